This design comes from an exercise in tuning for small area, a short achievable clock period and few clock cycles on the open sky130 flow, not from production work.
RTL that was checked went through simulation tests only; none was proved equivalent to the original.
Order is by start time. A run may have started before the one above it ended, and the first run may already hold edits.
Not every run is shown, and edits may drop behaviour that the tests do not exercise.
Only the layout flow was run in runs 1, 5 to 7, 9, 10, 12 to 14, 17 to 19, 21, 23, 27, 33 and 34; the RTL was not checked for function there.
No activity file was given, so power comes from the tool's default toggle rates.

--- design/flow/design.v ---
module neuron_state_mem #(
    parameter int DATA_W = 32,
    parameter int DEPTH  = 64,
    parameter int ADDR_W = $clog2(DEPTH)
) (
    input  logic              clk,
    input  logic              reset,
    input  logic              init_start,
    input  logic [DATA_W-1:0] init_value,
    output logic              init_busy,
    output logic              ready,
    input  logic              rd_en,
    input  logic [ADDR_W-1:0] rd_addr,
    output logic [DATA_W-1:0] rd_data,
    output logic              rd_valid,
    input  logic              wr_en,
    input  logic [ADDR_W-1:0] wr_addr,
    input  logic [DATA_W-1:0] wr_data
);
    typedef enum logic {INIT, RUN} state_t;
    state_t              state_q, state_d;
    logic [ADDR_W-1:0]   cnt_q, cnt_d;
    logic [DATA_W-1:0]   rd_data_q, rd_data_d;
    logic                rd_valid_q, rd_valid_d;
    logic [DATA_W-1:0]   mem [DEPTH];
    logic                mem_we;
    logic [ADDR_W-1:0]   mem_waddr;
    logic [DATA_W-1:0]   mem_wdata;
    logic                rd_ok, wr_ok;
    assign rd_ok     = {1'b0, rd_addr} < (ADDR_W+1)'(DEPTH);
    assign wr_ok     = {1'b0, wr_addr} < (ADDR_W+1)'(DEPTH);
    assign ready     = state_q == RUN;
    assign init_busy = !ready;
    assign rd_data   = rd_data_q;
    assign rd_valid  = rd_valid_q;
    always_comb begin
        state_d    = state_q;
        cnt_d      = cnt_q;
        rd_data_d  = rd_data_q;
        rd_valid_d = 1'b0;
        mem_we     = 1'b0;
        mem_waddr  = wr_addr;
        mem_wdata  = wr_data;
        if (state_q == INIT) begin
            mem_we    = 1'b1;
            mem_waddr = cnt_q;
            mem_wdata = init_value;
            cnt_d     = cnt_q + 1'b1;
            if (cnt_q == ADDR_W'(DEPTH-1)) begin
                state_d = RUN;
                cnt_d   = '0;
            end
        end else begin
            if (init_start) begin
                state_d = INIT;
                cnt_d   = '0;
            end
            mem_we = wr_en && wr_ok;
            if (rd_en) begin
                rd_valid_d = 1'b1;
                rd_data_d  = !rd_ok ? '0 : (mem_we && wr_addr == rd_addr) ? wr_data : mem[rd_addr];
            end
        end
    end
    always_ff @(posedge clk or negedge reset) begin
        if (!reset) begin
            state_q    <= INIT;
            cnt_q      <= '0;
            rd_data_q  <= '0;
            rd_valid_q <= 1'b0;
        end else begin
            state_q    <= state_d;
            cnt_q      <= cnt_d;
            rd_data_q  <= rd_data_d;
            rd_valid_q <= rd_valid_d;
        end
    end
    always_ff @(posedge clk) begin
        if (mem_we) mem[mem_waddr] <= mem_wdata;
    end
endmodule
--- design/flow/run.sh ---
#!/bin/bash
# synth_recipe.tcl (not shown) runs the flow's synth.tcl, then flattens the netlist and writes it again
# the make line also repeats each setting of config.mk as NAME=value (left out here)
make -C /OpenROAD-flow-scripts/flow DESIGN_CONFIG=/design/flow/config.mk WORK_HOME=/design/flow/orfs CLKGATE_MAP_FILE= SYNTH_SCRIPT=/design/flow/synth_recipe.tcl finish
--- design/flow/config.mk ---
export PLATFORM = sky130hd
export DESIGN_NAME = neuron_state_mem
export DESIGN_NICKNAME = neuron_state_mem
export VERILOG_FILES = /design/flow/design.v
export SDC_FILE = /design/flow/constraint.sdc
export NUM_CORES = 4
export LEC_CHECK = 0
export CAP_MARGIN = 20
export CORE_MARGIN = 2
export CORE_UTILIZATION = 40
export SLEW_MARGIN = 20
--- design/flow/constraint.sdc ---
create_clock -name core_clock -period 4.5 [get_ports {clk}]
set_input_delay 0.9000 -clock core_clock [delete_from_list [all_inputs] [get_ports {clk}]]
set_output_delay 0.9000 -clock core_clock [all_outputs]
set_load 0.01 [all_outputs]
==> results_dict.tcl, run 1 <==
set metrics [dict create \
    worst_slew_pin_slew_ns 1.07 \
    post_cts.resized_instances 0 \
    routabilityCongestion 0.869 \
    timing.final.max_slew_violations 0 \
    synthAdderAreaFrac_pct 0.0156 \
    result_of_the_run "no timing/DRC/antenna violations" \
    final.min_clock_period_ns 3.72 \
    fp-row-count 164 \
    htree_levels 4 \
    drt_drc_violations_left 0 \
    p_comb_share_pct 13.0 \
    timing.rr.start "state_q" \
    initial_antenna_violation_count 10 \
    power.switching_fraction_pct 25.7 \
    drt-pass1-iter-count 6 \
    finalHoldWorstSlack_ns 0.0392 \
    hold_path.class "primary input to asynchronous set/reset pin" \
    synthesis.nets 3702 \
    rrSetupSlack_ns 1.02 \
    yosysTopAreaCell "edfxtp_1" \
    rr_worst_depth 6 \
    cts_tree "done" \
    hold_buffers 0 \
    die_area_um2 204000 \
    starting_density_of_the_core_pct 40.2 \
    pwr_density_cell_nw_per_um2 501 \
    ys_warn_count 1 \
    post_drt_wl_per_cell_um 33.4 \
    worst_setup_path_start_kind "flip-flop" \
    endpoint_kind "primary output" \
    seqPwrFrac_pct 51.4 \
    grt_max_degree 69 \
    synth.ff_latch_count 2088 \
    synth-compound-area-share_pct 4.10 \
    die_h_um 451 \
    tritoncts.num_buffers 202 \
    place_hpwl_um 138000 \
    grt_pass1_vias 40760 \
    worstSetupEndpoint "ready" \
    power.static_leakage_nw 29.0 \
    numPortBuffers 115 \
    internal-power_w 0.0348 \
    worst_ep_arrival_time_ns 2.82 \
    synthTopCellsByArea "edfxtp_1 77%, mux4_2 14%, a22oi_1 2.2%" \
    area_growth_syn_to_layout_pct 16.8 \
    clk_transition_reported_paths_ns 0.06 \
    root_buffer "clkbuf_16" \
    synth.area.mux_share_pct 14.9 \
    async_flop_share_pct 1.92 \
    cap_viol_max_count 0 \
    placeableCoreArea_um2 199000 \
    layout-drive-gt1-share_pct 28.4 \
    p_sw_w 0.0120 \
    timing.clock.skew_ns 0.0625 \
    rsz_0062_raised_after_global_routing "false" \
    report.final.hold_viol_count 0 \
    clk_latency_ns 0.86 \
    relSlewSlack_pct 28.2 \
    synth_edf_count 2048 \
    ir_drop_uv 323 \
    setup_viol 0 \
    worst_setup_path_startpoint "state_q" \
    combinational_family_with_the_most_area_after_synthesis "multiplexers" \
    critical_path_required_ns 3.60 \
    yosysTopAreaCellShare_pct 76.8 \
    synth_simple_gate_area_share_pct 1.38 \
    setup_total_negative_slack_ns 0 \
    overflow 0 \
    ios 116 \
    postCtsSetupBuffers 0 \
    synth_ff_type "edfxtp_1" \
    postSynthCellCount 3620 \
    die_width_um 451 \
    drt_wl_total_um 229000 \
    detail_route.iter0.violations 5412 \
    synth_area_per_cell_um2 22.1 \
    fmaxAchievable_mhz 269 \
    timing.final.crit_share_pct 82.7 \
    post_synthesis_cell_area_um2 80000 \
    crit_fanout 34 \
    layout.filler_cells 16225 \
    max-clock-path-buffers 3 \
    synth_cell_type_count 56 \
    layout_nets 4094 \
    globalRouteTotalUtil_pct 22.3 \
    power_frac_clock_pct 35.6 \
    tritoncts_num_sinks 2088 \
    total_power_w 0.0468 \
    regToRegEndpoint "rd_data_q[27]" \
    grt_first_pass_wirelength_um 320000 \
    dr_total_vias 40976 \
    antenna_left 0 \
    setup.worst_path.class "flip-flop to primary output" \
    synth_seq_area_share_pct 78.1 \
    post_drt_via_cell_ratio 5.99 \
    synth_xor_xnor_area_share_pct 0.0766 \
]
[power groups by stage]
stage                     Sequential, W  Clock, W  Combinational, W
after floorplan                  0.0242         0           0.00281
after global placement           0.0244         0           0.00600
after detailed placement         0.0245         0           0.00608
after CTS                        0.0241    0.0169           0.00608
after global routing             0.0241    0.0176           0.00635
final                            0.0241    0.0167           0.00608
[cell usage in the layout (no fill, tap or decap), types with 4 or more instances in the layout]
| cell | n |
|---|---|
| edfxtp_1 | 2048 |
| mux4_2 | 482 |
| a22oi_1 | 239 |
| buf_4 | 212 |
| clkbuf_16 | 203 |
| a21oi_1 | 114 |
| clkdlybuf4s50_1 | 110 |
| buf_12 | 76 |
| nand2_1 | 65 |
| nor2_4 | 65 |
| mux2i_1 | 57 |
| nor2_1 | 46 |
| clkbuf_1 | 46 |
| clkinv_2 | 44 |
| dfrtp_1 | 39 |
| mux2_2 | 38 |
| a31oi_1 | 35 |
| clkinv_1 | 34 |
| o41ai_1 | 24 |
| nand3_1 | 18 |
| bufinv_16 | 17 |
| nor2b_1 | 16 |
| a211oi_1 | 14 |
| o21ai_0 | 10 |
| o22ai_1 | 10 |
| nand2b_1 | 9 |
| inv_6 | 7 |
| clkinvlp_4 | 7 |
| nand3b_1 | 6 |
| xnor2_1 | 6 |
| and2_1 | 5 |
| o221ai_1 | 5 |
| nand4_1 | 5 |
| clkbuf_8 | 5 |
| diode_2 | 4 |
[state kept, by name (all words and copies together) (netlist names)]
signal and count:
cnt_q 6, mem 2048, rd_data_q 32, rd_valid_q 1, state_q 1
[per-layer routing]
metal  vias up  global-route usage (%)  wire length [µm]
met5         -                       0                13
met4         2                    8.09              8960
met3       382                    4.24             19900
met2      2104                    35.6            109000
li1      16244                       -                 -
met1     22244                    30.9             90500
[synth_stat cells, types with 3 or more instances]
cell	count
edfxtp_1	2048
mux4_2	482
a22oi_1	239
a21oi_1	114
nor2_1	111
clkbuf_1	102
nand2_1	65
mux2i_1	57
buf_2	44
mux2_2	41
dfrtp_1	40
a31oi_1	35
buf_4	28
o41ai_1	24
buf_6	22
buf_1	18
nand3_1	18
nor2b_1	18
a211oi_1	14
o21ai_0	10
o22ai_1	10
nand2b_1	9
and2_1	7
nand3b_1	6
xnor2_1	6
nand4_1	5
o221ai_1	5
a22o_1	3
nor3_1	3
or2_2	3
[layout make-up]
class	count	area (µm²)	area share (%)
inverter	2	7.51	0.00803
multi-input combinational	1315	16900	18.1
tap	2656	3320	3.55
timing repair buffer	403	4260	4.56
antenna	4	10.0	0.0107
sequential	2088	62500	66.9
clock buffer	254	5320	5.69
clock inverter	119	1150	1.23
[worst min-delay path by stage]
stage             start       endpoint  slack (ns)  depth (start not counted)
3_5_place_dp   cnt_q[5]       cnt_q[5]        0.53                          1
3_3_place_gp   cnt_q[5]       cnt_q[5]        0.52                          1
4_1_cts           reset  rd_data_q[31]       0.004                          1
5_1_grt           reset  rd_data_q[31]        0.02                          1
2_1_floorplan  cnt_q[5]       cnt_q[5]        0.49                          1
6_report          reset  rd_data_q[31]        0.04                          1
[metrics by stage]
stage | instances | setup slack [ns] | util [%] | area (µm²)
2_1_floorplan | 3620 | 1.06 | - | 80000
3_3_place_gp | 6463 | 0.178 | 43.7 | 87000
3_5_place_dp | 6463 | 0.144 | 43.7 | 87000
4_1_cts | 6836 | 0.728 | 46.9 | 93500
5_1_grt | 6839 | 0.671 | 46.9 | 93500
6_report | 6841 | 0.780 | 46.9 | 93500
[cell families (layout without fill, tap and decap cells)]
kind of cell	count (synthesis)	count (layout)
AO/OA/AOI/OAI	475	475
adder cells (fa/ha/maj)	1	1
multiplexers	583	583
AND/OR/NAND/NOR	249	249
flip-flops	2088	2088
XOR/XNOR	7	7
other	0	4
buffers and inverters	217	778
[critical path, stage by stage, from the launching register on]
cell and delay, ns:
dfrtp_2 0.82, buf_4 0.52, clkdlybuf4s50_1 0.63
==> run 2: changes to the inputs <==
==> design/flow/design.v (replaced) <==
module neuron_state_mem #(
    parameter int DATA_W = 32,
    parameter int DEPTH  = 64,
    parameter int ADDR_W = $clog2(DEPTH)
) (
    input  logic              clk,
    input  logic              reset,
    input  logic              init_start,
    input  logic [DATA_W-1:0] init_value,
    output logic              init_busy,
    output logic              ready,
    input  logic              rd_en,
    input  logic [ADDR_W-1:0] rd_addr,
    output logic [DATA_W-1:0] rd_data,
    output logic              rd_valid,
    input  logic              wr_en,
    input  logic [ADDR_W-1:0] wr_addr,
    input  logic [DATA_W-1:0] wr_data
);
    logic                ready_q;
    logic                busy_q;
    logic [DATA_W-1:0]   init_q;
    logic [DEPTH-1:0]    written_q;
    logic [DATA_W-1:0]   rd_data_q;
    logic                rd_valid_q;
    logic [DATA_W-1:0]   mem [DEPTH];
    logic [DATA_W-1:0]   rd_word;
    logic                keep;
    assign ready     = ready_q;
    assign init_busy = busy_q;
    assign rd_data   = rd_data_q;
    assign rd_valid  = rd_valid_q;
    assign keep = ready_q && !init_start;
    always_comb begin
        if (wr_en && wr_addr == rd_addr) rd_word = wr_data;
        else if (written_q[rd_addr])     rd_word = mem[rd_addr];
        else                             rd_word = init_q;
    end
    always_ff @(posedge clk or negedge reset) begin
        if (!reset) begin
            ready_q    <= 1'b0;
            busy_q     <= 1'b1;
            rd_data_q  <= '0;
            rd_valid_q <= 1'b0;
        end else begin
            ready_q    <= 1'b1;
            busy_q     <= 1'b0;
            rd_valid_q <= ready_q && rd_en;
            if (ready_q && rd_en) rd_data_q <= rd_word;
        end
    end
    always_ff @(posedge clk) begin
        if (!ready_q || init_start) init_q <= init_value;
        for (int i = 0; i < DEPTH; i++)
            written_q[i] <= keep && (written_q[i] || (wr_en && wr_addr == ADDR_W'(i)));
    end
    always_ff @(posedge clk) begin
        if (wr_en) mem[wr_addr] <= wr_data;
    end
endmodule
==> results_dict.tcl, run 2 <==
set metrics [dict create \
    timing.clock.skew_ns 0.0395 \
    p_comb_share_pct 5.7 \
    crit_fanout 26 \
    hold_buffers 0 \
    worst_slew_pin_slew_ns 1.07 \
    final_cell_mix "2,080 x edfxtp_1, 461 x mux4_2, 240 x mux2i_1, 215 x clkbuf_16, 186 x buf_4" \
    post_synthesis_cell_area_um2 84000 \
    ios 116 \
    area_growth_syn_to_layout_pct 15.6 \
    synth.ff_latch_count 2179 \
    grt_pass1_vias 42823 \
    worst_ep_arrival_time_ns 3.85 \
    postCtsSetupBuffers 0 \
    largest_register_ffs 2048 \
    clk_transition_reported_paths_ns 0.06 \
    synth_edf_count 2080 \
    fmaxAchievable_mhz 322 \
    synth.area.mux_share_pct 15.6 \
    die_h_um 462 \
    drt_wl_total_um 244000 \
    dr_total_vias 43375 \
    post_dp_cell_area_um2 90200 \
    starting_density_of_the_core_pct 40.1 \
    timing.final.crit_share_pct 68.9 \
    dpl_worst_slack_ns 0.545 \
    layout_nets 4380 \
    synth_xor_xnor_area_share_pct 0.0626 \
    largest_registers "mem (2048), written_q (64)" \
    antenna_left 0 \
    yosysTopAreaCellShare_pct 74.4 \
    detail_route.iter0.violations 5786 \
    postSynthCellCount 3963 \
    endpoint_kind "flip-flop" \
    yosysTopAreaCell "edfxtp_1" \
    finalCoreUtilization_pct 46.4 \
    max_flop_register "mem" \
    grt_first_pass_wirelength_um 338000 \
    worst_path_largest_cell_delay_ns 0.54 \
    synthTopCellsByArea "edfxtp_1 74%, mux4_2 12%, mux2i_1 2.9%" \
    numPortBuffers 115 \
    setup_viol 0 \
    synth_ff_type "edfxtp_1" \
    ir_drop_uv 436 \
    synth-compound-area-share_pct 3.35 \
    combinational_family_with_the_most_area_after_synthesis "multiplexers" \
    p_sw_w 0.00930 \
    setup_total_negative_slack_ns 0 \
    power.switching_fraction_pct 21.9 \
    die_area_um2 214000 \
    synth.cells.most_frequent "2,080 x edfxtp_1, 461 x mux4_2, 240 x mux2i_1" \
    ys_warn_count 1 \
    drt_drc_violations_left 0 \
    overflow 0 \
    htree_levels 4 \
    cap_viol_max_count 0 \
    globalRouteTotalUtil_pct 22.8 \
    tritoncts_num_sinks 2179 \
    relSlewSlack_pct 28.5 \
    fp-row-count 168 \
    place_hpwl_um 140000 \
    max-clock-path-buffers 3 \
    synth_cell_type_count 67 \
    cts_tree "done" \
    post_drt_via_cell_ratio 5.95 \
    total_power_w 0.0424 \
    internal-power_w 0.0331 \
    power.static_leakage_nw 30.9 \
    setup_ws_ns 1.40 \
    seqPwrFrac_pct 53.2 \
    final.min_clock_period_ns 3.10 \
    worst_path_max_delay_cell "nand2b_4" \
    timing.final.max_slew_violations 0 \
    async_flop_share_pct 1.61 \
    hold_path.class "primary input to asynchronous set/reset pin" \
    root_buffer "clkbuf_16" \
    layout-drive-gt1-share_pct 25.2 \
    critical_path_required_ns 5.25 \
    result_of_the_run "no timing/DRC/antenna violations" \
    routabilityCongestion 0.827 \
    initial_antenna_violation_count 13 \
    synthesis.nets 4044 \
    power_frac_clock_pct 41.1 \
    placeableCoreArea_um2 209000 \
    post_cts.resized_instances 0 \
    worst_setup_path_start_kind "primary input" \
    report.final.hold_viol_count 0 \
    cp_cell_sequence "clkbuf_8 -> nand2b_4 -> buf_4 -> o22ai_1 -> a2111o_1 -> a31o_2 -> nand3_2 -> buf_12 -> a2111oi_0 -> a211o_1" \
    tritoncts.num_buffers 212 \
    synth_simple_gate_area_share_pct 2.22 \
    drt-pass1-iter-count 5 \
    synth_area_per_cell_um2 21.2 \
    synth_seq_area_share_pct 77.0 \
    yosysMostFrequentCell "edfxtp_1" \
    grt_max_degree 70 \
    mostFrequentLayoutCell "edfxtp_1" \
    post_drt_wl_per_cell_um 33.5 \
    pwr_density_cell_nw_per_um2 437 \
    clk_latency_ns 0.86 \
    die_width_um 462 \
    synthAdderAreaFrac_pct 0 \
    rr_worst_depth 8 \
    setup.worst_path.class "primary input to flip-flop" \
    timing.rr.start "written_q[18]" \
    design_area_um2 97000 \
    worst_setup_path_startpoint "rd_addr[2]" \
    rsz_0062_raised_after_global_routing "false" \
]
## run 2: final cells by class
cell class,count,area (µm²)
Timing Repair Buffer,355,3690
Sequential cell,2179,64600
Clock buffer,284,5790
Antenna cell,5,12.5
Clock inverter,112,1000
Fill cell,17249,112000
Multi-Input combinational cell,1545,18400
Inverter,6,30.0
Tap cell,2805,3510
## run 2: critical path: cells and delay by family
kind / cells / cell delay (ns)
AOI/OAI and AO/OA: 5 / 1.27
and+or+nand+nor: 2 / 0.80
buffers and inverters: 3 / 0.79
## run 2: through the flow
stage,std cells,hold WS (ns)
2_1_floorplan,3963,0.432
4_1_cts,7285,0.0119
3_5_place_dp,6889,0.453
6_report,7291,0.0975
3_3_place_gp,6889,0.441
5_1_grt,7288,0.0647
## run 2: kinds of logic after synthesis
logic type / count (synthesis)
DFF: 2179
xor gates and xnor gates: 6
AOI/OAI and AO/OA: 409
other: 2
buffers and inverters: 239
muxes: 716
and+or+nand+nor: 412
## run 2: layer usage
metal  global-route usage (%)  routed length [µm]  vias to the layer above
met5                        0                  46                        -
li1                         -                   -                    17354
met3                     4.27               21400                      401
met2                     36.4              117000                     2197
met4                     8.15                8960                        6
met1                     31.5               96700                    23417
## run 2: path summary, 6_finish.rpt
path / endpoint / slack (ns)
max in group asynchronous: rd_data_q[24] / 3.41
min: rd_data_q[3] / 0.1
max: rd_data_q[21] / 1.40
min in group core_clock: mem[34][27] / 0.42
max reg2reg: rd_data_q[21] / 1.69
min reg2reg: written_q[44] / 0.46
## run 2: power groups by stage
stage / combinational [W] / clock [W] / sequential [W]
2_1_floorplan: 0.00125 / 0 / 0.0229
3_3_place_gp: 0.00240 / 0 / 0.0230
3_5_place_dp: 0.00242 / 0 / 0.0230
4_1_cts: 0.00243 / 0.0177 / 0.0226
5_1_grt: 0.00255 / 0.0184 / 0.0225
6_report: 0.00243 / 0.0174 / 0.0226
Testbench counts for the RTL of run 2, summed over its fixed seeds: cycles 6,955.
==> run 3: changes to the inputs <==
--- a/design/flow/config.mk
+++ b/design/flow/config.mk
@@ -5,7 +5,10 @@
 export SDC_FILE = /design/flow/constraint.sdc
 export NUM_CORES = 4
 export LEC_CHECK = 0
+export ABC_CLOCK_PERIOD_IN_PS = 2000
 export CAP_MARGIN = 20
 export CORE_MARGIN = 2
-export CORE_UTILIZATION = 40
+export CORE_UTILIZATION = 60
+export PLACE_DENSITY = 0.75
+export SETUP_SLACK_MARGIN = 2.0
 export SLEW_MARGIN = 20
==> results_dict.tcl, run 3 <==
set metrics [dict create \
    result_of_the_run "no timing/DRC/antenna violations" \
    final.min_clock_period_ns 2.69 \
    hold_buffers 0 \
    crit_fanout 34 \
    dr_total_vias 45411 \
    report.final.hold_viol_count 0 \
    synth_ff_type "edfxtp_1" \
    critical_path_required_ns 5.22 \
    setup_ws_ns 1.81 \
    synth.ff_latch_count 2179 \
    fp-row-count 137 \
    worst_path_max_delay_cell "o211ai_1" \
    post_synthesis_cell_area_um2 84000 \
    mostFrequentLayoutCell "edfxtp_1" \
    timing.rr.start "mem[28][29]" \
    largest_registers "mem (2048), written_q (64)" \
    detail_route.iter0.violations 8563 \
    yosysTopAreaCellShare_pct 74.4 \
    grt_pass1_vias 44242 \
    area_growth_syn_to_layout_pct 16.7 \
    setup_viol 0 \
    final_cell_mix "2,080 x edfxtp_1, 463 x mux4_2, 236 x mux2i_1, 218 x clkbuf_16, 208 x buf_4" \
    dpl_worst_slack_ns 0.588 \
    drt_wl_total_um 241000 \
    grt_first_pass_wirelength_um 330000 \
    worst_path_largest_cell_delay_ns 0.67 \
    worst_ep_arrival_time_ns 3.41 \
    power_frac_clock_pct 40.2 \
    die_h_um 378 \
    p_comb_share_pct 6.4 \
    rsz_0062_raised_after_global_routing "true" \
    power.static_leakage_nw 31.9 \
    pwr_density_cell_nw_per_um2 431 \
    synth_cell_type_count 67 \
    drt-pass1-iter-count 8 \
    synth_area_per_cell_um2 21.2 \
    ys_warn_count 1 \
    antenna_left 0 \
    tritoncts.num_buffers 205 \
    root_buffer "clkbuf_16" \
    synthTopCellsByArea "edfxtp_1 74%, mux4_2 12%, mux2i_1 2.9%" \
    layout_nets 4473 \
    cp_cell_sequence "buf_2 -> inv_2 -> buf_12 -> mux4_2 -> o211ai_1 -> o21ai_1 -> mux2i_1 -> o21ai_1" \
    synth_seq_area_share_pct 77.0 \
    internal-power_w 0.0330 \
    max-clock-path-buffers 3 \
    worst_setup_path_startpoint "rd_addr[4]" \
    placeableCoreArea_um2 139000 \
    post_drt_via_cell_ratio 7.05 \
    yosysMostFrequentCell "edfxtp_1" \
    htree_levels 4 \
    cap_viol_max_count 0 \
    timing.final.max_slew_violations 0 \
    postSynthCellCount 3963 \
    worst_slew_pin_slew_ns 1.10 \
    numPortBuffers 115 \
    grt_max_degree 74 \
    timing.final.crit_share_pct 59.7 \
    layout.filler_cells 8005 \
    endpoint_kind "flip-flop" \
    cts_tree "done" \
    max_flop_register "mem" \
    fmaxAchievable_mhz 372 \
    yosysTopAreaCell "edfxtp_1" \
    hold_path.class "primary input to asynchronous set/reset pin" \
    relSlewSlack_pct 27.0 \
    post_drt_wl_per_cell_um 37.4 \
    setup_total_negative_slack_ns 0 \
    die_width_um 378 \
    place_hpwl_um 124000 \
    largest_register_ffs 2048 \
    synth.cells.most_frequent "2,080 x edfxtp_1, 461 x mux4_2, 240 x mux2i_1" \
    p_sw_w 0.00931 \
    tritoncts_num_sinks 2179 \
    setup.worst_path.class "primary input to flip-flop" \
    async_flop_share_pct 1.61 \
    clk_latency_ns 0.87 \
    globalRouteTotalUtil_pct 33.5 \
    initial_antenna_violation_count 9 \
    starting_density_of_the_core_pct 60.3 \
    worst_setup_path_start_kind "primary input" \
    power.switching_fraction_pct 22.0 \
    overflow 0 \
    layout-drive-gt1-share_pct 29.1 \
    drt_drc_violations_left 0 \
    die_area_um2 143000 \
    clk_transition_reported_paths_ns 0.07 \
    synthesis.nets 4044 \
    critical-path-top-cell-by-count "o21ai_1" \
    ir_drop_uv 488 \
    timing.clock.skew_ns 0.0482 \
    ios 116 \
    seqPwrFrac_pct 53.4 \
    synth_edf_count 2080 \
    routabilityCongestion 0.851 \
]
[run 3: changes by cell type in the layout (fill, tap and decap cells not counted), sizes merged, moves of 3 or more]
cell	delta
buf	+88
clkdlybuf4s50	-42
clkdlybuf4s15	+17
bufbuf	+11
dlygate4sd2	+11
clkbuf	-9
clkinv	+7
clkinvlp	+3
diode	-3
inv	-3
[run 3: path summary, 6_finish.rpt]
check / slack (ns) / to / cells after the start
max in group asynchronous: 3.54 / rd_data_q[3] / 2
worst max register to register: 1.92 / rd_data_q[29] / 6
worst max-delay path: 1.81 / rd_data_q[29] / 8
min in group core_clock: 0.39 / mem[30][24] / 1
worst min-delay path: 0.06 / rd_data_q[2] / 1
worst min register to register: 0.46 / written_q[60] / 1
[run 3: cell families after synthesis]
| logic type | count (synthesis) | share of synthesized area [%] |
|---|---|---|
| DFF | 2179 | 77.0 |
| other | 2 | 0.00894 |
| xor gates and xnor gates | 6 | 0.0626 |
| AOI/OAI and AO/OA | 409 | 3.35 |
| and+or+nand+nor | 412 | 2.22 |
| buffers and inverters | 239 | 1.76 |
| muxes | 716 | 15.6 |
[run 3: metrics by stage]
step | cells | area [µm²] | power, W | utilization, % | hold slack [ns]
detailed placement | 5930 | 88900 | 0.0253 | 63.9 | 0.446
floorplan | 3963 | 84400 | 0.0242 | - | 0.432
global route | 6443 | 98000 | 0.0432 | 70.4 | 0.0656
CTS | 6363 | 96700 | 0.0421 | 69.5 | 0.0199
global placement | 5930 | 88900 | 0.0253 | 63.9 | 0.441
finish | 6444 | 98000 | 0.0423 | 70.4 | 0.0627
[run 3: layout make-up]
| cell class | count | area (µm²) | area share (%) |
|---|---|---|---|
| sequential | 2179 | 64600 | 65.9 |
| multi-input combinational | 1545 | 18800 | 19.2 |
| timing repair buffer | 455 | 5580 | 5.69 |
| clock buffer | 260 | 5460 | 5.57 |
| tap | 1876 | 2350 | 2.39 |
| clock inverter | 121 | 1150 | 1.18 |
| inverter | 6 | 41.3 | 0.0421 |
| antenna | 2 | 5.00 | 0.00511 |
[run 3: repair_timing]
| action | in CTS | in global routing |
|---|---|---|
| cloned | 16 | 12 |
| endpoints found under the setup margin | 1312 | 475 |
| pin swaps | 9 | 21 |
| setup buffers | 36 | 66 |
| resized for setup | 197 | 91 |
[run 3: critical path, delay by kind of cell]
family | cells | cell delay, ns
AO/OA/AOI/OAI | 3 | 0.90
multiplexers | 2 | 0.76
buffers and inverters | 3 | 0.83
[run 3: power by group through the flow]
| stage | Clock [W] | Sequential [W] | Combinational [W] |
|---|---|---|---|
| after global routing | 0.0178 | 0.0226 | 0.00279 |
| final | 0.0170 | 0.0226 | 0.00271 |
| after detailed placement | 0 | 0.0230 | 0.00234 |
| after floorplan | 0 | 0.0229 | 0.00127 |
| after CTS | 0.0170 | 0.0226 | 0.00248 |
| after global placement | 0 | 0.0230 | 0.00230 |
[run 3: per-layer routing]
metal / routed length (µm) / GRT usage [%]
met4: 11200 / 14.0
met3: 36200 / 9.68
met5: 54 / 0.515
met2: 112000 / 50.7
met1: 81500 / 46.4
==> run 4: changes to the inputs <==
--- a/design/flow/config.mk
+++ b/design/flow/config.mk
@@ -5,10 +5,8 @@
 export SDC_FILE = /design/flow/constraint.sdc
 export NUM_CORES = 4
 export LEC_CHECK = 0
-export ABC_CLOCK_PERIOD_IN_PS = 2000
 export CAP_MARGIN = 20
 export CORE_MARGIN = 2
 export CORE_UTILIZATION = 60
-export PLACE_DENSITY = 0.75
 export SETUP_SLACK_MARGIN = 2.0
 export SLEW_MARGIN = 20
==> results_dict.tcl, run 4 <==
set metrics [dict create \
    layout-drive-gt1-share_pct 29.1 \
    post_synthesis_cell_area_um2 84000 \
    regToRegEndpoint "rd_data_q[12]" \
    worst_ep_arrival_time_ns 3.36 \
    htree_levels 4 \
    power_frac_clock_pct 40.7 \
    synthTopCellsByArea "edfxtp_1 74%, mux4_2 12%, mux2i_1 2.9%" \
    synth_cell_type_count 67 \
    layout_nets 4477 \
    grt_max_degree 66 \
    synth.cells.most_frequent "2,080 x edfxtp_1, 461 x mux4_2, 240 x mux2i_1" \
    seqPwrFrac_pct 52.9 \
    yosysMostFrequentCell "edfxtp_1" \
    ys_warn_count 1 \
    synth_area_per_cell_um2 21.2 \
    worst_setup_path_start_kind "primary input" \
    synth.ff_latch_count 2179 \
    placedCellCount 5954 \
    relSlewSlack_pct 23.0 \
    setup.worst_path.class "primary input to flip-flop" \
    fmaxAchievable_mhz 375 \
    worst_slew_pin_slew_ns 1.15 \
    rr_worst_depth 8 \
    dr_total_vias 45091 \
    post_layout_nonfiller_instances 6461 \
    routabilityCongestion 0.841 \
    overflow 0 \
    ios 116 \
    result_of_the_run "no timing/DRC/antenna violations" \
    synth_seq_area_share_pct 77.0 \
    power.static_leakage_nw 32.0 \
    endpoint_kind "flip-flop" \
    finalHoldWorstSlack_ns 0.115 \
    largest_registers "mem (2048), written_q (64)" \
    report.final.hold_viol_count 0 \
    synthesis.nets 4044 \
    mostFrequentLayoutCell "edfxtp_1" \
    max-clock-path-buffers 3 \
    synth_edf_count 2080 \
    timing.clock.skew_ns 0.0162 \
    crit_fanout 8 \
    pwr_density_cell_nw_per_um2 434 \
    timing.final.crit_share_pct 59.3 \
    clk_latency_ns 0.82 \
    die_area_um2 143000 \
    die_h_um 378 \
    die_width_um 378 \
    critical_path_required_ns 5.19 \
    drt_wl_total_um 248000 \
    drt_drc_violations_left 0 \
    tritoncts.num_buffers 211 \
    hold_buffers 0 \
    postSynthCellCount 3963 \
    total_power_w 0.0426 \
    hold_path.class "primary input to asynchronous set/reset pin" \
    tritoncts_num_sinks 2179 \
    place_hpwl_um 134000 \
    detail_route.iter0.violations 6986 \
    timing.rr.start "written_q[7]" \
    layout.filler_cells 8520 \
    max_flop_register "mem" \
    antenna_left 0 \
    timing.final.max_slew_violations 0 \
    fp-row-count 137 \
    setup_viol 0 \
    largest_register_ffs 2048 \
    globalRouteTotalUtil_pct 35.2 \
    async_flop_share_pct 1.61 \
    final.min_clock_period_ns 2.67 \
    cts_tree "done" \
    cap_viol_max_count 0 \
    p_sw_w 0.00924 \
    ir_drop_uv 392 \
    rsz_0062_raised_after_global_routing "true" \
    finalCoreUtilization_pct 70.6 \
    numPortBuffers 115 \
    rrSetupSlack_ns 1.95 \
    grt_pass1_vias 44541 \
    power.switching_fraction_pct 21.7 \
    yosysTopAreaCell "edfxtp_1" \
    internal-power_w 0.0334 \
    clk_transition_reported_paths_ns 0.06 \
    post_drt_via_cell_ratio 6.98 \
    p_comb_share_pct 6.4 \
    drt-pass1-iter-count 6 \
    grt_first_pass_wirelength_um 343000 \
    root_buffer "clkbuf_16" \
    setup_total_negative_slack_ns 0 \
    final_cell_mix "2,080 x edfxtp_1, 461 x mux4_2, 239 x mux2i_1, 217 x clkbuf_16, 200 x buf_4" \
    synth_ff_type "edfxtp_1" \
    placeableCoreArea_um2 139000 \
    starting_density_of_the_core_pct 60.3 \
    area_growth_syn_to_layout_pct 17.0 \
    yosysTopAreaCellShare_pct 74.4 \
    post_drt_wl_per_cell_um 38.4 \
    initial_antenna_violation_count 10 \
]
[run 4: cell counts after synthesis]
Identical to the previous run, type by type.
[run 4: power groups by stage]
stage | sequential (W) | clock (W) | combinational [W]
global route | 0.0225 | 0.0183 | 0.00282
CTS | 0.0226 | 0.0175 | 0.00263
finish | 0.0226 | 0.0174 | 0.00271
floorplan | 0.0229 | 0 | 0.00127
detailed placement | 0.0230 | 0 | 0.00244
global placement | 0.0230 | 0 | 0.00239
[run 4: worst max-delay path, cell delays in order]
cell and delay [ns]:
buf_16 0.16, buf_16 0.18, buf_16 0.13, mux4_2 0.50, mux4_2 0.48, o211ai_1 0.53, o21ai_1 0.17, mux2i_1 0.17
o21ai_1 0.10
[run 4: kinds of logic after synthesis]
| logic type | synth area share [%] |
|---|---|
| other | 0.00894 |
| buffers and inverters | 1.76 |
| multiplexers | 15.6 |
| flip-flops | 77.0 |
| AO/OA/AOI/OAI | 3.35 |
| XOR/XNOR | 0.0626 |
| AND/OR/NAND/NOR | 2.22 |
[run 4: area by class of cell]
cell class,instances,area (µm²),share of cell area [%]
multi-input combinational,1546,18900,19.2
clock inverter,104,908,0.924
antenna,3,7.51,0.00764
clock buffer,295,5890,5.99
sequential,2179,64600,65.8
timing repair inverter,1,8.76,0.00891
tap,1876,2350,2.39
inverter,6,40.0,0.0407
timing repair buffer,451,5570,5.67
[run 4: per-layer routing]
layer / up-vias / wire [µm] / GRT usage (%)
li1: 17559 / - / -
met1: 24008 / 94200 / 52.2
met2: 3017 / 116000 / 53.2
met3: 499 / 28500 / 6.94
met4: 8 / 9700 / 12.8
met5: - / 46 / 0
[run 4: metrics by stage]
| stage | instance area, µm² | worst slack [ns] |
|---|---|---|
| final | 98300 | 1.83 |
| after global routing | 98300 | 1.81 |
| after CTS | 97700 | 1.79 |
| after detailed placement | 89300 | 0.517 |
| after global placement | 89300 | 0.256 |
| after floorplan | 84400 | 1.43 |
[run 4: worst max path at each step]
stage | from | endpoint
after floorplan | wr_addr[4] | mem[42][0]
after global placement | rd_addr[1] | rd_data_q[25]
after detailed placement | rd_addr[0] | rd_data_q[27]
after CTS | rd_addr[0] | rd_data_q[27]
after global routing | rd_addr[0] | rd_data_q[11]
final | rd_addr[0] | rd_data_q[29]
[run 4: timing repair]
action | CTS | global route
endpoints found under the setup margin | 1522 | 385
setup buffers | 56 | 28
pin swaps | 19 | 11
resized for setup | 195 | 61
gates cloned | 19 | 1
==> run 5: changes to the inputs <==
--- a/design/flow/design.v
+++ b/design/flow/design.v
@@ -31,10 +31,23 @@
     assign rd_data   = rd_data_q;
     assign rd_valid  = rd_valid_q;
     assign keep = ready_q && !init_start;
+    logic [7:0]        dec_lo, dec_hi;
+    logic [DEPTH-1:0]  sel;
+    logic [DATA_W-1:0] rd_mem;
+    logic              use_init, bypass;
     always_comb begin
-        if (wr_en && wr_addr == rd_addr) rd_word = wr_data;
-        else if (written_q[rd_addr])     rd_word = mem[rd_addr];
-        else                             rd_word = init_q;
+        for (int j = 0; j < 8; j++) begin
+            dec_lo[j] = rd_addr[2:0] == 3'(j);
+            dec_hi[j] = rd_addr[5:3] == 3'(j);
+        end
+        for (int i = 0; i < DEPTH; i++) sel[i] = dec_hi[i/8] && dec_lo[i%8] && written_q[i];
+        for (int b = 0; b < DATA_W; b++) begin
+            rd_mem[b] = 1'b0;
+            for (int i = 0; i < DEPTH; i++) rd_mem[b] = rd_mem[b] | (sel[i] & mem[i][b]);
+        end
+        use_init = !(|sel);
+        bypass   = wr_en && wr_addr == rd_addr;
+        rd_word  = bypass ? wr_data : (rd_mem | (init_q & {DATA_W{use_init}}));
     end
     always_ff @(posedge clk or negedge reset) begin
         if (!reset) begin
--- a/design/flow/config.mk
+++ b/design/flow/config.mk
@@ -8,5 +8,5 @@
 export CAP_MARGIN = 20
 export CORE_MARGIN = 2
 export CORE_UTILIZATION = 60
-export SETUP_SLACK_MARGIN = 2.0
+export SETUP_SLACK_MARGIN = 3.0
 export SLEW_MARGIN = 20
==> results_dict.tcl, run 5 <==
set metrics [dict create \
    result_of_the_run "stopped before the end" \
    stage_at_which_the_flow_ended "5_1_grt" \
    error_line "[ERROR GRT-0116] Global routing finished with congestion. Check the congestion regions in the DRC Viewer." \
    tritoncts.num_buffers 207 \
    die_h_um 369 \
    synth_seq_area_share_pct 81.0 \
    place_hpwl_um 224000 \
    yosysTopAreaCellShare_pct 78.3 \
    grt_pass1_vias 67691 \
    post_dp_cell_area_um2 87900 \
    synth_ff_type "edfxtp_1" \
    synthesis.nets 4570 \
    synth.ff_latch_count 2179 \
    post_synthesis_cell_area_um2 79700 \
    grt_max_degree 66 \
    root_buffer "clkbuf_16" \
    placedCellCount 6561 \
    numPortBuffers 115 \
    htree_levels 4 \
    max-clock-path-buffers 3 \
    synth.cells.most_frequent "2,080 x edfxtp_1, 589 x a22oi_1, 199 x nor2_1" \
    grt_first_pass_wirelength_um 687000 \
    synthTopCellsByArea "edfxtp_1 78%, a22oi_1 5.5%, dfxtp_1 1.6%" \
    yosysTopAreaCell "edfxtp_1" \
    fp-row-count 133 \
    ys_warn_count 1 \
    routabilityCongestion 1.02 \
    die_width_um 369 \
    async_flop_share_pct 1.61 \
    synth_edf_count 2080 \
    tritoncts_num_sinks 2179 \
    globalRouteTotalUtil_pct 78.3 \
    ios 116 \
    hold_buffers 0 \
    yosysMostFrequentCell "edfxtp_1" \
    overflow 64 \
    synth_cell_type_count 77 \
    synth_area_per_cell_um2 17.8 \
    starting_density_of_the_core_pct 60.6 \
    postSynthCellCount 4489 \
]
run 5: power groups by stage:
stage                     Clock, W  Sequential [W]  Combinational [W]
after floorplan                  0          0.0229           0.000288
after global placement           0          0.0229            0.00109
after detailed placement         0          0.0229            0.00110
after CTS                   0.0172          0.0225            0.00153
run 5: what timing repair did:
item	in CTS
setup buffers	510
pin swaps	194
resized for setup	1316
setup endpoints to repair	2212
cloned	235
endpoints found under the hold margin	0
run 5: how the worst max path moves through the flow:
stage	slack, ns	cells after the start	to	start
after floorplan	1.46	3	mem[27][0]	wr_addr[2]
after detailed placement	-0.15	10	rd_data_q[10]	rd_addr[3]
after global placement	-0.51	12	rd_data_q[7]	rd_addr[3]
after CTS	1.77	12	rd_data_q[31]	rd_addr[3]
run 5: through the flow:
step / util [%] / worst slack, ns
after CTS: 84.1 / 1.77
after detailed placement: 66.8 / -0.150
after global placement: 66.8 / -0.508
after floorplan: - / 1.46
run 5: logic make-up after synthesis:
family	Yosys count	synth area share, %
XOR/XNOR	6	0.0659
AND/OR/NAND/NOR	952	6.75
other	2	0.00942
buffers and inverters	283	1.68
AO/OA/AOI/OAI	1067	10.4
flip-flops	2179	81.0
run 5: layer usage:
metal / overflow / track usage (%)
met1: 3 / 81.5
met2: 30 / 89.1
met3: 1 / 68.0
met4: 30 / 71.0
met5: 0 / 47.9
==> run 6: changes to the inputs <==
--- a/design/flow/config.mk
+++ b/design/flow/config.mk
@@ -7,6 +7,6 @@
 export LEC_CHECK = 0
 export CAP_MARGIN = 20
 export CORE_MARGIN = 2
-export CORE_UTILIZATION = 60
+export CORE_UTILIZATION = 45
 export SETUP_SLACK_MARGIN = 3.0
 export SLEW_MARGIN = 20
==> results_dict.tcl, run 6 <==
set metrics [dict create \
    result_of_the_run "stopped before the end" \
    stage_at_which_the_flow_ended "5_1_grt" \
    error_line "[ERROR GRT-0232] Routing congestion too high. Check the congestion heatmap in the GUI." \
    place_hpwl_um 227000 \
    synth_seq_area_share_pct 81.0 \
    synth_edf_count 2080 \
    synthesis.nets 4570 \
    synthTopCellsByArea "edfxtp_1 78%, a22oi_1 5.5%, dfxtp_1 1.6%" \
    synth_cell_type_count 77 \
    synth.ff_latch_count 2179 \
    yosysMostFrequentCell "edfxtp_1" \
    synth_area_per_cell_um2 17.8 \
    postSynthCellCount 4489 \
    starting_density_of_the_core_pct 45.3 \
    yosysTopAreaCell "edfxtp_1" \
    yosysTopAreaCellShare_pct 78.3 \
    die_width_um 425 \
    ios 116 \
    root_buffer "clkbuf_16" \
    htree_levels 4 \
    max-clock-path-buffers 3 \
    grt_max_degree 66 \
    die_h_um 425 \
    numPortBuffers 115 \
    fp-row-count 154 \
    tritoncts_num_sinks 2179 \
    overflow 2 \
    tritoncts.num_buffers 207 \
    synth_ff_type "edfxtp_1" \
    post_synthesis_cell_area_um2 79700 \
    globalRouteTotalUtil_pct 65.0 \
    ys_warn_count 1 \
    routabilityCongestion 1.11 \
    async_flop_share_pct 1.61 \
    synth.cells.most_frequent "2,080 x edfxtp_1, 589 x a22oi_1, 199 x nor2_1" \
]
==> run 6: cell counts after synthesis <==
Identical to the previous run, type by type.
==> run 6: cell families after synthesis <==
logic type	after synthesis	synth area share, %
flip-flops	2179	81.0
AO/OA/AOI/OAI	1067	10.4
AND/OR/NAND/NOR	952	6.75
buffers and inverters	283	1.68
XOR/XNOR	6	0.0659
other	2	0.00942
==> run 6: metrics by stage <==
stage | cell area (µm²) | hold slack (ns) | setup WS (ns) | std cells | power, W
floorplan | 81500 | 0.431 | 1.46 | 4489 | 0.0232
global placement | 89000 | 0.442 | -0.547 | 7184 | 0.0240
detailed placement | 89000 | 0.450 | -0.363 | 7184 | 0.0241
CTS | 113000 | 0.156 | 1.65 | 8379 | 0.0411
==> run 6: worst max path at each step <==
stage	cells after the start	end	from	slack, ns
global placement	10	rd_data_q[23]	rd_addr[4]	-0.55
floorplan	3	mem[27][0]	wr_addr[2]	1.46
detailed placement	10	rd_data_q[28]	rd_addr[4]	-0.36
CTS	13	rd_data_q[18]	rd_addr[1]	1.65
==> run 6: timing repair <==
| action | CTS |
|---|---|
| pin swaps | 246 |
| gates cloned | 239 |
| gates resized for setup | 1440 |
| setup buffers | 572 |
| hold buffers | 0 |
| endpoints found under the setup margin | 2233 |
==> run 6: metal layers <==
| metal | global-route usage [%] | overflow |
|---|---|---|
| met2 | 76.1 | 0 |
| met3 | 60.5 | 0 |
| met4 | 59.5 | 2 |
| met5 | 45.7 | 0 |
| met1 | 62.0 | 0 |
==> run 6: power by group through the flow <==
stage          registers, W  clock network, W  logic (W)
3_5_place_dp         0.0229                 0    0.00113
2_1_floorplan        0.0229                 0   0.000288
3_3_place_gp         0.0229                 0    0.00112
4_1_cts              0.0225            0.0170    0.00158
==> run 7: changes to the inputs <==
--- a/design/flow/config.mk
+++ b/design/flow/config.mk
@@ -7,6 +7,6 @@
 export LEC_CHECK = 0
 export CAP_MARGIN = 20
 export CORE_MARGIN = 2
-export CORE_UTILIZATION = 45
-export SETUP_SLACK_MARGIN = 3.0
+export CORE_UTILIZATION = 50
+export SETUP_SLACK_MARGIN = 2.3
 export SLEW_MARGIN = 20
==> results_dict.tcl, run 7 <==
set metrics [dict create \
    worst_path_largest_cell_delay_ns 0.82 \
    synth_edf_count 2080 \
    globalRouteTotalUtil_pct 50.5 \
    pwr_density_cell_nw_per_um2 406 \
    use_met2_pct 65.5 \
    ys_warn_count 1 \
    multi_input_combinational_cell_area_um2 17400 \
    synthAdderAreaFrac_pct 0 \
    root_buffer "clkbuf_16" \
    cap_viol_max_count 0 \
    buffers_plus_inverters_on_the_worst_setup_path 2 \
    cp_cell_sequence "and3_2 -> buf_4 -> a222oi_1 -> and3_1 -> nand4_1 -> nor4_4 -> buf_4 -> a21oi_2" \
    final_cell_mix "2,080 x edfxtp_1, 566 x buf_4, 498 x a22oi_1, 227 x clkbuf_16, 211 x buf_12" \
    starting_density_of_the_core_pct 50.3 \
    fp-row-count 146 \
    synth.area.mux_share_pct 0 \
    placeableCoreArea_um2 158000 \
    worst_setup_path_start_kind "flip-flop" \
    area_growth_syn_to_layout_pct 30.2 \
    layout.filler_cells 10560 \
    ios 116 \
    post_synthesis_cell_area_um2 79700 \
    numPortBuffers 115 \
    finalHoldWorstSlack_ns 0.195 \
    post_drt_via_cell_ratio 7.95 \
    setup_ws_ns 1.51 \
    use_met3_pct 29.3 \
    antenna_left 0 \
    gr-usage-met1_pct 60.1 \
    max-clock-path-buffers 3 \
    initial_antenna_violation_count 52 \
    place_hpwl_um 232000 \
    tritoncts_num_sinks 2179 \
    synth_ff_type "edfxtp_1" \
    layout_nets 5556 \
    cts_tree "done" \
    final.min_clock_period_ns 2.99 \
    crit_family "simple AND/OR/NAND/NOR gates" \
    synth_cell_type_count 77 \
    power.static_leakage_nw 34.6 \
    post_drt_wl_per_cell_um 54.1 \
    drt-pass1-iter-count 10 \
    rsz_0062_raised_after_global_routing "true" \
    die_area_um2 163000 \
    timing.final.max_slew_violations 0 \
    setup_total_negative_slack_ns 0 \
    endpoint_kind "flip-flop" \
    detail_route.iter0.violations 15650 \
    yosysTopAreaCell "edfxtp_1" \
    report.final.hold_viol_count 0 \
    routabilityCongestion 1.03 \
    seqCellArea_um2 64700 \
    total_power_w 0.0422 \
    tritoncts.num_buffers 214 \
    synth.cells.most_frequent "2,080 x edfxtp_1, 589 x a22oi_1, 199 x nor2_1" \
    fmaxAchievable_mhz 335 \
    largest_register_ffs 2048 \
    htree_levels 4 \
    drt_drc_violations_left 0 \
    synthTopCellsByArea "edfxtp_1 78%, a22oi_1 5.5%, dfxtp_1 1.6%" \
    critical-path-top-cell-by-count "buf_4" \
    crit_fanout 7 \
    grt_busiest_layer "met2" \
    timing.final.crit_share_pct 66.4 \
    setup.worst_path.class "flip-flop to flip-flop" \
    die_width_um 403 \
    worst_path_max_delay_cell "a222oi_1" \
    postSynthCellCount 4489 \
    overflow 0 \
    synthesis.nets 4570 \
    timing.clock.skew_ns 0.0362 \
    yosysMostFrequentCell "edfxtp_1" \
    clk_latency_ns 0.91 \
    grt_max_degree 66 \
    grt_first_pass_wirelength_um 530000 \
    dpl_worst_slack_ns -0.322 \
    async_flop_share_pct 1.61 \
    synth_area_per_cell_um2 17.8 \
    synth_xor_xnor_area_share_pct 0.0659 \
    grt_pass1_vias 54098 \
    combinational_family_with_the_most_area_after_synthesis "compound AO/OA/AOI/OAI gates" \
    clk_transition_reported_paths_ns 0.07 \
    setup_viol 0 \
    synth_seq_area_share_pct 81.0 \
    max_flop_register "mem" \
    yosysTopAreaCellShare_pct 78.3 \
    synth-compound-area-share_pct 10.4 \
    largest_registers "mem (2048), written_q (64)" \
    mostFrequentLayoutCell "edfxtp_1" \
    worst_slew_pin_slew_ns 1.32 \
    synth_simple_gate_area_share_pct 6.75 \
    ir_drop_uv 349 \
    die_h_um 403 \
    result_of_the_run "no timing/DRC/antenna violations" \
    drt_wl_total_um 420000 \
    dr_total_vias 61757 \
    relSlewSlack_pct 11.8 \
    critical_path_required_ns 5.27 \
    layout-drive-gt1-share_pct 33.1 \
    synth.ff_latch_count 2179 \
    hold_path.class "primary input to asynchronous set/reset pin" \
    worst_ep_arrival_time_ns 3.76 \
]
[run 7: cells by family (layout without fill, tap and decap cells)]
logic type,after synthesis,count (layout)
other,2,32
DFF,2179,2179
xor gates and xnor gates,6,6
and+or+nand+nor,952,961
buffers and inverters,283,1450
AOI/OAI and AO/OA,1067,1068
[run 7: worst register-to-register path: stages (launching register included)]
cell and delay, ns:
dfxtp_1 0.49, and3_2 0.32, buf_4 0.21, a222oi_1 0.83, and3_1 0.28, nand4_1 0.20, nor4_4 0.33, buf_4 0.17
a21oi_2 0.04
[run 7: area by class of cell]
cell class	instances	area share (%)
clock buffers	312	5.83
well taps	2072	2.50
inverters	5	0.0241
clock inverters	95	0.902
multi-input cells	2037	16.8
diodes	30	0.0723
repair buffers	1038	11.6
flip-flops and latches	2179	62.3
[run 7: path summary, 6_finish.rpt]
kind	start	end	slack, ns	cells past startpoint
worst max register to register	written_q[41]	rd_data_q[27]	1.51	8
worst min register to register	written_q[58]	written_q[58]	0.47	2
min in group core_clock	written_q[58]	written_q[58]	0.47	2
worst max-delay path	written_q[41]	rd_data_q[27]	1.51	8
worst min-delay path	reset	ready_q	0.19	1
max in group asynchronous	reset	rd_data_q[23]	3.02	2
[run 7: routing by layer]
layer / wire [µm] / up-vias
met5: 831 / -
met4: 47200 / 51
met3: 86800 / 2342
met2: 159000 / 8245
met1: 126000 / 30256
li1: - / 20863
[run 7: repair_timing]
action	in CTS	in global routing
setup endpoints to repair	1389	754
pin swaps	170	147
cloned	37	11
gates resized for setup	719	244
hold buffers	0	0
setup buffers	293	105
[run 7: per-stage QoR]
stage | instance area [µm²] | util, % | cells
final | 104000 | 65.5 | 7768
after global routing | 104000 | 65.5 | 7743
after CTS | 101000 | 64.0 | 7621
after detailed placement | 88300 | 55.8 | 6884
after global placement | 88300 | 55.7 | 6881
after floorplan | 81400 | - | 4489
[run 7: report_power, final]
group,total [W],leakage (nW),internal (W),switching (W)
combinational,0.00148,11.5,0.000449,0.00103
clock,0.0181,3.39,0.00995,0.00812
sequential,0.0226,19.6,0.0224,0.000232
total,0.0422,34.6,0.0328,0.00938
==> run 8: changes to the inputs <==
--- a/design/flow/design.v
+++ b/design/flow/design.v
@@ -31,23 +31,10 @@
     assign rd_data   = rd_data_q;
     assign rd_valid  = rd_valid_q;
     assign keep = ready_q && !init_start;
-    logic [7:0]        dec_lo, dec_hi;
-    logic [DEPTH-1:0]  sel;
-    logic [DATA_W-1:0] rd_mem;
-    logic              use_init, bypass;
     always_comb begin
-        for (int j = 0; j < 8; j++) begin
-            dec_lo[j] = rd_addr[2:0] == 3'(j);
-            dec_hi[j] = rd_addr[5:3] == 3'(j);
-        end
-        for (int i = 0; i < DEPTH; i++) sel[i] = dec_hi[i/8] && dec_lo[i%8] && written_q[i];
-        for (int b = 0; b < DATA_W; b++) begin
-            rd_mem[b] = 1'b0;
-            for (int i = 0; i < DEPTH; i++) rd_mem[b] = rd_mem[b] | (sel[i] & mem[i][b]);
-        end
-        use_init = !(|sel);
-        bypass   = wr_en && wr_addr == rd_addr;
-        rd_word  = bypass ? wr_data : (rd_mem | (init_q & {DATA_W{use_init}}));
+        if (wr_en && wr_addr == rd_addr) rd_word = wr_data;
+        else if (written_q[rd_addr])     rd_word = mem[rd_addr];
+        else                             rd_word = init_q;
     end
     always_ff @(posedge clk or negedge reset) begin
         if (!reset) begin
--- a/design/flow/config.mk
+++ b/design/flow/config.mk
@@ -7,6 +7,8 @@
 export LEC_CHECK = 0
 export CAP_MARGIN = 20
 export CORE_MARGIN = 2
-export CORE_UTILIZATION = 50
-export SETUP_SLACK_MARGIN = 2.3
+export CORE_UTILIZATION = 55
+export CTS_CLUSTER_DIAMETER = 120
+export CTS_CLUSTER_SIZE = 26
+export SETUP_SLACK_MARGIN = 2.2
 export SLEW_MARGIN = 20
==> results_dict.tcl, run 8 <==
set metrics [dict create \
    result_of_the_run "no timing/DRC/antenna violations" \
    worst_ep_arrival_time_ns 3.28 \
    report.final.hold_viol_count 0 \
    grt_pass1_vias 44029 \
    drt_wl_total_um 256000 \
    final.min_clock_period_ns 2.65 \
    largest_register_ffs 2048 \
    worst_path_largest_cell_delay_ns 0.67 \
    htree_levels 3 \
    use_met3_pct 5.29 \
    dpl_worst_slack_ns 0.411 \
    post_drt_wl_per_cell_um 39.4 \
    crit_family "multiplexers" \
    place_hpwl_um 138000 \
    critical-path-top-cell-by-count "mux4_2" \
    root_buffer "clkbuf_16" \
    final_cell_mix "2,080 x edfxtp_1, 464 x mux4_2, 225 x mux2i_1, 217 x buf_4, 131 x buf_12" \
    rr_worst_depth 9 \
    synthTopCellsByArea "edfxtp_1 74%, mux4_2 12%, mux2i_1 2.9%" \
    post_dp_cell_area_um2 89500 \
    hold_path.class "primary input to asynchronous set/reset pin" \
    drt_drc_violations_left 0 \
    grt_max_degree 66 \
    use_met2_pct 52.1 \
    ys_warn_count 1 \
    starting_density_of_the_core_pct 55.3 \
    largest_registers "mem (2048), written_q (64)" \
    buffers_plus_inverters_on_the_worst_setup_path 3 \
    crit_fanout 26 \
    placeableCoreArea_um2 152000 \
    max_flop_register "mem" \
    pwr_density_cell_nw_per_um2 368 \
    clk_transition_reported_paths_ns 0.10 \
    worst_setup_path_start_kind "primary input" \
    worst_slew_pin_slew_ns 1.12 \
    tritoncts.num_buffers 93 \
    overflow 0 \
    setup.worst_path.class "primary input to flip-flop" \
    endpoint_kind "flip-flop" \
    post_drt_via_cell_ratio 6.90 \
    layout_nets 4481 \
    timing.rr.start "written_q[7]" \
    max-clock-path-buffers 3 \
    hold_buffers 0 \
    antenna_left 0 \
    async_flop_share_pct 1.61 \
    cap_viol_max_count 0 \
    synth_edf_count 2080 \
    cts_tree "done" \
    rsz_0062_raised_after_global_routing "true" \
    regToRegEndpoint "rd_data_q[17]" \
    synth.ff_latch_count 2179 \
    synthesis.nets 4044 \
    relSlewSlack_pct 25.5 \
    mostFrequentLayoutCell "edfxtp_1" \
    tritoncts_num_sinks 2179 \
    synth_area_per_cell_um2 21.2 \
    clk_latency_ns 0.75 \
    postSynthCellCount 3963 \
    gr-usage-met1_pct 47.2 \
    timing.final.crit_share_pct 58.9 \
    fmaxAchievable_mhz 377 \
    setup_total_negative_slack_ns 0 \
    worst_path_max_delay_cell "mux4_2" \
    drt-pass1-iter-count 6 \
    synth_ff_type "edfxtp_1" \
    critical_path_required_ns 5.13 \
    synth.cells.most_frequent "2,080 x edfxtp_1, 461 x mux4_2, 240 x mux2i_1" \
    synth_seq_area_share_pct 77.0 \
    synth_cell_type_count 67 \
    power.static_leakage_nw 31.1 \
    ios 116 \
    timing.final.max_slew_violations 0 \
    layout-drive-gt1-share_pct 30.8 \
    ir_drop_uv 311 \
    grt_first_pass_wirelength_um 352000 \
    setup_ws_ns 1.85 \
    die_area_um2 156000 \
    cp_cell_sequence "buf_8 -> inv_6 -> buf_12 -> mux4_2 -> mux4_2 -> mux2i_1 -> a21oi_1" \
    numPortBuffers 115 \
    setup_viol 0 \
    fp-row-count 143 \
    design_area_um2 97200 \
    yosysMostFrequentCell "edfxtp_1" \
    globalRouteTotalUtil_pct 32.8 \
    die_width_um 395 \
    placedCellCount 6118 \
    dr_total_vias 44848 \
    timing.clock.skew_ns 0.0221 \
    multi_input_combinational_cell_area_um2 19500 \
    detail_route.iter0.violations 6481 \
    yosysTopAreaCellShare_pct 74.4 \
    layout.filler_cells 10212 \
    post_synthesis_cell_area_um2 84000 \
    initial_antenna_violation_count 7 \
    yosysTopAreaCell "edfxtp_1" \
    seqCellArea_um2 64600 \
    rrSetupSlack_ns 1.98 \
    grt_busiest_layer "met2" \
    routabilityCongestion 0.851 \
    post_layout_nonfiller_instances 6499 \
    die_h_um 395 \
    area_growth_syn_to_layout_pct 15.7 \
]
-- run 8: how the worst max path moves through the flow --
stage                from            end  slack, ns  depth (start not counted)
2_1_floorplan  wr_addr[4]     mem[42][0]       1.43                          4
3_3_place_gp   rd_addr[0]  rd_data_q[16]       0.43                          9
3_5_place_dp   rd_addr[0]  rd_data_q[16]       0.41                          9
4_1_cts        rd_addr[0]  rd_data_q[12]       1.89                          8
5_1_grt        rd_addr[0]  rd_data_q[24]       1.86                         14
6_report       rd_addr[3]  rd_data_q[12]       1.85                          7
-- run 8: kinds of logic after synthesis --
family / Yosys count / share of synthesized area, %
flip-flops: 2179 / 77.0
multiplexers: 716 / 15.6
AND/OR/NAND/NOR: 412 / 2.22
AO/OA/AOI/OAI: 409 / 3.35
buffers and inverters: 239 / 1.76
XOR/XNOR: 6 / 0.0626
other: 2 / 0.00894
-- run 8: area by class of cell --
class | count | area share [%]
diodes | 3 | 0.00773
clock buffers | 156 | 2.70
clock inverters | 5 | 0.0502
inverters | 6 | 0.0361
multi-input cells | 1548 | 20.1
flip-flops and latches | 2179 | 66.5
well taps | 2030 | 2.61
repair buffers | 572 | 7.96
-- run 8: routing by layer --
metal	vias to the layer above	part of all wire, %
met5	-	0.019
met4	8	3.5
met3	399	10
met1	24225	38
li1	17440	-
met2	2776	48
-- run 8: worst register-to-register path, stage by stage (launching register included) --
cell	delay [ns]
dfxtp_2	0.34
mux4_2	0.49
a2111o_1	0.44
a31o_4	0.28
nand3_4	0.13
buf_6	0.15
buf_12	0.17
buf_6	0.13
mux2i_1	0.20
o21ai_1	0.08
-- run 8: stage by stage --
stage	utilization, %	hold WS (ns)	power (W)
after floorplan	-	0.432	0.0242
after global routing	64.0	0.227	0.0366
final	64.0	0.225	0.0357
after CTS	63.5	0.187	0.0357
after global placement	59.0	0.440	0.0254
after detailed placement	59.0	0.450	0.0254
-- run 8: repair_timing --
item                                     CTS  global route
setup buffers                            141            28
gates cloned                              41             7
endpoints found under the setup margin  2147           619
pin swaps                                 71            43
hold endpoints to repair                   0             0
gates resized for setup                  533           104
-- run 8: power by group --
part | internal, W | switching (W)
clock | 0.00405 | 0.00605
sequential | 0.0224 | 0.000162
combinational | 0.00131 | 0.00176
Testbench counts for the RTL of run 8, summed over its fixed seeds: cycles 6,955.
==> run 9: changes to the inputs <==
--- a/design/flow/design.v
+++ b/design/flow/design.v
@@ -20,21 +20,48 @@
     logic                ready_q;
     logic                busy_q;
     logic [DATA_W-1:0]   init_q;
-    logic [DEPTH-1:0]    written_q;
+    logic [DEPTH-1:0]    stale_q;
     logic [DATA_W-1:0]   rd_data_q;
     logic                rd_valid_q;
     logic [DATA_W-1:0]   mem [DEPTH];
-    logic [DATA_W-1:0]   rd_word;
     logic                keep;
     assign ready     = ready_q;
     assign init_busy = busy_q;
     assign rd_data   = rd_data_q;
     assign rd_valid  = rd_valid_q;
     assign keep = ready_q && !init_start;
-    always_comb begin
-        if (wr_en && wr_addr == rd_addr) rd_word = wr_data;
-        else if (written_q[rd_addr])     rd_word = mem[rd_addr];
-        else                             rd_word = init_q;
+    logic [7:0]       lo_n, hi_n;       
+    logic [DEPTH-1:0] sel;              
+    logic             en, bypass, g, use_init;
+    logic [DATA_W-1:0] rd_d;
+    nsm_predec u_pd_lo (.a(rd_addr[2:0]), .y_n(lo_n));
+    nsm_predec u_pd_hi (.a(rd_addr[5:3]), .y_n(hi_n));
+    for (genvar i = 0; i < DEPTH; i++) begin : g_sel
+        nsm_nor3 u_sel (.a(hi_n[i/8]), .b(lo_n[i%8]), .c(stale_q[i]), .y(sel[i]));
+    end
+    nsm_none u_none (.a(sel), .y(use_init));
+    nsm_ctl u_ctl (.ready(ready_q), .rd_en(rd_en), .wr_en(wr_en), .rd_addr(rd_addr),
+                   .wr_addr(wr_addr), .en(en), .bypass(bypass), .g(g));
+    for (genvar b = 0; b < DATA_W; b++) begin : g_bit
+        logic [DEPTH/2-1:0] x;    
+        logic [7:0]         y;    
+        logic [1:0]         z;    
+        logic               e, ie, t;
+        for (genvar j = 0; j < DEPTH/2; j++) begin : g_l1
+            nsm_aoi22 u_x (.a1(sel[2*j]), .a2(mem[2*j][b]), .b1(sel[2*j+1]), .b2(mem[2*j+1][b]),
+                           .y(x[j]));
+        end
+        for (genvar k = 0; k < 8; k++) begin : g_l2
+            nsm_nand4 u_y (.a(x[4*k]), .b(x[4*k+1]), .c(x[4*k+2]), .d(x[4*k+3]), .y(y[k]));
+        end
+        for (genvar h = 0; h < 2; h++) begin : g_l3
+            nsm_oai41 u_z (.a1(y[4*h]), .a2(y[4*h+1]), .a3(y[4*h+2]), .a4(y[4*h+3]), .b1(g),
+                           .y(z[h]));
+        end
+        nsm_ao22 u_e (.a1(!en), .a2(rd_data_q[b]), .b1(en && bypass), .b2(wr_data[b]), .x(e));
+        nsm_and2 u_ie (.a(g), .b(init_q[b]), .x(ie));
+        nsm_aoi21 u_t (.a1(use_init), .a2(ie), .b1(e), .y(t));
+        nsm_nand3 u_d (.a(t), .b(z[0]), .c(z[1]), .y(rd_d[b]));
     end
     always_ff @(posedge clk or negedge reset) begin
         if (!reset) begin
@@ -45,16 +72,66 @@
         end else begin
             ready_q    <= 1'b1;
             busy_q     <= 1'b0;
-            rd_valid_q <= ready_q && rd_en;
-            if (ready_q && rd_en) rd_data_q <= rd_word;
+            rd_valid_q <= en;
+            rd_data_q  <= rd_d;
         end
     end
     always_ff @(posedge clk) begin
         if (!ready_q || init_start) init_q <= init_value;
         for (int i = 0; i < DEPTH; i++)
-            written_q[i] <= keep && (written_q[i] || (wr_en && wr_addr == ADDR_W'(i)));
+            stale_q[i] <= !(keep && (!stale_q[i] || (wr_en && wr_addr == ADDR_W'(i))));
     end
     always_ff @(posedge clk) begin
         if (wr_en) mem[wr_addr] <= wr_data;
     end
 endmodule
+module nsm_predec (
+    input  logic [2:0] a,
+    output logic [7:0] y_n
+);
+    always_comb for (int j = 0; j < 8; j++) y_n[j] = !(a == 3'(j));
+endmodule
+module nsm_ctl (
+    input  logic       ready,
+    input  logic       rd_en,
+    input  logic       wr_en,
+    input  logic [5:0] rd_addr,
+    input  logic [5:0] wr_addr,
+    output logic       en,
+    output logic       bypass,
+    output logic       g
+);
+    assign en     = ready && rd_en;
+    assign bypass = wr_en && rd_addr == wr_addr;
+    assign g      = en && !bypass;
+endmodule
+module nsm_none (
+    input  logic [63:0] a,
+    output logic        y
+);
+    assign y = !(|a);
+endmodule
+module nsm_nor3 (input logic a, b, c, output logic y);
+    assign y = !(a || b || c);
+endmodule
+module nsm_aoi22 (input logic a1, a2, b1, b2, output logic y);
+    assign y = !((a1 && a2) || (b1 && b2));
+endmodule
+module nsm_nand4 (input logic a, b, c, d, output logic y);
+    assign y = !(a && b && c && d);
+endmodule
+module nsm_oai41 (input logic a1, a2, a3, a4, b1, output logic y);
+    assign y = !((a1 || a2 || a3 || a4) && b1);
+endmodule
+module nsm_ao22 (input logic a1, a2, b1, b2, output logic x);
+    assign x = (a1 && a2) || (b1 && b2);
+endmodule
+module nsm_and2 (input logic a, b, output logic x);
+    assign x = a && b;
+endmodule
+module nsm_aoi21 (input logic a1, a2, b1, output logic y);
+    assign y = !((a1 && a2) || b1);
+endmodule
+module nsm_nand3 (input logic a, b, c, output logic y);
+    assign y = !(a && b && c);
+endmodule
--- a/design/flow/config.mk
+++ b/design/flow/config.mk
@@ -7,8 +7,9 @@
 export LEC_CHECK = 0
 export CAP_MARGIN = 20
 export CORE_MARGIN = 2
-export CORE_UTILIZATION = 55
+export CORE_UTILIZATION = 50
 export CTS_CLUSTER_DIAMETER = 120
 export CTS_CLUSTER_SIZE = 26
 export SETUP_SLACK_MARGIN = 2.2
 export SLEW_MARGIN = 20
+export SYNTH_HIERARCHICAL = 1
==> results_dict.tcl, run 9 <==
set metrics [dict create \
    final_cell_mix "2,080 x edfxtp_1, 1,024 x a22oi_2, 361 x buf_4, 264 x nand4_1, 137 x buf_12" \
    dr_total_vias 47083 \
    regToRegEndpoint "rd_data_q[7]" \
    drt_drc_violations_left 0 \
    cap_viol_max_count 0 \
    worst_setup_path_startpoint "rd_addr[1]" \
    clk_transition_reported_paths_ns 0.10 \
    antenna_left 0 \
    pwr_density_cell_nw_per_um2 343 \
    overflow 0 \
    die_area_um2 170000 \
    post_drt_wl_per_cell_um 37.9 \
    worst_setup_path_start_kind "primary input" \
    drt_wl_total_um 269000 \
    synthesis.nets 4106 \
    tritoncts_num_sinks 2179 \
    tritoncts.num_buffers 94 \
    setup.worst_path.class "primary input to flip-flop" \
    synth.ff_latch_count 2179 \
    area_growth_syn_to_layout_pct 18.8 \
    place_hpwl_um 163000 \
    detail_route.iter0.violations 6528 \
    layout_nets 4934 \
    setup_total_negative_slack_ns 0 \
    ir_drop_uv 327 \
    timing.clock.skew_ns 0.0523 \
    max-clock-path-buffers 3 \
    layout-drive-gt1-share_pct 43.4 \
    grt_pass1_vias 44278 \
    synth_edf_count 2080 \
    report.final.hold_viol_count 0 \
    multi_input_combinational_cell_area_um2 20000 \
    post_dp_cell_area_um2 91100 \
    final.min_clock_period_ns 2.81 \
    gr-usage-met1_pct 44.7 \
    routabilityCongestion 0.883 \
    setup_ws_ns 1.69 \
    dpl_worst_slack_ns -0.278 \
    setup_viol 0 \
    ys_warn_count 8 \
    finalCoreUtilization_pct 59.9 \
    timing.final.crit_share_pct 62.4 \
    max_flop_register "mem" \
    synth_cell_type_count 47 \
    clk_latency_ns 0.78 \
    synth_seq_area_share_pct 77.5 \
    timing.final.max_slew_violations 0 \
    ios 116 \
    starting_density_of_the_core_pct 50.5 \
    fmaxAchievable_mhz 356 \
    rr_worst_depth 8 \
    synth_area_per_cell_um2 20.7 \
    globalRouteTotalUtil_pct 31.3 \
    placeableCoreArea_um2 165000 \
    drt-pass1-iter-count 5 \
    use_met3_pct 4.67 \
    largest_register_ffs 2048 \
    numPortBuffers 115 \
    initial_antenna_violation_count 23 \
    worst_slew_pin_slew_ns 1.14 \
    hold_path.class "primary input to asynchronous set/reset pin" \
    worst_ep_arrival_time_ns 3.44 \
    design_area_um2 99000 \
    largest_registers "mem (2048), stale_q (64)" \
    die_h_um 412 \
    fp-row-count 149 \
    mostFrequentLayoutCell "edfxtp_1" \
    result_of_the_run "no timing/DRC/antenna violations" \
    post_synthesis_cell_area_um2 83300 \
    power.static_leakage_nw 30.7 \
    endpoint_kind "flip-flop" \
    seqCellArea_um2 64600 \
    total_power_w 0.0340 \
    die_width_um 412 \
    async_flop_share_pct 1.61 \
    htree_levels 3 \
    hold_buffers 0 \
    rrSetupSlack_ns 2.04 \
    yosysTopAreaCellShare_pct 74.9 \
    layout.filler_cells 11971 \
    post_drt_via_cell_ratio 6.63 \
    grt_max_degree 66 \
    synth.cells.most_frequent "2,080 x edfxtp_1, 1,024 x a22oi_2, 264 x nand4_1" \
    crit_fanout 8 \
    critical_path_required_ns 5.13 \
    grt_busiest_layer "met2" \
    timing.rr.start "stale_q[58]" \
    rsz_0062_raised_after_global_routing "true" \
    relSlewSlack_pct 24.3 \
    postSynthCellCount 4025 \
    synth_ff_type "edfxtp_1" \
    grt_first_pass_wirelength_um 367000 \
    root_buffer "clkbuf_16" \
    use_met2_pct 48.7 \
    yosysTopAreaCell "edfxtp_1" \
    synthTopCellsByArea "edfxtp_1 75%, a22oi_2 15%, nand4_1 2.0%" \
    cts_tree "done" \
    yosysMostFrequentCell "edfxtp_1" \
]
## run 9: cell count changes after synthesis, moves of 76 or more
cell / delta
a22oi_2: +1024
mux2i_1: -240
nand4_1: +261
a21oi_1: -90
nor2_1: -128
o221ai_1: -76
mux4_2: -461
clkbuf_1: -76
## run 9: what timing repair did
item                       4_1_cts  5_1_grt
setup endpoints to repair     2119      501
gates resized for setup        505       65
setup buffers                  206       59
pin swaps                      201       90
cloned                          30        5
## run 9: routing by layer
| layer | share of wire, % | wire length (µm) | vias to the layer above |
|---|---|---|---|
| met3 | 8.8 | 23700 | 393 |
| met5 | 0.014 | 38 | - |
| li1 | - | - | 19118 |
| met2 | 46 | 125000 | 2440 |
| met4 | 5.0 | 13600 | 6 |
| met1 | 40 | 107000 | 25126 |
## run 9: worst max path at each step
stage	to	slack [ns]
4_1_cts	rd_data_q[18]	1.79
6_report	rd_data_q[7]	1.69
3_3_place_gp	rd_data_q[7]	-0.27
3_5_place_dp	rd_data_q[7]	-0.28
5_1_grt	rd_data_q[17]	1.77
2_1_floorplan	rd_data_q[0]	0.23
## run 9: final cells by class
cell class,count,area share [%]
multi-input combinational,1805,20.2
inverter,17,0.0645
sequential,2179,65.3
tap,2189,2.77
clock inverter,6,0.0720
timing repair buffer,756,8.93
antenna,3,0.00758
clock buffer,148,2.67
## run 9: cells by family (layout without fill, tap and decap cells)
family	count (synthesis)	after routing	synth area share [%]
buffers and inverters	41	927	0.225
other	2	5	0.00901
AO/OA/AOI/OAI	1217	1217	17.8
flip-flops	2179	2179	77.5
XOR/XNOR	6	6	0.0631
AND/OR/NAND/NOR	580	580	4.42
## run 9: critical path, stage by stage
cell     delay, ns
buf_12        0.12
buf_8         0.13
or3b_4        0.24
buf_12        0.14
nor3_4        0.05
buf_6         0.13
buf_12        0.14
buf_4         0.15
a22oi_2       0.18
nand4_1       0.41
o41ai_4       0.67
nand3_1       0.16
## run 9: where the power goes
part | switching (W) | total [W] | leakage (nW) | internal [W]
clock network | 0.00615 | 0.0103 | 1.30 | 0.00410
logic | 0.000823 | 0.00117 | 9.76 | 0.000350
registers | 0.000180 | 0.0226 | 19.7 | 0.0224
## run 9: metrics by stage
stage / cells / hold slack, ns
final: 7103 / 0.226
after global routing: 7100 / 0.240
after CTS: 7035 / 0.196
after detailed placement: 6645 / 0.476
after global placement: 6643 / 0.474
after floorplan: 4025 / 0.439
## run 9: modules after synthesis (local to each module, per instance)
| module | cells inside | area (µm²) | flops+latches |
|---|---|---|---|
| nsm_nand3 | 1 | 5.00 | 0 |
| nsm_predec | 8 | 60.1 | 0 |
| nsm_nor3 | 1 | 10.0 | 0 |
| nsm_oai41 | 1 | 16.3 | 0 |
| nsm_ao22 | 1 | 8.76 | 0 |
| nsm_aoi22 | 1 | 12.5 | 0 |
| nsm_none | 21 | 144 | 0 |
| nsm_aoi21 | 1 | 8.76 | 0 |
| nsm_nand4 | 1 | 6.26 | 0 |
| nsm_and2 | 1 | 6.26 | 0 |
| neuron_state_mem | 2442 | 66000 | 2179 |
| nsm_ctl | 10 | 82.6 | 0 |
==> run 10: changes to the inputs <==
--- a/design/flow/design.v
+++ b/design/flow/design.v
@@ -43,25 +43,15 @@
     nsm_ctl u_ctl (.ready(ready_q), .rd_en(rd_en), .wr_en(wr_en), .rd_addr(rd_addr),
                    .wr_addr(wr_addr), .en(en), .bypass(bypass), .g(g));
     for (genvar b = 0; b < DATA_W; b++) begin : g_bit
-        logic [DEPTH/2-1:0] x;    
-        logic [7:0]         y;    
-        logic [1:0]         z;    
-        logic               e, ie, t;
-        for (genvar j = 0; j < DEPTH/2; j++) begin : g_l1
-            nsm_aoi22 u_x (.a1(sel[2*j]), .a2(mem[2*j][b]), .b1(sel[2*j+1]), .b2(mem[2*j+1][b]),
-                           .y(x[j]));
+        logic [DEPTH-1:0] col;
+        logic             e, ie;
+        for (genvar i = 0; i < DEPTH; i++) begin : g_col
+            assign col[i] = mem[i][b];
         end
-        for (genvar k = 0; k < 8; k++) begin : g_l2
-            nsm_nand4 u_y (.a(x[4*k]), .b(x[4*k+1]), .c(x[4*k+2]), .d(x[4*k+3]), .y(y[k]));
-        end
-        for (genvar h = 0; h < 2; h++) begin : g_l3
-            nsm_oai41 u_z (.a1(y[4*h]), .a2(y[4*h+1]), .a3(y[4*h+2]), .a4(y[4*h+3]), .b1(g),
-                           .y(z[h]));
-        end
-        nsm_ao22 u_e (.a1(!en), .a2(rd_data_q[b]), .b1(en && bypass), .b2(wr_data[b]), .x(e));
-        nsm_and2 u_ie (.a(g), .b(init_q[b]), .x(ie));
-        nsm_aoi21 u_t (.a1(use_init), .a2(ie), .b1(e), .y(t));
-        nsm_nand3 u_d (.a(t), .b(z[0]), .c(z[1]), .y(rd_d[b]));
+        assign e  = (!en && rd_data_q[b]) || (en && bypass && wr_data[b]);
+        assign ie = g && init_q[b];
+        nsm_bitsel u_bit (.sel(sel), .m(col), .g(g), .use_init(use_init), .ie(ie), .e(e),
+                          .d(rd_d[b]));
     end
     always_ff @(posedge clk or negedge reset) begin
         if (!reset) begin
@@ -111,6 +101,27 @@
 );
     assign y = !(|a);
 endmodule
+module nsm_bitsel (
+    input  logic [63:0] sel,
+    input  logic [63:0] m,
+    input  logic        g,
+    input  logic        use_init,
+    input  logic        ie,
+    input  logic        e,
+    output logic        d
+);
+    logic [31:0] x;
+    logic [7:0]  y;
+    logic [1:0]  z;
+    logic        t;
+    always_comb begin
+        for (int j = 0; j < 32; j++) x[j] = !((sel[2*j] && m[2*j]) || (sel[2*j+1] && m[2*j+1]));
+        for (int k = 0; k < 8; k++)  y[k] = !(x[4*k] && x[4*k+1] && x[4*k+2] && x[4*k+3]);
+        for (int h = 0; h < 2; h++)  z[h] = !((y[4*h] || y[4*h+1] || y[4*h+2] || y[4*h+3]) && g);
+        t = !((use_init && ie) || e);
+        d = !(t && z[0] && z[1]);
+    end
+endmodule
 module nsm_nor3 (input logic a, b, c, output logic y);
     assign y = !(a || b || c);
 endmodule
==> results_dict.tcl, run 10 <==
set metrics [dict create \
    result_of_the_run "no timing/DRC/antenna violations" \
    clk_transition_reported_paths_ns 0.11 \
    drt_wl_total_um 258000 \
    synth.ff_latch_count 2179 \
    layout-drive-gt1-share_pct 28.4 \
    design_area_um2 95200 \
    timing.rr.start "stale_q[14]" \
    root_buffer "clkbuf_16" \
    cap_viol_max_count 0 \
    initial_antenna_violation_count 27 \
    final_cell_mix "2,080 x edfxtp_1, 508 x a22o_1, 352 x buf_4, 304 x a221oi_2, 178 x a221oi_1" \
    cp_cell_sequence "buf_12 -> nand3b_1 -> buf_4 -> buf_6 -> buf_6 -> nor3_4 -> buf_6 -> a221oi_4 -> nand4_1 -> buf_6 -> or4_4 -> a221o_1" \
    fmaxAchievable_mhz 334 \
    worst_path_largest_cell_delay_ns 0.52 \
    final.min_clock_period_ns 2.99 \
    post_dp_cell_area_um2 88100 \
    routabilityCongestion 0.943 \
    worst_path_max_delay_cell "or4_4" \
    synthTopCellsByArea "edfxtp_1 79%, a22o_1 5.6%, a221oi_2 4.8%" \
    post_drt_wl_per_cell_um 37.6 \
    largest_registers "mem (2048), stale_q (64)" \
    die_area_um2 162000 \
    fp-row-count 146 \
    worst_ep_arrival_time_ns 3.65 \
    yosysMostFrequentCell "edfxtp_1" \
    regToRegEndpoint "rd_data_q[27]" \
    dr_total_vias 46360 \
    yosysTopAreaCell "edfxtp_1" \
    grt_max_degree 66 \
    layout_nets 4794 \
    tritoncts_num_sinks 2179 \
    grt_pass1_vias 43405 \
    rsz_0062_raised_after_global_routing "true" \
    hold_path.class "primary input to asynchronous set/reset pin" \
    finalCoreUtilization_pct 60.2 \
    detail_route.iter0.violations 6657 \
    worst_setup_path_start_kind "primary input" \
    synth_area_per_cell_um2 20.4 \
    area_growth_syn_to_layout_pct 19.7 \
    drt_drc_violations_left 0 \
    starting_density_of_the_core_pct 50.3 \
    synth_ff_type "edfxtp_1" \
    worst_slew_pin_slew_ns 1.16 \
    largest_register_ffs 2048 \
    rr_worst_depth 8 \
    synth_edf_count 2080 \
    max-clock-path-buffers 3 \
    postSynthCellCount 3906 \
    overflow 0 \
    ir_drop_uv 289 \
    placeableCoreArea_um2 158000 \
    antenna_left 0 \
    cts_tree "done" \
    mostFrequentLayoutCell "edfxtp_1" \
    post_drt_via_cell_ratio 6.77 \
    post_synthesis_cell_area_um2 79500 \
    relSlewSlack_pct 22.9 \
    endpoint_kind "flip-flop" \
    critical_path_required_ns 5.16 \
    report.final.hold_viol_count 0 \
    post_layout_nonfiller_instances 6852 \
    clk_latency_ns 0.76 \
    synthesis.nets 3987 \
    crit_fanout 7 \
    setup.worst_path.class "primary input to flip-flop" \
    finalHoldWorstSlack_ns 0.241 \
    critical-path-top-cell-by-count "buf_6" \
    grt_first_pass_wirelength_um 352000 \
    htree_levels 3 \
    max_flop_register "mem" \
    setup_viol 0 \
    synth_seq_area_share_pct 81.2 \
    die_width_um 403 \
    placedCellCount 6444 \
    ys_warn_count 9 \
    timing.final.max_slew_violations 0 \
    numPortBuffers 115 \
    timing.clock.skew_ns 0.0474 \
    async_flop_share_pct 1.61 \
    setup_total_negative_slack_ns 0 \
    rrSetupSlack_ns 1.72 \
    pwr_density_cell_nw_per_um2 354 \
    synth.cells.most_frequent "2,080 x edfxtp_1, 512 x a22o_1, 256 x a221oi_1, 256 x a221oi_2, 136 x nand4_1" \
    power.static_leakage_nw 31.3 \
    die_h_um 403 \
    timing.final.crit_share_pct 66.4 \
    place_hpwl_um 155000 \
    yosysTopAreaCellShare_pct 78.5 \
    globalRouteTotalUtil_pct 31.3 \
    tritoncts.num_buffers 94 \
    synth_cell_type_count 48 \
    ios 116 \
    drt-pass1-iter-count 6 \
    hold_buffers 0 \
]
run 10: area by class of cell:
| type | instances | area (µm²) |
|---|---|---|
| clock inverters | 7 | 101 |
| inverters | 48 | 211 |
| diodes | 10 | 25.0 |
| fillers | 11426 | 63000 |
| multi-input cells | 1646 | 16600 |
| repair buffers | 744 | 8420 |
| flip-flops and latches | 2179 | 64600 |
| well taps | 2072 | 2590 |
| clock buffers | 146 | 2590 |
run 10: logic make-up (layout without fill, tap and decap cells):
kind of cell	after synthesis	after routing	share of synthesized area (%)
compound gates	1153	1153	14.4
flops	2179	2179	81.2
other cells	2	12	0.00944
buf+inv	82	945	0.429
xor+xnor	6	6	0.0661
simple gates	484	485	3.87
run 10: report_power, final:
group	switching [W]	leakage (nW)	internal, W
clock network	0.00607	1.29	0.00409
logic	0.000772	10.3	0.000310
registers	0.000113	19.7	0.0224
total	0.00696	31.3	0.0268
run 10: modules after synthesis (local to each module, per instance):
module	times used	cells inside
nsm_nor3	64	1
nsm_none	1	21
nsm_bitsel	32	38
nsm_ctl	1	10
nsm_predec	2	8
neuron_state_mem	1	2579
run 10: through the flow:
stage,total power [W],worst slack (ns)
4_1_cts,0.0338,1.64
5_1_grt,0.0345,1.50
3_5_place_dp,0.0239,-0.231
2_1_floorplan,0.0231,0.882
6_report,0.0337,1.51
3_3_place_gp,0.0239,-0.250
run 10: repair_timing:
| item | CTS | global route |
|---|---|---|
| gates resized for setup | 439 | 90 |
| endpoints found under the setup margin | 2070 | 152 |
| cloned | 21 | 8 |
| pin swaps | 170 | 72 |
| setup buffers | 179 | 36 |
run 10: worst max path at each step:
stage	from	slack (ns)	cells past startpoint	to
2_1_floorplan	rd_addr[0]	0.88	6	rd_data_q[0]
3_3_place_gp	rd_addr[0]	-0.25	11	rd_data_q[8]
3_5_place_dp	rd_addr[4]	-0.23	9	rd_data_q[6]
4_1_cts	rd_addr[3]	1.64	11	rd_data_q[12]
5_1_grt	rd_addr[1]	1.50	12	rd_data_q[17]
6_report	rd_addr[0]	1.51	12	rd_data_q[17]
run 10: metal layers:
layer	routed length [µm]	GRT usage, %
met5	143	0
met4	9450	10.3
met3	29400	6.64
met2	118000	48.0
met1	101000	45.0
run 10: critical path, delay by kind of cell:
family	cells	cell delay (ns)
AO/OA/AOI/OAI	2	0.59
buffers and inverters	6	0.97
AND/OR/NAND/NOR	4	1.18
==> run 11: changes to the inputs <==
==> design/flow/design.v (replaced) <==
module neuron_state_mem #(
    parameter int DATA_W = 32,
    parameter int DEPTH  = 64,
    parameter int ADDR_W = $clog2(DEPTH)
) (
    input  logic              clk,
    input  logic              reset,
    input  logic              init_start,
    input  logic [DATA_W-1:0] init_value,
    output logic              init_busy,
    output logic              ready,
    input  logic              rd_en,
    input  logic [ADDR_W-1:0] rd_addr,
    output logic [DATA_W-1:0] rd_data,
    output logic              rd_valid,
    input  logic              wr_en,
    input  logic [ADDR_W-1:0] wr_addr,
    input  logic [DATA_W-1:0] wr_data
);
    logic                ready_q;
    logic                busy_q;
    logic [DATA_W-1:0]   init_q;
    logic [DEPTH-1:0]    written_q;
    logic [DATA_W-1:0]   rd_data_q;
    logic                rd_valid_q;
    logic [DATA_W-1:0]   mem [DEPTH];
    logic [DATA_W-1:0]   rd_word;
    logic                keep;
    assign ready     = ready_q;
    assign init_busy = busy_q;
    assign rd_data   = rd_data_q;
    assign rd_valid  = rd_valid_q;
    assign keep = ready_q && !init_start;
    always_comb begin
        if (wr_en && wr_addr == rd_addr) rd_word = wr_data;
        else if (written_q[rd_addr])     rd_word = mem[rd_addr];
        else                             rd_word = init_q;
    end
    always_ff @(posedge clk or negedge reset) begin
        if (!reset) begin
            ready_q    <= 1'b0;
            busy_q     <= 1'b1;
            rd_data_q  <= '0;
            rd_valid_q <= 1'b0;
        end else begin
            ready_q    <= 1'b1;
            busy_q     <= 1'b0;
            rd_valid_q <= ready_q && rd_en;
            if (ready_q && rd_en) rd_data_q <= rd_word;
        end
    end
    always_ff @(posedge clk) begin
        if (!ready_q || init_start) init_q <= init_value;
        for (int i = 0; i < DEPTH; i++)
            written_q[i] <= keep && (written_q[i] || (wr_en && wr_addr == ADDR_W'(i)));
    end
    always_ff @(posedge clk) begin
        if (wr_en) mem[wr_addr] <= wr_data;
    end
endmodule
--- a/design/flow/config.mk
+++ b/design/flow/config.mk
@@ -7,9 +7,9 @@
 export LEC_CHECK = 0
 export CAP_MARGIN = 20
 export CORE_MARGIN = 2
-export CORE_UTILIZATION = 50
+export CORE_UTILIZATION = 55
 export CTS_CLUSTER_DIAMETER = 120
 export CTS_CLUSTER_SIZE = 26
 export SETUP_SLACK_MARGIN = 2.2
 export SLEW_MARGIN = 20
-export SYNTH_HIERARCHICAL = 1
+export TNS_END_PERCENT = 5
==> results_dict.tcl, run 11 <==
set metrics [dict create \
    result_of_the_run "no timing/DRC/antenna violations" \
    synth_seq_area_share_pct 77.0 \
    setup_viol 0 \
    post_drt_via_cell_ratio 6.87 \
    clk_transition_reported_paths_ns 0.10 \
    antenna_cells 0 \
    area_growth_syn_to_layout_pct 14.3 \
    overflow 0 \
    p_sw_w 0.00788 \
    fp-row-count 143 \
    mostFrequentLayoutCell "edfxtp_1" \
    rr_worst_depth 9 \
    root_buffer "clkbuf_16" \
    numPortBuffers 115 \
    hold_path.class "primary input to asynchronous set/reset pin" \
    critical-path-top-cell-by-count "mux4_2" \
    regToRegEndpoint "rd_data_q[18]" \
    cts_tree "done" \
    final.min_clock_period_ns 2.62 \
    layout_nets 4452 \
    async_flop_share_pct 1.61 \
    synth_edf_count 2080 \
    routabilityCongestion 0.851 \
    placeableCoreArea_um2 152000 \
    finalHoldWorstSlack_ns 0.225 \
    initial_antenna_violation_count 11 \
    grt_max_degree 66 \
    setup.worst_path.class "primary input to flip-flop" \
    seqPwrFrac_pct 63.5 \
    die_h_um 395 \
    ir_drop_uv 313 \
    synth_area_per_cell_um2 21.2 \
    synth_ff_type "edfxtp_1" \
    dr_total_vias 44410 \
    postSynthCellCount 3963 \
    tritoncts_num_sinks 2179 \
    clk_latency_ns 0.74 \
    synthesis.nets 4044 \
    post_drt_wl_per_cell_um 39.1 \
    max-clock-path-buffers 3 \
    timing.final.max_slew_violations 0 \
    yosysTopAreaCellShare_pct 74.4 \
    buffers_plus_inverters_on_the_worst_setup_path 3 \
    synthTopCellsByArea "edfxtp_1 74%, mux4_2 12%, mux2i_1 2.9%" \
    cap_viol_max_count 0 \
    worst_setup_path_start_kind "primary input" \
    largest_registers "mem (2048), written_q (64)" \
    synth.cells.most_frequent "2,080 x edfxtp_1, 461 x mux4_2, 240 x mux2i_1" \
    starting_density_of_the_core_pct 55.3 \
    layout-drive-gt1-share_pct 28.1 \
    antenna_left 0 \
    critical_path_required_ns 5.14 \
    yosysMostFrequentCell "edfxtp_1" \
    timing.final.crit_share_pct 58.3 \
    globalRouteTotalUtil_pct 32.3 \
    relSlewSlack_pct 45.2 \
    htree_levels 3 \
    drt-pass1-iter-count 6 \
    pwr_density_cell_nw_per_um2 370 \
    drt_wl_total_um 253000 \
    grt_pass1_vias 43484 \
    worst_slew_pin_slew_ns 0.823 \
    timing.clock.skew_ns 0.0235 \
    yosysTopAreaCell "edfxtp_1" \
    die_width_um 395 \
    ios 116 \
    drt_drc_violations_left 0 \
    synth.ff_latch_count 2179 \
    timing.rr.start "written_q[7]" \
    setup_total_negative_slack_ns 0 \
    power.switching_fraction_pct 22.2 \
    tritoncts.num_buffers 93 \
    synth_cell_type_count 67 \
    detail_route.iter0.violations 6416 \
    largest_register_ffs 2048 \
    worst_ep_arrival_time_ns 3.26 \
    crit_family "multiplexers" \
    report.final.hold_viol_count 0 \
    p_comb_share_pct 8.1 \
    endpoint_kind "flip-flop" \
    power.static_leakage_nw 30.7 \
    internal-power_w 0.0276 \
    crit_fanout 6 \
    cp_cell_sequence "buf_16 -> buf_16 -> buf_12 -> mux4_2 -> mux4_2 -> mux4_2 -> mux2i_1 -> a21oi_1" \
    worst_path_max_delay_cell "mux4_2" \
    rrSetupSlack_ns 2.03 \
    max_flop_register "mem" \
    ys_warn_count 1 \
    power_frac_clock_pct 28.4 \
    die_area_um2 156000 \
    grt_first_pass_wirelength_um 347000 \
    worst_path_largest_cell_delay_ns 0.61 \
    post_synthesis_cell_area_um2 84000 \
    place_hpwl_um 138000 \
    fmaxAchievable_mhz 381 \
    rsz_0062_raised_after_global_routing "true" \
    final_cell_mix "2,080 x edfxtp_1, 464 x mux4_2, 235 x buf_4, 229 x mux2i_1, 118 x buf_12" \
]
run 11: cell families after synthesis:
logic type	synth area share (%)
and+or+nand+nor	2.22
other	0.00894
buffers and inverters	1.76
AOI/OAI and AO/OA	3.35
DFF	77.0
xor gates and xnor gates	0.0626
muxes	15.6
run 11: stage by stage:
step | total power (W) | cell area [µm²] | util, % | cells | worst slack (ns)
finish | 0.0355 | 96000 | 63.3 | 6467 | 1.88
global route | 0.0364 | 96000 | 63.3 | 6467 | 1.87
CTS | 0.0354 | 94700 | 62.4 | 6396 | 1.89
detailed placement | 0.0254 | 89500 | 59.0 | 6118 | 0.411
global placement | 0.0254 | 89500 | 59.0 | 6118 | 0.431
floorplan | 0.0242 | 84400 | - | 3963 | 1.43
run 11: per-layer routing:
layer | vias to the layer above | share of wire, % | GRT usage (%)
met1 | 23835 | 38 | 46.8
met2 | 2776 | 48 | 51.4
met5 | - | 0.014 | 0
met3 | 422 | 10 | 4.75
li1 | 17371 | - | -
met4 | 6 | 3.9 | 10.5
run 11: layout make-up:
type / instances / area (µm²)
inverters: 6 / 35.0
clock buffers: 156 / 2630
repair buffers: 543 / 6990
flip-flops and latches: 2179 / 64600
fillers: 10373 / 55700
multi-input cells: 1548 / 19100
well taps: 2030 / 2540
clock inverters: 5 / 48.8
run 11: repair_timing:
action	CTS	global route
pin swaps	30	22
setup buffers	87	62
cloned	30	8
hold buffers	0	0
resized for setup	252	104
setup endpoints to repair	2147	1245
run 11: power by group through the flow:
stage	clock [W]	sequential [W]	combinational, W
floorplan	0	0.0229	0.00127
global placement	0	0.0230	0.00238
detailed placement	0	0.0230	0.00243
CTS	0.0102	0.0225	0.00272
global route	0.0109	0.0225	0.00299
finish	0.0101	0.0225	0.00288
run 11: worst max-delay path by stage:
stage / start / to / cells past startpoint
5_1_grt: rd_addr[0] / rd_data_q[12] / 8
6_report: rd_addr[0] / rd_data_q[12] / 8
4_1_cts: rd_addr[0] / rd_data_q[12] / 8
2_1_floorplan: wr_addr[4] / mem[42][0] / 4
3_5_place_dp: rd_addr[0] / rd_data_q[16] / 9
3_3_place_gp: rd_addr[0] / rd_data_q[16] / 9
Testbench counts for the RTL of run 11, summed over its fixed seeds: cycles 6,955.
==> run 12: changes to the inputs <==
--- a/design/flow/design.v
+++ b/design/flow/design.v
@@ -24,17 +24,34 @@
     logic [DATA_W-1:0]   rd_data_q;
     logic                rd_valid_q;
     logic [DATA_W-1:0]   mem [DEPTH];
-    logic [DATA_W-1:0]   rd_word;
     logic                keep;
     assign ready     = ready_q;
     assign init_busy = busy_q;
     assign rd_data   = rd_data_q;
     assign rd_valid  = rd_valid_q;
     assign keep = ready_q && !init_start;
+    logic              en, bypass, g, use_init;
+    logic [3:0]        hw;                     
+    logic [3:0]        wq;                     
+    logic [DATA_W-1:0] yq [4];                 
+    logic [DATA_W-1:0] rd_d;
+    assign en     = ready_q && rd_en;
+    assign bypass = wr_en && rd_addr == wr_addr;
+    assign g      = en && !bypass;
     always_comb begin
-        if (wr_en && wr_addr == rd_addr) rd_word = wr_data;
-        else if (written_q[rd_addr])     rd_word = mem[rd_addr];
-        else                             rd_word = init_q;
+        for (int q = 0; q < 4; q++) begin
+            yq[q] = mem[{2'(q), rd_addr[3:0]}];
+            wq[q] = written_q[{2'(q), rd_addr[3:0]}];
+            hw[q] = g && rd_addr[5:4] == 2'(q) && wq[q];
+        end
+        use_init = !wq[rd_addr[5:4]];
+    end
+    for (genvar b = 0; b < DATA_W; b++) begin : g_bit
+        logic e, ie;
+        assign e  = (!en && rd_data_q[b]) || (en && bypass && wr_data[b]);
+        assign ie = g && init_q[b];
+        nsm_bitfin u_fin (.y({yq[3][b], yq[2][b], yq[1][b], yq[0][b]}), .hw(hw),
+                          .use_init(use_init), .ie(ie), .e(e), .d(rd_d[b]));
     end
     always_ff @(posedge clk or negedge reset) begin
         if (!reset) begin
@@ -45,8 +62,8 @@
         end else begin
             ready_q    <= 1'b1;
             busy_q     <= 1'b0;
-            rd_valid_q <= ready_q && rd_en;
-            if (ready_q && rd_en) rd_data_q <= rd_word;
+            rd_valid_q <= en;
+            rd_data_q  <= rd_d;
         end
     end
     always_ff @(posedge clk) begin
@@ -58,3 +75,14 @@
         if (wr_en) mem[wr_addr] <= wr_data;
     end
 endmodule
+module nsm_bitfin (
+    input  logic [3:0] y,
+    input  logic [3:0] hw,
+    input  logic       use_init,
+    input  logic       ie,
+    input  logic       e,
+    output logic       d
+);
+    assign d = (hw[0] && y[0]) || (hw[1] && y[1]) || (hw[2] && y[2]) || (hw[3] && y[3]) ||
+               (use_init && ie) || e;
+endmodule
--- a/design/flow/config.mk
+++ b/design/flow/config.mk
@@ -12,4 +12,5 @@
 export CTS_CLUSTER_SIZE = 26
 export SETUP_SLACK_MARGIN = 2.2
 export SLEW_MARGIN = 20
+export SYNTH_HIERARCHICAL = 1
 export TNS_END_PERCENT = 5
==> results_dict.tcl, run 12 <==
set metrics [dict create \
    report.final.hold_viol_count 0 \
    regToRegEndpoint "rd_data_q[19]" \
    starting_density_of_the_core_pct 55.4 \
    buffers_plus_inverters_on_the_worst_setup_path 3 \
    critical_path_required_ns 4.88 \
    ios 116 \
    critical-path-top-cell-by-count "buf_4" \
    yosysMostFrequentCell "edfxtp_1" \
    area_growth_syn_to_layout_pct 12.5 \
    placeableCoreArea_um2 150000 \
    pwr_density_cell_nw_per_um2 376 \
    synth_ff_type "edfxtp_1" \
    endpoint_kind "flip-flop" \
    timing.rr.start "mem[5][19]" \
    grt_max_degree 66 \
    synth_seq_area_share_pct 77.9 \
    synth.cells.most_frequent "2,080 x edfxtp_1, 634 x mux4_2, 117 x nor2_1" \
    timing.final.crit_share_pct 56.8 \
    drt_drc_violations_left 0 \
    result_of_the_run "no timing/DRC/antenna violations" \
    worst_path_largest_cell_delay_ns 0.62 \
    timing.clock.skew_ns 0.0236 \
    post_dp_cell_area_um2 88200 \
    final_cell_mix "2,080 x edfxtp_1, 634 x mux4_2, 138 x buf_4, 97 x clkbuf_16, 74 x nand2_1" \
    finalCoreUtilization_pct 62.3 \
    largest_register_ffs 2048 \
    clk_transition_reported_paths_ns 0.10 \
    dr_total_vias 40368 \
    clk_latency_ns 0.75 \
    cts_tree "done" \
    synth_cell_type_count 42 \
    synth_area_per_cell_um2 23.3 \
    synth_simple_gate_area_share_pct 1.72 \
    drt_wl_total_um 230000 \
    placedCellCount 5693 \
    routabilityCongestion 0.952 \
    combinational_family_with_the_most_area_after_synthesis "multiplexers" \
    rsz_0062_raised_after_global_routing "true" \
    cp_cell_sequence "dlygate4sd2_1 -> buf_4 -> nor2_1 -> nand3_1 -> nor2_4 -> buf_4" \
    worst_setup_path_start_kind "primary input" \
    worst_setup_path_startpoint "wr_addr[1]" \
    post_drt_via_cell_ratio 6.80 \
    hold_buffers 0 \
    final.min_clock_period_ns 2.56 \
    worst_slew_pin_slew_ns 1.12 \
    ys_warn_count 8 \
    tritoncts_num_sinks 2179 \
    overflow 0 \
    setup_ws_ns 1.94 \
    htree_levels 3 \
    die_width_um 392 \
    synth_xor_xnor_area_share_pct 0.0633 \
    worst_ep_arrival_time_ns 2.93 \
    initial_antenna_violation_count 10 \
    numPortBuffers 115 \
    globalRouteTotalUtil_pct 30.4 \
    detail_route.iter0.violations 5578 \
    fmaxAchievable_mhz 391 \
    yosysTopAreaCellShare_pct 75.2 \
    grt_first_pass_wirelength_um 317000 \
    tritoncts.num_buffers 93 \
    setup_total_negative_slack_ns 0 \
    layout-drive-gt1-share_pct 31.3 \
    max_flop_register "mem" \
    power.static_leakage_nw 29.0 \
    grt_pass1_vias 40081 \
    place_hpwl_um 128000 \
    design_area_um2 93400 \
    synthesis.nets 3648 \
    rrSetupSlack_ns 2.27 \
    ir_drop_uv 300 \
    setup.worst_path.class "primary input to flip-flop" \
    post_layout_nonfiller_instances 5939 \
    die_h_um 392 \
    synthAdderAreaFrac_pct 0 \
    hold_path.class "primary input to asynchronous set/reset pin" \
    crit_family "buffers and inverters" \
    async_flop_share_pct 1.61 \
    cap_viol_max_count 0 \
    worstSetupEndpoint "mem[57][18]" \
    synth.ff_latch_count 2179 \
    fp-row-count 142 \
    mostFrequentLayoutCell "edfxtp_1" \
    yosysTopAreaCell "edfxtp_1" \
    post_drt_wl_per_cell_um 38.8 \
    largest_registers "mem (2048), written_q (64)" \
    worst_path_max_delay_cell "buf_4" \
    synth.area.mux_share_pct 17.5 \
    synth-compound-area-share_pct 1.71 \
    antenna_left 0 \
    relSlewSlack_pct 25.5 \
    layout_nets 3958 \
    die_area_um2 154000 \
    max-clock-path-buffers 3 \
    rr_worst_depth 6 \
    crit_fanout 33 \
    dpl_worst_slack_ns 0.656 \
    worst-path-stages 6 \
    setup_viol 0 \
    postSynthCellCount 3567 \
    drt-pass1-iter-count 10 \
    root_buffer "clkbuf_16" \
    synth_edf_count 2080 \
    timing.final.max_slew_violations 0 \
    post_synthesis_cell_area_um2 83000 \
    synthTopCellsByArea "edfxtp_1 75%, mux4_2 17%, dfxtp_1 1.5%" \
]
run 12: worst min path at each step:
stage                        startpoint            end  slack, ns  depth (start not counted)
after floorplan           written_q[52]  written_q[52]       0.43                          1
after global placement    written_q[26]  written_q[26]       0.44                          1
after detailed placement  written_q[26]  written_q[26]       0.45                          1
after CTS                         reset        ready_q       0.25                          1
after global routing              reset        ready_q       0.32                          1
final                             reset        ready_q       0.26                          1
run 12: layer usage:
| metal | part of all wire (%) | global-route usage (%) | vias up |
|---|---|---|---|
| met4 | 3.1 | 8.26 | 4 |
| met1 | 39 | 44.5 | 22133 |
| met3 | 10 | 6.49 | 344 |
| met5 | 0.012 | 0 | - |
| met2 | 47 | 47.1 | 2148 |
| li1 | - | - | 15739 |
run 12: power breakdown:
group          switching (W)  internal (W)
logic                0.00159       0.00109
clock network        0.00593       0.00397
registers           0.000163        0.0224
run 12: Yosys stat by module (local to each module, per instance):
module | flip-flops and latches | cell area, µm² | copies in the design | cells inside
nsm_bitfin | 0 | 25.0 | 32 | 4
neuron_state_mem | 2179 | 82200 | 1 | 3439
run 12: repair_timing:
action	CTS	global route
gates cloned	46	0
hold endpoints to repair	0	0
gates resized for setup	239	41
pin swaps	31	0
setup buffers	55	2
endpoints found under the setup margin	1521	787
run 12: kinds of logic (layout without fill, tap and decap cells):
| logic type | Yosys count | after routing |
|---|---|---|
| other cells | 2 | 5 |
| simple gates | 312 | 320 |
| xor+xnor | 6 | 6 |
| buf+inv | 190 | 535 |
| compound gates | 217 | 217 |
| flops | 2179 | 2179 |
| mux | 661 | 661 |
run 12: through the flow:
| step | hold slack (ns) | total power, W |
|---|---|---|
| after floorplan | 0.433 | 0.0241 |
| after global placement | 0.441 | 0.0253 |
| after detailed placement | 0.451 | 0.0254 |
| after CTS | 0.247 | 0.0353 |
| after global routing | 0.317 | 0.0360 |
| final | 0.261 | 0.0351 |
run 12: layout make-up:
class / instances / area (µm²)
fillers: 10021 / 56400
diodes: 3 / 7.51
multi-input cells: 1206 / 18400
clock inverters: 5 / 50.0
clock buffers: 133 / 2540
well taps: 2016 / 2520
repair buffers: 394 / 5230
flip-flops and latches: 2179 / 64600
inverters: 3 / 13.8
==> run 13: changes to the inputs <==
--- a/design/flow/design.v
+++ b/design/flow/design.v
@@ -25,19 +25,23 @@
     logic                rd_valid_q;
     logic [DATA_W-1:0]   mem [DEPTH];
     logic                keep;
+    logic                pw_valid_q;       
+    logic [ADDR_W-1:0]   pw_addr_q;
+    logic [DATA_W-1:0]   pw_data_q;
     assign ready     = ready_q;
     assign init_busy = busy_q;
     assign rd_data   = rd_data_q;
     assign rd_valid  = rd_valid_q;
     assign keep = ready_q && !init_start;
-    logic              en, bypass, g, use_init;
+    logic              en, bypass, pend_hit, g, use_init;
     logic [3:0]        hw;                     
     logic [3:0]        wq;                     
     logic [DATA_W-1:0] yq [4];                 
     logic [DATA_W-1:0] rd_d;
     assign en     = ready_q && rd_en;
     assign bypass = wr_en && rd_addr == wr_addr;
-    assign g      = en && !bypass;
+    assign pend_hit = pw_valid_q && rd_addr == pw_addr_q;
+    assign g      = en && !bypass && !pend_hit;
     always_comb begin
         for (int q = 0; q < 4; q++) begin
             yq[q] = mem[{2'(q), rd_addr[3:0]}];
@@ -48,7 +52,8 @@
     end
     for (genvar b = 0; b < DATA_W; b++) begin : g_bit
         logic e, ie;
-        assign e  = (!en && rd_data_q[b]) || (en && bypass && wr_data[b]);
+        assign e  = (!en && rd_data_q[b]) || (en && bypass && wr_data[b]) ||
+                    (en && !bypass && pend_hit && pw_data_q[b]);
         assign ie = g && init_q[b];
         nsm_bitfin u_fin (.y({yq[3][b], yq[2][b], yq[1][b], yq[0][b]}), .hw(hw),
                           .use_init(use_init), .ie(ie), .e(e), .d(rd_d[b]));
@@ -72,7 +77,10 @@
             written_q[i] <= keep && (written_q[i] || (wr_en && wr_addr == ADDR_W'(i)));
     end
     always_ff @(posedge clk) begin
-        if (wr_en) mem[wr_addr] <= wr_data;
+        pw_valid_q <= keep && wr_en;
+        pw_addr_q  <= wr_addr;
+        pw_data_q  <= wr_data;
+        if (pw_valid_q) mem[pw_addr_q] <= pw_data_q;
     end
 endmodule
 module nsm_bitfin (
--- a/design/flow/config.mk
+++ b/design/flow/config.mk
@@ -10,7 +10,7 @@
 export CORE_UTILIZATION = 55
 export CTS_CLUSTER_DIAMETER = 120
 export CTS_CLUSTER_SIZE = 26
-export SETUP_SLACK_MARGIN = 2.2
+export SETUP_SLACK_MARGIN = 2.4
 export SLEW_MARGIN = 20
 export SYNTH_HIERARCHICAL = 1
 export TNS_END_PERCENT = 5
==> results_dict.tcl, run 13 <==
set metrics [dict create \
    power.static_leakage_nw 30.1 \
    tritoncts.num_buffers 95 \
    setup_total_negative_slack_ns 0 \
    p_comb_share_pct 7.5 \
    dpl_worst_slack_ns -0.0440 \
    check.faults "antenna violations" \
    synth_ff_type "edfxtp_1" \
    die_h_um 395 \
    seqPwrFrac_pct 64.1 \
    post_synthesis_cell_area_um2 84300 \
    seqCellArea_um2 65500 \
    setup_ws_ns 1.82 \
    critical-path-top-cell-by-count "buf_16" \
    drt_drc_violations_left 0 \
    synth.area.mux_share_pct 17.3 \
    overflow 0 \
    setup_viol 0 \
    mostFrequentLayoutCell "edfxtp_1" \
    die_area_um2 156000 \
    cp_cell_sequence "buf_16 -> buf_16 -> buf_8 -> xnor2_2 -> nand4_1 -> nor4_2 -> buf_4 -> nor2_4 -> and2_4 -> buf_12 -> a22oi_2 -> nand3_1" \
    hold_path.class "primary input to asynchronous set/reset pin" \
    detail_route.iter0.violations 5338 \
    htree_levels 3 \
    worst_path_max_delay_cell "a22oi_2" \
    finalCoreUtilization_pct 63.3 \
    layout-drive-gt1-share_pct 33.5 \
    ys_warn_count 8 \
    synth_simple_gate_area_share_pct 1.98 \
    synth_area_per_cell_um2 22.9 \
    final_cell_mix "2,080 x edfxtp_1, 628 x mux4_2, 204 x buf_4, 102 x clkbuf_16, 91 x a21oi_1" \
    timing.clock.skew_ns 0.0405 \
    multi_input_combinational_cell_area_um2 19200 \
    placeableCoreArea_um2 152000 \
    numPortBuffers 115 \
    synth_seq_area_share_pct 77.6 \
    clk_latency_ns 0.75 \
    globalRouteTotalUtil_pct 30.4 \
    power.switching_fraction_pct 21.7 \
    post_drt_via_cell_ratio 6.74 \
    synthTopCellsByArea "edfxtp_1 74%, mux4_2 17%, dfxtp_1 2.4%" \
    synth_edf_count 2080 \
    starting_density_of_the_core_pct 55.4 \
    synth.cells.most_frequent "2,080 x edfxtp_1, 628 x mux4_2, 134 x nor2_1" \
    cap_viol_max_count 0 \
    finalHoldWorstSlack_ns 0.178 \
    routabilityCongestion 0.866 \
    tritoncts_num_sinks 2218 \
    clk_transition_reported_paths_ns 0.10 \
    endpoint_kind "flip-flop" \
    power_frac_clock_pct 28.3 \
    place_hpwl_um 122000 \
    gr-usage-met1_pct 41.9 \
    hold_buffers 0 \
    largest_register_ffs 2048 \
    yosysTopAreaCell "edfxtp_1" \
    fp-row-count 143 \
    total_power_w 0.0356 \
    ios 116 \
    grt_pass1_vias 41208 \
    report.final.hold_viol_count 0 \
    worst_setup_path_start_kind "primary input" \
    post_drt_wl_per_cell_um 38.3 \
    synthAdderAreaFrac_pct 0 \
    max-clock-path-buffers 3 \
    fmaxAchievable_mhz 374 \
    result_of_the_run "failed layout checks" \
    final.min_clock_period_ns 2.68 \
    internal-power_w 0.0279 \
    worst_path_largest_cell_delay_ns 0.50 \
    initial_antenna_violation_count 18 \
    crit_family "simple AND/OR/NAND/NOR gates" \
    layout.filler_cells 10116 \
    antenna_left 1 \
    crit_fanout 7 \
    combinational_family_with_the_most_area_after_synthesis "multiplexers" \
    pwr_density_cell_nw_per_um2 370 \
    area_growth_syn_to_layout_pct 14.2 \
    grt_first_pass_wirelength_um 325000 \
    synthesis.nets 3759 \
    cts_tree "done" \
    yosysMostFrequentCell "edfxtp_1" \
    async_flop_share_pct 1.58 \
    drt-pass1-iter-count 5 \
    die_width_um 395 \
    use_met2_pct 49.1 \
    worst_slew_pin_slew_ns 1.18 \
    largest_registers "mem (2048), written_q (64)" \
    synth_cell_type_count 45 \
    relSlewSlack_pct 21.4 \
    postSynthCellCount 3678 \
    timing.final.crit_share_pct 59.5 \
    rsz_0062_raised_after_global_routing "true" \
    layout_nets 4161 \
    grt_max_degree 98 \
    worst_ep_arrival_time_ns 3.26 \
    synth_xor_xnor_area_share_pct 0.125 \
    root_buffer "clkbuf_16" \
    timing.final.max_slew_violations 0 \
    setup.worst_path.class "primary input to flip-flop" \
    use_met3_pct 6.39 \
    dr_total_vias 41555 \
    ir_drop_uv 329 \
    max_flop_register "mem" \
    critical_path_required_ns 5.08 \
    grt_busiest_layer "met2" \
    synth-compound-area-share_pct 1.91 \
    synth.ff_latch_count 2218 \
    drt_wl_total_um 236000 \
    yosysTopAreaCellShare_pct 74.1 \
    p_sw_w 0.00772 \
    buffers_plus_inverters_on_the_worst_setup_path 5 \
]
[run 13: cell count changes after synthesis, sizes merged, moves of 7 or more]
cell | before | now
nor3 | 4 | 17
a221o | 0 | 32
and2 | 15 | 66
nor2 | 117 | 134
clkbuf | 103 | 96
nor2b | 10 | 22
dfxtp | 64 | 103
and3 | 32 | 4
a21oi | 51 | 112
mux2i | 24 | 40
o21a | 42 | 0
nand2 | 79 | 22
buf | 84 | 103
o21ai | 34 | 0
[run 13: metrics by stage]
stage                     std cells  area (µm²)
after floorplan                3678       84500
after global routing           6153       96200
after global placement         5816       89300
after detailed placement       5816       89300
after CTS                      6133       95700
final                          6163       96300
[run 13: final cells by class]
type | count | area share, %
clock buffer | 136 | 2.70
inverter | 3 | 0.0117
clock inverter | 4 | 0.0559
tap | 2030 | 2.64
antenna | 10 | 0.0260
timing repair buffer | 500 | 6.63
multi-input combinational | 1262 | 19.9
sequential | 2218 | 68.0
[run 13: kinds of logic after synthesis]
family | after synthesis
compound gates | 240
mux | 668
buf+inv | 202
xor+xnor | 12
other cells | 2
flops | 2218
simple gates | 336
[run 13: routing by layer]
layer	vias to the layer above	share of wire [%]
met5	-	0.028
met4	10	3.6
met3	311	9.6
met2	2214	49
met1	22683	38
li1	16337	-
[run 13: final timing paths]
path / end / startpoint / slack (ns) / cells past startpoint
max in group asynchronous: rd_data_q[25] / reset / 3.79 / 1
max reg2reg: rd_data_q[1] / pw_addr_q[3] / 1.88 / 9
min in group core_clock: pw_addr_q[4] / wr_addr[4] / 0.33 / 1
min reg2reg: written_q[3] / written_q[3] / 0.47 / 2
max: rd_data_q[1] / rd_addr[0] / 1.82 / 12
min: rd_data_q[16] / reset / 0.18 / 1
[run 13: power by group through the flow]
| stage | sequential (W) | combinational, W | clock [W] |
|---|---|---|---|
| after floorplan | 0.0233 | 0.00116 | 0 |
| after global placement | 0.0233 | 0.00218 | 0 |
| after detailed placement | 0.0233 | 0.00222 | 0 |
| after CTS | 0.0228 | 0.00264 | 0.0103 |
| after global routing | 0.0229 | 0.00278 | 0.0109 |
| final | 0.0228 | 0.00268 | 0.0101 |
[run 13: what timing repair did]
item,4_1_cts,5_1_grt
endpoints found under the hold margin,0,0
gates cloned,57,3
setup buffers,120,16
pin swaps,74,32
endpoints found under the setup margin,2115,1634
gates resized for setup,338,99
[run 13: modules after synthesis, one instance, submodules excluded]
| module | copies in the design | cells | area, µm² | flops+latches |
|---|---|---|---|---|
| neuron_state_mem | 1 | 3550 | 83500 | 2218 |
| nsm_bitfin | 32 | 4 | 25.0 | 0 |
==> run 14: changes to the inputs <==
==> design/flow/flow/run.sh (new file) <==
#!/bin/bash
# Standard layout, with the port buffers made from plain buffers instead of delay cells.
set -euo pipefail
export BUFFER_PORTS_ARGS="-buffer_cell sky130_fd_sc_hd__buf_4"
bash standard.sh finish > standard_finish.log 2>&1
==> design/flow/standard.sh (new file) <==
#!/bin/bash
# synth_recipe.tcl (not shown) runs the flow's synth.tcl, then flattens the netlist and writes it again
# the make line also repeats each setting of config.mk as NAME=value (left out here)
make -C /OpenROAD-flow-scripts/flow DESIGN_CONFIG=/design/flow/config.mk WORK_HOME=/design/flow/orfs CLKGATE_MAP_FILE= SYNTH_SCRIPT=/design/flow/synth_recipe.tcl "${@:-finish}"
removed: design/flow/run.sh
==> results_dict.tcl, run 14 <==
set metrics [dict create \
    result_of_the_run "no timing/DRC/antenna violations" \
    topRoutingLayerUsed "met5" \
    fp-row-count 143 \
    synth_cell_type_count 45 \
    htree_levels 3 \
    synth_edf_count 2080 \
    grt_pass1_vias 40883 \
    max_flop_register "mem" \
    clk_transition_reported_paths_ns 0.10 \
    synth_ff_type "edfxtp_1" \
    placeableCoreArea_um2 152000 \
    initial_antenna_violation_count 7 \
    grt_first_pass_wirelength_um 326000 \
    place_hpwl_um 127000 \
    ir_drop_uv 308 \
    ios 116 \
    yosysMostFrequentCell "edfxtp_1" \
    crit_fanout 8 \
    largest_register_ffs 2048 \
    async_flop_share_pct 1.58 \
    synthesis.nets 3759 \
    pwr_density_cell_nw_per_um2 376 \
    internal-power_w 0.0278 \
    drt_drc_violations_left 0 \
    postSynthCellCount 3678 \
    synth.ff_latch_count 2218 \
    synth_area_per_cell_um2 22.9 \
    setup_total_negative_slack_ns 0 \
    setup.worst_path.class "primary input to flip-flop" \
    timing.final.max_slew_violations 0 \
    die_width_um 395 \
    design_area_um2 95000 \
    total_power_w 0.0357 \
    globalRouteTotalUtil_pct 30.4 \
    seqPwrFrac_pct 64.1 \
    final.min_clock_period_ns 2.59 \
    synth.cells.most_frequent "2,080 x edfxtp_1, 628 x mux4_2, 134 x nor2_1" \
    tritoncts_num_sinks 2218 \
    setup_ws_ns 1.91 \
    mostFrequentLayoutCell "edfxtp_1" \
    routabilityCongestion 0.871 \
    die_area_um2 156000 \
    timing.clock.skew_ns 0.0289 \
    post_synthesis_cell_area_um2 84300 \
    wirelength_met1_um 91400 \
    power.static_leakage_nw 29.7 \
    cap_viol_max_count 0 \
    layout-drive-gt1-share_pct 34.1 \
    grt_max_degree 98 \
    timing.final.crit_share_pct 57.6 \
    hold_path.class "primary input to asynchronous set/reset pin" \
    layout_nets 4111 \
    clk_latency_ns 0.76 \
    dr_total_vias 41710 \
    power.switching_fraction_pct 22.0 \
    root_buffer "clkbuf_16" \
    area_growth_syn_to_layout_pct 12.8 \
    worst_ep_arrival_time_ns 3.23 \
    worst_setup_path_start_kind "primary input" \
    ys_warn_count 8 \
    met2_wirelength_um 117000 \
    power_frac_clock_pct 28.4 \
    setup_viol 0 \
    post_drt_via_cell_ratio 6.82 \
    die_h_um 395 \
    starting_density_of_the_core_pct 55.4 \
    critical_path_required_ns 5.14 \
    yosysTopAreaCellShare_pct 74.1 \
    antenna_left 0 \
    relSlewSlack_pct 29.5 \
    max-clock-path-buffers 3 \
    tritoncts.num_buffers 95 \
    worst_slew_pin_slew_ns 1.06 \
    post_layout_nonfiller_instances 6115 \
    rr_worst_depth 4 \
    p_sw_w 0.00785 \
    synth_seq_area_share_pct 77.6 \
    report.final.hold_viol_count 0 \
    placedCellCount 5820 \
    fmaxAchievable_mhz 386 \
    numPortBuffers 115 \
    yosysTopAreaCell "edfxtp_1" \
    overflow 0 \
    post_dp_cell_area_um2 89200 \
    cts_tree "done" \
    endpoint_kind "flip-flop" \
    detail_route.iter0.violations 5441 \
    final_cell_mix "2,080 x edfxtp_1, 628 x mux4_2, 327 x buf_4, 110 x clkbuf_16, 85 x a21oi_1" \
    drt-pass1-iter-count 5 \
    dpl_worst_slack_ns 0.447 \
    drt_wl_total_um 239000 \
    rsz_0062_raised_after_global_routing "true" \
    largest_registers "mem (2048), written_q (64)" \
    p_comb_share_pct 7.5 \
    synthTopCellsByArea "edfxtp_1 74%, mux4_2 17%, dfxtp_1 2.4%" \
    met3RoutedLength_um 22200 \
    post_drt_wl_per_cell_um 39.1 \
]
==> run 14: final timing paths <==
check	startpoint	endpoint	slack [ns]
max	rd_addr[0]	rd_data_q[8]	1.91
min	reset	rd_data_q[1]	0.17
max reg2reg	pw_valid_q	mem[56][18]	1.99
min reg2reg	written_q[28]	written_q[28]	0.48
max in group asynchronous	reset	rd_data_q[29]	3.87
min in group core_clock	wr_data[2]	pw_data_q[2]	0.27
==> run 14: layout make-up <==
type,instances,area (µm²)
Antenna cell,2,5.00
Clock buffer,146,2630
Clock inverter,4,53.8
Fill cell,10249,57000
Inverter,3,11.3
Multi-Input combinational cell,1263,19100
Sequential cell,2218,65500
Tap cell,2030,2540
Timing Repair Buffer,449,5240
==> run 14: what timing repair did <==
item                                    4_1_cts  5_1_grt
resized for setup                           136       94
cloned                                       31       12
setup buffers                                61       38
hold buffers                                  0        0
pin swaps                                    24       26
endpoints found under the setup margin     2100     1779
endpoints found under the hold margin         0        0
==> run 14: stage by stage <==
| stage | hold slack (ns) | util (%) |
|---|---|---|
| final | 0.165 | 62.5 |
| after floorplan | 0.429 | - |
| after CTS | 0.145 | 61.8 |
| after global placement | 0.445 | 58.6 |
| after detailed placement | 0.453 | 58.6 |
| after global routing | 0.148 | 62.5 |
==> run 14: Yosys stat by module, one instance, submodules excluded <==
module | copies in the design | cells
neuron_state_mem | 1 | 3550
nsm_bitfin | 32 | 4
==> run 14: cells by family after synthesis <==
group | after synthesis | synth area share, %
muxes | 668 | 17.3
AOI/OAI and AO/OA | 240 | 1.91
xor gates and xnor gates | 12 | 0.125
other | 2 | 0.00891
DFF | 2218 | 77.6
buffers and inverters | 202 | 1.12
and+or+nand+nor | 336 | 1.98
==> run 14: routing by layer <==
| layer | vias up | global-route usage [%] |
|---|---|---|
| li1 | 16212 | - |
| met1 | 22968 | 43.1 |
| met2 | 2204 | 49.1 |
| met3 | 318 | 5.65 |
| met4 | 8 | 8.68 |
| met5 | - | 0 |
==> run 14: power by group through the flow <==
| stage | sequential (W) | combinational [W] | clock, W |
|---|---|---|---|
| 2_1_floorplan | 0.0233 | 0.00116 | 0 |
| 3_3_place_gp | 0.0233 | 0.00226 | 0 |
| 3_5_place_dp | 0.0233 | 0.00229 | 0 |
| 4_1_cts | 0.0229 | 0.00253 | 0.0103 |
| 5_1_grt | 0.0229 | 0.00276 | 0.0109 |
| 6_report | 0.0229 | 0.00267 | 0.0101 |
==> run 14: critical path: stages <==
cell     delay (ns)
buf_16         0.14
buf_16         0.16
buf_16         0.18
buf_12         0.15
buf_12         0.11
mux4_2         0.51
mux4_2         0.59
a22oi_2        0.26
buf_4          0.15
nand3_2        0.05
==> run 15: changes to the inputs <==
--- a/design/flow/design.v
+++ b/design/flow/design.v
@@ -25,8 +25,8 @@
     logic                rd_valid_q;
     logic [DATA_W-1:0]   mem [DEPTH];
     logic                keep;
-    logic                pw_valid_q;       
-    logic [ADDR_W-1:0]   pw_addr_q;
+    logic [7:0]          pw_hi_q;          
+    logic [7:0]          pw_lo_q;
     logic [DATA_W-1:0]   pw_data_q;
     assign ready     = ready_q;
     assign init_busy = busy_q;
@@ -40,15 +40,27 @@
     logic [DATA_W-1:0] rd_d;
     assign en     = ready_q && rd_en;
     assign bypass = wr_en && rd_addr == wr_addr;
-    assign pend_hit = pw_valid_q && rd_addr == pw_addr_q;
+    assign pend_hit = pw_hi_q[rd_addr[5:3]] && pw_lo_q[rd_addr[2:0]];
     assign g      = en && !bypass && !pend_hit;
+    logic [3:0] s0, s1;                        
     always_comb begin
         for (int q = 0; q < 4; q++) begin
-            yq[q] = mem[{2'(q), rd_addr[3:0]}];
+            s0[q] = rd_addr[1:0] == 2'(q);
+            s1[q] = rd_addr[3:2] == 2'(q);
             wq[q] = written_q[{2'(q), rd_addr[3:0]}];
             hw[q] = g && rd_addr[5:4] == 2'(q) && wq[q];
         end
         use_init = !wq[rd_addr[5:4]];
+    end
+    for (genvar q = 0; q < 4; q++) begin : g_quarter
+        for (genvar b = 0; b < DATA_W; b++) begin : g_bit
+            logic [3:0] l1;
+            for (genvar k = 0; k < 4; k++) begin : g_l1
+                nsm_sel4 u_l1 (.s(s0), .d({mem[16*q+4*k+3][b], mem[16*q+4*k+2][b],
+                                           mem[16*q+4*k+1][b], mem[16*q+4*k][b]}), .y(l1[k]));
+            end
+            nsm_sel4 u_l2 (.s(s1), .d(l1), .y(yq[q][b]));
+        end
     end
     for (genvar b = 0; b < DATA_W; b++) begin : g_bit
         logic e, ie;
@@ -77,11 +89,21 @@
             written_q[i] <= keep && (written_q[i] || (wr_en && wr_addr == ADDR_W'(i)));
     end
     always_ff @(posedge clk) begin
-        pw_valid_q <= keep && wr_en;
-        pw_addr_q  <= wr_addr;
-        pw_data_q  <= wr_data;
-        if (pw_valid_q) mem[pw_addr_q] <= pw_data_q;
+        for (int j = 0; j < 8; j++) begin
+            pw_hi_q[j] <= keep && wr_en && wr_addr[5:3] == 3'(j);
+            pw_lo_q[j] <= wr_addr[2:0] == 3'(j);
+        end
+        pw_data_q <= wr_data;
+        for (int i = 0; i < DEPTH; i++)
+            if (pw_hi_q[i/8] && pw_lo_q[i%8]) mem[i] <= pw_data_q;
     end
+endmodule
+module nsm_sel4 (
+    input  logic [3:0] s,
+    input  logic [3:0] d,
+    output logic       y
+);
+    assign y = (s[0] && d[0]) || (s[1] && d[1]) || (s[2] && d[2]) || (s[3] && d[3]);
 endmodule
 module nsm_bitfin (
     input  logic [3:0] y,
--- a/design/flow/config.mk
+++ b/design/flow/config.mk
@@ -13,4 +13,4 @@
 export SETUP_SLACK_MARGIN = 2.4
 export SLEW_MARGIN = 20
 export SYNTH_HIERARCHICAL = 1
-export TNS_END_PERCENT = 5
+export TNS_END_PERCENT = 100
==> results_dict.tcl, run 15 <==
set metrics [dict create \
    post_drt_via_cell_ratio 6.70 \
    relSlewSlack_pct 21.6 \
    synthesis.nets 4821 \
    setup.worst_path.class "flip-flop to flip-flop" \
    synth.cells.most_frequent "2,080 x edfxtp_1, 1,346 x a22oi_1, 650 x nand2_1" \
    synth_area_per_cell_um2 17.2 \
    yosysTopAreaCell "edfxtp_1" \
    grt_first_pass_wirelength_um 336000 \
    crit_family "compound AO/OA/AOI/OAI gates" \
    detail_route.iter0.violations 6344 \
    placedCellCount 6914 \
    pwr_density_cell_nw_per_um2 393 \
    grt_max_degree 137 \
    setup_viol 0 \
    report.final.hold_viol_count 0 \
    antenna_left 0 \
    largest_register_ffs 2048 \
    synth.ff_latch_count 2227 \
    die_width_um 389 \
    fmaxAchievable_mhz 419 \
    ios 116 \
    synth_xor_xnor_area_share_pct 0.0645 \
    die_area_um2 151000 \
    async_flop_share_pct 1.57 \
    tritoncts_num_sinks 2227 \
    dpl_worst_slack_ns 0.753 \
    tritoncts.num_buffers 95 \
    fp-row-count 141 \
    die_h_um 389 \
    numPortBuffers 115 \
    worst_setup_path_start_kind "flip-flop" \
    timing.final.max_slew_violations 0 \
    post_layout_nonfiller_instances 7136 \
    synth-compound-area-share_pct 13.7 \
    drt_wl_total_um 243000 \
    layout_nets 5216 \
    combinational_family_with_the_most_area_after_synthesis "compound AO/OA/AOI/OAI gates" \
    synth.area.mux_share_pct 0.673 \
    synthAdderAreaFrac_pct 0 \
    endpoint_kind "flip-flop" \
    place_hpwl_um 129000 \
    placeableCoreArea_um2 147000 \
    hold_path.class "primary input to asynchronous set/reset pin" \
    result_of_the_run "no timing/DRC/antenna violations" \
    root_buffer "clkbuf_16" \
    max_flop_register "mem" \
    cp_cell_sequence "mux4_2 -> a22o_1 -> a31oi_4 -> o221ai_2 -> nor3_4 -> buf_6 -> buf_12 -> buf_16 -> a22oi_1 -> nand3_1" \
    layout-drive-gt1-share_pct 13.8 \
    critical_path_required_ns 5.20 \
    dr_total_vias 47840 \
    finalCoreUtilization_pct 61.7 \
    mostFrequentLayoutCell "edfxtp_1" \
    synth_cell_type_count 41 \
    ys_warn_count 10 \
    initial_antenna_violation_count 14 \
    yosysTopAreaCellShare_pct 76.7 \
    clk_transition_reported_paths_ns 0.11 \
    finalHoldWorstSlack_ns 0.130 \
    post_dp_cell_area_um2 86500 \
    rsz_0062_raised_after_global_routing "true" \
    synth_simple_gate_area_share_pct 4.76 \
    worst_path_largest_cell_delay_ns 0.47 \
    synth_seq_area_share_pct 80.5 \
    post_drt_wl_per_cell_um 34.0 \
    crit_fanout 8 \
    largest_registers "mem (2048), written_q (64)" \
    ir_drop_uv 301 \
    drt-pass1-iter-count 6 \
    post_synthesis_cell_area_um2 81400 \
    postSynthCellCount 4740 \
    final_cell_mix "2,080 x edfxtp_1, 1,301 x a22oi_1, 611 x nand2_1, 217 x buf_4, 105 x clkbuf_16" \
    worst_slew_pin_slew_ns 1.18 \
    drt_drc_violations_left 0 \
    grt_pass1_vias 44961 \
    synth_edf_count 2080 \
    overflow 0 \
    routabilityCongestion 0.874 \
    synthTopCellsByArea "edfxtp_1 77%, a22oi_1 12%, nand2_1 3.0%" \
    buffers_plus_inverters_on_the_worst_setup_path 3 \
    globalRouteTotalUtil_pct 31.4 \
    design_area_um2 90900 \
    htree_levels 3 \
    cts_tree "done" \
    synth_ff_type "edfxtp_1" \
    starting_density_of_the_core_pct 55.3 \
    cap_viol_max_count 0 \
    yosysMostFrequentCell "edfxtp_1" \
    timing.clock.skew_ns 0.0395 \
    max-clock-path-buffers 3 \
    area_growth_syn_to_layout_pct 11.6 \
    setup_ws_ns 2.11 \
    clk_latency_ns 0.77 \
    worst_ep_arrival_time_ns 3.08 \
    power.static_leakage_nw 30.1 \
    final.min_clock_period_ns 2.39 \
    worst_path_max_delay_cell "mux4_2" \
    timing.final.crit_share_pct 53.0 \
]
## run 15: kinds of logic after synthesis
kind of cell	Yosys count
AOI/OAI and AO/OA	1514
xor gates and xnor gates	6
buffers and inverters	45
DFF	2227
muxes	32
other	2
and+or+nand+nor	914
## run 15: worst paths after layout
kind | start | to | slack [ns] | depth (start not counted)
worst min register to register | written_q[35] | written_q[35] | 0.48 | 2
worst min-delay path | reset | rd_data_q[22] | 0.13 | 1
worst max-delay path | written_q[61] | rd_data_q[23] | 2.11 | 10
worst max register to register | written_q[61] | rd_data_q[23] | 2.11 | 10
max in group asynchronous | reset | rd_data_q[23] | 3.95 | 1
min in group core_clock | wr_data[28] | pw_data_q[28] | 0.26 | 1
## run 15: worst register-to-register path, delay by kind of cell (launching register included)
family                 cells  cell delay [ns]
muxes                      1             0.47
buffers and inverters      3             0.43
AOI/OAI and AO/OA          4             0.75
DFF                        1             0.33
and+or+nand+nor            2             0.34
## run 15: layout make-up
class / count / area (µm²)
Sequential cell: 2227 / 65700
Inverter: 1 / 3.75
Tap cell: 1930 / 2410
Fill cell: 10753 / 56500
Multi-Input combinational cell: 2478 / 16300
Clock buffer: 158 / 2700
Timing Repair Buffer: 332 / 3660
Antenna cell: 6 / 15.0
Clock inverter: 4 / 37.5
## run 15: repair_timing
| action | CTS | global route |
|---|---|---|
| setup buffers | 21 | 10 |
| endpoints found under the setup margin | 236 | 91 |
| gates resized for setup | 116 | 116 |
| pin swaps | 8 | 47 |
| hold buffers | 0 | 0 |
| gates cloned | 12 | 11 |
## run 15: metrics by stage
stage	total power, W	setup TNS [ns]
finish	0.0357	0
global route	0.0367	0
CTS	0.0357	0
detailed placement	0.0257	0
global placement	0.0257	0
floorplan	0.0245	-111.89
## run 15: power by group
group          internal (W)  switching (W)  total (W)  leakage (nW)
registers            0.0227       0.000203     0.0229          20.1
clock network       0.00416        0.00612     0.0103          1.31
logic              0.000804        0.00175    0.00256          8.75
total                0.0277        0.00807     0.0357          30.1
## run 15: Yosys stat by module (local to each module, per instance)
module | cells | area [µm²]
neuron_state_mem | 2692 | 68600
nsm_bitfin | 4 | 25.0
nsm_sel4 | 3 | 18.8
## run 15: per-layer routing
layer	wire (µm)	GRT usage [%]	vias to the layer above	share of wire, %
met2	111000	47.9	2378	46
li1	-	-	20275	-
met5	30	0	-	0.012
met3	24600	6.01	297	10
met4	8970	10.7	4	3.7
met1	97600	45.8	24886	40
Testbench counts for the RTL of run 15, summed over its fixed seeds: cycles 6,955.
==> run 16: changes to the inputs <==
--- a/design/flow/config.mk
+++ b/design/flow/config.mk
@@ -13,4 +13,4 @@
 export SETUP_SLACK_MARGIN = 2.4
 export SLEW_MARGIN = 20
 export SYNTH_HIERARCHICAL = 1
-export TNS_END_PERCENT = 100
+export TNS_END_PERCENT = 5
==> results_dict.tcl, run 16 <==
set metrics [dict create \
    pwr_density_cell_nw_per_um2 395 \
    postSynthCellCount 4740 \
    critical_path_required_ns 3.60 \
    htree_levels 3 \
    result_of_the_run "no timing/DRC/antenna violations" \
    starting_density_of_the_core_pct 55.3 \
    worst_ep_arrival_time_ns 1.45 \
    initial_antenna_violation_count 16 \
    drt-pass1-iter-count 8 \
    synth_cell_type_count 41 \
    max-clock-path-buffers 3 \
    yosysTopAreaCellShare_pct 76.7 \
    numPortBuffers 115 \
    endpoint_kind "primary output" \
    final_cell_mix "2,080 x edfxtp_1, 1,327 x a22oi_1, 602 x nand2_1, 259 x buf_4, 103 x clkbuf_16" \
    yosysMostFrequentCell "edfxtp_1" \
    mostFrequentLayoutCell "edfxtp_1" \
    cap_viol_max_count 0 \
    die_area_um2 151000 \
    cp_cell_sequence "buf_6" \
    relSlewSlack_pct 25.2 \
    post_dp_cell_area_um2 86300 \
    place_hpwl_um 134000 \
    fp-row-count 141 \
    finalHoldWorstSlack_ns 0.123 \
    drt_drc_violations_left 0 \
    rsz_0062_raised_after_global_routing "true" \
    final.min_clock_period_ns 2.35 \
    ys_warn_count 10 \
    post_synthesis_cell_area_um2 81400 \
    yosysTopAreaCell "edfxtp_1" \
    crit_fanout 2 \
    globalRouteTotalUtil_pct 31.8 \
    tritoncts.num_buffers 95 \
    tritoncts_num_sinks 2227 \
    antenna_left 0 \
    timing.final.max_slew_violations 0 \
    synthesis.nets 4821 \
    worst_slew_pin_slew_ns 1.12 \
    post_drt_wl_per_cell_um 34.5 \
    max_flop_register "mem" \
    layout-drive-gt1-share_pct 13.2 \
    post_drt_via_cell_ratio 6.73 \
    fmaxAchievable_mhz 425 \
    buffers_plus_inverters_on_the_worst_setup_path 1 \
    synth_edf_count 2080 \
    synth_area_per_cell_um2 17.2 \
    grt_first_pass_wirelength_um 340000 \
    synthTopCellsByArea "edfxtp_1 77%, a22oi_1 12%, nand2_1 3.0%" \
    total_power_w 0.0357 \
    area_growth_syn_to_layout_pct 11.0 \
    ios 116 \
    timing.final.crit_share_pct 52.3 \
    synth_ff_type "edfxtp_1" \
    dr_total_vias 47998 \
    die_width_um 389 \
    detail_route.iter0.violations 6499 \
    worst_path_max_delay_cell "dfrtp_2" \
    routabilityCongestion 0.941 \
    drt_wl_total_um 246000 \
    synth.ff_latch_count 2227 \
    placeableCoreArea_um2 147000 \
    worst_setup_path_start_kind "flip-flop" \
    dpl_worst_slack_ns 0.639 \
    timing.clock.skew_ns 0.0323 \
    synth.cells.most_frequent "2,080 x edfxtp_1, 1,346 x a22oi_1, 650 x nand2_1" \
    report.final.hold_viol_count 0 \
    largest_register_ffs 2048 \
    grt_pass1_vias 45511 \
    cts_tree "done" \
    setup.worst_path.class "flip-flop to primary output" \
    crit_family "flip-flops" \
    ir_drop_uv 341 \
    layout_nets 5216 \
    clk_latency_ns 0.76 \
    clk_transition_reported_paths_ns 0.11 \
    design_area_um2 90400 \
    die_h_um 389 \
    setup_viol 0 \
    power.static_leakage_nw 30.0 \
    overflow 0 \
    root_buffer "clkbuf_16" \
    hold_path.class "primary input to asynchronous set/reset pin" \
    grt_max_degree 117 \
    synth_seq_area_share_pct 80.5 \
    worst_path_largest_cell_delay_ns 0.53 \
    async_flop_share_pct 1.57 \
    setup_ws_ns 2.15 \
    largest_registers "mem (2048), written_q (64)" \
    rrSetupSlack_ns 2.16 \
]
==> run 16: cell counts after synthesis <==
No cell type changed its count.
==> run 16: final cells by class <==
cell class / count / area (µm²)
clock inverter: 5 / 46.3
antenna: 7 / 17.5
clock buffer: 155 / 2650
multi-input combinational: 2473 / 16100
inverter: 1 / 3.75
timing repair buffer: 337 / 3420
sequential: 2227 / 65700
tap: 1930 / 2410
fill: 10802 / 56900
==> run 16: cell families after synthesis <==
| group | count (synthesis) | synth area share [%] |
|---|---|---|
| compound gates | 1514 | 13.7 |
| xor+xnor | 6 | 0.0645 |
| buf+inv | 45 | 0.244 |
| flops | 2227 | 80.5 |
| mux | 32 | 0.673 |
| other cells | 2 | 0.00922 |
| simple gates | 914 | 4.76 |
==> run 16: power by group <==
group	switching, W	internal [W]	total (W)
logic	0.00174	0.000762	0.00251
registers	0.000239	0.0227	0.0229
clock network	0.00614	0.00409	0.0102
total	0.00813	0.0276	0.0357
==> run 16: Yosys stat by module, one instance, submodules excluded <==
module            copies in the design  flip-flops and latches
nsm_sel4                           640                       0
neuron_state_mem                     1                    2227
nsm_bitfin                          32                       0
==> run 16: path summary, 6_finish.rpt <==
check,from,endpoint,depth (start not counted)
hold reg to reg,written_q[30],written_q[30],2
hold / removal,reset,rd_data_q[9],1
setup reg to reg,written_q[24],rd_data_q[27],7
setup / recovery,rd_data_q[26],rd_data[26],1
max in group asynchronous,reset,ready_q,1
min in group core_clock,wr_data[10],pw_data_q[10],1
==> run 16: metal layers <==
| metal | up-vias | global-route usage [%] | share of wire (%) |
|---|---|---|---|
| li1 | 20269 | - | - |
| met1 | 24978 | 45.0 | 40 |
| met5 | - | 0 | 0.021 |
| met2 | 2385 | 49.4 | 46 |
| met3 | 358 | 7.04 | 10 |
| met4 | 8 | 10.9 | 4.0 |
==> run 16: metrics by stage <==
step                      setup TNS [ns]  util, %  cells
after floorplan                  -112.08        -   4740
after global routing                   0     61.3   7129
final                                  0     61.3   7135
after global placement                 0     58.6   6896
after CTS                              0     60.9   7096
after detailed placement               0     58.6   6897
==> run 16: repair_timing <==
item,CTS,global route
pin swaps,9,7
gates resized for setup,104,85
hold buffers,0,0
endpoints found under the setup margin,317,71
cloned,8,8
setup buffers,31,22
==> run 17: changes to the inputs <==
--- a/design/flow/design.v
+++ b/design/flow/design.v
@@ -42,17 +42,19 @@
     assign bypass = wr_en && rd_addr == wr_addr;
     assign pend_hit = pw_hi_q[rd_addr[5:3]] && pw_lo_q[rd_addr[2:0]];
     assign g      = en && !bypass && !pend_hit;
-    logic [3:0] s0, s1;                        
-    always_comb begin
-        for (int q = 0; q < 4; q++) begin
-            s0[q] = rd_addr[1:0] == 2'(q);
-            s1[q] = rd_addr[3:2] == 2'(q);
-            wq[q] = written_q[{2'(q), rd_addr[3:0]}];
-            hw[q] = g && rd_addr[5:4] == 2'(q) && wq[q];
+    logic [3:0] ws0, ws1;                      
+    nsm_dec2 u_wd0 (.a(rd_addr[1:0]), .y(ws0));
+    nsm_dec2 u_wd1 (.a(rd_addr[3:2]), .y(ws1));
+    for (genvar q = 0; q < 4; q++) begin : g_quarter
+        logic [3:0] s0, s1;
+        logic [3:0] wl1;
+        nsm_dec2 u_d0 (.a(rd_addr[1:0]), .y(s0));
+        nsm_dec2 u_d1 (.a(rd_addr[3:2]), .y(s1));
+        for (genvar k = 0; k < 4; k++) begin : g_wl1
+            nsm_sel4 u_wl1 (.s(ws0), .d(written_q[16*q+4*k+3:16*q+4*k]), .y(wl1[k]));
         end
-        use_init = !wq[rd_addr[5:4]];
-    end
-    for (genvar q = 0; q < 4; q++) begin : g_quarter
+        nsm_sel4 u_wl2 (.s(ws1), .d(wl1), .y(wq[q]));
+        assign hw[q] = g && rd_addr[5:4] == 2'(q) && wq[q];
         for (genvar b = 0; b < DATA_W; b++) begin : g_bit
             logic [3:0] l1;
             for (genvar k = 0; k < 4; k++) begin : g_l1
@@ -62,6 +64,7 @@
             nsm_sel4 u_l2 (.s(s1), .d(l1), .y(yq[q][b]));
         end
     end
+    assign use_init = !wq[rd_addr[5:4]];
     for (genvar b = 0; b < DATA_W; b++) begin : g_bit
         logic e, ie;
         assign e  = (!en && rd_data_q[b]) || (en && bypass && wr_data[b]) ||
@@ -98,6 +101,12 @@
             if (pw_hi_q[i/8] && pw_lo_q[i%8]) mem[i] <= pw_data_q;
     end
 endmodule
+module nsm_dec2 (
+    input  logic [1:0] a,
+    output logic [3:0] y
+);
+    always_comb for (int q = 0; q < 4; q++) y[q] = a == 2'(q);
+endmodule
 module nsm_sel4 (
     input  logic [3:0] s,
     input  logic [3:0] d,
==> results_dict.tcl, run 17 <==
set metrics [dict create \
    endpoint_kind "flip-flop" \
    grt_first_pass_wirelength_um 344000 \
    drt-pass1-iter-count 6 \
    ys_warn_count 11 \
    yosysTopAreaCellShare_pct 76.6 \
    seqPwrFrac_pct 64.1 \
    globalRouteTotalUtil_pct 32.1 \
    cap_viol_max_count 0 \
    post_drt_wl_per_cell_um 34.1 \
    synth_cell_type_count 41 \
    max-clock-path-buffers 3 \
    timing.final.max_slew_violations 0 \
    synth.cells.most_frequent "2,080 x edfxtp_1, 1,385 x a22oi_1, 667 x nand2_1" \
    placeableCoreArea_um2 147000 \
    relSlewSlack_pct 22.9 \
    setup_total_negative_slack_ns 0 \
    pwr_density_cell_nw_per_um2 392 \
    rrSetupSlack_ns 2.04 \
    post_synthesis_cell_area_um2 81500 \
    worst_setup_path_start_kind "primary input" \
    synth_edf_count 2080 \
    clk_latency_ns 0.77 \
    internal-power_w 0.0277 \
    htree_levels 3 \
    report.final.hold_viol_count 0 \
    timing.clock.skew_ns 0.0387 \
    setup_viol 0 \
    synth_area_per_cell_um2 17.0 \
    die_h_um 389 \
    synth.area.mux_share_pct 0.132 \
    power_frac_clock_pct 28.9 \
    drt_wl_total_um 246000 \
    worst_path_largest_cell_delay_ns 0.54 \
    result_of_the_run "no timing/DRC/antenna violations" \
    worst_slew_pin_slew_ns 1.16 \
    max_flop_register "mem" \
    synthesis.nets 4865 \
    final.min_clock_period_ns 2.49 \
    ios 116 \
    synth-compound-area-share_pct 13.8 \
    dpl_worst_slack_ns 0.542 \
    initial_antenna_violation_count 10 \
    critical_path_required_ns 5.13 \
    layout.filler_cells 10834 \
    drt_drc_violations_left 0 \
    numPortBuffers 115 \
    place_hpwl_um 137000 \
    grt_max_degree 101 \
    cp_cell_sequence "bufbuf_16 -> nor2_1 -> a22oi_1 -> o211a_4 -> buf_6 -> and2_4 -> nor4_4 -> buf_6 -> buf_12 -> a22oi_2 -> nand3_1" \
    worst_path_max_delay_cell "a22oi_2" \
    die_area_um2 151000 \
    regToRegEndpoint "rd_data_q[10]" \
    tritoncts_num_sinks 2227 \
    cts_tree "done" \
    synth_ff_type "edfxtp_1" \
    layout_nets 5301 \
    tritoncts.num_buffers 95 \
    overflow 0 \
    layout-drive-gt1-share_pct 14.7 \
    ir_drop_uv 356 \
    p_comb_share_pct 6.9 \
    rsz_0062_raised_after_global_routing "true" \
    detail_route.iter0.violations 6980 \
    rr_worst_depth 7 \
    synth_xor_xnor_area_share_pct 0.0645 \
    synthAdderAreaFrac_pct 0 \
    yosysTopAreaCell "edfxtp_1" \
    final_cell_mix "2,080 x edfxtp_1, 1,315 x a22oi_1, 639 x nand2_1, 281 x buf_4, 101 x clkbuf_16" \
    clk_transition_reported_paths_ns 0.10 \
    synth.ff_latch_count 2227 \
    setup_ws_ns 2.01 \
    routabilityCongestion 0.948 \
    timing.rr.start "pw_lo_q[7]" \
    post_drt_via_cell_ratio 6.76 \
    yosysMostFrequentCell "edfxtp_1" \
    mostFrequentLayoutCell "edfxtp_1" \
    timing.final.crit_share_pct 55.3 \
    postSynthCellCount 4784 \
    critical-path-top-cell-by-count "buf_6" \
    async_flop_share_pct 1.57 \
    grt_pass1_vias 45597 \
    synth_simple_gate_area_share_pct 5.28 \
    fp-row-count 141 \
    power.switching_fraction_pct 22.8 \
    root_buffer "clkbuf_16" \
    antenna_left 0 \
    largest_register_ffs 2048 \
    synthTopCellsByArea "edfxtp_1 77%, a22oi_1 13%, nand2_1 3.1%" \
    die_width_um 389 \
    dr_total_vias 48801 \
    combinational_family_with_the_most_area_after_synthesis "compound AO/OA/AOI/OAI gates" \
    worst_ep_arrival_time_ns 3.11 \
    power.static_leakage_nw 30.3 \
    synth_seq_area_share_pct 80.5 \
    hold_path.class "primary input to asynchronous set/reset pin" \
    p_sw_w 0.00816 \
    crit_fanout 17 \
    fmaxAchievable_mhz 402 \
    largest_registers "mem (2048), written_q (64)" \
    starting_density_of_the_core_pct 55.3 \
    setup.worst_path.class "primary input to flip-flop" \
    area_growth_syn_to_layout_pct 12.1 \
]
## run 17: changes by cell type in the layout (fill, tap and decap cells not counted), sizes merged, moves of 13 or more
cell	before	now
mux4	16	3
a21o	32	0
nand2	650	667
and3	6	34
a22o	33	0
buf	331	360
and2b	0	14
a22oi	1346	1385
a221o	0	32
## run 17: power groups by stage
stage / sequential, W / clock, W / combinational, W
after global routing: 0.0230 / 0.0111 / 0.00260
after CTS: 0.0230 / 0.0104 / 0.00239
after detailed placement: 0.0234 / 0 / 0.00224
final: 0.0230 / 0.0104 / 0.00248
after floorplan: 0.0234 / 0 / 0.000991
after global placement: 0.0234 / 0 / 0.00222
## run 17: through the flow
step,cell area (µm²),total power [W],util [%],hold WS (ns),cells
3_5_place_dp,86600,0.0257,58.7,0.458,6971
5_1_grt,91300,0.0366,61.9,0.109,7224
2_1_floorplan,81600,0.0244,-,0.437,4784
3_3_place_gp,86500,0.0256,58.7,0.449,6969
4_1_cts,90800,0.0358,61.6,0.0832,7197
6_report,91300,0.0358,61.9,0.102,7224
## run 17: per-module statistics from Yosys (local to each module, per instance)
module	area (µm²)	times used	flip-flops and latches
nsm_sel4	18.8	660	0
nsm_bitfin	25.0	32	0
neuron_state_mem	68000	1	2227
nsm_dec2	26.3	10	0
## run 17: timing repair
action,CTS,global route
setup endpoints to repair,837,80
pin swaps,29,24
cloned,24,2
hold buffers,0,0
resized for setup,187,65
setup buffers,32,23
## run 17: layer usage
layer | wire length, µm | GRT usage [%] | vias to the layer above
li1 | - | - | 20543
met5 | 48 | 0 | -
met1 | 101000 | 47.8 | 25316
met2 | 112000 | 48.1 | 2600
met3 | 24600 | 6.27 | 336
met4 | 8550 | 10.1 | 6
## run 17: how the worst max path moves through the flow
| stage | from | to | cells after the start |
|---|---|---|---|
| 6_report | rd_addr[1] | rd_data_q[10] | 11 |
| 4_1_cts | busy_q | init_busy | 1 |
| 2_1_floorplan | rd_addr[0] | rd_data_q[0] | 6 |
| 5_1_grt | pw_lo_q[2] | rd_data_q[10] | 11 |
| 3_5_place_dp | rd_addr[0] | rd_data_q[21] | 11 |
| 3_3_place_gp | rd_addr[0] | rd_data_q[10] | 11 |
## run 17: worst max-delay path, delay by kind of cell
family / cells / cell delay (ns)
AO/OA/AOI/OAI: 3 / 0.99
AND/OR/NAND/NOR: 4 / 0.43
buffers and inverters: 4 / 0.76
## run 17: cells by family after synthesis
kind of cell | count (synthesis)
flops | 2227
compound gates | 1516
simple gates | 984
buf+inv | 42
mux | 7
xor+xnor | 6
other cells | 2
## run 17: final cells by class
cell class	count	area [µm²]	area share, %
Multi-Input combinational cell	2525	16600	18.2
Clock buffer	166	2730	2.99
Tap cell	1930	2410	2.64
Clock inverter	4	37.5	0.0411
Inverter	4	20.0	0.0219
Antenna cell	1	2.50	0.00274
Sequential cell	2227	65700	71.9
Timing Repair Buffer	367	3790	4.15
==> run 18: changes to the inputs <==
--- a/design/flow/design.v
+++ b/design/flow/design.v
@@ -34,43 +34,35 @@
     assign rd_valid  = rd_valid_q;
     assign keep = ready_q && !init_start;
     logic              en, bypass, pend_hit, g, use_init;
-    logic [3:0]        hw;                     
-    logic [3:0]        wq;                     
-    logic [DATA_W-1:0] yq [4];                 
+    logic [7:0]        hw;                     
+    logic [7:0]        wo;                     
+    logic [DATA_W-1:0] yo [8];                 
     logic [DATA_W-1:0] rd_d;
     assign en     = ready_q && rd_en;
     assign bypass = wr_en && rd_addr == wr_addr;
     assign pend_hit = pw_hi_q[rd_addr[5:3]] && pw_lo_q[rd_addr[2:0]];
     assign g      = en && !bypass && !pend_hit;
-    logic [3:0] ws0, ws1;                      
-    nsm_dec2 u_wd0 (.a(rd_addr[1:0]), .y(ws0));
-    nsm_dec2 u_wd1 (.a(rd_addr[3:2]), .y(ws1));
-    for (genvar q = 0; q < 4; q++) begin : g_quarter
-        logic [3:0] s0, s1;
-        logic [3:0] wl1;
-        nsm_dec2 u_d0 (.a(rd_addr[1:0]), .y(s0));
-        nsm_dec2 u_d1 (.a(rd_addr[3:2]), .y(s1));
-        for (genvar k = 0; k < 4; k++) begin : g_wl1
-            nsm_sel4 u_wl1 (.s(ws0), .d(written_q[16*q+4*k+3:16*q+4*k]), .y(wl1[k]));
-        end
-        nsm_sel4 u_wl2 (.s(ws1), .d(wl1), .y(wq[q]));
-        assign hw[q] = g && rd_addr[5:4] == 2'(q) && wq[q];
+    logic [7:0] ws;                            
+    nsm_dec3 u_wd (.a(rd_addr[2:0]), .y(ws));
+    for (genvar o = 0; o < 8; o++) begin : g_eighth
+        logic [7:0] s;
+        nsm_dec3 u_d (.a(rd_addr[2:0]), .y(s));
+        nsm_sel8 u_w (.s(ws), .d(written_q[8*o+7:8*o]), .y(wo[o]));
+        assign hw[o] = g && rd_addr[5:3] == 3'(o) && wo[o];
         for (genvar b = 0; b < DATA_W; b++) begin : g_bit
-            logic [3:0] l1;
-            for (genvar k = 0; k < 4; k++) begin : g_l1
-                nsm_sel4 u_l1 (.s(s0), .d({mem[16*q+4*k+3][b], mem[16*q+4*k+2][b],
-                                           mem[16*q+4*k+1][b], mem[16*q+4*k][b]}), .y(l1[k]));
-            end
-            nsm_sel4 u_l2 (.s(s1), .d(l1), .y(yq[q][b]));
+            nsm_sel8 u_l1 (.s(s), .d({mem[8*o+7][b], mem[8*o+6][b], mem[8*o+5][b], mem[8*o+4][b],
+                                      mem[8*o+3][b], mem[8*o+2][b], mem[8*o+1][b], mem[8*o][b]}),
+                           .y(yo[o][b]));
         end
     end
-    assign use_init = !wq[rd_addr[5:4]];
+    assign use_init = !wo[rd_addr[5:3]];
     for (genvar b = 0; b < DATA_W; b++) begin : g_bit
         logic e, ie;
         assign e  = (!en && rd_data_q[b]) || (en && bypass && wr_data[b]) ||
                     (en && !bypass && pend_hit && pw_data_q[b]);
         assign ie = g && init_q[b];
-        nsm_bitfin u_fin (.y({yq[3][b], yq[2][b], yq[1][b], yq[0][b]}), .hw(hw),
+        nsm_bitfin u_fin (.y({yo[7][b], yo[6][b], yo[5][b], yo[4][b],
+                              yo[3][b], yo[2][b], yo[1][b], yo[0][b]}), .hw(hw),
                           .use_init(use_init), .ie(ie), .e(e), .d(rd_d[b]));
     end
     always_ff @(posedge clk or negedge reset) begin
@@ -101,27 +93,26 @@
             if (pw_hi_q[i/8] && pw_lo_q[i%8]) mem[i] <= pw_data_q;
     end
 endmodule
-module nsm_dec2 (
-    input  logic [1:0] a,
-    output logic [3:0] y
+module nsm_dec3 (
+    input  logic [2:0] a,
+    output logic [7:0] y
 );
-    always_comb for (int q = 0; q < 4; q++) y[q] = a == 2'(q);
+    always_comb for (int j = 0; j < 8; j++) y[j] = a == 3'(j);
 endmodule
-module nsm_sel4 (
-    input  logic [3:0] s,
-    input  logic [3:0] d,
+module nsm_sel8 (
+    input  logic [7:0] s,
+    input  logic [7:0] d,
     output logic       y
 );
-    assign y = (s[0] && d[0]) || (s[1] && d[1]) || (s[2] && d[2]) || (s[3] && d[3]);
+    assign y = |(s & d);
 endmodule
 module nsm_bitfin (
-    input  logic [3:0] y,
-    input  logic [3:0] hw,
+    input  logic [7:0] y,
+    input  logic [7:0] hw,
     input  logic       use_init,
     input  logic       ie,
     input  logic       e,
     output logic       d
 );
-    assign d = (hw[0] && y[0]) || (hw[1] && y[1]) || (hw[2] && y[2]) || (hw[3] && y[3]) ||
-               (use_init && ie) || e;
+    assign d = (|(hw & y)) || (use_init && ie) || e;
 endmodule
==> results_dict.tcl, run 18 <==
set metrics [dict create \
    result_of_the_run "no timing/DRC/antenna violations" \
    timing.clock.skew_ns 0.0435 \
    starting_density_of_the_core_pct 55.3 \
    clk_latency_ns 0.76 \
    area_growth_syn_to_layout_pct 11.5 \
    setup_total_negative_slack_ns 0 \
    synthesis.nets 4375 \
    synth_cell_type_count 40 \
    post_dp_cell_area_um2 84700 \
    die_h_um 386 \
    total_power_w 0.0353 \
    timing.final.max_slew_violations 0 \
    htree_levels 3 \
    yosysTopAreaCell "edfxtp_1" \
    globalRouteTotalUtil_pct 33.4 \
    critical_path_required_ns 5.09 \
    grt_first_pass_wirelength_um 344000 \
    final_cell_mix "2,080 x edfxtp_1, 1,055 x a22oi_1, 297 x nand4_1, 236 x buf_4, 102 x clkbuf_16" \
    drt-pass1-iter-count 6 \
    async_flop_share_pct 1.57 \
    yosysMostFrequentCell "edfxtp_1" \
    design_area_um2 89500 \
    drt_wl_total_um 253000 \
    setup_viol 0 \
    post_synthesis_cell_area_um2 80200 \
    die_area_um2 149000 \
    max_flop_register "mem" \
    synth_seq_area_share_pct 81.7 \
    numPortBuffers 115 \
    tritoncts_num_sinks 2227 \
    multi_input_combinational_cell_area_um2 15600 \
    post_drt_wl_per_cell_um 38.0 \
    synth.ff_latch_count 2227 \
    routabilityCongestion 0.876 \
    largest_registers "mem (2048), written_q (64)" \
    timing.final.crit_share_pct 58.8 \
    worst_ep_arrival_time_ns 3.24 \
    layout_nets 4722 \
    initial_antenna_violation_count 24 \
    worst_setup_path_start_kind "primary input" \
    tritoncts.num_buffers 95 \
    root_buffer "clkbuf_16" \
    final.min_clock_period_ns 2.65 \
    seqCellArea_um2 65600 \
    overflow 0 \
    hold_buffers 0 \
    endpoint_kind "flip-flop" \
    relSlewSlack_pct 21.3 \
    setup.worst_path.class "primary input to flip-flop" \
    mostFrequentLayoutCell "edfxtp_1" \
    hold_path.class "primary input to asynchronous set/reset pin" \
    place_hpwl_um 140000 \
    layout.filler_cells 10460 \
    die_width_um 386 \
    report.final.hold_viol_count 0 \
    drt_drc_violations_left 0 \
    worst_setup_path_startpoint "rd_addr[1]" \
    grt_pass1_vias 42447 \
    post_drt_via_cell_ratio 7.08 \
    placeableCoreArea_um2 145000 \
    fmaxAchievable_mhz 378 \
    cts_tree "done" \
    fp-row-count 140 \
    postSynthCellCount 4294 \
    cap_viol_max_count 0 \
    rsz_0062_raised_after_global_routing "true" \
    ir_drop_uv 317 \
    clk_transition_reported_paths_ns 0.10 \
    layout-drive-gt1-share_pct 15.8 \
    max-clock-path-buffers 3 \
    power.static_leakage_nw 27.0 \
    timing.rr.start "pw_lo_q[4]" \
    synth_area_per_cell_um2 18.7 \
    ys_warn_count 11 \
    yosysTopAreaCellShare_pct 77.8 \
    finalHoldWorstSlack_ns 0.158 \
    ios 116 \
    synthTopCellsByArea "edfxtp_1 78%, a22oi_1 10%, dfxtp_1 2.8%" \
    worst_slew_pin_slew_ns 1.18 \
    crit_fanout 16 \
    largest_register_ffs 2048 \
    antenna_left 0 \
    grt_max_degree 78 \
    synth_edf_count 2080 \
    synth.cells.most_frequent "2,080 x edfxtp_1, 1,120 x a22oi_1, 297 x nand4_1" \
    pwr_density_cell_nw_per_um2 395 \
    detail_route.iter0.violations 7725 \
    synth_ff_type "edfxtp_1" \
    dr_total_vias 47112 \
]
run 18: changes by cell type in the layout (fill, tap and decap cells not counted), sizes merged, moves of 46 or more:
cell,delta
a22oi,-265
nand2,-662
buf,-73
nand4,+296
nor3b,+59
and2,-46
run 18: critical path: stages:
cell and delay, ns:
buf_16 0.11, and3b_2 0.28, a22oi_2 0.28, nand4_1 0.26, nand3_2 0.20, nor3_4 0.06, buf_12 0.14, buf_12 0.15
a22o_4 0.25, a221oi_4 0.40, nand4_1 0.17
run 18: timing repair:
action | in CTS | in global routing
setup buffers | 23 | 21
resized for setup | 182 | 52
setup endpoints to repair | 67 | 537
pin swaps | 38 | 33
gates cloned | 12 | 6
run 18: cell families after synthesis:
family	synth area share [%]
and+or+nand+nor	4.76
muxes	0.206
other	0.00936
xor gates and xnor gates	0.0655
DFF	81.7
buffers and inverters	0.440
AOI/OAI and AO/OA	12.8
run 18: final timing paths:
check | cells past startpoint | slack [ns] | end
worst max register to register | 12 | 1.92 | rd_data_q[17]
worst min register to register | 2 | 0.48 | written_q[53]
worst min-delay path | 1 | 0.16 | rd_valid_q
min in group core_clock | 1 | 0.27 | pw_data_q[4]
max in group asynchronous | 1 | 3.80 | ready_q
worst max-delay path | 11 | 1.85 | rd_data_q[28]
run 18: final cells by class:
class,count,area share [%]
sequential,2227,73.4
multi-input combinational,1989,17.4
timing repair buffer,295,3.30
clock buffer,174,3.04
tap,1917,2.68
inverter,33,0.138
antenna,15,0.0420
clock inverter,1,0.0126
run 18: per-module statistics from Yosys (local to each module, per instance):
module	copies in the design	cells inside	area, µm²	flip-flops and latches
neuron_state_mem	1	2710	68500	2227
nsm_bitfin	32	6	50.0	0
nsm_dec3	9	8	65.1	0
nsm_sel8	264	5	36.3	0
run 18: metrics by stage:
| stage | setup slack [ns] | util (%) | std cells |
|---|---|---|---|
| after floorplan | 0.852 | - | 4294 |
| after global placement | 0.336 | 58.3 | 6399 |
| after detailed placement | 0.301 | 58.3 | 6399 |
| after CTS | 2.00 | 61.2 | 6609 |
| after global routing | 1.88 | 61.6 | 6638 |
| final | 1.85 | 61.6 | 6651 |
run 18: power breakdown:
group | switching, W | leakage [nW] | internal [W]
registers | 0.000200 | 20.0 | 0.0227
clock network | 0.00612 | 1.29 | 0.00413
logic | 0.00158 | 5.65 | 0.000576
run 18: routing by layer:
layer	track usage (%)	up-vias	wire, µm
met5	0	-	39
met2	47.8	2955	110000
met4	7.72	6	6340
li1	-	19157	-
met1	52.4	24716	104000
met3	7.41	278	32100
==> run 19: changes to the inputs <==
--- a/design/flow/design.v
+++ b/design/flow/design.v
@@ -33,37 +33,43 @@
     assign rd_data   = rd_data_q;
     assign rd_valid  = rd_valid_q;
     assign keep = ready_q && !init_start;
-    logic              en, bypass, pend_hit, g, use_init;
+    logic              en, bypass, pend_hit, g;
     logic [7:0]        hw;                     
     logic [7:0]        wo;                     
+    logic [3:0]        ui;                     
     logic [DATA_W-1:0] yo [8];                 
     logic [DATA_W-1:0] rd_d;
     assign en     = ready_q && rd_en;
     assign bypass = wr_en && rd_addr == wr_addr;
     assign pend_hit = pw_hi_q[rd_addr[5:3]] && pw_lo_q[rd_addr[2:0]];
     assign g      = en && !bypass && !pend_hit;
-    logic [7:0] ws;                            
+    logic [7:0] ws, hs;                        
     nsm_dec3 u_wd (.a(rd_addr[2:0]), .y(ws));
+    nsm_dec3 u_hd (.a(rd_addr[5:3]), .y(hs));
     for (genvar o = 0; o < 8; o++) begin : g_eighth
-        logic [7:0] s;
+        logic [7:0] s, sw;
         nsm_dec3 u_d (.a(rd_addr[2:0]), .y(s));
+        nsm_and2 u_sw [7:0] (.a(s), .b(written_q[8*o+7:8*o]), .x(sw));
         nsm_sel8 u_w (.s(ws), .d(written_q[8*o+7:8*o]), .y(wo[o]));
-        assign hw[o] = g && rd_addr[5:3] == 3'(o) && wo[o];
+        assign hw[o] = g && rd_addr[5:3] == 3'(o);
         for (genvar b = 0; b < DATA_W; b++) begin : g_bit
-            nsm_sel8 u_l1 (.s(s), .d({mem[8*o+7][b], mem[8*o+6][b], mem[8*o+5][b], mem[8*o+4][b],
-                                      mem[8*o+3][b], mem[8*o+2][b], mem[8*o+1][b], mem[8*o][b]}),
+            nsm_sel8 u_l1 (.s(sw), .d({mem[8*o+7][b], mem[8*o+6][b], mem[8*o+5][b], mem[8*o+4][b],
+                                       mem[8*o+3][b], mem[8*o+2][b], mem[8*o+1][b], mem[8*o][b]}),
                            .y(yo[o][b]));
         end
     end
-    assign use_init = !wo[rd_addr[5:3]];
+    for (genvar c = 0; c < 4; c++) begin : g_ui
+        logic any_w;
+        nsm_sel8 u_ui (.s(hs), .d(wo), .y(any_w));
+        assign ui[c] = g && !any_w;
+    end
     for (genvar b = 0; b < DATA_W; b++) begin : g_bit
-        logic e, ie;
+        logic e;
         assign e  = (!en && rd_data_q[b]) || (en && bypass && wr_data[b]) ||
                     (en && !bypass && pend_hit && pw_data_q[b]);
-        assign ie = g && init_q[b];
         nsm_bitfin u_fin (.y({yo[7][b], yo[6][b], yo[5][b], yo[4][b],
                               yo[3][b], yo[2][b], yo[1][b], yo[0][b]}), .hw(hw),
-                          .use_init(use_init), .ie(ie), .e(e), .d(rd_d[b]));
+                          .use_init(ui[b/8]), .ie(init_q[b]), .e(e), .d(rd_d[b]));
     end
     always_ff @(posedge clk or negedge reset) begin
         if (!reset) begin
@@ -93,6 +99,9 @@
             if (pw_hi_q[i/8] && pw_lo_q[i%8]) mem[i] <= pw_data_q;
     end
 endmodule
+module nsm_and2 (input logic a, b, output logic x);
+    assign x = a && b;
+endmodule
 module nsm_dec3 (
     input  logic [2:0] a,
     output logic [7:0] y
==> results_dict.tcl, run 19 <==
set metrics [dict create \
    fp-row-count 140 \
    starting_density_of_the_core_pct 55.3 \
    p_sw_w 0.00721 \
    largest_registers "mem (2048), written_q (64)" \
    max_flop_register "mem" \
    routabilityCongestion 0.973 \
    internal-power_w 0.0271 \
    p_comb_share_pct 3.3 \
    clk_latency_ns 0.78 \
    globalRouteTotalUtil_pct 34.9 \
    synth.cells.most_frequent "2,080 x edfxtp_1, 1,136 x a22oi_1, 301 x nand4_1" \
    numPortBuffers 115 \
    rr_worst_depth 9 \
    grt_pass1_vias 43112 \
    crit_family "compound AO/OA/AOI/OAI gates" \
    layout-drive-gt1-share_pct 15.6 \
    hold_path.class "primary input to asynchronous set/reset pin" \
    worst-path-stages 9 \
    cp_cell_sequence "mux4_2 -> nor2b_4 -> nor3_4 -> buf_6 -> and4b_4 -> buf_12 -> a221o_1 -> a21oi_4 -> nand4_1" \
    post_drt_via_cell_ratio 7.18 \
    final.min_clock_period_ns 2.65 \
    mostFrequentLayoutCell "edfxtp_1" \
    yosysTopAreaCellShare_pct 77.8 \
    post_drt_wl_per_cell_um 39.7 \
    overflow 0 \
    hold_buffers 0 \
    tritoncts.num_buffers 95 \
    dpl_worst_slack_ns 0.390 \
    power.switching_fraction_pct 21.0 \
    synth_area_per_cell_um2 18.7 \
    grt_first_pass_wirelength_um 356000 \
    htree_levels 3 \
    clk_transition_reported_paths_ns 0.12 \
    worst_path_largest_cell_delay_ns 0.49 \
    final_cell_mix "2,080 x edfxtp_1, 1,103 x a22oi_1, 301 x nand4_1, 267 x buf_4, 107 x clkbuf_16" \
    finalHoldWorstSlack_ns 0.146 \
    seqPwrFrac_pct 66.8 \
    buffers_plus_inverters_on_the_worst_setup_path 2 \
    setup_ws_ns 1.85 \
    area_growth_syn_to_layout_pct 11.7 \
    ios 116 \
    multi_input_combinational_cell_area_um2 15300 \
    async_flop_share_pct 1.57 \
    placeableCoreArea_um2 145000 \
    postSynthCellCount 4286 \
    antenna_left 0 \
    yosysMostFrequentCell "edfxtp_1" \
    timing.final.max_slew_violations 0 \
    timing.clock.skew_ns 0.0472 \
    layout_nets 4773 \
    setup_viol 0 \
    die_h_um 386 \
    synth_ff_type "edfxtp_1" \
    ir_drop_uv 289 \
    timing.final.crit_share_pct 58.9 \
    die_width_um 386 \
    setup_total_negative_slack_ns 0 \
    power.static_leakage_nw 27.4 \
    endpoint_kind "flip-flop" \
    pwr_density_cell_nw_per_um2 383 \
    rsz_0062_raised_after_global_routing "true" \
    design_area_um2 89600 \
    synth_cell_type_count 42 \
    critical_path_required_ns 5.10 \
    place_hpwl_um 151000 \
    post_synthesis_cell_area_um2 80200 \
    crit_fanout 8 \
    synth.ff_latch_count 2227 \
    setup.worst_path.class "flip-flop to flip-flop" \
    max-clock-path-buffers 3 \
    yosysTopAreaCell "edfxtp_1" \
    ys_warn_count 11 \
    grt_max_degree 77 \
    fmaxAchievable_mhz 377 \
    layout.filler_cells 10419 \
    synthesis.nets 4367 \
    worst_setup_path_start_kind "flip-flop" \
    worst_slew_pin_slew_ns 1.14 \
    detail_route.iter0.violations 7791 \
    worst_ep_arrival_time_ns 3.25 \
    largest_register_ffs 2048 \
    relSlewSlack_pct 24.1 \
    drt_wl_total_um 264000 \
    initial_antenna_violation_count 23 \
    result_of_the_run "no timing/DRC/antenna violations" \
    die_area_um2 149000 \
    drt_drc_violations_left 0 \
    synth_seq_area_share_pct 81.7 \
    tritoncts_num_sinks 2227 \
    post_dp_cell_area_um2 84900 \
    report.final.hold_viol_count 0 \
    worst_path_max_delay_cell "mux4_2" \
    cap_viol_max_count 0 \
    power_frac_clock_pct 29.9 \
    drt-pass1-iter-count 8 \
    root_buffer "clkbuf_16" \
    synthTopCellsByArea "edfxtp_1 78%, a22oi_1 11%, dfxtp_1 2.8%" \
    cts_tree "done" \
    seqCellArea_um2 65600 \
    dr_total_vias 47830 \
    synth_edf_count 2080 \
]
run 19: cell count changes after synthesis, moves of 5 or more:
cell / delta
and2_1: +64
a221o_1: +32
a31oi_1: -32
and3_1: +32
inv_1: -32
nor3b_1: -29
o22ai_2: -29
nor2_1: -23
a22oi_1: +16
buf_2: -5
run 19: cell type report:
type                    count  area share, %
well taps                1917           2.68
flip-flops and latches   2227           73.2
clock buffers             144           2.95
repair buffers            344           3.96
inverters                   1        0.00838
clock inverters             4         0.0391
multi-input cells        2023           17.1
diodes                      5         0.0140
run 19: worst paths after layout:
path | start | end | slack (ns)
worst min register to register | written_q[0] | written_q[0] | 0.52
worst max-delay path | pw_hi_q[7] | rd_data_q[5] | 1.85
min in group core_clock | wr_data[16] | pw_data_q[16] | 0.23
worst min-delay path | reset | rd_data_q[29] | 0.15
worst max register to register | pw_hi_q[7] | rd_data_q[5] | 1.85
max in group asynchronous | reset | rd_data_q[5] | 3.87
run 19: cell families (layout without fill, tap and decap cells):
family                    Yosys count  in the layout  share of synthesized area [%]
muxes                               6              6                          0.109
AOI/OAI and AO/OA                1332           1332                           12.6
buffers and inverters              38            493                          0.245
DFF                              2227           2227                           81.7
other                               2              7                        0.00936
xor gates and xnor gates            6              6                         0.0655
and+or+nand+nor                   675            677                           5.21
run 19: power by group through the flow:
| stage | clock network (W) | logic [W] | registers (W) |
|---|---|---|---|
| floorplan | 0 | 0.000229 | 0.0234 |
| global placement | 0 | 0.000976 | 0.0234 |
| detailed placement | 0 | 0.000998 | 0.0234 |
| CTS | 0.0103 | 0.00107 | 0.0229 |
| global route | 0.0110 | 0.00116 | 0.0229 |
| finish | 0.0102 | 0.00114 | 0.0229 |
run 19: layer usage:
metal | global-route usage [%] | vias to the layer above | share of wire, %
met5 | 0 | - | 0.035
met4 | 12.6 | 14 | 4.2
met3 | 10.1 | 434 | 14
met2 | 49.4 | 3136 | 43
met1 | 51.9 | 24974 | 39
li1 | - | 19272 | -
run 19: per-stage QoR:
step                      std cells  utilization (%)  power (W)
after floorplan                4286                -     0.0236
after global placement         6449             58.5     0.0244
after detailed placement       6450             58.5     0.0244
after CTS                      6645             61.4     0.0343
after global routing           6662             61.7     0.0351
final                          6665             61.7     0.0343
run 19: timing repair:
action,4_1_cts,5_1_grt
setup buffers,31,6
hold endpoints to repair,0,0
pin swaps,35,22
gates cloned,16,9
gates resized for setup,199,47
endpoints found under the setup margin,102,104
run 19: modules after synthesis, one instance, submodules excluded:
module	area [µm²]	flops+latches
neuron_state_mem	67900	2227
nsm_and2	6.26	0
nsm_bitfin	50.0	0
nsm_dec3	65.1	0
nsm_sel8	36.3	0
run 19: worst reg2reg max path, stage by stage (launching register included):
cell     delay [ns]
dfxtp_4        0.36
mux4_2         0.49
nor2b_4        0.16
nor3_4         0.06
buf_6          0.13
and4b_4        0.28
buf_12         0.17
a221o_1        0.34
a21oi_4        0.35
nand4_1        0.14
==> run 20: changes to the inputs <==
==> design/flow/design.v: back to that of run 15 <==
--- a/design/flow/config.mk
+++ b/design/flow/config.mk
@@ -7,9 +7,10 @@
 export LEC_CHECK = 0
 export CAP_MARGIN = 20
 export CORE_MARGIN = 2
-export CORE_UTILIZATION = 55
+export CORE_UTILIZATION = 68
 export CTS_CLUSTER_DIAMETER = 120
 export CTS_CLUSTER_SIZE = 26
+export PLACE_DENSITY = 0.75
 export SETUP_SLACK_MARGIN = 2.4
 export SLEW_MARGIN = 20
 export SYNTH_HIERARCHICAL = 1
==> results_dict.tcl, run 20 <==
set metrics [dict create \
    setup_total_negative_slack_ns 0 \
    tritoncts.num_buffers 95 \
    synth_seq_area_share_pct 80.5 \
    clk_latency_ns 0.73 \
    routabilityCongestion 0.926 \
    rsz_0062_raised_after_global_routing "true" \
    grt_first_pass_wirelength_um 319000 \
    initial_antenna_violation_count 11 \
    numPortBuffers 115 \
    die_h_um 350 \
    clk_transition_reported_paths_ns 0.10 \
    globalRouteTotalUtil_pct 36.8 \
    crit_fanout 53 \
    starting_density_of_the_core_pct 68.8 \
    max_flop_register "mem" \
    seqCellArea_um2 65700 \
    crit_family "simple AND/OR/NAND/NOR gates" \
    worst_path_max_delay_cell "and2_4" \
    largest_registers "mem (2048), written_q (64)" \
    timing.final.max_slew_violations 0 \
    cts_tree "done" \
    buffers_plus_inverters_on_the_worst_setup_path 3 \
    synth.cells.most_frequent "2,080 x edfxtp_1, 1,346 x a22oi_1, 650 x nand2_1" \
    drt-pass1-iter-count 6 \
    yosysMostFrequentCell "edfxtp_1" \
    ys_warn_count 10 \
    layout_nets 5148 \
    dr_total_vias 48479 \
    async_flop_share_pct 1.57 \
    area_growth_syn_to_layout_pct 9.91 \
    worst_setup_path_start_kind "primary input" \
    post_drt_wl_per_cell_um 33.7 \
    synthesis.nets 4821 \
    max-clock-path-buffers 3 \
    synth_cell_type_count 41 \
    place_hpwl_um 122000 \
    worst_path_largest_cell_delay_ns 0.43 \
    synth.ff_latch_count 2227 \
    layout.filler_cells 6671 \
    mostFrequentLayoutCell "edfxtp_1" \
    post_synthesis_cell_area_um2 81400 \
    placedCellCount 6531 \
    largest_register_ffs 2048 \
    worst_setup_path_startpoint "rd_addr[0]" \
    hold_path.class "primary input to asynchronous set/reset pin" \
    fmaxAchievable_mhz 415 \
    relSlewSlack_pct 19.3 \
    result_of_the_run "no timing/DRC/antenna violations" \
    layout-drive-gt1-share_pct 11.8 \
    post_drt_via_cell_ratio 7.19 \
    tritoncts_num_sinks 2227 \
    timing.final.crit_share_pct 53.6 \
    timing.clock.skew_ns 0.0301 \
    final_cell_mix "2,080 x edfxtp_1, 1,318 x a22oi_1, 606 x nand2_1, 202 x buf_4, 103 x clkbuf_16" \
    post_layout_nonfiller_instances 6742 \
    htree_levels 3 \
    design_area_um2 89500 \
    overflow 0 \
    pwr_density_cell_nw_per_um2 397 \
    grt_pass1_vias 46320 \
    hold_buffers 0 \
    detail_route.iter0.violations 8162 \
    setup_viol 0 \
    ios 116 \
    yosysTopAreaCell "edfxtp_1" \
    finalCoreUtilization_pct 75.6 \
    root_buffer "clkbuf_16" \
    critical_path_required_ns 5.17 \
    multi_input_combinational_cell_area_um2 16200 \
    die_width_um 350 \
    worst_ep_arrival_time_ns 3.09 \
    endpoint_kind "flip-flop" \
    cp_cell_sequence "buf_6 -> and2_4 -> buf_12 -> buf_12 -> a22oi_1 -> nand2_1 -> a22oi_1 -> nand2_1 -> a21oi_1 -> nand3_1" \
    yosysTopAreaCellShare_pct 76.7 \
    synth_ff_type "edfxtp_1" \
    antenna_left 0 \
    die_area_um2 123000 \
    drt_wl_total_um 227000 \
    power.static_leakage_nw 29.7 \
    ir_drop_uv 384 \
    setup.worst_path.class "primary input to flip-flop" \
    synthTopCellsByArea "edfxtp_1 77%, a22oi_1 12%, nand2_1 3.0%" \
    synth_edf_count 2080 \
    worst_slew_pin_slew_ns 1.21 \
    cap_viol_max_count 0 \
    post_dp_cell_area_um2 85700 \
    placeableCoreArea_um2 118000 \
    timing.rr.start "written_q[29]" \
    final.min_clock_period_ns 2.41 \
    grt_max_degree 106 \
    report.final.hold_viol_count 0 \
    drt_drc_violations_left 0 \
    fp-row-count 126 \
    synth_area_per_cell_um2 17.2 \
    postSynthCellCount 4740 \
]
-- run 20: cell types whose count changed after synthesis, moves of 30 or more --
cell / delta
a21o_1: +32
a221o_1: -32
a221oi_2: -32
a22oi_1: +210
and3_1: -30
and3b_2: -30
nand2_1: +643
nand3_1: +33
nand4_1: -299
nor3b_1: -30
-- run 20: metrics by stage --
step / worst slack [ns] / hold slack (ns) / power, W
after floorplan: -3.50 / 0.428 / 0.0245
after global placement: 0.861 / 0.441 / 0.0256
after detailed placement: 0.748 / 0.451 / 0.0256
after CTS: 2.16 / 0.152 / 0.0354
after global routing: 2.09 / 0.179 / 0.0363
final: 2.09 / 0.167 / 0.0355
-- run 20: timing repair --
| item | CTS | global route |
|---|---|---|
| gates cloned | 8 | 8 |
| pin swaps | 4 | 23 |
| resized for setup | 87 | 64 |
| setup endpoints to repair | 82 | 112 |
| setup buffers | 17 | 3 |
-- run 20: logic make-up (layout without fill, tap and decap cells) --
family                    after synthesis  in the layout  share of synthesized area (%)
other                                   2              4                        0.00922
xor gates and xnor gates                6              6                         0.0645
and+or+nand+nor                       914            919                           4.76
DFF                                  2227           2227                           80.5
buffers and inverters                  45            440                          0.244
AOI/OAI and AO/OA                    1514           1514                           13.7
muxes                                  32             32                          0.673
-- run 20: where the power goes --
group / switching (W) / total (W) / internal [W] / leakage [nW]
Sequential: 0.000210 / 0.0229 / 0.0227 / 20.1
Clock: 0.00600 / 0.0102 / 0.00418 / 1.32
Combinational: 0.00168 / 0.00242 / 0.000737 / 8.30
Total: 0.00789 / 0.0355 / 0.0276 / 29.7
-- run 20: final cells by class --
cell class                      count  share of cell area, %
Clock buffer                      166                   3.05
Inverter                            1                0.00419
Sequential cell                  2227                   73.4
Clock inverter                      4                 0.0419
Timing Repair Buffer              269                   3.23
Antenna cell                        2                0.00559
Tap cell                         1600                   2.24
Multi-Input combinational cell   2473                   18.1
-- run 20: per-layer routing --
| metal | wire length (µm) | GRT usage [%] | up-vias |
|---|---|---|---|
| li1 | - | - | 20129 |
| met1 | 79200 | 52.1 | 24222 |
| met2 | 103000 | 54.1 | 3603 |
| met3 | 32900 | 9.77 | 511 |
| met4 | 12400 | 17.7 | 14 |
| met5 | 140 | 0 | - |
-- run 20: per-module statistics from Yosys, one instance, submodules excluded --
module,times used,cells
nsm_bitfin,32,4
neuron_state_mem,1,2692
nsm_sel4,640,3
-- run 20: path summary, 6_finish.rpt --
path / end / slack (ns) / depth (start not counted)
worst max register to register: rd_data_q[23] / 2.12 / 7
worst max-delay path: rd_data_q[29] / 2.09 / 10
worst min register to register: written_q[31] / 0.47 / 2
min in group core_clock: pw_data_q[12] / 0.28 / 1
worst min-delay path: rd_data_q[28] / 0.17 / 1
max in group asynchronous: ready_q / 3.85 / 1
Testbench counts for the RTL of run 20, summed over its fixed seeds: cycles 6,955.
==> run 21: changes to the inputs <==
==> design/flow/design.v (replaced) <==
module neuron_state_mem #(
    parameter int DATA_W = 32,
    parameter int DEPTH  = 64,
    parameter int ADDR_W = $clog2(DEPTH)
) (
    input  logic              clk,
    input  logic              reset,
    input  logic              init_start,
    input  logic [DATA_W-1:0] init_value,
    output logic              init_busy,
    output logic              ready,
    input  logic              rd_en,
    input  logic [ADDR_W-1:0] rd_addr,
    output logic [DATA_W-1:0] rd_data,
    output logic              rd_valid,
    input  logic              wr_en,
    input  logic [ADDR_W-1:0] wr_addr,
    input  logic [DATA_W-1:0] wr_data
);
    logic                ready_q;
    logic                busy_q;
    logic [DATA_W-1:0]   init_q;
    logic [DEPTH-1:0]    written_q;
    logic [DATA_W-1:0]   rd_data_q;
    logic                rd_valid_q;
    logic [DATA_W-1:0]   mem [DEPTH];
    logic                keep;
    logic [7:0]          pw_hi_q;          
    logic [7:0]          pw_lo_q;
    logic [DATA_W-1:0]   pw_data_q;
    assign ready     = ready_q;
    assign init_busy = busy_q;
    assign rd_data   = rd_data_q;
    assign rd_valid  = rd_valid_q;
    assign keep = ready_q && !init_start;
    logic              en, bypass, pend_hit, g;
    logic [7:0]        hs_f;                   
    logic [7:0]        wo;                     
    logic [3:0]        gu;                     
    logic [DATA_W-1:0] yo [8];                 
    logic [DATA_W-1:0] rd_d;
    assign en     = ready_q && rd_en;
    assign bypass = wr_en && rd_addr == wr_addr;
    assign pend_hit = pw_hi_q[rd_addr[5:3]] && pw_lo_q[rd_addr[2:0]];
    assign g      = en && !bypass && !pend_hit;
    logic [7:0] ws, hs;                        
    nsm_dec3 u_wd (.a(rd_addr[2:0]), .y(ws));
    nsm_dec3 u_hd (.a(rd_addr[5:3]), .y(hs));
    nsm_dec3 u_hf (.a(rd_addr[5:3]), .y(hs_f));
    for (genvar o = 0; o < 8; o++) begin : g_eighth
        logic [7:0] s, sw;
        nsm_dec3 u_d (.a(rd_addr[2:0]), .y(s));
        nsm_and2 u_sw [7:0] (.a(s), .b(written_q[8*o+7:8*o]), .x(sw));
        nsm_sel8 u_w (.s(ws), .d(written_q[8*o+7:8*o]), .y(wo[o]));
        for (genvar b = 0; b < DATA_W; b++) begin : g_bit
            nsm_sel8 u_l1 (.s(sw), .d({mem[8*o+7][b], mem[8*o+6][b], mem[8*o+5][b], mem[8*o+4][b],
                                       mem[8*o+3][b], mem[8*o+2][b], mem[8*o+1][b], mem[8*o][b]}),
                           .y(yo[o][b]));
        end
    end
    for (genvar c = 0; c < 4; c++) begin : g_ui
        logic any_w;
        nsm_sel8 u_ui (.s(hs), .d(wo), .y(any_w));
        assign gu[c] = g && !any_w;
    end
    for (genvar b = 0; b < DATA_W; b++) begin : g_bit
        logic e2;
        assign e2 = (!en && rd_data_q[b]) || (en && bypass && wr_data[b]) ||
                    (en && !bypass && pend_hit && pw_data_q[b]) || (gu[b/8] && init_q[b]);
        nsm_bitfin u_fin (.y({yo[7][b], yo[6][b], yo[5][b], yo[4][b],
                              yo[3][b], yo[2][b], yo[1][b], yo[0][b]}), .h(hs_f), .g(g),
                          .e2(e2), .d(rd_d[b]));
    end
    always_ff @(posedge clk or negedge reset) begin
        if (!reset) begin
            ready_q    <= 1'b0;
            busy_q     <= 1'b1;
            rd_data_q  <= '0;
            rd_valid_q <= 1'b0;
        end else begin
            ready_q    <= 1'b1;
            busy_q     <= 1'b0;
            rd_valid_q <= en;
            rd_data_q  <= rd_d;
        end
    end
    always_ff @(posedge clk) begin
        if (!ready_q || init_start) init_q <= init_value;
        for (int i = 0; i < DEPTH; i++)
            written_q[i] <= keep && (written_q[i] || (wr_en && wr_addr == ADDR_W'(i)));
    end
    always_ff @(posedge clk) begin
        for (int j = 0; j < 8; j++) begin
            pw_hi_q[j] <= keep && wr_en && wr_addr[5:3] == 3'(j);
            pw_lo_q[j] <= wr_addr[2:0] == 3'(j);
        end
        pw_data_q <= wr_data;
        for (int i = 0; i < DEPTH; i++)
            if (pw_hi_q[i/8] && pw_lo_q[i%8]) mem[i] <= pw_data_q;
    end
endmodule
module nsm_and2 (input logic a, b, output logic x);
    assign x = a && b;
endmodule
module nsm_dec3 (
    input  logic [2:0] a,
    output logic [7:0] y
);
    always_comb for (int j = 0; j < 8; j++) y[j] = a == 3'(j);
endmodule
module nsm_sel8 (
    input  logic [7:0] s,
    input  logic [7:0] d,
    output logic       y
);
    assign y = |(s & d);
endmodule
module nsm_bitfin (
    input  logic [7:0] y,
    input  logic [7:0] h,
    input  logic       g,
    input  logic       e2,
    output logic       d
);
    assign d = (g && (|(h & y))) || e2;
endmodule
--- a/design/flow/config.mk
+++ b/design/flow/config.mk
@@ -7,10 +7,9 @@
 export LEC_CHECK = 0
 export CAP_MARGIN = 20
 export CORE_MARGIN = 2
-export CORE_UTILIZATION = 68
+export CORE_UTILIZATION = 55
 export CTS_CLUSTER_DIAMETER = 120
 export CTS_CLUSTER_SIZE = 26
-export PLACE_DENSITY = 0.75
 export SETUP_SLACK_MARGIN = 2.4
 export SLEW_MARGIN = 20
 export SYNTH_HIERARCHICAL = 1
==> results_dict.tcl, run 21 <==
set metrics [dict create \
    worst_path_largest_cell_delay_ns 0.66 \
    drt_drc_violations_left 0 \
    root_buffer "clkbuf_16" \
    yosysTopAreaCellShare_pct 77.6 \
    post_drt_via_cell_ratio 7.06 \
    relSlewSlack_pct 22.1 \
    dpl_worst_slack_ns 0.247 \
    rrSetupSlack_ns 1.97 \
    largest_registers "mem (2048), written_q (64)" \
    rsz_0062_raised_after_global_routing "true" \
    final.min_clock_period_ns 2.55 \
    ir_drop_uv 347 \
    synth.ff_latch_count 2227 \
    synth_ff_type "edfxtp_1" \
    synthTopCellsByArea "edfxtp_1 78%, a22oi_1 11%, dfxtp_1 2.8%" \
    setup_ws_ns 1.95 \
    power.static_leakage_nw 28.4 \
    yosysTopAreaCell "edfxtp_1" \
    area_growth_syn_to_layout_pct 13.3 \
    postSynthCellCount 4332 \
    crit_fanout 19 \
    synth.cells.most_frequent "2,080 x edfxtp_1, 1,200 x a22oi_1, 300 x nand4_1" \
    worst_path_max_delay_cell "mux4_1" \
    die_area_um2 149000 \
    design_area_um2 91200 \
    worst_setup_path_startpoint "rd_addr[3]" \
    detail_route.iter0.violations 7744 \
    drt-pass1-iter-count 8 \
    synth_seq_area_share_pct 81.5 \
    worst_ep_arrival_time_ns 3.23 \
    numPortBuffers 115 \
    layout_nets 4956 \
    post_dp_cell_area_um2 85700 \
    pwr_density_cell_nw_per_um2 374 \
    drt_wl_total_um 260000 \
    synth_area_per_cell_um2 18.6 \
    cts_tree "done" \
    tritoncts.num_buffers 95 \
    globalRouteTotalUtil_pct 34.3 \
    placedCellCount 6567 \
    starting_density_of_the_core_pct 55.4 \
    ys_warn_count 11 \
    final_cell_mix "2,080 x edfxtp_1, 1,123 x a22oi_1, 348 x buf_4, 300 x nand4_1, 109 x a22oi_2" \
    clk_transition_reported_paths_ns 0.10 \
    htree_levels 3 \
    timing.final.crit_share_pct 56.6 \
    layout-drive-gt1-share_pct 18.5 \
    grt_max_degree 66 \
    yosysMostFrequentCell "edfxtp_1" \
    timing.final.max_slew_violations 0 \
    post_layout_nonfiller_instances 6848 \
    setup.worst_path.class "primary input to flip-flop" \
    fmaxAchievable_mhz 393 \
    finalCoreUtilization_pct 62.7 \
    max-clock-path-buffers 3 \
    setup_viol 0 \
    critical_path_required_ns 5.18 \
    largest_register_ffs 2048 \
    overflow 0 \
    mostFrequentLayoutCell "edfxtp_1" \
    max_flop_register "mem" \
    routabilityCongestion 0.995 \
    endpoint_kind "flip-flop" \
    cp_cell_sequence "buf_4 -> mux4_1 -> mux2i_2 -> or2_4 -> nand3b_4 -> o221ai_4 -> a21o_1" \
    grt_first_pass_wirelength_um 360000 \
    cap_viol_max_count 0 \
    place_hpwl_um 149000 \
    timing.clock.skew_ns 0.0359 \
    async_flop_share_pct 1.57 \
    result_of_the_run "no timing/DRC/antenna violations" \
    post_drt_wl_per_cell_um 38.0 \
    dr_total_vias 48324 \
    worst_setup_path_start_kind "primary input" \
    post_synthesis_cell_area_um2 80500 \
    synth_edf_count 2080 \
    fp-row-count 140 \
    die_width_um 387 \
    worst_slew_pin_slew_ns 1.17 \
    synth_cell_type_count 49 \
    die_h_um 387 \
    initial_antenna_violation_count 32 \
    synthesis.nets 4413 \
    clk_latency_ns 0.75 \
    placeableCoreArea_um2 145000 \
    ios 116 \
    grt_pass1_vias 45084 \
    antenna_left 0 \
    tritoncts_num_sinks 2227 \
    hold_path.class "primary input to asynchronous set/reset pin" \
    setup_total_negative_slack_ns 0 \
    timing.rr.start "pw_hi_q[2]" \
    report.final.hold_viol_count 0 \
]
==> run 21: cell types whose count changed after synthesis, sizes merged, moves of 34 or more <==
cell,change
a22oi,-114
nand2,-646
a21oi,-34
inv,+64
nand3,-34
nand4,+298
nor3b,+34
==> run 21: worst max-delay path, delay by kind of cell <==
kind / cells / cell delay [ns]
AO/OA/AOI/OAI: 2 / 0.61
buffers and inverters: 1 / 0.28
multiplexers: 2 / 0.96
AND/OR/NAND/NOR: 2 / 0.47
==> run 21: area by class of cell <==
| class | instances | area, µm² |
|---|---|---|
| antenna | 6 | 15.0 |
| clock buffer | 142 | 2570 |
| clock inverter | 5 | 53.8 |
| fill | 10311 | 54200 |
| inverter | 65 | 244 |
| multi-input combinational | 2020 | 15300 |
| sequential | 2227 | 65600 |
| tap | 1917 | 2400 |
| timing repair buffer | 466 | 4950 |
==> run 21: where the power goes <==
part           internal (W)  switching, W
registers            0.0227      0.000244
logic              0.000313      0.000676
clock network       0.00401       0.00612
==> run 21: metrics by stage <==
| stage | power, W | hold slack, ns |
|---|---|---|
| floorplan | 0.0236 | 0.451 |
| global placement | 0.0242 | 0.490 |
| detailed placement | 0.0242 | 0.484 |
| CTS | 0.0340 | 0.168 |
| global route | 0.0348 | 0.201 |
| finish | 0.0341 | 0.193 |
==> run 21: final timing paths <==
check	end	cells after the start
max	rd_data_q[3]	7
min	rd_data_q[9]	1
max reg2reg	rd_data_q[3]	6
min reg2reg	written_q[48]	2
max in group asynchronous	rd_data_q[3]	1
min in group core_clock	pw_data_q[9]	1
==> run 21: routing by layer <==
metal,routed length [µm],global-route usage [%]
met1,101000,50.5
met2,114000,49.9
met3,34100,8.78
met4,10700,12.1
met5,169,0
==> run 21: Yosys stat by module, one instance, submodules excluded <==
| module | cells inside | area, µm² | times used |
|---|---|---|---|
| neuron_state_mem | 2648 | 68100 | 1 |
| nsm_and2 | 1 | 6.26 | 64 |
| nsm_bitfin | 6 | 48.8 | 32 |
| nsm_dec3 | 8 | 65.1 | 11 |
| nsm_sel8 | 5 | 36.3 | 268 |
==> run 21: what timing repair did <==
item,CTS,global route
pin swaps,91,26
setup buffers,77,7
setup endpoints to repair,75,73
resized for setup,267,32
hold buffers,0,0
gates cloned,36,6
==> run 21: cells by family after synthesis <==
group / count (synthesis) / share of synthesized area, %
multiplexers: 6 / 0.155
AO/OA/AOI/OAI: 1361 / 12.8
flip-flops: 2227 / 81.5
AND/OR/NAND/NOR: 633 / 4.98
XOR/XNOR: 6 / 0.0653
other: 2 / 0.00933
buffers and inverters: 97 / 0.546
==> run 22: changes to the inputs <==
==> design/flow/design.v: back to that of run 15 <==
--- a/design/flow/config.mk
+++ b/design/flow/config.mk
@@ -10,7 +10,7 @@
 export CORE_UTILIZATION = 55
 export CTS_CLUSTER_DIAMETER = 120
 export CTS_CLUSTER_SIZE = 26
-export SETUP_SLACK_MARGIN = 2.4
+export SETUP_SLACK_MARGIN = 2.7
 export SLEW_MARGIN = 20
 export SYNTH_HIERARCHICAL = 1
 export TNS_END_PERCENT = 5
==> results_dict.tcl, run 22 <==
set metrics [dict create \
    result_of_the_run "no timing/DRC/antenna violations" \
    root_buffer "clkbuf_16" \
    cp_cell_sequence "buf_6 -> nor2_4 -> buf_4 -> buf_12 -> a22oi_1 -> nand2_1 -> a22oi_1 -> nand2_1 -> a22oi_1 -> nand3_1" \
    synth_area_per_cell_um2 17.2 \
    synth_seq_area_share_pct 80.5 \
    clk_transition_reported_paths_ns 0.11 \
    grt_max_degree 137 \
    post_drt_via_cell_ratio 6.76 \
    setup_viol 0 \
    total_power_w 0.0358 \
    crit_family "compound AO/OA/AOI/OAI gates" \
    timing.clock.skew_ns 0.0271 \
    critical-path-top-cell-by-count "a22oi_1" \
    report.final.hold_viol_count 0 \
    numPortBuffers 115 \
    rr_worst_depth 9 \
    worst_slew_pin_slew_ns 1.17 \
    final.min_clock_period_ns 2.42 \
    drt_drc_violations_left 0 \
    antenna_left 0 \
    largest_registers "mem (2048), written_q (64)" \
    final_cell_mix "2,080 x edfxtp_1, 1,283 x a22oi_1, 614 x nand2_1, 227 x buf_4, 101 x clkbuf_16" \
    hold_path.class "primary input to asynchronous set/reset pin" \
    yosysMostFrequentCell "edfxtp_1" \
    postSynthCellCount 4740 \
    max_flop_register "mem" \
    pwr_density_cell_nw_per_um2 394 \
    post_synthesis_cell_area_um2 81400 \
    setup.worst_path.class "primary input to flip-flop" \
    dr_total_vias 48176 \
    starting_density_of_the_core_pct 55.3 \
    largest_register_ffs 2048 \
    tritoncts_num_sinks 2227 \
    initial_antenna_violation_count 10 \
    async_flop_share_pct 1.57 \
    synthesis.nets 4821 \
    clk_latency_ns 0.75 \
    drt_wl_total_um 245000 \
    detail_route.iter0.violations 6724 \
    htree_levels 3 \
    critical_path_required_ns 5.14 \
    cap_viol_max_count 0 \
    globalRouteTotalUtil_pct 32.2 \
    synth.ff_latch_count 2227 \
    fmaxAchievable_mhz 413 \
    routabilityCongestion 0.893 \
    buffers_plus_inverters_on_the_worst_setup_path 3 \
    synth.cells.most_frequent "2,080 x edfxtp_1, 1,346 x a22oi_1, 650 x nand2_1" \
    yosysTopAreaCellShare_pct 76.7 \
    synthTopCellsByArea "edfxtp_1 77%, a22oi_1 12%, nand2_1 3.0%" \
    overflow 0 \
    crit_fanout 136 \
    worst_ep_arrival_time_ns 3.06 \
    rsz_0062_raised_after_global_routing "true" \
    finalHoldWorstSlack_ns 0.175 \
    setup_ws_ns 2.08 \
    max-clock-path-buffers 3 \
    endpoint_kind "flip-flop" \
    die_width_um 389 \
    relSlewSlack_pct 21.7 \
    timing.final.crit_share_pct 53.8 \
    worst_path_largest_cell_delay_ns 0.36 \
    grt_first_pass_wirelength_um 345000 \
    synth_edf_count 2080 \
    layout-drive-gt1-share_pct 14.0 \
    yosysTopAreaCell "edfxtp_1" \
    ir_drop_uv 288 \
    dpl_worst_slack_ns 0.606 \
    placeableCoreArea_um2 147000 \
    post_drt_wl_per_cell_um 34.4 \
    tritoncts.num_buffers 95 \
    synth_cell_type_count 41 \
    grt_pass1_vias 45937 \
    area_growth_syn_to_layout_pct 11.5 \
    mostFrequentLayoutCell "edfxtp_1" \
    cts_tree "done" \
    synth_ff_type "edfxtp_1" \
    worst_path_max_delay_cell "a22oi_1" \
    place_hpwl_um 132000 \
    ios 116 \
    drt-pass1-iter-count 6 \
    die_h_um 389 \
    power.static_leakage_nw 30.1 \
    layout_nets 5210 \
    worst-path-stages 10 \
    timing.final.max_slew_violations 0 \
    ys_warn_count 10 \
    worst_setup_path_start_kind "primary input" \
    fp-row-count 141 \
    die_area_um2 151000 \
]
## run 22: final timing paths
check	start	slack [ns]	end
worst max register to register	pw_hi_q[5]	2.12	rd_data_q[8]
worst min register to register	written_q[31]	0.47	written_q[31]
worst max-delay path	rd_addr[0]	2.08	rd_data_q[23]
min in group core_clock	wr_data[3]	0.26	pw_data_q[3]
worst min-delay path	reset	0.18	rd_data_q[17]
max in group asynchronous	reset	3.81	rd_valid_q
## run 22: layer usage
metal  GRT usage, %  wire length, µm  vias to the layer above
met2           48.8           112000                     2519
met1           47.0            98600                    25045
met3           5.67            23700                      346
met4           12.8            10800                        0
li1               -                -                    20266
met5              0                0                        -
## run 22: worst register-to-register path: stages, from the launching register on
cell     delay [ns]
dfxtp_4        0.36
mux4_2         0.48
mux2_4         0.31
a21oi_4        0.20
buf_12         0.14
buf_8          0.12
and3_4         0.30
buf_12         0.20
a22oi_2        0.10
nand3_1        0.12
## run 22: per-module statistics from Yosys (local to each module, per instance)
module            cell area (µm²)  cells  copies in the design
nsm_bitfin                   25.0      4                    32
neuron_state_mem            68600   2692                     1
nsm_sel4                     18.8      3                   640
## run 22: power breakdown
group / internal, W / switching [W] / total [W]
logic: 0.000781 / 0.00179 / 0.00258
registers: 0.0227 / 0.000188 / 0.0229
clock network: 0.00416 / 0.00616 / 0.0103
total: 0.0276 / 0.00814 / 0.0358
## run 22: per-stage QoR
step	utilization [%]	cell area, µm²	setup TNS, ns	instances
after CTS	61.4	90500	0	7118
after floorplan	-	81500	-112.04	4740
after global placement	58.6	86300	0	6897
after global routing	61.6	90800	0	7125
final	61.6	90800	0	7128
after detailed placement	58.6	86300	0	6898
## run 22: cell type report
cell class	instances	area, µm²
clock buffers	158	2700
diodes	4	10.0
repair buffers	329	3520
clock inverters	4	37.5
well taps	1930	2410
multi-input cells	2475	16400
flip-flops and latches	2227	65700
fillers	10768	56500
inverters	1	3.75
## run 22: kinds of logic after synthesis
logic type / share of synthesized area (%)
AO/OA/AOI/OAI: 13.7
other: 0.00922
flip-flops: 80.5
buffers and inverters: 0.244
multiplexers: 0.673
XOR/XNOR: 0.0645
AND/OR/NAND/NOR: 4.76
## run 22: what timing repair did
item | in CTS | in global routing
endpoints found under the setup margin | 1784 | 939
hold buffers | 0 | 0
cloned | 16 | 2
pin swaps | 52 | 40
resized for setup | 207 | 54
setup buffers | 42 | 3
Testbench counts for the RTL of run 22, summed over its fixed seeds: cycles 6,955.
==> run 23: changes to the inputs <==
--- a/design/flow/design.v
+++ b/design/flow/design.v
@@ -35,6 +35,7 @@
     assign keep = ready_q && !init_start;
     logic              en, bypass, pend_hit, g, use_init;
     logic [3:0]        hw;                     
+    logic              gu;                     
     logic [3:0]        wq;                     
     logic [DATA_W-1:0] yq [4];                 
     logic [DATA_W-1:0] rd_d;
@@ -48,9 +49,10 @@
             s0[q] = rd_addr[1:0] == 2'(q);
             s1[q] = rd_addr[3:2] == 2'(q);
             wq[q] = written_q[{2'(q), rd_addr[3:0]}];
-            hw[q] = g && rd_addr[5:4] == 2'(q) && wq[q];
+            hw[q] = rd_addr[5:4] == 2'(q) && wq[q];
         end
         use_init = !wq[rd_addr[5:4]];
+        gu       = g && use_init;
     end
     for (genvar q = 0; q < 4; q++) begin : g_quarter
         for (genvar b = 0; b < DATA_W; b++) begin : g_bit
@@ -63,12 +65,11 @@
         end
     end
     for (genvar b = 0; b < DATA_W; b++) begin : g_bit
-        logic e, ie;
-        assign e  = (!en && rd_data_q[b]) || (en && bypass && wr_data[b]) ||
-                    (en && !bypass && pend_hit && pw_data_q[b]);
-        assign ie = g && init_q[b];
-        nsm_bitfin u_fin (.y({yq[3][b], yq[2][b], yq[1][b], yq[0][b]}), .hw(hw),
-                          .use_init(use_init), .ie(ie), .e(e), .d(rd_d[b]));
+        logic e2;
+        assign e2 = (!en && rd_data_q[b]) || (en && bypass && wr_data[b]) ||
+                    (en && !bypass && pend_hit && pw_data_q[b]) || (gu && init_q[b]);
+        nsm_bitfin u_fin (.y({yq[3][b], yq[2][b], yq[1][b], yq[0][b]}), .hw(hw), .g(g),
+                          .e2(e2), .d(rd_d[b]));
     end
     always_ff @(posedge clk or negedge reset) begin
         if (!reset) begin
@@ -108,11 +109,9 @@
 module nsm_bitfin (
     input  logic [3:0] y,
     input  logic [3:0] hw,
-    input  logic       use_init,
-    input  logic       ie,
-    input  logic       e,
+    input  logic       g,
+    input  logic       e2,
     output logic       d
 );
-    assign d = (hw[0] && y[0]) || (hw[1] && y[1]) || (hw[2] && y[2]) || (hw[3] && y[3]) ||
-               (use_init && ie) || e;
+    assign d = (g && (|(hw & y))) || e2;
 endmodule
--- a/design/flow/config.mk
+++ b/design/flow/config.mk
@@ -10,7 +10,7 @@
 export CORE_UTILIZATION = 55
 export CTS_CLUSTER_DIAMETER = 120
 export CTS_CLUSTER_SIZE = 26
-export SETUP_SLACK_MARGIN = 2.7
+export SETUP_SLACK_MARGIN = 2.4
 export SLEW_MARGIN = 20
 export SYNTH_HIERARCHICAL = 1
 export TNS_END_PERCENT = 5
==> results_dict.tcl, run 23 <==
set metrics [dict create \
    result_of_the_run "no timing/DRC/antenna violations" \
    finalHoldWorstSlack_ns 0.190 \
    max-clock-path-buffers 3 \
    fmaxAchievable_mhz 381 \
    layout_nets 5339 \
    largest_register_ffs 2048 \
    final_cell_mix "2,080 x edfxtp_1, 1,186 x a22oi_1, 660 x nand2_1, 288 x buf_4, 162 x a22oi_2" \
    setup_viol 0 \
    layout.filler_cells 10693 \
    root_buffer "clkbuf_16" \
    initial_antenna_violation_count 6 \
    grt_max_degree 93 \
    fp-row-count 141 \
    post_dp_cell_area_um2 86900 \
    post_drt_wl_per_cell_um 35.0 \
    grt_busiest_layer "met2" \
    synth_area_per_cell_um2 17.1 \
    use_met2_pct 50.5 \
    worst_slew_pin_slew_ns 1.19 \
    clk_transition_reported_paths_ns 0.11 \
    critical_path_required_ns 5.15 \
    total_power_w 0.0359 \
    ios 116 \
    overflow 0 \
    drt_drc_violations_left 0 \
    synth.cells.most_frequent "2,080 x edfxtp_1, 1,348 x a22oi_1, 714 x nand2_1" \
    detail_route.iter0.violations 6979 \
    gr-usage-met1_pct 47.9 \
    worst_ep_arrival_time_ns 3.27 \
    timing.final.crit_share_pct 58.3 \
    starting_density_of_the_core_pct 55.4 \
    placeableCoreArea_um2 148000 \
    timing.final.max_slew_violations 0 \
    post_synthesis_cell_area_um2 81800 \
    post_drt_via_cell_ratio 6.78 \
    numPortBuffers 115 \
    ir_drop_uv 355 \
    crit_fanout 77 \
    synth_cell_type_count 52 \
    hold_buffers 0 \
    placedCellCount 6986 \
    area_growth_syn_to_layout_pct 13.5 \
    yosysTopAreaCellShare_pct 76.4 \
    die_width_um 390 \
    largest_registers "mem (2048), written_q (64)" \
    report.final.hold_viol_count 0 \
    worst_setup_path_start_kind "primary input" \
    cap_viol_max_count 0 \
    hold_path.class "primary input to asynchronous set/reset pin" \
    synth_ff_type "edfxtp_1" \
    synthTopCellsByArea "edfxtp_1 76%, a22oi_1 12%, nand2_1 3.3%" \
    cts_tree "done" \
    dr_total_vias 49257 \
    tritoncts_num_sinks 2227 \
    synthesis.nets 4875 \
    postSynthCellCount 4794 \
    yosysMostFrequentCell "edfxtp_1" \
    final.min_clock_period_ns 2.62 \
    endpoint_kind "flip-flop" \
    power.static_leakage_nw 31.0 \
    tritoncts.num_buffers 95 \
    drt_wl_total_um 255000 \
    synth.ff_latch_count 2227 \
    die_area_um2 152000 \
    timing.clock.skew_ns 0.0215 \
    grt_pass1_vias 46288 \
    grt_first_pass_wirelength_um 351000 \
    pwr_density_cell_nw_per_um2 387 \
    max_flop_register "mem" \
    use_met3_pct 5.95 \
    routabilityCongestion 0.890 \
    async_flop_share_pct 1.57 \
    rsz_0062_raised_after_global_routing "true" \
    die_h_um 390 \
    setup.worst_path.class "primary input to flip-flop" \
    antenna_left 0 \
    design_area_um2 92800 \
    mostFrequentLayoutCell "edfxtp_1" \
    layout-drive-gt1-share_pct 17.3 \
    htree_levels 3 \
    clk_latency_ns 0.76 \
    ys_warn_count 10 \
    post_layout_nonfiller_instances 7267 \
    synth_seq_area_share_pct 80.2 \
    setup_total_negative_slack_ns 0 \
    synth_edf_count 2080 \
    relSlewSlack_pct 20.8 \
    yosysTopAreaCell "edfxtp_1" \
    drt-pass1-iter-count 6 \
    globalRouteTotalUtil_pct 32.7 \
    place_hpwl_um 130000 \
]
run 23: changes by cell type after synthesis, sizes merged, moves of 4 or more:
cell and delta:
a21oi -35, a221oi +32, a22o -33, and2 -33, buf +4, mux2 +10, mux4 -9, nand2 +64
nand3 -33, nor2 +31, o21ai +4, o22ai +39
run 23: worst paths after layout:
check,startpoint,to,slack (ns),depth (start not counted)
hold reg to reg,written_q[11],written_q[11],0.47,2
min in group core_clock,wr_data[28],pw_data_q[28],0.26,1
hold / removal,reset,rd_valid_q,0.19,1
setup / recovery,rd_addr[1],rd_data_q[4],1.88,13
max in group asynchronous,reset,rd_data_q[23],3.70,1
setup reg to reg,pw_lo_q[4],rd_data_q[2],1.95,8
run 23: cells by family (layout without fill, tap and decap cells):
group                     Yosys count  after routing  share of synthesized area [%]
other                               2              3                        0.00918
AOI/OAI and AO/OA                1527           1528                           14.0
muxes                              32             32                          0.520
DFF                              2227           2227                           80.2
buffers and inverters              54            594                          0.355
and+or+nand+nor                   946            947                           4.81
xor gates and xnor gates            6              6                         0.0643
run 23: modules after synthesis (local to each module, per instance):
module            times used  flops+latches  cells  cell area (µm²)
neuron_state_mem           1           2227   2746            68900
nsm_bitfin                32              0      4             26.3
nsm_sel4                 640              0      3             18.8
run 23: timing repair:
action	CTS	global route
setup endpoints to repair	606	671
setup buffers	29	24
resized for setup	183	160
pin swaps	40	81
cloned	31	21
run 23: area by class of cell:
cell class                      count  area (µm²)  area share (%)
Clock inverter                      5        53.8          0.0580
Multi-Input combinational cell   2515       17100            18.5
Tap cell                         1930        2410            2.60
Sequential cell                  2227       65600            70.7
Inverter                            4        18.8          0.0202
Timing Repair Buffer              415        4860            5.23
Clock buffer                      170        2680            2.89
Antenna cell                        1        2.50         0.00270
run 23: stage by stage:
| step | worst slack [ns] | utilization [%] |
|---|---|---|
| finish | 1.88 | 62.9 |
| global placement | 0.470 | 58.8 |
| floorplan | -4.32 | - |
| detailed placement | 0.515 | 58.8 |
| global route | 1.85 | 62.9 |
| CTS | 1.96 | 62.0 |
run 23: power breakdown:
part           switching, W  internal (W)
Clock               0.00617       0.00411
Sequential         0.000196        0.0227
Combinational       0.00178      0.000933
Total               0.00815        0.0277
run 23: routing by layer:
layer | routed length, µm | vias to the layer above
met5 | 10 | -
met4 | 8270 | 2
met3 | 25600 | 358
met2 | 120000 | 2724
met1 | 101000 | 25544
li1 | - | 20629
run 23: critical path, stage by stage:
cell and delay, ns:
buf_16 0.12, buf_8 0.13, and2_4 0.20, buf_4 0.14, buf_4 0.13, buf_12 0.16
a22oi_1 0.29, nand2_1 0.08, a22oi_1 0.25, nand2_2 0.18, a22oi_1 0.26, nand2_1 0.08
a21o_1 0.16
==> run 24: changes to the inputs <==
--- a/design/flow/design.v
+++ b/design/flow/design.v
@@ -35,7 +35,6 @@
     assign keep = ready_q && !init_start;
     logic              en, bypass, pend_hit, g, use_init;
     logic [3:0]        hw;                     
-    logic              gu;                     
     logic [3:0]        wq;                     
     logic [DATA_W-1:0] yq [4];                 
     logic [DATA_W-1:0] rd_d;
@@ -49,10 +48,9 @@
             s0[q] = rd_addr[1:0] == 2'(q);
             s1[q] = rd_addr[3:2] == 2'(q);
             wq[q] = written_q[{2'(q), rd_addr[3:0]}];
-            hw[q] = rd_addr[5:4] == 2'(q) && wq[q];
+            hw[q] = g && rd_addr[5:4] == 2'(q) && wq[q];
         end
         use_init = !wq[rd_addr[5:4]];
-        gu       = g && use_init;
     end
     for (genvar q = 0; q < 4; q++) begin : g_quarter
         for (genvar b = 0; b < DATA_W; b++) begin : g_bit
@@ -65,11 +63,12 @@
         end
     end
     for (genvar b = 0; b < DATA_W; b++) begin : g_bit
-        logic e2;
-        assign e2 = (!en && rd_data_q[b]) || (en && bypass && wr_data[b]) ||
-                    (en && !bypass && pend_hit && pw_data_q[b]) || (gu && init_q[b]);
-        nsm_bitfin u_fin (.y({yq[3][b], yq[2][b], yq[1][b], yq[0][b]}), .hw(hw), .g(g),
-                          .e2(e2), .d(rd_d[b]));
+        logic e, ie;
+        assign e  = (!en && rd_data_q[b]) || (en && bypass && wr_data[b]) ||
+                    (en && !bypass && pend_hit && pw_data_q[b]);
+        assign ie = g && init_q[b];
+        nsm_bitfin u_fin (.y({yq[3][b], yq[2][b], yq[1][b], yq[0][b]}), .hw(hw),
+                          .use_init(use_init), .ie(ie), .e(e), .d(rd_d[b]));
     end
     always_ff @(posedge clk or negedge reset) begin
         if (!reset) begin
@@ -109,9 +108,11 @@
 module nsm_bitfin (
     input  logic [3:0] y,
     input  logic [3:0] hw,
-    input  logic       g,
-    input  logic       e2,
+    input  logic       use_init,
+    input  logic       ie,
+    input  logic       e,
     output logic       d
 );
-    assign d = (g && (|(hw & y))) || e2;
+    assign d = (hw[0] && y[0]) || (hw[1] && y[1]) || (hw[2] && y[2]) || (hw[3] && y[3]) ||
+               (use_init && ie) || e;
 endmodule
--- a/design/flow/config.mk
+++ b/design/flow/config.mk
@@ -10,7 +10,7 @@
 export CORE_UTILIZATION = 55
 export CTS_CLUSTER_DIAMETER = 120
 export CTS_CLUSTER_SIZE = 26
-export SETUP_SLACK_MARGIN = 2.4
+export SETUP_SLACK_MARGIN = 2.15
 export SLEW_MARGIN = 20
 export SYNTH_HIERARCHICAL = 1
 export TNS_END_PERCENT = 5
==> results_dict.tcl, run 24 <==
set metrics [dict create \
    dr_total_vias 47683 \
    finalCoreUtilization_pct 61.0 \
    setup_total_negative_slack_ns 0 \
    endpoint_kind "flip-flop" \
    placedCellCount 6897 \
    routabilityCongestion 0.941 \
    mostFrequentLayoutCell "edfxtp_1" \
    antenna_left 0 \
    worst_slew_pin_slew_ns 1.14 \
    worst_setup_path_start_kind "primary input" \
    setup.worst_path.class "primary input to flip-flop" \
    grt_first_pass_wirelength_um 339000 \
    fp-row-count 141 \
    timing.clock.skew_ns 0.0291 \
    die_width_um 389 \
    layout_nets 5181 \
    die_area_um2 151000 \
    cp_cell_sequence "buf_16 -> buf_4 -> nor2b_4 -> buf_12 -> buf_16 -> a22oi_1 -> nand2_1 -> a22oi_1 -> nand2_1 -> a22oi_2 -> nand3_1" \
    gr-usage-met1_pct 45.2 \
    max-clock-path-buffers 3 \
    starting_density_of_the_core_pct 55.3 \
    drt_drc_violations_left 0 \
    crit_family "compound AO/OA/AOI/OAI gates" \
    synth.ff_latch_count 2227 \
    synthesis.nets 4821 \
    pwr_density_cell_nw_per_um2 396 \
    drt_wl_total_um 243000 \
    result_of_the_run "no timing/DRC/antenna violations" \
    ys_warn_count 10 \
    post_layout_nonfiller_instances 7103 \
    dpl_worst_slack_ns 0.639 \
    root_buffer "clkbuf_16" \
    tritoncts_num_sinks 2227 \
    numPortBuffers 115 \
    initial_antenna_violation_count 23 \
    postSynthCellCount 4740 \
    final.min_clock_period_ns 2.39 \
    relSlewSlack_pct 23.9 \
    setup_viol 0 \
    post_drt_wl_per_cell_um 34.2 \
    power.static_leakage_nw 29.8 \
    cts_tree "done" \
    overflow 0 \
    finalHoldWorstSlack_ns 0.135 \
    use_met3_pct 6.58 \
    critical_path_required_ns 5.14 \
    worst_path_max_delay_cell "nand2_1" \
    yosysMostFrequentCell "edfxtp_1" \
    timing.final.max_slew_violations 0 \
    synth.cells.most_frequent "2,080 x edfxtp_1, 1,346 x a22oi_1, 650 x nand2_1" \
    synth_area_per_cell_um2 17.2 \
    cap_viol_max_count 0 \
    drt-pass1-iter-count 6 \
    tritoncts.num_buffers 95 \
    post_synthesis_cell_area_um2 81400 \
    synth_cell_type_count 41 \
    crit_fanout 102 \
    layout-drive-gt1-share_pct 11.8 \
    ios 116 \
    ir_drop_uv 341 \
    fmaxAchievable_mhz 418 \
    globalRouteTotalUtil_pct 31.6 \
    worst_path_largest_cell_delay_ns 0.31 \
    grt_pass1_vias 45219 \
    yosysTopAreaCellShare_pct 76.7 \
    synth_ff_type "edfxtp_1" \
    timing.final.crit_share_pct 53.2 \
    largest_registers "mem (2048), written_q (64)" \
    async_flop_share_pct 1.57 \
    post_drt_via_cell_ratio 6.71 \
    report.final.hold_viol_count 0 \
    setup_ws_ns 2.11 \
    buffers_plus_inverters_on_the_worst_setup_path 4 \
    clk_transition_reported_paths_ns 0.11 \
    rsz_0062_raised_after_global_routing "true" \
    synth_edf_count 2080 \
    placeableCoreArea_um2 147000 \
    final_cell_mix "2,080 x edfxtp_1, 1,338 x a22oi_1, 619 x nand2_1, 243 x buf_4, 103 x clkbuf_16" \
    clk_latency_ns 0.75 \
    die_h_um 389 \
    grt_max_degree 117 \
    max_flop_register "mem" \
    htree_levels 3 \
    synth_seq_area_share_pct 80.5 \
    synthTopCellsByArea "edfxtp_1 77%, a22oi_1 12%, nand2_1 3.0%" \
    yosysTopAreaCell "edfxtp_1" \
    use_met2_pct 49.1 \
    detail_route.iter0.violations 6480 \
    area_growth_syn_to_layout_pct 10.3 \
    hold_path.class "primary input to asynchronous set/reset pin" \
    worst_ep_arrival_time_ns 3.03 \
    grt_busiest_layer "met2" \
    place_hpwl_um 134000 \
    largest_register_ffs 2048 \
]
-- run 24: repair_timing --
action	4_1_cts	5_1_grt
pin swaps	3	5
endpoints found under the hold margin	0	0
gates resized for setup	37	69
hold buffers	0	0
endpoints found under the setup margin	47	45
gates cloned	3	8
setup buffers	12	11
-- run 24: report_power, final --
part	internal (W)	switching, W
combinational	0.000728	0.00170
sequential	0.0227	0.000249
clock	0.00409	0.00613
total	0.0275	0.00808
-- run 24: cells by family after synthesis --
logic type	synth area share [%]
compound gates	13.7
buf+inv	0.244
simple gates	4.76
other cells	0.00922
flops	80.5
xor+xnor	0.0645
mux	0.673
-- run 24: layout make-up --
class | instances | area [µm²]
tap | 1930 | 2410
clock inverter | 5 | 46.3
clock buffer | 155 | 2650
fill | 10869 | 57500
inverter | 1 | 3.75
timing repair buffer | 303 | 3070
multi-input combinational | 2472 | 16000
sequential | 2227 | 65700
antenna | 10 | 25.0
-- run 24: metal layers --
| metal | vias to the layer above | wire length, µm |
|---|---|---|
| met5 | - | 53 |
| met4 | 8 | 8670 |
| met3 | 315 | 23600 |
| met2 | 2387 | 113000 |
| met1 | 24780 | 97400 |
| li1 | 20193 | - |
-- run 24: worst paths after layout --
| kind | cells after the start | slack [ns] | endpoint | from |
|---|---|---|---|---|
| setup / recovery | 11 | 2.11 | rd_data_q[24] | rd_addr[1] |
| hold / removal | 1 | 0.14 | rd_data_q[9] | reset |
| setup reg to reg | 8 | 2.12 | rd_data_q[6] | written_q[24] |
| hold reg to reg | 2 | 0.48 | written_q[21] | written_q[21] |
| max in group asynchronous | 1 | 3.89 | ready_q | reset |
| min in group core_clock | 1 | 0.25 | pw_data_q[10] | wr_data[10] |
-- run 24: metrics by stage --
step	instance area [µm²]	total power (W)
2_1_floorplan	81500	0.0245
3_3_place_gp	86300	0.0257
3_5_place_dp	86300	0.0257
4_1_cts	89300	0.0356
5_1_grt	89800	0.0365
6_report	89800	0.0356
-- run 24: modules after synthesis, one instance, submodules excluded --
module            cells inside  flip-flops and latches  cell area (µm²)  copies in the design
neuron_state_mem          2692                    2227            68600                     1
nsm_bitfin                   4                       0             25.0                    32
nsm_sel4                     3                       0             18.8                   640
Testbench counts for the RTL of run 24, summed over its fixed seeds: cycles 6,955.
==> run 25: changes to the inputs <==
--- a/design/flow/config.mk
+++ b/design/flow/config.mk
@@ -7,10 +7,11 @@
 export LEC_CHECK = 0
 export CAP_MARGIN = 20
 export CORE_MARGIN = 2
-export CORE_UTILIZATION = 55
+export CORE_UTILIZATION = 60
 export CTS_CLUSTER_DIAMETER = 120
 export CTS_CLUSTER_SIZE = 26
-export SETUP_SLACK_MARGIN = 2.15
+export PLACE_DENSITY = 0.66
+export SETUP_SLACK_MARGIN = 2.4
 export SLEW_MARGIN = 20
 export SYNTH_HIERARCHICAL = 1
 export TNS_END_PERCENT = 5
==> results_dict.tcl, run 25 <==
set metrics [dict create \
    result_of_the_run "no timing/DRC/antenna violations" \
    timing.clock.skew_ns 0.0272 \
    power.static_leakage_nw 30.0 \
    area_growth_syn_to_layout_pct 11.0 \
    worst_ep_arrival_time_ns 3.06 \
    fmaxAchievable_mhz 420 \
    wirelength_met1_um 90100 \
    setup.worst_path.class "primary input to flip-flop" \
    die_area_um2 139000 \
    post_dp_cell_area_um2 86200 \
    timing.final.crit_share_pct 52.9 \
    post_synthesis_cell_area_um2 81400 \
    timing.final.max_slew_violations 0 \
    rsz_0062_raised_after_global_routing "true" \
    tritoncts.num_buffers 95 \
    setup_viol 0 \
    met2_wirelength_um 109000 \
    pwr_density_cell_nw_per_um2 394 \
    cts_tree "done" \
    clk_transition_reported_paths_ns 0.10 \
    ios 116 \
    postSynthCellCount 4740 \
    yosysTopAreaCellShare_pct 76.7 \
    synth_area_per_cell_um2 17.2 \
    rr_worst_depth 10 \
    drt_drc_violations_left 0 \
    endpoint_kind "flip-flop" \
    synth_edf_count 2080 \
    yosysTopAreaCell "edfxtp_1" \
    report.final.hold_viol_count 0 \
    grt_pass1_vias 45205 \
    hold_buffers 0 \
    grt_max_degree 121 \
    post_drt_wl_per_cell_um 33.8 \
    synth.cells.most_frequent "2,080 x edfxtp_1, 1,346 x a22oi_1, 650 x nand2_1" \
    synth_seq_area_share_pct 80.5 \
    final_cell_mix "2,080 x edfxtp_1, 1,297 x a22oi_1, 590 x nand2_1, 249 x buf_4, 104 x clkbuf_16" \
    layout-drive-gt1-share_pct 13.5 \
    internal-power_w 0.0276 \
    worst_setup_path_start_kind "primary input" \
    tritoncts_num_sinks 2227 \
    layout_nets 5204 \
    power.switching_fraction_pct 22.5 \
    power_frac_clock_pct 28.7 \
    p_comb_share_pct 7.1 \
    die_width_um 372 \
    largest_registers "mem (2048), written_q (64)" \
    design_area_um2 90400 \
    crit_fanout 31 \
    final.min_clock_period_ns 2.38 \
    seqCellArea_um2 65700 \
    post_drt_via_cell_ratio 6.91 \
    synthesis.nets 4821 \
    drt_wl_total_um 236000 \
    detail_route.iter0.violations 7179 \
    routabilityCongestion 0.905 \
    die_h_um 372 \
    seqPwrFrac_pct 64.3 \
    synthTopCellsByArea "edfxtp_1 77%, a22oi_1 12%, nand2_1 3.0%" \
    cap_viol_max_count 0 \
    initial_antenna_violation_count 10 \
    layout.filler_cells 9145 \
    antenna_left 0 \
    numPortBuffers 115 \
    async_flop_share_pct 1.57 \
    timing.rr.start "pw_lo_q[2]" \
    starting_density_of_the_core_pct 60.3 \
    p_sw_w 0.00801 \
    max_flop_register "mem" \
    clk_latency_ns 0.75 \
    drt-pass1-iter-count 6 \
    root_buffer "clkbuf_16" \
    met3RoutedLength_um 26700 \
    overflow 0 \
    topRoutingLayerUsed "met5" \
    placeableCoreArea_um2 135000 \
    synth.ff_latch_count 2227 \
    dr_total_vias 48239 \
    worst_slew_pin_slew_ns 1.18 \
    ys_warn_count 10 \
    placedCellCount 6751 \
    mostFrequentLayoutCell "edfxtp_1" \
    hold_path.class "primary input to asynchronous set/reset pin" \
    yosysMostFrequentCell "edfxtp_1" \
    relSlewSlack_pct 21.5 \
    synth_ff_type "edfxtp_1" \
    ir_drop_uv 314 \
    critical_path_required_ns 5.18 \
    largest_register_ffs 2048 \
    finalHoldWorstSlack_ns 0.161 \
    synth_cell_type_count 41 \
    globalRouteTotalUtil_pct 33.5 \
    max-clock-path-buffers 3 \
    post_layout_nonfiller_instances 6985 \
    grt_first_pass_wirelength_um 329000 \
    worst_setup_path_startpoint "rd_addr[2]" \
    fp-row-count 135 \
    htree_levels 3 \
    place_hpwl_um 126000 \
    multi_input_combinational_cell_area_um2 16300 \
]
-- run 25: cell types whose count changed in the layout (fill, tap and decap cells not counted), moves of 13 or more --
| cell | delta |
|---|---|
| buf_6 | +13 |
| a22oi_1 | -41 |
| nand2_1 | -29 |
| nand2_2 | +28 |
| dfxtp_4 | +13 |
| a22oi_2 | +41 |
-- run 25: repair_timing --
action	in CTS	in global routing
cloned	5	10
setup buffers	20	20
endpoints found under the setup margin	239	67
pin swaps	4	26
resized for setup	81	130
-- run 25: worst max-delay path, stage by stage --
cell     delay (ns)
buf_6          0.20
and2_4         0.49
buf_4          0.57
a22oi_1        0.14
nand2_1        0.41
a22oi_1        0.18
nand3_1        0.11
-- run 25: kinds of logic (layout without fill, tap and decap cells) --
logic type             after synthesis  after routing  share of synthesized area (%)
other                                2             11                        0.00922
AND/OR/NAND/NOR                    914            916                           4.76
AO/OA/AOI/OAI                     1514           1514                           13.7
multiplexers                        32             32                          0.673
XOR/XNOR                             6              6                         0.0645
flip-flops                        2227           2227                           80.5
buffers and inverters               45            498                          0.244
-- run 25: area by class of cell --
class | count | area share [%]
inverters | 1 | 0.00415
well taps | 1781 | 2.47
flip-flops and latches | 2227 | 72.7
clock buffers | 164 | 2.96
clock inverters | 5 | 0.0512
multi-input cells | 2470 | 18.1
diodes | 9 | 0.0249
repair buffers | 328 | 3.77
-- run 25: metal layers --
metal  up-vias  global-route usage, %
met1     24836                   47.9
met3       396                   7.48
li1      20248                      -
met4         8                   12.7
met5         -                      0
met2      2751                   51.2
-- run 25: metrics by stage --
step / setup slack (ns) / utilization [%] / setup TNS (ns) / total power (W)
6_report: 2.12 / 66.9 / 0 / 0.0356
3_5_place_dp: 0.767 / 63.8 / 0 / 0.0257
4_1_cts: 2.15 / 66.3 / 0 / 0.0355
5_1_grt: 2.16 / 66.9 / 0 / 0.0364
3_3_place_gp: 0.833 / 63.8 / 0 / 0.0256
2_1_floorplan: -3.50 / - / -112.08 / 0.0245
-- run 25: path summary, 6_finish.rpt --
check                                 to  slack (ns)
max                        rd_data_q[24]        2.12
min                        rd_data_q[20]        0.16
max reg2reg                 rd_data_q[5]        2.20
min reg2reg                 written_q[1]        0.48
max in group asynchronous   rd_data_q[0]        3.83
min in group core_clock     pw_data_q[3]        0.27
-- run 25: modules after synthesis, one instance, submodules excluded --
| module | cells | flip-flops and latches | times used | area, µm² |
|---|---|---|---|---|
| neuron_state_mem | 2692 | 2227 | 1 | 68600 |
| nsm_sel4 | 3 | 0 | 640 | 18.8 |
| nsm_bitfin | 4 | 0 | 32 | 25.0 |
-- run 25: power by group through the flow --
stage / clock network, W / registers (W) / logic (W)
6_report: 0.0102 / 0.0229 / 0.00251
5_1_grt: 0.0109 / 0.0229 / 0.00263
4_1_cts: 0.0103 / 0.0229 / 0.00238
3_5_place_dp: 0 / 0.0233 / 0.00231
3_3_place_gp: 0 / 0.0233 / 0.00229
2_1_floorplan: 0 / 0.0234 / 0.00113
==> run 26: changes to the inputs <==
--- a/design/flow/config.mk
+++ b/design/flow/config.mk
@@ -7,10 +7,9 @@
 export LEC_CHECK = 0
 export CAP_MARGIN = 20
 export CORE_MARGIN = 2
-export CORE_UTILIZATION = 60
+export CORE_UTILIZATION = 48
 export CTS_CLUSTER_DIAMETER = 120
 export CTS_CLUSTER_SIZE = 26
-export PLACE_DENSITY = 0.66
 export SETUP_SLACK_MARGIN = 2.4
 export SLEW_MARGIN = 20
 export SYNTH_HIERARCHICAL = 1
==> results_dict.tcl, run 26 <==
set metrics [dict create \
    routabilityCongestion 0.963 \
    place_hpwl_um 132000 \
    initial_antenna_violation_count 19 \
    timing.final.crit_share_pct 54.6 \
    largest_registers "mem (2048), written_q (64)" \
    layout.filler_cells 13527 \
    yosysTopAreaCell "edfxtp_1" \
    post_layout_nonfiller_instances 7376 \
    async_flop_share_pct 1.57 \
    tritoncts_num_sinks 2227 \
    detail_route.iter0.violations 6493 \
    multi_input_combinational_cell_area_um2 16000 \
    yosysTopAreaCellShare_pct 76.7 \
    placeableCoreArea_um2 169000 \
    met3RoutedLength_um 19700 \
    synthTopCellsByArea "edfxtp_1 77%, a22oi_1 12%, nand2_1 3.0%" \
    ios 116 \
    mostFrequentLayoutCell "edfxtp_1" \
    ys_warn_count 10 \
    rrSetupSlack_ns 2.06 \
    worst_setup_path_startpoint "rd_addr[1]" \
    synth_area_per_cell_um2 17.2 \
    placedCellCount 7182 \
    max-clock-path-buffers 3 \
    synth_cell_type_count 41 \
    timing.final.max_slew_violations 0 \
    synth.cells.most_frequent "2,080 x edfxtp_1, 1,346 x a22oi_1, 650 x nand2_1" \
    grt_pass1_vias 45685 \
    starting_density_of_the_core_pct 48.2 \
    synth_seq_area_share_pct 80.5 \
    ir_drop_uv 415 \
    worst_slew_pin_slew_ns 1.02 \
    overflow 0 \
    drt_wl_total_um 243000 \
    wirelength_met1_um 97700 \
    grt_max_degree 99 \
    synth_ff_type "edfxtp_1" \
    htree_levels 3 \
    endpoint_kind "flip-flop" \
    crit_fanout 15 \
    post_drt_wl_per_cell_um 32.9 \
    rsz_0062_raised_after_global_routing "true" \
    grt_first_pass_wirelength_um 341000 \
    globalRouteTotalUtil_pct 27.5 \
    cts_tree "done" \
    die_h_um 416 \
    postSynthCellCount 4740 \
    layout_nets 5183 \
    result_of_the_run "no timing/DRC/antenna violations" \
    final.min_clock_period_ns 2.46 \
    relSlewSlack_pct 31.6 \
    drt_drc_violations_left 0 \
    report.final.hold_viol_count 0 \
    antenna_left 0 \
    timing.clock.skew_ns 0.0512 \
    clk_transition_reported_paths_ns 0.11 \
    hold_path.class "primary input to asynchronous set/reset pin" \
    area_growth_syn_to_layout_pct 10.9 \
    critical_path_required_ns 5.13 \
    seqCellArea_um2 65700 \
    setup_total_negative_slack_ns 0 \
    synthesis.nets 4821 \
    drt-pass1-iter-count 8 \
    worst_ep_arrival_time_ns 3.09 \
    dr_total_vias 47714 \
    root_buffer "clkbuf_16" \
    rr_worst_depth 7 \
    synth_edf_count 2080 \
    setup_viol 0 \
    post_drt_via_cell_ratio 6.47 \
    layout-drive-gt1-share_pct 11.7 \
    topRoutingLayerUsed "met5" \
    synth.ff_latch_count 2227 \
    post_synthesis_cell_area_um2 81400 \
    clk_latency_ns 0.78 \
    power.static_leakage_nw 29.8 \
    cap_viol_max_count 0 \
    tritoncts.num_buffers 95 \
    die_width_um 416 \
    largest_register_ffs 2048 \
    fp-row-count 151 \
    regToRegEndpoint "rd_data_q[15]" \
    timing.rr.start "written_q[26]" \
    worstSetupEndpoint "rd_data_q[15]" \
    final_cell_mix "2,080 x edfxtp_1, 1,319 x a22oi_1, 639 x nand2_1, 245 x buf_4, 99 x clkbuf_16" \
    numPortBuffers 115 \
    yosysMostFrequentCell "edfxtp_1" \
    met2_wirelength_um 113000 \
    fmaxAchievable_mhz 407 \
    max_flop_register "mem" \
    finalCoreUtilization_pct 53.4 \
    setup.worst_path.class "primary input to flip-flop" \
    die_area_um2 173000 \
    pwr_density_cell_nw_per_um2 393 \
    worst_setup_path_start_kind "primary input" \
]
[run 26: cell counts after synthesis]
Identical to the previous run, type by type.
[run 26: final cells by class]
type                       count  area share [%]
clock buffer                 134            2.82
multi-input combinational   2471            17.8
timing repair buffer         306            3.43
clock inverter                 6           0.111
inverter                       1         0.00832
tap                         2218            3.07
sequential                  2227            72.7
antenna                       13          0.0360
[run 26: metrics by stage]
stage	area [µm²]	setup WS [ns]	power [W]	hold WS (ns)
after floorplan	81500	-3.50	0.0245	0.428
after global placement	86700	0.707	0.0257	0.440
after detailed placement	86700	0.686	0.0257	0.449
after CTS	90000	2.08	0.0356	0.102
after global routing	90300	2.02	0.0364	0.114
final	90300	2.04	0.0355	0.111
[run 26: cell families (layout without fill, tap and decap cells)]
logic type	Yosys count	count (layout)	share of synthesized area, %
buffers and inverters	45	447	0.244
AO/OA/AOI/OAI	1514	1515	13.7
multiplexers	32	32	0.673
other	2	15	0.00922
XOR/XNOR	6	6	0.0645
AND/OR/NAND/NOR	914	916	4.76
flip-flops	2227	2227	80.5
[run 26: where the power goes]
group	internal (W)	total [W]	switching [W]
Combinational	0.000726	0.00247	0.00175
Clock	0.00400	0.0102	0.00615
Sequential	0.0227	0.0229	0.000184
Total	0.0274	0.0355	0.00808
[run 26: worst min path at each step]
stage | to | cells after the start | slack [ns]
after floorplan | written_q[19] | 2 | 0.43
after global placement | written_q[27] | 2 | 0.44
after detailed placement | written_q[2] | 2 | 0.45
after CTS | rd_data_q[13] | 1 | 0.10
after global routing | rd_data_q[13] | 1 | 0.11
final | rd_data_q[13] | 1 | 0.11
[run 26: metal layers]
layer | vias to the layer above | track usage, %
li1 | 20182 | -
met1 | 24925 | 38.4
met2 | 2176 | 42.5
met3 | 425 | 4.84
met4 | 6 | 12.6
met5 | - | 0
[run 26: timing repair]
item,CTS,global route
cloned,8,4
hold buffers,0,0
pin swaps,11,12
setup buffers,27,2
hold endpoints to repair,0,0
gates resized for setup,72,30
endpoints found under the setup margin,339,78
[run 26: critical path, cell delays in order]
cell     delay (ns)
buf_16         0.15
mux4_1         0.55
mux4_2         0.48
and3b_2        0.22
and2_4         0.20
buf_12         0.16
a22oi_2        0.30
nand3_1        0.13
[run 26: Yosys stat by module, one instance, submodules excluded]
module | cell area, µm² | flops+latches
nsm_sel4 | 18.8 | 0
neuron_state_mem | 68600 | 2227
nsm_bitfin | 25.0 | 0
==> run 27: changes to the inputs <==
--- a/design/flow/design.v
+++ b/design/flow/design.v
@@ -34,7 +34,6 @@
     assign rd_valid  = rd_valid_q;
     assign keep = ready_q && !init_start;
     logic              en, bypass, pend_hit, g, use_init;
-    logic [3:0]        hw;                     
     logic [3:0]        wq;                     
     logic [DATA_W-1:0] yq [4];                 
     logic [DATA_W-1:0] rd_d;
@@ -43,15 +42,29 @@
     assign pend_hit = pw_hi_q[rd_addr[5:3]] && pw_lo_q[rd_addr[2:0]];
     assign g      = en && !bypass && !pend_hit;
     logic [3:0] s0, s1;                        
+    logic [3:0] ws0, ws1;                      
+    logic [3:0] hq;                            
+    logic [1:0][3:0] hw2;                      
     always_comb begin
         for (int q = 0; q < 4; q++) begin
             s0[q] = rd_addr[1:0] == 2'(q);
             s1[q] = rd_addr[3:2] == 2'(q);
-            wq[q] = written_q[{2'(q), rd_addr[3:0]}];
-            hw[q] = g && rd_addr[5:4] == 2'(q) && wq[q];
+            hq[q] = rd_addr[5:4] == 2'(q);
         end
-        use_init = !wq[rd_addr[5:4]];
     end
+    nsm_dec2 u_wd0 (.a(rd_addr[1:0]), .y(ws0));
+    nsm_dec2 u_wd1 (.a(rd_addr[3:2]), .y(ws1));
+    for (genvar q = 0; q < 4; q++) begin : g_wq
+        logic [3:0] wl1;
+        for (genvar k = 0; k < 4; k++) begin : g_wl1
+            nsm_sel4 u_wl1 (.s(ws0), .d(written_q[16*q+4*k+3:16*q+4*k]), .y(wl1[k]));
+        end
+        nsm_sel4 u_wl2 (.s(ws1), .d(wl1), .y(wq[q]));
+        for (genvar c = 0; c < 2; c++) begin : g_hw
+            nsm_and3 u_hw (.a(g), .b(hq[q]), .c(wq[q]), .x(hw2[c][q]));
+        end
+    end
+    assign use_init = !(|(hq & wq));
     for (genvar q = 0; q < 4; q++) begin : g_quarter
         for (genvar b = 0; b < DATA_W; b++) begin : g_bit
             logic [3:0] l1;
@@ -67,7 +80,7 @@
         assign e  = (!en && rd_data_q[b]) || (en && bypass && wr_data[b]) ||
                     (en && !bypass && pend_hit && pw_data_q[b]);
         assign ie = g && init_q[b];
-        nsm_bitfin u_fin (.y({yq[3][b], yq[2][b], yq[1][b], yq[0][b]}), .hw(hw),
+        nsm_bitfin u_fin (.y({yq[3][b], yq[2][b], yq[1][b], yq[0][b]}), .hw(hw2[b/16]),
                           .use_init(use_init), .ie(ie), .e(e), .d(rd_d[b]));
     end
     always_ff @(posedge clk or negedge reset) begin
@@ -98,6 +111,15 @@
             if (pw_hi_q[i/8] && pw_lo_q[i%8]) mem[i] <= pw_data_q;
     end
 endmodule
+module nsm_dec2 (
+    input  logic [1:0] a,
+    output logic [3:0] y
+);
+    always_comb for (int q = 0; q < 4; q++) y[q] = a == 2'(q);
+endmodule
+module nsm_and3 (input logic a, b, c, output logic x);
+    assign x = a && b && c;
+endmodule
 module nsm_sel4 (
     input  logic [3:0] s,
     input  logic [3:0] d,
--- a/design/flow/config.mk
+++ b/design/flow/config.mk
@@ -7,7 +7,7 @@
 export LEC_CHECK = 0
 export CAP_MARGIN = 20
 export CORE_MARGIN = 2
-export CORE_UTILIZATION = 48
+export CORE_UTILIZATION = 55
 export CTS_CLUSTER_DIAMETER = 120
 export CTS_CLUSTER_SIZE = 26
 export SETUP_SLACK_MARGIN = 2.4
==> results_dict.tcl, run 27 <==
set metrics [dict create \
    worst_path_largest_cell_delay_ns 0.63 \
    worstSetupEndpoint "init_busy" \
    root_buffer "clkbuf_16" \
    pwr_density_cell_nw_per_um2 392 \
    fp-row-count 141 \
    endpoint_kind "primary output" \
    initial_antenna_violation_count 7 \
    ios 116 \
    dpl_worst_slack_ns 0.677 \
    wirelength_met1_um 97200 \
    rr_worst_depth 8 \
    timing.rr.start "pw_lo_q[6]" \
    layout_nets 5276 \
    clk_transition_reported_paths_ns 0.11 \
    mostFrequentLayoutCell "edfxtp_1" \
    hold_path.class "primary input to asynchronous set/reset pin" \
    post_drt_wl_per_cell_um 33.9 \
    drt-pass1-iter-count 6 \
    cts_tree "done" \
    async_flop_share_pct 1.57 \
    result_of_the_run "no timing/DRC/antenna violations" \
    synthesis.nets 4908 \
    crit_family "flip-flops" \
    drt_drc_violations_left 0 \
    max_flop_register "mem" \
    die_area_um2 152000 \
    place_hpwl_um 134000 \
    globalRouteTotalUtil_pct 31.8 \
    met3RoutedLength_um 24600 \
    largest_registers "mem (2048), written_q (64)" \
    synthTopCellsByArea "edfxtp_1 76%, a22oi_1 13%, nand2_1 3.1%" \
    grt_max_degree 99 \
    worst_setup_path_startpoint "busy_q" \
    synth_edf_count 2080 \
    synth_cell_type_count 39 \
    synth_area_per_cell_um2 16.9 \
    numPortBuffers 115 \
    buffers_plus_inverters_on_the_worst_setup_path 1 \
    worst_slew_pin_slew_ns 1.13 \
    htree_levels 3 \
    drt_wl_total_um 243000 \
    max-clock-path-buffers 3 \
    report.final.hold_viol_count 0 \
    grt_pass1_vias 46136 \
    worst-path-stages 1 \
    tritoncts_num_sinks 2227 \
    die_h_um 389 \
    timing.final.crit_share_pct 53.6 \
    ys_warn_count 11 \
    area_growth_syn_to_layout_pct 11.0 \
    rrSetupSlack_ns 2.17 \
    power.static_leakage_nw 29.8 \
    topRoutingLayerUsed "met4" \
    clk_latency_ns 0.76 \
    rsz_0062_raised_after_global_routing "true" \
    antenna_left 0 \
    post_drt_via_cell_ratio 6.77 \
    met2_wirelength_um 113000 \
    layout-drive-gt1-share_pct 13.8 \
    timing.clock.skew_ns 0.0324 \
    worst_setup_path_start_kind "flip-flop" \
    cp_cell_sequence "buf_6" \
    cap_viol_max_count 0 \
    ir_drop_uv 293 \
    tritoncts.num_buffers 95 \
    largest_register_ffs 2048 \
    synth_seq_area_share_pct 80.3 \
    post_synthesis_cell_area_um2 81700 \
    grt_first_pass_wirelength_um 343000 \
    synth.ff_latch_count 2227 \
    hold_buffers 0 \
    setup.worst_path.class "flip-flop to primary output" \
    worst_path_max_delay_cell "dfstp_2" \
    yosysMostFrequentCell "edfxtp_1" \
    final.min_clock_period_ns 2.41 \
    routabilityCongestion 0.902 \
    synth.cells.most_frequent "2,080 x edfxtp_1, 1,384 x a22oi_1, 665 x nand2_1" \
    detail_route.iter0.violations 5980 \
    timing.final.max_slew_violations 0 \
    worst_ep_arrival_time_ns 1.51 \
    crit_fanout 1 \
    die_width_um 389 \
    fmaxAchievable_mhz 414 \
    setup_viol 0 \
    dr_total_vias 48510 \
    synth_ff_type "edfxtp_1" \
    placeableCoreArea_um2 148000 \
    overflow 0 \
    starting_density_of_the_core_pct 55.3 \
    regToRegEndpoint "rd_data_q[10]" \
    final_cell_mix "2,080 x edfxtp_1, 1,322 x a22oi_1, 623 x nand2_1, 246 x buf_4, 103 x nor2_1" \
    yosysTopAreaCell "edfxtp_1" \
    critical_path_required_ns 3.60 \
    setup_ws_ns 2.09 \
    yosysTopAreaCellShare_pct 76.5 \
    postSynthCellCount 4827 \
    finalCoreUtilization_pct 61.4 \
    relSlewSlack_pct 24.6 \
]
-- run 27: what timing repair did --
item,CTS,global route
cloned,13,0
hold endpoints to repair,0,0
endpoints found under the setup margin,458,102
pin swaps,29,15
resized for setup,214,26
setup buffers,40,2
-- run 27: logic make-up (layout without fill, tap and decap cells) --
group                  Yosys count  in the layout  share of synthesized area, %
buffers and inverters           79            485                         0.412
XOR/XNOR                         6              6                        0.0644
other                            2              4                       0.00919
AND/OR/NAND/NOR                960            963                          5.01
multiplexers                     7              7                         0.162
flip-flops                    2227           2227                          80.3
AO/OA/AOI/OAI                 1546           1547                          14.1
-- run 27: routing by layer --
metal | track usage, % | up-vias
met5 | 0 | -
li1 | - | 20491
met2 | 49.1 | 2468
met4 | 10.6 | 0
met3 | 6.80 | 327
met1 | 45.5 | 25224
-- run 27: per-module statistics from Yosys, one instance, submodules excluded --
module | cells inside | area [µm²] | times used
nsm_bitfin | 4 | 25.0 | 32
neuron_state_mem | 2703 | 68400 | 1
nsm_dec2 | 4 | 26.3 | 2
nsm_sel4 | 3 | 18.8 | 660
nsm_and3 | 1 | 6.26 | 8
-- run 27: power by group --
group | total (W) | internal [W] | switching [W]
Sequential | 0.0229 | 0.0227 | 0.000239
Combinational | 0.00241 | 0.000716 | 0.00170
Clock | 0.0101 | 0.00405 | 0.00610
Total | 0.0355 | 0.0275 | 0.00804
-- run 27: how the worst min path moves through the flow --
stage / from / end / slack [ns] / cells after the start
after floorplan: written_q[0] / written_q[0] / 0.44 / 2
after detailed placement: written_q[27] / written_q[27] / 0.45 / 2
after global routing: reset / rd_valid_q / 0.15 / 1
after global placement: written_q[46] / written_q[46] / 0.45 / 2
final: reset / rd_valid_q / 0.13 / 1
after CTS: reset / rd_valid_q / 0.11 / 1
-- run 27: stage by stage --
step           total power (W)  std cells  hold slack [ns]  setup TNS, ns  instance area, µm²
3_5_place_dp            0.0256       6972            0.455              0               86400
5_1_grt                 0.0364       7167            0.149              0               90600
6_report                0.0355       7169            0.133              0               90600
4_1_cts                 0.0355       7164            0.114              0               90500
3_3_place_gp            0.0256       6972            0.449              0               86400
2_1_floorplan           0.0245       4827            0.437        -101.34               81700
-- run 27: final cells by class --
cell class | instances | area, µm²
Timing Repair Buffer | 312 | 3170
Sequential cell | 2227 | 65700
Tap cell | 1930 | 2410
Fill cell | 10991 | 57000
Clock inverter | 4 | 45.0
Inverter | 34 | 136
Multi-Input combinational cell | 2525 | 16600
Antenna cell | 2 | 5.00
Clock buffer | 135 | 2590
==> run 28: changes to the inputs <==
==> design/flow/design.v: back to that of run 15 <==
--- a/design/flow/config.mk
+++ b/design/flow/config.mk
@@ -8,8 +8,8 @@
 export CAP_MARGIN = 20
 export CORE_MARGIN = 2
 export CORE_UTILIZATION = 55
-export CTS_CLUSTER_DIAMETER = 120
-export CTS_CLUSTER_SIZE = 26
+export CTS_CLUSTER_DIAMETER = 100
+export CTS_CLUSTER_SIZE = 30
 export SETUP_SLACK_MARGIN = 2.4
 export SLEW_MARGIN = 20
 export SYNTH_HIERARCHICAL = 1
==> results_dict.tcl, run 28 <==
set metrics [dict create \
    result_of_the_run "no timing/DRC/antenna violations" \
    post_dp_cell_area_um2 86300 \
    area_growth_syn_to_layout_pct 10.4 \
    setup_viol 0 \
    worst_ep_arrival_time_ns 2.99 \
    final_cell_mix "2,080 x edfxtp_1, 1,313 x a22oi_1, 609 x nand2_1, 240 x buf_4, 98 x a21oi_1" \
    tritoncts_num_sinks 2227 \
    worst_setup_path_start_kind "primary input" \
    antenna_left 0 \
    fp-row-count 141 \
    synthesis.nets 4821 \
    worst_slew_pin_slew_ns 1.14 \
    globalRouteTotalUtil_pct 31.8 \
    clk_latency_ns 0.74 \
    endpoint_kind "flip-flop" \
    post_drt_wl_per_cell_um 34.3 \
    async_flop_share_pct 1.57 \
    crit_fanout 102 \
    postSynthCellCount 4740 \
    timing.clock.skew_ns 0.0348 \
    rrSetupSlack_ns 2.15 \
    ir_drop_uv 323 \
    total_power_w 0.0352 \
    die_width_um 389 \
    power.static_leakage_nw 29.7 \
    hold_path.class "primary input to asynchronous set/reset pin" \
    initial_antenna_violation_count 17 \
    yosysTopAreaCellShare_pct 76.7 \
    tritoncts.num_buffers 84 \
    largest_register_ffs 2048 \
    clk_transition_reported_paths_ns 0.12 \
    drt_wl_total_um 243000 \
    finalHoldWorstSlack_ns 0.150 \
    hold_buffers 0 \
    synthTopCellsByArea "edfxtp_1 77%, a22oi_1 12%, nand2_1 3.0%" \
    placeableCoreArea_um2 147000 \
    relSlewSlack_pct 23.8 \
    drt-pass1-iter-count 8 \
    root_buffer "clkbuf_16" \
    synth.cells.most_frequent "2,080 x edfxtp_1, 1,346 x a22oi_1, 650 x nand2_1" \
    layout-drive-gt1-share_pct 12.6 \
    max-clock-path-buffers 3 \
    ys_warn_count 10 \
    dr_total_vias 47596 \
    numPortBuffers 115 \
    synth_cell_type_count 41 \
    rsz_0062_raised_after_global_routing "true" \
    cp_cell_sequence "buf_6 -> nor2b_4 -> buf_12 -> buf_16 -> a22oi_1 -> nand2_1 -> a22oi_1 -> nand2_1 -> a22oi_2 -> nand3_1" \
    synth_ff_type "edfxtp_1" \
    synth_area_per_cell_um2 17.2 \
    ios 116 \
    die_area_um2 151000 \
    drt_drc_violations_left 0 \
    multi_input_combinational_cell_area_um2 16100 \
    design_area_um2 89900 \
    yosysMostFrequentCell "edfxtp_1" \
    max_flop_register "mem" \
    grt_pass1_vias 45265 \
    final.min_clock_period_ns 2.38 \
    seqCellArea_um2 65700 \
    synth_seq_area_share_pct 80.5 \
    pwr_density_cell_nw_per_um2 391 \
    post_synthesis_cell_area_um2 81400 \
    largest_registers "mem (2048), written_q (64)" \
    timing.final.crit_share_pct 52.9 \
    timing.final.max_slew_violations 0 \
    report.final.hold_viol_count 0 \
    rr_worst_depth 8 \
    die_h_um 389 \
    yosysTopAreaCell "edfxtp_1" \
    layout.filler_cells 10839 \
    starting_density_of_the_core_pct 55.3 \
    cts_tree "done" \
    timing.rr.start "written_q[26]" \
    detail_route.iter0.violations 6371 \
    worst_path_max_delay_cell "nand2_1" \
    critical_path_required_ns 5.11 \
    fmaxAchievable_mhz 420 \
    regToRegEndpoint "rd_data_q[16]" \
    synth.ff_latch_count 2227 \
    post_layout_nonfiller_instances 7091 \
    mostFrequentLayoutCell "edfxtp_1" \
    post_drt_via_cell_ratio 6.71 \
    place_hpwl_um 134000 \
    worst_path_largest_cell_delay_ns 0.34 \
    htree_levels 3 \
    synth_edf_count 2080 \
    setup.worst_path.class "primary input to flip-flop" \
    layout_nets 5179 \
    grt_first_pass_wirelength_um 341000 \
    placedCellCount 6897 \
    overflow 0 \
    grt_max_degree 117 \
    routabilityCongestion 0.941 \
    cap_viol_max_count 0 \
]
==> run 28: cell count changes in the layout (fill, tap and decap cells not counted), moves of 14 or more <==
cell	previous run	this run
a21o_1	1	32
a22o_1	0	33
a22oi_2	62	33
a31oi_1	32	0
and2_1	7	40
inv_1	32	1
nand2_1	623	609
nor2_1	103	73
nor3b_1	34	4
o22ai_2	30	0
==> run 28: logic make-up (layout without fill, tap and decap cells) <==
| logic type | count (synthesis) | in the layout | synth area share (%) |
|---|---|---|---|
| compound gates | 1514 | 1514 | 13.7 |
| xor+xnor | 6 | 6 | 0.0645 |
| buf+inv | 45 | 451 | 0.244 |
| flops | 2227 | 2227 | 80.5 |
| mux | 32 | 32 | 0.673 |
| other cells | 2 | 12 | 0.00922 |
| simple gates | 914 | 919 | 4.76 |
==> run 28: worst max-delay path by stage <==
| stage | from | end | slack, ns | depth (start not counted) |
|---|---|---|---|---|
| finish | rd_addr[0] | rd_data_q[23] | 2.12 | 10 |
| floorplan | rd_addr[1] | rd_data_q[0] | -3.50 | 10 |
| global route | written_q[30] | rd_data_q[30] | 2.11 | 8 |
| CTS | rd_data_q[22] | rd_data[22] | 2.16 | 1 |
| detailed placement | rd_addr[1] | rd_data_q[23] | 0.64 | 8 |
| global placement | rd_addr[1] | rd_data_q[23] | 0.65 | 8 |
==> run 28: layer usage <==
layer / up-vias / part of all wire, % / global-route usage (%)
met5: - / 0.015 / 0
met1: 24779 / 40 / 45.5
met3: 304 / 10 / 6.30
li1: 20174 / - / -
met4: 6 / 3.7 / 11.0
met2: 2333 / 47 / 49.2
==> run 28: layout make-up <==
cell class                 count  area share, %
antenna                       10         0.0278
clock buffer                 136           2.63
clock inverter                 3         0.0654
inverter                       1        0.00418
multi-input combinational   2473           18.0
sequential                  2227           73.1
tap                         1930           2.69
timing repair buffer         311           3.55
==> run 28: metrics by stage <==
| step | setup WS [ns] | TNS, ns | utilization, % |
|---|---|---|---|
| after floorplan | -3.50 | -112.08 | - |
| after global placement | 0.649 | 0 | 58.6 |
| after detailed placement | 0.639 | 0 | 58.6 |
| after CTS | 2.16 | 0 | 60.8 |
| after global routing | 2.11 | 0 | 61.0 |
| final | 2.12 | 0 | 61.0 |
==> run 28: repair_timing <==
item | 4_1_cts | 5_1_grt
cloned | 7 | 6
gates resized for setup | 108 | 61
pin swaps | 8 | 17
setup endpoints to repair | 399 | 67
setup buffers | 28 | 3
==> run 28: power by group <==
part | leakage, nW | total [W] | internal (W) | switching [W]
registers | 20.1 | 0.0230 | 0.0227 | 0.000243
logic | 8.49 | 0.00247 | 0.000752 | 0.00172
clock network | 1.16 | 0.00975 | 0.00374 | 0.00601
total | 29.7 | 0.0352 | 0.0272 | 0.00798
==> run 28: critical path, delay by kind of cell <==
kind	cells	cell delay, ns
compound gates	3	0.75
simple gates	4	0.70
buf+inv	3	0.52
==> run 28: Yosys stat by module (local to each module, per instance) <==
module / copies in the design / cells / area, µm²
neuron_state_mem: 1 / 2692 / 68600
nsm_bitfin: 32 / 4 / 25.0
nsm_sel4: 640 / 3 / 18.8
Testbench counts for the RTL of run 28, summed over its fixed seeds: cycles 6,955.
==> run 29: changes to the inputs <==
--- a/design/flow/config.mk
+++ b/design/flow/config.mk
@@ -5,11 +5,12 @@
 export SDC_FILE = /design/flow/constraint.sdc
 export NUM_CORES = 4
 export LEC_CHECK = 0
+export ABC_CLOCK_PERIOD_IN_PS = 1200
 export CAP_MARGIN = 20
 export CORE_MARGIN = 2
 export CORE_UTILIZATION = 55
-export CTS_CLUSTER_DIAMETER = 100
-export CTS_CLUSTER_SIZE = 30
+export CTS_CLUSTER_DIAMETER = 120
+export CTS_CLUSTER_SIZE = 26
 export SETUP_SLACK_MARGIN = 2.4
 export SLEW_MARGIN = 20
 export SYNTH_HIERARCHICAL = 1
==> results_dict.tcl, run 29 <==
set metrics [dict create \
    timing.final.crit_share_pct 52.3 \
    drt_wl_total_um 246000 \
    ios 116 \
    synth_seq_area_share_pct 80.5 \
    setup.worst_path.class "flip-flop to primary output" \
    ys_warn_count 10 \
    die_width_um 389 \
    drt-pass1-iter-count 8 \
    yosysMostFrequentCell "edfxtp_1" \
    post_drt_via_cell_ratio 6.73 \
    synthTopCellsByArea "edfxtp_1 77%, a22oi_1 12%, nand2_1 3.0%" \
    timing.clock.skew_ns 0.0323 \
    overflow 0 \
    synth_area_per_cell_um2 17.2 \
    buffers_plus_inverters_on_the_worst_setup_path 1 \
    clk_transition_reported_paths_ns 0.11 \
    detail_route.iter0.violations 6499 \
    rsz_0062_raised_after_global_routing "true" \
    synth.ff_latch_count 2227 \
    fp-row-count 141 \
    globalRouteTotalUtil_pct 31.8 \
    root_buffer "clkbuf_16" \
    drt_drc_violations_left 0 \
    relSlewSlack_pct 25.2 \
    post_synthesis_cell_area_um2 81400 \
    final_cell_mix "2,080 x edfxtp_1, 1,327 x a22oi_1, 602 x nand2_1, 259 x buf_4, 103 x clkbuf_16" \
    postSynthCellCount 4740 \
    fmaxAchievable_mhz 425 \
    setup_total_negative_slack_ns 0 \
    area_growth_syn_to_layout_pct 11.0 \
    timing.final.max_slew_violations 0 \
    routabilityCongestion 0.941 \
    placeableCoreArea_um2 147000 \
    tritoncts_num_sinks 2227 \
    yosysTopAreaCellShare_pct 76.7 \
    die_h_um 389 \
    finalCoreUtilization_pct 61.3 \
    cts_tree "done" \
    finalHoldWorstSlack_ns 0.123 \
    seqPwrFrac_pct 64.3 \
    cp_cell_sequence "buf_6" \
    power.static_leakage_nw 30.0 \
    worst_setup_path_start_kind "flip-flop" \
    endpoint_kind "primary output" \
    synth_cell_type_count 41 \
    worst_path_largest_cell_delay_ns 0.53 \
    layout_nets 5216 \
    clk_latency_ns 0.76 \
    htree_levels 3 \
    synth.cells.most_frequent "2,080 x edfxtp_1, 1,346 x a22oi_1, 650 x nand2_1" \
    grt_first_pass_wirelength_um 340000 \
    synthesis.nets 4821 \
    dr_total_vias 47998 \
    antenna_left 0 \
    power_frac_clock_pct 28.7 \
    layout-drive-gt1-share_pct 13.2 \
    setup_viol 0 \
    ir_drop_uv 341 \
    report.final.hold_viol_count 0 \
    pwr_density_cell_nw_per_um2 395 \
    power.switching_fraction_pct 22.8 \
    internal-power_w 0.0276 \
    largest_registers "mem (2048), written_q (64)" \
    grt_max_degree 117 \
    worst_ep_arrival_time_ns 1.45 \
    worst_slew_pin_slew_ns 1.12 \
    crit_fanout 2 \
    largest_register_ffs 2048 \
    numPortBuffers 115 \
    worst_path_max_delay_cell "dfrtp_2" \
    crit_family "flip-flops" \
    p_comb_share_pct 7.0 \
    tritoncts.num_buffers 95 \
    place_hpwl_um 134000 \
    result_of_the_run "no timing/DRC/antenna violations" \
    synth_edf_count 2080 \
    die_area_um2 151000 \
    final.min_clock_period_ns 2.35 \
    max_flop_register "mem" \
    post_drt_wl_per_cell_um 34.5 \
    p_sw_w 0.00813 \
    cap_viol_max_count 0 \
    starting_density_of_the_core_pct 55.3 \
    max-clock-path-buffers 3 \
    mostFrequentLayoutCell "edfxtp_1" \
    critical_path_required_ns 3.60 \
    grt_pass1_vias 45511 \
    async_flop_share_pct 1.57 \
    synth_ff_type "edfxtp_1" \
    yosysTopAreaCell "edfxtp_1" \
    initial_antenna_violation_count 16 \
    hold_path.class "primary input to asynchronous set/reset pin" \
]
[run 29: cell counts after synthesis]
No cell type changed its count.
[run 29: final cells by class]
type                       instances  area (µm²)
fill                           10802       56900
multi-input combinational       2473       16100
sequential                      2227       65700
clock buffer                     155        2650
tap                             1930        2410
timing repair buffer             337        3420
inverter                           1        3.75
clock inverter                     5        46.3
antenna                            7        17.5
[run 29: kinds of logic after synthesis]
kind of cell           Yosys count  synth area share [%]
AO/OA/AOI/OAI                 1514                  13.7
XOR/XNOR                         6                0.0645
buffers and inverters           45                 0.244
flip-flops                    2227                  80.5
multiplexers                    32                 0.673
other                            2               0.00922
AND/OR/NAND/NOR                914                  4.76
[run 29: final timing paths]
check	slack, ns	start	to	depth (start not counted)
worst max-delay path	2.15	rd_data_q[26]	rd_data[26]	1
max in group asynchronous	3.88	reset	ready_q	1
min in group core_clock	0.25	wr_data[10]	pw_data_q[10]	1
worst min-delay path	0.12	reset	rd_data_q[9]	1
worst max register to register	2.16	written_q[24]	rd_data_q[27]	7
worst min register to register	0.47	written_q[30]	written_q[30]	2
[run 29: metal layers]
| metal | global-route usage [%] | vias to the layer above | routed length, µm |
|---|---|---|---|
| li1 | - | 20269 | - |
| met1 | 45.0 | 24978 | 97500 |
| met2 | 49.4 | 2385 | 114000 |
| met3 | 7.04 | 358 | 24800 |
| met4 | 10.9 | 8 | 9790 |
| met5 | 0 | - | 52 |
[run 29: power by group through the flow]
stage | registers, W | clock network (W) | logic, W
after floorplan | 0.0234 | 0 | 0.00113
after global placement | 0.0234 | 0 | 0.00230
after detailed placement | 0.0234 | 0 | 0.00231
after CTS | 0.0229 | 0.0103 | 0.00239
after global routing | 0.0229 | 0.0109 | 0.00263
final | 0.0229 | 0.0102 | 0.00251
[run 29: per-stage QoR]
| stage | worst slack (ns) | instances | total power [W] | cell area (µm²) |
|---|---|---|---|---|
| floorplan | -3.50 | 4740 | 0.0245 | 81500 |
| global placement | 0.649 | 6896 | 0.0257 | 86300 |
| detailed placement | 0.639 | 6897 | 0.0257 | 86300 |
| CTS | 2.14 | 7096 | 0.0357 | 89700 |
| global route | 2.12 | 7129 | 0.0365 | 90400 |
| finish | 2.15 | 7135 | 0.0357 | 90400 |
[run 29: per-module statistics from Yosys (local to each module, per instance)]
| module | flip-flops and latches | cell area (µm²) | copies in the design | cells inside |
|---|---|---|---|---|
| neuron_state_mem | 2227 | 68600 | 1 | 2692 |
| nsm_bitfin | 0 | 25.0 | 32 | 4 |
| nsm_sel4 | 0 | 18.8 | 640 | 3 |
[run 29: what timing repair did]
action | in CTS | in global routing
setup buffers | 31 | 22
setup endpoints to repair | 317 | 71
resized for setup | 104 | 85
cloned | 8 | 8
hold buffers | 0 | 0
pin swaps | 9 | 7
==> run 30: changes to the inputs <==
==> design/flow/config.mk (replaced) <==
export PLATFORM = sky130hd
export DESIGN_NAME = neuron_state_mem
export DESIGN_NICKNAME = neuron_state_mem
export VERILOG_FILES = /design/flow/design.v
export SDC_FILE = /design/flow/constraint.sdc
export NUM_CORES = 4
export LEC_CHECK = 0
export CAP_MARGIN = 20
export CORE_MARGIN = 2
export CORE_UTILIZATION = 55
export CTS_CLUSTER_DIAMETER = 120
export CTS_CLUSTER_SIZE = 26
export SETUP_SLACK_MARGIN = 2.3
export SLEW_MARGIN = 20
export SYNTH_HIERARCHICAL = 1
export TNS_END_PERCENT = 10
==> results_dict.tcl, run 30 <==
set metrics [dict create \
    cap_viol_max_count 0 \
    crit_fanout 15 \
    synthesis.nets 4821 \
    drt_drc_violations_left 0 \
    combinational_family_with_the_most_area_after_synthesis "compound AO/OA/AOI/OAI gates" \
    setup_viol 0 \
    die_width_um 389 \
    routabilityCongestion 0.899 \
    post_drt_via_cell_ratio 6.77 \
    overflow 0 \
    worst_ep_arrival_time_ns 3.08 \
    synth_seq_area_share_pct 80.5 \
    post_dp_cell_area_um2 86500 \
    yosysTopAreaCell "edfxtp_1" \
    place_hpwl_um 136000 \
    die_area_um2 151000 \
    regToRegEndpoint "rd_data_q[1]" \
    finalCoreUtilization_pct 61.2 \
    hold_path.class "primary input to asynchronous set/reset pin" \
    setup_total_negative_slack_ns 0 \
    synth_cell_type_count 41 \
    worst_setup_path_start_kind "primary input" \
    dr_total_vias 48078 \
    synth-compound-area-share_pct 13.7 \
    synth.ff_latch_count 2227 \
    grt_pass1_vias 45510 \
    drt_wl_total_um 247000 \
    async_flop_share_pct 1.57 \
    antenna_left 0 \
    largest_register_ffs 2048 \
    dpl_worst_slack_ns 0.733 \
    synth.area.mux_share_pct 0.673 \
    largest_registers "mem (2048), written_q (64)" \
    grt_max_degree 123 \
    post_drt_wl_per_cell_um 34.8 \
    die_h_um 389 \
    power.static_leakage_nw 29.9 \
    setup_ws_ns 2.06 \
    endpoint_kind "flip-flop" \
    numPortBuffers 115 \
    internal-power_w 0.0276 \
    fmaxAchievable_mhz 409 \
    p_comb_share_pct 7.0 \
    layout_nets 5188 \
    tritoncts.num_buffers 95 \
    post_synthesis_cell_area_um2 81400 \
    power_frac_clock_pct 29.0 \
    rsz_0062_raised_after_global_routing "true" \
    initial_antenna_violation_count 17 \
    yosysMostFrequentCell "edfxtp_1" \
    timing.final.max_slew_violations 0 \
    max-clock-path-buffers 3 \
    synth_simple_gate_area_share_pct 4.76 \
    synth_area_per_cell_um2 17.2 \
    drt-pass1-iter-count 6 \
    area_growth_syn_to_layout_pct 10.7 \
    synth_edf_count 2080 \
    pwr_density_cell_nw_per_um2 397 \
    final.min_clock_period_ns 2.44 \
    worst_setup_path_startpoint "rd_addr[1]" \
    tritoncts_num_sinks 2227 \
    layout-drive-gt1-share_pct 11.9 \
    relSlewSlack_pct 24.9 \
    seqPwrFrac_pct 64.0 \
    cts_tree "done" \
    critical_path_required_ns 5.14 \
    ir_drop_uv 271 \
    synthTopCellsByArea "edfxtp_1 77%, a22oi_1 12%, nand2_1 3.0%" \
    ys_warn_count 10 \
    globalRouteTotalUtil_pct 32.3 \
    design_area_um2 90200 \
    worstSetupEndpoint "rd_data_q[1]" \
    starting_density_of_the_core_pct 55.3 \
    yosysTopAreaCellShare_pct 76.7 \
    fp-row-count 141 \
    ios 116 \
    mostFrequentLayoutCell "edfxtp_1" \
    synthAdderAreaFrac_pct 0 \
    htree_levels 3 \
    placeableCoreArea_um2 147000 \
    power.switching_fraction_pct 22.7 \
    timing.rr.start "written_q[30]" \
    synth.cells.most_frequent "2,080 x edfxtp_1, 1,346 x a22oi_1, 650 x nand2_1" \
    clk_latency_ns 0.77 \
    result_of_the_run "no timing/DRC/antenna violations" \
    rrSetupSlack_ns 2.06 \
    root_buffer "clkbuf_16" \
    setup.worst_path.class "primary input to flip-flop" \
    timing.clock.skew_ns 0.0341 \
    max_flop_register "mem" \
    postSynthCellCount 4740 \
    p_sw_w 0.00813 \
    clk_transition_reported_paths_ns 0.10 \
    timing.final.crit_share_pct 54.3 \
    worst_slew_pin_slew_ns 1.13 \
    grt_first_pass_wirelength_um 346000 \
    report.final.hold_viol_count 0 \
    rr_worst_depth 7 \
    synth_ff_type "edfxtp_1" \
    synth_xor_xnor_area_share_pct 0.0645 \
    final_cell_mix "2,080 x edfxtp_1, 1,334 x a22oi_1, 630 x nand2_1, 241 x buf_4, 103 x clkbuf_16" \
    detail_route.iter0.violations 6385 \
]
-- run 30: layout make-up --
class | count | area [µm²]
flip-flops and latches | 2227 | 65700
fillers | 10806 | 57100
multi-input cells | 2470 | 16000
repair buffers | 312 | 3300
clock buffers | 158 | 2720
well taps | 1930 | 2410
clock inverters | 3 | 36.3
diodes | 4 | 10.0
inverters | 1 | 3.75
-- run 30: how the worst min path moves through the flow --
stage	endpoint	cells after the start
floorplan	written_q[19]	2
global placement	written_q[27]	2
detailed placement	written_q[25]	2
CTS	rd_data_q[28]	1
global route	rd_data_q[28]	1
finish	rd_data_q[24]	1
-- run 30: cell families (layout without fill, tap and decap cells) --
logic type                after synthesis  in the layout
DFF                                  2227           2227
AOI/OAI and AO/OA                    1514           1514
and+or+nand+nor                       914            916
buffers and inverters                  45            474
muxes                                  32             32
xor gates and xnor gates                6              6
other                                   2              6
-- run 30: metal layers --
| layer | vias to the layer above | share of wire (%) | wire length, µm | track usage (%) |
|---|---|---|---|---|
| met2 | 2418 | 46 | 113000 | 49.3 |
| met3 | 378 | 10 | 24900 | 6.91 |
| met5 | - | 0.032 | 78 | 0 |
| met4 | 12 | 3.5 | 8640 | 9.87 |
| met1 | 25076 | 41 | 100000 | 47.1 |
| li1 | 20194 | - | - | - |
-- run 30: through the flow --
step                instances  total power [W]  hold WS, ns
global placement         6903           0.0257        0.443
floorplan                4740           0.0245        0.428
global route             7101           0.0366        0.157
CTS                      7095           0.0358        0.136
finish                   7105           0.0358        0.152
detailed placement       6904           0.0257        0.453
-- run 30: critical path, stage by stage --
cell     delay, ns
buf_16        0.15
mux4_2        0.52
mux4_2        0.47
and3b_2       0.25
and2_4        0.22
buf_12        0.17
a22oi_2       0.28
nand3_1       0.11
-- run 30: repair_timing --
item / CTS / global route
setup buffers: 20 / 2
endpoints found under the setup margin: 360 / 66
hold buffers: 0 / 0
gates cloned: 10 / 4
resized for setup: 104 / 21
pin swaps: 9 / 8
-- run 30: power groups by stage --
stage,logic [W],clock network [W],registers (W)
finish,0.00252,0.0104,0.0229
global route,0.00265,0.0111,0.0229
CTS,0.00246,0.0104,0.0229
detailed placement,0.00238,0,0.0234
global placement,0.00236,0,0.0234
floorplan,0.00113,0,0.0234
-- run 30: Yosys stat by module (local to each module, per instance) --
module	flops+latches	area (µm²)
nsm_bitfin	0	25.0
nsm_sel4	0	18.8
neuron_state_mem	2227	68600
==> run 31: changes to the inputs <==
--- a/design/flow/config.mk
+++ b/design/flow/config.mk
@@ -6,11 +6,12 @@
 export NUM_CORES = 4
 export LEC_CHECK = 0
 export CAP_MARGIN = 20
+export CORE_ASPECT_RATIO = 0.6
 export CORE_MARGIN = 2
 export CORE_UTILIZATION = 55
 export CTS_CLUSTER_DIAMETER = 120
 export CTS_CLUSTER_SIZE = 26
-export SETUP_SLACK_MARGIN = 2.3
+export SETUP_SLACK_MARGIN = 2.4
 export SLEW_MARGIN = 20
 export SYNTH_HIERARCHICAL = 1
-export TNS_END_PERCENT = 10
+export TNS_END_PERCENT = 5
==> results_dict.tcl, run 31 <==
set metrics [dict create \
    regToRegEndpoint "rd_data_q[20]" \
    post_drt_wl_per_cell_um 33.3 \
    area_growth_syn_to_layout_pct 10.5 \
    rr_worst_depth 9 \
    starting_density_of_the_core_pct 55.3 \
    worst_slew_pin_slew_ns 1.01 \
    async_flop_share_pct 1.57 \
    fp-row-count 109 \
    drt-pass1-iter-count 8 \
    fmaxAchievable_mhz 403 \
    grt_first_pass_wirelength_um 335000 \
    setup.worst_path.class "primary input to flip-flop" \
    rsz_0062_raised_after_global_routing "true" \
    overflow 0 \
    buffers_plus_inverters_on_the_worst_setup_path 3 \
    worst_path_largest_cell_delay_ns 0.41 \
    worstSetupEndpoint "rd_data_q[5]" \
    max_flop_register "mem" \
    layout-drive-gt1-share_pct 11.8 \
    critical_path_required_ns 5.13 \
    timing.clock.skew_ns 0.0305 \
    synth_xor_xnor_area_share_pct 0.0645 \
    worst_setup_path_startpoint "rd_addr[0]" \
    clk_transition_reported_paths_ns 0.11 \
    p_sw_w 0.00786 \
    post_synthesis_cell_area_um2 81400 \
    antenna_left 0 \
    combinational_family_with_the_most_area_after_synthesis "compound AO/OA/AOI/OAI gates" \
    globalRouteTotalUtil_pct 31.0 \
    internal-power_w 0.0275 \
    synth-compound-area-share_pct 13.7 \
    yosysTopAreaCellShare_pct 76.7 \
    crit_fanout 65 \
    worst_setup_path_start_kind "primary input" \
    final.min_clock_period_ns 2.48 \
    rrSetupSlack_ns 2.04 \
    setup_ws_ns 2.02 \
    synth_simple_gate_area_share_pct 4.76 \
    synth_seq_area_share_pct 80.5 \
    final_cell_mix "2,080 x edfxtp_1, 1,321 x a22oi_1, 645 x nand2_1, 258 x buf_4, 97 x clkbuf_16" \
    crit_family "compound AO/OA/AOI/OAI gates" \
    setup_total_negative_slack_ns 0 \
    layout_nets 5199 \
    synth.ff_latch_count 2227 \
    antenna_cells 0 \
    p_comb_share_pct 6.5 \
    hold_buffers 0 \
    drt_wl_total_um 236000 \
    worst_path_max_delay_cell "a22oi_1" \
    place_hpwl_um 135000 \
    hold_path.class "primary input to asynchronous set/reset pin" \
    post_drt_via_cell_ratio 6.73 \
    die_width_um 501 \
    synth.area.mux_share_pct 0.673 \
    cts_tree "done" \
    result_of_the_run "no timing/DRC/antenna violations" \
    ys_warn_count 10 \
    worst-path-stages 10 \
    setup_viol 0 \
    tritoncts_num_sinks 2227 \
    synth_ff_type "edfxtp_1" \
    root_buffer "clkbuf_16" \
    tritoncts.num_buffers 95 \
    synth.cells.most_frequent "2,080 x edfxtp_1, 1,346 x a22oi_1, 650 x nand2_1" \
    seqPwrFrac_pct 64.9 \
    power.static_leakage_nw 29.9 \
    ir_drop_uv 293 \
    clk_latency_ns 0.74 \
    worst_ep_arrival_time_ns 3.11 \
    cap_viol_max_count 0 \
    placeableCoreArea_um2 147000 \
    synthAdderAreaFrac_pct 0 \
    relSlewSlack_pct 32.9 \
    yosysTopAreaCell "edfxtp_1" \
    die_area_um2 151000 \
    yosysMostFrequentCell "edfxtp_1" \
    cp_cell_sequence "buf_6 -> nor2b_4 -> buf_12 -> buf_12 -> a22oi_1 -> nand2_1 -> a22oi_1 -> nand2_2 -> a22oi_1 -> nand3_1" \
    report.final.hold_viol_count 0 \
    critical-path-top-cell-by-count "a22oi_1" \
    timing.final.crit_share_pct 55.1 \
    synth_cell_type_count 41 \
    routabilityCongestion 0.862 \
    ios 116 \
    pwr_density_cell_nw_per_um2 393 \
    die_h_um 302 \
    detail_route.iter0.violations 6864 \
    grt_max_degree 91 \
    synthTopCellsByArea "edfxtp_1 77%, a22oi_1 12%, nand2_1 3.0%" \
    numPortBuffers 115 \
    layout.filler_cells 10764 \
    largest_register_ffs 2048 \
    grt_pass1_vias 44354 \
    synth_edf_count 2080 \
    htree_levels 3 \
    mostFrequentLayoutCell "edfxtp_1" \
    timing.final.max_slew_violations 0 \
    power_frac_clock_pct 28.6 \
    synthesis.nets 4821 \
    drt_drc_violations_left 0 \
    postSynthCellCount 4740 \
    dpl_worst_slack_ns 0.549 \
    power.switching_fraction_pct 22.3 \
    timing.rr.start "written_q[31]" \
    max-clock-path-buffers 3 \
    synth_area_per_cell_um2 17.2 \
    endpoint_kind "flip-flop" \
    largest_registers "mem (2048), written_q (64)" \
    initial_antenna_violation_count 7 \
    dr_total_vias 47841 \
]
## run 31: stage by stage
stage / instance area [µm²] / util, % / power, W / std cells / hold WS (ns)
global placement: 86400 / 58.7 / 0.0256 / 6923 / 0.441
floorplan: 81500 / - / 0.0245 / 4740 / 0.428
CTS: 89800 / 61.0 / 0.0354 / 7106 / 0.185
finish: 90000 / 61.1 / 0.0353 / 7109 / 0.226
detailed placement: 86400 / 58.7 / 0.0256 / 6923 / 0.452
global route: 90000 / 61.1 / 0.0362 / 7109 / 0.219
## run 31: modules after synthesis, one instance, submodules excluded
module / flops+latches / cells
nsm_sel4: 0 / 3
neuron_state_mem: 2227 / 2692
nsm_bitfin: 0 / 4
## run 31: how the worst min path moves through the flow
| stage | endpoint | slack (ns) |
|---|---|---|
| finish | rd_data_q[24] | 0.23 |
| global route | rd_data_q[24] | 0.22 |
| CTS | rd_data_q[24] | 0.18 |
| detailed placement | written_q[32] | 0.45 |
| global placement | written_q[32] | 0.44 |
| floorplan | written_q[19] | 0.43 |
## run 31: power groups by stage
stage	Combinational (W)	Sequential, W	Clock [W]
floorplan	0.00113	0.0234	0
global placement	0.00217	0.0234	0
detailed placement	0.00218	0.0234	0
CTS	0.00226	0.0229	0.0102
global route	0.00244	0.0229	0.0109
finish	0.00230	0.0229	0.0101
## run 31: layer usage
metal | wire (µm) | track usage, %
met2 | 101000 | 43.5
met4 | 7540 | 9.11
met1 | 103000 | 49.8
met5 | 54 | 0
met3 | 24800 | 5.63
## run 31: cell type report
| type | count | area, µm² | share of cell area [%] |
|---|---|---|---|
| clock buffers | 145 | 2610 | 2.90 |
| clock inverters | 1 | 11.3 | 0.0125 |
| inverters | 1 | 3.75 | 0.00417 |
| multi-input cells | 2473 | 16100 | 17.9 |
| flip-flops and latches | 2227 | 65700 | 73.0 |
| well taps | 1942 | 2430 | 2.70 |
| repair buffers | 320 | 3170 | 3.53 |
## run 31: logic make-up (layout without fill, tap and decap cells)
| kind of cell | Yosys count | count (layout) |
|---|---|---|
| xor+xnor | 6 | 6 |
| mux | 32 | 32 |
| flops | 2227 | 2227 |
| other cells | 2 | 2 |
| compound gates | 1514 | 1514 |
| simple gates | 914 | 919 |
| buf+inv | 45 | 467 |
## run 31: timing repair
item	4_1_cts	5_1_grt
setup buffers	26	1
gates resized for setup	74	30
pin swaps	9	13
cloned	11	0
endpoints found under the setup margin	371	88
==> run 32: changes to the inputs <==
--- a/design/flow/config.mk
+++ b/design/flow/config.mk
@@ -6,11 +6,11 @@
 export NUM_CORES = 4
 export LEC_CHECK = 0
 export CAP_MARGIN = 20
-export CORE_ASPECT_RATIO = 0.6
 export CORE_MARGIN = 2
 export CORE_UTILIZATION = 55
 export CTS_CLUSTER_DIAMETER = 120
 export CTS_CLUSTER_SIZE = 26
+export GPL_ROUTABILITY_DRIVEN = 0
 export SETUP_SLACK_MARGIN = 2.4
 export SLEW_MARGIN = 20
 export SYNTH_HIERARCHICAL = 1
==> results_dict.tcl, run 32 <==
set metrics [dict create \
    root_buffer "clkbuf_16" \
    seqCellArea_um2 65700 \
    clk_latency_ns 0.76 \
    crit_family "flip-flops" \
    fp-row-count 141 \
    place_hpwl_um 134000 \
    timing.clock.skew_ns 0.0323 \
    max_flop_register "mem" \
    async_flop_share_pct 1.57 \
    mostFrequentLayoutCell "edfxtp_1" \
    pwr_density_cell_nw_per_um2 395 \
    globalRouteTotalUtil_pct 31.8 \
    grt_pass1_vias 45511 \
    cts_tree "done" \
    regToRegEndpoint "rd_data_q[27]" \
    finalHoldWorstSlack_ns 0.123 \
    grt_first_pass_wirelength_um 340000 \
    ios 116 \
    synth_edf_count 2080 \
    drt_drc_violations_left 0 \
    worst_setup_path_startpoint "rd_data_q[26]" \
    largest_register_ffs 2048 \
    rr_worst_depth 7 \
    power.static_leakage_nw 30.0 \
    post_drt_wl_per_cell_um 34.5 \
    area_growth_syn_to_layout_pct 11.0 \
    worst_setup_path_start_kind "flip-flop" \
    worst-path-stages 1 \
    fmaxAchievable_mhz 425 \
    setup.worst_path.class "flip-flop to primary output" \
    ys_warn_count 10 \
    synth.cells.most_frequent "2,080 x edfxtp_1, 1,346 x a22oi_1, 650 x nand2_1" \
    die_h_um 389 \
    buffers_plus_inverters_on_the_worst_setup_path 1 \
    rsz_0062_raised_after_global_routing "true" \
    worst_path_max_delay_cell "dfrtp_2" \
    synth.ff_latch_count 2227 \
    cap_viol_max_count 0 \
    hold_buffers 0 \
    synth_ff_type "edfxtp_1" \
    yosysMostFrequentCell "edfxtp_1" \
    tritoncts_num_sinks 2227 \
    post_synthesis_cell_area_um2 81400 \
    report.final.hold_viol_count 0 \
    worst_slew_pin_slew_ns 1.12 \
    detail_route.iter0.violations 6499 \
    final_cell_mix "2,080 x edfxtp_1, 1,327 x a22oi_1, 602 x nand2_1, 259 x buf_4, 103 x clkbuf_16" \
    htree_levels 3 \
    drt-pass1-iter-count 8 \
    synth_area_per_cell_um2 17.2 \
    layout.filler_cells 10802 \
    timing.final.crit_share_pct 52.3 \
    synthesis.nets 4821 \
    layout_nets 5216 \
    rrSetupSlack_ns 2.16 \
    die_width_um 389 \
    ir_drop_uv 341 \
    worstSetupEndpoint "rd_data[26]" \
    die_area_um2 151000 \
    dr_total_vias 47998 \
    final.min_clock_period_ns 2.35 \
    cp_cell_sequence "buf_6" \
    overflow 0 \
    largest_registers "mem (2048), written_q (64)" \
    initial_antenna_violation_count 16 \
    timing.final.max_slew_violations 0 \
    max-clock-path-buffers 3 \
    yosysTopAreaCell "edfxtp_1" \
    clk_transition_reported_paths_ns 0.11 \
    drt_wl_total_um 246000 \
    design_area_um2 90400 \
    tritoncts.num_buffers 95 \
    post_dp_cell_area_um2 86300 \
    dpl_worst_slack_ns 0.639 \
    starting_density_of_the_core_pct 55.3 \
    result_of_the_run "no timing/DRC/antenna violations" \
    timing.rr.start "written_q[24]" \
    multi_input_combinational_cell_area_um2 16100 \
    post_drt_via_cell_ratio 6.73 \
    setup_viol 0 \
    hold_path.class "primary input to asynchronous set/reset pin" \
    antenna_left 0 \
    relSlewSlack_pct 25.2 \
    crit_fanout 2 \
    postSynthCellCount 4740 \
    setup_ws_ns 2.15 \
    yosysTopAreaCellShare_pct 76.7 \
    synth_seq_area_share_pct 80.5 \
    placeableCoreArea_um2 147000 \
    grt_max_degree 117 \
    layout-drive-gt1-share_pct 13.2 \
    worst_path_largest_cell_delay_ns 0.53 \
    synthTopCellsByArea "edfxtp_1 77%, a22oi_1 12%, nand2_1 3.0%" \
    numPortBuffers 115 \
    worst_ep_arrival_time_ns 1.45 \
    endpoint_kind "primary output" \
    critical_path_required_ns 3.60 \
    synth_cell_type_count 41 \
]
[run 32: cell counts after synthesis]
Identical to the previous run, type by type.
[run 32: kinds of logic after synthesis]
| kind of cell | Yosys count | synth area share [%] |
|---|---|---|
| AOI/OAI and AO/OA | 1514 | 13.7 |
| xor gates and xnor gates | 6 | 0.0645 |
| buffers and inverters | 45 | 0.244 |
| DFF | 2227 | 80.5 |
| muxes | 32 | 0.673 |
| other | 2 | 0.00922 |
| and+or+nand+nor | 914 | 4.76 |
[run 32: final cells by class]
class,instances,area share [%]
inverters,1,0.00415
multi-input cells,2473,17.8
flip-flops and latches,2227,72.7
well taps,1930,2.67
clock inverters,5,0.0512
diodes,7,0.0194
repair buffers,337,3.79
clock buffers,155,2.93
[run 32: metal layers]
layer | global-route usage (%) | routed length (µm) | up-vias
met5 | 0 | 52 | -
met4 | 10.9 | 9790 | 8
met3 | 7.04 | 24800 | 358
met2 | 49.4 | 114000 | 2385
met1 | 45.0 | 97500 | 24978
li1 | - | - | 20269
[run 32: how the worst min path moves through the flow]
stage / from / end / slack [ns]
after global placement: written_q[32] / written_q[32] / 0.44
after global routing: reset / rd_data_q[9] / 0.14
after detailed placement: written_q[34] / written_q[34] / 0.45
after CTS: reset / rd_data_q[9] / 0.11
after floorplan: written_q[19] / written_q[19] / 0.43
final: reset / rd_data_q[9] / 0.12
[run 32: timing repair]
action | 4_1_cts | 5_1_grt
setup buffers | 31 | 22
gates resized for setup | 104 | 85
cloned | 8 | 8
pin swaps | 9 | 7
endpoints found under the hold margin | 0 | 0
endpoints found under the setup margin | 317 | 71
[run 32: power breakdown]
| group | leakage [nW] | switching (W) | internal (W) | total, W |
|---|---|---|---|---|
| Combinational | 8.62 | 0.00174 | 0.000762 | 0.00251 |
| Clock | 1.29 | 0.00614 | 0.00409 | 0.0102 |
| Sequential | 20.1 | 0.000239 | 0.0227 | 0.0229 |
[run 32: Yosys stat by module (local to each module, per instance)]
module	flops+latches	cells	area (µm²)	times used
neuron_state_mem	2227	2692	68600	1
nsm_bitfin	0	4	25.0	32
nsm_sel4	0	3	18.8	640
[run 32: stage by stage]
step / total power (W) / instances / TNS (ns) / utilization [%]
floorplan: 0.0245 / 4740 / -112.08 / -
global placement: 0.0257 / 6896 / 0 / 58.6
detailed placement: 0.0257 / 6897 / 0 / 58.6
CTS: 0.0357 / 7096 / 0 / 60.9
global route: 0.0365 / 7129 / 0 / 61.3
finish: 0.0357 / 7135 / 0 / 61.3
==> run 33: changes to the inputs <==
--- a/design/flow/design.v
+++ b/design/flow/design.v
@@ -42,11 +42,12 @@
     assign bypass = wr_en && rd_addr == wr_addr;
     assign pend_hit = pw_hi_q[rd_addr[5:3]] && pw_lo_q[rd_addr[2:0]];
     assign g      = en && !bypass && !pend_hit;
-    logic [3:0] s0, s1;                        
+    logic [7:0] s0;                            
+    logic [1:0] s1;                            
     always_comb begin
+        for (int j = 0; j < 8; j++) s0[j] = rd_addr[2:0] == 3'(j);
+        s1 = {rd_addr[3], !rd_addr[3]};
         for (int q = 0; q < 4; q++) begin
-            s0[q] = rd_addr[1:0] == 2'(q);
-            s1[q] = rd_addr[3:2] == 2'(q);
             wq[q] = written_q[{2'(q), rd_addr[3:0]}];
             hw[q] = g && rd_addr[5:4] == 2'(q) && wq[q];
         end
@@ -54,12 +55,14 @@
     end
     for (genvar q = 0; q < 4; q++) begin : g_quarter
         for (genvar b = 0; b < DATA_W; b++) begin : g_bit
-            logic [3:0] l1;
-            for (genvar k = 0; k < 4; k++) begin : g_l1
-                nsm_sel4 u_l1 (.s(s0), .d({mem[16*q+4*k+3][b], mem[16*q+4*k+2][b],
-                                           mem[16*q+4*k+1][b], mem[16*q+4*k][b]}), .y(l1[k]));
+            logic [1:0] l1;
+            for (genvar k = 0; k < 2; k++) begin : g_l1
+                nsm_sel8 u_l1 (.s(s0), .d({mem[16*q+8*k+7][b], mem[16*q+8*k+6][b],
+                                           mem[16*q+8*k+5][b], mem[16*q+8*k+4][b],
+                                           mem[16*q+8*k+3][b], mem[16*q+8*k+2][b],
+                                           mem[16*q+8*k+1][b], mem[16*q+8*k][b]}), .y(l1[k]));
             end
-            nsm_sel4 u_l2 (.s(s1), .d(l1), .y(yq[q][b]));
+            nsm_sel2 u_l2 (.s(s1), .d(l1), .y(yq[q][b]));
         end
     end
     for (genvar b = 0; b < DATA_W; b++) begin : g_bit
@@ -98,12 +101,19 @@
             if (pw_hi_q[i/8] && pw_lo_q[i%8]) mem[i] <= pw_data_q;
     end
 endmodule
-module nsm_sel4 (
-    input  logic [3:0] s,
-    input  logic [3:0] d,
+module nsm_sel8 (
+    input  logic [7:0] s,
+    input  logic [7:0] d,
     output logic       y
 );
-    assign y = (s[0] && d[0]) || (s[1] && d[1]) || (s[2] && d[2]) || (s[3] && d[3]);
+    assign y = |(s & d);
+endmodule
+module nsm_sel2 (
+    input  logic [1:0] s,
+    input  logic [1:0] d,
+    output logic       y
+);
+    assign y = (s[0] && d[0]) || (s[1] && d[1]);
 endmodule
 module nsm_bitfin (
     input  logic [3:0] y,
--- a/design/flow/config.mk
+++ b/design/flow/config.mk
@@ -10,8 +10,7 @@
 export CORE_UTILIZATION = 55
 export CTS_CLUSTER_DIAMETER = 120
 export CTS_CLUSTER_SIZE = 26
-export GPL_ROUTABILITY_DRIVEN = 0
-export SETUP_SLACK_MARGIN = 2.4
+export SETUP_SLACK_MARGIN = 2.5
 export SLEW_MARGIN = 20
 export SYNTH_HIERARCHICAL = 1
 export TNS_END_PERCENT = 5
==> results_dict.tcl, run 33 <==
set metrics [dict create \
    rsz_0062_raised_after_global_routing "true" \
    use_met2_pct 50.3 \
    dpl_worst_slack_ns 0.455 \
    tritoncts_num_sinks 2227 \
    ys_warn_count 10 \
    worst_ep_arrival_time_ns 3.22 \
    die_area_um2 148000 \
    die_h_um 385 \
    die_width_um 385 \
    setup.worst_path.class "primary input to flip-flop" \
    yosysTopAreaCellShare_pct 78.3 \
    final_cell_mix "2,080 x edfxtp_1, 1,056 x a22oi_1, 263 x buf_4, 257 x nand4_1, 103 x clkbuf_16" \
    timing.rr.start "pw_lo_q[0]" \
    layout_nets 4741 \
    finalHoldWorstSlack_ns 0.171 \
    clk_latency_ns 0.77 \
    largest_registers "mem (2048), written_q (64)" \
    dr_total_vias 47156 \
    htree_levels 3 \
    grt_busiest_layer "met2" \
    clk_transition_reported_paths_ns 0.10 \
    routabilityCongestion 0.866 \
    use_met3_pct 8.11 \
    hold_path.class "primary input to asynchronous set/reset pin" \
    tritoncts.num_buffers 95 \
    critical_path_required_ns 5.21 \
    antenna_left 0 \
    post_drt_wl_per_cell_um 38.3 \
    max_flop_register "mem" \
    synth_edf_count 2080 \
    worst_slew_pin_slew_ns 1.15 \
    drt_drc_violations_left 0 \
    timing.final.crit_share_pct 55.9 \
    ir_drop_uv 327 \
    pwr_density_cell_nw_per_um2 398 \
    placeableCoreArea_um2 144000 \
    placedCellCount 6393 \
    drt_wl_total_um 253000 \
    synth_ff_type "edfxtp_1" \
    synth_seq_area_share_pct 82.2 \
    drt-pass1-iter-count 6 \
    synth_cell_type_count 37 \
    fmaxAchievable_mhz 398 \
    setup_ws_ns 1.99 \
    post_drt_via_cell_ratio 7.12 \
    place_hpwl_um 134000 \
    timing.clock.skew_ns 0.0438 \
    yosysTopAreaCell "edfxtp_1" \
    globalRouteTotalUtil_pct 33.8 \
    result_of_the_run "no timing/DRC/antenna violations" \
    worst_setup_path_startpoint "rd_addr[0]" \
    grt_first_pass_wirelength_um 348000 \
    layout-drive-gt1-share_pct 15.5 \
    mostFrequentLayoutCell "edfxtp_1" \
    cap_viol_max_count 0 \
    root_buffer "clkbuf_16" \
    ios 116 \
    synthesis.nets 4322 \
    synth.cells.most_frequent "2,080 x edfxtp_1, 1,104 x a22oi_1, 257 x nand4_1" \
    post_layout_nonfiller_instances 6626 \
    grt_max_degree 129 \
    worst_setup_path_start_kind "primary input" \
    max-clock-path-buffers 3 \
    detail_route.iter0.violations 7265 \
    overflow 0 \
    numPortBuffers 115 \
    relSlewSlack_pct 23.3 \
    yosysMostFrequentCell "edfxtp_1" \
    worst_path_largest_cell_delay_ns 0.96 \
    cts_tree "done" \
    postSynthCellCount 4241 \
    async_flop_share_pct 1.57 \
    grt_pass1_vias 44332 \
    power.static_leakage_nw 27.8 \
    initial_antenna_violation_count 11 \
    cp_cell_sequence "buf_16 -> buf_12 -> buf_4 -> and3b_1 -> a22oi_1 -> nand4_1 -> a22o_1 -> a22oi_1 -> nand3_1" \
    setup_viol 0 \
    synth.ff_latch_count 2227 \
    critical-path-top-cell-by-count "a22oi_1" \
    finalCoreUtilization_pct 62.3 \
    synthTopCellsByArea "edfxtp_1 78%, a22oi_1 10%, dfxtp_1 2.8%" \
    fp-row-count 139 \
    synth_area_per_cell_um2 18.8 \
    endpoint_kind "flip-flop" \
    largest_register_ffs 2048 \
    crit_fanout 16 \
    post_synthesis_cell_area_um2 79800 \
    buffers_plus_inverters_on_the_worst_setup_path 3 \
    timing.final.max_slew_violations 0 \
    crit_family "simple AND/OR/NAND/NOR gates" \
    area_growth_syn_to_layout_pct 12.3 \
    starting_density_of_the_core_pct 55.5 \
    gr-usage-met1_pct 49.1 \
    report.final.hold_viol_count 0 \
    hold_buffers 0 \
    worst_path_max_delay_cell "and3b_1" \
    final.min_clock_period_ns 2.51 \
]
## run 33: power breakdown
| part | internal [W] | leakage, nW | switching [W] |
|---|---|---|---|
| clock | 0.00412 | 1.30 | 0.00609 |
| combinational | 0.000851 | 6.39 | 0.00169 |
| sequential | 0.0227 | 20.1 | 0.000213 |
## run 33: what timing repair did
item | 4_1_cts | 5_1_grt
gates cloned | 22 | 4
endpoints found under the setup margin | 695 | 274
resized for setup | 214 | 28
pin swaps | 29 | 30
setup buffers | 46 | 1
## run 33: final cells by class
class | count | area, µm²
antenna | 9 | 22.5
fill | 10141 | 54200
tap | 1903 | 2380
timing repair buffer | 367 | 4130
clock buffer | 147 | 2660
multi-input combinational | 1967 | 14800
clock inverter | 4 | 37.5
sequential | 2227 | 65700
inverter | 2 | 12.5
## run 33: Yosys stat by module, one instance, submodules excluded
| module | flip-flops and latches | cells inside | area (µm²) |
|---|---|---|---|
| nsm_sel8 | 0 | 5 | 36.3 |
| nsm_sel2 | 0 | 1 | 8.76 |
| nsm_bitfin | 0 | 4 | 25.0 |
| neuron_state_mem | 2227 | 2705 | 68600 |
## run 33: per-stage QoR
stage | setup TNS (ns) | area [µm²] | power, W
global route | 0 | 89600 | 0.0365
global placement | 0 | 84900 | 0.0256
finish | 0 | 89700 | 0.0357
CTS | 0 | 89400 | 0.0357
detailed placement | 0 | 84900 | 0.0256
floorplan | -78.42 | 79900 | 0.0243
## run 33: kinds of logic (layout without fill, tap and decap cells)
kind of cell	after synthesis	count (layout)	share of synthesized area, %
multiplexers	38	39	0.555
buffers and inverters	49	520	0.274
other	2	11	0.00941
flip-flops	2227	2227	82.2
AO/OA/AOI/OAI	1364	1364	12.8
AND/OR/NAND/NOR	555	556	4.10
XOR/XNOR	6	6	0.0659
## run 33: routing by layer
layer	up-vias	routed length (µm)	share of wire (%)
met5	-	47	0.019
met4	6	10500	4.2
met3	401	30200	12
met2	2907	114000	45
met1	24770	98700	39
li1	19072	-	-
## run 33: worst register-to-register path: cells and delay by family (launching register included)
family / cells / cell delay (ns)
buffers and inverters: 3 / 0.52
flip-flops: 1 / 0.33
multiplexers: 2 / 0.61
AO/OA/AOI/OAI: 1 / 0.14
AND/OR/NAND/NOR: 4 / 0.78
## run 33: worst paths after layout
path	end	cells after the start	slack, ns
worst max-delay path	rd_data_q[1]	9	1.99
worst min-delay path	rd_data_q[26]	1	0.17
worst max register to register	rd_data_q[14]	10	2.06
worst min register to register	written_q[38]	2	0.48
max in group asynchronous	rd_data_q[9]	1	3.85
min in group core_clock	pw_data_q[19]	1	0.27
==> run 34: changes to the inputs <==
--- a/design/flow/config.mk
+++ b/design/flow/config.mk
@@ -10,7 +10,7 @@
 export CORE_UTILIZATION = 55
 export CTS_CLUSTER_DIAMETER = 120
 export CTS_CLUSTER_SIZE = 26
-export SETUP_SLACK_MARGIN = 2.5
+export SETUP_SLACK_MARGIN = 2.4
 export SLEW_MARGIN = 20
 export SYNTH_HIERARCHICAL = 1
 export TNS_END_PERCENT = 5
==> results_dict.tcl, run 34 <==
set metrics [dict create \
    tritoncts_num_sinks 2227 \
    relSlewSlack_pct 22.1 \
    mostFrequentLayoutCell "edfxtp_1" \
    design_area_um2 89700 \
    place_hpwl_um 134000 \
    globalRouteTotalUtil_pct 33.8 \
    hold_buffers 0 \
    antenna_left 0 \
    finalCoreUtilization_pct 62.4 \
    grt_first_pass_wirelength_um 348000 \
    pwr_density_cell_nw_per_um2 398 \
    timing.rr.start "pw_lo_q[0]" \
    synth_edf_count 2080 \
    rr_worst_depth 11 \
    synth.ff_latch_count 2227 \
    synth.cells.most_frequent "2,080 x edfxtp_1, 1,104 x a22oi_1, 257 x nand4_1" \
    synth_cell_type_count 37 \
    fmaxAchievable_mhz 403 \
    yosysTopAreaCellShare_pct 78.3 \
    largest_register_ffs 2048 \
    dr_total_vias 47050 \
    synth_area_per_cell_um2 18.8 \
    final.min_clock_period_ns 2.48 \
    die_h_um 385 \
    largest_registers "mem (2048), written_q (64)" \
    post_drt_via_cell_ratio 7.10 \
    drt_drc_violations_left 0 \
    layout_nets 4745 \
    rsz_0062_raised_after_global_routing "true" \
    worst_path_largest_cell_delay_ns 0.44 \
    post_dp_cell_area_um2 84900 \
    detail_route.iter0.violations 6937 \
    fp-row-count 139 \
    gr-usage-met1_pct 49.0 \
    use_met2_pct 50.5 \
    crit_fanout 8 \
    regToRegEndpoint "rd_data_q[29]" \
    cts_tree "done" \
    tritoncts.num_buffers 95 \
    grt_busiest_layer "met2" \
    layout-drive-gt1-share_pct 15.5 \
    use_met3_pct 8.11 \
    htree_levels 3 \
    endpoint_kind "flip-flop" \
    synth_ff_type "edfxtp_1" \
    hold_path.class "primary input to asynchronous set/reset pin" \
    placeableCoreArea_um2 144000 \
    setup.worst_path.class "flip-flop to flip-flop" \
    cap_viol_max_count 0 \
    worst_path_max_delay_cell "mux4_2" \
    overflow 0 \
    final_cell_mix "2,080 x edfxtp_1, 1,063 x a22oi_1, 266 x buf_4, 257 x nand4_1, 102 x clkbuf_16" \
    post_synthesis_cell_area_um2 79800 \
    synthesis.nets 4322 \
    result_of_the_run "no timing/DRC/antenna violations" \
    timing.final.max_slew_violations 0 \
    ios 116 \
    finalHoldWorstSlack_ns 0.169 \
    clk_latency_ns 0.78 \
    worst_slew_pin_slew_ns 1.17 \
    critical_path_required_ns 5.18 \
    setup_total_negative_slack_ns 0 \
    synth_seq_area_share_pct 82.2 \
    async_flop_share_pct 1.57 \
    starting_density_of_the_core_pct 55.5 \
    ys_warn_count 10 \
    cp_cell_sequence "buf_6 -> mux4_2 -> mux2i_1 -> nor3_2 -> nor3b_4 -> buf_4 -> nor4b_4 -> buf_6 -> buf_6 -> a22oi_1 -> nand3_1" \
    routabilityCongestion 0.866 \
    initial_antenna_violation_count 15 \
    grt_pass1_vias 44260 \
    worst_ep_arrival_time_ns 3.17 \
    setup_viol 0 \
    grt_max_degree 129 \
    yosysTopAreaCell "edfxtp_1" \
    area_growth_syn_to_layout_pct 12.4 \
    max-clock-path-buffers 3 \
    root_buffer "clkbuf_16" \
    drt_wl_total_um 253000 \
    layout.filler_cells 10130 \
    synthTopCellsByArea "edfxtp_1 78%, a22oi_1 10%, dfxtp_1 2.8%" \
    rrSetupSlack_ns 2.02 \
    postSynthCellCount 4241 \
    numPortBuffers 115 \
    critical-path-top-cell-by-count "buf_6" \
    report.final.hold_viol_count 0 \
    timing.final.crit_share_pct 55.2 \
    drt-pass1-iter-count 8 \
    worst_setup_path_start_kind "flip-flop" \
    max_flop_register "mem" \
    total_power_w 0.0357 \
    ir_drop_uv 329 \
    timing.clock.skew_ns 0.0418 \
    power.static_leakage_nw 27.8 \
    post_drt_wl_per_cell_um 38.2 \
    die_area_um2 148000 \
    clk_transition_reported_paths_ns 0.10 \
    die_width_um 385 \
    yosysMostFrequentCell "edfxtp_1" \
]
[run 34: cell counts after synthesis]
No cell type changed its count.
[run 34: kinds of logic (layout without fill, tap and decap cells)]
family          Yosys count  count (layout)  synth area share (%)
buf+inv                  49             524                 0.274
simple gates            555             556                  4.10
flops                  2227            2227                  82.2
compound gates         1364            1364                  12.8
mux                      38              39                 0.555
xor+xnor                  6               6                0.0659
other cells               2               4               0.00941
[run 34: report_power, final]
group / leakage (nW) / switching, W / internal, W
clock: 1.30 / 0.00609 / 0.00412
combinational: 6.42 / 0.00169 / 0.000855
sequential: 20.1 / 0.000217 / 0.0227
total: 27.8 / 0.00800 / 0.0277
[run 34: how the worst max path moves through the flow]
stage                     from       endpoint  depth (start not counted)
finish              pw_lo_q[0]  rd_data_q[29]                         11
global route        pw_lo_q[0]  rd_data_q[25]                         11
CTS                 rd_addr[0]  rd_data_q[17]                         11
detailed placement  rd_addr[0]   rd_data_q[4]                         12
global placement    rd_addr[0]   rd_data_q[6]                         12
floorplan           rd_addr[2]   rd_data_q[0]                          8
[run 34: layout make-up]
type | count | area [µm²] | share of cell area [%]
sequential | 2227 | 65700 | 73.2
multi-input combinational | 1967 | 14800 | 16.4
timing repair buffer | 371 | 4180 | 4.66
clock buffer | 147 | 2660 | 2.96
tap | 1903 | 2380 | 2.65
clock inverter | 4 | 37.5 | 0.0419
inverter | 2 | 12.5 | 0.0140
antenna | 2 | 5.00 | 0.00558
[run 34: layer usage]
metal  routed length [µm]  vias up
met5                  180        -
met4                10100       16
met3                30100      370
met2               114000     2893
met1                98800    24697
li1                     -    19074
[run 34: Yosys stat by module (local to each module, per instance)]
module            cell area (µm²)  flip-flops and latches
nsm_sel8                     36.3                       0
nsm_sel2                     8.76                       0
neuron_state_mem            68600                    2227
nsm_bitfin                   25.0                       0
[run 34: worst max-delay path, delay by kind of cell (launching register included)]
family	cells	cell delay [ns]
AOI/OAI and AO/OA	1	0.11
buffers and inverters	4	0.69
DFF	1	0.33
muxes	2	0.61
and+or+nand+nor	4	0.67
[run 34: through the flow]
| step | cells | setup slack [ns] |
|---|---|---|
| floorplan | 4241 | -2.47 |
| global placement | 6392 | 0.496 |
| detailed placement | 6393 | 0.455 |
| CTS | 6612 | 2.11 |
| global route | 6622 | 1.95 |
| finish | 6623 | 2.02 |
[run 34: repair_timing]
item | CTS | global route
gates resized for setup | 207 | 42
cloned | 22 | 4
pin swaps | 24 | 34
setup buffers | 46 | 5
setup endpoints to repair | 427 | 135
==> run 35: changes to the inputs <==
--- a/design/flow/design.v
+++ b/design/flow/design.v
@@ -42,12 +42,11 @@
     assign bypass = wr_en && rd_addr == wr_addr;
     assign pend_hit = pw_hi_q[rd_addr[5:3]] && pw_lo_q[rd_addr[2:0]];
     assign g      = en && !bypass && !pend_hit;
-    logic [7:0] s0;                            
-    logic [1:0] s1;                            
+    logic [3:0] s0, s1;                        
     always_comb begin
-        for (int j = 0; j < 8; j++) s0[j] = rd_addr[2:0] == 3'(j);
-        s1 = {rd_addr[3], !rd_addr[3]};
         for (int q = 0; q < 4; q++) begin
+            s0[q] = rd_addr[1:0] == 2'(q);
+            s1[q] = rd_addr[3:2] == 2'(q);
             wq[q] = written_q[{2'(q), rd_addr[3:0]}];
             hw[q] = g && rd_addr[5:4] == 2'(q) && wq[q];
         end
@@ -55,14 +54,12 @@
     end
     for (genvar q = 0; q < 4; q++) begin : g_quarter
         for (genvar b = 0; b < DATA_W; b++) begin : g_bit
-            logic [1:0] l1;
-            for (genvar k = 0; k < 2; k++) begin : g_l1
-                nsm_sel8 u_l1 (.s(s0), .d({mem[16*q+8*k+7][b], mem[16*q+8*k+6][b],
-                                           mem[16*q+8*k+5][b], mem[16*q+8*k+4][b],
-                                           mem[16*q+8*k+3][b], mem[16*q+8*k+2][b],
-                                           mem[16*q+8*k+1][b], mem[16*q+8*k][b]}), .y(l1[k]));
+            logic [3:0] l1;
+            for (genvar k = 0; k < 4; k++) begin : g_l1
+                nsm_sel4 u_l1 (.s(s0), .d({mem[16*q+4*k+3][b], mem[16*q+4*k+2][b],
+                                           mem[16*q+4*k+1][b], mem[16*q+4*k][b]}), .y(l1[k]));
             end
-            nsm_sel2 u_l2 (.s(s1), .d(l1), .y(yq[q][b]));
+            nsm_sel4 u_l2 (.s(s1), .d(l1), .y(yq[q][b]));
         end
     end
     for (genvar b = 0; b < DATA_W; b++) begin : g_bit
@@ -101,19 +98,12 @@
             if (pw_hi_q[i/8] && pw_lo_q[i%8]) mem[i] <= pw_data_q;
     end
 endmodule
-module nsm_sel8 (
-    input  logic [7:0] s,
-    input  logic [7:0] d,
+module nsm_sel4 (
+    input  logic [3:0] s,
+    input  logic [3:0] d,
     output logic       y
 );
-    assign y = |(s & d);
-endmodule
-module nsm_sel2 (
-    input  logic [1:0] s,
-    input  logic [1:0] d,
-    output logic       y
-);
-    assign y = (s[0] && d[0]) || (s[1] && d[1]);
+    assign y = (s[0] && d[0]) || (s[1] && d[1]) || (s[2] && d[2]) || (s[3] && d[3]);
 endmodule
 module nsm_bitfin (
     input  logic [3:0] y,
--- a/design/flow/config.mk
+++ b/design/flow/config.mk
@@ -8,8 +8,8 @@
 export CAP_MARGIN = 20
 export CORE_MARGIN = 2
 export CORE_UTILIZATION = 55
-export CTS_CLUSTER_DIAMETER = 120
-export CTS_CLUSTER_SIZE = 26
+export CTS_CLUSTER_DIAMETER = 80
+export CTS_CLUSTER_SIZE = 22
 export SETUP_SLACK_MARGIN = 2.4
 export SLEW_MARGIN = 20
 export SYNTH_HIERARCHICAL = 1
==> results_dict.tcl, run 35 <==
set metrics [dict create \
    result_of_the_run "no timing/DRC/antenna violations" \
    tritoncts.num_buffers 116 \
    die_width_um 389 \
    placeableCoreArea_um2 147000 \
    detail_route.iter0.violations 6082 \
    setup_viol 0 \
    timing.clock.skew_ns 0.0378 \
    place_hpwl_um 134000 \
    yosysTopAreaCellShare_pct 76.7 \
    final_cell_mix "2,080 x edfxtp_1, 1,328 x a22oi_1, 615 x nand2_1, 250 x buf_4, 123 x clkbuf_16" \
    drt_drc_violations_left 0 \
    grt_pass1_vias 45766 \
    post_synthesis_cell_area_um2 81400 \
    starting_density_of_the_core_pct 55.3 \
    drt-pass1-iter-count 6 \
    ios 116 \
    report.final.hold_viol_count 0 \
    mostFrequentLayoutCell "edfxtp_1" \
    timing.final.crit_share_pct 52.7 \
    drt_wl_total_um 245000 \
    worst_setup_path_start_kind "primary input" \
    layout_nets 5224 \
    routabilityCongestion 0.941 \
    post_drt_via_cell_ratio 6.70 \
    internal-power_w 0.0288 \
    ys_warn_count 10 \
    globalRouteTotalUtil_pct 31.9 \
    worst_ep_arrival_time_ns 3.10 \
    root_buffer "clkbuf_16" \
    endpoint_kind "flip-flop" \
    crit_fanout 60 \
    pwr_density_cell_nw_per_um2 409 \
    final.min_clock_period_ns 2.37 \
    rsz_0062_raised_after_global_routing "true" \
    p_sw_w 0.00847 \
    clk_transition_reported_paths_ns 0.10 \
    seqPwrFrac_pct 61.6 \
    cts_tree "done" \
    synth_edf_count 2080 \
    power.switching_fraction_pct 22.7 \
    worst_setup_path_startpoint "rd_addr[1]" \
    synth_cell_type_count 41 \
    largest_register_ffs 2048 \
    async_flop_share_pct 1.57 \
    dr_total_vias 48032 \
    total_power_w 0.0372 \
    largest_registers "mem (2048), written_q (64)" \
    hold_path.class "primary input to asynchronous set/reset pin" \
    layout.filler_cells 10703 \
    postSynthCellCount 4740 \
    synth_seq_area_share_pct 80.5 \
    synthesis.nets 4821 \
    htree_levels 3 \
    antenna_left 0 \
    p_comb_share_pct 6.6 \
    yosysMostFrequentCell "edfxtp_1" \
    max-clock-path-buffers 3 \
    synthTopCellsByArea "edfxtp_1 77%, a22oi_1 12%, nand2_1 3.0%" \
    timing.final.max_slew_violations 0 \
    overflow 0 \
    regToRegEndpoint "rd_data_q[23]" \
    die_area_um2 151000 \
    yosysTopAreaCell "edfxtp_1" \
    synth_ff_type "edfxtp_1" \
    max_flop_register "mem" \
    initial_antenna_violation_count 21 \
    rrSetupSlack_ns 2.16 \
    critical_path_required_ns 5.23 \
    multi_input_combinational_cell_area_um2 16100 \
    rr_worst_depth 7 \
    fmaxAchievable_mhz 422 \
    finalCoreUtilization_pct 61.8 \
    post_drt_wl_per_cell_um 34.2 \
    fp-row-count 141 \
    seqCellArea_um2 65700 \
    hold_buffers 0 \
    timing.rr.start "written_q[24]" \
    tritoncts_num_sinks 2227 \
    area_growth_syn_to_layout_pct 11.9 \
    clk_latency_ns 0.79 \
    setup.worst_path.class "primary input to flip-flop" \
    synth_area_per_cell_um2 17.2 \
    relSlewSlack_pct 24.7 \
    layout-drive-gt1-share_pct 13.4 \
    grt_max_degree 117 \
    power_frac_clock_pct 31.8 \
    cap_viol_max_count 0 \
    worst_slew_pin_slew_ns 1.13 \
    ir_drop_uv 411 \
    synth.cells.most_frequent "2,080 x edfxtp_1, 1,346 x a22oi_1, 650 x nand2_1" \
    grt_first_pass_wirelength_um 342000 \
    power.static_leakage_nw 30.4 \
    numPortBuffers 115 \
    synth.ff_latch_count 2227 \
    die_h_um 389 \
]
[run 35: cells by family after synthesis]
group                     Yosys count  synth area share [%]
DFF                              2227                  80.5
AOI/OAI and AO/OA                1514                  13.7
and+or+nand+nor                   914                  4.76
buffers and inverters              45                 0.244
muxes                              32                 0.673
xor gates and xnor gates            6                0.0645
other                               2               0.00922
[run 35: worst max path at each step]
stage               cells after the start            end
floorplan                              10   rd_data_q[0]
global placement                        8  rd_data_q[23]
detailed placement                      8  rd_data_q[23]
CTS                                     1    rd_data[22]
global route                            1    rd_data[22]
finish                                  9  rd_data_q[18]
[run 35: modules after synthesis (local to each module, per instance)]
module,cells,times used
neuron_state_mem,2692,1
nsm_bitfin,4,32
nsm_sel4,3,640
[run 35: layout make-up]
| cell class | count | area share (%) |
|---|---|---|
| Multi-Input combinational cell | 2472 | 17.7 |
| Inverter | 1 | 0.00412 |
| Tap cell | 1930 | 2.65 |
| Clock inverter | 27 | 0.405 |
| Timing Repair Buffer | 325 | 3.63 |
| Antenna cell | 6 | 0.0165 |
| Sequential cell | 2227 | 72.1 |
| Clock buffer | 180 | 3.52 |
[run 35: power by group through the flow]
stage,Sequential [W],Combinational [W],Clock [W]
finish,0.0229,0.00247,0.0118
global route,0.0229,0.00260,0.0126
CTS,0.0229,0.00239,0.0119
detailed placement,0.0234,0.00231,0
global placement,0.0234,0.00230,0
floorplan,0.0234,0.00113,0
[run 35: through the flow]
stage | setup TNS (ns) | setup WS, ns | cells | cell area (µm²) | hold WS [ns]
6_report | 0 | 2.13 | 7168 | 91100 | 0.108
5_1_grt | 0 | 2.11 | 7163 | 91100 | 0.130
4_1_cts | 0 | 2.13 | 7141 | 90600 | 0.0983
3_5_place_dp | 0 | 0.639 | 6897 | 86300 | 0.453
3_3_place_gp | 0 | 0.649 | 6896 | 86300 | 0.440
2_1_floorplan | -112.08 | -3.50 | 4740 | 81500 | 0.428
[run 35: worst max-delay path: stages]
cell	delay [ns]
buf_16	0.14
nor2_4	0.46
buf_12	0.36
a22oi_1	0.15
nand2_1	0.10
a22oi_1	0.10
nand2_1	0.48
a22oi_1	0.19
nand3_1	0.12
[run 35: routing by layer]
metal / vias up / track usage (%) / share of wire, %
met2: 2349 / 49.3 / 46
met1: 24966 / 45.4 / 40
li1: 20311 / - / -
met5: - / 0 / 0.036
met4: 14 / 11.5 / 4.2
met3: 392 / 6.65 / 9.8
[run 35: what timing repair did]
item / 4_1_cts / 5_1_grt
cloned: 8 / 5
setup buffers: 29 / 13
pin swaps: 19 / 9
endpoints found under the setup margin: 323 / 67
gates resized for setup: 107 / 61
Testbench counts for the RTL of run 35, summed over its fixed seeds: cycles 6,955.
==> run 36: changes to the inputs <==
--- a/design/flow/config.mk
+++ b/design/flow/config.mk
@@ -8,9 +8,9 @@
 export CAP_MARGIN = 20
 export CORE_MARGIN = 2
 export CORE_UTILIZATION = 55
-export CTS_CLUSTER_DIAMETER = 80
-export CTS_CLUSTER_SIZE = 22
+export CTS_CLUSTER_DIAMETER = 120
+export CTS_CLUSTER_SIZE = 26
 export SETUP_SLACK_MARGIN = 2.4
 export SLEW_MARGIN = 20
 export SYNTH_HIERARCHICAL = 1
-export TNS_END_PERCENT = 5
+export TNS_END_PERCENT = 2
==> results_dict.tcl, run 36 <==
set metrics [dict create \
    result_of_the_run "no timing/DRC/antenna violations" \
    cts_tree "done" \
    layout-drive-gt1-share_pct 12.6 \
    die_area_um2 151000 \
    relSlewSlack_pct 23.7 \
    synth.ff_latch_count 2227 \
    final_cell_mix "2,080 x edfxtp_1, 1,326 x a22oi_1, 608 x nand2_1, 246 x buf_4, 100 x clkbuf_16" \
    clk_latency_ns 0.75 \
    worst_setup_path_start_kind "primary input" \
    hold_path.class "primary input to asynchronous set/reset pin" \
    synth.cells.most_frequent "2,080 x edfxtp_1, 1,346 x a22oi_1, 650 x nand2_1" \
    die_h_um 389 \
    dpl_worst_slack_ns 0.516 \
    placedCellCount 6898 \
    initial_antenna_violation_count 11 \
    yosysMostFrequentCell "edfxtp_1" \
    seqPwrFrac_pct 64.2 \
    final.min_clock_period_ns 2.44 \
    drt_wl_total_um 240000 \
    report.final.hold_viol_count 0 \
    synth_ff_type "edfxtp_1" \
    critical_path_required_ns 5.13 \
    post_synthesis_cell_area_um2 81400 \
    grt_max_degree 96 \
    internal-power_w 0.0276 \
    worst_slew_pin_slew_ns 1.15 \
    layout_nets 5199 \
    post_drt_via_cell_ratio 6.72 \
    endpoint_kind "flip-flop" \
    critical-path-top-cell-by-count "a22oi_1" \
    timing.final.crit_share_pct 54.2 \
    power.static_leakage_nw 30.0 \
    largest_registers "mem (2048), written_q (64)" \
    timing.clock.skew_ns 0.0233 \
    setup_ws_ns 2.06 \
    antenna_left 0 \
    post_drt_wl_per_cell_um 33.8 \
    max_flop_register "mem" \
    power.switching_fraction_pct 22.5 \
    placeableCoreArea_um2 147000 \
    ios 116 \
    ir_drop_uv 402 \
    rr_worst_depth 6 \
    rsz_0062_raised_after_global_routing "true" \
    max-clock-path-buffers 3 \
    htree_levels 3 \
    regToRegEndpoint "rd_data_q[21]" \
    synth_edf_count 2080 \
    crit_fanout 63 \
    root_buffer "clkbuf_16" \
    grt_first_pass_wirelength_um 338000 \
    setup_viol 0 \
    synth_cell_type_count 41 \
    setup.worst_path.class "primary input to flip-flop" \
    worst_ep_arrival_time_ns 3.06 \
    worst_path_largest_cell_delay_ns 0.35 \
    fp-row-count 141 \
    die_width_um 389 \
    tritoncts_num_sinks 2227 \
    starting_density_of_the_core_pct 55.3 \
    ys_warn_count 10 \
    globalRouteTotalUtil_pct 31.5 \
    synthTopCellsByArea "edfxtp_1 77%, a22oi_1 12%, nand2_1 3.0%" \
    cp_cell_sequence "bufbuf_16 -> nor2b_4 -> buf_4 -> buf_12 -> a22oi_1 -> nand2_1 -> a22oi_1 -> nand2_2 -> a22oi_2 -> nand3_1" \
    power_frac_clock_pct 28.8 \
    overflow 0 \
    p_comb_share_pct 7.0 \
    detail_route.iter0.violations 6264 \
    area_growth_syn_to_layout_pct 11.0 \
    synth_area_per_cell_um2 17.2 \
    fmaxAchievable_mhz 410 \
    synth_seq_area_share_pct 80.5 \
    place_hpwl_um 133000 \
    mostFrequentLayoutCell "edfxtp_1" \
    postSynthCellCount 4740 \
    design_area_um2 90400 \
    yosysTopAreaCell "edfxtp_1" \
    worst_path_max_delay_cell "a22oi_2" \
    yosysTopAreaCellShare_pct 76.7 \
    async_flop_share_pct 1.57 \
    numPortBuffers 115 \
    timing.rr.start "written_q[29]" \
    finalCoreUtilization_pct 61.4 \
    drt-pass1-iter-count 5 \
    drt_drc_violations_left 0 \
    worst_setup_path_startpoint "rd_addr[1]" \
    routabilityCongestion 0.879 \
    tritoncts.num_buffers 95 \
    p_sw_w 0.00804 \
    rrSetupSlack_ns 2.11 \
    post_layout_nonfiller_instances 7115 \
    synthesis.nets 4821 \
    timing.final.max_slew_violations 0 \
    grt_pass1_vias 45822 \
    post_dp_cell_area_um2 86400 \
    largest_register_ffs 2048 \
    pwr_density_cell_nw_per_um2 395 \
    dr_total_vias 47820 \
    clk_transition_reported_paths_ns 0.11 \
    setup_total_negative_slack_ns 0 \
    cap_viol_max_count 0 \
]
-- run 36: critical path, delay by kind of cell --
kind                   cells  cell delay [ns]
buffers and inverters      3             0.66
AOI/OAI and AO/OA          3             0.87
and+or+nand+nor            4             0.58
-- run 36: worst max-delay path by stage --
stage / slack, ns / cells after the start / end
after floorplan: -3.51 / 10 / rd_data_q[0]
final: 2.06 / 10 / rd_data_q[21]
after global placement: 0.53 / 7 / rd_data_q[21]
after detailed placement: 0.52 / 7 / rd_data_q[21]
after global routing: 2.05 / 7 / rd_data_q[15]
after CTS: 2.14 / 1 / ready
-- run 36: power by group through the flow --
stage / registers (W) / clock network, W / logic, W
after detailed placement: 0.0234 / 0 / 0.00233
after floorplan: 0.0234 / 0 / 0.00113
after global placement: 0.0234 / 0 / 0.00232
after CTS: 0.0229 / 0.0104 / 0.00245
after global routing: 0.0229 / 0.0110 / 0.00263
final: 0.0229 / 0.0103 / 0.00250
-- run 36: area by class of cell --
cell class	instances	area, µm²
sequential	2227	65700
fill	10809	56900
multi-input combinational	2472	16200
timing repair buffer	321	3400
clock buffer	157	2700
tap	1930	2410
clock inverter	4	37.5
inverter	1	7.51
antenna	3	7.51
-- run 36: timing repair --
action,in CTS,in global routing
endpoints found under the setup margin,773,125
resized for setup,125,21
hold buffers,0,0
cloned,11,1
pin swaps,15,3
setup buffers,38,2
-- run 36: routing by layer --
layer	GRT usage [%]	up-vias	wire, µm
met5	0	-	40
met4	12.5	4	10700
met3	6.41	407	23400
met2	47.8	2438	110000
met1	45.3	24737	96000
li1	-	20234	-
-- run 36: per-stage QoR --
| stage | hold WS, ns | total power [W] |
|---|---|---|
| final | 0.190 | 0.0357 |
| after global routing | 0.177 | 0.0365 |
| after CTS | 0.150 | 0.0357 |
| after detailed placement | 0.450 | 0.0257 |
| after global placement | 0.440 | 0.0257 |
| after floorplan | 0.428 | 0.0245 |
-- run 36: Yosys stat by module, one instance, submodules excluded --
module	cell area, µm²	cells	copies in the design
neuron_state_mem	68600	2692	1
nsm_bitfin	25.0	4	32
nsm_sel4	18.8	3	640
-- run 36: kinds of logic after synthesis --
family                 after synthesis  synth area share, %
flip-flops                        2227                 80.5
AO/OA/AOI/OAI                     1514                 13.7
AND/OR/NAND/NOR                    914                 4.76
buffers and inverters               45                0.244
multiplexers                        32                0.673
XOR/XNOR                             6               0.0645
other                                2              0.00922

-- what the ideal ports hide --
How much do the figures lean on ideal ports? The routed layouts below were timed once more, with nothing changed but the port constraints.
Step 1 sets driving cells, clkbuf_16 on the clock port and buf_2 on the other inputs (assumed; they add their load-dependent delay and slew).
Step 2 moves the port delays by t, midway between the first and last clock arrival at a register: inputs arrive t later, outputs are due t later. That takes back most of the time a late clock gives input paths.
Three values: no drivers, after step 1, after step 2; two values: the first two.
run	t (ns)	setup WS [ns]	worst hold slack (ns)	worst setup path after step 2	worst slew at a driven data input, ns
run 1	0.914	0.780 / 0.693 / 0.150	0.039 / -0.020 / 0.555	input to register	0.11
run 2	0.939	1.398 / 1.328 / 0.390	0.097 / 0.029 / 0.463	input to register	0.24
run 3	0.929	1.812 / 1.604 / 0.675	0.063 / 0.000 / 0.464	input to register	0.33
run 4	0.895	1.832 / 1.683 / 0.787	0.115 / 0.061 / 0.471	input to register	0.30
run 7	0.989	1.513 / 1.513 / 0.561	0.195 / 0.127 / 0.472	input to register	0.22
run 8	0.819	1.850 / 1.610 / 0.791	0.225 / 0.166 / 0.472	input to register	0.40
run 9	0.838	1.693 / 1.721 / 0.883	0.226 / 0.169 / 0.496	input to register	0.18
run 10	0.828	1.510 / 1.339 / 0.511	0.241 / 0.176 / 0.497	input to register	0.28
run 11	0.814	1.876 / 1.590 / 0.776	0.225 / 0.169 / 0.473	input to register	0.41
run 12	0.823	1.943 / 1.713 / 0.890	0.261 / 0.221 / 0.475	input to register	0.40
run 13	0.816	1.824 / 1.732 / 0.916	0.178 / 0.146 / 0.475	input to register	0.21
run 14	0.832	1.910 / 1.776 / 0.944	0.165 / 0.133 / 0.475	input to register	0.27
run 15	0.841	2.115 / 1.980 / 1.139	0.130 / 0.063 / 0.475	input to register	0.26
run 16	0.841	2.148 / 1.937 / 1.096	0.123 / 0.052 / 0.473	input to register	0.40
run 17	0.835	2.012 / 1.782 / 0.947	0.102 / 0.043 / 0.486	input to register	0.37
run 18	0.821	1.853 / 1.504 / 0.683	0.158 / 0.099 / 0.483	input to register	0.54
run 19	0.843	1.851 / 1.662 / 0.819	0.146 / 0.082 / 0.517	input to register	0.41
run 20	0.797	2.088 / 1.912 / 1.115	0.167 / 0.153 / 0.473	input to register	0.29
run 21	0.817	1.954 / 1.562 / 0.746	0.193 / 0.141 / 0.522	input to register	0.58
run 22	0.833	2.079 / 1.856 / 1.022	0.175 / 0.122 / 0.471	input to register	0.37
run 23	0.837	1.878 / 1.854 / 1.018	0.190 / 0.133 / 0.471	input to register	0.17
run 24	0.837	2.108 / 1.933 / 1.097	0.135 / 0.066 / 0.477	input to register	0.29
run 25	0.824	2.120 / 1.957 / 1.133	0.161 / 0.129 / 0.479	input to register	0.34
run 26	0.837	2.045 / 1.875 / 1.038	0.111 / 0.096 / 0.472	input to register	0.27
run 27	0.822	2.086 / 2.005 / 1.199	0.133 / 0.096 / 0.478	input to register	0.21
run 28	0.818	2.118 / 1.925 / 1.107	0.150 / 0.081 / 0.480	input to register	0.35
run 29	0.841	2.148 / 1.937 / 1.096	0.123 / 0.052 / 0.473	input to register	0.40
run 30	0.833	2.055 / 1.841 / 1.009	0.152 / 0.116 / 0.480	input to register	0.33
run 31	0.814	2.019 / 1.879 / 1.065	0.226 / 0.165 / 0.476	input to register	0.24
run 32	0.841	2.148 / 1.937 / 1.096	0.123 / 0.052 / 0.473	input to register	0.40
run 33	0.836	1.986 / 1.974 / 1.138	0.171 / 0.115 / 0.480	input to register	0.15
run 34	0.842	2.016 / 1.948 / 1.106	0.169 / 0.112 / 0.479	input to register	0.16
run 35	0.863	2.128 / 1.996 / 1.132	0.108 / 0.038 / 0.474	input to register	0.28
run 36	0.823	2.063 / 1.936 / 1.113	0.190 / 0.157 / 0.475	input to register	0.27
For run 21, which loses most, drivers alone change the setup slack by -0.392 ns; drivers and shift together by -1.208 ns.
